This is an optimization exercise on Yosys and OpenROAD, whose aim is small area, a short achievable clock period and few clock cycles per item, not a production implementation. Where RTL was checked, it was by simulation tests only, not by an equivalence proof against the original. Order is by start time. A run may have started before the one above it ended, and the first run may already hold edits. The series may have gaps, and a smaller design here may also do less where the tests do not look. Function not checked in runs 1 to 3, 6, 13 to 19, 22 to 28, 35 and 36: the RTL went through the layout flow alone. Power and IR drop assume default switching activity.

<file path="flow/run.sh">
#!/bin/bash
# synth_recipe.tcl (not shown) runs the flow's synth.tcl, then flattens the netlist and writes it again
# the make line also repeats each setting of config.mk as NAME=value (left out here)
make -C /OpenROAD-flow-scripts/flow DESIGN_CONFIG=/design/flow/config.mk WORK_HOME=/design/flow/orfs CLKGATE_MAP_FILE= SYNTH_SCRIPT=/design/flow/synth_recipe.tcl finish
</file>
<file path="flow/config.mk">
export PLATFORM = sky130hd
export DESIGN_NAME = game_step
export DESIGN_NICKNAME = game_step
export VERILOG_FILES = /design/flow/design.v
export SDC_FILE = /design/flow/constraint.sdc
export NUM_CORES = 4
export LEC_CHECK = 0
export CAP_MARGIN = 20
export CORE_MARGIN = 2
export CORE_UTILIZATION = 40
export SLEW_MARGIN = 20
</file>
<file path="flow/constraint.sdc">
create_clock -name core_clock -period 25.0 [get_ports {i_clk}]
set_input_delay 5.0000 -clock core_clock [delete_from_list [all_inputs] [get_ports {i_clk}]]
set_output_delay 5.0000 -clock core_clock [all_outputs]
set_load 0.01 [all_outputs]
</file>
<file path="flow/design.v">
`timescale 1ns/1ns
module step_control (
    input  logic i_clk,
    input  logic i_rstn,
    input  logic i_start,
    input  logic i_lose,
    output logic o_valid,
    output logic o_done
);
    always_ff @(posedge i_clk or negedge i_rstn) begin
        if (!i_rstn) begin
            o_valid <= 1'b0;
            o_done  <= 1'b0;
        end else begin
            o_valid <= i_start;
            o_done  <= o_done | (i_start & i_lose);  
        end
    end
endmodule
`timescale 1ns/1ns
module player_action #(
    parameter int N_BULLETS = 5
) (
    input  logic [2:0]            i_act,
    input  logic [31:0]           i_player,
    input  logic [N_BULLETS-1:0]  i_bullet_active,
    output logic [31:0]           o_player,
    output logic [N_BULLETS-1:0]  o_shot_sel,
    output logic [17:0]           o_shot
);
    localparam int unsigned SCREEN_WIDTH  = 210;
    localparam int unsigned SCREEN_HEIGHT = 160;
    localparam int unsigned PLAYER_SIZE   = 10;
    localparam logic [2:0] ACT_LEFT       = 3'b001;
    localparam logic [2:0] ACT_RIGHT      = 3'b010;
    localparam logic [2:0] ACT_UP         = 3'b100;
    localparam logic [2:0] ACT_DOWN       = 3'b011;
    localparam logic [2:0] ACT_FIRE_LEFT  = 3'b101;
    localparam logic [2:0] ACT_FIRE_RIGHT = 3'b110;
    logic [7:0]           px;
    logic [7:0]           py;
    logic [N_BULLETS-1:0] free_sel;
    logic                 fire;
    logic                 shot_dir;
    assign px = i_player[31:24];
    assign py = i_player[23:16];
    always_comb begin
        o_player = i_player;
        case (i_act)
            ACT_LEFT: begin
                if (px > 8'd0) o_player[31:24] = px - 8'd1;
            end
            ACT_RIGHT: begin
                if (px + PLAYER_SIZE < SCREEN_WIDTH) o_player[31:24] = px + 8'd1;
            end
            ACT_UP: begin
                if (py > 8'd0) o_player[23:16] = py - 8'd1;
            end
            ACT_DOWN: begin
                if (py + PLAYER_SIZE < SCREEN_HEIGHT) o_player[23:16] = py + 8'd1;
            end
            default: o_player = i_player;
        endcase
    end
    assign free_sel = ~i_bullet_active & (i_bullet_active + 1'b1);
    assign fire       = (i_act == ACT_FIRE_LEFT) || (i_act == ACT_FIRE_RIGHT);
    assign o_shot_sel = fire ? free_sel : '0;
    assign shot_dir = (i_act == ACT_FIRE_LEFT);
    assign o_shot = {shot_dir ? px - 8'd2 : px + 8'd2, py, shot_dir, 1'b1};
endmodule
`timescale 1ns/1ns
module object_lane (
    input  logic [17:0] i_obj,
    input  logic        i_spawn_sel,
    input  logic [17:0] i_spawn,
    output logic [17:0] o_obj
);
    localparam int unsigned SCREEN_WIDTH = 210;
    logic [7:0] ox;
    assign ox = i_obj[17:10];
    always_comb begin
        o_obj = i_obj;
        if (i_spawn_sel) begin
            o_obj = i_spawn;     
        end else if (i_obj[0]) begin
            if (i_obj[1]) begin
                if (ox == 8'd0) o_obj[0] = 1'b0;
                else o_obj[17:10] = ox - 8'd1;
            end else begin
                if (ox >= SCREEN_WIDTH) o_obj[0] = 1'b0;
                else o_obj[17:10] = ox + 8'd1;
            end
        end
    end
endmodule
`timescale 1ns/1ns
module collision_score #(
    parameter int N_BULLETS = 5,
    parameter int N_ENEMIES = 5,
    parameter int N_DIVERS  = 5
) (
    input  logic [31:0]             i_player,
    input  logic [18*N_BULLETS-1:0] i_bullets,
    input  logic [18*N_ENEMIES-1:0] i_enemies,
    input  logic [18*N_DIVERS-1:0]  i_divers,
    input  logic [31:0]             i_score,
    output logic [31:0]             o_player,
    output logic [18*N_BULLETS-1:0] o_bullets,
    output logic [18*N_ENEMIES-1:0] o_enemies,
    output logic [18*N_DIVERS-1:0]  o_divers,
    output logic [31:0]             o_score,
    output logic                    o_lose
);
    localparam int unsigned PLAYER_SIZE     = 10;
    localparam int unsigned ENEMY_SIZE      = 10;
    localparam int unsigned SURFACE_Y       = 10;  
    localparam int unsigned MAX_OXYGEN      = 1000;
    localparam int unsigned MAX_DIVERS_HELD = 6;
    localparam int unsigned SHOT_REWARD     = 20;
    localparam int unsigned DIVER_REWARD    = 50;
    localparam int unsigned RESCUE_REWARD   = 50;
    logic [31:0]             player_d;
    logic [18*N_BULLETS-1:0] bullets_d;
    logic [18*N_ENEMIES-1:0] enemies_d;
    logic [18*N_DIVERS-1:0]  divers_d;
    logic [31:0]             gain;
    logic                    lose;
    logic [7:0] px;
    logic [7:0] py;
    logic [9:0] poxy;
    logic [2:0] plives;
    logic [2:0] pdivc;
    assign px     = i_player[31:24];
    assign py     = i_player[23:16];
    assign poxy   = i_player[15:6];
    assign plives = i_player[5:3];
    assign pdivc  = i_player[2:0];
    always_comb begin
        player_d  = i_player;
        bullets_d = i_bullets;
        enemies_d = i_enemies;
        divers_d  = i_divers;
        gain      = '0;
        lose      = 1'b0;
        for (int e = 0; e < N_ENEMIES; e++) begin
            for (int b = 0; b < N_BULLETS; b++) begin
                if (enemies_d[18*e] && bullets_d[18*b]
                        && bullets_d[18*b+10 +: 8] > enemies_d[18*e+10 +: 8]
                        && bullets_d[18*b+10 +: 8] < enemies_d[18*e+10 +: 8] + ENEMY_SIZE
                        && bullets_d[18*b+2 +: 8] > enemies_d[18*e+2 +: 8]
                        && bullets_d[18*b+2 +: 8] < enemies_d[18*e+2 +: 8] + ENEMY_SIZE) begin
                    enemies_d[18*e] = 1'b0;
                    bullets_d[18*b] = 1'b0;
                    gain = gain + SHOT_REWARD;
                end
            end
        end
        for (int d = 0; d < N_DIVERS; d++) begin
            if (divers_d[18*d]
                    && divers_d[18*d+10 +: 8] >= px
                    && divers_d[18*d+10 +: 8] < px + PLAYER_SIZE
                    && divers_d[18*d+2 +: 8] >= py
                    && divers_d[18*d+2 +: 8] < py + PLAYER_SIZE) begin
                divers_d[18*d] = 1'b0;
                gain = gain + DIVER_REWARD;
                if (player_d[2:0] < 3'(MAX_DIVERS_HELD)) begin
                    player_d[2:0] = player_d[2:0] + 3'd1;
                end
            end
        end
        if (py < SURFACE_Y) begin
            player_d[15:6] = 10'(MAX_OXYGEN);
            if (pdivc == 3'(MAX_DIVERS_HELD)) begin   
                player_d[2:0] = 3'd0;
                gain = gain + RESCUE_REWARD;
            end
        end else if (poxy <= 10'd1) begin
            player_d[15:6] = 10'(MAX_OXYGEN);
            if (plives <= 3'd1) begin
                player_d[5:3] = 3'd0;
                lose = 1'b1;
            end else begin
                player_d[5:3] = plives - 3'd1;
            end
        end else begin
            player_d[15:6] = poxy - 10'd1;
        end
    end
    assign o_player  = player_d;
    assign o_bullets = bullets_d;
    assign o_enemies = enemies_d;
    assign o_divers  = divers_d;
    assign o_score   = i_score + gain;
    assign o_lose    = lose;
endmodule
`timescale 1ns/1ns
module game_step #(
    parameter int N_BULLETS = 5,
    parameter int N_ENEMIES = 5,
    parameter int N_DIVERS  = 5
) (
    input  logic                    i_clk,
    input  logic                    i_rstn,
    input  logic                    i_start,
    input  logic [2:0]              i_act,
    input  logic [31:0]             i_player,
    input  logic [18*N_BULLETS-1:0] i_bullets,
    input  logic [18*N_ENEMIES-1:0] i_enemies,
    input  logic [18*N_DIVERS-1:0]  i_divers,
    input  logic [31:0]             i_score,
    output logic [31:0]             o_player,
    output logic [18*N_BULLETS-1:0] o_bullets,
    output logic [18*N_ENEMIES-1:0] o_enemies,
    output logic [18*N_DIVERS-1:0]  o_divers,
    output logic [31:0]             o_score,
    output logic                    o_done,
    output logic                    o_valid
);
    logic                    lose;
    logic [31:0]             moved_player;
    logic [N_BULLETS-1:0]    bullet_active;
    logic [N_BULLETS-1:0]    shot_sel;
    logic [17:0]             shot;
    logic [18*N_BULLETS-1:0] moved_bullets;
    logic [18*N_ENEMIES-1:0] moved_enemies;
    logic [18*N_DIVERS-1:0]  moved_divers;
    step_control step_control_i (
        .i_clk   (i_clk),
        .i_rstn  (i_rstn),
        .i_start (i_start),
        .i_lose  (lose),
        .o_valid (o_valid),
        .o_done  (o_done)
    );
    player_action #(.N_BULLETS(N_BULLETS)) player_action_i (
        .i_act           (i_act),
        .i_player        (i_player),
        .i_bullet_active (bullet_active),
        .o_player        (moved_player),
        .o_shot_sel      (shot_sel),
        .o_shot          (shot)
    );
    for (genvar g = 0; g < N_BULLETS; g++) begin : g_bullet
        assign bullet_active[g] = i_bullets[18*g];
        object_lane lane_i (.i_obj(i_bullets[18*g +: 18]), .i_spawn_sel(shot_sel[g]),
            .i_spawn(shot), .o_obj(moved_bullets[18*g +: 18]));
    end
    for (genvar g = 0; g < N_ENEMIES; g++) begin : g_enemy
        object_lane lane_i (.i_obj(i_enemies[18*g +: 18]), .i_spawn_sel(1'b0),
            .i_spawn(18'd0), .o_obj(moved_enemies[18*g +: 18]));
    end
    for (genvar g = 0; g < N_DIVERS; g++) begin : g_diver
        object_lane lane_i (.i_obj(i_divers[18*g +: 18]), .i_spawn_sel(1'b0),
            .i_spawn(18'd0), .o_obj(moved_divers[18*g +: 18]));
    end
    collision_score #(
        .N_BULLETS (N_BULLETS),
        .N_ENEMIES (N_ENEMIES),
        .N_DIVERS  (N_DIVERS)
    ) collision_score_i (
        .i_player  (moved_player),
        .i_bullets (moved_bullets),
        .i_enemies (moved_enemies),
        .i_divers  (moved_divers),
        .i_score   (i_score),
        .o_player  (o_player),
        .o_bullets (o_bullets),
        .o_enemies (o_enemies),
        .o_divers  (o_divers),
        .o_score   (o_score),
        .o_lose    (lose)
    );
endmodule
</file>
==> impl_metrics.csv, run 1 <==
group,metric,value,unit
grt,antenna_found_initial,11,
timing,fin_crit,33.37,ns
die,core,91800,um2
min_path,hold_class,"reg2reg",
timing,hold_viol_final,0,
clock_tree,cts_max_level,1,
drt,drtIter0Drc,3579,
yosys,synth_fa_ha_area_share,34.9,%
yosys,synth_compound_area_share,28.8,%
yosys,synth-simple-area-share,22.0,%
drt,viasPerCell,5.74,
yosys,ys_ff_latch,2,
clock_tree,cts_tree,"built",
yosys,synthArstFlopShare,100,%
worst_setup_path,start_kind,"input port",
yosys,ys_seq_area_share,0.135,%
yosys,synth.avg_cell_area,7.44,um2
clock_tree,clock-sinks,2,
die,io_pins,676,
yosys,ys_types,127,
power,power_leakage,27.3,nW
worst_setup_path,max_stage_delay,0.48,ns
timing,max_slew_margin,19.8,%
die,initial_core_util,40.5,%
yosys,synth_xor_area_share,6.13,%
grt,grt_start_max_net_pins,20,
layout,final_util,61.4,%
worst_setup_path,worst_setup_path_end_kind,"output port",
drt,wire_per_inst,21.8,um
clock_tree,numCtsBuffers,3,
power,power_density,29.3,nW/um2
clock_tree,holdBufCountCts,0,
timing,drv_slew,0,
clock_tree,ctsRootBufferMaster,"clkbuf_16",
grt,grt_pass1_wl,261000,um
yosys,synth_comb_area_leader,"adder cells",
drt,drc,0,
yosys,synthesis.area,37200,um2
yosys,synthMuxAreaShare,1.88,%
worst_setup_path,cp_max_fo,4,
drt,dr.pass1.iters,6,
worst_setup_path,critical_path.top_delay_family,"compound AO/OA/AOI/OAI gates",
yosys,yosysWarnings,4,
timing,fin_ws,-8.37,ns
worst_setup_path,critPathRequiredTime,20.00,ns
timing,tns,-190.02,ns
timing,rsz0062_at_grt,"true",
drt,vias,46200,
worst_setup_path,crit_type,"in2out",
layout,area_delta_synth_final,51.7,%
timing,min_period_over_period,133,%
timing,tightest_slew,1.19,ns
clock_tree,clock_path_buffers,2,
worst_setup_path,cp.arrival,28.37,ns
die,fp.dieArea,95400,um2
run,timing.max_cap.violations,0,
run_status,outcome,"failed layout checks",
layout,num-nets-final,8176,
worst_setup_path,cp_slowest_cell,"or4_4",
place,routabilityCongestion,0.993,
die,die_w,309,um
yosys,synthFlopType,"dfrtp_1",
worst_setup_path,reg2reg_slack,24.27,ns
clock_tree,clk_latency,0.22,ns
power,peakVddDrop,0.0248,mV
drt,wirelength,175000,um
grt,grt_pass1_vias,44100,
yosys,netlist_instances,4992,
die,die_height,309,um
place,place_hpwl,143000,um
grt,grt_remaining_overflow,0,
yosys,synth_edf_count,0,
timing,fin_hold_ws,0.514,ns
worst_setup_path,critPathBufInv,17,
die,rows,111,
place,io_buffers,673,
run_status,so_faults,"negative setup slack",
clock_tree,clk_pin_slew,0.03,ns
grt,track_usage,34.8,%
drt,antenna_left,0,
layout,drive_above_1_share,26.4,%
timing,max_freq,0.0300,GHz
timing,finalClockSkew,0,ns
timing,setup_viol,29,
-- logic make-up after synthesis --
| group | Yosys count |
|---|---|
| compound gates | 1627 |
| simple gates | 1533 |
| fa+ha+maj | 1036 |
| buf+inv | 498 |
| xor+xnor | 230 |
| mux | 65 |
| flops | 2 |
| other cells | 1 |
-- area by class of cell --
type | count | area [um2]
inverters | 293 | 1110
fillers | 8312 | 35400
clock buffers | 3 | 75.1
multi-input cells | 4511 | 36800
flip-flops and latches | 2 | 50.0
diodes | 9 | 22.5
repair buffers | 1992 | 16700
well taps | 1243 | 1560
-- power by group --
group	switching, W	total, W	internal, W
logic	0.000825	0.00162	0.000799
registers	0.0000000362	0.00000340	0.00000336
clock network	0.00000378	0.0000241	0.0000204
-- cell usage after synthesis, drive strengths merged, types with 11 or more instances --
library cell | count | area, um2
and3 | 56 | 355
nand2b | 144 | 901
or4 | 22 | 169
o21bai | 55 | 413
nand4 | 91 | 569
o31ai | 39 | 313
nor4 | 29 | 188
a21boi | 16 | 124
clkbuf | 91 | 343
xnor2 | 155 | 1410
o211a | 14 | 148
a22o | 18 | 158
xor2 | 64 | 606
a221oi | 12 | 111
o21a | 166 | 1250
inv | 292 | 1100
o21ai | 405 | 2050
o211ai | 47 | 363
nand3 | 121 | 616
or3 | 37 | 231
mux2i | 28 | 280
a21o | 149 | 1120
or2 | 30 | 190
a31oi | 35 | 225
o2111ai | 24 | 210
nor2b | 154 | 963
nor4b | 14 | 123
o221ai | 17 | 149
and2 | 40 | 253
o22ai | 28 | 175
nand2 | 274 | 1030
a211oi | 41 | 313
a21oi | 408 | 2070
mux2 | 37 | 417
a211o | 11 | 96.3
nand4b | 20 | 175
nor2 | 303 | 1140
nor3b | 28 | 215
and4 | 13 | 114
nor3 | 113 | 566
ha | 1031 | 12900
nand3b | 18 | 135
buf | 114 | 820
-- flip-flops by register name, summed over array words and instances (netlist names) --
signal and count:
step_control_i.o_done 1, step_control_i.o_valid 1
-- layer usage --
layer / GRT usage, % / routed length, um / vias to the layer above
met3: 4.51 / 13700 / 369
met5: 0 / 55 / -
li1: - / - / 22300
met1: 45.3 / 74700 / 21700
met4: 13.5 / 7920 / 8
met2: 58.2 / 78800 / 1932
-- worst paths after layout --
check                                                startpoint                          endpoint  cells past startpoint
min in group asynchronous                                i_rstn   step_control_i.o_done$_DFF_PN0_                      1
max in group asynchronous                                i_rstn  step_control_i.o_valid$_DFF_PN0_                      1
worst min-delay path            step_control_i.o_done$_DFF_PN0_   step_control_i.o_done$_DFF_PN0_                      1
worst max register to register  step_control_i.o_done$_DFF_PN0_   step_control_i.o_done$_DFF_PN0_                      1
worst min register to register  step_control_i.o_done$_DFF_PN0_   step_control_i.o_done$_DFF_PN0_                      1
worst max-delay path                              i_enemies[14]                       o_score[31]                    140
-- cells in the final DEF (no fill, tap or decap), types with 39 or more instances in the layout --
cell type and instances:
buf_4 1272, clkdlybuf4s50_1 615, nand2_1 264, nand2b_1 141
o21bai_1 52, nor3_1 107, a21oi_2 48, ha_4 39
nor2b_1 151, nand4_1 91, nand3_1 115, xor2_1 51
ha_1 990, o211ai_1 45, a21o_1 149, nor2_1 290
o21a_1 165, buf_6 49, and3_1 53, o21ai_0 349
inv_1 272, a21oi_1 354, xnor2_1 118
-- per-stage QoR --
stage,instances,setup slack (ns),total power [W],area [um2]
final,8053,-8.37,0.00165,56400
after global routing,8049,-9.61,0.00180,56400
after CTS,8006,-7.86,0.00157,55200
after detailed placement,7895,-9.16,0.00150,53800
after global placement,7895,-8.65,0.00147,53800
after floorplan,5011,-7.78,0.000802,37800
-- what timing repair did --
action / CTS / global route
gates cloned: 0 / 0
pin swaps: 120 / 153
endpoints found under the setup margin: 29 / 29
setup buffers: 118 / 47
hold endpoints to repair: 0 / 0
gates resized for setup: 305 / 170
==> run 2, diff against run 1 <==
--- a/flow/design.v
+++ b/flow/design.v
@@ -97,7 +97,8 @@
 module collision_score #(
     parameter int N_BULLETS = 5,
     parameter int N_ENEMIES = 5,
-    parameter int N_DIVERS  = 5
+    parameter int N_DIVERS  = 5,
+    parameter int WIN       = 0
 ) (
     input  logic [31:0]             i_player,
     input  logic [18*N_BULLETS-1:0] i_bullets,
@@ -111,87 +112,79 @@
     output logic [31:0]             o_score,
     output logic                    o_lose
 );
-    localparam int unsigned PLAYER_SIZE     = 10;
-    localparam int unsigned ENEMY_SIZE      = 10;
-    localparam int unsigned SURFACE_Y       = 10;  
-    localparam int unsigned MAX_OXYGEN      = 1000;
-    localparam int unsigned MAX_DIVERS_HELD = 6;
-    localparam int unsigned SHOT_REWARD     = 20;
-    localparam int unsigned DIVER_REWARD    = 50;
-    localparam int unsigned RESCUE_REWARD   = 50;
-    logic [31:0]             player_d;
-    logic [18*N_BULLETS-1:0] bullets_d;
-    logic [18*N_ENEMIES-1:0] enemies_d;
-    logic [18*N_DIVERS-1:0]  divers_d;
-    logic [31:0]             gain;
-    logic                    lose;
-    logic [7:0] px;
-    logic [7:0] py;
+    function automatic win(input logic [7:0] a, input logic [7:0] b,
+                                 input logic [1:0] lo, input logic [3:0] n);
+        logic [8:0] d;
+        d = {1'b0, a} - {1'b0, b} - {7'd0, lo};
+        win = d < {5'd0, n};
+    endfunction
+    logic [7:0] px, py;
     logic [9:0] poxy;
-    logic [2:0] plives;
-    logic [2:0] pdivc;
+    logic [2:0] plives, pdivc;
     assign px     = i_player[31:24];
     assign py     = i_player[23:16];
     assign poxy   = i_player[15:6];
     assign plives = i_player[5:3];
     assign pdivc  = i_player[2:0];
-    always_comb begin
-        player_d  = i_player;
-        bullets_d = i_bullets;
-        enemies_d = i_enemies;
-        divers_d  = i_divers;
-        gain      = '0;
-        lose      = 1'b0;
+    logic [N_BULLETS-1:0] match [N_ENEMIES];
+    always_comb begin
+        for (int e = 0; e < N_ENEMIES; e++)
+            for (int b = 0; b < N_BULLETS; b++)
+                match[e][b] = i_enemies[18*e] && i_bullets[18*b]
+                    && win(i_bullets[18*b+10 +: 8], i_enemies[18*e+10 +: 8], 2'd1, 4'd9)
+                    && win(i_bullets[18*b+2 +: 8], i_enemies[18*e+2 +: 8], 2'd1, 4'd9);
+    end
+    logic [N_BULLETS-1:0] avail [N_ENEMIES+1];
+    logic [N_BULLETS-1:0] cand  [N_ENEMIES];
+    logic [N_BULLETS-1:0] take  [N_ENEMIES];
+    logic [N_ENEMIES-1:0] hit;
+    always_comb begin
+        avail[0] = '1;
         for (int e = 0; e < N_ENEMIES; e++) begin
-            for (int b = 0; b < N_BULLETS; b++) begin
-                if (enemies_d[18*e] && bullets_d[18*b]
-                        && bullets_d[18*b+10 +: 8] > enemies_d[18*e+10 +: 8]
-                        && bullets_d[18*b+10 +: 8] < enemies_d[18*e+10 +: 8] + ENEMY_SIZE
-                        && bullets_d[18*b+2 +: 8] > enemies_d[18*e+2 +: 8]
-                        && bullets_d[18*b+2 +: 8] < enemies_d[18*e+2 +: 8] + ENEMY_SIZE) begin
-                    enemies_d[18*e] = 1'b0;
-                    bullets_d[18*b] = 1'b0;
-                    gain = gain + SHOT_REWARD;
-                end
-            end
+            cand[e]      = match[e] & avail[e];
+            take[e]      = cand[e] & ~(cand[e] - 1'b1);
+            hit[e]       = |cand[e];
+            avail[e + 1] = avail[e] & ~take[e];
         end
-        for (int d = 0; d < N_DIVERS; d++) begin
-            if (divers_d[18*d]
-                    && divers_d[18*d+10 +: 8] >= px
-                    && divers_d[18*d+10 +: 8] < px + PLAYER_SIZE
-                    && divers_d[18*d+2 +: 8] >= py
-                    && divers_d[18*d+2 +: 8] < py + PLAYER_SIZE) begin
-                divers_d[18*d] = 1'b0;
-                gain = gain + DIVER_REWARD;
-                if (player_d[2:0] < 3'(MAX_DIVERS_HELD)) begin
-                    player_d[2:0] = player_d[2:0] + 3'd1;
-                end
-            end
-        end
-        if (py < SURFACE_Y) begin
-            player_d[15:6] = 10'(MAX_OXYGEN);
-            if (pdivc == 3'(MAX_DIVERS_HELD)) begin   
-                player_d[2:0] = 3'd0;
-                gain = gain + RESCUE_REWARD;
-            end
-        end else if (poxy <= 10'd1) begin
-            player_d[15:6] = 10'(MAX_OXYGEN);
-            if (plives <= 3'd1) begin
-                player_d[5:3] = 3'd0;
-                lose = 1'b1;
-            end else begin
-                player_d[5:3] = plives - 3'd1;
-            end
-        end else begin
-            player_d[15:6] = poxy - 10'd1;
-        end
-    end
-    assign o_player  = player_d;
-    assign o_bullets = bullets_d;
-    assign o_enemies = enemies_d;
-    assign o_divers  = divers_d;
-    assign o_score   = i_score + gain;
-    assign o_lose    = lose;
+    end
+    logic [N_DIVERS-1:0] pick;
+    always_comb begin
+        for (int d = 0; d < N_DIVERS; d++)
+            pick[d] = i_divers[18*d]
+                && win(i_divers[18*d+10 +: 8], px, 2'd0, 4'd10)
+                && win(i_divers[18*d+2 +: 8], py, 2'd0, 4'd10);
+    end
+    logic [2:0] n_hit, n_pick;
+    logic       surface, rescue, starve;
+    logic [2:0] divc_picked;
+    always_comb begin
+        n_hit  = '0;
+        n_pick = '0;
+        for (int e = 0; e < N_ENEMIES; e++) n_hit  = n_hit + 3'(hit[e]);
+        for (int d = 0; d < N_DIVERS; d++)  n_pick = n_pick + 3'(pick[d]);
+        divc_picked = pdivc;
+        if (pdivc < 3'd6) divc_picked = (4'(pdivc) + 4'(n_pick) >= 4'd6) ? 3'd6 : pdivc + n_pick;
+    end
+    assign surface = py < 8'd10;
+    assign rescue  = surface && pdivc == 3'd6;
+    assign starve  = !surface && poxy <= 10'd1;
+    assign o_lose  = starve && plives <= 3'd1;
+    always_comb begin
+        o_player = i_player;
+        o_player[2:0] = rescue ? 3'd0 : divc_picked;
+        if (surface || starve) o_player[15:6] = 10'd1000;
+        else o_player[15:6] = poxy - 10'd1;
+        if (starve) o_player[5:3] = (plives <= 3'd1) ? 3'd0 : plives - 3'd1;
+    end
+    always_comb begin
+        o_bullets = i_bullets;
+        o_enemies = i_enemies;
+        o_divers  = i_divers;
+        for (int b = 0; b < N_BULLETS; b++) o_bullets[18*b] = i_bullets[18*b] & avail[N_ENEMIES][b];
+        for (int e = 0; e < N_ENEMIES; e++) o_enemies[18*e] = i_enemies[18*e] & ~hit[e];
+        for (int d = 0; d < N_DIVERS; d++)  o_divers[18*d]  = i_divers[18*d] & ~pick[d];
+    end
+    assign o_score = i_score + 32'(n_hit) * 32'd20 + (32'(n_pick) + 32'(rescue)) * 32'd50;
 endmodule
 `timescale 1ns/1ns
 module game_step #(
==> run 2 against run 1 <==
  * Now clean on timing, DRC and antenna
  * Critical path type unchanged
  * Highest routed layer is now met4
  * Count of clock-buffer cells in the layout stayed put
  * Clock skew is the same
  * Synthesized cell count is 15% lower
  * Clock power rose by 2%
  * Cell count fell by 29%
==> impl_metrics.csv, run 2 <==
group,metric,value,unit
drt,wire_per_inst,23.0,um
worst_setup_path,cp_slowest_cell,"a41oi_1",
timing,finalClockSkew,0,ns
layout,reg_top3,"step_control_i.o_done (1), step_control_i.o_valid (1)",
power,peakVddDrop,0.0201,mV
clock_tree,clock_path_buffers,2,
die,die_height,275,um
drt,antenna_left,0,
drt,drtIter0Drc,3470,
yosys,ys_seq_area_share,0.170,%
power,finalPower,0.00104,W
timing,rsz0062_at_grt,"false",
layout,final_common_cell,"clkdlybuf4s50_1",
die,die_w,275,um
yosys,synth_edf_count,0,
timing,max_slew_margin,28.7,%
place,place_hpwl,113000,um
worst_setup_path,crit_type,"in2out",
grt,track_usage,32.9,%
timing,tns,0,ns
yosys,yosysWarnings,8,
clock_tree,clk_latency,0.22,ns
run_status,outcome,"complete, no violations",
layout,instances_no_fill,5757,
place,dpl-instance-area,36700,um2
yosys,synth_top_area_share,24.2,%
timing,hold_viol_final,0,
grt,grt_pass1_vias,30400,
yosys,synth.area.top_cells,"ha_1 24%, a21oi_1 7.1%, xnor2_1 5.8%, nand2_1 5.2%, inv_1 5.0%",
yosys,yosysMostFrequentCell,"ha_1",
timing,max_freq,0.0437,GHz
clock_tree,ctsRootBufferMaster,"clkbuf_16",
layout,final_area,36800,um2
grt,grt_remaining_overflow,0,
power,power_density,28.2,nW/um2
yosys,synthesis.area,29400,um2
worst_setup_path,cp.arrival,17.88,ns
power,power_leakage,16.7,nW
die,fp.dieArea,75700,um2
drt,viasPerCell,5.90,
clock_tree,holdBufCountCts,0,
grt,grt_pass1_wl,192000,um
layout,drive_above_1_share,2.86,%
die,rows,99,
worst_setup_path,start_kind,"input port",
yosys,synth_common_cells,"569 x ha_1, 417 x a21oi_1, 407 x nand2_1",
die,io_pins,676,
clock_tree,numCtsBuffers,3,
drt,wirelength,133000,um
worst_setup_path,worst_setup_path_end_kind,"output port",
clock_tree,cts_tree,"built",
layout,area_delta_synth_final,25.3,%
layout,num-nets-final,5770,
die,initial_core_util,40.4,%
drt,dr.pass1.iters,6,
clock_tree,clk_pin_slew,0.03,ns
yosys,synth_top_cell_by_area,"ha_1",
timing,drv_slew,0,
clock_tree,cts_resized,0,
timing,min_period_over_period,91.5,%
timing,fin_crit,22.88,ns
timing,tightest_slew,1.07,ns
worst_setup_path,critPathRequiredTime,20.00,ns
place,placed_cells,5746,
drt,drc,0,
timing,fin_ws,2.12,ns
run,timing.max_cap.violations,0,
clock_tree,cts_max_level,1,
clock_tree,clock-sinks,2,
yosys,synthFlopType,"dfrtp_1",
yosys,netlist_instances,4252,
place,pre_cts_slack,2.38,ns
die,core,72800,um2
yosys,synth.avg_cell_area,6.91,um2
clock_tree,cts_setup_buffers,0,
drt,vias,34000,
yosys,synthArstFlopShare,100,%
timing,setup_viol,0,
grt,grt_start_max_net_pins,24,
yosys,ys_ff_latch,2,
min_path,hold_class,"reg2reg",
worst_setup_path,cp_max_fo,18,
yosys,ys_types,101,
place,io_buffers,673,
grt,antenna_found_initial,8,
layout,final_cell_mix,"673 x clkdlybuf4s50_1, 569 x ha_1, 417 x a21oi_1, 407 x nand2_1, 393 x inv_1",
worst_setup_path,max_stage_delay,0.80,ns
place,routabilityCongestion,1.01,
-- run 2: cell types whose count changed after synthesis, sizes merged, moves of 28 or more --
| cell | before | now |
|---|---|---|
| nand3 | 121 | 93 |
| fa | 2 | 69 |
| o21a | 166 | 31 |
| ha | 1031 | 569 |
| nor2 | 303 | 262 |
| inv | 292 | 396 |
| o21ai | 405 | 276 |
| nand2 | 274 | 407 |
| nor2b | 154 | 48 |
| xnor2 | 155 | 194 |
| nand2b | 144 | 64 |
| nor4 | 29 | 60 |
| xor2 | 64 | 93 |
| nand4 | 91 | 47 |
-- run 2: layout make-up --
cell class              instances  area (um2)
clock buffers                   3        75.1
well taps                     959        1200
flip-flops and latches          2        50.0
diodes                          8        20.0
fillers                      7248       36000
multi-input cells            3642       26700
repair buffers                745        7280
inverters                     398        1500
-- run 2: final timing paths --
| kind | startpoint | slack, ns | to | depth (start not counted) |
|---|---|---|---|---|
| hold / removal | step_control_i.o_done$_DFF_PN0_ | 0.48 | step_control_i.o_done$_DFF_PN0_ | 1 |
| setup / recovery | i_act[2] | 2.12 | o_score[31] | 49 |
| hold reg to reg | step_control_i.o_done$_DFF_PN0_ | 0.48 | step_control_i.o_done$_DFF_PN0_ | 1 |
| setup reg to reg | step_control_i.o_done$_DFF_PN0_ | 24.30 | step_control_i.o_done$_DFF_PN0_ | 1 |
| min in group asynchronous | i_rstn | 4.95 | step_control_i.o_valid$_DFF_PN0_ | 1 |
| max in group asynchronous | i_rstn | 19.92 | step_control_i.o_done$_DFF_PN0_ | 1 |
-- run 2: logic make-up (layout without fill, tap and decap cells) --
logic type / after synthesis / after routing / share of synthesized area (%)
flops: 2 / 2 / 0.170
fa+ha+maj: 647 / 647 / 29.2
mux: 45 / 45 / 1.60
buf+inv: 608 / 1146 / 9.03
compound gates: 1334 / 1334 / 29.0
simple gates: 1329 / 1329 / 22.4
other cells: 0 / 8 / 0
xor+xnor: 287 / 287 / 8.55
-- run 2: worst max-delay path: cells and delay by family --
kind | cells | cell delay, ns
AOI/OAI and AO/OA | 15 | 4.53
and+or+nand+nor | 15 | 3.11
adders and majority gates | 9 | 3.04
buffers and inverters | 8 | 1.75
xor gates and xnor gates | 2 | 0.42
-- run 2: metal layers --
| metal | vias to the layer above | global-route usage [%] | share of wire [%] |
|---|---|---|---|
| li1 | 16500 | - | - |
| met1 | 15700 | 47.4 | 45 |
| met2 | 1606 | 50.7 | 43 |
| met3 | 183 | 4.35 | 8.7 |
| met4 | 0 | 9.77 | 3.4 |
| met5 | - | 0 | 0 |
-- run 2: where the power goes --
group	total [W]	leakage, nW	internal [W]	switching [W]
Clock	0.0000247	0.0370	0.0000204	0.00000432
Combinational	0.00101	16.6	0.000425	0.000584
Sequential	0.00000343	0.0256	0.00000337	0.0000000641
-- run 2: metrics by stage --
stage | hold WS, ns | util, %
after floorplan | 0.512 | -
after global placement | 0.455 | 50.4
after detailed placement | 0.463 | 50.4
after CTS | 0.475 | 50.5
after global routing | 0.494 | 50.6
final | 0.479 | 50.6
==> run 3, diff against run 2 <==
--- a/flow/design.v
+++ b/flow/design.v
@@ -97,9 +97,9 @@
 module collision_score #(
     parameter int N_BULLETS = 5,
     parameter int N_ENEMIES = 5,
-    parameter int N_DIVERS  = 5,
-    parameter int WIN       = 0
+    parameter int N_DIVERS  = 5
 ) (
+    input  logic                    i_clk,
     input  logic [31:0]             i_player,
     input  logic [18*N_BULLETS-1:0] i_bullets,
     input  logic [18*N_ENEMIES-1:0] i_enemies,
@@ -113,26 +113,43 @@
     output logic                    o_lose
 );
     function automatic win(input logic [7:0] a, input logic [7:0] b,
-                                 input logic [1:0] lo, input logic [3:0] n);
+                           input logic [1:0] lo, input logic [3:0] n);
         logic [8:0] d;
         d = {1'b0, a} - {1'b0, b} - {7'd0, lo};
         win = d < {5'd0, n};
     endfunction
     logic [7:0] px, py;
-    logic [9:0] poxy;
-    logic [2:0] plives, pdivc;
-    assign px     = i_player[31:24];
-    assign py     = i_player[23:16];
-    assign poxy   = i_player[15:6];
-    assign plives = i_player[5:3];
-    assign pdivc  = i_player[2:0];
-    logic [N_BULLETS-1:0] match [N_ENEMIES];
+    assign px = i_player[31:24];
+    assign py = i_player[23:16];
+    logic [N_BULLETS*N_ENEMIES-1:0] match_d;
+    logic [N_DIVERS-1:0]            pick_d;
     always_comb begin
         for (int e = 0; e < N_ENEMIES; e++)
             for (int b = 0; b < N_BULLETS; b++)
-                match[e][b] = i_enemies[18*e] && i_bullets[18*b]
+                match_d[N_BULLETS*e+b] = i_enemies[18*e] && i_bullets[18*b]
                     && win(i_bullets[18*b+10 +: 8], i_enemies[18*e+10 +: 8], 2'd1, 4'd9)
                     && win(i_bullets[18*b+2 +: 8], i_enemies[18*e+2 +: 8], 2'd1, 4'd9);
+        for (int d = 0; d < N_DIVERS; d++)
+            pick_d[d] = i_divers[18*d]
+                && win(i_divers[18*d+10 +: 8], px, 2'd0, 4'd10)
+                && win(i_divers[18*d+2 +: 8], py, 2'd0, 4'd10);
+    end
+    assign o_lose = py >= 8'd10 && i_player[15:6] <= 10'd1 && i_player[5:3] <= 3'd1;
+    logic [31:0]                    player_q;
+    logic [18*N_BULLETS-1:0]        bullets_q;
+    logic [18*N_ENEMIES-1:0]        enemies_q;
+    logic [18*N_DIVERS-1:0]         divers_q;
+    logic [31:0]                    score_q;
+    logic [N_BULLETS*N_ENEMIES-1:0] match_q;
+    logic [N_DIVERS-1:0]            pick_q;
+    always_ff @(posedge i_clk) begin
+        player_q  <= i_player;
+        bullets_q <= i_bullets;
+        enemies_q <= i_enemies;
+        divers_q  <= i_divers;
+        score_q   <= i_score;
+        match_q   <= match_d;
+        pick_q    <= pick_d;
     end
     logic [N_BULLETS-1:0] avail [N_ENEMIES+1];
     logic [N_BULLETS-1:0] cand  [N_ENEMIES];
@@ -141,19 +158,19 @@
     always_comb begin
         avail[0] = '1;
         for (int e = 0; e < N_ENEMIES; e++) begin
-            cand[e]      = match[e] & avail[e];
+            cand[e]      = match_q[N_BULLETS*e +: N_BULLETS] & avail[e];
             take[e]      = cand[e] & ~(cand[e] - 1'b1);
             hit[e]       = |cand[e];
             avail[e + 1] = avail[e] & ~take[e];
         end
     end
-    logic [N_DIVERS-1:0] pick;
-    always_comb begin
-        for (int d = 0; d < N_DIVERS; d++)
-            pick[d] = i_divers[18*d]
-                && win(i_divers[18*d+10 +: 8], px, 2'd0, 4'd10)
-                && win(i_divers[18*d+2 +: 8], py, 2'd0, 4'd10);
-    end
+    logic [7:0] qy;
+    logic [9:0] qoxy;
+    logic [2:0] qlives, qdivc;
+    assign qy     = player_q[23:16];
+    assign qoxy   = player_q[15:6];
+    assign qlives = player_q[5:3];
+    assign qdivc  = player_q[2:0];
     logic [2:0] n_hit, n_pick;
     logic       surface, rescue, starve;
     logic [2:0] divc_picked;
@@ -161,30 +178,29 @@
         n_hit  = '0;
         n_pick = '0;
         for (int e = 0; e < N_ENEMIES; e++) n_hit  = n_hit + 3'(hit[e]);
-        for (int d = 0; d < N_DIVERS; d++)  n_pick = n_pick + 3'(pick[d]);
-        divc_picked = pdivc;
-        if (pdivc < 3'd6) divc_picked = (4'(pdivc) + 4'(n_pick) >= 4'd6) ? 3'd6 : pdivc + n_pick;
-    end
-    assign surface = py < 8'd10;
-    assign rescue  = surface && pdivc == 3'd6;
-    assign starve  = !surface && poxy <= 10'd1;
-    assign o_lose  = starve && plives <= 3'd1;
-    always_comb begin
-        o_player = i_player;
+        for (int d = 0; d < N_DIVERS; d++)  n_pick = n_pick + 3'(pick_q[d]);
+        divc_picked = qdivc;
+        if (qdivc < 3'd6) divc_picked = (4'(qdivc) + 4'(n_pick) >= 4'd6) ? 3'd6 : qdivc + n_pick;
+    end
+    assign surface = qy < 8'd10;
+    assign rescue  = surface && qdivc == 3'd6;
+    assign starve  = !surface && qoxy <= 10'd1;
+    always_comb begin
+        o_player = player_q;
         o_player[2:0] = rescue ? 3'd0 : divc_picked;
         if (surface || starve) o_player[15:6] = 10'd1000;
-        else o_player[15:6] = poxy - 10'd1;
-        if (starve) o_player[5:3] = (plives <= 3'd1) ? 3'd0 : plives - 3'd1;
-    end
-    always_comb begin
-        o_bullets = i_bullets;
-        o_enemies = i_enemies;
-        o_divers  = i_divers;
-        for (int b = 0; b < N_BULLETS; b++) o_bullets[18*b] = i_bullets[18*b] & avail[N_ENEMIES][b];
-        for (int e = 0; e < N_ENEMIES; e++) o_enemies[18*e] = i_enemies[18*e] & ~hit[e];
-        for (int d = 0; d < N_DIVERS; d++)  o_divers[18*d]  = i_divers[18*d] & ~pick[d];
-    end
-    assign o_score = i_score + 32'(n_hit) * 32'd20 + (32'(n_pick) + 32'(rescue)) * 32'd50;
+        else o_player[15:6] = qoxy - 10'd1;
+        if (starve) o_player[5:3] = (qlives <= 3'd1) ? 3'd0 : qlives - 3'd1;
+    end
+    always_comb begin
+        o_bullets = bullets_q;
+        o_enemies = enemies_q;
+        o_divers  = divers_q;
+        for (int b = 0; b < N_BULLETS; b++) o_bullets[18*b] = bullets_q[18*b] & avail[N_ENEMIES][b];
+        for (int e = 0; e < N_ENEMIES; e++) o_enemies[18*e] = enemies_q[18*e] & ~hit[e];
+        for (int d = 0; d < N_DIVERS; d++)  o_divers[18*d]  = divers_q[18*d] & ~pick_q[d];
+    end
+    assign o_score = score_q + 32'(n_hit) * 32'd20 + (32'(n_pick) + 32'(rescue)) * 32'd50;
 endmodule
 `timescale 1ns/1ns
 module game_step #(
@@ -251,6 +267,7 @@
         .N_ENEMIES (N_ENEMIES),
         .N_DIVERS  (N_DIVERS)
     ) collision_score_i (
+        .i_clk     (i_clk),
         .i_player  (moved_player),
         .i_bullets (moved_bullets),
         .i_enemies (moved_enemies),
==> run 3 against run 2 <==
  * Still clean
  * Fmax rose by 80%
  * Power rose by 120%
  * Global-route usage fell by 1.1 points
  * Final area rose by 23%
  * Register-to-register slack barely moved
  * Count of clock-buffer cells in the layout rose by 56
  * Via count rose by 6.2%
  * Synthesized cell count rose by 9.8%
  * Area after synthesis rose by 26%
  * Clock power rose to 29 times the previous value
  * Setup slack improved by 10 ns
  * Non-clock buffer count fell by 6
  * Largest cell class unchanged
==> impl_metrics.csv, run 3 <==
group,metric,value,unit
grt,antenna_found_initial,43,
layout,area_delta_synth_final,22.0,%
yosys,synthArstFlopShare,0.546,%
worst_setup_path,max_stage_delay,0.55,ns
min_path,hold_depth,1,
grt,track_usage,31.9,%
worst_setup_path,worst_setup_path_end_kind,"output port",
layout,reg_top3,"collision_score_i.bullets_q (90), collision_score_i.divers_q (90), collision_score_i.enemies_q (90)",
yosys,ys_ff_latch,366,
yosys,synth_common_cells,"583 x ha_1, 444 x a21oi_1, 398 x inv_1",
timing,max_freq,0.0786,GHz
layout,final_common_cell,"clkdlybuf4s50_1",
layout,num-nets-final,6095,
grt,grt_pass1_wl,223000,um
min_path,hold_class,"reg2reg",
min_path,hp-start,"step_control_i.o_done$_DFF_PN0_",
drt,vias,36100,
power,peakVddDrop,0.0431,mV
timing,finalClockSkew,0,ns
layout,drive_above_1_share,4.19,%
worst_setup_path,cp.depth,28,
timing,tightest_slew,1.22,ns
yosys,yosysMostFrequentCell,"ha_1",
die,die_w,308,um
yosys,ys_types,90,
worst_setup_path,cp.arrival,7.72,ns
clock_tree,holdBufCountCts,0,
worst_setup_path,start_kind,"register",
worst_setup_path,cp_max_fo,6,
layout,instances_no_fill,6342,
run,timing.max_cap.violations,0,
power,power_density,51.4,nW/um2
yosys,synth_top_cell_by_area,"ha_1",
yosys,ys_seq_area_share,19.8,%
worst_setup_path,crit_type,"reg2out",
worst_setup_path,r2r_cells,1,
clock_tree,numCtsBuffers,47,
yosys,synth_edf_count,0,
worst_setup_path,critPathLaunch,"collision_score_i.match_q[1]$_DFF_P_",
place,routabilityCongestion,0.986,
timing,rsz0062_at_grt,"false",
clock_tree,clock-sinks,366,
timing,tns,0,ns
worst_setup_path,cp_slowest_cell,"clkdlybuf4s50_1",
power,power_leakage,20.0,nW
layout,final_area,45200,um2
timing,setup_viol,0,
drt,drc,0,
timing,fin_crit,12.72,ns
timing,hold_viol_final,0,
die,rows,111,
layout,final_util,49.3,%
yosys,synth_top_area_share,19.7,%
yosys,synthesis.area,37000,um2
clock_tree,clk_latency,0.62,ns
clock_tree,clk_pin_slew,0.06,ns
place,placed_cells,6235,
clock_tree,cts_tree,"built",
timing,drv_slew,0,
die,die_height,308,um
power,finalPower,0.00233,W
place,io_buffers,675,
drt,viasPerCell,5.69,
worst_setup_path,critPathBufInv,4,
timing,min_period_over_period,50.9,%
grt,grt_pass1_vias,33300,
worst_setup_path,critPathRequiredTime,20.00,ns
clock_tree,cts_resized,0,
place,place_hpwl,124000,um
die,fp.dieArea,95100,um2
drt,antenna_left,0,
place,dpl-instance-area,43500,um2
die,io_pins,676,
grt,grt_start_max_net_pins,31,
layout,final_cell_mix,"675 x clkdlybuf4s50_1, 583 x ha_1, 436 x a21oi_1, 398 x inv_1, 364 x dfxtp_1",
yosys,synth.avg_cell_area,7.93,um2
yosys,netlist_instances,4669,
yosys,synth.area.top_cells,"ha_1 20%, dfxtp_1 20%, a21oi_1 6.0%, buf_4 5.5%, xnor2_1 4.2%",
drt,wirelength,157000,um
clock_tree,ctsRootBufferMaster,"clkbuf_16",
grt,grt_remaining_overflow,0,
worst_setup_path,reg2reg_from,"step_control_i.o_done$_DFF_PN0_",
clock_tree,cts_setup_buffers,0,
run_status,outcome,"complete, no violations",
yosys,yosysWarnings,7,
clock_tree,cts_max_level,2,
drt,drtIter0Drc,3516,
yosys,synthFlopType,"dfxtp_1",
clock_tree,clock_path_buffers,3,
die,initial_core_util,40.4,%
drt,wire_per_inst,24.7,um
die,core,91700,um2
drt,dr.pass1.iters,6,
timing,max_slew_margin,17.9,%
worst_setup_path,critical_path.top_delay_family,"compound AO/OA/AOI/OAI gates",
-- run 3: changes by cell type after synthesis, sizes merged, moves of 19 or more --
cell and change:
o21a +19, nor2 +84, clkbuf -30, buf +179
dfxtp +364, o21bai -21, a31oi +27, nand2 -75
a21oi +27, a21o -39, and2 -21
-- run 3: per-stage QoR --
| step | setup slack [ns] | hold WS, ns |
|---|---|---|
| after floorplan | 14.35 | 0.503 |
| after global placement | 13.08 | 0.471 |
| after detailed placement | 13.03 | 0.479 |
| after CTS | 12.31 | 0.499 |
| after global routing | 11.62 | 0.534 |
| final | 12.28 | 0.497 |
-- run 3: power breakdown --
| part | switching (W) | internal [W] | leakage, nW |
|---|---|---|---|
| registers | 0.0000145 | 0.000623 | 3.08 |
| logic | 0.000561 | 0.000416 | 16.1 |
| clock network | 0.000294 | 0.000418 | 0.779 |
| total | 0.000869 | 0.00146 | 20.0 |
-- run 3: path summary, 6_finish.rpt --
check                                                         to  slack, ns
worst min register to register   step_control_i.o_done$_DFF_PN0_       0.50
worst min-delay path             step_control_i.o_done$_DFF_PN0_       0.50
min in group asynchronous        step_control_i.o_done$_DFF_PN0_       4.57
worst max-delay path                                 o_score[24]      12.28
max in group asynchronous       step_control_i.o_valid$_DFF_PN0_      20.27
worst max register to register   step_control_i.o_done$_DFF_PN0_      24.29
-- run 3: area by class of cell --
cell class	count	area [um2]
Timing Repair Buffer	739	7240
Inverter	400	1500
Clock buffer	59	1280
Antenna cell	22	55.1
Fill cell	8965	46500
Multi-Input combinational cell	3544	26000
Tap cell	1186	1480
Clock inverter	26	324
Sequential cell	366	7340
-- run 3: cell families (layout without fill, tap and decap cells) --
logic type | after synthesis | in the layout | synth area share (%)
adders and majority gates | 657 | 657 | 23.7
and+or+nand+nor | 1292 | 1292 | 17.0
DFF | 366 | 366 | 19.8
muxes | 37 | 37 | 1.05
AOI/OAI and AO/OA | 1291 | 1291 | 21.6
buffers and inverters | 759 | 1224 | 10.5
xor gates and xnor gates | 267 | 267 | 6.35
other | 0 | 22 | 0
-- run 3: routing by layer --
layer / track usage (%) / vias up / part of all wire, %
met4: 14.6 / 34 / 4.8
li1: - / 17300 / -
met1: 41.5 / 16800 / 41
met3: 7.52 / 303 / 10
met2: 49.7 / 1670 / 43
met5: 0 / - / 0.16
==> run 4, diff against run 3 <==
--- a/flow/design.v
+++ b/flow/design.v
@@ -200,7 +200,24 @@
         for (int e = 0; e < N_ENEMIES; e++) o_enemies[18*e] = enemies_q[18*e] & ~hit[e];
         for (int d = 0; d < N_DIVERS; d++)  o_divers[18*d]  = divers_q[18*d] & ~pick_q[d];
     end
-    assign o_score = score_q + 32'(n_hit) * 32'd20 + (32'(n_pick) + 32'(rescue)) * 32'd50;
+    logic [9:0] low_base;
+    logic [9:0] low_k [N_ENEMIES+1];
+    logic [9:0] low;
+    logic [N_ENEMIES:0] k_is;
+    logic [31:9] carry_run;
+    assign low_base = {1'b0, score_q[8:0]} + 10'(n_pick + 3'(rescue)) * 10'd50;
+    always_comb begin
+        for (int k = 0; k <= N_ENEMIES; k++) begin
+            low_k[k] = low_base + 10'(20 * k);
+            k_is[k]  = n_hit == 3'(k);
+        end
+        low = '0;
+        for (int k = 0; k <= N_ENEMIES; k++) low = low | (low_k[k] & {10{k_is[k]}});
+        carry_run[9] = 1'b1;
+        for (int i = 10; i < 32; i++) carry_run[i] = carry_run[i-1] & score_q[i-1];
+        o_score[8:0] = low[8:0];
+        for (int i = 9; i < 32; i++) o_score[i] = score_q[i] ^ (low[9] & carry_run[i]);
+    end
 endmodule
 `timescale 1ns/1ns
 module game_step #(
--- a/flow/config.mk
+++ b/flow/config.mk
@@ -8,4 +8,5 @@
 export CAP_MARGIN = 20
 export CORE_MARGIN = 2
 export CORE_UTILIZATION = 40
+export SETUP_SLACK_MARGIN = 5
 export SLEW_MARGIN = 20
==> run 4 against run 3 <==
  * Sequential cell count unchanged
  * Synthesized cell count about the same
  * Sequential power about the same
  * Worst hold slack got worse by 0.016 ns
  * Clock skew unchanged
  * Count of clock-buffer cells in the layout increased by 1
==> impl_metrics.csv, run 4 <==
group,metric,value,unit
worst_setup_path,start_kind,"register",
layout,reg_top3,"collision_score_i.bullets_q (90), collision_score_i.divers_q (90), collision_score_i.enemies_q (90)",
yosys,synth.area.top_cells,"ha_1 20%, dfxtp_1 19%, a21oi_1 5.9%, buf_4 5.5%, xnor2_1 4.2%",
clock_tree,clk_latency,0.64,ns
worst_setup_path,cp_max_fo,15,
yosys,synth.avg_cell_area,8.00,um2
drt,antenna_left,0,
worst_setup_path,critPathLaunch,"collision_score_i.pick_q[1]$_DFF_P_",
drt,vias,36100,
yosys,synth_top_area_share,19.6,%
power,power_density,52.0,nW/um2
timing,setup_viol,0,
worst_setup_path,cp_common_cell,"ha_1",
clock_tree,cts_resized,0,
clock_tree,cts_setup_buffers,0,
clock_tree,clock-sinks,366,
clock_tree,ctsRootBufferMaster,"clkbuf_16",
drt,dr.pass1.iters,7,
clock_tree,numCtsBuffers,47,
power,power_leakage,20.1,nW
die,die_w,310,um
yosys,synth_edf_count,0,
worst_setup_path,worst_setup_path_end_kind,"output port",
yosys,ys_types,99,
timing,fin_crit,12.61,ns
drt,viasPerCell,5.64,
die,die_height,310,um
timing,tightest_slew,0.982,ns
timing,max_slew_margin,32.7,%
yosys,synthFlopType,"dfxtp_1",
grt,grt_start_max_net_pins,26,
yosys,yosysWarnings,8,
place,io_buffers,675,
place,dpl-instance-area,43800,um2
layout,drive_above_1_share,4.25,%
place,routabilityCongestion,0.964,
drt,drtIter0Drc,2870,
yosys,synth_top_cell_by_area,"ha_1",
clock_tree,cts_max_level,2,
layout,final_area,45500,um2
timing,rsz0062_at_grt,"false",
yosys,ys_ff_latch,366,
grt,antenna_found_initial,32,
yosys,ys_seq_area_share,19.6,%
timing,hold_viol_final,0,
yosys,yosysMostFrequentCell,"ha_1",
worst_setup_path,critical_path.top_delay_family,"adder cells",
worst_setup_path,max_stage_delay,0.66,ns
worst_setup_path,reg2reg_slack,24.22,ns
grt,grt_pass1_wl,218000,um
worst_setup_path,cp_slowest_cell,"nor2_1",
worst_setup_path,crit_chain,"ha_1 -> inv_1 -> fa_1 -> inv_1 -> ha_1 -> fa_1 -> ha_1 -> xor2_1 -> ha_1 -> o21ai_0 -> nor2_1 -> nor2_1 -> inv_1 -> ha_1 -> nor2b_1 -> a2111oi_0 -> or3_1 -> a211o_1 -> a22oi_1 -> o211ai_1 -> o21ai_2 -> ha_1 -> xor2_1 -> clkdlybuf4s50_1",
yosys,netlist_instances,4672,
die,io_pins,676,
worst_setup_path,critPathBufInv,4,
die,fp.dieArea,95900,um2
clock_tree,holdBufCountCts,0,
timing,tns,0,ns
die,initial_core_util,40.2,%
worst_setup_path,crit_type,"reg2out",
worst_setup_path,reg2reg_from,"step_control_i.o_done$_DFF_PN0_",
clock_tree,clock_path_buffers,3,
grt,grt_pass1_vias,34300,
die,core,92900,um2
clock_tree,cts_tree,"built",
timing,min_period_over_period,50.5,%
layout,final_common_cell,"clkdlybuf4s50_1",
worst_setup_path,critPathRequiredTime,20.00,ns
grt,grt_remaining_overflow,0,
yosys,synthArstFlopShare,0.546,%
drt,drc,0,
yosys,synthesis.area,37400,um2
timing,max_freq,0.0793,GHz
drt,wirelength,151000,um
timing,drv_slew,0,
timing,finalClockSkew,0,ns
layout,num-nets-final,6087,
worst_setup_path,cp.arrival,7.61,ns
layout,fill_cells,9020,
run,timing.max_cap.violations,0,
min_path,hold_class,"reg2reg",
place,place_hpwl,125000,um
run_status,outcome,"complete, no violations",
clock_tree,clk_pin_slew,0.06,ns
layout,area_delta_synth_final,21.6,%
power,peakVddDrop,0.0466,mV
die,rows,112,
min_path,hp-start,"step_control_i.o_done$_DFF_PN0_",
drt,wire_per_inst,23.6,um
yosys,synth_common_cells,"587 x ha_1, 439 x a21oi_1, 364 x dfxtp_1, 364 x inv_1, 358 x nand2_1",
grt,track_usage,30.5,%
layout,final_cell_mix,"675 x clkdlybuf4s50_1, 587 x ha_1, 439 x a21oi_1, 364 x inv_1, 364 x dfxtp_1",
==> run 4: per-stage QoR <==
| stage | hold slack [ns] | std cells | total power, W | utilization (%) | worst slack (ns) |
|---|---|---|---|---|---|
| detailed placement | 0.468 | 6297 | 0.00163 | 47.1 | 13.09 |
| CTS | 0.481 | 6380 | 0.00238 | 48.9 | 12.39 |
| finish | 0.480 | 6401 | 0.00236 | 48.9 | 12.39 |
| floorplan | 0.512 | 4672 | 0.00128 | - | 14.43 |
| global placement | 0.462 | 6297 | 0.00162 | 47.1 | 13.14 |
| global route | 0.492 | 6392 | 0.00250 | 48.9 | 11.90 |
==> run 4: final timing paths <==
kind                                                     to  cells after the start
setup / recovery                                o_score[10]                     24
hold / removal              step_control_i.o_done$_DFF_PN0_                      1
setup reg to reg            step_control_i.o_done$_DFF_PN0_                      1
hold reg to reg             step_control_i.o_done$_DFF_PN0_                      1
max in group asynchronous   step_control_i.o_done$_DFF_PN0_                      1
min in group asynchronous  step_control_i.o_valid$_DFF_PN0_                      1
==> run 4: logic make-up after synthesis <==
family / after synthesis / synth area share (%)
compound gates: 1339 / 22.8
simple gates: 1263 / 16.5
buf+inv: 736 / 10.2
fa+ha+maj: 656 / 23.3
flops: 366 / 19.6
xor+xnor: 278 / 6.55
mux: 34 / 0.957
==> run 4: area by class of cell <==
class	count	area (um2)	share of cell area (%)
Sequential cell	366	7340	16.1
Timing Repair Buffer	743	7270	16.0
Tap cell	1254	1570	3.45
Multi-Input combinational cell	3570	26200	57.7
Clock buffer	60	1270	2.80
Inverter	364	1370	3.01
Clock inverter	23	348	0.765
Antenna cell	21	52.6	0.116
==> run 4: power breakdown <==
group          switching, W  internal [W]  total [W]
Combinational      0.000571      0.000423   0.000994
Clock              0.000297      0.000434   0.000730
Sequential        0.0000156      0.000623   0.000639
==> run 4: layer usage <==
metal  global-route usage [%]  vias up  part of all wire, %
met5                        0        -                 0.14
met4                     13.8       30                  4.4
met3                     6.51      293                  7.9
met2                     51.9     1352                   47
met1                     36.7    17000                   40
li1                         -    17400                    -
Testbench counts for the RTL of run 4, summed over its fixed seeds: cycles 48,000, steps 24,000.
==> run 5, diff against run 4 <==
==> flow/flow/run.sh (new file) <==
#!/bin/bash
# Layout flow: the standard ORFS flow (standard.sh, with the standard flow's synthesis
# script) with these changes:
#  - synthesis leaves adders to ABC (no half/full adder extraction), so ABC
#    can restructure the arithmetic; registers are untouched
#  - every port still gets its own buffer, a plain buf_2 instead of the
#    default delay-cell buffer
set -euo pipefail
MARGIN=$(cat flow/margin.txt 2>/dev/null || echo 0)
bash standard.sh ADDER_MAP_FILE= synth > flow_synth.log 2>&1
bash standard.sh ADDER_MAP_FILE= "BUFFER_PORTS_ARGS=-buffer_cell sky130_fd_sc_hd__buf_2" \
    SETUP_SLACK_MARGIN=$MARGIN finish > flow_finish.log 2>&1
test -f out/final.def
==> flow/flow/margin.txt (new file) <==
14
==> flow/standard.sh (new file) <==
#!/bin/bash
# synth_recipe.tcl (not shown) runs the flow's synth.tcl, then flattens the netlist and writes it again
# the make line also repeats each setting of config.mk as NAME=value (left out here)
make -C /OpenROAD-flow-scripts/flow DESIGN_CONFIG=/design/flow/config.mk WORK_HOME=/design/flow/orfs CLKGATE_MAP_FILE= SYNTH_SCRIPT=/design/flow/synth_recipe.tcl "${@:-finish}"
--- a/flow/config.mk
+++ b/flow/config.mk
@@ -8,5 +8,4 @@
 export CAP_MARGIN = 20
 export CORE_MARGIN = 2
 export CORE_UTILIZATION = 40
-export SETUP_SLACK_MARGIN = 5
 export SLEW_MARGIN = 20
removed: flow/run.sh
==> run 5 against run 4 <==
  * Largest power group unchanged
  * Non-clock buffer count rose by 32
  * Core utilization shrank 3.7 points
  * Sequential power about the same
  * Still clean
  * Synthesized cell count shrank 0.24%
  * Worst hold slack worse by 0.0068 ns
  * Wire length down 2.8%
==> impl_metrics.csv, run 5 <==
group,metric,value,unit
worst_setup_path,cp_common_cell,"xnor2_1",
layout,final_cell_mix,"675 x buf_2, 446 x nand2_1, 424 x nor2_1, 364 x dfxtp_1, 331 x o21ai_0",
grt,antenna_found_initial,25,
die,die_height,294,um
drt,drc,0,
layout,num-nets-final,5284,
layout,final_util,45.3,%
timing,fin_ws,14.41,ns
clock_tree,clock-sinks,366,
yosys,yosysWarnings,8,
die,rows,106,
yosys,yosysMostFrequentCell,"nand2_1",
grt,grt_remaining_overflow,0,
power,p_sw,0.000783,W
layout,reg_top3,"collision_score_i.bullets_q (90), collision_score_i.divers_q (90), collision_score_i.enemies_q (90)",
timing,drv_slew,0,
power,seqPwrFrac,30.8,%
worst_setup_path,crit_chain,"xnor3_1 -> xnor2_1 -> maj3_2 -> a21oi_2 -> o21ai_0 -> nand2_1 -> a2111oi_2 -> xnor2_1 -> a21oi_1 -> o22ai_1 -> a311oi_2 -> nor3_4 -> nand4_1 -> xnor2_1 -> buf_2",
clock_tree,clk_pin_slew,0.06,ns
timing,max_freq,0.0944,GHz
yosys,synth_common_cells,"446 x nand2_1, 425 x nor2_1, 364 x dfxtp_1",
yosys,synth.avg_cell_area,7.20,um2
timing,hold_viol_final,0,
grt,grt_pass1_wl,211000,um
timing,fin_hold_ws,0.474,ns
timing,rsz0062_at_grt,"false",
worst_setup_path,crit_type,"reg2out",
power,power_density,54.8,nW/um2
layout,area_delta_synth_final,12.5,%
grt,track_usage,32.3,%
worst_setup_path,r2r_cells,1,
run,timing.max_cap.violations,0,
drt,dr.pass1.iters,6,
timing,min_period_over_period,42.4,%
die,initial_core_util,40.2,%
yosys,synth_edf_count,0,
min_path,hold_class,"reg2reg",
die,die_w,294,um
yosys,synth.area.top_cells,"dfxtp_1 22%, xnor2_1 8.3%, buf_4 6.1%, o21ai_0 5.1%, nand2_1 5.0%",
yosys,ys_seq_area_share,21.9,%
die,io_pins,676,
drt,drtIter0Drc,3175,
timing,tns,0,ns
timing,tightest_slew,1.30,ns
power,peakVddDrop,0.0451,mV
place,io_buffers,675,
power,power_leakage,15.4,nW
grt,grt_start_max_net_pins,30,
layout,fill_cells,8453,
worst_setup_path,start_kind,"register",
layout,drive_above_1_share,20.7,%
drt,antenna_left,0,
yosys,ys_types,107,
yosys,synthesis.area,33600,um2
yosys,ys_ff_latch,366,
power,swShare,37.9,%
power,combPwrFrac,34.7,%
min_path,hold_depth,1,
worst_setup_path,cp_slowest_cell,"xnor3_1",
yosys,netlist_instances,4661,
worst_setup_path,cp.arrival,5.59,ns
power,p_int,0.00129,W
run_status,outcome,"complete, no violations",
drt,wirelength,147000,um
timing,max_slew_margin,12.5,%
yosys,synth_top_area_share,21.7,%
clock_tree,cts_max_level,2,
yosys,synthFlopType,"dfxtp_1",
place,routabilityCongestion,1.00,
layout,final_common_cell,"buf_2",
timing,finalClockSkew,0,ns
timing,setup_viol,0,
grt,grt_pass1_vias,32100,
drt,viasPerCell,5.90,
timing,fin_crit,10.59,ns
clock_tree,clk_latency,0.62,ns
power,clock_power_share,34.5,%
place,pre_cts_slack,14.55,ns
clock_tree,clock_path_buffers,3,
worst_setup_path,cp_max_fo,10,
worst_setup_path,max_stage_delay,0.55,ns
die,core,83400,um2
drt,wire_per_inst,24.2,um
yosys,synthArstFlopShare,0.546,%
worst_setup_path,critPathRequiredTime,20.00,ns
power,finalPower,0.00207,W
clock_tree,numCtsBuffers,46,
clock_tree,cts_tree,"built",
place,place_hpwl,118000,um
clock_tree,ctsRootBufferMaster,"clkbuf_16",
yosys,synth_top_cell_by_area,"dfxtp_1",
die,fp.dieArea,86300,um2
drt,vias,35900,
worst_setup_path,worst_setup_path_end_kind,"output port",
-- run 5: cell count changes after synthesis, moves of 109 or more --
| cell | change |
|---|---|
| a21o_1 | -109 |
| a21oi_1 | -148 |
| clkbuf_1 | +144 |
| ha_1 | -587 |
| inv_1 | -190 |
| maj3_1 | +150 |
| nor2_1 | +118 |
| xnor2_1 | +140 |
-- run 5: layout make-up --
class / instances / area (um2) / share of cell area [%]
antenna: 22 / 55.1 / 0.146
clock buffer: 59 / 1280 / 3.39
clock inverter: 27 / 318 / 0.841
inverter: 203 / 762 / 2.02
multi-input combinational: 3552 / 22500 / 59.7
sequential: 366 / 7340 / 19.4
tap: 1080 / 1350 / 3.58
timing repair buffer: 775 / 4130 / 10.9
-- run 5: timing repair --
item,CTS,global route
pin swaps,0,2
resized for setup,1,6
setup buffers,0,1
endpoints found under the setup margin,19,20
hold buffers,0,0
cloned,0,1
-- run 5: layer usage --
metal	GRT usage, %	vias up	part of all wire (%)
li1	-	17000	-
met1	38.1	16700	39
met2	53.7	1741	46
met3	7.19	394	8.7
met4	19.1	10	6.7
met5	0	-	0.047
-- run 5: power by group through the flow --
stage / clock [W] / combinational [W] / sequential [W]
global placement: 0 / 0.000694 / 0.000650
floorplan: 0 / 0.000484 / 0.000642
detailed placement: 0 / 0.000699 / 0.000651
finish: 0.000714 / 0.000717 / 0.000638
CTS: 0.000731 / 0.000702 / 0.000638
global route: 0.000752 / 0.000769 / 0.000641
-- run 5: logic make-up (layout without fill, tap and decap cells) --
group	after synthesis	count (layout)	share of synthesized area [%]
DFF	366	366	21.9
buffers and inverters	744	1064	11.5
muxes	125	125	3.81
xor gates and xnor gates	386	386	10.2
and+or+nand+nor	1615	1616	23.2
other	0	22	0
adders and majority gates	166	166	5.01
AOI/OAI and AO/OA	1259	1259	24.5
-- run 5: metrics by stage --
stage | cell area, um2 | instances
finish | 37800 | 6084
CTS | 37700 | 6060
floorplan | 33600 | 4661
detailed placement | 36000 | 5974
global placement | 36000 | 5974
global route | 37800 | 6077
-- run 5: worst paths after layout --
path,start,end,slack (ns)
setup / recovery,collision_score_i.pick_q[1]$_DFF_P_,o_score[26],14.41
hold / removal,step_control_i.o_done$_DFF_PN0_,step_control_i.o_done$_DFF_PN0_,0.47
setup reg to reg,step_control_i.o_done$_DFF_PN0_,step_control_i.o_done$_DFF_PN0_,24.36
min in group asynchronous,i_rstn,step_control_i.o_valid$_DFF_PN0_,4.16
hold reg to reg,step_control_i.o_done$_DFF_PN0_,step_control_i.o_done$_DFF_PN0_,0.47
max in group asynchronous,i_rstn,step_control_i.o_done$_DFF_PN0_,20.75
-- run 5: critical path, delay by kind of cell, from the launching register on --
family	cells	cell delay, ns
DFF	1	0.49
buffers and inverters	1	0.14
adders and majority gates	1	0.39
AOI/OAI and AO/OA	6	1.73
and+or+nand+nor	3	0.83
xor gates and xnor gates	4	1.38
==> run 6, diff against run 5 <==
--- a/flow/design.v
+++ b/flow/design.v
@@ -62,7 +62,14 @@
             default: o_player = i_player;
         endcase
     end
-    assign free_sel = ~i_bullet_active & (i_bullet_active + 1'b1);
+    always_comb begin
+        logic below_busy;
+        below_busy = 1'b1;
+        for (int b = 0; b < N_BULLETS; b++) begin
+            free_sel[b] = below_busy & ~i_bullet_active[b];
+            below_busy  = below_busy & i_bullet_active[b];
+        end
+    end
     assign fire       = (i_act == ACT_FIRE_LEFT) || (i_act == ACT_FIRE_RIGHT);
     assign o_shot_sel = fire ? free_sel : '0;
     assign shot_dir = (i_act == ACT_FIRE_LEFT);
@@ -200,23 +207,24 @@
         for (int e = 0; e < N_ENEMIES; e++) o_enemies[18*e] = enemies_q[18*e] & ~hit[e];
         for (int d = 0; d < N_DIVERS; d++)  o_divers[18*d]  = divers_q[18*d] & ~pick_q[d];
     end
-    logic [9:0] low_base;
-    logic [9:0] low_k [N_ENEMIES+1];
-    logic [9:0] low;
-    logic [N_ENEMIES:0] k_is;
-    logic [31:9] carry_run;
-    assign low_base = {1'b0, score_q[8:0]} + 10'(n_pick + 3'(rescue)) * 10'd50;
-    always_comb begin
-        for (int k = 0; k <= N_ENEMIES; k++) begin
-            low_k[k] = low_base + 10'(20 * k);
-            k_is[k]  = n_hit == 3'(k);
-        end
+    logic [2:0]         n_save;
+    logic [9:0]         low_k [N_ENEMIES+1];
+    logic [N_ENEMIES:0] k_hot;
+    logic [9:0]         low;
+    logic [31:9]        all_ones;
+    assign n_save = n_pick + 3'(rescue);
+    always_comb begin
+        for (int k = 0; k <= N_ENEMIES; k++)
+            low_k[k] = {1'b0, score_q[8:0]} + (10'(n_save) * 10'd50 + 10'(20 * k));
+        k_hot = (N_ENEMIES+1)'(1);
+        for (int e = 0; e < N_ENEMIES; e++)
+            if (hit[e]) k_hot = k_hot << 1;
         low = '0;
-        for (int k = 0; k <= N_ENEMIES; k++) low = low | (low_k[k] & {10{k_is[k]}});
-        carry_run[9] = 1'b1;
-        for (int i = 10; i < 32; i++) carry_run[i] = carry_run[i-1] & score_q[i-1];
+        for (int k = 0; k <= N_ENEMIES; k++) low = low | (low_k[k] & {10{k_hot[k]}});
+        all_ones[9] = 1'b1;
+        for (int i = 10; i < 32; i++) all_ones[i] = all_ones[i-1] & score_q[i-1];
         o_score[8:0] = low[8:0];
-        for (int i = 9; i < 32; i++) o_score[i] = score_q[i] ^ (low[9] & carry_run[i]);
+        for (int i = 9; i < 32; i++) o_score[i] = score_q[i] ^ (low[9] & all_ones[i]);
     end
 endmodule
 `timescale 1ns/1ns
==> flow/flow/margin.txt (replaced) <==
15
==> run 6 against run 5 <==
  * Sequential power is essentially flat
  * Die area grew 6.0%
  * Final area rose by 6.3%
  * Via count up 8.4%
  * Critical endpoint is now o_score[31]
  * Highest routed layer unchanged
  * Synthesized cell count rose by 6.8%
  * Area after synthesis rose by 6.1%
  * Fmax up 8.2%
  * Global-route usage is 0.33 points lower
  * Critical path type unchanged
==> impl_metrics.csv, run 6 <==
group,metric,value,unit
layout,area_delta_synth_final,12.7,%
yosys,ys_seq_area_share,20.6,%
timing,rsz0062_at_grt,"true",
worst_setup_path,critPathLaunch,"collision_score_i.pick_q[1]$_DFF_P_",
yosys,yosysWarnings,8,
clock_tree,numCtsBuffers,47,
drt,dr.pass1.iters,7,
place,io_buffers,675,
timing,max_slew_margin,20.7,%
min_path,hp-start,"step_control_i.o_done$_DFF_PN0_",
yosys,synthArstFlopShare,0.546,%
worst_setup_path,cp_max_fo,20,
timing,hold_viol_final,0,
place,place_hpwl,123000,um
layout,reg_top3,"collision_score_i.bullets_q (90), collision_score_i.divers_q (90), collision_score_i.enemies_q (90)",
yosys,ys_types,104,
grt,grt_pass1_wl,224000,um
clock_tree,clk_latency,0.65,ns
worst_setup_path,cp.arrival,4.79,ns
die,core,88400,um2
layout,fill_cells,9238,
power,p_int,0.00130,W
clock_tree,clk_pin_slew,0.06,ns
clock_tree,clock-sinks,366,
power,seqPwrFrac,30.2,%
worst_setup_path,worst_setup_path_end_kind,"output port",
die,die_height,302,um
yosys,yosysMostFrequentCell,"nor2_1",
die,io_pins,676,
timing,tightest_slew,1.18,ns
timing,finalClockSkew,0,ns
worst_setup_path,start_kind,"register",
layout,drive_above_1_share,20.4,%
clock_tree,cts_tree,"built",
clock_tree,holdBufCountCts,0,
clock_tree,clock_path_buffers,3,
timing,fin_crit,9.79,ns
power,power_leakage,15.8,nW
run,timing.max_cap.violations,0,
clock_tree,ctsRootBufferMaster,"clkbuf_16",
layout,final_cell_mix,"675 x buf_2, 423 x nor2_1, 411 x nand2_1, 360 x xnor2_1, 360 x dfxtp_1",
run_status,outcome,"complete, no violations",
power,combPwrFrac,35.1,%
min_path,hold_class,"reg2reg",
power,p_sw,0.000815,W
layout,final_common_cell,"buf_2",
drt,wirelength,155000,um
layout,num-nets-final,5581,
power,power_density,52.8,nW/um2
timing,drv_slew,0,
yosys,synth.avg_cell_area,7.16,um2
die,initial_core_util,40.3,%
power,swShare,38.4,%
die,die_w,302,um
worst_setup_path,crit_type,"reg2out",
yosys,synthFlopType,"dfxtp_1",
yosys,synth_top_area_share,20.5,%
place,routabilityCongestion,0.994,
grt,grt_start_max_net_pins,32,
worst_setup_path,reg2reg_from,"step_control_i.o_done$_DFF_PN0_",
power,clock_power_share,34.7,%
yosys,synth_top_cell_by_area,"dfxtp_1",
die,fp.dieArea,91500,um2
yosys,ys_ff_latch,366,
yosys,synth.area.top_cells,"dfxtp_1 20%, xnor2_1 8.9%, buf_4 5.8%, o21ai_0 4.9%, a21oi_1 4.7%",
grt,antenna_found_initial,40,
grt,grt_remaining_overflow,0,
drt,viasPerCell,6.02,
die,rows,109,
yosys,synth_common_cells,"427 x nor2_1, 411 x nand2_1, 364 x dfxtp_1",
yosys,netlist_instances,4977,
timing,max_freq,0.102,GHz
power,peakVddDrop,0.0597,mV
drt,wire_per_inst,23.9,um
yosys,synthesis.area,35600,um2
timing,min_period_over_period,39.2,%
drt,drtIter0Drc,4040,
timing,fin_hold_ws,0.497,ns
drt,antenna_left,0,
worst_setup_path,critPathRequiredTime,20.00,ns
drt,vias,38900,
timing,tns,0,ns
clock_tree,cts_max_level,2,
yosys,synth_edf_count,0,
drt,drc,0,
grt,track_usage,32.0,%
grt,grt_pass1_vias,34900,
timing,setup_viol,0,
==> run 6: cell types whose count changed in the layout (fill, tap and decap cells not counted), moves of 20 or more <==
cell     before  now
xnor2_1     316  360
a21oi_1     290  329
nand2_1     446  411
nor3_1      144  179
nor4_1       46   77
buf_4       100  123
maj3_1      151  128
nand4_1      37   57
==> run 6: worst max-delay path, stage by stage (launching register included) <==
cell and delay, ns:
dfxtp_2 0.41, xnor3_2 0.50, xnor2_1 0.15, buf_4 0.23
maj3_2 0.38, maj3_2 0.37, maj3_1 0.41, a211oi_4 0.33
a21oi_1 0.16, o21ai_0 0.28, o21ai_2 0.14, nand4_1 0.10
buf_4 0.21, and4_1 0.23, xor2_1 0.13, buf_2 0.14
==> run 6: metrics by stage <==
stage | std cells | power [W] | util, % | area, um2 | setup WS (ns)
floorplan | 4977 | 0.00115 | - | 35600 | 16.05
global placement | 6340 | 0.00137 | 43.2 | 38200 | 14.50
detailed placement | 6340 | 0.00137 | 43.2 | 38200 | 14.39
CTS | 6433 | 0.00212 | 45.2 | 40000 | 15.03
global route | 6455 | 0.00221 | 45.4 | 40100 | 14.93
finish | 6462 | 0.00212 | 45.4 | 40200 | 15.21
==> run 6: cell type report <==
class,instances,area (um2),area share (%)
antenna,18,45.0,0.112
clock buffer,56,1240,3.09
inverter,202,758,1.89
sequential,366,7340,18.3
clock inverter,31,384,0.957
multi-input combinational,3826,24600,61.3
tap,1165,1460,3.63
timing repair buffer,798,4300,10.7
==> run 6: cell families after synthesis <==
| kind of cell | after synthesis | synth area share [%] |
|---|---|---|
| compound gates | 1453 | 26.7 |
| xor+xnor | 420 | 10.5 |
| fa+ha+maj | 139 | 3.94 |
| buf+inv | 786 | 11.2 |
| flops | 366 | 20.6 |
| mux | 134 | 3.86 |
| simple gates | 1679 | 23.2 |
==> run 6: routing by layer <==
layer,up-vias,track usage [%],routed length (um)
met5,-,0,275
met2,1911,51.3,69800
met3,325,6.37,14200
li1,18400,-,-
met4,40,11.9,6220
met1,18200,42.4,64000
==> run 6: final timing paths <==
check | endpoint | slack (ns) | cells after the start
max | o_score[31] | 15.21 | 15
min in group asynchronous | step_control_i.o_done$_DFF_PN0_ | 4.16 | 1
min | step_control_i.o_done$_DFF_PN0_ | 0.50 | 1
min reg2reg | step_control_i.o_done$_DFF_PN0_ | 0.50 | 1
max reg2reg | step_control_i.o_done$_DFF_PN0_ | 24.35 | 1
max in group asynchronous | step_control_i.o_valid$_DFF_PN0_ | 20.71 | 1
==> run 6: power groups by stage <==
stage	Clock (W)	Sequential [W]	Combinational, W
after floorplan	0	0.000642	0.000510
after global placement	0	0.000652	0.000718
after detailed placement	0	0.000651	0.000724
after CTS	0.000750	0.000639	0.000728
after global routing	0.000770	0.000642	0.000798
final	0.000737	0.000639	0.000744
==> run 6: what timing repair did <==
item                       4_1_cts  5_1_grt
setup endpoints to repair       26       25
setup buffers                    5       11
cloned                           1        0
pin swaps                        4        4
gates resized for setup         25       20
==> run 7, diff against run 6 <==
--- a/flow/design.v
+++ b/flow/design.v
@@ -120,10 +120,14 @@
     output logic                    o_lose
 );
     function automatic win(input logic [7:0] a, input logic [7:0] b,
-                           input logic [1:0] lo, input logic [3:0] n);
-        logic [8:0] d;
-        d = {1'b0, a} - {1'b0, b} - {7'd0, lo};
-        win = d < {5'd0, n};
+                           input logic cin, input logic [3:0] lim);
+        logic [4:0] lo;
+        logic [7:0] p, t;
+        lo  = {1'b0, a[3:0]} + {1'b0, ~b[3:0]} + {4'd0, cin};
+        p   = ~(a ^ b);
+        t   = a | ~b;
+        win = lo[3:0] <= lim && lo[4] == p[4] && t[4] == p[5] && t[5] == p[6]
+              && t[6] == p[7] && t[7];
     endfunction
     logic [7:0] px, py;
     assign px = i_player[31:24];
@@ -134,12 +138,12 @@
         for (int e = 0; e < N_ENEMIES; e++)
             for (int b = 0; b < N_BULLETS; b++)
                 match_d[N_BULLETS*e+b] = i_enemies[18*e] && i_bullets[18*b]
-                    && win(i_bullets[18*b+10 +: 8], i_enemies[18*e+10 +: 8], 2'd1, 4'd9)
-                    && win(i_bullets[18*b+2 +: 8], i_enemies[18*e+2 +: 8], 2'd1, 4'd9);
+                    && win(i_bullets[18*b+10 +: 8], i_enemies[18*e+10 +: 8], 1'b0, 4'd8)
+                    && win(i_bullets[18*b+2 +: 8], i_enemies[18*e+2 +: 8], 1'b0, 4'd8);
         for (int d = 0; d < N_DIVERS; d++)
             pick_d[d] = i_divers[18*d]
-                && win(i_divers[18*d+10 +: 8], px, 2'd0, 4'd10)
-                && win(i_divers[18*d+2 +: 8], py, 2'd0, 4'd10);
+                && win(i_divers[18*d+10 +: 8], px, 1'b1, 4'd9)
+                && win(i_divers[18*d+2 +: 8], py, 1'b1, 4'd9);
     end
     assign o_lose = py >= 8'd10 && i_player[15:6] <= 10'd1 && i_player[5:3] <= 3'd1;
     logic [31:0]                    player_q;
==> flow/flow/run.sh (replaced) <==
#!/bin/bash
# Layout flow: the standard ORFS flow (standard.sh, with the standard flow's synthesis
# script) with these changes:
#  - synthesis leaves adders to ABC (no half/full adder extraction), so ABC
#    can restructure the arithmetic; registers are untouched
#  - every port still gets its own buffer, a plain buf_1 instead of the
#    default delay-cell buffer
set -euo pipefail
MARGIN=$(cat flow/margin.txt 2>/dev/null || echo 0)
bash standard.sh ADDER_MAP_FILE= synth > flow_synth.log 2>&1
bash standard.sh ADDER_MAP_FILE= "BUFFER_PORTS_ARGS=-buffer_cell sky130_fd_sc_hd__buf_1" \
    SETUP_SLACK_MARGIN=$MARGIN finish > flow_finish.log 2>&1
test -f out/final.def
--- a/flow/config.mk
+++ b/flow/config.mk
@@ -8,4 +8,5 @@
 export CAP_MARGIN = 20
 export CORE_MARGIN = 2
 export CORE_UTILIZATION = 40
+export CTS_BUF_LIST = sky130_fd_sc_hd__clkbuf_4
 export SLEW_MARGIN = 20
==> run 7 against run 6 <==
  * Still clean
  * Via count decreased by 4.9%
  * Wire length decreased by 6.8%
  * Combinational power down 12%
  * Clock skew did not move
  * Cell count fell by 3.5%
  * Global-route usage is 0.26 points higher
  * Die area fell by 7.5%
  * Synthesized cell count is 6.6% lower
  * Sequential share of layout area grew 1.5 points
  * Register-to-register slack better by 0.02 ns
  * Critical path depth grew 2
  * Critical path type unchanged
==> impl_metrics.csv, run 7 <==
group,metric,value,unit
place,routabilityCongestion,1.01,
worst_setup_path,r2r_cells,1,
worst_setup_path,cp_common_cell,"buf_6",
clock_tree,clock_path_buffers,3,
layout,drive_above_1_share,11.1,%
drt,wirelength,144000,um
place,place_hpwl,111000,um
clock_tree,cts_tree,"built",
power,peakVddDrop,0.0405,mV
layout,fill_cells,8567,
layout,multi_input_comb_area,22300,um2
yosys,synth_top_area_share,22.1,%
worst_setup_path,reg2reg_from,"step_control_i.o_done$_DFF_PN0_",
die,fp.dieArea,84600,um2
drt,viasPerCell,5.93,
clock_tree,ctsRootBufferMaster,"clkbuf_4",
worst_setup_path,crit_chain,"xnor3_2 -> xnor2_4 -> buf_6 -> buf_6 -> nand4_1 -> nand3_2 -> nand4b_1 -> a21o_1 -> a21oi_2 -> o21ai_1 -> o211ai_1 -> a22oi_2 -> buf_6 -> o311a_4 -> nor4b_4 -> xor2_1 -> buf_2",
die,die_height,291,um
clock_tree,clk_latency,0.94,ns
yosys,synthFlopType,"dfxtp_1",
yosys,netlist_instances,4650,
clock_tree,cts_max_level,3,
clock_tree,clock-sinks,366,
grt,track_usage,32.3,%
die,initial_core_util,40.3,%
yosys,synth.avg_cell_area,7.08,um2
worst_setup_path,cp_max_fo,8,
timing,hold_viol_final,0,
yosys,ys_seq_area_share,22.3,%
drt,vias,37000,
timing,tightest_slew,1.19,ns
power,power_density,50.1,nW/um2
grt,antenna_found_initial,26,
yosys,synth.area.top_cells,"dfxtp_1 22%, xnor2_1 8.3%, buf_4 6.3%, a21oi_1 5.6%, o21ai_0 5.6%",
grt,grt_remaining_overflow,0,
die,die_w,291,um
clock_tree,clk_pin_slew,0.07,ns
timing,rsz0062_at_grt,"true",
worst_setup_path,critPathRequiredTime,20.00,ns
layout,final_cell_mix,"656 x buf_1, 461 x nand2_1, 416 x nor2_1, 363 x o21ai_0, 358 x a21oi_1",
yosys,synth_edf_count,0,
timing,max_freq,0.100,GHz
clock_tree,numCtsBuffers,103,
min_path,hold_depth,1,
grt,grt_start_max_net_pins,34,
timing,fin_crit,9.96,ns
layout,reg_top3,"collision_score_i.bullets_q (90), collision_score_i.divers_q (90), collision_score_i.enemies_q (90)",
grt,grt_pass1_vias,33000,
timing,tns,0,ns
yosys,synth_top_cell_by_area,"dfxtp_1",
layout,area_delta_synth_final,12.8,%
layout,final_common_cell,"buf_1",
worst_setup_path,cp.depth,17,
yosys,synthesis.area,32900,um2
drt,antenna_left,0,
drt,drtIter0Drc,4169,
yosys,yosysMostFrequentCell,"nand2_1",
yosys,ys_ff_latch,366,
power,power_leakage,13.9,nW
worst_setup_path,critPathLaunch,"collision_score_i.pick_q[0]$_DFF_P_",
place,dpl-instance-area,34500,um2
worst_setup_path,start_kind,"register",
run,timing.max_cap.violations,0,
die,rows,105,
timing,drv_slew,0,
worst_setup_path,critical_path.top_delay_family,"compound AO/OA/AOI/OAI gates",
layout,final_util,45.4,%
grt,grt_pass1_wl,210000,um
timing,min_period_over_period,39.8,%
worst_setup_path,worst_setup_path_end_kind,"output port",
worst_setup_path,crit_type,"reg2out",
place,io_buffers,675,
timing,max_slew_margin,20.2,%
drt,dr.pass1.iters,7,
worst_setup_path,cp.arrival,4.96,ns
die,core,81700,um2
timing,finalClockSkew,0,ns
yosys,ys_types,111,
worst_setup_path,critPathBufInv,4,
run_status,outcome,"complete, no violations",
timing,setup_viol,0,
drt,wire_per_inst,23.1,um
yosys,yosysWarnings,8,
worst_setup_path,cp_slowest_cell,"xnor3_2",
layout,final_area,37100,um2
die,io_pins,676,
min_path,hp-start,"step_control_i.o_done$_DFF_PN0_",
min_path,hold_class,"reg2reg",
layout,final-seq-area,7360,um2
clock_tree,holdBufCountCts,0,
layout,num-nets-final,5406,
yosys,synthArstFlopShare,0.546,%
worst_setup_path,max_stage_delay,0.53,ns
drt,drc,0,
timing,fin_hold_ws,0.481,ns
yosys,synth_common_cells,"465 x nand2_1, 420 x nor2_1, 371 x a21oi_1, 371 x o21ai_0, 364 x dfxtp_1",
## run 7: cell types whose count changed in the layout (fill, tap and decap cells not counted), moves of 50 or more
cell / change
buf_1: +656
clkbuf_4: +138
nand2_1: +50
buf_2: -660
xnor2_1: -54
maj3_1: -70
xor2_1: +51
## run 7: repair_timing
item | 4_1_cts | 5_1_grt
pin swaps | 25 | 51
resized for setup | 76 | 78
endpoints found under the setup margin | 28 | 24
setup buffers | 39 | 30
cloned | 3 | 0
## run 7: report_power, final
| part | switching [W] | total [W] | leakage (nW) | internal [W] |
|---|---|---|---|---|
| combinational | 0.000432 | 0.000652 | 10.0 | 0.000220 |
| clock | 0.000291 | 0.000571 | 0.761 | 0.000279 |
| sequential | 0.0000183 | 0.000638 | 3.09 | 0.000620 |
| total | 0.000741 | 0.00186 | 13.9 | 0.00112 |
## run 7: worst paths after layout
path / endpoint / slack [ns]
setup / recovery: o_score[31] / 15.04
hold / removal: step_control_i.o_done$_DFF_PN0_ / 0.48
setup reg to reg: step_control_i.o_done$_DFF_PN0_ / 24.37
hold reg to reg: step_control_i.o_done$_DFF_PN0_ / 0.48
max in group asynchronous: step_control_i.o_valid$_DFF_PN0_ / 21.01
min in group asynchronous: step_control_i.o_done$_DFF_PN0_ / 3.85
## run 7: logic make-up after synthesis
kind of cell / share of synthesized area (%)
adder cells (fa/ha/maj): 2.07
multiplexers: 2.52
buffers and inverters: 12.0
AND/OR/NAND/NOR: 23.1
XOR/XNOR: 11.5
flip-flops: 22.3
AO/OA/AOI/OAI: 26.6
## run 7: per-layer routing
layer	vias up	routed length, um	global-route usage, %
met2	2059	62200	49.2
li1	17200	-	-
met4	20	6510	14.1
met5	-	126	0
met3	408	14900	7.81
met1	17200	60400	43.1
## run 7: layout make-up
cell class	instances	area share, %
clock inverter	46	0.718
sequential	366	19.8
clock buffer	138	2.79
multi-input combinational	3530	60.2
antenna	21	0.142
tap	1070	3.61
timing repair buffer	853	10.6
inverter	212	2.14
## run 7: through the flow
step	instances	worst slack (ns)	power, W
3_5_place_dp	5959	14.91	0.00128
2_1_floorplan	4650	16.34	0.00109
4_1_cts	6185	15.01	0.00186
3_3_place_gp	5958	15.05	0.00127
5_1_grt	6230	14.84	0.00196
6_report	6236	15.04	0.00186
Testbench counts for the RTL of run 7, summed over its fixed seeds: cycles 48,000, steps 24,000.
==> run 8, diff against run 7 <==
==> flow/flow/run.sh (replaced) <==
#!/bin/bash
# Layout flow: the standard ORFS flow (standard.sh, with the standard flow's synthesis
# script) with these changes:
#  - synthesis leaves adders to ABC (no half/full adder extraction), so ABC
#    can restructure the arithmetic; registers are untouched
#  - every port still gets its own buffer, a plain buf_2 instead of the
#    default delay-cell buffer
set -euo pipefail
MARGIN=$(cat flow/margin.txt 2>/dev/null || echo 0)
bash standard.sh ADDER_MAP_FILE= synth > flow_synth.log 2>&1
bash standard.sh ADDER_MAP_FILE= "BUFFER_PORTS_ARGS=-buffer_cell sky130_fd_sc_hd__buf_2" \
    SETUP_SLACK_MARGIN=$MARGIN finish > flow_finish.log 2>&1
test -f out/final.def
==> flow/flow/margin.txt (replaced) <==
16.5
--- a/flow/config.mk
+++ b/flow/config.mk
@@ -8,5 +8,4 @@
 export CAP_MARGIN = 20
 export CORE_MARGIN = 2
 export CORE_UTILIZATION = 40
-export CTS_BUF_LIST = sky130_fd_sc_hd__clkbuf_4
 export SLEW_MARGIN = 20
==> run 8 against run 7 <==
  * Still clean on timing, DRC and antenna
  * Power grew 9.8%
  * Setup slack improved by 0.41 ns
  * Global-route usage down 0.059 points
  * Combinational power up 4.3%
  * Via count down 0.95%
  * Critical path type unchanged
  * Largest cell class unchanged
  * Largest power group is now the clock network
==> impl_metrics.csv, run 8 <==
group,metric,value,unit
yosys,synth.area.top_cells,"dfxtp_1 22%, xnor2_1 8.3%, buf_4 6.3%, a21oi_1 5.6%, o21ai_0 5.6%",
worst_setup_path,worst_setup_path_end_kind,"output port",
clock_tree,cts_tree,"built",
clock_tree,clk_pin_slew,0.06,ns
yosys,synthesis.area,32900,um2
grt,grt_start_max_net_pins,34,
timing,drv_slew,0,
layout,final_cell_mix,"675 x buf_2, 461 x nand2_1, 411 x nor2_1, 359 x o21ai_0, 358 x a21oi_1",
clock_tree,clk_latency,0.58,ns
drt,vias,36600,
yosys,netlist_instances,4650,
timing,setup_viol,0,
die,rows,105,
clock_tree,holdBufCountCts,0,
worst_setup_path,start_kind,"register",
timing,fin_crit,9.55,ns
run_status,outcome,"complete, no violations",
timing,finalClockSkew,0,ns
place,place_hpwl,111000,um
timing,max_slew_margin,26.0,%
yosys,ys_ff_latch,366,
timing,tns,0,ns
place,io_buffers,675,
drt,wirelength,146000,um
worst_setup_path,critPathRequiredTime,20.00,ns
yosys,synth_edf_count,0,
worst_setup_path,max_stage_delay,0.57,ns
clock_tree,ctsRootBufferMaster,"clkbuf_16",
layout,num-nets-final,5343,
power,finalPower,0.00204,W
worst_setup_path,crit_chain,"xnor3_2 -> xor2_4 -> maj3_2 -> o21a_4 -> o31ai_4 -> o21ai_1 -> o21ai_2 -> maj3_2 -> o211ai_1 -> a22oi_2 -> buf_6 -> o311a_4 -> nor4b_4 -> xor2_1 -> buf_2",
layout,drive_above_1_share,23.9,%
timing,tightest_slew,1.10,ns
worst_setup_path,critPathBufInv,2,
clock_tree,numCtsBuffers,46,
yosys,synthFlopType,"dfxtp_1",
worst_setup_path,cp_slowest_cell,"xnor3_2",
grt,track_usage,32.2,%
yosys,synthArstFlopShare,0.546,%
min_path,hold_class,"reg2reg",
clock_tree,clock_path_buffers,3,
power,combPwrFrac,33.3,%
timing,rsz0062_at_grt,"true",
yosys,synth_top_cell_by_area,"dfxtp_1",
place,routabilityCongestion,1.02,
grt,grt_remaining_overflow,0,
drt,drc,0,
drt,viasPerCell,5.97,
power,p_int,0.00129,W
drt,dr.pass1.iters,6,
yosys,yosysWarnings,8,
power,peakVddDrop,0.0519,mV
grt,grt_pass1_wl,210000,um
worst_setup_path,cp.arrival,4.55,ns
die,die_height,291,um
die,die_w,291,um
worst_setup_path,critical_path.top_delay_family,"compound AO/OA/AOI/OAI gates",
yosys,synth_top_area_share,22.1,%
power,p_sw,0.000753,W
yosys,ys_seq_area_share,22.3,%
yosys,synth_common_cells,"465 x nand2_1, 420 x nor2_1, 371 x a21oi_1, 371 x o21ai_0, 364 x dfxtp_1",
timing,max_freq,0.105,GHz
worst_setup_path,crit_type,"reg2out",
yosys,synth.avg_cell_area,7.08,um2
power,power_density,52.7,nW/um2
yosys,yosysMostFrequentCell,"nand2_1",
power,power_leakage,15.8,nW
yosys,ys_types,111,
timing,fin_hold_ws,0.462,ns
power,swShare,36.8,%
power,seqPwrFrac,31.2,%
run,timing.max_cap.violations,0,
timing,fin_ws,15.45,ns
worst_setup_path,cp_max_fo,6,
die,initial_core_util,40.3,%
grt,grt_pass1_vias,32000,
drt,wire_per_inst,23.8,um
layout,final_common_cell,"buf_2",
layout,reg_top3,"collision_score_i.bullets_q (90), collision_score_i.divers_q (90), collision_score_i.enemies_q (90)",
timing,hold_viol_final,0,
layout,area_delta_synth_final,17.7,%
layout,fill_cells,8299,
drt,antenna_left,0,
clock_tree,cts_max_level,2,
die,io_pins,676,
grt,antenna_found_initial,40,
clock_tree,clock-sinks,366,
worst_setup_path,cp_common_cell,"maj3_2",
timing,min_period_over_period,38.2,%
place,pre_cts_slack,15.21,ns
die,fp.dieArea,84600,um2
layout,final_util,47.4,%
drt,drtIter0Drc,4167,
die,core,81700,um2
power,clock_power_share,35.5,%
[run 8: cell count changes in the layout (fill, tap and decap cells not counted), moves of 6 or more]
cell / previous run / this run
clkbuf_16: 0 / 47
mux2i_4: 1 / 8
clkbuf_4: 138 / 0
clkbuf_8: 0 / 7
buf_4: 170 / 157
clkinv_1: 62 / 31
xnor2_1: 306 / 293
buf_6: 5 / 11
buf_1: 656 / 0
xnor2_2: 5 / 16
mux2i_1: 60 / 53
buf_2: 15 / 675
[run 8: routing by layer]
metal	GRT usage, %	up-vias	part of all wire, %
met1	43.5	17200	42
met4	11.7	26	3.6
met3	7.06	329	9.9
met2	50.2	2017	44
li1	-	17100	-
met5	0	-	0.10
[run 8: stage by stage]
stage | instance area, um2 | instances
floorplan | 33100 | 4650
global placement | 35300 | 5932
detailed placement | 35300 | 5932
CTS | 37900 | 6072
global route | 38700 | 6122
finish | 38800 | 6134
[run 8: power groups by stage]
stage          Clock, W  Sequential (W)  Combinational, W
6_report       0.000725        0.000638          0.000680
4_1_cts        0.000738        0.000638          0.000652
5_1_grt        0.000755        0.000641          0.000727
3_5_place_dp          0        0.000650          0.000643
2_1_floorplan         0        0.000642          0.000451
3_3_place_gp          0        0.000650          0.000641
[run 8: layout make-up]
| class | count | area, um2 | share of cell area [%] |
|---|---|---|---|
| Clock buffer | 57 | 1280 | 3.31 |
| Timing Repair Buffer | 846 | 4740 | 12.2 |
| Sequential cell | 366 | 7360 | 19.0 |
| Inverter | 212 | 807 | 2.08 |
| Tap cell | 1070 | 1340 | 3.45 |
| Clock inverter | 26 | 340 | 0.878 |
| Multi-Input combinational cell | 3531 | 22800 | 58.9 |
| Antenna cell | 26 | 65.1 | 0.168 |
[run 8: final timing paths]
| kind | start | end | slack [ns] | cells after the start |
|---|---|---|---|---|
| min in group asynchronous | i_rstn | step_control_i.o_valid$_DFF_PN0_ | 4.19 | 1 |
| worst min register to register | step_control_i.o_done$_DFF_PN0_ | step_control_i.o_done$_DFF_PN0_ | 0.46 | 1 |
| worst min-delay path | step_control_i.o_done$_DFF_PN0_ | step_control_i.o_done$_DFF_PN0_ | 0.46 | 1 |
| worst max-delay path | collision_score_i.pick_q[0]$_DFF_P_ | o_score[23] | 15.45 | 15 |
| max in group asynchronous | i_rstn | step_control_i.o_done$_DFF_PN0_ | 20.71 | 1 |
| worst max register to register | step_control_i.o_done$_DFF_PN0_ | step_control_i.o_done$_DFF_PN0_ | 24.38 | 1 |
[run 8: kinds of logic (layout without fill, tap and decap cells)]
logic type      count (synthesis)  after routing  share of synthesized area, %
buf+inv                       757           1141                          12.0
compound gates               1377           1380                          26.6
simple gates                 1581           1581                          23.1
mux                            80             80                          2.52
xor+xnor                      422            423                          11.5
other cells                     0             26                             0
flops                         366            366                          22.3
fa+ha+maj                      67             67                          2.07
[run 8: repair_timing]
action / 4_1_cts / 5_1_grt
gates resized for setup: 105 / 87
setup buffers: 53 / 36
pin swaps: 59 / 41
cloned: 4 / 0
endpoints found under the setup margin: 47 / 55
endpoints found under the hold margin: 0 / 0
==> run 9, diff against run 8 <==
==> flow/flow/margin.txt (replaced) <==
18
==> run 9 against run 8 <==
  * Still clean on timing, DRC and antenna
  * Wire length increased by 9.9%
  * First-iteration DRC count is 0.53% lower
  * Sequential share of layout area down 3.5 points
  * Register-to-register slack about the same
  * Sequential cell count did not move
  * Core utilization up 11 points
  * Clock skew unchanged
  * Die area unchanged
  * Highest routed layer unchanged
==> impl_metrics.csv, run 9 <==
group,metric,value,unit
drt,wire_per_inst,24.5,um
yosys,synth.avg_cell_area,7.08,um2
grt,grt_pass1_vias,35700,
worst_setup_path,cp_max_fo,5,
yosys,ys_ff_latch,366,
layout,instances_no_fill,6564,
place,place_hpwl,113000,um
clock_tree,cts_tree,"built",
die,fp.dieArea,84600,um2
worst_setup_path,max_stage_delay,0.49,ns
layout,drive_above_1_share,41.5,%
worst_setup_path,start_kind,"register",
layout,area_delta_synth_final,44.4,%
timing,fin_crit,9.66,ns
grt,grt_remaining_overflow,0,
layout,final_common_cell,"buf_2",
worst_setup_path,reg2reg_from,"step_control_i.o_done$_DFF_PN0_",
drt,vias,39600,
die,die_w,291,um
layout,num-nets-final,5773,
drt,drc,0,
timing,hold_viol_final,0,
clock_tree,clk_latency,0.61,ns
yosys,synth_top_cell_by_area,"dfxtp_1",
power,peakVddDrop,0.0578,mV
worst_setup_path,critical_path.top_delay_family,"compound AO/OA/AOI/OAI gates",
yosys,ys_types,111,
timing,tns,0,ns
yosys,ys_seq_area_share,22.3,%
yosys,synth_comb_area_leader,"compound AO/OA/AOI/OAI gates",
worst_setup_path,cp_slowest_cell,"xnor3_2",
yosys,synth_top_area_share,22.1,%
timing,max_freq,0.103,GHz
drt,antenna_left,0,
grt,grt_pass1_wl,229000,um
worst_setup_path,cp.arrival,4.66,ns
yosys,synth_compound_area_share,26.6,%
yosys,synth_fa_ha_area_share,2.07,%
worst_setup_path,crit_type,"reg2out",
timing,min_period_over_period,38.7,%
worst_setup_path,worst_setup_path_end_kind,"output port",
clock_tree,clock-sinks,366,
grt,grt_start_max_net_pins,27,
die,rows,105,
yosys,synth.area.top_cells,"dfxtp_1 22%, xnor2_1 8.3%, buf_4 6.3%, a21oi_1 5.6%, o21ai_0 5.6%",
die,core,81700,um2
clock_tree,clk_pin_slew,0.06,ns
clock_tree,cts_max_level,2,
place,placed_cells,5907,
timing,drv_slew,0,
worst_setup_path,critPathBufInv,3,
yosys,synth-simple-area-share,23.1,%
min_path,hold_class,"reg2reg",
yosys,synthArstFlopShare,0.546,%
grt,track_usage,35.4,%
worst_setup_path,crit_chain,"xnor3_2 -> xnor2_4 -> buf_12 -> a21oi_1 -> a311o_1 -> o31ai_4 -> a21oi_2 -> o21ai_2 -> maj3_2 -> o211ai_1 -> a22oi_2 -> o311a_4 -> buf_12 -> nor4b_4 -> xor2_1 -> buf_2",
drt,wirelength,161000,um
place,io_buffers,675,
timing,max_slew_margin,37.1,%
timing,fin_hold_ws,0.461,ns
yosys,yosysMostFrequentCell,"nand2_1",
clock_tree,ctsRootBufferMaster,"clkbuf_16",
drt,viasPerCell,6.04,
worst_setup_path,critPathRequiredTime,20.00,ns
die,io_pins,676,
timing,rsz0062_at_grt,"true",
layout,reg_top3,"collision_score_i.bullets_q (90), collision_score_i.divers_q (90), collision_score_i.enemies_q (90)",
yosys,synthMuxAreaShare,2.52,%
die,initial_core_util,40.3,%
power,power_leakage,19.4,nW
yosys,netlist_instances,4650,
min_path,hp-start,"step_control_i.o_done$_DFF_PN0_",
place,routabilityCongestion,1.00,
yosys,synthesis.area,32900,um2
yosys,synthFlopType,"dfxtp_1",
drt,drtIter0Drc,4145,
layout,final_cell_mix,"625 x buf_2, 456 x buf_4, 415 x nand2_1, 360 x nor2_1, 345 x dfxtp_1",
die,die_height,291,um
worst_setup_path,critPathLaunch,"collision_score_i.pick_q[1]$_DFF_P_",
timing,finalClockSkew,0,ns
clock_tree,clock_path_buffers,3,
yosys,synth_xor_area_share,11.5,%
worst_setup_path,cp_common_cell,"buf_12",
drt,dr.pass1.iters,9,
clock_tree,numCtsBuffers,46,
grt,antenna_found_initial,32,
timing,setup_viol,0,
yosys,synth_common_cells,"465 x nand2_1, 420 x nor2_1, 371 x a21oi_1, 371 x o21ai_0, 364 x dfxtp_1",
power,power_density,48.3,nW/um2
run,timing.max_cap.violations,0,
timing,tightest_slew,0.943,ns
yosys,synth_edf_count,0,
run_status,outcome,"complete, no violations",
yosys,yosysWarnings,8,
-- run 9: cell count changes in the layout (fill, tap and decap cells not counted), sizes merged --
cell / change
inv: -5
bufbuf: +2
clkinvlp: +19
mux2i: +1
bufinv: +2
o311a: -1
buf: +423
clkinv: -8
mux2: +1
xnor2: -1
diode: -3
-- run 9: repair_timing --
item                       CTS  global route
gates cloned                11             1
setup buffers              381           155
hold buffers                 0             0
setup endpoints to repair  104            87
pin swaps                  283           247
gates resized for setup    772           382
-- run 9: per-layer routing --
| metal | vias up | global-route usage [%] | part of all wire [%] |
|---|---|---|---|
| met4 | 16 | 20.9 | 6.9 |
| li1 | 18000 | - | - |
| met1 | 18700 | 43.4 | 38 |
| met2 | 2367 | 55.8 | 44 |
| met3 | 591 | 9.06 | 11 |
| met5 | - | 0 | 0.067 |
-- run 9: path summary, 6_finish.rpt --
path                                                    endpoint  slack, ns  depth (start not counted)
worst max-delay path                                 o_score[18]      15.34                         16
worst min-delay path             step_control_i.o_done$_DFF_PN0_       0.46                          1
worst max register to register   step_control_i.o_done$_DFF_PN0_      24.38                          1
worst min register to register   step_control_i.o_done$_DFF_PN0_       0.46                          1
max in group asynchronous       step_control_i.o_valid$_DFF_PN0_      20.74                          1
min in group asynchronous        step_control_i.o_done$_DFF_PN0_       4.16                          1
-- run 9: layout make-up --
cell class,count,area [um2]
repair inverters,1,5.00
inverters,212,1040
well taps,1070,1340
repair buffers,1275,9330
clock inverters,33,450
diodes,23,57.6
fillers,7440,34200
clock buffers,53,1250
flip-flops and latches,366,7380
multi-input cells,3531,26700
-- run 9: report_power, final --
group          internal (W)  switching (W)
clock              0.000448       0.000306
sequential         0.000620      0.0000179
combinational      0.000368       0.000536
total               0.00144       0.000860
-- run 9: metrics by stage --
step / util, % / cell area [um2] / worst slack, ns / power (W)
after detailed placement: 44.4 / 36300 / 15.17 / 0.00132
final: 58.2 / 47500 / 15.34 / 0.00230
after global routing: 58.1 / 47500 / 15.19 / 0.00238
after floorplan: - / 34700 / 16.41 / 0.00113
after global placement: 44.4 / 36300 / 15.26 / 0.00131
after CTS: 54.6 / 44600 / 15.39 / 0.00222
-- run 9: logic make-up after synthesis --
kind of cell    after synthesis
buf+inv                     757
xor+xnor                    422
mux                          80
flops                       366
compound gates             1377
fa+ha+maj                    67
simple gates               1581
==> run 10, diff against run 9 <==
==> flow/flow/margin.txt (replaced) <==
15
==> run 10 against run 9 <==
  * Still clean on timing, DRC and antenna
  * Combinational power down 27%
  * Final area is 22% lower
  * Count of clock-buffer cells in the layout rose by 6
  * Core utilization shrank 13 points
  * Sequential share of layout area increased by 4.2 points
  * First-iteration DRC count shrank 0.94%
  * Synthesized cell count did not move
  * Fmax down 1.4%
  * Register-to-register slack barely moved
  * Critical path type unchanged
  * Largest cell class unchanged
  * Largest power group is now the clock network
==> impl_metrics.csv, run 10 <==
group,metric,value,unit
timing,rsz0062_at_grt,"false",
worst_setup_path,cp_max_fo,8,
power,peakVddDrop,0.0457,mV
layout,final_common_cell,"buf_2",
yosys,synth.avg_cell_area,7.08,um2
clock_tree,clock-sinks,366,
yosys,synth.area.top_cells,"dfxtp_1 22%, xnor2_1 8.3%, buf_4 6.3%, a21oi_1 5.6%, o21ai_0 5.6%",
clock_tree,clk_pin_slew,0.07,ns
clock_tree,ctsRootBufferMaster,"clkbuf_16",
yosys,synth_compound_area_share,26.6,%
worst_setup_path,critPathBufInv,2,
timing,hold_viol_final,0,
worst_setup_path,max_stage_delay,0.57,ns
yosys,synth_edf_count,0,
timing,max_freq,0.102,GHz
grt,grt_remaining_overflow,0,
power,seqPwrFrac,31.9,%
die,fp.dieArea,84600,um2
clock_tree,numCtsBuffers,46,
layout,reg_top3,"collision_score_i.bullets_q (90), collision_score_i.divers_q (90), collision_score_i.enemies_q (90)",
drt,wire_per_inst,23.6,um
place,routabilityCongestion,0.989,
yosys,synth_common_cells,"465 x nand2_1, 420 x nor2_1, 371 x a21oi_1, 371 x o21ai_0, 364 x dfxtp_1",
timing,tns,0,ns
yosys,synthesis.area,32900,um2
worst_setup_path,start_kind,"register",
die,core,81700,um2
power,clock_power_share,35.0,%
power,p_sw,0.000745,W
run,timing.max_cap.violations,0,
timing,fin_crit,9.80,ns
timing,max_slew_margin,20.4,%
grt,track_usage,31.9,%
min_path,hold_class,"reg2reg",
worst_setup_path,worst_setup_path_end_kind,"output port",
die,die_w,291,um
place,place_hpwl,111000,um
yosys,synth-simple-area-share,23.1,%
worst_setup_path,cp_slowest_cell,"xnor3_2",
timing,fin_hold_ws,0.459,ns
worst_setup_path,cp.arrival,4.80,ns
clock_tree,clk_latency,0.61,ns
power,combPwrFrac,33.1,%
power,power_density,53.8,nW/um2
worst_setup_path,crit_chain,"xnor3_2 -> xnor2_4 -> buf_4 -> a21oi_1 -> a311o_1 -> o31ai_4 -> o21ai_0 -> o21ai_2 -> maj3_2 -> o211ai_1 -> a22oi_2 -> o311a_4 -> nor4b_2 -> xor2_1 -> buf_2",
layout,num-nets-final,5270,
drt,viasPerCell,5.96,
worst_setup_path,critPathRequiredTime,20.00,ns
power,power_leakage,15.2,nW
worst_setup_path,critical_path.top_delay_family,"compound AO/OA/AOI/OAI gates",
yosys,synth_comb_area_leader,"compound AO/OA/AOI/OAI gates",
drt,dr.pass1.iters,6,
yosys,synthMuxAreaShare,2.52,%
die,die_height,291,um
run_status,outcome,"complete, no violations",
drt,drtIter0Drc,4106,
grt,grt_pass1_wl,208000,um
drt,antenna_left,0,
timing,setup_viol,0,
worst_setup_path,crit_type,"reg2out",
yosys,synthArstFlopShare,0.546,%
grt,grt_pass1_vias,32000,
drt,drc,0,
yosys,synthFlopType,"dfxtp_1",
yosys,yosysWarnings,8,
clock_tree,cts_max_level,2,
layout,final_cell_mix,"675 x buf_2, 465 x nand2_1, 420 x nor2_1, 369 x a21oi_1, 366 x o21ai_0",
yosys,netlist_instances,4650,
drt,vias,36100,
yosys,synth_fa_ha_area_share,2.07,%
power,p_int,0.00126,W
layout,drive_above_1_share,20.5,%
clock_tree,clock_path_buffers,3,
power,swShare,37.2,%
clock_tree,holdBufCountCts,0,
timing,tightest_slew,1.19,ns
place,io_buffers,675,
yosys,synth_xor_area_share,11.5,%
yosys,ys_ff_latch,366,
die,io_pins,676,
layout,final_util,45.5,%
yosys,yosysMostFrequentCell,"nand2_1",
yosys,ys_types,111,
timing,drv_slew,0,
grt,antenna_found_initial,49,
yosys,synth_top_cell_by_area,"dfxtp_1",
yosys,synth_top_area_share,22.1,%
timing,finalClockSkew,0,ns
timing,min_period_over_period,39.2,%
clock_tree,cts_tree,"built",
die,initial_core_util,40.3,%
yosys,ys_seq_area_share,22.3,%
grt,grt_start_max_net_pins,34,
layout,area_delta_synth_final,13.0,%
drt,wirelength,143000,um
die,rows,105,
==> run 10: cell count changes in the layout (fill, tap and decap cells not counted), sizes merged, moves of 3 or more <==
cell | previous run | this run
inv | 177 | 183
clkinv | 35 | 48
bufinv | 8 | 3
clkbuf | 57 | 60
buf | 1269 | 773
clkinvlp | 26 | 4
==> run 10: per-stage QoR <==
step / area, um2 / total power (W) / std cells / setup slack, ns
finish: 37200 / 0.00200 / 6062 / 15.20
global route: 37200 / 0.00209 / 6046 / 14.96
CTS: 36800 / 0.00200 / 6024 / 15.02
detailed placement: 35200 / 0.00129 / 5935 / 15.22
global placement: 35200 / 0.00129 / 5935 / 15.12
floorplan: 32900 / 0.00109 / 4650 / 16.34
==> run 10: power by group through the flow <==
stage	registers, W	clock network, W	logic, W
after global routing	0.000641	0.000740	0.000712
after CTS	0.000638	0.000714	0.000644
after floorplan	0.000642	0	0.000450
after detailed placement	0.000650	0	0.000640
after global placement	0.000650	0	0.000637
final	0.000638	0.000701	0.000662
==> run 10: layout make-up <==
| cell class | instances | area (um2) |
|---|---|---|
| fillers | 8415 | 44500 |
| multi-input cells | 3530 | 21900 |
| flip-flops and latches | 366 | 7350 |
| repair buffers | 774 | 4130 |
| well taps | 1070 | 1340 |
| clock buffers | 59 | 1300 |
| inverters | 212 | 796 |
| clock inverters | 26 | 285 |
| diodes | 25 | 62.6 |
==> run 10: cells by family after synthesis <==
kind of cell,after synthesis
AND/OR/NAND/NOR,1581
multiplexers,80
AO/OA/AOI/OAI,1377
flip-flops,366
adder cells (fa/ha/maj),67
buffers and inverters,757
XOR/XNOR,422
==> run 10: timing repair <==
action / in CTS / in global routing
endpoints found under the setup margin: 23 / 23
gates cloned: 0 / 3
resized for setup: 5 / 31
endpoints found under the hold margin: 0 / 0
setup buffers: 4 / 9
pin swaps: 1 / 10
==> run 10: worst paths after layout <==
path	start	endpoint	slack [ns]	depth (start not counted)
min	step_control_i.o_done$_DFF_PN0_	step_control_i.o_done$_DFF_PN0_	0.46	1
min in group asynchronous	i_rstn	step_control_i.o_valid$_DFF_PN0_	4.16	1
max	collision_score_i.pick_q[2]$_DFF_P_	o_score[23]	15.20	15
min reg2reg	step_control_i.o_done$_DFF_PN0_	step_control_i.o_done$_DFF_PN0_	0.46	1
max reg2reg	step_control_i.o_done$_DFF_PN0_	step_control_i.o_done$_DFF_PN0_	24.39	1
max in group asynchronous	i_rstn	step_control_i.o_done$_DFF_PN0_	20.74	1
==> run 10: routing by layer <==
layer / global-route usage (%) / up-vias / share of wire [%]
li1: - / 16900 / -
met1: 42.9 / 16900 / 41
met2: 49.6 / 2021 / 44
met3: 7.64 / 335 / 11
met4: 11.3 / 28 / 3.8
met5: 0 / - / 0.14
==> run 11, diff against run 10 <==
==> flow/flow/margin.txt (replaced) <==
13.5
==> run 11 against run 10 <==
  * Via count down 0.35%
  * Fmax down 6.3%
  * Setup slack worse by 0.66 ns
  * Clock skew unchanged
  * Combinational power about the same
  * Die area unchanged
  * Final area down 0.93%
  * Clock power about the same
  * Cell count down 0.31%
  * Still clean on timing, DRC and antenna
  * Global-route usage about the same
  * First-iteration DRC count down 6.4%
  * Count of clock-buffer cells in the layout unchanged
==> impl_metrics.csv, run 11 <==
group,metric,value,unit
run_status,outcome,"complete, no violations",
power,peakVddDrop,0.0465,mV
power,power_leakage,15.0,nW
yosys,yosysWarnings,8,
timing,hold_viol_final,0,
drt,dr.pass1.iters,6,
drt,wirelength,142000,um
die,die_height,291,um
yosys,synthesis.area,32900,um2
yosys,synth_common_cells,"465 x nand2_1, 420 x nor2_1, 371 x a21oi_1, 371 x o21ai_0, 364 x dfxtp_1",
layout,reg_top3,"collision_score_i.bullets_q (90), collision_score_i.divers_q (90), collision_score_i.enemies_q (90)",
layout,final_cell_mix,"675 x buf_2, 465 x nand2_1, 420 x nor2_1, 369 x a21oi_1, 367 x o21ai_0",
clock_tree,cts_tree,"built",
grt,grt_remaining_overflow,0,
layout,num-nets-final,5254,
run,timing.max_cap.violations,0,
timing,max_freq,0.0956,GHz
drt,viasPerCell,5.96,
worst_setup_path,max_stage_delay,0.78,ns
worst_setup_path,crit_chain,"nor2_1 -> a32oi_1 -> a311oi_1 -> o311a_1 -> a221o_1 -> a31oi_2 -> mux2i_1 -> nand3_1 -> nand3_1 -> a22oi_1 -> o311a_4 -> nor4b_2 -> xor2_1 -> buf_2",
min_path,hold_class,"reg2reg",
timing,rsz0062_at_grt,"false",
timing,drv_slew,0,
worst_setup_path,start_kind,"register",
yosys,netlist_instances,4650,
clock_tree,clk_latency,0.62,ns
clock_tree,clock_path_buffers,3,
drt,vias,36000,
yosys,ys_types,111,
grt,grt_pass1_wl,208000,um
yosys,synth.avg_cell_area,7.08,um2
clock_tree,cts_resized,0,
clock_tree,ctsRootBufferMaster,"clkbuf_16",
timing,tightest_slew,1.21,ns
worst_setup_path,cp_common_cell,"nand3_1",
clock_tree,clk_pin_slew,0.06,ns
layout,fill_cells,8452,
place,io_buffers,675,
timing,min_period_over_period,41.9,%
worst_setup_path,cp.arrival,5.47,ns
worst_setup_path,crit_type,"reg2out",
timing,finalClockSkew,0,ns
layout,final_common_cell,"buf_2",
drt,antenna_left,0,
die,io_pins,676,
drt,wire_per_inst,23.5,um
place,routabilityCongestion,0.989,
yosys,synth_edf_count,0,
worst_setup_path,cp_slowest_cell,"a31oi_2",
clock_tree,numCtsBuffers,46,
yosys,synth.area.top_cells,"dfxtp_1 22%, xnor2_1 8.3%, buf_4 6.3%, a21oi_1 5.6%, o21ai_0 5.6%",
grt,track_usage,31.9,%
grt,grt_pass1_vias,32000,
yosys,synth_top_cell_by_area,"dfxtp_1",
die,core,81700,um2
timing,max_slew_margin,19.1,%
yosys,synth_top_area_share,22.1,%
grt,grt_start_max_net_pins,34,
layout,drive_above_1_share,19.8,%
clock_tree,clock-sinks,366,
drt,drc,0,
timing,fin_crit,10.47,ns
yosys,ys_ff_latch,366,
clock_tree,holdBufCountCts,0,
yosys,yosysMostFrequentCell,"nand2_1",
power,power_density,54.3,nW/um2
drt,drtIter0Drc,3842,
yosys,synthFlopType,"dfxtp_1",
die,die_w,291,um
yosys,synthArstFlopShare,0.546,%
worst_setup_path,critPathRequiredTime,20.00,ns
die,rows,105,
timing,tns,0,ns
timing,setup_viol,0,
die,fp.dieArea,84600,um2
clock_tree,cts_setup_buffers,0,
worst_setup_path,cp_max_fo,23,
place,place_hpwl,111000,um
die,initial_core_util,40.3,%
yosys,ys_seq_area_share,22.3,%
timing,fin_hold_ws,0.460,ns
layout,area_delta_synth_final,12.0,%
grt,antenna_found_initial,51,
clock_tree,cts_max_level,2,
worst_setup_path,worst_setup_path_end_kind,"output port",
## run 11: final cells by class
type,count,area [um2],share of cell area [%]
tap,1070,1340,3.63
inverter,212,796,2.16
clock inverter,26,285,0.774
multi-input combinational,3527,21700,58.9
antenna,22,55.1,0.149
timing repair buffer,761,4020,10.9
clock buffer,59,1300,3.53
sequential,366,7340,19.9
## run 11: power breakdown
group	internal [W]	leakage (nW)	switching, W
sequential	0.000621	3.08	0.0000167
clock	0.000404	0.776	0.000300
combinational	0.000231	11.2	0.000430
total	0.00126	15.0	0.000747
## run 11: through the flow
stage | util, % | total power (W) | cells | area [um2] | setup slack, ns
6_report | 45.1 | 0.00200 | 6043 | 36900 | 14.53
5_1_grt | 45.1 | 0.00209 | 6030 | 36800 | 14.16
4_1_cts | 45.0 | 0.00200 | 6020 | 36800 | 14.59
3_5_place_dp | 43.1 | 0.00129 | 5935 | 35200 | 15.22
3_3_place_gp | 43.1 | 0.00129 | 5935 | 35200 | 15.12
2_1_floorplan | - | 0.00109 | 4650 | 32900 | 16.34
## run 11: path summary, 6_finish.rpt
check                      depth (start not counted)                          endpoint  slack, ns                                 start
max                                               14                       o_score[23]      14.53  collision_score_i.match_q[0]$_DFF_P_
min                                                1   step_control_i.o_done$_DFF_PN0_       0.46       step_control_i.o_done$_DFF_PN0_
min in group asynchronous                          1  step_control_i.o_valid$_DFF_PN0_       4.16                                i_rstn
min reg2reg                                        1   step_control_i.o_done$_DFF_PN0_       0.46       step_control_i.o_done$_DFF_PN0_
max reg2reg                                        1   step_control_i.o_done$_DFF_PN0_      24.39       step_control_i.o_done$_DFF_PN0_
max in group asynchronous                          1   step_control_i.o_done$_DFF_PN0_      20.74                                i_rstn
## run 11: per-layer routing
metal | vias up | wire, um | share of wire [%] | global-route usage, %
met2 | 1954 | 61900 | 44 | 49.4
met5 | - | 225 | 0.16 | 0
met3 | 347 | 15300 | 11 | 7.95
met1 | 16800 | 59300 | 42 | 42.7
li1 | 16900 | - | - | -
met4 | 36 | 5360 | 3.8 | 11.4
## run 11: kinds of logic (layout without fill, tap and decap cells)
group	count (synthesis)	after routing	synth area share (%)
flops	366	366	22.3
simple gates	1581	1581	23.1
fa+ha+maj	67	67	2.07
compound gates	1377	1377	26.6
other cells	0	22	0
buf+inv	757	1058	12.0
xor+xnor	422	422	11.5
mux	80	80	2.52
## run 11: worst max-delay path, delay by kind of cell, from the launching register on
kind,cells,cell delay (ns)
AO/OA/AOI/OAI,7,2.63
multiplexers,1,0.33
XOR/XNOR,1,0.17
flip-flops,1,0.62
buffers and inverters,1,0.15
AND/OR/NAND/NOR,4,0.92
==> run 12, diff against run 11 <==
--- a/flow/flow/run.sh
+++ b/flow/flow/run.sh
@@ -5,9 +5,11 @@
 #    can restructure the arithmetic; registers are untouched
 #  - every port still gets its own buffer, a plain buf_2 instead of the
 #    default delay-cell buffer
+#  - the buffers ABC put in are taken out before placement; OpenROAD
+#    buffers the placed design instead
 set -euo pipefail
 MARGIN=$(cat flow/margin.txt 2>/dev/null || echo 0)
 bash standard.sh ADDER_MAP_FILE= synth > flow_synth.log 2>&1
 bash standard.sh ADDER_MAP_FILE= "BUFFER_PORTS_ARGS=-buffer_cell sky130_fd_sc_hd__buf_2" \
-    SETUP_SLACK_MARGIN=$MARGIN finish > flow_finish.log 2>&1
+    SETUP_SLACK_MARGIN=$MARGIN REMOVE_ABC_BUFFERS=1 finish > flow_finish.log 2>&1
 test -f out/final.def
==> flow/flow/margin.txt (replaced) <==
15
==> run 12 against run 11 <==
  * Register-to-register slack got worse by 0.03 ns
  * Fmax increased by 6.9%
  * Sequential share of layout area decreased by 0.21 points
  * Area after synthesis unchanged
  * Non-clock buffer count increased by 20
  * Global-route usage decreased by 0.57 points
  * Sequential power about the same
  * Final area increased by 1.2%
==> impl_metrics.csv, run 12 <==
group,metric,value,unit
layout,fill_cells,8410,
clock_tree,clock_path_buffers,3,
power,power_leakage,15.3,nW
drt,dr.pass1.iters,6,
grt,grt_pass1_wl,204000,um
die,initial_core_util,40.3,%
drt,antenna_left,0,
clock_tree,clk_latency,0.60,ns
clock_tree,clk_pin_slew,0.06,ns
worst_setup_path,cp.arrival,4.79,ns
timing,rsz0062_at_grt,"false",
drt,viasPerCell,5.90,
timing,tightest_slew,1.20,ns
worst_setup_path,start_kind,"register",
timing,max_slew_margin,19.9,%
timing,tns,0,ns
grt,antenna_found_initial,33,
yosys,ys_ff_latch,366,
yosys,yosysWarnings,8,
drt,drc,0,
yosys,netlist_instances,4650,
grt,track_usage,31.3,%
yosys,synthArstFlopShare,0.546,%
layout,final_cell_mix,"675 x buf_2, 465 x nand2_1, 420 x nor2_1, 369 x a21oi_1, 366 x o21ai_0",
die,core,81700,um2
timing,max_freq,0.102,GHz
worst_setup_path,critPathRequiredTime,20.00,ns
yosys,synth_edf_count,0,
yosys,synthesis.area,32900,um2
die,rows,105,
die,die_height,291,um
die,io_pins,676,
drt,vias,35700,
layout,area_delta_synth_final,13.4,%
run,timing.max_cap.violations,0,
drt,drtIter0Drc,3727,
clock_tree,cts_max_level,2,
grt,grt_pass1_vias,31300,
die,die_w,291,um
timing,fin_ws,15.21,ns
power,power_density,54.5,nW/um2
yosys,yosysMostFrequentCell,"nand2_1",
timing,min_period_over_period,39.2,%
worst_setup_path,cp_max_fo,12,
timing,fin_crit,9.79,ns
yosys,synthFlopType,"dfxtp_1",
yosys,ys_types,111,
clock_tree,numCtsBuffers,44,
yosys,synth_top_area_share,22.1,%
worst_setup_path,crit_type,"reg2out",
grt,grt_start_max_net_pins,34,
power,peakVddDrop,0.0467,mV
die,fp.dieArea,84600,um2
yosys,synth.avg_cell_area,7.08,um2
clock_tree,ctsRootBufferMaster,"clkbuf_16",
timing,drv_slew,0,
run_status,outcome,"complete, no violations",
min_path,hold_class,"reg2reg",
timing,setup_viol,0,
clock_tree,cts_tree,"built",
yosys,synth_common_cells,"465 x nand2_1, 420 x nor2_1, 371 x a21oi_1, 371 x o21ai_0, 364 x dfxtp_1",
yosys,synth_top_cell_by_area,"dfxtp_1",
layout,final_common_cell,"buf_2",
drt,wire_per_inst,23.3,um
drt,wirelength,141000,um
layout,num-nets-final,5274,
grt,grt_remaining_overflow,0,
place,pre_cts_slack,14.90,ns
clock_tree,clock-sinks,366,
yosys,ys_seq_area_share,22.3,%
timing,finalClockSkew,0,ns
layout,drive_above_1_share,20.6,%
place,place_hpwl,109000,um
worst_setup_path,worst_setup_path_end_kind,"output port",
yosys,synth.area.top_cells,"dfxtp_1 22%, xnor2_1 8.3%, buf_4 6.3%, a21oi_1 5.6%, o21ai_0 5.6%",
timing,hold_viol_final,0,
place,io_buffers,675,
place,routabilityCongestion,0.987,
layout,reg_top3,"collision_score_i.bullets_q (90), collision_score_i.divers_q (90), collision_score_i.enemies_q (90)",
run 12: cell count changes in the layout (fill, tap and decap cells not counted), sizes merged:
cell | before | now
buf | 760 | 779
clkinv | 48 | 38
diode | 22 | 14
bufinv | 3 | 8
clkbuf | 60 | 55
inv | 183 | 188
clkinvlp | 4 | 6
o311a | 4 | 5
xnor2 | 316 | 317
run 12: repair_timing:
| action | CTS | global route |
|---|---|---|
| cloned | 1 | 1 |
| endpoints found under the setup margin | 23 | 23 |
| pin swaps | 2 | 6 |
| hold buffers | 0 | 0 |
| resized for setup | 7 | 33 |
| setup buffers | 10 | 6 |
| endpoints found under the hold margin | 0 | 0 |
run 12: cells by family after synthesis:
kind of cell / after synthesis / synth area share, %
simple gates: 1581 / 23.1
buf+inv: 757 / 12.0
fa+ha+maj: 67 / 2.07
xor+xnor: 422 / 11.5
flops: 366 / 22.3
mux: 80 / 2.52
compound gates: 1377 / 26.6
run 12: worst max-delay path, cell delays in order (launching register included):
cell	delay (ns)
dfxtp_4	0.40
xnor3_2	0.57
xnor2_4	0.25
buf_4	0.18
buf_4	0.13
nand4_1	0.13
o21ai_0	0.13
or2_2	0.33
maj3_1	0.35
a21oi_1	0.28
a21o_1	0.17
o2111ai_1	0.13
nor3_2	0.32
o311a_4	0.39
nand2b_1	0.15
xnor2_1	0.12
buf_2	0.15
run 12: final cells by class:
| cell class | instances | area (um2) | share of cell area [%] |
|---|---|---|---|
| multi-input cells | 3529 | 22000 | 58.8 |
| flip-flops and latches | 366 | 7350 | 19.7 |
| repair buffers | 781 | 4190 | 11.2 |
| well taps | 1070 | 1340 | 3.59 |
| clock buffers | 53 | 1230 | 3.29 |
| inverters | 212 | 796 | 2.13 |
| clock inverters | 28 | 428 | 1.15 |
| diodes | 14 | 35.0 | 0.0939 |
run 12: path summary, 6_finish.rpt:
check,startpoint,end,slack (ns),depth (start not counted)
setup / recovery,collision_score_i.pick_q[2]$_DFF_P_,o_score[24],15.21,16
hold / removal,step_control_i.o_done$_DFF_PN0_,step_control_i.o_done$_DFF_PN0_,0.49,1
hold reg to reg,step_control_i.o_done$_DFF_PN0_,step_control_i.o_done$_DFF_PN0_,0.49,1
setup reg to reg,step_control_i.o_done$_DFF_PN0_,step_control_i.o_done$_DFF_PN0_,24.36,1
min in group asynchronous,i_rstn,step_control_i.o_valid$_DFF_PN0_,4.20,1
max in group asynchronous,i_rstn,step_control_i.o_done$_DFF_PN0_,20.68,1
run 12: metal layers:
metal	GRT usage (%)	wire [um]	vias to the layer above
li1	-	-	16900
met1	42.3	59400	16700
met2	47.7	60800	1802
met3	8.28	15100	321
met4	11.4	5560	32
met5	0	196	-
run 12: where the power goes:
group	switching (W)	internal, W	total, W
combinational	0.000429	0.000232	0.000661
clock	0.000296	0.000440	0.000737
sequential	0.0000160	0.000620	0.000636
total	0.000741	0.00129	0.00203
run 12: metrics by stage:
step / util (%) / hold WS, ns / total power, W / area [um2] / cells
2_1_floorplan: - / 0.504 / 0.00102 / 29800 / 4105
3_3_place_gp: 43.1 / 0.472 / 0.00129 / 35200 / 5937
3_5_place_dp: 43.1 / 0.474 / 0.00129 / 35200 / 5937
4_1_cts: 45.3 / 0.492 / 0.00203 / 37000 / 6029
5_1_grt: 45.6 / 0.503 / 0.00212 / 37300 / 6041
6_report: 45.7 / 0.492 / 0.00203 / 37300 / 6053
==> run 13, diff against run 12 <==
--- a/flow/design.v
+++ b/flow/design.v
@@ -182,13 +182,11 @@
     assign qoxy   = player_q[15:6];
     assign qlives = player_q[5:3];
     assign qdivc  = player_q[2:0];
-    logic [2:0] n_hit, n_pick;
+    logic [2:0] n_pick;
     logic       surface, rescue, starve;
     logic [2:0] divc_picked;
     always_comb begin
-        n_hit  = '0;
         n_pick = '0;
-        for (int e = 0; e < N_ENEMIES; e++) n_hit  = n_hit + 3'(hit[e]);
         for (int d = 0; d < N_DIVERS; d++)  n_pick = n_pick + 3'(pick_q[d]);
         divc_picked = qdivc;
         if (qdivc < 3'd6) divc_picked = (4'(qdivc) + 4'(n_pick) >= 4'd6) ? 3'd6 : qdivc + n_pick;
@@ -211,20 +209,31 @@
         for (int e = 0; e < N_ENEMIES; e++) o_enemies[18*e] = enemies_q[18*e] & ~hit[e];
         for (int d = 0; d < N_DIVERS; d++)  o_divers[18*d]  = divers_q[18*d] & ~pick_q[d];
     end
-    logic [2:0]         n_save;
-    logic [9:0]         low_k [N_ENEMIES+1];
-    logic [N_ENEMIES:0] k_hot;
-    logic [9:0]         low;
-    logic [31:9]        all_ones;
-    assign n_save = n_pick + 3'(rescue);
+    logic [N_DIVERS+1:0] q_hot;
+    logic [N_ENEMIES:0]  k_hot;
+    logic [9:0]          low_q [N_DIVERS+2];
+    logic [9:0]          low_p;
+    logic [9:0]          low_k [N_ENEMIES+1];
+    logic [9:0]          low;
+    logic [31:9]         all_ones;
     always_comb begin
-        for (int k = 0; k <= N_ENEMIES; k++)
-            low_k[k] = {1'b0, score_q[8:0]} + (10'(n_save) * 10'd50 + 10'(20 * k));
+        q_hot = (N_DIVERS+2)'(1);
+        for (int d = 0; d < N_DIVERS; d++)
+            if (pick_q[d]) q_hot = q_hot << 1;
+        if (rescue) q_hot = q_hot << 1;
         k_hot = (N_ENEMIES+1)'(1);
         for (int e = 0; e < N_ENEMIES; e++)
             if (hit[e]) k_hot = k_hot << 1;
+        low_p = '0;
+        for (int q = 0; q <= N_DIVERS + 1; q++) begin
+            low_q[q] = {1'b0, score_q[8:0]} + 10'(50 * q);
+            low_p    = low_p | (low_q[q] & {10{q_hot[q]}});
+        end
         low = '0;
-        for (int k = 0; k <= N_ENEMIES; k++) low = low | (low_k[k] & {10{k_hot[k]}});
+        for (int k = 0; k <= N_ENEMIES; k++) begin
+            low_k[k] = low_p + 10'(20 * k);
+            low      = low | (low_k[k] & {10{k_hot[k]}});
+        end
         all_ones[9] = 1'b1;
         for (int i = 10; i < 32; i++) all_ones[i] = all_ones[i-1] & score_q[i-1];
         o_score[8:0] = low[8:0];
==> flow/flow/run.sh (replaced) <==
#!/bin/bash
# Layout flow: the standard ORFS flow (standard.sh, with the standard flow's synthesis
# script) with these changes:
#  - synthesis leaves adders to ABC (no half/full adder extraction), so ABC
#    can restructure the arithmetic; registers are untouched
#  - every port still gets its own buffer, a plain buf_2 instead of the
#    default delay-cell buffer
set -euo pipefail
MARGIN=$(cat flow/margin.txt 2>/dev/null || echo 0)
bash standard.sh ADDER_MAP_FILE= synth > flow_synth.log 2>&1
bash standard.sh ADDER_MAP_FILE= "BUFFER_PORTS_ARGS=-buffer_cell sky130_fd_sc_hd__buf_2" \
    SETUP_SLACK_MARGIN=$MARGIN finish > flow_finish.log 2>&1
test -f out/final.def
==> run 13 against run 12 <==
  * Final area fell by 1.8%
  * Critical endpoint is now o_score[20]
  * Non-clock buffer count did not move
  * Core utilization barely moved
==> impl_metrics.csv, run 13 <==
group,metric,value,unit
run_status,outcome,"complete, no violations",
yosys,synth_common_cells,"413 x nand2_1, 413 x nor2_1, 364 x dfxtp_1",
worst_setup_path,critical_path.top_delay_family,"compound AO/OA/AOI/OAI gates",
grt,grt_pass1_vias,31200,
clock_tree,numCtsBuffers,46,
timing,tns,0,ns
yosys,ys_ff_latch,366,
timing,drv_slew,0,
die,fp.dieArea,83200,um2
yosys,synthArstFlopShare,0.546,%
layout,num-nets-final,5164,
clock_tree,ctsRootBufferMaster,"clkbuf_16",
drt,dr.pass1.iters,9,
place,routabilityCongestion,0.978,
yosys,synthesis.area,32400,um2
worst_setup_path,max_stage_delay,0.60,ns
timing,hold_viol_final,0,
worst_setup_path,critPathBufInv,2,
worst_setup_path,crit_chain,"or4b_4 -> a21bo_1 -> a22o_1 -> o21a_1 -> a311oi_4 -> mux2i_2 -> o22ai_1 -> a21oi_2 -> a32o_1 -> nand4b_1 -> a21oi_1 -> buf_4 -> nand4_1 -> xnor2_1 -> buf_2",
worst_setup_path,cp.arrival,4.69,ns
clock_tree,cts_tree,"built",
layout,drive_above_1_share,20.7,%
timing,rsz0062_at_grt,"true",
drt,vias,35200,
worst_setup_path,cp.depth,15,
die,io_pins,676,
timing,min_period_over_period,38.8,%
grt,grt_start_max_net_pins,31,
timing,setup_viol,0,
run,timing.max_cap.violations,0,
clock_tree,clock-sinks,366,
yosys,yosysWarnings,9,
layout,final_cell_mix,"675 x buf_2, 413 x nand2_1, 410 x nor2_1, 357 x dfxtp_1, 355 x o21ai_0",
timing,finalClockSkew,0,ns
yosys,ys_types,106,
worst_setup_path,reg2reg_slack,24.31,ns
worst_setup_path,cp_slowest_cell,"or4b_4",
die,die_w,288,um
place,dpl-instance-area,34700,um2
die,die_height,288,um
layout,area_delta_synth_final,13.2,%
yosys,netlist_instances,4546,
drt,drtIter0Drc,3740,
drt,wire_per_inst,24.3,um
yosys,synth.avg_cell_area,7.12,um2
die,core,80300,um2
worst_setup_path,start_kind,"register",
timing,max_slew_margin,27.5,%
layout,final_common_cell,"buf_2",
clock_tree,clk_latency,0.61,ns
layout,final_area,36600,um2
clock_tree,cts_max_level,2,
worst_setup_path,worst_setup_path_end_kind,"output port",
worst_setup_path,r2r_cells,1,
worst_setup_path,rr_endpoint,"step_control_i.o_done$_DFF_PN0_",
worst_setup_path,critPathLaunch,"collision_score_i.match_q[0]$_DFF_P_",
yosys,synth_edf_count,0,
yosys,synth.area.top_cells,"dfxtp_1 23%, xnor2_1 8.8%, buf_4 6.4%, o21ai_0 5.5%, a21oi_1 5.4%",
drt,wirelength,145000,um
clock_tree,clk_pin_slew,0.06,ns
place,io_buffers,675,
timing,fin_crit,9.69,ns
worst_setup_path,crit_type,"reg2out",
timing,max_freq,0.103,GHz
yosys,ys_seq_area_share,22.7,%
drt,drc,0,
clock_tree,holdBufCountCts,0,
die,initial_core_util,40.3,%
layout,fill_cells,8246,
yosys,synth_top_cell_by_area,"dfxtp_1",
drt,antenna_left,0,
worst_setup_path,cp_max_fo,20,
power,power_leakage,14.8,nW
power,peakVddDrop,0.0535,mV
yosys,synthFlopType,"dfxtp_1",
worst_setup_path,critPathRequiredTime,20.00,ns
worst_setup_path,reg2reg_from,"step_control_i.o_done$_DFF_PN0_",
worst_setup_path,crit_end,"o_score[20]",
min_path,hold_class,"reg2reg",
clock_tree,clock_path_buffers,3,
die,rows,104,
grt,antenna_found_initial,27,
timing,tightest_slew,1.08,ns
yosys,synth_top_area_share,22.5,%
grt,track_usage,32.9,%
layout,reg_top3,"collision_score_i.bullets_q (90), collision_score_i.divers_q (90), collision_score_i.enemies_q (90)",
power,power_density,55.0,nW/um2
place,place_hpwl,114000,um
grt,grt_pass1_wl,206000,um
grt,grt_remaining_overflow,0,
drt,viasPerCell,5.92,
[run 13: logic make-up after synthesis]
group | count (synthesis) | share of synthesized area [%]
and+or+nand+nor | 1545 | 23.0
buffers and inverters | 746 | 11.9
DFF | 366 | 22.7
adders and majority gates | 73 | 2.27
xor gates and xnor gates | 419 | 11.4
muxes | 92 | 3.00
AOI/OAI and AO/OA | 1305 | 25.7
[run 13: cell type report]
cell class                 count  area, um2  share of cell area (%)
timing repair buffer         781       4180                    11.4
sequential                   366       7350                    20.1
tap                         1060       1330                    3.62
multi-input combinational   3434      21400                    58.3
inverter                     195        732                    2.00
antenna                       20       50.0                   0.137
clock buffer                  63       1340                    3.65
clock inverter                23        293                   0.799
[run 13: worst min-delay path by stage]
stage                                          startpoint  cells after the start                               to  slack (ns)
after floorplan           step_control_i.o_done$_DFF_PN0_                      1  step_control_i.o_done$_DFF_PN0_        0.50
after global placement    step_control_i.o_done$_DFF_PN0_                      1  step_control_i.o_done$_DFF_PN0_        0.47
after detailed placement  step_control_i.o_done$_DFF_PN0_                      1  step_control_i.o_done$_DFF_PN0_        0.46
after CTS                 step_control_i.o_done$_DFF_PN0_                      1  step_control_i.o_done$_DFF_PN0_        0.48
after global routing      step_control_i.o_done$_DFF_PN0_                      1  step_control_i.o_done$_DFF_PN0_        0.49
final                     step_control_i.o_done$_DFF_PN0_                      1  step_control_i.o_done$_DFF_PN0_        0.48
[run 13: per-stage QoR]
step	hold slack (ns)	util, %	worst slack [ns]	cells	power, W
final	0.476	45.6	15.31	5942	0.00202
after global routing	0.485	45.6	14.95	5935	0.00210
after CTS	0.479	45.3	15.01	5914	0.00201
after detailed placement	0.465	43.2	14.77	5823	0.00129
after global placement	0.466	43.2	14.98	5822	0.00129
after floorplan	0.503	-	16.18	4546	0.00109
[run 13: layer usage]
| layer | share of wire [%] | track usage, % | wire [um] | vias to the layer above |
|---|---|---|---|---|
| met2 | 46 | 55.0 | 67000 | 1825 |
| met5 | 0.037 | 0 | 54 | - |
| met1 | 39 | 40.6 | 56800 | 16500 |
| met3 | 9.0 | 5.92 | 13000 | 314 |
| met4 | 5.3 | 16.3 | 7680 | 10 |
| li1 | - | - | - | 16600 |
[run 13: repair_timing]
| item | CTS | global route |
|---|---|---|
| setup buffers | 5 | 8 |
| pin swaps | 3 | 5 |
| setup endpoints to repair | 28 | 30 |
| resized for setup | 6 | 29 |
[run 13: power breakdown]
part	leakage, nW	total [W]	switching [W]	internal, W
clock network	0.778	0.000716	0.000295	0.000421
logic	10.9	0.000659	0.000427	0.000232
registers	3.09	0.000642	0.0000205	0.000621
total	14.8	0.00202	0.000742	0.00127
==> run 14, diff against run 13 <==
==> flow/flow/run.sh (replaced) <==
#!/bin/bash
# Layout flow: the standard ORFS flow (standard.sh, with the standard flow's synthesis
# script) with these changes:
#  - synthesis leaves adders to ABC (no half/full adder extraction), and ABC
#    maps for area (flow/abc_area_map.script in place of ORFS's
#    abc_speed.script, in a copy of ORFS's scripts folder used for synthesis
#    only); registers are untouched
#  - every port still gets its own buffer, a plain buf_2 instead of the
#    default delay-cell buffer
set -euo pipefail
MARGIN=$(cat flow/margin.txt 2>/dev/null || echo 0)
rm -rf synth_scripts
cp -r "$FLOW_HOME/scripts" synth_scripts
cp flow/abc_area_map.script synth_scripts/abc_speed.script
bash standard.sh ADDER_MAP_FILE= SCRIPTS_DIR="$PWD/synth_scripts" synth > flow_synth.log 2>&1
bash standard.sh ADDER_MAP_FILE= "BUFFER_PORTS_ARGS=-buffer_cell sky130_fd_sc_hd__buf_2" \
    SETUP_SLACK_MARGIN=$MARGIN finish > flow_finish.log 2>&1
test -f out/final.def
==> flow/flow/abc_area_map.script (new file) <==
strash
dch -f
map -a
topo
==> run 14 against run 13 <==
  * Still clean on timing, DRC and antenna
  * Synthesized cell count rose by 18%
  * Cell count rose by 18%
  * Non-clock buffer count fell by 16
  * Core utilization rose by 1.4 points
  * Critical endpoint is now o_score[13]
  * Largest power group is now combinational cells
==> impl_metrics.csv, run 14 <==
group,metric,value,unit
min_path,hp-start,"step_control_i.o_done$_DFF_PN0_",
clock_tree,cts_max_level,2,
yosys,ys_ff_latch,366,
timing,fin_crit,9.64,ns
worst_setup_path,cp_max_fo,8,
yosys,ys_seq_area_share,23.3,%
place,place_hpwl,117000,um
timing,max_slew_margin,24.7,%
yosys,synth_common_cells,"1205 x nor2_1, 933 x nand2_1, 834 x clkinv_1",
place,io_buffers,675,
layout,drive_above_1_share,15.5,%
drt,wire_per_inst,20.0,um
grt,grt_start_max_net_pins,26,
worst_setup_path,worst_setup_path_end_kind,"output port",
die,fp.dieArea,80900,um2
layout,final_cell_mix,"1193 x nor2_1, 930 x nand2_1, 822 x clkinv_1, 675 x buf_2, 406 x o21ai_0",
power,peakVddDrop,0.0556,mV
yosys,synth_edf_count,0,
drt,drtIter0Drc,3563,
place,pre_cts_slack,14.29,ns
drt,vias,37400,
run_status,outcome,"complete, no violations",
yosys,synth-simple-area-share,32.3,%
clock_tree,clk_latency,0.61,ns
min_path,hold_depth,1,
timing,hold_viol_final,0,
min_path,hold_end,"step_control_i.o_done$_DFF_PN0_",
yosys,yosysWarnings,9,
grt,antenna_found_initial,53,
yosys,yosysMostFrequentCell,"nor2_1",
worst_setup_path,reg2reg_slack,24.35,ns
clock_tree,cts_tree,"built",
grt,grt_remaining_overflow,0,
die,initial_core_util,40.5,%
yosys,netlist_instances,5372,
worst_setup_path,cp_common_cell,"nor2_1",
worst_setup_path,cp.arrival,4.64,ns
layout,area_delta_synth_final,16.1,%
power,power_density,55.6,nW/um2
yosys,synthesis.area,31500,um2
run,timing.max_cap.violations,0,
yosys,synth.area.top_cells,"dfxtp_1 23%, nor2_1 14%, nand2_1 11%, clkinv_1 9.9%, o21ai_0 6.7%",
die,io_pins,676,
worst_setup_path,max_stage_delay,0.33,ns
clock_tree,clock-sinks,366,
timing,tightest_slew,1.13,ns
die,rows,102,
yosys,synth_comb_area_leader,"simple AND/OR/NAND/NOR gates",
worst_setup_path,start_kind,"register",
yosys,synthMuxAreaShare,0.0954,%
timing,min_period_over_period,38.6,%
clock_tree,clock_path_buffers,3,
yosys,synth_top_cell_by_area,"dfxtp_1",
timing,finalClockSkew,0,ns
die,core,77700,um2
clock_tree,clk_pin_slew,0.07,ns
timing,rsz0062_at_grt,"true",
yosys,ys_types,47,
yosys,synth_top_area_share,23.2,%
drt,drc,0,
drt,antenna_left,0,
worst_setup_path,r2r_cells,1,
timing,max_freq,0.104,GHz
timing,fin_ws,15.36,ns
layout,reg_top3,"collision_score_i.bullets_q (90), collision_score_i.divers_q (90), collision_score_i.enemies_q (90)",
die,die_height,284,um
worst_setup_path,crit_type,"reg2out",
drt,wirelength,140000,um
clock_tree,ctsRootBufferMaster,"clkbuf_16",
yosys,synth.avg_cell_area,5.86,um2
yosys,synth_compound_area_share,19.9,%
grt,track_usage,33.0,%
min_path,hold_class,"reg2reg",
place,routabilityCongestion,1.03,
timing,tns,0,ns
grt,grt_pass1_vias,33000,
yosys,synthFlopType,"dfxtp_1",
worst_setup_path,critPathRequiredTime,20.00,ns
grt,grt_pass1_wl,204000,um
timing,fin_hold_ws,0.481,ns
layout,final_common_cell,"nor2_1",
worst_setup_path,rr_endpoint,"step_control_i.o_done$_DFF_PN0_",
worst_setup_path,reg2reg_from,"step_control_i.o_done$_DFF_PN0_",
timing,drv_slew,0,
die,die_w,284,um
worst_setup_path,critPathLaunch,"collision_score_i.player_q[20]$_DFF_P_",
worst_setup_path,cp_slowest_cell,"nor3_4",
power,finalPower,0.00203,W
clock_tree,numCtsBuffers,44,
timing,setup_viol,0,
layout,num-nets-final,6251,
power,power_leakage,15.7,nW
yosys,synthArstFlopShare,0.546,%
yosys,synth_fa_ha_area_share,0.0636,%
clock_tree,holdBufCountCts,0,
drt,dr.pass1.iters,6,
yosys,synth_xor_area_share,7.85,%
drt,viasPerCell,5.33,
==> run 14: cell types whose count changed after synthesis, sizes merged, moves of 76 or more <==
cell | before | now
clkbuf | 236 | 0
xnor2 | 325 | 109
nand2 | 414 | 933
mux2i | 79 | 3
xor2 | 93 | 173
clkinv | 19 | 834
nor2 | 413 | 1205
inv | 176 | 0
==> run 14: repair_timing <==
| action | CTS | global route |
|---|---|---|
| gates cloned | 0 | 0 |
| resized for setup | 9 | 48 |
| endpoints found under the setup margin | 26 | 28 |
| pin swaps | 1 | 9 |
| setup buffers | 3 | 6 |
==> run 14: worst max-delay path, delay by kind of cell, from the launching register on <==
family / cells / cell delay [ns]
flops: 1 / 0.32
buf+inv: 6 / 0.59
compound gates: 3 / 0.46
simple gates: 16 / 2.65
==> run 14: through the flow <==
step	cell area [um2]	std cells	utilization (%)
floorplan	31500	5372	-
global placement	34800	6896	44.7
detailed placement	34800	6896	44.7
CTS	36300	6980	46.7
global route	36500	7003	47.0
finish	36500	7017	47.0
==> run 14: layout make-up <==
type	instances	area (um2)
Antenna cell	31	77.6
Clock buffer	53	1200
Clock inverter	28	289
Fill cell	8441	41200
Inverter	834	3150
Multi-Input combinational cell	3900	19100
Sequential cell	366	7340
Tap cell	1040	1300
Timing Repair Buffer	765	4060
==> run 14: cell families (layout without fill, tap and decap cells) <==
kind of cell             Yosys count  count (layout)
AO/OA/AOI/OAI                   1079            1079
XOR/XNOR                         282             282
adder cells (fa/ha/maj)            2               2
buffers and inverters           1106            1680
flip-flops                       366             366
multiplexers                       3               3
other                              0              31
AND/OR/NAND/NOR                 2534            2534
==> run 14: power breakdown <==
group          internal (W)  leakage [nW]  switching, W  total [W]
sequential         0.000624          3.09     0.0000155   0.000639
combinational      0.000228          11.9      0.000492   0.000720
clock              0.000381         0.745      0.000291   0.000673
total               0.00123          15.7      0.000799    0.00203
==> run 14: worst max-delay path by stage <==
stage                                                       to  slack [ns]  depth (start not counted)
after global routing                               o_score[13]       14.97                         34
final                                              o_score[13]       15.36                         25
after floorplan           collision_score_i.match_q[1]$_DFF_P_       15.01                         16
after CTS                                          o_score[13]       15.00                         31
after detailed placement                           o_score[31]       14.29                         23
after global placement                             o_score[31]       14.37                         23
==> run 14: routing by layer <==
metal	routed length, um	vias up	GRT usage (%)
li1	-	18400	-
met4	6750	32	14.5
met1	56500	16800	41.4
met3	13900	337	7.56
met5	225	-	0
met2	62900	1819	53.8
==> run 15, diff against run 14 <==
==> flow/flow/run.sh (replaced) <==
#!/bin/bash
# Layout flow: the standard ORFS flow (standard.sh, with the standard flow's synthesis
# script) with these changes:
#  - synthesis leaves adders to ABC (no half/full adder extraction), so ABC
#    can restructure the arithmetic; registers are untouched
#  - every port still gets its own buffer, a plain buf_2 instead of the
#    default delay-cell buffer
set -euo pipefail
MARGIN=$(cat flow/margin.txt 2>/dev/null || echo 0)
bash standard.sh ADDER_MAP_FILE= synth > flow_synth.log 2>&1
bash standard.sh ADDER_MAP_FILE= "BUFFER_PORTS_ARGS=-buffer_cell sky130_fd_sc_hd__buf_2" \
    SETUP_SLACK_MARGIN=$MARGIN finish > flow_finish.log 2>&1
test -f out/final.def
==> flow/flow/margin.txt (replaced) <==
16
removed: flow/flow/abc_area_map.script
==> run 15 against run 14 <==
  * Still clean
  * Count of clock-buffer cells in the layout rose by 10
  * Combinational power is 7.8% lower
  * Sequential share of layout area down 0.36 points
  * Worst hold slack got worse by 0.0051 ns
  * Critical path type unchanged
  * Critical endpoint is now o_score[20]
  * Largest power group is now the clock network
  * Highest routed layer unchanged
==> impl_metrics.csv, run 15 <==
group,metric,value,unit
die,io_pins,676,
yosys,yosysWarnings,9,
die,initial_core_util,40.3,%
power,power_leakage,15.0,nW
die,die_height,288,um
worst_setup_path,worst_setup_path_end_kind,"output port",
timing,drv_slew,0,
timing,finalClockSkew,0,ns
yosys,synth_common_cells,"413 x nand2_1, 413 x nor2_1, 364 x dfxtp_1",
yosys,synthMuxAreaShare,3.00,%
power,power_density,54.2,nW/um2
grt,grt_remaining_overflow,0,
drt,wire_per_inst,24.4,um
timing,max_slew_margin,30.0,%
yosys,synth.area.top_cells,"dfxtp_1 23%, xnor2_1 8.8%, buf_4 6.4%, o21ai_0 5.5%, a21oi_1 5.4%",
yosys,synth_top_area_share,22.5,%
yosys,ys_seq_area_share,22.7,%
clock_tree,numCtsBuffers,46,
clock_tree,ctsRootBufferMaster,"clkbuf_16",
power,combPwrFrac,32.8,%
timing,setup_viol,0,
layout,num-nets-final,5197,
timing,fin_hold_ws,0.476,ns
clock_tree,clk_latency,0.61,ns
power,swShare,36.9,%
grt,track_usage,33.1,%
layout,final_cell_mix,"676 x buf_2, 410 x nand2_1, 406 x nor2_1, 354 x dfxtp_1",
layout,area_delta_synth_final,15.2,%
yosys,synth_edf_count,0,
timing,min_period_over_period,38.5,%
yosys,synthesis.area,32400,um2
place,place_hpwl,114000,um
drt,drtIter0Drc,3764,
worst_setup_path,critPathRequiredTime,20.00,ns
timing,tns,0,ns
worst_setup_path,critical_path.top_delay_family,"compound AO/OA/AOI/OAI gates",
die,die_w,288,um
min_path,hold_class,"reg2reg",
clock_tree,holdBufCountCts,0,
grt,grt_start_max_net_pins,31,
worst_setup_path,start_kind,"register",
timing,rsz0062_at_grt,"true",
worst_setup_path,max_stage_delay,0.57,ns
worst_setup_path,reg2reg_from,"step_control_i.o_done$_DFF_PN0_",
layout,reg_top3,"collision_score_i.bullets_q (90), collision_score_i.divers_q (90), collision_score_i.enemies_q (90)",
worst_setup_path,cp.arrival,4.62,ns
grt,grt_pass1_vias,31500,
worst_setup_path,rr_endpoint,"step_control_i.o_done$_DFF_PN0_",
clock_tree,cts_max_level,2,
worst_setup_path,critPathBufInv,2,
power,seqPwrFrac,31.7,%
timing,fin_crit,9.62,ns
timing,tightest_slew,1.02,ns
yosys,synthFlopType,"dfxtp_1",
yosys,synth.avg_cell_area,7.12,um2
place,routabilityCongestion,0.978,
run,timing.max_cap.violations,0,
die,rows,104,
layout,fill_cells,8214,
die,fp.dieArea,83200,um2
yosys,synthArstFlopShare,0.546,%
yosys,synth_top_cell_by_area,"dfxtp_1",
place,io_buffers,675,
drt,drc,0,
drt,dr.pass1.iters,6,
min_path,hp-start,"step_control_i.o_done$_DFF_PN0_",
drt,antenna_left,0,
min_path,hold_depth,1,
power,clock_power_share,35.4,%
run_status,outcome,"complete, no violations",
worst_setup_path,cp_max_fo,20,
timing,max_freq,0.104,GHz
layout,final_common_cell,"buf_2",
yosys,synth_comb_area_leader,"compound AO/OA/AOI/OAI gates",
worst_setup_path,crit_chain,"or4b_4 -> a21bo_1 -> a22o_1 -> o21a_1 -> a311oi_4 -> mux2i_4 -> o22ai_2 -> o2111ai_2 -> a32o_1 -> nand4b_1 -> a21oi_2 -> buf_6 -> nand4_1 -> xnor2_1 -> buf_2",
die,core,80300,um2
clock_tree,clock_path_buffers,3,
clock_tree,cts_tree,"built",
grt,antenna_found_initial,29,
yosys,synth_compound_area_share,25.7,%
min_path,hold_end,"step_control_i.o_done$_DFF_PN0_",
yosys,synth-simple-area-share,23.0,%
yosys,netlist_instances,4546,
yosys,ys_types,106,
yosys,ys_ff_latch,366,
drt,vias,35400,
drt,viasPerCell,5.93,
layout,drive_above_1_share,22.3,%
drt,wirelength,146000,um
timing,hold_viol_final,0,
power,p_int,0.00128,W
worst_setup_path,crit_type,"reg2out",
worst_setup_path,reg2reg_slack,24.31,ns
power,p_sw,0.000745,W
clock_tree,clock-sinks,366,
clock_tree,clk_pin_slew,0.06,ns
power,peakVddDrop,0.0532,mV
yosys,synth_xor_area_share,11.4,%
worst_setup_path,r2r_cells,1,
grt,grt_pass1_wl,208000,um
yosys,synth_fa_ha_area_share,2.27,%
worst_setup_path,cp_slowest_cell,"or4b_4",
## run 15: changes by cell type after synthesis, sizes merged, moves of 71 or more
| cell | delta |
|---|---|
| clkbuf | +236 |
| clkinv | -815 |
| inv | +176 |
| maj3 | +71 |
| mux2i | +76 |
| nand2 | -519 |
| nor2 | -792 |
| xnor2 | +216 |
| xor2 | -80 |
## run 15: layout make-up
type                    count  area (um2)  area share (%)
flip-flops and latches    366        7350            19.7
clock inverters            23         293           0.785
well taps                1060        1330            3.56
repair buffers            813        4450            11.9
inverters                 195         734            1.97
multi-input cells        3435       21700            58.3
clock buffers              63        1340            3.58
diodes                     17        42.5           0.114
## run 15: timing repair
action | in CTS | in global routing
cloned | 2 | 0
hold endpoints to repair | 0 | 0
gates resized for setup | 68 | 56
pin swaps | 22 | 18
setup endpoints to repair | 40 | 44
setup buffers | 36 | 8
## run 15: power groups by stage
stage	clock, W	combinational [W]	sequential, W
after floorplan	0	0.000444	0.000643
after global placement	0	0.000637	0.000654
after detailed placement	0	0.000640	0.000654
after CTS	0.000730	0.000646	0.000641
after global routing	0.000751	0.000712	0.000644
final	0.000715	0.000664	0.000642
## run 15: cells by family after synthesis
group,Yosys count
xor+xnor,419
buf+inv,746
fa+ha+maj,73
flops,366
mux,92
simple gates,1545
compound gates,1305
## run 15: how the worst max path moves through the flow
stage	startpoint	to	slack [ns]	depth (start not counted)
final	collision_score_i.match_q[0]$_DFF_P_	o_score[20]	15.38	15
after global routing	collision_score_i.match_q[0]$_DFF_P_	o_score[16]	15.17	17
after CTS	collision_score_i.pick_q[2]$_DFF_P_	o_score[20]	15.46	15
after detailed placement	i_act[0]	collision_score_i.match_q[23]$_DFF_P_	14.77	14
after global placement	i_act[1]	collision_score_i.match_q[23]$_DFF_P_	14.98	14
after floorplan	collision_score_i.match_q[0]$_DFF_P_	o_score[16]	16.18	15
## run 15: layer usage
layer  wire length, um  part of all wire (%)  vias up  global-route usage (%)
li1                  -                     -    16700                       -
met1             57700                    40    16600                    40.7
met2             66800                    46     1813                    54.8
met3             12700                   8.7      351                    6.25
met4              8440                   5.8       18                    17.6
met5               102                 0.070        -                       0
## run 15: stage by stage
step | std cells | cell area [um2] | power [W] | setup WS, ns | util [%]
global route | 5966 | 37300 | 0.00211 | 15.17 | 46.4
detailed placement | 5823 | 34700 | 0.00129 | 14.77 | 43.2
CTS | 5947 | 36900 | 0.00202 | 15.46 | 46.0
floorplan | 4546 | 32400 | 0.00109 | 16.18 | -
finish | 5972 | 37300 | 0.00202 | 15.38 | 46.4
global placement | 5822 | 34700 | 0.00129 | 14.98 | 43.2
==> run 16, diff against run 15 <==
==> flow/flow/run.sh (replaced) <==
#!/bin/bash
# Layout flow: the standard ORFS flow (standard.sh, with the standard flow's synthesis
# script) with these changes:
#  - synthesis leaves adders to ABC (no half/full adder extraction), and ABC
#    maps for area (flow/abc_area_map.script in place of ORFS's
#    abc_speed.script, in a copy of ORFS's scripts folder used for synthesis
#    only); registers are untouched
#  - every port still gets its own buffer, a plain buf_2 instead of the
#    default delay-cell buffer
set -euo pipefail
MARGIN=$(cat flow/margin.txt 2>/dev/null || echo 0)
rm -rf synth_scripts
cp -r "$FLOW_HOME/scripts" synth_scripts
cp flow/abc_area_map.script synth_scripts/abc_speed.script
bash standard.sh ADDER_MAP_FILE= SCRIPTS_DIR="$PWD/synth_scripts" synth > flow_synth.log 2>&1
bash standard.sh ADDER_MAP_FILE= "BUFFER_PORTS_ARGS=-buffer_cell sky130_fd_sc_hd__buf_2" \
    SETUP_SLACK_MARGIN=$MARGIN finish > flow_finish.log 2>&1
test -f out/final.def
==> flow/flow/abc_area_map.script (new file) <==
strash
dch -f
map -a
topo
==> flow/flow/margin.txt (replaced) <==
12
==> run 16 against run 15 <==
  * Critical path depth rose by 15
  * Power rose by 3.0%
  * Global-route usage fell by 0.17 points
  * Sequential share of layout area rose by 0.38 points
  * Core utilization rose by 0.52 points
  * Die area fell by 2.7%
  * First-iteration DRC count fell by 7.1%
  * Critical path type unchanged
  * Largest cell class unchanged
  * Largest power group unchanged
  * Highest routed layer unchanged
==> impl_metrics.csv, run 16 <==
group,metric,value,unit
drt,wirelength,140000,um
timing,max_slew_margin,19.8,%
clock_tree,ctsRootBufferMaster,"clkbuf_16",
power,swShare,38.4,%
drt,viasPerCell,5.31,
place,placed_cells,6902,
drt,drc,0,
grt,grt_pass1_wl,205000,um
timing,tns,0,ns
worst_setup_path,crit_type,"reg2out",
drt,wire_per_inst,19.9,um
yosys,yosysMostFrequentCell,"nor2_1",
min_path,hold_class,"reg2reg",
yosys,ys_ff_latch,366,
yosys,netlist_instances,5372,
worst_setup_path,worst_setup_path_end_kind,"output port",
clock_tree,clk_latency,0.61,ns
layout,final_common_cell,"nor2_1",
clock_tree,clock_path_buffers,3,
clock_tree,clock-sinks,366,
place,dpl-instance-area,34800,um2
die,fp.dieArea,80900,um2
min_path,hold_depth,1,
layout,final_cell_mix,"1204 x nor2_1, 933 x nand2_1, 834 x clkinv_1, 675 x buf_2, 414 x o21ai_0",
worst_setup_path,cp_common_cell,"clkinv_1",
die,initial_core_util,40.5,%
layout,drive_above_1_share,14.7,%
layout,area_delta_synth_final,16.0,%
power,p_int,0.00128,W
drt,drtIter0Drc,3496,
clock_tree,numCtsBuffers,46,
drt,vias,37200,
clock_tree,clk_pin_slew,0.06,ns
worst_setup_path,cp_max_fo,12,
yosys,ys_types,47,
worst_setup_path,cp_slowest_cell,"nor3_1",
drt,dr.pass1.iters,6,
timing,max_freq,0.0885,GHz
die,die_w,284,um
grt,track_usage,33.0,%
yosys,synthArstFlopShare,0.546,%
worst_setup_path,start_kind,"register",
grt,grt_pass1_vias,33200,
clock_tree,cts_resized,0,
grt,grt_start_max_net_pins,25,
grt,grt_remaining_overflow,0,
worst_setup_path,critPathRequiredTime,20.00,ns
place,place_hpwl,116000,um
timing,fin_crit,11.30,ns
clock_tree,cts_tree,"built",
grt,antenna_found_initial,49,
layout,reg_top3,"collision_score_i.bullets_q (90), collision_score_i.divers_q (90), collision_score_i.enemies_q (90)",
yosys,synth.avg_cell_area,5.86,um2
die,die_height,284,um
layout,fill_cells,8543,
timing,min_period_over_period,45.2,%
yosys,synth_common_cells,"1205 x nor2_1, 933 x nand2_1, 834 x clkinv_1",
worst_setup_path,max_stage_delay,0.62,ns
layout,final_area,36500,um2
timing,fin_hold_ws,0.473,ns
place,routabilityCongestion,1.03,
timing,hold_viol_final,0,
worst_setup_path,cp.arrival,6.30,ns
yosys,synth.area.top_cells,"dfxtp_1 23%, nor2_1 14%, nand2_1 11%, clkinv_1 9.9%, o21ai_0 6.7%",
power,clock_power_share,34.8,%
worst_setup_path,r2r_cells,1,
yosys,synth_edf_count,0,
clock_tree,cts_max_level,2,
layout,instances_no_fill,7009,
timing,tightest_slew,1.20,ns
timing,drv_slew,0,
clock_tree,cts_setup_buffers,0,
power,power_density,57.1,nW/um2
power,p_sw,0.000800,W
run,timing.max_cap.violations,0,
yosys,ys_seq_area_share,23.3,%
timing,rsz0062_at_grt,"false",
timing,setup_viol,0,
power,peakVddDrop,0.0538,mV
power,seqPwrFrac,30.7,%
yosys,synth_top_cell_by_area,"dfxtp_1",
power,combPwrFrac,34.5,%
place,pre_cts_slack,14.28,ns
clock_tree,holdBufCountCts,0,
yosys,synth_top_area_share,23.2,%
place,io_buffers,675,
yosys,yosysWarnings,9,
layout,num-nets-final,6250,
timing,fin_ws,13.70,ns
die,io_pins,676,
yosys,synthFlopType,"dfxtp_1",
drt,antenna_left,0,
yosys,synthesis.area,31500,um2
timing,finalClockSkew,0,ns
run_status,outcome,"complete, no violations",
die,rows,102,
die,core,77700,um2
power,power_leakage,15.7,nW
[run 16: changes by cell type after synthesis, moves of 48 or more]
cell	before	now
clkbuf_1	236	0
o21ai_0	358	422
nor2_1	413	1205
or3_1	48	0
mux2i_1	75	3
xor2_1	92	173
nand2_1	413	933
maj3_1	70	2
xnor2_1	324	109
clkinv_1	19	834
inv_1	158	0
[run 16: final cells by class]
cell class	count	area, um2	share of cell area, %
Timing Repair Buffer	762	4030	11.0
Clock inverter	24	354	0.970
Sequential cell	366	7340	20.1
Tap cell	1040	1300	3.57
Clock buffer	60	1280	3.52
Antenna cell	23	57.6	0.158
Multi-Input combinational cell	3900	19000	52.0
Inverter	834	3130	8.58
[run 16: logic make-up (layout without fill, tap and decap cells)]
logic type	after synthesis	in the layout	synth area share (%)
mux	3	3	0.0954
compound gates	1079	1079	19.9
simple gates	2534	2534	32.3
other cells	0	23	0
buf+inv	1106	1680	16.4
fa+ha+maj	2	2	0.0636
flops	366	366	23.3
xor+xnor	282	282	7.85
[run 16: final timing paths]
path	start	endpoint	slack, ns
max	collision_score_i.player_q[2]$_DFF_P_	o_score[31]	13.70
min	step_control_i.o_done$_DFF_PN0_	step_control_i.o_done$_DFF_PN0_	0.47
max reg2reg	step_control_i.o_done$_DFF_PN0_	step_control_i.o_done$_DFF_PN0_	24.35
min reg2reg	step_control_i.o_done$_DFF_PN0_	step_control_i.o_done$_DFF_PN0_	0.47
max in group asynchronous	i_rstn	step_control_i.o_done$_DFF_PN0_	20.74
min in group asynchronous	i_rstn	step_control_i.o_valid$_DFF_PN0_	4.17
[run 16: power by group through the flow]
stage | combinational [W] | sequential (W) | clock (W)
final | 0.000718 | 0.000640 | 0.000725
after CTS | 0.000701 | 0.000640 | 0.000739
after floorplan | 0.000463 | 0.000647 | 0
after global placement | 0.000697 | 0.000652 | 0
after detailed placement | 0.000698 | 0.000652 | 0
after global routing | 0.000778 | 0.000642 | 0.000762
[run 16: stage by stage]
step	utilization (%)	total power, W
floorplan	-	0.00111
global placement	44.8	0.00135
detailed placement	44.8	0.00135
CTS	46.9	0.00208
global route	46.9	0.00218
finish	46.9	0.00208
[run 16: per-layer routing]
layer  vias to the layer above  routed length, um  track usage [%]
li1                      18500                  -                -
met1                     16700              57400             42.6
met2                      1767              63100             53.7
met3                       303              13500             6.91
met4                        26               5500             12.6
met5                         -                175                0
[run 16: critical path, delay by kind of cell (launching register included)]
family | cells | cell delay [ns]
AO/OA/AOI/OAI | 3 | 0.44
XOR/XNOR | 1 | 0.13
flip-flops | 1 | 0.35
buffers and inverters | 11 | 1.76
AND/OR/NAND/NOR | 15 | 3.00
==> run 17, diff against run 16 <==
--- a/flow/design.v
+++ b/flow/design.v
@@ -104,11 +104,15 @@
 module collision_score #(
     parameter int N_BULLETS = 5,
     parameter int N_ENEMIES = 5,
-    parameter int N_DIVERS  = 5
+    parameter int N_DIVERS  = 5,
+    parameter int N_EARLY   = 2    
 ) (
     input  logic                    i_clk,
     input  logic [31:0]             i_player,
     input  logic [18*N_BULLETS-1:0] i_bullets,
+    input  logic [18*N_BULLETS-1:0] i_bullets_moved,
+    input  logic [N_BULLETS-1:0]    i_shot_sel,
+    input  logic [17:0]             i_shot,
     input  logic [18*N_ENEMIES-1:0] i_enemies,
     input  logic [18*N_DIVERS-1:0]  i_divers,
     input  logic [31:0]             i_score,
@@ -133,25 +137,41 @@
     assign px = i_player[31:24];
     assign py = i_player[23:16];
     logic [N_BULLETS*N_ENEMIES-1:0] match_d;
+    logic [N_ENEMIES-1:0]           shot_match;
     logic [N_DIVERS-1:0]            pick_d;
     always_comb begin
-        for (int e = 0; e < N_ENEMIES; e++)
+        for (int e = 0; e < N_ENEMIES; e++) begin
+            shot_match[e] = win(i_shot[17:10], i_enemies[18*e+10 +: 8], 1'b0, 4'd8)
+                && win(i_shot[9:2], i_enemies[18*e+2 +: 8], 1'b0, 4'd8);
             for (int b = 0; b < N_BULLETS; b++)
-                match_d[N_BULLETS*e+b] = i_enemies[18*e] && i_bullets[18*b]
-                    && win(i_bullets[18*b+10 +: 8], i_enemies[18*e+10 +: 8], 1'b0, 4'd8)
-                    && win(i_bullets[18*b+2 +: 8], i_enemies[18*e+2 +: 8], 1'b0, 4'd8);
+                match_d[N_BULLETS*e+b] = i_enemies[18*e] && (i_shot_sel[b] && shot_match[e]
+                    || i_bullets_moved[18*b]
+                    && win(i_bullets_moved[18*b+10 +: 8], i_enemies[18*e+10 +: 8], 1'b0, 4'd8)
+                    && win(i_bullets_moved[18*b+2 +: 8], i_enemies[18*e+2 +: 8], 1'b0, 4'd8));
+        end
         for (int d = 0; d < N_DIVERS; d++)
             pick_d[d] = i_divers[18*d]
                 && win(i_divers[18*d+10 +: 8], px, 1'b1, 4'd9)
                 && win(i_divers[18*d+2 +: 8], py, 1'b1, 4'd9);
     end
+    logic [N_BULLETS*N_EARLY-1:0] take_d;
+    always_comb begin
+        logic [N_BULLETS-1:0] free, cand;
+        free = '1;
+        for (int e = 0; e < N_EARLY; e++) begin
+            cand = match_d[N_BULLETS*e +: N_BULLETS] & free;
+            take_d[N_BULLETS*e +: N_BULLETS] = cand & ~(cand - 1'b1);
+            free = free & ~take_d[N_BULLETS*e +: N_BULLETS];
+        end
+    end
     assign o_lose = py >= 8'd10 && i_player[15:6] <= 10'd1 && i_player[5:3] <= 3'd1;
     logic [31:0]                    player_q;
     logic [18*N_BULLETS-1:0]        bullets_q;
     logic [18*N_ENEMIES-1:0]        enemies_q;
     logic [18*N_DIVERS-1:0]         divers_q;
     logic [31:0]                    score_q;
-    logic [N_BULLETS*N_ENEMIES-1:0] match_q;
+    logic [N_BULLETS*(N_ENEMIES-N_EARLY)-1:0] match_q;    
+    logic [N_BULLETS*N_EARLY-1:0]   take_q;
     logic [N_DIVERS-1:0]            pick_q;
     always_ff @(posedge i_clk) begin
         player_q  <= i_player;
@@ -159,7 +179,8 @@
         enemies_q <= i_enemies;
         divers_q  <= i_divers;
         score_q   <= i_score;
-        match_q   <= match_d;
+        match_q   <= match_d[N_BULLETS*N_EARLY +: N_BULLETS*(N_ENEMIES-N_EARLY)];
+        take_q    <= take_d;
         pick_q    <= pick_d;
     end
     logic [N_BULLETS-1:0] avail [N_ENEMIES+1];
@@ -169,7 +190,8 @@
     always_comb begin
         avail[0] = '1;
         for (int e = 0; e < N_ENEMIES; e++) begin
-            cand[e]      = match_q[N_BULLETS*e +: N_BULLETS] & avail[e];
+            if (e < N_EARLY) cand[e] = take_q[N_BULLETS*e +: N_BULLETS];
+            else cand[e] = match_q[N_BULLETS*(e-N_EARLY) +: N_BULLETS] & avail[e];
             take[e]      = cand[e] & ~(cand[e] - 1'b1);
             hit[e]       = |cand[e];
             avail[e + 1] = avail[e] & ~take[e];
@@ -269,6 +291,7 @@
     logic [N_BULLETS-1:0]    shot_sel;
     logic [17:0]             shot;
     logic [18*N_BULLETS-1:0] moved_bullets;
+    logic [18*N_BULLETS-1:0] travelled_bullets;
     logic [18*N_ENEMIES-1:0] moved_enemies;
     logic [18*N_DIVERS-1:0]  moved_divers;
     step_control step_control_i (
@@ -289,8 +312,9 @@
     );
     for (genvar g = 0; g < N_BULLETS; g++) begin : g_bullet
         assign bullet_active[g] = i_bullets[18*g];
-        object_lane lane_i (.i_obj(i_bullets[18*g +: 18]), .i_spawn_sel(shot_sel[g]),
-            .i_spawn(shot), .o_obj(moved_bullets[18*g +: 18]));
+        object_lane lane_i (.i_obj(i_bullets[18*g +: 18]), .i_spawn_sel(1'b0),
+            .i_spawn(18'd0), .o_obj(travelled_bullets[18*g +: 18]));
+        assign moved_bullets[18*g +: 18] = shot_sel[g] ? shot : travelled_bullets[18*g +: 18];
     end
     for (genvar g = 0; g < N_ENEMIES; g++) begin : g_enemy
         object_lane lane_i (.i_obj(i_enemies[18*g +: 18]), .i_spawn_sel(1'b0),
@@ -308,6 +332,9 @@
         .i_clk     (i_clk),
         .i_player  (moved_player),
         .i_bullets (moved_bullets),
+        .i_bullets_moved (travelled_bullets),
+        .i_shot_sel (shot_sel),
+        .i_shot    (shot),
         .i_enemies (moved_enemies),
         .i_divers  (moved_divers),
         .i_score   (i_score),
==> flow/flow/run.sh (replaced) <==
#!/bin/bash
# Layout flow: the standard ORFS flow (standard.sh, with the standard flow's synthesis
# script) with these changes:
#  - synthesis leaves adders to ABC (no half/full adder extraction), so ABC
#    can restructure the arithmetic; registers are untouched
#  - every port still gets its own buffer, a plain buf_2 instead of the
#    default delay-cell buffer
set -euo pipefail
MARGIN=$(cat flow/margin.txt 2>/dev/null || echo 0)
bash standard.sh ADDER_MAP_FILE= synth > flow_synth.log 2>&1
bash standard.sh ADDER_MAP_FILE= "BUFFER_PORTS_ARGS=-buffer_cell sky130_fd_sc_hd__buf_2" \
    SETUP_SLACK_MARGIN=$MARGIN finish > flow_finish.log 2>&1
test -f out/final.def
==> flow/flow/margin.txt (replaced) <==
15
removed: flow/flow/abc_area_map.script
==> run 17 against run 16 <==
  * Fmax rose by 15%
  * Highest routed layer unchanged
  * Largest power group is now combinational cells
  * Sequential power is essentially flat
  * Still clean
  * Wire length up 21%
==> impl_metrics.csv, run 17 <==
group,metric,value,unit
clock_tree,clock-sinks,366,
timing,finalClockSkew,0,ns
timing,max_freq,0.102,GHz
yosys,ys_seq_area_share,19.7,%
layout,reg_top3,"collision_score_i.bullets_q (90), collision_score_i.divers_q (90), collision_score_i.enemies_q (90)",
timing,tightest_slew,1.16,ns
clock_tree,ctsRootBufferMaster,"clkbuf_16",
yosys,ys_types,109,
worst_setup_path,rr_endpoint,"step_control_i.o_done$_DFF_PN0_",
clock_tree,numCtsBuffers,48,
drt,viasPerCell,6.17,
clock_tree,cts_tree,"built",
die,die_height,309,um
worst_setup_path,cp.arrival,4.84,ns
yosys,synth_edf_count,0,
grt,antenna_found_initial,37,
layout,num-nets-final,5837,
timing,hold_viol_final,0,
worst_setup_path,cp_max_fo,12,
layout,final_common_cell,"buf_2",
worst_setup_path,start_kind,"register",
die,rows,112,
timing,min_period_over_period,39.4,%
worst_setup_path,max_stage_delay,0.55,ns
grt,grt_pass1_wl,241000,um
die,initial_core_util,40.2,%
drt,dr.pass1.iters,6,
timing,fin_crit,9.84,ns
grt,grt_remaining_overflow,0,
yosys,synthFlopType,"dfxtp_1",
layout,area_delta_synth_final,12.0,%
min_path,hold_end,"step_control_i.o_done$_DFF_PN0_",
yosys,synth_top_area_share,19.5,%
power,peakVddDrop,0.0523,mV
worst_setup_path,critPathRequiredTime,20.00,ns
power,swShare,39.0,%
power,combPwrFrac,35.5,%
timing,drv_slew,0,
drt,drtIter0Drc,5093,
timing,rsz0062_at_grt,"false",
min_path,hold_depth,1,
yosys,ys_ff_latch,366,
drt,antenna_left,0,
place,place_hpwl,131000,um
timing,setup_viol,0,
power,power_density,50.9,nW/um2
place,io_buffers,675,
min_path,hp-start,"step_control_i.o_done$_DFF_PN0_",
yosys,yosysMostFrequentCell,"nand2_1",
die,io_pins,676,
worst_setup_path,cp_slowest_cell,"or4_4",
clock_tree,clk_pin_slew,0.06,ns
drt,drc,0,
die,die_w,309,um
drt,vias,42000,
yosys,synth_common_cells,"496 x nand2_1, 445 x o21ai_0, 428 x nor2_1",
clock_tree,cts_max_level,2,
yosys,synth.avg_cell_area,7.06,um2
worst_setup_path,worst_setup_path_end_kind,"output port",
timing,max_slew_margin,20.2,%
yosys,netlist_instances,5285,
grt,grt_pass1_vias,36800,
power,power_leakage,16.6,nW
worst_setup_path,crit_chain,"or4_4 -> or3_4 -> nor4_4 -> nor2_1 -> a221o_1 -> a221o_2 -> o31ai_4 -> o41ai_4 -> o211a_4 -> a311oi_4 -> buf_12 -> nand2b_1 -> xnor2_1 -> buf_2",
grt,track_usage,33.2,%
yosys,synthesis.area,37300,um2
die,core,92900,um2
yosys,yosysWarnings,9,
clock_tree,holdBufCountCts,0,
layout,drive_above_1_share,19.1,%
place,placed_cells,6682,
layout,final_cell_mix,"676 x buf_2, 496 x nand2_1, 440 x o21ai_0, 424 x nor2_1, 359 x dfxtp_1",
power,seqPwrFrac,30.0,%
timing,tns,0,ns
min_path,hold_class,"reg2reg",
clock_tree,clk_latency,0.65,ns
power,clock_power_share,34.5,%
worst_setup_path,critical_path.top_delay_family,"compound AO/OA/AOI/OAI gates",
power,p_int,0.00130,W
die,fp.dieArea,95800,um2
yosys,synthArstFlopShare,0.546,%
worst_setup_path,reg2reg_from,"step_control_i.o_done$_DFF_PN0_",
run_status,outcome,"complete, no violations",
layout,instances_no_fill,6801,
yosys,synth_top_cell_by_area,"dfxtp_1",
drt,wirelength,169000,um
worst_setup_path,crit_type,"reg2out",
yosys,synth.area.top_cells,"dfxtp_1 20%, xnor2_1 6.4%, o21ai_0 6.0%, buf_4 5.5%, nand2_1 5.0%",
grt,grt_start_max_net_pins,37,
drt,wire_per_inst,24.9,um
place,routabilityCongestion,1.01,
worst_setup_path,critPathBufInv,2,
worst_setup_path,r2r_cells,1,
worst_setup_path,reg2reg_slack,24.30,ns
clock_tree,clock_path_buffers,3,
run,timing.max_cap.violations,0,
power,p_sw,0.000830,W
-- run 17: timing repair --
action	4_1_cts	5_1_grt
endpoints found under the setup margin	26	25
pin swaps	4	9
cloned	1	0
setup buffers	2	16
gates resized for setup	31	23
-- run 17: worst max path at each step --
| stage | start | endpoint | slack, ns | cells past startpoint |
|---|---|---|---|---|
| 2_1_floorplan | collision_score_i.player_q[23]$_DFF_P_ | o_score[23] | 16.05 | 15 |
| 3_3_place_gp | collision_score_i.player_q[23]$_DFF_P_ | o_score[31] | 15.00 | 13 |
| 3_5_place_dp | collision_score_i.player_q[23]$_DFF_P_ | o_score[31] | 14.91 | 13 |
| 4_1_cts | collision_score_i.take_q[5]$_DFF_P_ | o_score[31] | 15.01 | 14 |
| 5_1_grt | collision_score_i.player_q[23]$_DFF_P_ | o_score[29] | 14.98 | 15 |
| 6_report | collision_score_i.player_q[23]$_DFF_P_ | o_score[10] | 15.16 | 14 |
-- run 17: layer usage --
| layer | share of wire (%) | GRT usage [%] | vias up |
|---|---|---|---|
| met1 | 40 | 43.8 | 19700 |
| met3 | 11 | 8.14 | 471 |
| met4 | 5.5 | 16.6 | 40 |
| met2 | 43 | 50.4 | 2422 |
| li1 | - | - | 19400 |
| met5 | 0.15 | 0 | - |
-- run 17: power by group through the flow --
stage	clock network [W]	registers (W)	logic (W)
after floorplan	0	0.000642	0.000507
after global placement	0	0.000650	0.000721
after detailed placement	0	0.000649	0.000728
after CTS	0.000753	0.000637	0.000732
after global routing	0.000775	0.000640	0.000806
final	0.000734	0.000637	0.000756
-- run 17: per-stage QoR --
| step | setup WS, ns | power, W | hold slack [ns] | cell area (um2) | utilization [%] |
|---|---|---|---|---|---|
| 5_1_grt | 14.98 | 0.00222 | 0.496 | 41800 | 45.0 |
| 3_5_place_dp | 14.91 | 0.00138 | 0.466 | 39700 | 42.7 |
| 2_1_floorplan | 16.05 | 0.00115 | 0.503 | 37300 | - |
| 6_report | 15.16 | 0.00213 | 0.485 | 41800 | 45.0 |
| 4_1_cts | 15.01 | 0.00212 | 0.480 | 41500 | 44.7 |
| 3_3_place_gp | 15.00 | 0.00137 | 0.460 | 39700 | 42.7 |
-- run 17: area by class of cell --
type / count / area, um2
Clock inverter: 33 / 400
Timing Repair Buffer: 782 / 4200
Sequential cell: 366 / 7340
Multi-Input combinational cell: 4113 / 26300
Tap cell: 1254 / 1570
Fill cell: 9575 / 51100
Antenna cell: 11 / 27.5
Inverter: 186 / 698
Clock buffer: 56 / 1300
-- run 17: cells by family (layout without fill, tap and decap cells) --
logic type               count (synthesis)  count (layout)  share of synthesized area [%]
multiplexers                           114             114                           3.18
XOR/XNOR                               434             434                           10.4
adder cells (fa/ha/maj)                 86              86                           2.31
other                                    0              11                              0
buffers and inverters                  807            1057                           10.9
AO/OA/AOI/OAI                         1613            1614                           28.5
flip-flops                             366             366                           19.7
AND/OR/NAND/NOR                       1865            1865                           25.0
==> run 18, diff against run 17 <==
==> flow/design.v: back to that of run 13 <==
==> flow/flow/run.sh (replaced) <==
#!/bin/bash
# Layout flow: the standard ORFS flow (standard.sh, with the standard flow's synthesis
# script) with these changes:
#  - synthesis leaves adders to ABC (no half/full adder extraction), and ABC
#    maps for area (flow/abc_area_map.script in place of ORFS's
#    abc_speed.script, in a copy of ORFS's scripts folder used for synthesis
#    only); registers are untouched
#  - every port still gets its own buffer, a plain buf_2 instead of the
#    default delay-cell buffer
set -euo pipefail
MARGIN=$(cat flow/margin.txt 2>/dev/null || echo 0)
rm -rf synth_scripts
cp -r "$FLOW_HOME/scripts" synth_scripts
cp flow/abc_area_map.script synth_scripts/abc_speed.script
bash standard.sh ADDER_MAP_FILE= SCRIPTS_DIR="$PWD/synth_scripts" synth > flow_synth.log 2>&1
bash standard.sh ADDER_MAP_FILE= "BUFFER_PORTS_ARGS=-buffer_cell sky130_fd_sc_hd__buf_2" \
    SETUP_SLACK_MARGIN=$MARGIN finish > flow_finish.log 2>&1
test -f out/final.def
==> flow/flow/abc_area_map.script (new file) <==
strash
dch -f
map -a
topo
==> flow/flow/margin.txt (replaced) <==
16
==> run 18 against run 17 <==
  * Global-route usage increased by 0.54 points
  * First-iteration DRC count decreased by 25%
  * Largest cell class unchanged
  * Area after synthesis decreased by 16%
  * Final area decreased by 10%
  * Setup slack improved by 0.50 ns
  * Sequential power about the same
  * Die area decreased by 15%
  * Core utilization increased by 3.3 points
  * Combinational power decreased by 2%
  * Critical path type unchanged
  * Wire length decreased by 15%
  * Still clean on timing, DRC and antenna
  * Worst hold slack improved by 0.0055 ns
  * Sequential cell count unchanged
==> impl_metrics.csv, run 18 <==
group,metric,value,unit
run_status,outcome,"complete, no violations",
die,die_height,284,um
clock_tree,cts_max_level,2,
yosys,synthesis.area,31500,um2
power,peakVddDrop,0.0601,mV
grt,grt_start_max_net_pins,27,
drt,vias,38000,
grt,antenna_found_initial,42,
power,p_int,0.00126,W
die,initial_core_util,40.5,%
clock_tree,clock-sinks,366,
clock_tree,holdBufCountCts,0,
yosys,synth-simple-area-share,32.3,%
place,place_hpwl,118000,um
yosys,yosysWarnings,9,
clock_tree,numCtsBuffers,44,
yosys,synth_comb_area_leader,"simple AND/OR/NAND/NOR gates",
yosys,synth_xor_area_share,7.85,%
layout,drive_above_1_share,18.1,%
yosys,synthFlopType,"dfxtp_1",
timing,finalClockSkew,0,ns
power,power_density,55.3,nW/um2
die,rows,102,
yosys,netlist_instances,5372,
die,core,77700,um2
die,fp.dieArea,80900,um2
yosys,synth_top_area_share,23.2,%
yosys,ys_ff_latch,366,
worst_setup_path,cp.arrival,4.34,ns
layout,reg_top3,"collision_score_i.bullets_q (90), collision_score_i.divers_q (90), collision_score_i.enemies_q (90)",
worst_setup_path,critPathRequiredTime,20.00,ns
power,finalPower,0.00208,W
drt,drtIter0Drc,3829,
drt,wirelength,144000,um
grt,grt_pass1_vias,33800,
yosys,synth.area.top_cells,"dfxtp_1 23%, nor2_1 14%, nand2_1 11%, clkinv_1 9.9%, o21ai_0 6.7%",
timing,fin_crit,9.34,ns
drt,antenna_left,0,
layout,final_common_cell,"nor2_1",
clock_tree,ctsRootBufferMaster,"clkbuf_16",
timing,hold_viol_final,0,
yosys,synth_fa_ha_area_share,0.0636,%
yosys,synth_common_cells,"1205 x nor2_1, 933 x nand2_1, 834 x clkinv_1",
yosys,yosysMostFrequentCell,"nor2_1",
drt,viasPerCell,5.38,
yosys,synth_compound_area_share,19.9,%
worst_setup_path,start_kind,"register",
clock_tree,clk_pin_slew,0.06,ns
power,clock_power_share,33.5,%
yosys,ys_types,47,
yosys,synth.avg_cell_area,5.86,um2
grt,grt_pass1_wl,209000,um
die,die_w,284,um
worst_setup_path,worst_setup_path_end_kind,"output port",
grt,grt_remaining_overflow,0,
timing,setup_viol,0,
drt,dr.pass1.iters,8,
die,io_pins,676,
place,io_buffers,675,
place,routabilityCongestion,1.05,
worst_setup_path,crit_type,"reg2out",
power,power_leakage,16.2,nW
clock_tree,clock_path_buffers,3,
run,timing.max_cap.violations,0,
power,combPwrFrac,35.7,%
power,swShare,39.5,%
worst_setup_path,cp_max_fo,7,
yosys,ys_seq_area_share,23.3,%
timing,rsz0062_at_grt,"true",
clock_tree,cts_tree,"built",
grt,track_usage,33.8,%
layout,final_cell_mix,"1170 x nor2_1, 912 x nand2_1, 795 x clkinv_1, 675 x buf_2, 386 x o21ai_0",
drt,wire_per_inst,20.4,um
yosys,synth_edf_count,0,
power,p_sw,0.000821,W
timing,min_period_over_period,37.4,%
layout,area_delta_synth_final,19.3,%
timing,drv_slew,0,
clock_tree,clk_latency,0.63,ns
yosys,synth_top_cell_by_area,"dfxtp_1",
timing,max_slew_margin,20.0,%
layout,fill_cells,8422,
yosys,synthMuxAreaShare,0.0954,%
timing,max_freq,0.107,GHz
drt,drc,0,
timing,tightest_slew,1.19,ns
timing,tns,0,ns
power,seqPwrFrac,30.8,%
min_path,hold_class,"reg2reg",
layout,num-nets-final,6306,
yosys,synthArstFlopShare,0.546,%
-- run 18: worst paths after layout --
check / depth (start not counted) / start / end / slack (ns)
min in group asynchronous: 1 / i_rstn / step_control_i.o_done$_DFF_PN0_ / 4.14
worst min register to register: 1 / step_control_i.o_done$_DFF_PN0_ / step_control_i.o_done$_DFF_PN0_ / 0.49
worst max register to register: 1 / step_control_i.o_done$_DFF_PN0_ / step_control_i.o_done$_DFF_PN0_ / 24.33
max in group asynchronous: 1 / i_rstn / step_control_i.o_done$_DFF_PN0_ / 20.77
worst max-delay path: 26 / collision_score_i.match_q[0]$_DFF_P_ / o_score[31] / 15.66
worst min-delay path: 1 / step_control_i.o_done$_DFF_PN0_ / step_control_i.o_done$_DFF_PN0_ / 0.49
-- run 18: metrics by stage --
step                      instances  utilization [%]  hold slack (ns)  setup WS, ns  area (um2)
final                          7059             48.3            0.490         15.66       37500
after CTS                      7015             47.5            0.480         15.62       37000
after detailed placement       6893             44.7            0.461         14.53       34800
after global routing           7048             48.3            0.514         15.39       37500
after global placement         6893             44.7            0.462         14.58       34800
after floorplan                5372                -            0.513         15.98       31500
-- run 18: layer usage --
metal / wire length, um / global-route usage (%) / vias up / part of all wire, %
met5: 209 / 0 / - / 0.15
met1: 57400 / 42.3 / 17300 / 40
met4: 7300 / 15.0 / 32 / 5.1
met2: 64900 / 55.1 / 1783 / 45
li1: - / - / 18500 / -
met3: 14200 / 7.87 / 392 / 9.9
-- run 18: worst max-delay path: stages (launching register included) --
cell      delay, ns
dfxtp_2        0.39
nor2_1         0.10
nand2_1        0.07
clkinv_1       0.11
nor2_1         0.11
a21oi_1        0.05
nand2_1        0.08
clkinv_1       0.13
a21oi_4        0.19
clkinv_1       0.15
a31oi_4        0.22
o21ai_0        0.12
clkinv_1       0.07
nand2_1        0.07
nand2_4        0.13
clkinv_2       0.12
or2_2          0.34
nand2_4        0.11
clkinv_2       0.10
o21ai_0        0.09
nand4_1        0.19
nor2_4         0.22
clkinv_4       0.10
nand4_1        0.12
nor2_1         0.07
xor2_1         0.15
buf_2          0.14
-- run 18: cell families after synthesis --
family                   count (synthesis)
flip-flops                             366
XOR/XNOR                               282
buffers and inverters                 1106
AO/OA/AOI/OAI                         1079
adder cells (fa/ha/maj)                  2
multiplexers                             3
AND/OR/NAND/NOR                       2534
-- run 18: cell type report --
| type | count | area, um2 | share of cell area (%) |
|---|---|---|---|
| multi-input combinational | 3900 | 19600 | 52.3 |
| sequential | 366 | 7350 | 19.6 |
| timing repair buffer | 819 | 4470 | 11.9 |
| inverter | 834 | 3190 | 8.50 |
| tap | 1040 | 1300 | 3.47 |
| clock buffer | 56 | 1230 | 3.27 |
| clock inverter | 24 | 320 | 0.853 |
| antenna | 19 | 47.5 | 0.127 |
| timing repair inverter | 1 | 5.00 | 0.0133 |
-- run 18: power by group through the flow --
stage | combinational [W] | clock [W] | sequential (W)
floorplan | 0.000463 | 0 | 0.000647
global placement | 0.000701 | 0 | 0.000652
detailed placement | 0.000702 | 0 | 0.000652
CTS | 0.000713 | 0.000708 | 0.000640
global route | 0.000800 | 0.000730 | 0.000643
finish | 0.000740 | 0.000695 | 0.000640
-- run 18: timing repair --
action	CTS	global route
resized for setup	123	118
gates cloned	0	1
endpoints found under the setup margin	47	53
setup buffers	42	24
pin swaps	32	47
==> run 19, diff against run 18 <==
==> flow/flow/margin.txt (replaced) <==
17
==> run 19 against run 18 <==
  * Count of clock-buffer cells in the layout did not move
  * Setup slack worse by 0.13 ns
  * Still clean
  * Clock skew unchanged
  * Core utilization increased by 5.0 points
  * Highest routed layer unchanged
==> impl_metrics.csv, run 19 <==
group,metric,value,unit
drt,viasPerCell,5.47,
timing,fin_ws,15.52,ns
yosys,synth_fa_ha_area_share,0.0636,%
drt,wirelength,150000,um
clock_tree,clock_path_buffers,3,
place,pre_cts_slack,15.10,ns
timing,setup_viol,0,
layout,final_util,53.3,%
drt,dr.max_layer_used,"met5",
yosys,synthFlopType,"dfxtp_1",
worst_setup_path,cp_slowest_cell,"dfxtp_4",
layout,fill_cells,8095,
clock_tree,clk_pin_slew,0.06,ns
timing,max_slew_margin,32.4,%
drt,drtIter0Drc,3653,
clock_tree,cts_tree,"built",
grt,grt_pass1_wl,212000,um
yosys,ys_ff_latch,366,
clock_tree,ctsRootBufferMaster,"clkbuf_16",
min_path,hold_depth,1,
clock_tree,cts_max_level,2,
timing,max_freq,0.106,GHz
layout,num-nets-final,6433,
die,die_w,284,um
die,io_pins,676,
drt,dr.pass1.iters,8,
layout,final_area,41400,um2
yosys,ys_seq_area_share,23.3,%
yosys,netlist_instances,5372,
layout,area_delta_synth_final,31.6,%
yosys,ys_types,47,
clock_tree,clock-sinks,366,
yosys,synth_comb_area_leader,"simple AND/OR/NAND/NOR gates",
grt,track_usage,34.3,%
place,place_hpwl,117000,um
yosys,synth_top_cell_by_area,"dfxtp_1",
timing,hold_viol_final,0,
yosys,synth_top_area_share,23.2,%
grt,antenna_found_initial,24,
timing,finalClockSkew,0,ns
drt,wire_per_inst,21.0,um
layout,final_common_cell,"nor2_1",
yosys,yosysWarnings,9,
worst_setup_path,cp_max_fo,4,
worst_setup_path,reg2reg_slack,24.36,ns
timing,min_period_over_period,37.9,%
drt,dr_wl_met3,15200,um
worst_setup_path,start_kind,"register",
min_path,hold_class,"reg2reg",
timing,tns,0,ns
power,power_density,53.2,nW/um2
worst_setup_path,reg2reg_from,"step_control_i.o_done$_DFF_PN0_",
grt,grt_pass1_vias,34700,
die,initial_core_util,40.5,%
worst_setup_path,critical_path.top_delay_family,"buffers and inverters",
power,peakVddDrop,0.0512,mV
worst_setup_path,critPathRequiredTime,20.00,ns
drt,antenna_left,0,
timing,rsz0062_at_grt,"true",
place,routabilityCongestion,1.02,
worst_setup_path,cp.arrival,4.48,ns
drt,drc,0,
clock_tree,holdBufCountCts,0,
layout,reg_top3,"collision_score_i.bullets_q (90), collision_score_i.divers_q (90), collision_score_i.enemies_q (90)",
clock_tree,numCtsBuffers,47,
worst_setup_path,cp_common_cell,"buf_4",
die,fp.dieArea,80900,um2
yosys,synth_xor_area_share,7.85,%
drt,vias,39300,
place,io_buffers,675,
yosys,synth_common_cells,"1205 x nor2_1, 933 x nand2_1, 834 x clkinv_1",
timing,fin_hold_ws,0.475,ns
worst_setup_path,critPathBufInv,15,
yosys,synth.area.top_cells,"dfxtp_1 23%, nor2_1 14%, nand2_1 11%, clkinv_1 9.9%, o21ai_0 6.7%",
run,timing.max_cap.violations,0,
yosys,synthMuxAreaShare,0.0954,%
yosys,synthArstFlopShare,0.546,%
layout,final_cell_mix,"1018 x nor2_1, 878 x nand2_1, 670 x clkinv_1, 667 x buf_2, 357 x dfxtp_1",
layout,drive_above_1_share,28.4,%
die,die_height,284,um
timing,drv_slew,0,
min_path,hp-start,"step_control_i.o_done$_DFF_PN0_",
yosys,synth.avg_cell_area,5.86,um2
yosys,synth_edf_count,0,
die,core,77700,um2
die,rows,102,
worst_setup_path,crit_type,"reg2out",
drt,met2WireLength,66900,um
timing,fin_crit,9.48,ns
min_path,hold_end,"step_control_i.o_done$_DFF_PN0_",
worst_setup_path,r2r_cells,1,
worst_setup_path,max_stage_delay,0.37,ns
worst_setup_path,rr_endpoint,"step_control_i.o_done$_DFF_PN0_",
power,power_leakage,17.5,nW
drt,wl_met1,60400,um
yosys,synth_compound_area_share,19.9,%
place,dpl-instance-area,35200,um2
timing,tightest_slew,1.01,ns
run_status,outcome,"complete, no violations",
yosys,yosysMostFrequentCell,"nor2_1",
grt,grt_start_max_net_pins,27,
clock_tree,clk_latency,0.63,ns
yosys,synth-simple-area-share,32.3,%
worst_setup_path,worst_setup_path_end_kind,"output port",
yosys,synthesis.area,31500,um2
grt,grt_remaining_overflow,0,
-- run 19: cell count changes in the layout (fill, tap and decap cells not counted), moves of 64 or more --
cell / previous run / this run
nor2_1: 1170 / 1018
clkinv_1: 795 / 670
nor2_2: 17 / 141
buf_4: 142 / 230
o21ai_0: 386 / 313
a21oi_1: 330 / 266
-- run 19: final cells by class --
| type | instances | area (um2) | area share, % |
|---|---|---|---|
| inverters | 834 | 3510 | 8.48 |
| flip-flops and latches | 366 | 7350 | 17.8 |
| multi-input cells | 3900 | 21800 | 52.6 |
| clock buffers | 56 | 1290 | 3.12 |
| diodes | 10 | 25.0 | 0.0604 |
| clock inverters | 31 | 355 | 0.858 |
| repair buffers | 944 | 5800 | 14.0 |
| well taps | 1040 | 1300 | 3.14 |
-- run 19: worst max path at each step --
stage               depth (start not counted)                               endpoint  slack (ns)                              startpoint
CTS                                        29                             o_score[3]       15.60     collision_score_i.pick_q[2]$_DFF_P_
floorplan                                  28                            o_score[31]       16.37  collision_score_i.player_q[20]$_DFF_P_
detailed placement                         19  collision_score_i.match_q[13]$_DFF_P_       15.10                                i_act[0]
global placement                           19  collision_score_i.match_q[13]$_DFF_P_       15.11                                i_act[0]
global route                               26                            o_score[16]       15.27  collision_score_i.player_q[23]$_DFF_P_
finish                                     28                             o_score[3]       15.52     collision_score_i.pick_q[0]$_DFF_P_
-- run 19: cell families (layout without fill, tap and decap cells) --
group / after synthesis / count (layout)
AND/OR/NAND/NOR: 2534 / 2534
other: 0 / 10
XOR/XNOR: 282 / 282
buffers and inverters: 1106 / 1865
multiplexers: 3 / 3
adder cells (fa/ha/maj): 2 / 2
AO/OA/AOI/OAI: 1079 / 1079
flip-flops: 366 / 366
-- run 19: layer usage --
| layer | GRT usage [%] | vias up |
|---|---|---|
| met2 | 55.1 | 2041 |
| li1 | - | 18800 |
| met3 | 6.66 | 413 |
| met4 | 14.7 | 16 |
| met1 | 44.6 | 18100 |
| met5 | 0 | - |
-- run 19: power by group --
group	total (W)	internal (W)	leakage [nW]	switching, W
combinational	0.000828	0.000283	13.6	0.000546
clock	0.000732	0.000417	0.776	0.000315
sequential	0.000641	0.000624	3.09	0.0000178
-- run 19: through the flow --
stage | total power [W] | cells
2_1_floorplan | 0.00112 | 5372
3_3_place_gp | 0.00135 | 6867
3_5_place_dp | 0.00135 | 6870
4_1_cts | 0.00212 | 7041
5_1_grt | 0.00230 | 7178
6_report | 0.00220 | 7181
-- run 19: what timing repair did --
action,in CTS,in global routing
cloned,1,4
setup buffers,83,126
pin swaps,48,138
setup endpoints to repair,64,63
hold endpoints to repair,0,0
resized for setup,320,549
==> run 20, diff against run 19 <==
--- a/flow/design.v
+++ b/flow/design.v
@@ -145,7 +145,22 @@
                 && win(i_divers[18*d+10 +: 8], px, 1'b1, 4'd9)
                 && win(i_divers[18*d+2 +: 8], py, 1'b1, 4'd9);
     end
-    assign o_lose = py >= 8'd10 && i_player[15:6] <= 10'd1 && i_player[5:3] <= 3'd1;
+    logic [9:0] poxy;
+    logic [2:0] plives;
+    logic       surface, starve, rescue_d;
+    logic [31:0] player_d;
+    assign poxy     = i_player[15:6];
+    assign plives   = i_player[5:3];
+    assign surface  = py < 8'd10;
+    assign starve   = !surface && poxy <= 10'd1;
+    assign rescue_d = surface && i_player[2:0] == 3'd6;
+    assign o_lose   = starve && plives <= 3'd1;
+    always_comb begin
+        player_d = i_player;
+        if (surface || starve) player_d[15:6] = 10'd1000;
+        else player_d[15:6] = poxy - 10'd1;
+        if (starve) player_d[5:3] = (plives <= 3'd1) ? 3'd0 : plives - 3'd1;
+    end
     logic [31:0]                    player_q;
     logic [18*N_BULLETS-1:0]        bullets_q;
     logic [18*N_ENEMIES-1:0]        enemies_q;
@@ -153,8 +168,10 @@
     logic [31:0]                    score_q;
     logic [N_BULLETS*N_ENEMIES-1:0] match_q;
     logic [N_DIVERS-1:0]            pick_q;
+    logic                           rescue;
     always_ff @(posedge i_clk) begin
-        player_q  <= i_player;
+        player_q  <= player_d;
+        rescue    <= rescue_d;
         bullets_q <= i_bullets;
         enemies_q <= i_enemies;
         divers_q  <= i_divers;
@@ -175,15 +192,9 @@
             avail[e + 1] = avail[e] & ~take[e];
         end
     end
-    logic [7:0] qy;
-    logic [9:0] qoxy;
-    logic [2:0] qlives, qdivc;
-    assign qy     = player_q[23:16];
-    assign qoxy   = player_q[15:6];
-    assign qlives = player_q[5:3];
-    assign qdivc  = player_q[2:0];
+    logic [2:0] qdivc;
+    assign qdivc = player_q[2:0];
     logic [2:0] n_pick;
-    logic       surface, rescue, starve;
     logic [2:0] divc_picked;
     always_comb begin
         n_pick = '0;
@@ -191,15 +202,9 @@
         divc_picked = qdivc;
         if (qdivc < 3'd6) divc_picked = (4'(qdivc) + 4'(n_pick) >= 4'd6) ? 3'd6 : qdivc + n_pick;
     end
-    assign surface = qy < 8'd10;
-    assign rescue  = surface && qdivc == 3'd6;
-    assign starve  = !surface && qoxy <= 10'd1;
     always_comb begin
         o_player = player_q;
         o_player[2:0] = rescue ? 3'd0 : divc_picked;
-        if (surface || starve) o_player[15:6] = 10'd1000;
-        else o_player[15:6] = qoxy - 10'd1;
-        if (starve) o_player[5:3] = (qlives <= 3'd1) ? 3'd0 : qlives - 3'd1;
     end
     always_comb begin
         o_bullets = bullets_q;
@@ -218,9 +223,9 @@
     logic [31:9]         all_ones;
     always_comb begin
         q_hot = (N_DIVERS+2)'(1);
+        if (rescue) q_hot = q_hot << 1;
         for (int d = 0; d < N_DIVERS; d++)
             if (pick_q[d]) q_hot = q_hot << 1;
-        if (rescue) q_hot = q_hot << 1;
         k_hot = (N_ENEMIES+1)'(1);
         for (int e = 0; e < N_ENEMIES; e++)
             if (hit[e]) k_hot = k_hot << 1;
==> flow/flow/margin.txt (replaced) <==
15
==> run 20 against run 19 <==
  * Final area fell by 12%
  * Sequential cell count is 1 higher
  * Register-to-register slack lost 0.07 ns
  * Wire length decreased by 3.9%
  * First-iteration DRC count down 5.4%
  * Combinational power down 13%
  * Worst hold slack better by 0.019 ns
  * Sequential share of layout area is 2.4 points higher
  * Power is 6.4% lower
  * Setup slack worse by 0.16 ns
  * Area after synthesis hardly changed
  * Critical endpoint is now o_score[31]
  * Highest routed layer unchanged
==> impl_metrics.csv, run 20 <==
group,metric,value,unit
worst_setup_path,rr_endpoint,"step_control_i.o_done$_DFF_PN0_",
clock_tree,clock-sinks,367,
worst_setup_path,cp.arrival,4.64,ns
grt,track_usage,34.0,%
layout,reg_top3,"collision_score_i.bullets_q (90), collision_score_i.divers_q (90), collision_score_i.enemies_q (90)",
clock_tree,cts_max_level,2,
yosys,ys_ff_latch,367,
layout,final-seq-area,7360,um2
place,routabilityCongestion,1.02,
yosys,synth_common_cells,"1184 x nor2_1, 925 x nand2_1, 784 x clkinv_1",
layout,final_common_cell,"nor2_1",
timing,tns,0,ns
worst_setup_path,crit_type,"reg2out",
yosys,synthesis.area,31500,um2
die,io_pins,676,
power,power_leakage,15.8,nW
die,die_height,284,um
power,peakVddDrop,0.0574,mV
drt,vias,37500,
yosys,synth.area.top_cells,"dfxtp_1 23%, nor2_1 14%, nand2_1 11%, clkinv_1 9.4%, buf_4 6.8%",
yosys,synth_top_area_share,23.2,%
worst_setup_path,r2r_cells,1,
timing,max_slew_margin,29.5,%
clock_tree,numCtsBuffers,46,
die,fp.dieArea,80900,um2
drt,antenna_left,0,
place,io_buffers,675,
worst_setup_path,start_kind,"register",
die,die_w,284,um
timing,max_freq,0.104,GHz
clock_tree,clock_path_buffers,3,
worst_setup_path,reg2reg_slack,24.29,ns
clock_tree,holdBufCountCts,0,
timing,fin_crit,9.64,ns
worst_setup_path,cp_max_fo,12,
die,core,77600,um2
yosys,synthArstFlopShare,0.545,%
layout,final_cell_mix,"1174 x nor2_1, 924 x nand2_1, 774 x clkinv_1, 675 x buf_2, 367 x o21ai_0",
place,dpl-instance-area,34700,um2
drt,wirelength,145000,um
die,rows,102,
timing,rsz0062_at_grt,"true",
timing,setup_viol,0,
power,power_density,56.5,nW/um2
die,initial_core_util,40.5,%
drt,drtIter0Drc,3455,
worst_setup_path,max_stage_delay,0.40,ns
clock_tree,clk_pin_slew,0.07,ns
layout,fill_cells,8581,
clock_tree,ctsRootBufferMaster,"clkbuf_16",
worst_setup_path,critPathLaunch,"collision_score_i.pick_q[1]$_DFF_P_",
yosys,yosysWarnings,9,
worst_setup_path,reg2reg_from,"step_control_i.o_done$_DFF_PN0_",
drt,drc,0,
yosys,ys_types,51,
drt,viasPerCell,5.40,
grt,grt_remaining_overflow,0,
layout,multi_input_comb_area,19200,um2
timing,fin_ws,15.36,ns
layout,drive_above_1_share,16.1,%
layout,final_area,36500,um2
timing,min_period_over_period,38.6,%
yosys,synth_edf_count,0,
drt,dr.pass1.iters,7,
yosys,synth_top_cell_by_area,"dfxtp_1",
timing,finalClockSkew,0,ns
clock_tree,clk_latency,0.61,ns
grt,grt_pass1_wl,209000,um
run,timing.max_cap.violations,0,
place,pre_cts_slack,14.78,ns
yosys,synth.avg_cell_area,5.92,um2
layout,area_delta_synth_final,16.0,%
worst_setup_path,cp_slowest_cell,"dfxtp_2",
grt,grt_start_max_net_pins,22,
drt,wire_per_inst,20.8,um
worst_setup_path,worst_setup_path_end_kind,"output port",
yosys,yosysMostFrequentCell,"nor2_1",
timing,tightest_slew,1.05,ns
place,place_hpwl,121000,um
timing,hold_viol_final,0,
min_path,hold_class,"reg2reg",
yosys,netlist_instances,5309,
worst_setup_path,critPathRequiredTime,20.00,ns
yosys,ys_seq_area_share,23.4,%
clock_tree,cts_tree,"built",
run_status,outcome,"complete, no violations",
layout,num-nets-final,6186,
grt,grt_pass1_vias,33700,
grt,antenna_found_initial,39,
timing,drv_slew,0,
worst_setup_path,crit_end,"o_score[31]",
yosys,synthFlopType,"dfxtp_1",
[run 20: worst min-delay path by stage]
stage	from	end	slack (ns)	cells after the start
2_1_floorplan	step_control_i.o_done$_DFF_PN0_	step_control_i.o_done$_DFF_PN0_	0.51	1
3_3_place_gp	step_control_i.o_done$_DFF_PN0_	step_control_i.o_done$_DFF_PN0_	0.48	1
3_5_place_dp	step_control_i.o_done$_DFF_PN0_	step_control_i.o_done$_DFF_PN0_	0.47	1
4_1_cts	step_control_i.o_done$_DFF_PN0_	step_control_i.o_done$_DFF_PN0_	0.49	1
5_1_grt	step_control_i.o_done$_DFF_PN0_	step_control_i.o_done$_DFF_PN0_	0.53	1
6_report	step_control_i.o_done$_DFF_PN0_	step_control_i.o_done$_DFF_PN0_	0.49	1
[run 20: kinds of logic (layout without fill, tap and decap cells)]
family | after synthesis | count (layout) | synth area share, %
xor+xnor | 293 | 293 | 8.16
compound gates | 1080 | 1080 | 20.3
fa+ha+maj | 1 | 1 | 0.0318
buf+inv | 1069 | 1644 | 16.1
other cells | 0 | 19 | 0
flops | 367 | 367 | 23.4
simple gates | 2499 | 2499 | 32.0
[run 20: layer usage]
layer / global-route usage (%) / routed length (um) / vias up
met2: 55.5 / 65200 / 1699
met1: 43.5 / 59300 / 17200
met3: 7.18 / 13500 / 315
met5: 0 / 248 / -
met4: 13.5 / 6420 / 38
li1: - / - / 18300
[run 20: area by class of cell]
cell class	instances	area share, %
Sequential cell	367	20.2
Multi-Input combinational cell	3873	52.5
Timing Repair Buffer	774	11.3
Tap cell	1040	3.57
Inverter	784	8.08
Clock inverter	27	0.789
Antenna cell	19	0.130
Clock buffer	59	3.45
[run 20: stage by stage]
step           hold slack [ns]  power [W]  util [%]  cells
2_1_floorplan            0.512    0.00112         -   5309
6_report                 0.494    0.00206      47.0   6943
4_1_cts                  0.488    0.00206      46.7   6912
3_3_place_gp             0.476    0.00136      44.7   6825
3_5_place_dp             0.466    0.00136      44.7   6825
5_1_grt                  0.534    0.00216      47.0   6935
[run 20: power by group]
part / switching [W] / total, W / internal (W)
sequential: 0.0000161 / 0.000642 / 0.000626
clock: 0.000295 / 0.000697 / 0.000402
combinational: 0.000490 / 0.000721 / 0.000232
total: 0.000801 / 0.00206 / 0.00126
[run 20: critical path, delay by kind of cell (launching register included)]
kind	cells	cell delay (ns)
AO/OA/AOI/OAI	7	1.30
XOR/XNOR	1	0.13
flip-flops	1	0.40
AND/OR/NAND/NOR	11	1.14
buffers and inverters	8	1.06
[run 20: timing repair]
action	CTS	global route
setup buffers	1	12
setup endpoints to repair	25	26
pin swaps	1	6
gates resized for setup	18	38
gates cloned	0	0
Testbench counts for the RTL of run 20, summed over its fixed seeds: cycles 48,000, steps 24,000.
==> run 21, diff against run 20 <==
==> flow/flow/margin.txt (replaced) <==
16
==> run 21 against run 20 <==
  * Still clean on timing, DRC and antenna
  * Area after synthesis is the same
  * Sequential power is essentially flat
  * Count of clock-buffer cells in the layout shrank 1
  * Sequential cell count is the same
  * First-iteration DRC count grew 3.8%
  * Sequential share of layout area shrank 0.77 points
  * Fmax grew 5.3%
  * Clock power grew 3.2%
  * Critical path type unchanged
  * Highest routed layer unchanged
==> impl_metrics.csv, run 21 <==
group,metric,value,unit
run_status,outcome,"complete, no violations",
clock_tree,ctsRootBufferMaster,"clkbuf_16",
die,fp.dieArea,80900,um2
clock_tree,numCtsBuffers,46,
yosys,synth_common_cells,"1184 x nor2_1, 925 x nand2_1, 784 x clkinv_1",
timing,setup_viol,0,
layout,reg_top3,"collision_score_i.bullets_q (90), collision_score_i.divers_q (90), collision_score_i.enemies_q (90)",
clock_tree,clk_pin_slew,0.06,ns
clock_tree,clock-sinks,367,
die,die_w,284,um
timing,max_freq,0.109,GHz
timing,max_slew_margin,21.1,%
timing,min_period_over_period,36.6,%
yosys,synthFlopType,"dfxtp_1",
drt,drc,0,
yosys,synth_compound_area_share,20.3,%
layout,final_common_cell,"nor2_1",
layout,drive_above_1_share,19.9,%
yosys,synth_top_area_share,23.2,%
timing,hold_viol_final,0,
power,power_density,55.2,nW/um2
yosys,synth-simple-area-share,32.0,%
drt,dr.pass1.iters,8,
worst_setup_path,crit_chain,"nor2_4 -> inv_4 -> nor2_4 -> o21ai_2 -> nand2_2 -> nand2_2 -> o21ai_2 -> or2_4 -> o21ai_4 -> buf_6 -> a311oi_2 -> nand3_1 -> nor2_4 -> nor2_4 -> a22oi_2 -> o2111ai_4 -> a21boi_4 -> clkinv_4 -> nand3b_1 -> nor2_2 -> xor2_1 -> buf_2",
worst_setup_path,rr_endpoint,"step_control_i.o_done$_DFF_PN0_",
drt,antenna_left,0,
yosys,synth.avg_cell_area,5.92,um2
grt,grt_pass1_vias,34700,
worst_setup_path,cp.arrival,4.15,ns
timing,drv_slew,0,
worst_setup_path,reg2reg_slack,24.31,ns
drt,wirelength,146000,um
yosys,synth_comb_area_leader,"simple AND/OR/NAND/NOR gates",
worst_setup_path,crit_type,"reg2out",
worst_setup_path,critPathBufInv,4,
die,die_height,284,um
place,pre_cts_slack,14.62,ns
worst_setup_path,cp_max_fo,7,
timing,fin_crit,9.15,ns
yosys,synth_edf_count,0,
clock_tree,clk_latency,0.61,ns
run,timing.max_cap.violations,0,
clock_tree,holdBufCountCts,0,
clock_tree,cts_tree,"built",
die,io_pins,676,
die,core,77600,um2
min_path,hold_class,"reg2reg",
yosys,synth_top_cell_by_area,"dfxtp_1",
yosys,synth_xor_area_share,8.16,%
timing,rsz0062_at_grt,"true",
power,power_leakage,16.5,nW
yosys,ys_ff_latch,367,
layout,num-nets-final,6258,
worst_setup_path,start_kind,"register",
yosys,synth_fa_ha_area_share,0.0318,%
worst_setup_path,cp_common_cell,"nor2_4",
worst_setup_path,critical_path.top_delay_family,"simple AND/OR/NAND/NOR gates",
layout,instances_no_fill,7027,
yosys,ys_types,51,
die,rows,102,
layout,final_area,38000,um2
worst_setup_path,critPathRequiredTime,20.00,ns
power,seqPwrFrac,30.7,%
layout,fill_cells,8368,
die,initial_core_util,40.5,%
grt,grt_remaining_overflow,0,
place,place_hpwl,120000,um
place,routabilityCongestion,1.04,
worst_setup_path,worst_setup_path_end_kind,"output port",
worst_setup_path,crit_end,"o_score[31]",
worst_setup_path,cp.depth,22,
grt,track_usage,34.2,%
timing,finalClockSkew,0,ns
grt,antenna_found_initial,49,
place,placed_cells,6820,
layout,final_cell_mix,"1138 x nor2_1, 896 x nand2_1, 726 x clkinv_1, 673 x buf_2, 356 x dfxtp_1",
power,p_sw,0.000812,W
yosys,netlist_instances,5309,
clock_tree,clock_path_buffers,3,
yosys,yosysWarnings,9,
yosys,yosysMostFrequentCell,"nor2_1",
worst_setup_path,max_stage_delay,0.38,ns
power,swShare,38.7,%
place,dpl-instance-area,34600,um2
place,io_buffers,675,
worst_setup_path,reg2reg_from,"step_control_i.o_done$_DFF_PN0_",
yosys,synth.area.top_cells,"dfxtp_1 23%, nor2_1 14%, nand2_1 11%, clkinv_1 9.4%, buf_4 6.8%",
yosys,synthMuxAreaShare,0,%
layout,area_delta_synth_final,20.9,%
drt,wire_per_inst,20.8,um
timing,tightest_slew,1.17,ns
drt,drtIter0Drc,3586,
power,combPwrFrac,35.1,%
grt,grt_start_max_net_pins,21,
yosys,synthArstFlopShare,0.545,%
worst_setup_path,critPathLaunch,"collision_score_i.rescue$_DFF_P_",
drt,viasPerCell,5.43,
power,peakVddDrop,0.0521,mV
yosys,synthesis.area,31500,um2
timing,tns,0,ns
timing,fin_hold_ws,0.470,ns
drt,vias,38100,
power,clock_power_share,34.3,%
power,p_int,0.00129,W
clock_tree,cts_max_level,2,
worst_setup_path,r2r_cells,1,
worst_setup_path,cp_slowest_cell,"dfxtp_4",
min_path,hold_depth,1,
grt,grt_pass1_wl,211000,um
yosys,ys_seq_area_share,23.4,%
timing,fin_ws,15.85,ns
run 21: changes by cell type in the layout (fill, tap and decap cells not counted), moves of 14 or more:
cell | previous run | this run
buf_4 | 98 | 163
clkinv_1 | 774 | 726
nor2_1 | 1174 | 1138
nand2_1 | 924 | 896
nand2_2 | 0 | 24
nor2_4 | 2 | 24
clkinv_2 | 12 | 33
nor2_2 | 8 | 22
run 21: cell families after synthesis:
kind of cell | Yosys count
flops | 367
compound gates | 1080
buf+inv | 1069
xor+xnor | 293
fa+ha+maj | 1
simple gates | 2499
run 21: layout make-up:
class                      count  area (um2)  share of cell area (%)
multi-input combinational   3873       19900                    52.3
antenna                       31        77.6                   0.204
timing repair inverter         1        7.51                  0.0197
timing repair buffer         845        4710                    12.4
clock inverter                28         352                   0.924
sequential                   367        7380                    19.4
inverter                     784        3070                    8.06
tap                         1040        1300                    3.42
clock buffer                  58        1250                    3.28
run 21: layer usage:
layer	up-vias	wire, um	GRT usage, %	share of wire, %
met5	-	161	0	0.11
met4	26	7880	17.1	5.4
met3	380	14500	7.73	9.9
met2	1899	65400	55.2	45
met1	17400	58400	42.8	40
li1	18400	-	-	-
run 21: how the worst min path moves through the flow:
stage                                     from                              end  slack [ns]
2_1_floorplan  step_control_i.o_done$_DFF_PN0_  step_control_i.o_done$_DFF_PN0_        0.51
3_3_place_gp   step_control_i.o_done$_DFF_PN0_  step_control_i.o_done$_DFF_PN0_        0.45
3_5_place_dp   step_control_i.o_done$_DFF_PN0_  step_control_i.o_done$_DFF_PN0_        0.45
4_1_cts        step_control_i.o_done$_DFF_PN0_  step_control_i.o_done$_DFF_PN0_        0.47
5_1_grt        step_control_i.o_done$_DFF_PN0_  step_control_i.o_done$_DFF_PN0_        0.49
6_report       step_control_i.o_done$_DFF_PN0_  step_control_i.o_done$_DFF_PN0_        0.47
run 21: repair_timing:
action                     4_1_cts  5_1_grt
gates resized for setup        210      119
cloned                           0        1
pin swaps                       52       48
hold endpoints to repair         0        0
setup buffers                   54       35
setup endpoints to repair       55       67
run 21: per-stage QoR:
stage                     util [%]  total power, W
after floorplan                  -         0.00112
after CTS                     48.1         0.00208
after detailed placement      44.7         0.00135
after global placement        44.6         0.00135
after global routing          49.0         0.00220
final                         49.0         0.00210
run 21: power groups by stage:
| stage | Sequential, W | Clock (W) | Combinational (W) |
|---|---|---|---|
| 6_report | 0.000644 | 0.000719 | 0.000736 |
| 5_1_grt | 0.000647 | 0.000753 | 0.000799 |
| 4_1_cts | 0.000644 | 0.000730 | 0.000709 |
| 3_5_place_dp | 0.000656 | 0 | 0.000696 |
| 3_3_place_gp | 0.000657 | 0 | 0.000695 |
| 2_1_floorplan | 0.000649 | 0 | 0.000467 |
==> run 22, diff against run 21 <==
==> flow/design.v: back to that of run 13 <==
==> flow/flow/abc_area_map.script (replaced) <==
strash
dch -f
amap
topo
==> flow/flow/margin.txt (replaced) <==
15.5
==> run 22 against run 21 <==
  * Fmax fell by 6.6%
  * Sequential power hardly changed
  * First-iteration DRC count fell by 1.4%
  * Largest cell class unchanged
  * Largest power group is now the clock network
  * Count of clock-buffer cells in the layout unchanged
  * Cell count shrank 13%
  * Via count fell by 6.6%
  * Core utilization grew 0.66 points
  * Area after synthesis decreased by 8.1%
  * Clock skew did not move
  * Final area is 6.6% lower
  * Setup slack got worse by 0.64 ns
  * Synthesized cell count down 14%
==> impl_metrics.csv, run 22 <==
group,metric,value,unit
clock_tree,cts_max_level,2,
min_path,hold_class,"reg2reg",
drt,dr.pass1.iters,7,
die,fp.dieArea,74400,um2
grt,gr-usage-met3,7.21,%
yosys,synthFlopType,"dfxtp_1",
yosys,netlist_instances,4547,
layout,final_cell_mix,"917 x nor2_1, 675 x buf_2, 480 x clkinv_1, 456 x a21oi_1, 432 x nand2_1",
yosys,synth.area.top_cells,"dfxtp_1 25%, nor2_1 12%, a21oi_1 8.1%, o21ai_0 7.1%, buf_4 7.0%",
layout,multi_input_comb_area,18800,um2
worst_setup_path,cp.arrival,4.79,ns
drt,antenna_left,0,
timing,finalClockSkew,0,ns
yosys,ys_types,58,
place,routabilityCongestion,1.01,
yosys,ys_ff_latch,366,
run,timing.max_cap.violations,0,
grt,track_usage,34.6,%
drt,vias,35600,
grt,grt_pass1_wl,195000,um
yosys,ys_seq_area_share,25.4,%
run_status,outcome,"complete, no violations",
yosys,yosysMostFrequentCell,"nor2_1",
yosys,synth_top_cell_by_area,"dfxtp_1",
yosys,synthArstFlopShare,0.546,%
timing,rsz0062_at_grt,"true",
grt,antenna_found_initial,23,
clock_tree,clock_path_buffers,3,
timing,setup_viol,0,
drt,drc,0,
yosys,synthesis.area,28900,um2
place,place_hpwl,108000,um
worst_setup_path,crit_type,"reg2out",
power,swShare,37.1,%
worst_setup_path,reg2reg_from,"step_control_i.o_done$_DFF_PN0_",
layout,area_delta_synth_final,22.9,%
yosys,synth-simple-area-share,24.1,%
die,die_height,273,um
yosys,synth_edf_count,0,
yosys,synth.avg_cell_area,6.36,um2
layout,drive_above_1_share,21.3,%
power,clock_power_share,36.5,%
layout,fill_cells,7350,
grt,use_met2,54.0,%
die,rows,98,
power,p_int,0.00130,W
clock_tree,cts_tree,"built",
worst_setup_path,crit_end,"o_score[31]",
drt,wire_per_inst,22.2,um
die,die_w,273,um
clock_tree,clk_pin_slew,0.06,ns
yosys,synth_comb_area_leader,"compound AO/OA/AOI/OAI gates",
grt,gr-usage-met1,46.4,%
power,combPwrFrac,32.6,%
timing,tns,0,ns
power,seqPwrFrac,30.9,%
power,peakVddDrop,0.0488,mV
power,p_sw,0.000768,W
worst_setup_path,worst_setup_path_end_kind,"output port",
worst_setup_path,reg2reg_slack,24.30,ns
drt,wirelength,136000,um
layout,num-nets-final,5484,
layout,final-seq-area,7350,um2
die,core,71500,um2
clock_tree,ctsRootBufferMaster,"clkbuf_16",
clock_tree,clk_latency,0.61,ns
clock_tree,holdBufCountCts,0,
worst_setup_path,r2r_cells,1,
timing,max_slew_margin,20.2,%
worst_setup_path,critPathRequiredTime,20.00,ns
timing,tightest_slew,1.19,ns
place,io_buffers,675,
grt,grt_remaining_overflow,0,
drt,drtIter0Drc,3537,
worst_setup_path,rr_endpoint,"step_control_i.o_done$_DFF_PN0_",
grt,top_usage_layer,"met2",
timing,hold_viol_final,0,
yosys,synth_fa_ha_area_share,0,%
yosys,synth_common_cells,"960 x nor2_1, 509 x clkinv_1, 470 x a21oi_1",
worst_setup_path,critPathLaunch,"collision_score_i.score_q[10]$_DFF_P_",
yosys,synth_xor_area_share,0.0606,%
layout,reg_top3,"collision_score_i.bullets_q (90), collision_score_i.divers_q (90), collision_score_i.enemies_q (90)",
yosys,yosysWarnings,9,
timing,fin_crit,9.79,ns
layout,final_util,49.7,%
power,power_density,58.3,nW/um2
clock_tree,numCtsBuffers,46,
die,initial_core_util,40.4,%
grt,grt_start_max_net_pins,21,
power,power_leakage,14.1,nW
timing,drv_slew,0,
layout,final_common_cell,"nor2_1",
die,io_pins,676,
grt,grt_pass1_vias,30400,
timing,min_period_over_period,39.2,%
timing,max_freq,0.102,GHz
yosys,synth_compound_area_share,36.8,%
worst_setup_path,start_kind,"register",
clock_tree,clock-sinks,366,
yosys,synth_top_area_share,25.2,%
yosys,synthMuxAreaShare,0,%
worst_setup_path,cp_max_fo,4,
drt,viasPerCell,5.80,
-- run 22: cell count changes in the layout (fill, tap and decap cells not counted), sizes merged, moves of 35 or more --
cell,previous run,this run
nand2,925,440
clkinv,769,504
nor2,1184,960
o22ai,35,226
xor2,181,0
a21oi,332,470
nand3,150,24
xnor2,112,2
a211oi,23,93
o32ai,1,60
o21a,6,53
nor2b,0,40
a21boi,36,1
nand4,40,5
-- run 22: worst min-delay path by stage --
stage | to | depth (start not counted) | slack (ns) | startpoint
6_report | step_control_i.o_done$_DFF_PN0_ | 1 | 0.49 | step_control_i.o_done$_DFF_PN0_
5_1_grt | step_control_i.o_done$_DFF_PN0_ | 1 | 0.52 | step_control_i.o_done$_DFF_PN0_
4_1_cts | step_control_i.o_done$_DFF_PN0_ | 1 | 0.49 | step_control_i.o_done$_DFF_PN0_
3_5_place_dp | step_control_i.o_done$_DFF_PN0_ | 1 | 0.48 | step_control_i.o_done$_DFF_PN0_
3_3_place_gp | step_control_i.o_done$_DFF_PN0_ | 1 | 0.45 | step_control_i.o_done$_DFF_PN0_
2_1_floorplan | step_control_i.o_done$_DFF_PN0_ | 1 | 0.50 | step_control_i.o_done$_DFF_PN0_
-- run 22: area by class of cell --
class,count,share of cell area [%]
multi-input cells,3401,52.9
clock buffers,58,3.54
repair buffers,820,12.7
flip-flops and latches,366,20.7
clock inverters,25,1.18
inverters,509,5.56
diodes,14,0.0986
well taps,950,3.35
-- run 22: cell families (layout without fill, tap and decap cells) --
family	Yosys count	after routing
other	0	14
AOI/OAI and AO/OA	1699	1699
DFF	366	366
xor gates and xnor gates	2	2
and+or+nand+nor	1699	1700
buffers and inverters	781	1412
-- run 22: power groups by stage --
stage	clock, W	combinational [W]	sequential [W]
floorplan	0	0.000423	0.000646
global placement	0	0.000636	0.000653
detailed placement	0	0.000638	0.000652
CTS	0.000764	0.000650	0.000640
global route	0.000788	0.000734	0.000643
finish	0.000756	0.000676	0.000641
-- run 22: layer usage --
metal,up-vias,share of wire (%)
li1,17400,-
met1,16100,42
met2,1751,44
met3,300,9.9
met4,12,4.6
met5,-,0.059
-- run 22: what timing repair did --
| item | 4_1_cts | 5_1_grt |
|---|---|---|
| setup endpoints to repair | 49 | 51 |
| pin swaps | 26 | 47 |
| setup buffers | 39 | 24 |
| resized for setup | 164 | 129 |
| cloned | 1 | 0 |
-- run 22: stage by stage --
| step | hold slack, ns | worst slack [ns] | total power [W] | instance area, um2 | instances |
|---|---|---|---|---|---|
| 4_1_cts | 0.493 | 15.29 | 0.00205 | 34800 | 6102 |
| 2_1_floorplan | 0.503 | 15.55 | 0.00107 | 29000 | 4547 |
| 5_1_grt | 0.516 | 14.97 | 0.00217 | 35500 | 6137 |
| 6_report | 0.490 | 15.21 | 0.00207 | 35500 | 6143 |
| 3_5_place_dp | 0.477 | 14.31 | 0.00129 | 32200 | 5979 |
| 3_3_place_gp | 0.451 | 14.36 | 0.00129 | 32200 | 5978 |
-- run 22: critical path: stages (launching register included) --
cell,delay (ns)
dfxtp_4,0.37
nand4_1,0.14
nand2b_4,0.17
nand3b_1,0.17
or3_4,0.41
or3_4,0.36
or3_4,0.41
or3_4,0.42
or3_4,0.40
or2_4,0.27
or3_4,0.40
nor3_4,0.21
and2_4,0.20
nor2_4,0.03
a21oi_2,0.10
buf_2,0.14
==> run 23, diff against run 22 <==
--- a/flow/design.v
+++ b/flow/design.v
@@ -145,7 +145,22 @@
                 && win(i_divers[18*d+10 +: 8], px, 1'b1, 4'd9)
                 && win(i_divers[18*d+2 +: 8], py, 1'b1, 4'd9);
     end
-    assign o_lose = py >= 8'd10 && i_player[15:6] <= 10'd1 && i_player[5:3] <= 3'd1;
+    logic [9:0] poxy;
+    logic [2:0] plives;
+    logic       surface, starve, rescue_d;
+    logic [31:0] player_d;
+    assign poxy     = i_player[15:6];
+    assign plives   = i_player[5:3];
+    assign surface  = py < 8'd10;
+    assign starve   = !surface && poxy <= 10'd1;
+    assign rescue_d = surface && i_player[2:0] == 3'd6;
+    assign o_lose   = starve && plives <= 3'd1;
+    always_comb begin
+        player_d = i_player;
+        if (surface || starve) player_d[15:6] = 10'd1000;
+        else player_d[15:6] = poxy - 10'd1;
+        if (starve) player_d[5:3] = (plives <= 3'd1) ? 3'd0 : plives - 3'd1;
+    end
     logic [31:0]                    player_q;
     logic [18*N_BULLETS-1:0]        bullets_q;
     logic [18*N_ENEMIES-1:0]        enemies_q;
@@ -153,8 +168,10 @@
     logic [31:0]                    score_q;
     logic [N_BULLETS*N_ENEMIES-1:0] match_q;
     logic [N_DIVERS-1:0]            pick_q;
+    logic                           rescue;
     always_ff @(posedge i_clk) begin
-        player_q  <= i_player;
+        player_q  <= player_d;
+        rescue    <= rescue_d;
         bullets_q <= i_bullets;
         enemies_q <= i_enemies;
         divers_q  <= i_divers;
@@ -175,15 +192,9 @@
             avail[e + 1] = avail[e] & ~take[e];
         end
     end
-    logic [7:0] qy;
-    logic [9:0] qoxy;
-    logic [2:0] qlives, qdivc;
-    assign qy     = player_q[23:16];
-    assign qoxy   = player_q[15:6];
-    assign qlives = player_q[5:3];
-    assign qdivc  = player_q[2:0];
+    logic [2:0] qdivc;
+    assign qdivc = player_q[2:0];
     logic [2:0] n_pick;
-    logic       surface, rescue, starve;
     logic [2:0] divc_picked;
     always_comb begin
         n_pick = '0;
@@ -191,15 +202,9 @@
         divc_picked = qdivc;
         if (qdivc < 3'd6) divc_picked = (4'(qdivc) + 4'(n_pick) >= 4'd6) ? 3'd6 : qdivc + n_pick;
     end
-    assign surface = qy < 8'd10;
-    assign rescue  = surface && qdivc == 3'd6;
-    assign starve  = !surface && qoxy <= 10'd1;
     always_comb begin
         o_player = player_q;
         o_player[2:0] = rescue ? 3'd0 : divc_picked;
-        if (surface || starve) o_player[15:6] = 10'd1000;
-        else o_player[15:6] = qoxy - 10'd1;
-        if (starve) o_player[5:3] = (qlives <= 3'd1) ? 3'd0 : qlives - 3'd1;
     end
     always_comb begin
         o_bullets = bullets_q;
@@ -210,30 +215,32 @@
         for (int d = 0; d < N_DIVERS; d++)  o_divers[18*d]  = divers_q[18*d] & ~pick_q[d];
     end
     logic [N_DIVERS+1:0] q_hot;
-    logic [N_ENEMIES:0]  k_hot;
+    logic [N_ENEMIES-1:0] k_hot;
     logic [9:0]          low_q [N_DIVERS+2];
     logic [9:0]          low_p;
-    logic [9:0]          low_k [N_ENEMIES+1];
+    logic [9:0]          low_miss, low_hit;
     logic [9:0]          low;
     logic [31:9]         all_ones;
     always_comb begin
         q_hot = (N_DIVERS+2)'(1);
+        if (rescue) q_hot = q_hot << 1;
         for (int d = 0; d < N_DIVERS; d++)
             if (pick_q[d]) q_hot = q_hot << 1;
-        if (rescue) q_hot = q_hot << 1;
-        k_hot = (N_ENEMIES+1)'(1);
-        for (int e = 0; e < N_ENEMIES; e++)
+        k_hot = N_ENEMIES'(1);
+        for (int e = 0; e < N_ENEMIES - 1; e++)
             if (hit[e]) k_hot = k_hot << 1;
         low_p = '0;
         for (int q = 0; q <= N_DIVERS + 1; q++) begin
             low_q[q] = {1'b0, score_q[8:0]} + 10'(50 * q);
             low_p    = low_p | (low_q[q] & {10{q_hot[q]}});
         end
-        low = '0;
-        for (int k = 0; k <= N_ENEMIES; k++) begin
-            low_k[k] = low_p + 10'(20 * k);
-            low      = low | (low_k[k] & {10{k_hot[k]}});
+        low_miss = '0;
+        low_hit  = '0;
+        for (int k = 0; k < N_ENEMIES; k++) begin
+            low_miss = low_miss | ((low_p + 10'(20 * k)) & {10{k_hot[k]}});
+            low_hit  = low_hit | ((low_p + 10'(20 * (k + 1))) & {10{k_hot[k]}});
         end
+        low = hit[N_ENEMIES-1] ? low_hit : low_miss;
         all_ones[9] = 1'b1;
         for (int i = 10; i < 32; i++) all_ones[i] = all_ones[i-1] & score_q[i-1];
         o_score[8:0] = low[8:0];
==> flow/flow/margin.txt (replaced) <==
16.5
==> run 23 against run 22 <==
  * Power increased by 0.85%
  * Area after synthesis is 0.63% higher
  * Worst hold slack got worse by 0.0020 ns
  * Sequential share of layout area down 1.0 points
  * Sequential cell count grew 1
  * First-iteration DRC count down 11%
  * Combinational power up 6.8%
  * Register-to-register slack better by 0.02 ns
==> impl_metrics.csv, run 23 <==
group,metric,value,unit
yosys,synth_edf_count,0,
yosys,synth_top_cell_by_area,"dfxtp_1",
clock_tree,clock_path_buffers,3,
timing,tightest_slew,1.01,ns
worst_setup_path,cp_common_cell,"nor2_4",
timing,setup_viol,0,
worst_setup_path,reg2reg_slack,24.32,ns
drt,antenna_left,0,
yosys,synthArstFlopShare,0.545,%
power,seqPwrFrac,30.6,%
timing,hold_viol_final,0,
grt,grt_pass1_vias,31600,
drt,drc,0,
grt,grt_start_max_net_pins,20,
min_path,hold_depth,1,
power,swShare,37.2,%
place,routabilityCongestion,1.02,
yosys,ys_ff_latch,367,
clock_tree,clock-sinks,367,
timing,finalClockSkew,0,ns
yosys,ys_seq_area_share,25.3,%
timing,min_period_over_period,40.4,%
die,die_w,274,um
die,rows,98,
power,peakVddDrop,0.0725,mV
grt,grt_pass1_wl,190000,um
yosys,synth_common_cells,"961 x nor2_1, 520 x a21oi_1, 500 x clkinv_1",
timing,max_freq,0.0989,GHz
timing,tns,0,ns
clock_tree,cts_max_level,2,
worst_setup_path,worst_setup_path_end_kind,"output port",
timing,fin_crit,10.11,ns
die,core,71700,um2
die,die_height,274,um
yosys,synth_top_area_share,25.1,%
clock_tree,numCtsBuffers,45,
clock_tree,cts_tree,"built",
worst_setup_path,cp_max_fo,7,
timing,drv_slew,0,
grt,antenna_found_initial,41,
place,place_hpwl,104000,um
power,p_int,0.00131,W
layout,fill_cells,7283,
worst_setup_path,cp.arrival,5.11,ns
run,timing.max_cap.violations,0,
drt,drtIter0Drc,3162,
timing,max_slew_margin,32.4,%
min_path,hold_end,"step_control_i.o_done$_DFF_PN0_",
run_status,outcome,"complete, no violations",
worst_setup_path,max_stage_delay,0.39,ns
yosys,synth.avg_cell_area,6.38,um2
timing,rsz0062_at_grt,"true",
place,io_buffers,675,
die,initial_core_util,40.6,%
yosys,ys_types,61,
clock_tree,clk_pin_slew,0.07,ns
worst_setup_path,critPathRequiredTime,20.00,ns
drt,viasPerCell,5.80,
layout,final_common_cell,"nor2_1",
worst_setup_path,crit_type,"reg2out",
power,power_density,55.8,nW/um2
power,p_sw,0.000777,W
layout,num-nets-final,5533,
yosys,synth.area.top_cells,"dfxtp_1 25%, nor2_1 12%, a21oi_1 8.9%, buf_4 7.3%, o21ai_0 6.6%",
worst_setup_path,cp_slowest_cell,"dfxtp_4",
power,finalPower,0.00209,W
grt,grt_remaining_overflow,0,
yosys,synthesis.area,29100,um2
grt,track_usage,33.3,%
power,clock_power_share,34.8,%
min_path,hold_class,"reg2reg",
yosys,yosysMostFrequentCell,"nor2_1",
drt,dr.pass1.iters,6,
power,combPwrFrac,34.5,%
yosys,synthFlopType,"dfxtp_1",
worst_setup_path,start_kind,"register",
clock_tree,ctsRootBufferMaster,"clkbuf_16",
yosys,yosysWarnings,8,
drt,wirelength,132000,um
worst_setup_path,rr_endpoint,"step_control_i.o_done$_DFF_PN0_",
die,fp.dieArea,74900,um2
die,io_pins,676,
layout,area_delta_synth_final,28.7,%
layout,drive_above_1_share,25.7,%
worst_setup_path,reg2reg_from,"step_control_i.o_done$_DFF_PN0_",
drt,wire_per_inst,21.3,um
layout,final_cell_mix,"888 x nor2_1, 666 x buf_2, 481 x a21oi_1, 422 x clkinv_1, 406 x nand2_1",
yosys,netlist_instances,4556,
power,power_leakage,14.6,nW
worst_setup_path,r2r_cells,1,
min_path,hp-start,"step_control_i.o_done$_DFF_PN0_",
layout,reg_top3,"collision_score_i.bullets_q (90), collision_score_i.divers_q (90), collision_score_i.enemies_q (90)",
drt,vias,35900,
clock_tree,clk_latency,0.59,ns
## run 23: cell count changes after synthesis, moves of 12 or more
cell,delta
a21oi_1,+50
o21a_1,-12
o32ai_1,+13
o21ai_0,-24
o211ai_1,-12
buf_4,+13
nand2_1,-29
## run 23: area by class of cell
class,count,area [um2],share of cell area [%]
diodes,13,32.5,0.0869
clock buffers,65,1360,3.64
clock inverters,17,259,0.692
inverters,500,2110,5.64
multi-input cells,3406,20000,53.4
flip-flops and latches,367,7370,19.7
well taps,950,1190,3.18
repair buffers,873,5120,13.7
## run 23: how the worst max path moves through the flow
| stage | startpoint | to | slack, ns | depth (start not counted) |
|---|---|---|---|---|
| 6_report | collision_score_i.pick_q[0]$_DFF_P_ | o_score[16] | 14.89 | 29 |
| 2_1_floorplan | collision_score_i.pick_q[1]$_DFF_P_ | o_score[24] | 15.88 | 28 |
| 3_3_place_gp | i_player[28] | collision_score_i.pick_q[0]$_DFF_P_ | 14.45 | 21 |
| 5_1_grt | collision_score_i.pick_q[0]$_DFF_P_ | o_score[16] | 14.71 | 30 |
| 3_5_place_dp | i_player[28] | collision_score_i.pick_q[0]$_DFF_P_ | 14.46 | 21 |
| 4_1_cts | collision_score_i.pick_q[0]$_DFF_P_ | o_score[24] | 15.12 | 30 |
## run 23: power by group through the flow
stage | Sequential [W] | Clock (W) | Combinational (W)
2_1_floorplan | 0.000649 | 0 | 0.000439
3_3_place_gp | 0.000652 | 0 | 0.000644
3_5_place_dp | 0.000653 | 0 | 0.000648
4_1_cts | 0.000640 | 0.000739 | 0.000677
5_1_grt | 0.000644 | 0.000759 | 0.000783
6_report | 0.000641 | 0.000727 | 0.000722
## run 23: through the flow
stage	cell area (um2)	std cells	util [%]	hold slack (ns)	setup WS (ns)
4_1_cts	36100	6123	50.3	0.489	15.12
3_5_place_dp	32800	5965	45.7	0.477	14.46
2_1_floorplan	29800	4556	-	0.506	15.88
5_1_grt	37400	6186	52.2	0.499	14.71
6_report	37400	6191	52.2	0.489	14.89
3_3_place_gp	32800	5964	45.7	0.459	14.45
## run 23: logic make-up after synthesis
logic type	share of synthesized area [%]
compound gates	36.8
xor+xnor	0.0903
simple gates	24.0
buf+inv	13.8
flops	25.3
## run 23: routing by layer
layer	share of wire [%]	wire length, um	global-route usage [%]
met5	0.20	261	0
met4	5.7	7570	16.5
met3	9.2	12100	7.22
met2	46	60800	55.0
met1	39	51300	40.7
## run 23: critical path, delay by kind of cell (launching register included)
kind            cells  cell delay (ns)
flops               1             0.39
compound gates     11             2.03
simple gates        7             0.78
buf+inv            11             1.27
## run 23: timing repair
item / CTS / global route
setup buffers: 73 / 55
setup endpoints to repair: 63 / 61
resized for setup: 251 / 205
gates cloned: 3 / 0
hold buffers: 0 / 0
pin swaps: 56 / 53
==> run 24, diff against run 23 <==
==> flow/flow/margin.txt (replaced) <==
16
==> run 24 against run 23 <==
  * Count of clock-buffer cells in the layout decreased by 8
  * Combinational power decreased by 3.2%
  * Setup slack got worse by 0.030 ns
  * Fmax decreased by 0.30%
  * Highest routed layer unchanged
  * Power decreased by 3.1%
  * Via count increased by 0.57%
  * Sequential share of layout area increased by 0.66 points
==> impl_metrics.csv, run 24 <==
group,metric,value,unit
grt,grt_remaining_overflow,0,
grt,antenna_found_initial,39,
die,rows,98,
yosys,synth.area.top_cells,"dfxtp_1 25%, nor2_1 12%, a21oi_1 8.9%, buf_4 7.3%, o21ai_0 6.6%",
worst_setup_path,worst_setup_path_end_kind,"output port",
clock_tree,numCtsBuffers,46,
layout,num-nets-final,5518,
drt,wire_per_inst,21.7,um
drt,drtIter0Drc,3996,
timing,drv_slew,0,
clock_tree,cts_max_level,2,
die,initial_core_util,40.6,%
yosys,synth_compound_area_share,36.8,%
die,die_height,274,um
drt,dr.pass1.iters,8,
yosys,ys_seq_area_share,25.3,%
min_path,hold_class,"reg2reg",
yosys,synth.avg_cell_area,6.38,um2
yosys,yosysWarnings,8,
yosys,synth_top_cell_by_area,"dfxtp_1",
run_status,outcome,"complete, no violations",
clock_tree,clk_latency,0.61,ns
worst_setup_path,cp_slowest_cell,"dfxtp_4",
yosys,synth_fa_ha_area_share,0,%
layout,instances_no_fill,6175,
power,power_density,55.9,nW/um2
clock_tree,clock_path_buffers,3,
min_path,hold_depth,1,
yosys,yosysMostFrequentCell,"nor2_1",
yosys,synthArstFlopShare,0.545,%
grt,grt_start_max_net_pins,20,
yosys,synthFlopType,"dfxtp_1",
worst_setup_path,cp_max_fo,6,
worst_setup_path,reg2reg_from,"step_control_i.o_done$_DFF_PN0_",
timing,finalClockSkew,0,ns
yosys,synth-simple-area-share,24.0,%
timing,hold_viol_final,0,
clock_tree,holdBufCountCts,0,
timing,fin_crit,10.14,ns
drt,viasPerCell,5.85,
timing,max_freq,0.0986,GHz
timing,tns,0,ns
grt,track_usage,33.6,%
die,io_pins,676,
worst_setup_path,rr_endpoint,"step_control_i.o_done$_DFF_PN0_",
timing,max_slew_margin,18.7,%
power,peakVddDrop,0.0525,mV
grt,grt_pass1_wl,193000,um
run,timing.max_cap.violations,0,
yosys,ys_ff_latch,367,
worst_setup_path,max_stage_delay,0.40,ns
timing,tightest_slew,1.21,ns
die,fp.dieArea,74900,um2
yosys,synth_edf_count,0,
drt,wirelength,134000,um
worst_setup_path,cp_common_cell,"nor2_4",
yosys,synthesis.area,29100,um2
worst_setup_path,critPathRequiredTime,20.00,ns
clock_tree,ctsRootBufferMaster,"clkbuf_16",
worst_setup_path,critical_path.top_delay_family,"compound AO/OA/AOI/OAI gates",
place,io_buffers,675,
layout,area_delta_synth_final,24.5,%
drt,antenna_left,0,
clock_tree,clock-sinks,367,
worst_setup_path,cp.arrival,5.14,ns
die,die_w,274,um
worst_setup_path,r2r_cells,1,
place,pre_cts_slack,14.30,ns
yosys,synth_xor_area_share,0.0903,%
worst_setup_path,crit_type,"reg2out",
layout,final_common_cell,"nor2_1",
timing,min_period_over_period,40.6,%
layout,drive_above_1_share,23.0,%
timing,rsz0062_at_grt,"true",
place,routabilityCongestion,1.02,
yosys,synthMuxAreaShare,0,%
worst_setup_path,start_kind,"register",
timing,setup_viol,0,
min_path,hold_end,"step_control_i.o_done$_DFF_PN0_",
clock_tree,cts_tree,"built",
clock_tree,clk_pin_slew,0.07,ns
min_path,hp-start,"step_control_i.o_done$_DFF_PN0_",
layout,reg_top3,"collision_score_i.bullets_q (90), collision_score_i.divers_q (90), collision_score_i.enemies_q (90)",
yosys,synth_top_area_share,25.1,%
place,place_hpwl,106000,um
worst_setup_path,reg2reg_slack,24.33,ns
yosys,synth_comb_area_leader,"compound AO/OA/AOI/OAI gates",
place,placed_cells,5965,
timing,fin_ws,14.86,ns
power,power_leakage,14.2,nW
grt,grt_pass1_vias,31300,
die,core,71700,um2
yosys,ys_types,61,
worst_setup_path,critPathBufInv,10,
layout,final_cell_mix,"895 x nor2_1, 665 x buf_2, 494 x a21oi_1, 459 x clkinv_1, 407 x nand2_1",
yosys,netlist_instances,4556,
yosys,synth_common_cells,"961 x nor2_1, 520 x a21oi_1, 500 x clkinv_1",
drt,vias,36100,
drt,drc,0,
==> run 24: worst max-delay path by stage <==
stage | from | depth (start not counted) | to
2_1_floorplan | i_act[0] | 16 | collision_score_i.match_q[2]$_DFF_P_
3_3_place_gp | i_act[0] | 18 | collision_score_i.match_q[2]$_DFF_P_
3_5_place_dp | i_act[0] | 18 | collision_score_i.match_q[2]$_DFF_P_
4_1_cts | collision_score_i.score_q[3]$_DFF_P_ | 25 | o_score[14]
5_1_grt | collision_score_i.pick_q[0]$_DFF_P_ | 31 | o_score[18]
6_report | collision_score_i.pick_q[0]$_DFF_P_ | 29 | o_score[18]
==> run 24: area by class of cell <==
| class | count | area (um2) |
|---|---|---|
| Inverter | 500 | 1990 |
| Clock buffer | 57 | 1270 |
| Fill cell | 7245 | 35500 |
| Clock inverter | 22 | 226 |
| Tap cell | 950 | 1190 |
| Antenna cell | 16 | 40.0 |
| Sequential cell | 367 | 7370 |
| Multi-Input combinational cell | 3406 | 19200 |
| Timing Repair Buffer | 857 | 4950 |
==> run 24: logic make-up after synthesis <==
| family | count (synthesis) |
|---|---|
| AOI/OAI and AO/OA | 1713 |
| and+or+nand+nor | 1688 |
| buffers and inverters | 785 |
| DFF | 367 |
| xor gates and xnor gates | 3 |
==> run 24: report_power, final <==
part	switching [W]	internal, W
combinational	0.000466	0.000233
clock	0.000293	0.000392
sequential	0.0000161	0.000626
total	0.000775	0.00125
==> run 24: per-layer routing <==
layer | vias up | wire (um) | global-route usage, %
met2 | 1932 | 60500 | 54.8
li1 | 17600 | - | -
met1 | 16200 | 52400 | 42.6
met5 | - | 233 | 0
met3 | 387 | 13300 | 6.56
met4 | 38 | 7420 | 15.9
==> run 24: per-stage QoR <==
stage	hold slack [ns]	instance area (um2)	total power, W	util (%)
3_3_place_gp	0.446	32500	0.00130	45.4
2_1_floorplan	0.506	29500	0.00108	-
5_1_grt	0.488	36200	0.00212	50.5
6_report	0.484	36200	0.00203	50.5
4_1_cts	0.480	35300	0.00201	49.2
3_5_place_dp	0.466	32500	0.00130	45.4
==> run 24: repair_timing <==
| item | in CTS | in global routing |
|---|---|---|
| setup buffers | 69 | 43 |
| cloned | 3 | 0 |
| setup endpoints to repair | 59 | 62 |
| endpoints found under the hold margin | 0 | 0 |
| resized for setup | 157 | 131 |
| pin swaps | 35 | 54 |
==> run 25, diff against run 24 <==
--- a/flow/design.v
+++ b/flow/design.v
@@ -145,39 +145,58 @@
                 && win(i_divers[18*d+10 +: 8], px, 1'b1, 4'd9)
                 && win(i_divers[18*d+2 +: 8], py, 1'b1, 4'd9);
     end
-    logic [9:0] poxy;
-    logic [2:0] plives;
-    logic       surface, starve, rescue_d;
+    logic [9:0]  poxy;
+    logic [2:0]  plives, pdivc;
+    logic        surface, starve, rescue;
+    logic [2:0]  n_pick;
     logic [31:0] player_d;
-    assign poxy     = i_player[15:6];
-    assign plives   = i_player[5:3];
-    assign surface  = py < 8'd10;
-    assign starve   = !surface && poxy <= 10'd1;
-    assign rescue_d = surface && i_player[2:0] == 3'd6;
-    assign o_lose   = starve && plives <= 3'd1;
+    logic [18*N_DIVERS-1:0] divers_d;
+    assign poxy    = i_player[15:6];
+    assign plives  = i_player[5:3];
+    assign pdivc   = i_player[2:0];
+    assign surface = py < 8'd10;
+    assign starve  = !surface && poxy <= 10'd1;
+    assign rescue  = surface && pdivc == 3'd6;
+    assign o_lose  = starve && plives <= 3'd1;
     always_comb begin
+        n_pick = '0;
+        for (int d = 0; d < N_DIVERS; d++) n_pick = n_pick + 3'(pick_d[d]);
         player_d = i_player;
+        if (rescue) player_d[2:0] = 3'd0;
+        else if (pdivc < 3'd6)
+            player_d[2:0] = (4'(pdivc) + 4'(n_pick) >= 4'd6) ? 3'd6 : pdivc + n_pick;
         if (surface || starve) player_d[15:6] = 10'd1000;
         else player_d[15:6] = poxy - 10'd1;
         if (starve) player_d[5:3] = (plives <= 3'd1) ? 3'd0 : plives - 3'd1;
+        divers_d = i_divers;
+        for (int d = 0; d < N_DIVERS; d++) divers_d[18*d] = i_divers[18*d] & ~pick_d[d];
+    end
+    logic [N_DIVERS+1:0] q_hot;
+    logic [9:0]          low_d;
+    always_comb begin
+        q_hot = (N_DIVERS+2)'(1);
+        if (rescue) q_hot = q_hot << 1;
+        for (int d = 0; d < N_DIVERS; d++)
+            if (pick_d[d]) q_hot = q_hot << 1;
+        low_d = '0;
+        for (int q = 0; q <= N_DIVERS + 1; q++)
+            low_d = low_d | (({1'b0, i_score[8:0]} + 10'(50 * q)) & {10{q_hot[q]}});
     end
     logic [31:0]                    player_q;
     logic [18*N_BULLETS-1:0]        bullets_q;
     logic [18*N_ENEMIES-1:0]        enemies_q;
     logic [18*N_DIVERS-1:0]         divers_q;
-    logic [31:0]                    score_q;
+    logic [31:9]                    score_q;
+    logic [9:0]                     low_q;
     logic [N_BULLETS*N_ENEMIES-1:0] match_q;
-    logic [N_DIVERS-1:0]            pick_q;
-    logic                           rescue;
     always_ff @(posedge i_clk) begin
         player_q  <= player_d;
-        rescue    <= rescue_d;
         bullets_q <= i_bullets;
         enemies_q <= i_enemies;
-        divers_q  <= i_divers;
-        score_q   <= i_score;
+        divers_q  <= divers_d;
+        score_q   <= i_score[31:9];
+        low_q     <= low_d;
         match_q   <= match_d;
-        pick_q    <= pick_d;
     end
     logic [N_BULLETS-1:0] avail [N_ENEMIES+1];
     logic [N_BULLETS-1:0] cand  [N_ENEMIES];
@@ -192,55 +211,24 @@
             avail[e + 1] = avail[e] & ~take[e];
         end
     end
-    logic [2:0] qdivc;
-    assign qdivc = player_q[2:0];
-    logic [2:0] n_pick;
-    logic [2:0] divc_picked;
-    always_comb begin
-        n_pick = '0;
-        for (int d = 0; d < N_DIVERS; d++)  n_pick = n_pick + 3'(pick_q[d]);
-        divc_picked = qdivc;
-        if (qdivc < 3'd6) divc_picked = (4'(qdivc) + 4'(n_pick) >= 4'd6) ? 3'd6 : qdivc + n_pick;
-    end
-    always_comb begin
-        o_player = player_q;
-        o_player[2:0] = rescue ? 3'd0 : divc_picked;
-    end
+    assign o_player = player_q;
+    assign o_divers = divers_q;
     always_comb begin
         o_bullets = bullets_q;
         o_enemies = enemies_q;
-        o_divers  = divers_q;
         for (int b = 0; b < N_BULLETS; b++) o_bullets[18*b] = bullets_q[18*b] & avail[N_ENEMIES][b];
         for (int e = 0; e < N_ENEMIES; e++) o_enemies[18*e] = enemies_q[18*e] & ~hit[e];
-        for (int d = 0; d < N_DIVERS; d++)  o_divers[18*d]  = divers_q[18*d] & ~pick_q[d];
     end
-    logic [N_DIVERS+1:0] q_hot;
-    logic [N_ENEMIES-1:0] k_hot;
-    logic [9:0]          low_q [N_DIVERS+2];
-    logic [9:0]          low_p;
-    logic [9:0]          low_miss, low_hit;
-    logic [9:0]          low;
-    logic [31:9]         all_ones;
+    logic [N_ENEMIES:0] k_hot;
+    logic [9:0]         low;
+    logic [31:9]        all_ones;
     always_comb begin
-        q_hot = (N_DIVERS+2)'(1);
-        if (rescue) q_hot = q_hot << 1;
-        for (int d = 0; d < N_DIVERS; d++)
-            if (pick_q[d]) q_hot = q_hot << 1;
-        k_hot = N_ENEMIES'(1);
-        for (int e = 0; e < N_ENEMIES - 1; e++)
+        k_hot = (N_ENEMIES+1)'(1);
+        for (int e = 0; e < N_ENEMIES; e++)
             if (hit[e]) k_hot = k_hot << 1;
-        low_p = '0;
-        for (int q = 0; q <= N_DIVERS + 1; q++) begin
-            low_q[q] = {1'b0, score_q[8:0]} + 10'(50 * q);
-            low_p    = low_p | (low_q[q] & {10{q_hot[q]}});
-        end
-        low_miss = '0;
-        low_hit  = '0;
-        for (int k = 0; k < N_ENEMIES; k++) begin
-            low_miss = low_miss | ((low_p + 10'(20 * k)) & {10{k_hot[k]}});
-            low_hit  = low_hit | ((low_p + 10'(20 * (k + 1))) & {10{k_hot[k]}});
-        end
-        low = hit[N_ENEMIES-1] ? low_hit : low_miss;
+        low = '0;
+        for (int k = 0; k <= N_ENEMIES; k++)
+            low = low | ((low_q + 10'(20 * k)) & {10{k_hot[k]}});
         all_ones[9] = 1'b1;
         for (int i = 10; i < 32; i++) all_ones[i] = all_ones[i-1] & score_q[i-1];
         o_score[8:0] = low[8:0];
==> run 25 against run 24 <==
  * First-iteration DRC count shrank 14%
  * Worst hold slack lost 0.019 ns
  * Sequential cell count shrank 5
  * Cell count grew 3.9%
  * Combinational power grew 7.0%
  * Via count grew 3.9%
  * Synthesized cell count grew 0.57%
  * Wire length grew 3.5%
  * Global-route usage grew 0.91 points
  * Largest power group unchanged
==> impl_metrics.csv, run 25 <==
group,metric,value,unit
run_status,outcome,"complete, no violations",
clock_tree,clk_pin_slew,0.07,ns
run,timing.max_cap.violations,0,
layout,area_delta_synth_final,33.3,%
die,io_pins,676,
clock_tree,clk_latency,0.59,ns
drt,wirelength,138000,um
min_path,hold_class,"reg2reg",
yosys,synthArstFlopShare,0.552,%
worst_setup_path,critPathBufInv,6,
grt,grt_remaining_overflow,0,
worst_setup_path,reg2reg_from,"step_control_i.o_done$_DFF_PN0_",
drt,dr.pass1.iters,6,
grt,track_usage,34.5,%
yosys,ys_seq_area_share,25.0,%
yosys,synth_common_cells,"949 x nor2_1, 546 x clkinv_1, 481 x a21oi_1",
worst_setup_path,crit_type,"in2reg",
worst_setup_path,reg2reg_slack,24.34,ns
timing,drv_slew,0,
clock_tree,cts_max_level,2,
grt,use_met2,57.3,%
die,core,71600,um2
worst_setup_path,max_stage_delay,0.52,ns
worst_setup_path,critical_path.top_delay_family,"compound AO/OA/AOI/OAI gates",
yosys,synth_top_area_share,24.9,%
clock_tree,clock-sinks,362,
worst_setup_path,cp.arrival,10.94,ns
worst_setup_path,start_kind,"input port",
drt,drc,0,
timing,tns,0,ns
grt,top_usage_layer,"met2",
clock_tree,numCtsBuffers,45,
worst_setup_path,crit_end,"collision_score_i.player_q[2]$_SDFF_PP0_",
layout,final_common_cell,"nor2_1",
layout,final_cell_mix,"864 x nor2_1, 659 x buf_2, 495 x clkinv_1, 459 x a21oi_1, 363 x nand2_1",
layout,reg_top3,"collision_score_i.bullets_q (90), collision_score_i.divers_q (90), collision_score_i.enemies_q (90)",
layout,num-nets-final,5757,
yosys,ys_ff_latch,362,
worst_setup_path,cp_max_fo,4,
worst_setup_path,r2r_cells,1,
yosys,synth.avg_cell_area,6.32,um2
worst_setup_path,worst_setup_path_end_kind,"register",
place,io_buffers,675,
die,die_w,273,um
power,peakVddDrop,0.0579,mV
drt,drtIter0Drc,3442,
drt,viasPerCell,5.85,
yosys,synth_top_cell_by_area,"dfxtp_1",
yosys,yosysMostFrequentCell,"nor2_1",
die,rows,98,
layout,final_util,53.9,%
worst_setup_path,cp_slowest_cell,"or4_4",
drt,vias,37600,
timing,finalClockSkew,0,ns
yosys,yosysWarnings,7,
grt,grt_pass1_wl,198000,um
timing,fin_crit,10.44,ns
yosys,synth.area.top_cells,"dfxtp_1 25%, nor2_1 12%, a21oi_1 8.3%, clkinv_1 7.1%, o21ai_0 7.0%",
clock_tree,cts_tree,"built",
yosys,ys_types,60,
worst_setup_path,critPathRequiredTime,25.50,ns
power,power_density,53.5,nW/um2
timing,tightest_slew,1.12,ns
timing,min_period_over_period,41.8,%
grt,antenna_found_initial,35,
place,routabilityCongestion,1.01,
clock_tree,ctsRootBufferMaster,"clkbuf_16",
timing,rsz0062_at_grt,"true",
worst_setup_path,cp_common_cell,"nor2_4",
clock_tree,holdBufCountCts,0,
worst_setup_path,cp.depth,40,
timing,hold_viol_final,0,
yosys,synth_edf_count,0,
grt,gr-usage-met3,7.88,%
grt,grt_pass1_vias,33100,
die,initial_core_util,40.5,%
grt,grt_start_max_net_pins,22,
place,place_hpwl,107000,um
timing,fin_hold_ws,0.466,ns
yosys,netlist_instances,4582,
timing,max_slew_margin,24.6,%
timing,max_freq,0.0958,GHz
yosys,synthFlopType,"dfxtp_1",
power,power_leakage,15.2,nW
die,die_height,273,um
yosys,synthesis.area,29000,um2
grt,gr-usage-met1,41.3,%
timing,setup_viol,0,
layout,drive_above_1_share,25.9,%
clock_tree,clock_path_buffers,3,
worst_setup_path,critPathLaunch,"i_player[17]",
drt,antenna_left,0,
worst_setup_path,rr_endpoint,"step_control_i.o_done$_DFF_PN0_",
drt,wire_per_inst,21.6,um
die,fp.dieArea,74600,um2
run 25: changes by cell type after synthesis, sizes merged, moves of 11 or more:
cell	delta
buf	-112
o22ai	+63
clkinv	+46
a21oi	-39
a211oi	+32
o21a	+31
nand2	-24
or4	+22
o221ai	-20
o21ai	+17
nand3	+15
or3	+14
nor2	-12
or2	+11
run 25: worst min-delay path by stage:
stage | startpoint | end | slack, ns | depth (start not counted)
after detailed placement | step_control_i.o_done$_DFF_PN0_ | step_control_i.o_done$_DFF_PN0_ | 0.45 | 1
after floorplan | step_control_i.o_done$_DFF_PN0_ | step_control_i.o_done$_DFF_PN0_ | 0.51 | 1
after global placement | step_control_i.o_done$_DFF_PN0_ | step_control_i.o_done$_DFF_PN0_ | 0.45 | 1
after global routing | step_control_i.o_done$_DFF_PN0_ | step_control_i.o_done$_DFF_PN0_ | 0.51 | 1
final | step_control_i.o_done$_DFF_PN0_ | step_control_i.o_done$_DFF_PN0_ | 0.47 | 1
after CTS | step_control_i.o_done$_DFF_PN0_ | step_control_i.o_done$_DFF_PN0_ | 0.47 | 1
run 25: power breakdown:
part	switching [W]	internal (W)	total, W
clock	0.000280	0.000402	0.000682
sequential	0.0000154	0.000618	0.000634
combinational	0.000488	0.000260	0.000748
run 25: layer usage:
layer  share of wire [%]  vias to the layer above
met3                 9.7                      452
met2                  46                     1868
met4                 6.1                       38
met5                0.19                        -
met1                  38                    16900
li1                    -                    18300
run 25: area by class of cell:
| cell class | count | area, um2 |
|---|---|---|
| multi-input cells | 3501 | 20500 |
| clock buffers | 58 | 1270 |
| flip-flops and latches | 362 | 7270 |
| well taps | 950 | 1190 |
| fillers | 7177 | 33000 |
| inverters | 546 | 2210 |
| diodes | 14 | 35.0 |
| clock inverters | 25 | 269 |
| repair buffers | 961 | 5920 |
run 25: kinds of logic (layout without fill, tap and decap cells):
group | Yosys count | count (layout) | synth area share [%]
AO/OA/AOI/OAI | 1771 | 1771 | 38.1
AND/OR/NAND/NOR | 1729 | 1729 | 25.3
buffers and inverters | 719 | 1590 | 11.5
flip-flops | 362 | 362 | 25.0
XOR/XNOR | 1 | 1 | 0.0302
other | 0 | 14 | 0
run 25: per-stage QoR:
step / std cells / area [um2] / worst slack (ns) / total power (W)
CTS: 6339 / 37000 / 14.61 / 0.00203
global route: 6413 / 38600 / 14.27 / 0.00216
global placement: 6128 / 33500 / 13.21 / 0.00131
detailed placement: 6128 / 33500 / 13.04 / 0.00131
finish: 6417 / 38600 / 14.56 / 0.00206
floorplan: 4582 / 29400 / 14.22 / 0.00107
run 25: what timing repair did:
action | 4_1_cts | 5_1_grt
endpoints found under the setup margin | 71 | 69
gates cloned | 1 | 0
pin swaps | 80 | 121
resized for setup | 266 | 302
setup buffers | 127 | 64
hold endpoints to repair | 0 | 0
==> run 26, diff against run 25 <==
==> flow/flow/margin.txt (replaced) <==
15.5
==> run 26 against run 25 <==
  * Global-route usage barely moved
  * Wire length fell by 1.4%
  * Final area fell by 5.4%
  * Synthesized cell count did not move
  * Count of clock-buffer cells in the layout did not move
==> impl_metrics.csv, run 26 <==
group,metric,value,unit
worst_setup_path,cp_max_fo,4,
layout,area_delta_synth_final,26.1,%
drt,antenna_left,0,
layout,drive_above_1_share,21.2,%
yosys,synth_fa_ha_area_share,0,%
grt,grt_pass1_vias,32300,
timing,max_slew_margin,20.5,%
drt,dr.pass1.iters,6,
place,routabilityCongestion,1.04,
clock_tree,cts_tree,"built",
grt,grt_start_max_net_pins,22,
yosys,synth-simple-area-share,25.3,%
yosys,synth_common_cells,"949 x nor2_1, 546 x clkinv_1, 481 x a21oi_1",
timing,fin_ws,14.29,ns
timing,drv_slew,0,
drt,viasPerCell,5.83,
power,power_leakage,14.3,nW
timing,min_period_over_period,42.8,%
yosys,yosysMostFrequentCell,"nor2_1",
timing,finalClockSkew,0,ns
layout,final_cell_mix,"914 x nor2_1, 669 x buf_2, 515 x clkinv_1, 470 x a21oi_1, 377 x nand2_1",
clock_tree,cts_max_level,2,
timing,fin_hold_ws,0.489,ns
drt,wirelength,136000,um
worst_setup_path,worst_setup_path_end_kind,"register",
drt,drc,0,
clock_tree,numCtsBuffers,46,
clock_tree,clk_pin_slew,0.06,ns
yosys,ys_ff_latch,362,
yosys,synth_comb_area_leader,"compound AO/OA/AOI/OAI gates",
yosys,synth_compound_area_share,38.1,%
place,place_hpwl,109000,um
yosys,synthMuxAreaShare,0,%
yosys,synthFlopType,"dfxtp_1",
run,timing.max_cap.violations,0,
die,rows,98,
drt,wire_per_inst,21.7,um
die,die_w,273,um
clock_tree,clk_latency,0.59,ns
worst_setup_path,start_kind,"input port",
yosys,synth_top_area_share,24.9,%
worst_setup_path,max_stage_delay,0.42,ns
clock_tree,ctsRootBufferMaster,"clkbuf_16",
timing,tightest_slew,1.18,ns
drt,vias,36700,
die,core,71600,um2
clock_tree,holdBufCountCts,0,
worst_setup_path,cp_common_cell,"o21ai_2",
timing,rsz0062_at_grt,"true",
layout,final_common_cell,"nor2_1",
yosys,ys_types,60,
yosys,synthesis.area,29000,um2
drt,met2WireLength,62500,um
yosys,yosysWarnings,7,
die,initial_core_util,40.5,%
drt,wl_met1,53400,um
grt,antenna_found_initial,41,
yosys,netlist_instances,4582,
grt,track_usage,34.5,%
die,die_height,273,um
layout,final_util,51.0,%
grt,grt_remaining_overflow,0,
worst_setup_path,critPathRequiredTime,25.49,ns
yosys,synth_edf_count,0,
timing,setup_viol,0,
power,power_density,57.4,nW/um2
layout,num-nets-final,5635,
worst_setup_path,cp_slowest_cell,"a2111oi_4",
timing,fin_crit,10.71,ns
clock_tree,clock_path_buffers,3,
timing,tns,0,ns
timing,max_freq,0.0934,GHz
power,peakVddDrop,0.0648,mV
yosys,ys_seq_area_share,25.0,%
yosys,synth.area.top_cells,"dfxtp_1 25%, nor2_1 12%, a21oi_1 8.3%, clkinv_1 7.1%, o21ai_0 7.0%",
layout,reg_top3,"collision_score_i.bullets_q (90), collision_score_i.divers_q (90), collision_score_i.enemies_q (90)",
die,io_pins,676,
grt,grt_pass1_wl,197000,um
die,fp.dieArea,74600,um2
timing,hold_viol_final,0,
worst_setup_path,cp.arrival,11.19,ns
drt,drtIter0Drc,3399,
layout,fill_cells,7406,
yosys,synth_top_cell_by_area,"dfxtp_1",
place,io_buffers,675,
drt,dr.max_layer_used,"met5",
run_status,outcome,"complete, no violations",
clock_tree,clock-sinks,362,
yosys,synth.avg_cell_area,6.32,um2
min_path,hold_class,"reg2reg",
worst_setup_path,crit_type,"in2reg",
yosys,synthArstFlopShare,0.552,%
layout,final-seq-area,7260,um2
place,pre_cts_slack,13.21,ns
power,finalPower,0.00210,W
layout,multi_input_comb_area,19500,um2
yosys,synth_xor_area_share,0.0302,%
drt,dr_wl_met3,13300,um
run 26: cell counts after synthesis:
Identical to the previous run, type by type.
run 26: timing repair:
action	4_1_cts	5_1_grt
cloned	0	0
pin swaps	31	45
endpoints found under the setup margin	53	51
gates resized for setup	110	141
setup buffers	32	29
run 26: logic make-up (layout without fill, tap and decap cells):
| kind of cell | count (synthesis) | after routing |
|---|---|---|
| compound gates | 1771 | 1771 |
| simple gates | 1729 | 1729 |
| buf+inv | 719 | 1467 |
| flops | 362 | 362 |
| xor+xnor | 1 | 1 |
| other cells | 0 | 10 |
run 26: worst paths after layout:
check                           slack (ns)                            start                                  endpoint  cells after the start
worst min register to register        0.49  step_control_i.o_done$_DFF_PN0_           step_control_i.o_done$_DFF_PN0_                      1
worst min-delay path                  0.49  step_control_i.o_done$_DFF_PN0_           step_control_i.o_done$_DFF_PN0_                      1
max in group asynchronous            20.72                           i_rstn           step_control_i.o_done$_DFF_PN0_                      1
worst max register to register       24.32  step_control_i.o_done$_DFF_PN0_           step_control_i.o_done$_DFF_PN0_                      1
worst max-delay path                 14.29                     i_divers[12]  collision_score_i.player_q[2]$_SDFF_PP0_                     40
min in group asynchronous             4.18                           i_rstn          step_control_i.o_valid$_DFF_PN0_                      1
run 26: cell type report:
type                       instances  share of cell area, %
multi-input combinational       3501                   53.5
tap                              950                   3.25
antenna                           10                 0.0685
clock buffer                      58                   3.47
inverter                         546                   5.87
sequential                       362                   19.9
clock inverter                    25                   1.18
timing repair buffer             838                   12.8
run 26: power by group:
group	total, W	switching [W]	leakage [nW]	internal, W
combinational	0.000706	0.000473	10.4	0.000233
clock	0.000758	0.000285	0.823	0.000473
sequential	0.000634	0.0000151	3.05	0.000619
total	0.00210	0.000773	14.3	0.00132
run 26: worst max-delay path: cells and delay by family:
kind            cells  cell delay [ns]
simple gates       19             3.11
compound gates     16             2.60
buf+inv             5             0.49
run 26: metrics by stage:
step | cell area [um2] | cells
after CTS | 35700 | 6251
after detailed placement | 33300 | 6136
after global placement | 33300 | 6136
after global routing | 36500 | 6284
final | 36500 | 6290
after floorplan | 29200 | 4582
run 26: layer usage:
layer,track usage (%),vias up
li1,-,18000
met1,42.2,16500
met2,57.2,1682
met3,8.21,354
met4,15.9,48
met5,0,-
==> run 27, diff against run 26 <==
--- a/flow/design.v
+++ b/flow/design.v
@@ -148,7 +148,7 @@
     logic [9:0]  poxy;
     logic [2:0]  plives, pdivc;
     logic        surface, starve, rescue;
-    logic [2:0]  n_pick;
+    logic [N_DIVERS+1:0] q_hot;
     logic [31:0] player_d;
     logic [18*N_DIVERS-1:0] divers_d;
     assign poxy    = i_player[15:6];
@@ -159,25 +159,24 @@
     assign rescue  = surface && pdivc == 3'd6;
     assign o_lose  = starve && plives <= 3'd1;
     always_comb begin
-        n_pick = '0;
-        for (int d = 0; d < N_DIVERS; d++) n_pick = n_pick + 3'(pick_d[d]);
+        q_hot = (N_DIVERS+2)'(1);
+        if (rescue) q_hot = q_hot << 1;
+        for (int d = 0; d < N_DIVERS; d++)
+            if (pick_d[d]) q_hot = q_hot << 1;
         player_d = i_player;
-        if (rescue) player_d[2:0] = 3'd0;
-        else if (pdivc < 3'd6)
-            player_d[2:0] = (4'(pdivc) + 4'(n_pick) >= 4'd6) ? 3'd6 : pdivc + n_pick;
+        player_d[2:0] = '0;
+        if (!rescue)
+            for (int n = 0; n <= N_DIVERS; n++)
+                player_d[2:0] = player_d[2:0] | ({3{q_hot[n]}} & ((pdivc >= 3'd6) ? pdivc
+                    : (4'(pdivc) + 4'(n) >= 4'd6) ? 3'd6 : pdivc + 3'(n)));
         if (surface || starve) player_d[15:6] = 10'd1000;
         else player_d[15:6] = poxy - 10'd1;
         if (starve) player_d[5:3] = (plives <= 3'd1) ? 3'd0 : plives - 3'd1;
         divers_d = i_divers;
         for (int d = 0; d < N_DIVERS; d++) divers_d[18*d] = i_divers[18*d] & ~pick_d[d];
     end
-    logic [N_DIVERS+1:0] q_hot;
-    logic [9:0]          low_d;
+    logic [9:0] low_d;
     always_comb begin
-        q_hot = (N_DIVERS+2)'(1);
-        if (rescue) q_hot = q_hot << 1;
-        for (int d = 0; d < N_DIVERS; d++)
-            if (pick_d[d]) q_hot = q_hot << 1;
         low_d = '0;
         for (int q = 0; q <= N_DIVERS + 1; q++)
             low_d = low_d | (({1'b0, i_score[8:0]} + 10'(50 * q)) & {10{q_hot[q]}});
==> flow/flow/margin.txt (replaced) <==
16
==> run 27 against run 26 <==
  * Power down 1.8%
  * Sequential share of layout area is 1.0 points lower
  * Area after synthesis is 2.0% lower
  * Wire length down 0.59%
  * Highest routed layer unchanged
  * First-iteration DRC count increased by 3.7%
  * Non-clock buffer count grew 140
  * Critical path type unchanged
==> impl_metrics.csv, run 27 <==
group,metric,value,unit
min_path,hold_class,"reg2reg",
grt,antenna_found_initial,38,
yosys,synthesis.area,28400,um2
timing,drv_slew,0,
yosys,synth.avg_cell_area,6.30,um2
worst_setup_path,cp_slowest_cell,"or4_1",
place,placed_cells,6023,
layout,reg_top3,"collision_score_i.bullets_q (90), collision_score_i.divers_q (90), collision_score_i.enemies_q (90)",
worst_setup_path,crit_type,"in2reg",
timing,hold_viol_final,0,
place,io_buffers,675,
die,initial_core_util,40.5,%
power,p_int,0.00128,W
layout,instances_no_fill,6347,
run,timing.max_cap.violations,0,
drt,viasPerCell,5.83,
timing,rsz0062_at_grt,"true",
clock_tree,clock_path_buffers,3,
timing,max_slew_margin,25.0,%
grt,grt_remaining_overflow,0,
layout,area_delta_synth_final,35.6,%
clock_tree,cts_max_level,2,
power,peakVddDrop,0.0533,mV
run_status,outcome,"complete, no violations",
clock_tree,cts_tree,"built",
drt,antenna_left,0,
power,clock_power_share,33.5,%
timing,max_freq,0.0993,GHz
clock_tree,clk_pin_slew,0.06,ns
layout,final_cell_mix,"912 x nor2_1, 655 x buf_2, 462 x a21oi_1, 461 x clkinv_1, 388 x nand2_1",
die,io_pins,676,
clock_tree,clk_latency,0.58,ns
die,core,70100,um2
timing,setup_viol,0,
timing,tightest_slew,1.12,ns
drt,vias,37000,
power,power_leakage,15.3,nW
timing,fin_hold_ws,0.476,ns
yosys,synth_top_cell_by_area,"dfxtp_1",
clock_tree,ctsRootBufferMaster,"clkbuf_16",
clock_tree,clock-sinks,362,
worst_setup_path,critical_path.top_delay_family,"simple AND/OR/NAND/NOR gates",
yosys,synth.area.top_cells,"dfxtp_1 25%, nor2_1 13%, a21oi_1 8.6%, clkinv_1 6.9%, o21ai_0 6.8%",
drt,wire_per_inst,21.4,um
yosys,yosysMostFrequentCell,"nor2_1",
place,place_hpwl,105000,um
die,rows,97,
yosys,synth_edf_count,0,
grt,track_usage,34.5,%
drt,dr.pass1.iters,6,
yosys,synth_common_cells,"992 x nor2_1, 522 x clkinv_1, 489 x a21oi_1",
grt,grt_pass1_wl,195000,um
layout,final_common_cell,"nor2_1",
worst_setup_path,critPathRequiredTime,25.46,ns
place,routabilityCongestion,1.01,
power,p_sw,0.000781,W
yosys,synthArstFlopShare,0.552,%
worst_setup_path,worst_setup_path_end_kind,"register",
timing,finalClockSkew,0,ns
worst_setup_path,cp.arrival,10.53,ns
drt,drc,0,
die,die_w,270,um
grt,grt_start_max_net_pins,21,
grt,grt_pass1_vias,32600,
yosys,yosysWarnings,7,
worst_setup_path,start_kind,"input port",
worst_setup_path,cp_max_fo,6,
drt,drtIter0Drc,3526,
yosys,ys_ff_latch,362,
power,combPwrFrac,35.8,%
die,die_height,270,um
timing,min_period_over_period,40.3,%
yosys,ys_types,61,
yosys,synth_top_area_share,25.4,%
die,fp.dieArea,73100,um2
layout,drive_above_1_share,26.9,%
yosys,ys_seq_area_share,25.6,%
power,swShare,37.9,%
clock_tree,numCtsBuffers,44,
worst_setup_path,max_stage_delay,0.48,ns
power,seqPwrFrac,30.7,%
yosys,synthFlopType,"dfxtp_1",
power,power_density,53.5,nW/um2
drt,wirelength,136000,um
timing,fin_crit,10.07,ns
yosys,netlist_instances,4502,
worst_setup_path,critPathBufInv,8,
layout,num-nets-final,5694,
timing,tns,0,ns
run 27: final cells by class:
cell class              instances  area, um2
diodes                         17       42.5
clock buffers                  54       1230
clock inverters                28        305
fillers                      6873      31700
inverters                     522       2120
multi-input cells            3445      20200
flip-flops and latches        362       7260
well taps                     940       1180
repair buffers                978       6100
repair inverters                1       5.00
run 27: per-stage QoR:
stage / setup slack (ns) / area [um2] / power, W / util, %
global route: 14.78 / 38500 / 0.00215 / 54.8
detailed placement: 13.17 / 32800 / 0.00130 / 46.7
floorplan: 14.93 / 28900 / 0.00107 / -
global placement: 13.26 / 32800 / 0.00129 / 46.7
finish: 14.93 / 38500 / 0.00206 / 54.9
CTS: 15.28 / 36900 / 0.00202 / 52.6
run 27: routing by layer:
metal / wire [um] / GRT usage (%)
met5: 202 / 0
met4: 8250 / 18.9
met3: 13300 / 7.75
met2: 62700 / 57.1
met1: 51200 / 41.3
run 27: cell families after synthesis:
family / share of synthesized area (%)
xor+xnor: 0.185
compound gates: 36.9
flops: 25.6
buf+inv: 11.4
simple gates: 25.9
run 27: timing repair:
item,in CTS,in global routing
gates resized for setup,327,250
hold buffers,0,0
gates cloned,0,1
setup buffers,162,62
setup endpoints to repair,71,66
pin swaps,115,98
run 27: path summary, 6_finish.rpt:
kind | cells past startpoint | startpoint | slack (ns) | end
max | 31 | i_player[28] | 14.93 | collision_score_i.low_q[6]$_DFF_P_
min | 1 | step_control_i.o_done$_DFF_PN0_ | 0.48 | step_control_i.o_done$_DFF_PN0_
max reg2reg | 1 | step_control_i.o_done$_DFF_PN0_ | 24.33 | step_control_i.o_done$_DFF_PN0_
min reg2reg | 1 | step_control_i.o_done$_DFF_PN0_ | 0.48 | step_control_i.o_done$_DFF_PN0_
max in group asynchronous | 1 | i_rstn | 20.71 | step_control_i.o_done$_DFF_PN0_
min in group asynchronous | 1 | i_rstn | 4.19 | step_control_i.o_valid$_DFF_PN0_
run 27: power by group through the flow:
stage	combinational [W]	sequential [W]	clock, W
after floorplan	0.000418	0.000649	0
after global placement	0.000650	0.000645	0
after detailed placement	0.000654	0.000644	0
after CTS	0.000692	0.000632	0.000701
after global routing	0.000798	0.000636	0.000720
final	0.000737	0.000633	0.000689
==> run 28, diff against run 27 <==
==> flow/flow/margin.txt (replaced) <==
15.5
==> run 28 against run 27 <==
  * Still clean on timing, DRC and antenna
  * Sequential cell count unchanged
  * Synthesized cell count unchanged
  * Sequential share of layout area up 0.68 points
  * Via count down 1.5%
  * Worst hold slack worse by 0.0072 ns
  * Global-route usage down 0.20 points
  * Clock skew unchanged
  * Count of clock-buffer cells in the layout up 7
  * Critical path type unchanged
  * Area after synthesis unchanged
==> impl_metrics.csv, run 28 <==
group,metric,value,unit
die,io_pins,676,
clock_tree,clock-sinks,362,
layout,area_delta_synth_final,30.8,%
layout,reg_top3,"collision_score_i.bullets_q (90), collision_score_i.divers_q (90), collision_score_i.enemies_q (90)",
drt,antenna_left,0,
yosys,synthFlopType,"dfxtp_1",
die,fp.dieArea,73100,um2
yosys,ys_types,61,
timing,max_slew_margin,22.3,%
drt,wire_per_inst,21.3,um
yosys,synth.avg_cell_area,6.30,um2
timing,fin_ws,14.95,ns
power,power_density,54.9,nW/um2
yosys,synthArstFlopShare,0.552,%
grt,antenna_found_initial,43,
yosys,synth_common_cells,"992 x nor2_1, 522 x clkinv_1, 489 x a21oi_1",
power,combPwrFrac,35.3,%
timing,min_period_over_period,40.2,%
run,timing.max_cap.violations,0,
place,pre_cts_slack,13.04,ns
worst_setup_path,max_stage_delay,0.32,ns
drt,wirelength,134000,um
worst_setup_path,start_kind,"input port",
yosys,yosysWarnings,7,
timing,hold_viol_final,0,
clock_tree,clk_pin_slew,0.06,ns
timing,finalClockSkew,0,ns
timing,tightest_slew,1.17,ns
grt,grt_remaining_overflow,0,
place,place_hpwl,106000,um
clock_tree,cts_tree,"built",
grt,gr-usage-met3,7.98,%
drt,vias,36400,
worst_setup_path,cp_slowest_cell,"o32ai_2",
layout,final_common_cell,"nor2_1",
timing,tns,0,ns
layout,drive_above_1_share,24.0,%
drt,viasPerCell,5.79,
clock_tree,clk_latency,0.59,ns
drt,drc,0,
worst_setup_path,crit_type,"in2reg",
grt,use_met2,57.6,%
die,die_w,270,um
drt,dr.pass1.iters,6,
grt,grt_start_max_net_pins,21,
die,die_height,270,um
power,p_sw,0.000769,W
die,initial_core_util,40.5,%
worst_setup_path,worst_setup_path_end_kind,"register",
worst_setup_path,cp_common_cell,"buf_6",
clock_tree,clock_path_buffers,3,
layout,final_util,52.9,%
worst_setup_path,cp.arrival,10.54,ns
yosys,synth_edf_count,0,
worst_setup_path,critPathRequiredTime,25.49,ns
drt,drtIter0Drc,3581,
power,seqPwrFrac,31.0,%
yosys,yosysMostFrequentCell,"nor2_1",
yosys,ys_ff_latch,362,
run_status,outcome,"complete, no violations",
clock_tree,numCtsBuffers,43,
grt,grt_pass1_vias,31900,
clock_tree,ctsRootBufferMaster,"clkbuf_16",
grt,track_usage,34.3,%
power,p_int,0.00127,W
layout,num-nets-final,5633,
yosys,synth_top_area_share,25.4,%
yosys,ys_seq_area_share,25.6,%
timing,drv_slew,0,
power,clock_power_share,33.6,%
yosys,synth.area.top_cells,"dfxtp_1 25%, nor2_1 13%, a21oi_1 8.6%, clkinv_1 6.9%, o21ai_0 6.8%",
timing,setup_viol,0,
grt,top_usage_layer,"met2",
timing,max_freq,0.0995,GHz
clock_tree,cts_max_level,2,
place,io_buffers,675,
yosys,synth_top_cell_by_area,"dfxtp_1",
power,power_leakage,14.7,nW
power,swShare,37.7,%
yosys,netlist_instances,4502,
place,routabilityCongestion,1.02,
min_path,hold_class,"reg2reg",
grt,grt_pass1_wl,193000,um
grt,gr-usage-met1,41.4,%
die,core,70100,um2
timing,fin_crit,10.05,ns
die,rows,97,
power,peakVddDrop,0.0554,mV
worst_setup_path,cp_max_fo,2,
timing,rsz0062_at_grt,"true",
layout,final_cell_mix,"934 x nor2_1, 667 x buf_2, 483 x clkinv_1, 467 x a21oi_1, 395 x nand2_1",
yosys,synthesis.area,28400,um2
run 28: cell types whose count changed in the layout (fill, tap and decap cells not counted), sizes merged:
cell      before  now
buf          977  913
bufinv         6    5
clkbuf        55   67
clkinv       501  505
clkinvlp      15    9
diode         17   21
inv           29   21
run 28: worst paths after layout:
check	startpoint	to	slack, ns	cells after the start
max reg2reg	step_control_i.o_done$_DFF_PN0_	step_control_i.o_done$_DFF_PN0_	24.34	1
max in group asynchronous	i_rstn	step_control_i.o_done$_DFF_PN0_	20.72	1
min	step_control_i.o_done$_DFF_PN0_	step_control_i.o_done$_DFF_PN0_	0.47	1
min reg2reg	step_control_i.o_done$_DFF_PN0_	step_control_i.o_done$_DFF_PN0_	0.47	1
min in group asynchronous	i_rstn	step_control_i.o_valid$_DFF_PN0_	4.18	1
max	i_divers[11]	collision_score_i.divers_q[16]$_DFF_P_	14.95	47
run 28: kinds of logic (layout without fill, tap and decap cells):
family	Yosys count	in the layout	synth area share [%]
xor+xnor	6	6	0.185
flops	362	362	25.6
compound gates	1680	1680	36.9
simple gates	1759	1759	25.9
buf+inv	695	1520	11.4
other cells	0	21	0
run 28: stage by stage:
| stage | std cells | area [um2] | power [W] | hold WS (ns) |
|---|---|---|---|---|
| 6_report | 6288 | 37100 | 0.00204 | 0.469 |
| 5_1_grt | 6276 | 37100 | 0.00213 | 0.480 |
| 4_1_cts | 6221 | 36000 | 0.00201 | 0.469 |
| 2_1_floorplan | 4502 | 28800 | 0.00107 | 0.506 |
| 3_3_place_gp | 6019 | 32700 | 0.00130 | 0.447 |
| 3_5_place_dp | 6019 | 32700 | 0.00130 | 0.455 |
run 28: power groups by stage:
stage / registers (W) / clock network (W) / logic, W
after global placement: 0.000645 / 0 / 0.000653
after global routing: 0.000636 / 0.000719 / 0.000780
after detailed placement: 0.000644 / 0 / 0.000657
after floorplan: 0.000649 / 0 / 0.000418
after CTS: 0.000632 / 0.000696 / 0.000685
final: 0.000632 / 0.000685 / 0.000720
run 28: routing by layer:
metal,up-vias,wire length [um]
met4,36,7170
met5,-,227
met2,1718,61900
li1,17800,-
met1,16500,51700
met3,369,12900
run 28: area by class of cell:
cell class | instances | area [um2]
diodes | 21 | 52.6
fillers | 7115 | 33000
multi-input cells | 3445 | 19700
well taps | 940 | 1180
clock buffers | 61 | 1260
clock inverters | 18 | 262
repair buffers | 919 | 5410
flip-flops and latches | 362 | 7260
inverters | 522 | 2040
run 28: what timing repair did:
| action | 4_1_cts | 5_1_grt |
|---|---|---|
| gates resized for setup | 206 | 187 |
| hold buffers | 0 | 0 |
| endpoints found under the setup margin | 63 | 47 |
| pin swaps | 82 | 88 |
| setup buffers | 123 | 43 |
run 28: critical path: cells and delay by family:
family	cells	cell delay, ns
buffers and inverters	36	3.99
AO/OA/AOI/OAI	3	0.60
AND/OR/NAND/NOR	8	0.89
==> run 29, diff against run 28 <==
==> flow/design.v: back to that of run 20 <==
==> run 29 against run 28 <==
  * Critical path depth fell by 24
  * First-iteration DRC count fell by 5.4%
  * Clock skew unchanged
  * Clock power grew 9.3%
  * Worst hold slack improved by 0.0094 ns
  * Sequential power is 1% higher
  * Area after synthesis is 1.8% higher
  * Power up 1.3%
  * Synthesized cell count rose by 0.84%
==> impl_metrics.csv, run 29 <==
group,metric,value,unit
power,power_leakage,14.2,nW
yosys,yosysMostFrequentCell,"nor2_1",
worst_setup_path,worst_setup_path_end_kind,"output port",
min_path,hold_class,"reg2reg",
grt,antenna_found_initial,52,
worst_setup_path,start_kind,"register",
power,peakVddDrop,0.0559,mV
drt,wire_per_inst,21.4,um
clock_tree,holdBufCountCts,0,
yosys,synthFlopType,"dfxtp_1",
drt,antenna_left,0,
layout,area_delta_synth_final,23.6,%
layout,final_cell_mix,"913 x nor2_1, 674 x buf_2, 491 x a21oi_1, 465 x clkinv_1, 402 x nand2_1",
die,initial_core_util,40.4,%
clock_tree,cts_tree,"built",
clock_tree,clock_path_buffers,3,
die,die_height,273,um
min_path,hp-start,"step_control_i.o_done$_DFF_PN0_",
worst_setup_path,cp.arrival,4.69,ns
yosys,ys_types,59,
yosys,yosysWarnings,9,
power,seqPwrFrac,31.0,%
drt,drc,0,
clock_tree,clock-sinks,367,
power,swShare,36.7,%
run_status,outcome,"complete, no violations",
worst_setup_path,rr_endpoint,"step_control_i.o_done$_DFF_PN0_",
min_path,hold_end,"step_control_i.o_done$_DFF_PN0_",
yosys,synth.area.top_cells,"dfxtp_1 25%, nor2_1 12%, a21oi_1 8.8%, buf_4 7.4%, o21ai_0 6.9%",
power,p_int,0.00131,W
clock_tree,clk_pin_slew,0.06,ns
timing,finalClockSkew,0,ns
timing,tightest_slew,1.14,ns
timing,hold_viol_final,0,
drt,viasPerCell,5.74,
min_path,hold_depth,1,
layout,fill_cells,7290,
layout,final_common_cell,"nor2_1",
timing,max_freq,0.103,GHz
timing,fin_crit,9.69,ns
layout,num-nets-final,5492,
timing,max_slew_margin,23.5,%
layout,drive_above_1_share,22.2,%
power,clock_power_share,36.3,%
layout,reg_top3,"collision_score_i.bullets_q (90), collision_score_i.divers_q (90), collision_score_i.enemies_q (90)",
yosys,ys_seq_area_share,25.4,%
run,timing.max_cap.violations,0,
yosys,synthArstFlopShare,0.545,%
yosys,synth_common_cells,"957 x nor2_1, 506 x a21oi_1, 499 x clkinv_1",
power,p_sw,0.000759,W
clock_tree,cts_max_level,2,
drt,dr.pass1.iters,6,
power,combPwrFrac,32.7,%
grt,grt_pass1_wl,190000,um
die,io_pins,676,
worst_setup_path,cp_max_fo,5,
die,die_w,273,um
yosys,synth_top_cell_by_area,"dfxtp_1",
grt,track_usage,33.5,%
timing,tns,0,ns
place,routabilityCongestion,1.01,
timing,rsz0062_at_grt,"true",
die,fp.dieArea,74400,um2
die,rows,98,
worst_setup_path,r2r_cells,1,
worst_setup_path,reg2reg_slack,24.31,ns
grt,grt_remaining_overflow,0,
grt,grt_start_max_net_pins,21,
drt,wirelength,132000,um
drt,drtIter0Drc,3389,
place,pre_cts_slack,14.12,ns
timing,setup_viol,0,
worst_setup_path,critPathRequiredTime,20.00,ns
yosys,synthesis.area,28900,um2
yosys,synth_edf_count,0,
timing,fin_ws,15.31,ns
worst_setup_path,crit_type,"reg2out",
clock_tree,clk_latency,0.59,ns
timing,drv_slew,0,
yosys,ys_ff_latch,367,
die,core,71500,um2
drt,vias,35300,
power,power_density,57.8,nW/um2
timing,min_period_over_period,38.8,%
place,io_buffers,675,
grt,grt_pass1_vias,30900,
place,place_hpwl,106000,um
clock_tree,numCtsBuffers,45,
worst_setup_path,reg2reg_from,"step_control_i.o_done$_DFF_PN0_",
clock_tree,ctsRootBufferMaster,"clkbuf_16",
yosys,synth_top_area_share,25.3,%
yosys,synth.avg_cell_area,6.37,um2
yosys,netlist_instances,4540,
==> run 29: per-layer routing <==
metal / global-route usage [%] / routed length (um) / vias to the layer above
li1: - / - / 17400
met1: 40.8 / 51200 / 15900
met2: 56.7 / 61700 / 1571
met3: 6.86 / 11800 / 352
met4: 14.8 / 7110 / 40
met5: 0 / 252 / -
==> run 29: repair_timing <==
item | 4_1_cts | 5_1_grt
pin swaps | 33 | 71
resized for setup | 162 | 162
gates cloned | 3 | 0
endpoints found under the setup margin | 48 | 49
setup buffers | 56 | 30
==> run 29: area by class of cell <==
| type | instances | area [um2] | share of cell area [%] |
|---|---|---|---|
| Clock inverter | 30 | 458 | 1.28 |
| Multi-Input combinational cell | 3392 | 18800 | 52.5 |
| Inverter | 499 | 1920 | 5.38 |
| Timing Repair Buffer | 847 | 4750 | 13.3 |
| Sequential cell | 367 | 7380 | 20.6 |
| Clock buffer | 53 | 1220 | 3.41 |
| Tap cell | 950 | 1190 | 3.33 |
| Antenna cell | 22 | 55.1 | 0.154 |
==> run 29: power by group through the flow <==
stage                     Clock [W]  Combinational [W]  Sequential, W
after floorplan                   0           0.000428       0.000647
after global placement            0           0.000635       0.000652
after detailed placement          0           0.000637       0.000652
after CTS                  0.000760           0.000651       0.000640
after global routing       0.000784           0.000736       0.000643
final                      0.000749           0.000676       0.000640
==> run 29: worst max-delay path by stage <==
| stage | from | endpoint | slack, ns |
|---|---|---|---|
| finish | collision_score_i.match_q[0]$_DFF_P_ | o_score[23] | 15.31 |
| global route | collision_score_i.match_q[5]$_DFF_P_ | o_score[23] | 15.13 |
| CTS | collision_score_i.score_q[9]$_DFF_P_ | o_score[31] | 15.36 |
| detailed placement | i_act[0] | collision_score_i.match_q[21]$_DFF_P_ | 14.12 |
| global placement | i_act[0] | collision_score_i.match_q[21]$_DFF_P_ | 14.16 |
| floorplan | i_act[0] | collision_score_i.match_q[7]$_DFF_P_ | 15.31 |
==> run 29: stage by stage <==
step	util, %	hold WS [ns]	cell area, um2	total power (W)	instances
final	50.0	0.478	35700	0.00206	6160
after global routing	50.0	0.505	35700	0.00216	6152
after CTS	48.7	0.475	34800	0.00205	6106
after detailed placement	44.9	0.450	32100	0.00129	5964
after global placement	44.9	0.442	32100	0.00129	5964
after floorplan	-	0.503	28900	0.00108	4540
==> run 29: worst max-delay path, cell delays in order, from the launching register on <==
cell	delay (ns)
dfxtp_4	0.35
or2_4	0.27
nor2b_4	0.12
o21bai_1	0.09
a21o_1	0.20
nor2_2	0.14
nor2_1	0.07
a211oi_2	0.31
buf_4	0.18
and3_4	0.23
o22ai_4	0.09
nand2_1	0.09
o21ai_2	0.07
buf_6	0.12
o32a_1	0.36
o21ai_2	0.11
nor3_4	0.06
buf_6	0.13
o311a_4	0.39
buf_6	0.15
nor3_4	0.18
nand2_1	0.10
o21ai_2	0.10
buf_2	0.17
==> run 29: logic make-up after synthesis <==
logic type | count (synthesis) | synth area share [%]
buffers and inverters | 784 | 13.9
DFF | 367 | 25.4
AOI/OAI and AO/OA | 1694 | 36.4
and+or+nand+nor | 1693 | 24.3
xor gates and xnor gates | 2 | 0.0606
Testbench counts for the RTL of run 29, summed over its fixed seeds: cycles 48,000, steps 24,000.
==> run 30, diff against run 29 <==
==> flow/flow/margin.txt (replaced) <==
16
==> run 30 against run 29 <==
  * Combinational power about the same
  * Critical path type unchanged
  * Fmax grew 0.21%
  * Sequential power about the same
  * Still clean
  * Die area did not move
==> impl_metrics.csv, run 30 <==
group,metric,value,unit
run_status,outcome,"complete, no violations",
worst_setup_path,crit_type,"reg2out",
worst_setup_path,max_stage_delay,0.34,ns
die,die_w,273,um
timing,hold_viol_final,0,
drt,antenna_left,0,
clock_tree,clk_pin_slew,0.06,ns
place,placed_cells,5960,
layout,drive_above_1_share,21.7,%
clock_tree,cts_tree,"built",
worst_setup_path,cp_common_cell,"buf_4",
worst_setup_path,start_kind,"register",
drt,drtIter0Drc,3534,
timing,fin_crit,9.67,ns
timing,tightest_slew,1.21,ns
place,pre_cts_slack,14.29,ns
yosys,synth_top_cell_by_area,"dfxtp_1",
yosys,synth_common_cells,"957 x nor2_1, 506 x a21oi_1, 499 x clkinv_1",
timing,max_slew_margin,18.2,%
min_path,hold_class,"reg2reg",
timing,fin_ws,15.33,ns
timing,fin_hold_ws,0.470,ns
yosys,netlist_instances,4540,
worst_setup_path,cp.arrival,4.67,ns
yosys,synthesis.area,28900,um2
die,core,71500,um2
yosys,synth_top_area_share,25.3,%
clock_tree,clock-sinks,367,
grt,grt_start_max_net_pins,21,
timing,drv_slew,0,
die,fp.dieArea,74400,um2
worst_setup_path,cp_slowest_cell,"dfxtp_2",
die,die_height,273,um
timing,tns,0,ns
clock_tree,numCtsBuffers,46,
yosys,synthFlopType,"dfxtp_1",
place,place_hpwl,106000,um
yosys,yosysWarnings,9,
drt,vias,35700,
power,power_density,57.3,nW/um2
worst_setup_path,critPathRequiredTime,20.00,ns
die,io_pins,676,
timing,min_period_over_period,38.7,%
yosys,synth.area.top_cells,"dfxtp_1 25%, nor2_1 12%, a21oi_1 8.8%, buf_4 7.4%, o21ai_0 6.9%",
timing,rsz0062_at_grt,"true",
grt,grt_remaining_overflow,0,
clock_tree,holdBufCountCts,0,
drt,dr.pass1.iters,8,
layout,final_cell_mix,"930 x nor2_1, 674 x buf_2, 492 x a21oi_1, 461 x clkinv_1, 405 x nand2_1",
layout,num-nets-final,5480,
drt,wirelength,133000,um
clock_tree,clock_path_buffers,3,
yosys,yosysMostFrequentCell,"nor2_1",
worst_setup_path,cp_max_fo,3,
grt,grt_pass1_wl,192000,um
drt,drc,0,
timing,setup_viol,0,
yosys,ys_ff_latch,367,
yosys,synth.avg_cell_area,6.37,um2
grt,antenna_found_initial,44,
grt,track_usage,33.6,%
clock_tree,cts_max_level,2,
worst_setup_path,worst_setup_path_end_kind,"output port",
drt,wire_per_inst,21.6,um
clock_tree,clk_latency,0.59,ns
power,finalPower,0.00203,W
power,power_leakage,14.0,nW
clock_tree,ctsRootBufferMaster,"clkbuf_16",
die,initial_core_util,40.4,%
layout,reg_top3,"collision_score_i.bullets_q (90), collision_score_i.divers_q (90), collision_score_i.enemies_q (90)",
layout,instances_no_fill,6151,
drt,viasPerCell,5.81,
power,peakVddDrop,0.0486,mV
place,io_buffers,675,
yosys,synth_edf_count,0,
layout,final_common_cell,"nor2_1",
timing,max_freq,0.103,GHz
yosys,synthArstFlopShare,0.545,%
run,timing.max_cap.violations,0,
grt,grt_pass1_vias,31300,
yosys,ys_types,59,
timing,finalClockSkew,0,ns
place,routabilityCongestion,1.01,
die,rows,98,
layout,area_delta_synth_final,22.8,%
yosys,ys_seq_area_share,25.4,%
## run 30: cell counts after synthesis
No cell type changed its count.
## run 30: worst paths after layout
path	slack, ns	cells after the start	to	startpoint
setup / recovery	15.33	30	o_score[14]	collision_score_i.score_q[9]$_DFF_P_
min in group asynchronous	4.18	1	step_control_i.o_valid$_DFF_PN0_	i_rstn
hold reg to reg	0.47	1	step_control_i.o_done$_DFF_PN0_	step_control_i.o_done$_DFF_PN0_
setup reg to reg	24.32	1	step_control_i.o_done$_DFF_PN0_	step_control_i.o_done$_DFF_PN0_
max in group asynchronous	20.72	1	step_control_i.o_done$_DFF_PN0_	i_rstn
hold / removal	0.47	1	step_control_i.o_done$_DFF_PN0_	step_control_i.o_done$_DFF_PN0_
## run 30: power breakdown
group / leakage [nW] / internal [W] / switching (W) / total, W
Clock: 0.784 / 0.000433 / 0.000282 / 0.000715
Sequential: 3.10 / 0.000626 / 0.0000146 / 0.000640
Combinational: 10.1 / 0.000224 / 0.000454 / 0.000678
## run 30: cell families (layout without fill, tap and decap cells)
family          count (synthesis)  after routing  share of synthesized area [%]
buf+inv                       784           1418                           13.9
other cells                     0             25                              0
flops                         367            367                           25.4
xor+xnor                        2              2                         0.0606
simple gates                 1693           1693                           24.3
compound gates               1694           1696                           36.4
## run 30: layout make-up
class	count	area, um2
timing repair buffer	835	4610
fill	7280	36000
sequential	367	7380
clock inverter	12	173
antenna	25	62.6
multi-input combinational	3391	18700
tap	950	1190
clock buffer	72	1430
inverter	499	1960
## run 30: per-stage QoR
step | area, um2 | utilization (%)
3_3_place_gp | 32100 | 44.9
3_5_place_dp | 32100 | 44.9
5_1_grt | 35500 | 49.6
4_1_cts | 34800 | 48.7
2_1_floorplan | 29000 | -
6_report | 35500 | 49.6
## run 30: per-layer routing
| layer | track usage, % | share of wire [%] | vias up |
|---|---|---|---|
| met3 | 7.04 | 8.9 | 368 |
| met5 | 0 | 0.19 | - |
| met2 | 56.5 | 46 | 1723 |
| li1 | - | - | 17400 |
| met1 | 40.8 | 39 | 16200 |
| met4 | 16.3 | 5.5 | 40 |
## run 30: worst max-delay path, delay by kind of cell, from the launching register on
family	cells	cell delay, ns
buffers and inverters	25	3.15
AND/OR/NAND/NOR	5	0.58
flip-flops	1	0.34
## run 30: timing repair
action | in CTS | in global routing
setup buffers | 64 | 16
endpoints found under the setup margin | 55 | 59
cloned | 1 | 1
pin swaps | 33 | 20
gates resized for setup | 175 | 111
==> run 31, diff against run 30 <==
--- a/flow/config.mk
+++ b/flow/config.mk
@@ -5,7 +5,7 @@
 export SDC_FILE = /design/flow/constraint.sdc
 export NUM_CORES = 4
 export LEC_CHECK = 0
-export CAP_MARGIN = 20
+export CAP_MARGIN = 0
 export CORE_MARGIN = 2
 export CORE_UTILIZATION = 40
-export SLEW_MARGIN = 20
+export SLEW_MARGIN = 0
==> run 31 against run 30 <==
  * Setup slack improved by 0.18 ns
  * Clock skew did not move
  * Largest power group unchanged
  * Highest routed layer unchanged
  * Sequential cell count is the same
  * Global-route usage is 0.15 points lower
  * Synthesized cell count did not move
  * Worst hold slack better by 0.0076 ns
  * Cell count about the same
  * Area after synthesis is the same
  * Core utilization increased by 0.35 points
  * Non-clock buffer count shrank 2
  * First-iteration DRC count fell by 9.5%
==> impl_metrics.csv, run 31 <==
group,metric,value,unit
clock_tree,clk_latency,0.59,ns
clock_tree,numCtsBuffers,46,
worst_setup_path,critPathLaunch,"collision_score_i.pick_q[0]$_DFF_P_",
drt,wirelength,132000,um
timing,finalClockSkew,0,ns
layout,final_cell_mix,"913 x nor2_1, 672 x buf_2, 490 x a21oi_1, 451 x clkinv_1, 401 x nand2_1",
yosys,synth_compound_area_share,36.4,%
grt,grt_start_max_net_pins,21,
worst_setup_path,reg2reg_slack,24.31,ns
worst_setup_path,worst_setup_path_end_kind,"output port",
die,io_pins,676,
yosys,synth-simple-area-share,24.3,%
yosys,synth_comb_area_leader,"compound AO/OA/AOI/OAI gates",
worst_setup_path,cp_slowest_cell,"dfxtp_4",
run_status,outcome,"complete, no violations",
yosys,synth_top_cell_by_area,"dfxtp_1",
layout,drive_above_1_share,22.4,%
timing,max_freq,0.105,GHz
yosys,netlist_instances,4540,
drt,dr_wl_met3,11800,um
layout,fill_cells,7383,
worst_setup_path,cp_common_cell,"nor2_4",
grt,grt_pass1_wl,191000,um
worst_setup_path,cp_max_fo,7,
timing,drv_slew,0,
worst_setup_path,crit_end,"o_score[31]",
layout,area_delta_synth_final,23.6,%
clock_tree,clock-sinks,367,
place,routabilityCongestion,1.01,
die,rows,98,
yosys,synth_top_area_share,25.3,%
layout,final_common_cell,"nor2_1",
die,die_height,273,um
yosys,synth.area.top_cells,"dfxtp_1 25%, nor2_1 12%, a21oi_1 8.8%, buf_4 7.4%, o21ai_0 6.9%",
grt,track_usage,33.5,%
worst_setup_path,r2r_cells,1,
timing,tns,0,ns
timing,fin_crit,9.49,ns
layout,num-nets-final,5478,
yosys,synth_edf_count,0,
drt,viasPerCell,5.78,
die,initial_core_util,40.4,%
yosys,synthFlopType,"dfxtp_1",
clock_tree,clock_path_buffers,3,
timing,setup_viol,0,
clock_tree,cts_tree,"built",
worst_setup_path,critPathBufInv,4,
die,die_w,273,um
power,peakVddDrop,0.0520,mV
clock_tree,ctsRootBufferMaster,"clkbuf_16",
grt,grt_pass1_vias,31200,
power,finalPower,0.00207,W
power,power_density,57.8,nW/um2
yosys,synthMuxAreaShare,0,%
yosys,synth_common_cells,"957 x nor2_1, 506 x a21oi_1, 499 x clkinv_1",
layout,reg_top3,"collision_score_i.bullets_q (90), collision_score_i.divers_q (90), collision_score_i.enemies_q (90)",
run,timing.max_cap.violations,0,
yosys,synthesis.area,28900,um2
yosys,yosysMostFrequentCell,"nor2_1",
layout,final-seq-area,7380,um2
worst_setup_path,critPathRequiredTime,20.00,ns
die,fp.dieArea,74400,um2
timing,rsz0062_at_grt,"true",
drt,drtIter0Drc,3198,
worst_setup_path,start_kind,"register",
place,place_hpwl,106000,um
worst_setup_path,max_stage_delay,0.39,ns
worst_setup_path,rr_endpoint,"step_control_i.o_done$_DFF_PN0_",
yosys,synthArstFlopShare,0.545,%
worst_setup_path,critical_path.top_delay_family,"compound AO/OA/AOI/OAI gates",
min_path,hold_class,"reg2reg",
drt,drc,0,
timing,max_slew_margin,20.5,%
clock_tree,cts_max_level,2,
place,io_buffers,675,
yosys,synth_fa_ha_area_share,0,%
drt,antenna_left,0,
yosys,synth.avg_cell_area,6.37,um2
worst_setup_path,reg2reg_from,"step_control_i.o_done$_DFF_PN0_",
drt,dr.pass1.iters,6,
yosys,yosysWarnings,9,
die,core,71500,um2
clock_tree,clk_pin_slew,0.06,ns
worst_setup_path,cp.depth,25,
yosys,synth_xor_area_share,0.0606,%
yosys,ys_ff_latch,367,
drt,dr.max_layer_used,"met5",
timing,min_period_over_period,38.0,%
drt,vias,35500,
layout,multi_input_comb_area,18800,um2
yosys,ys_seq_area_share,25.4,%
grt,grt_remaining_overflow,0,
grt,antenna_found_initial,50,
timing,hold_viol_final,0,
drt,wl_met1,51300,um
yosys,ys_types,59,
worst_setup_path,cp.arrival,4.49,ns
power,power_leakage,14.1,nW
timing,tightest_slew,1.18,ns
drt,met2WireLength,61400,um
worst_setup_path,crit_type,"reg2out",
drt,wire_per_inst,21.4,um
==> run 31: cell count changes in the layout (fill, tap and decap cells not counted), moves of 6 or more <==
cell      change
nor2_1       -17
nor2_4       +14
clkinv_1     -10
clkinv_4      +9
clkbuf_1      -6
inv_2         +6
o21ai_0       -6
==> run 31: worst min-delay path by stage <==
stage                                    start                               to  cells after the start
6_report       step_control_i.o_done$_DFF_PN0_  step_control_i.o_done$_DFF_PN0_                      1
5_1_grt        step_control_i.o_done$_DFF_PN0_  step_control_i.o_done$_DFF_PN0_                      1
4_1_cts        step_control_i.o_done$_DFF_PN0_  step_control_i.o_done$_DFF_PN0_                      1
3_5_place_dp   step_control_i.o_done$_DFF_PN0_  step_control_i.o_done$_DFF_PN0_                      1
3_3_place_gp   step_control_i.o_done$_DFF_PN0_  step_control_i.o_done$_DFF_PN0_                      1
2_1_floorplan  step_control_i.o_done$_DFF_PN0_  step_control_i.o_done$_DFF_PN0_                      1
==> run 31: per-stage QoR <==
stage	instances	area [um2]	hold WS [ns]	util (%)	worst slack, ns
2_1_floorplan	4540	29000	0.503	-	16.00
3_3_place_gp	5959	32100	0.450	44.9	14.40
3_5_place_dp	5959	32100	0.454	44.9	14.23
4_1_cts	6103	35000	0.474	49.0	15.55
5_1_grt	6139	35700	0.529	50.0	15.31
6_report	6147	35700	0.477	50.0	15.51
==> run 31: where the power goes <==
part / switching [W] / leakage, nW / internal, W / total (W)
Combinational: 0.000456 / 10.2 / 0.000227 / 0.000682
Sequential: 0.0000146 / 3.10 / 0.000626 / 0.000640
Clock: 0.000292 / 0.819 / 0.000452 / 0.000744
==> run 31: per-layer routing <==
layer / track usage (%) / vias to the layer above
met5: 0 / -
met4: 15.4 / 50
met3: 7.05 / 348
met2: 56.5 / 1677
met1: 40.7 / 16000
li1: - / 17400
==> run 31: area by class of cell <==
| class | instances | area share (%) |
|---|---|---|
| inverter | 499 | 5.51 |
| clock buffer | 65 | 3.91 |
| clock inverter | 21 | 0.816 |
| sequential | 367 | 20.6 |
| antenna | 21 | 0.147 |
| multi-input combinational | 3391 | 52.7 |
| tap | 950 | 3.33 |
| timing repair buffer | 833 | 12.9 |
==> run 31: logic make-up (layout without fill, tap and decap cells) <==
family                 after synthesis  count (layout)
AND/OR/NAND/NOR                   1693            1693
other                                0              21
XOR/XNOR                             2               2
AO/OA/AOI/OAI                     1694            1696
buffers and inverters              784            1418
flip-flops                         367             367
==> run 31: repair_timing <==
item	4_1_cts	5_1_grt
endpoints found under the setup margin	56	57
hold buffers	0	0
gates resized for setup	210	139
cloned	1	1
pin swaps	44	38
setup buffers	57	22
==> run 32, diff against run 31 <==
--- a/flow/config.mk
+++ b/flow/config.mk
@@ -8,4 +8,6 @@
 export CAP_MARGIN = 0
 export CORE_MARGIN = 2
 export CORE_UTILIZATION = 40
+export CTS_CLUSTER_DIAMETER = 100
+export CTS_CLUSTER_SIZE = 30
 export SLEW_MARGIN = 0
==> run 32 against run 31 <==
  * Sequential cell count did not move
  * Via count decreased by 0.42%
  * Sequential share of layout area up 0.46 points
  * Setup slack worse by 0.053 ns
  * Fmax fell by 0.56%
  * Sequential power about the same
  * Worst hold slack improved by 0.012 ns
  * Final area down 2.1%
  * Critical endpoint unchanged
  * Largest power group is now combinational cells
==> impl_metrics.csv, run 32 <==
group,metric,value,unit
clock_tree,clock-sinks,367,
timing,drv_slew,0,
grt,grt_pass1_wl,191000,um
yosys,synthesis.area,28900,um2
yosys,synth_top_area_share,25.3,%
yosys,ys_seq_area_share,25.4,%
power,p_int,0.00104,W
drt,dr.pass1.iters,8,
place,routabilityCongestion,1.01,
yosys,synth.area.top_cells,"dfxtp_1 25%, nor2_1 12%, a21oi_1 8.8%, buf_4 7.4%, o21ai_0 6.9%",
die,die_height,273,um
yosys,yosysMostFrequentCell,"nor2_1",
timing,fin_crit,9.54,ns
worst_setup_path,critPathRequiredTime,20.00,ns
clock_tree,cts_max_level,1,
timing,hold_viol_final,0,
power,power_leakage,13.8,nW
yosys,ys_ff_latch,367,
power,p_sw,0.000741,W
yosys,synth.avg_cell_area,6.37,um2
timing,setup_viol,0,
timing,rsz0062_at_grt,"true",
worst_setup_path,critical_path.top_delay_family,"simple AND/OR/NAND/NOR gates",
yosys,netlist_instances,4540,
grt,grt_start_max_net_pins,30,
timing,finalClockSkew,0,ns
layout,drive_above_1_share,21.9,%
layout,final_common_cell,"nor2_1",
drt,wirelength,131000,um
worst_setup_path,crit_type,"reg2out",
timing,max_slew_margin,24.9,%
clock_tree,clock_path_buffers,3,
clock_tree,numCtsBuffers,23,
worst_setup_path,critPathBufInv,1,
timing,fin_hold_ws,0.489,ns
yosys,synth_top_cell_by_area,"dfxtp_1",
clock_tree,holdBufCountCts,0,
place,io_buffers,675,
timing,tightest_slew,1.13,ns
grt,grt_pass1_vias,31000,
grt,antenna_found_initial,46,
power,seqPwrFrac,35.8,%
clock_tree,ctsRootBufferMaster,"clkbuf_16",
worst_setup_path,cp_slowest_cell,"or3_4",
yosys,synthFlopType,"dfxtp_1",
yosys,yosysWarnings,9,
place,place_hpwl,106000,um
timing,min_period_over_period,38.2,%
die,die_w,273,um
grt,track_usage,33.3,%
worst_setup_path,worst_setup_path_end_kind,"output port",
die,fp.dieArea,74400,um2
worst_setup_path,cp_common_cell,"or3_4",
power,combPwrFrac,38.3,%
layout,reg_top3,"collision_score_i.bullets_q (90), collision_score_i.divers_q (90), collision_score_i.enemies_q (90)",
power,power_density,51.0,nW/um2
layout,num-nets-final,5469,
worst_setup_path,cp_max_fo,3,
layout,fill_cells,7466,
clock_tree,clk_latency,0.62,ns
worst_setup_path,crit_chain,"nand4_1 -> nand3b_1 -> nand2b_4 -> or3_4 -> or3_4 -> or3_4 -> or3_4 -> or3_1 -> or2_1 -> or3_4 -> nor3_4 -> and2_4 -> nor2_4 -> a21oi_2 -> buf_2",
run,timing.max_cap.violations,0,
layout,final_cell_mix,"916 x nor2_1, 672 x buf_2, 491 x a21oi_1, 456 x clkinv_1, 402 x nand2_1",
drt,vias,35400,
worst_setup_path,max_stage_delay,0.36,ns
power,peakVddDrop,0.0468,mV
layout,area_delta_synth_final,21.0,%
drt,antenna_left,0,
drt,viasPerCell,5.78,
run_status,outcome,"complete, no violations",
power,finalPower,0.00178,W
die,io_pins,676,
die,core,71500,um2
yosys,ys_types,59,
yosys,synth_edf_count,0,
grt,grt_remaining_overflow,0,
drt,wire_per_inst,21.5,um
power,swShare,41.5,%
die,initial_core_util,40.4,%
yosys,synth_common_cells,"957 x nor2_1, 506 x a21oi_1, 499 x clkinv_1",
clock_tree,cts_tree,"built",
timing,tns,0,ns
layout,final_util,48.9,%
min_path,hold_class,"reg2reg",
power,clock_power_share,25.9,%
yosys,synthArstFlopShare,0.545,%
worst_setup_path,start_kind,"register",
drt,drtIter0Drc,3280,
clock_tree,clk_pin_slew,0.11,ns
die,rows,98,
worst_setup_path,cp.arrival,4.54,ns
timing,max_freq,0.105,GHz
drt,drc,0,
## run 32: worst paths after layout
check | endpoint | cells past startpoint | from | slack [ns]
worst max-delay path | o_score[31] | 15 | collision_score_i.score_q[12]$_DFF_P_ | 15.46
worst min-delay path | step_control_i.o_done$_DFF_PN0_ | 1 | step_control_i.o_done$_DFF_PN0_ | 0.49
worst max register to register | step_control_i.o_done$_DFF_PN0_ | 1 | step_control_i.o_done$_DFF_PN0_ | 24.30
worst min register to register | step_control_i.o_done$_DFF_PN0_ | 1 | step_control_i.o_done$_DFF_PN0_ | 0.49
max in group asynchronous | step_control_i.o_valid$_DFF_PN0_ | 1 | i_rstn | 20.77
min in group asynchronous | step_control_i.o_done$_DFF_PN0_ | 1 | i_rstn | 4.14
## run 32: cells by family (layout without fill, tap and decap cells)
group	count (synthesis)	count (layout)	share of synthesized area, %
flip-flops	367	367	25.4
AND/OR/NAND/NOR	1693	1693	24.3
other	0	23	0
buffers and inverters	784	1388	13.9
AO/OA/AOI/OAI	1694	1696	36.4
XOR/XNOR	2	2	0.0606
## run 32: area by class of cell
| class | instances | area [um2] | share of cell area (%) |
|---|---|---|---|
| antenna | 23 | 57.6 | 0.165 |
| clock buffer | 26 | 587 | 1.68 |
| clock inverter | 16 | 263 | 0.751 |
| inverter | 499 | 1950 | 5.58 |
| multi-input combinational | 3391 | 18800 | 53.9 |
| sequential | 367 | 7380 | 21.1 |
| tap | 950 | 1190 | 3.40 |
| timing repair buffer | 847 | 4710 | 13.5 |
## run 32: power by group through the flow
| stage | Clock [W] | Combinational (W) | Sequential [W] |
|---|---|---|---|
| finish | 0.000462 | 0.000683 | 0.000639 |
| global placement | 0 | 0.000637 | 0.000653 |
| detailed placement | 0 | 0.000639 | 0.000652 |
| global route | 0.000490 | 0.000742 | 0.000643 |
| CTS | 0.000471 | 0.000654 | 0.000639 |
| floorplan | 0 | 0.000429 | 0.000647 |
## run 32: per-layer routing
metal	up-vias	GRT usage, %	part of all wire (%)
li1	17400	-	-
met1	16000	40.8	39
met2	1610	56.6	47
met3	320	6.23	9.1
met4	46	15.0	5.1
met5	-	0	0.22
## run 32: repair_timing
action | CTS | global route
hold endpoints to repair | 0 | 0
gates cloned | 1 | 1
endpoints found under the setup margin | 55 | 57
resized for setup | 206 | 132
setup buffers | 66 | 27
pin swaps | 55 | 40
## run 32: metrics by stage
| step | instances | setup slack (ns) | instance area (um2) |
|---|---|---|---|
| 2_1_floorplan | 4540 | 16.00 | 29000 |
| 3_3_place_gp | 5959 | 14.40 | 32100 |
| 3_5_place_dp | 5959 | 14.23 | 32100 |
| 4_1_cts | 6068 | 15.54 | 34200 |
| 5_1_grt | 6108 | 15.30 | 35000 |
| 6_report | 6119 | 15.46 | 35000 |
==> run 33, diff against run 32 <==
==> flow/flow/margin.txt (replaced) <==
16.5
--- a/flow/config.mk
+++ b/flow/config.mk
@@ -9,5 +9,5 @@
 export CORE_MARGIN = 2
 export CORE_UTILIZATION = 40
 export CTS_CLUSTER_DIAMETER = 100
-export CTS_CLUSTER_SIZE = 30
+export CTS_CLUSTER_SIZE = 20
 export SLEW_MARGIN = 0
==> run 33 against run 32 <==
  * Fmax decreased by 0.75%
  * Global-route usage decreased by 0.71 points
  * Cell count grew 0.31%
  * Worst hold slack got worse by 0.0085 ns
  * Non-clock buffer count is 21 higher
  * Sequential power hardly changed
  * First-iteration DRC count down 9.9%
  * Sequential cell count unchanged
  * Core utilization up 1.6 points
  * Largest power group unchanged
==> impl_metrics.csv, run 33 <==
group,metric,value,unit
run_status,outcome,"complete, no violations",
yosys,synth_comb_area_leader,"compound AO/OA/AOI/OAI gates",
clock_tree,ctsRootBufferMaster,"clkbuf_16",
timing,drv_slew,0,
drt,wire_per_inst,21.2,um
worst_setup_path,cp.arrival,4.61,ns
die,initial_core_util,40.4,%
timing,finalClockSkew,0,ns
layout,num-nets-final,5495,
grt,grt_start_max_net_pins,22,
die,io_pins,676,
timing,min_period_over_period,38.5,%
timing,hold_viol_final,0,
min_path,hold_class,"reg2reg",
power,power_leakage,14.1,nW
drt,vias,35500,
die,fp.dieArea,74400,um2
yosys,synth_fa_ha_area_share,0,%
yosys,netlist_instances,4540,
yosys,synthArstFlopShare,0.545,%
yosys,synth_edf_count,0,
yosys,ys_ff_latch,367,
yosys,synth_compound_area_share,36.4,%
clock_tree,cts_max_level,1,
timing,tightest_slew,1.28,ns
layout,final_common_cell,"nor2_1",
yosys,synthFlopType,"dfxtp_1",
yosys,synthesis.area,28900,um2
yosys,yosysMostFrequentCell,"nor2_1",
yosys,synth_top_area_share,25.3,%
yosys,synth_xor_area_share,0.0606,%
run,timing.max_cap.violations,0,
timing,max_slew_margin,13.5,%
clock_tree,clock_path_buffers,3,
yosys,ys_types,59,
worst_setup_path,cp_max_fo,6,
layout,area_delta_synth_final,25.0,%
grt,grt_pass1_vias,31000,
timing,max_freq,0.104,GHz
drt,drc,0,
power,peakVddDrop,0.0561,mV
yosys,synthMuxAreaShare,0,%
place,io_buffers,675,
timing,fin_crit,9.61,ns
yosys,synth_common_cells,"957 x nor2_1, 506 x a21oi_1, 499 x clkinv_1",
drt,drtIter0Drc,2954,
layout,reg_top3,"collision_score_i.bullets_q (90), collision_score_i.divers_q (90), collision_score_i.enemies_q (90)",
clock_tree,clk_latency,0.63,ns
yosys,ys_seq_area_share,25.4,%
grt,antenna_found_initial,53,
yosys,synth.area.top_cells,"dfxtp_1 25%, nor2_1 12%, a21oi_1 8.8%, buf_4 7.4%, o21ai_0 6.9%",
timing,tns,0,ns
place,place_hpwl,104000,um
place,pre_cts_slack,14.64,ns
drt,dr.pass1.iters,7,
grt,track_usage,32.6,%
drt,viasPerCell,5.79,
yosys,synth-simple-area-share,24.3,%
layout,drive_above_1_share,24.6,%
yosys,synth.avg_cell_area,6.37,um2
drt,antenna_left,0,
power,power_density,50.4,nW/um2
grt,use_met2,54.5,%
timing,rsz0062_at_grt,"true",
timing,fin_ws,15.39,ns
drt,wirelength,130000,um
timing,setup_viol,0,
grt,gr-usage-met1,39.9,%
grt,grt_pass1_wl,187000,um
clock_tree,clock-sinks,367,
die,rows,98,
yosys,yosysWarnings,9,
clock_tree,numCtsBuffers,27,
grt,top_usage_layer,"met2",
worst_setup_path,worst_setup_path_end_kind,"output port",
grt,gr-usage-met3,6.69,%
yosys,synth_top_cell_by_area,"dfxtp_1",
grt,grt_remaining_overflow,0,
layout,final_cell_mix,"902 x nor2_1, 673 x buf_2, 474 x a21oi_1, 430 x clkinv_1, 400 x nand2_1",
die,die_height,273,um
worst_setup_path,start_kind,"register",
die,core,71500,um2
place,routabilityCongestion,0.998,
clock_tree,holdBufCountCts,0,
die,die_w,273,um
worst_setup_path,crit_type,"reg2out",
clock_tree,cts_tree,"built",
worst_setup_path,critPathRequiredTime,20.00,ns
clock_tree,clk_pin_slew,0.09,ns
run 33: final timing paths:
path / slack [ns] / from / cells past startpoint / endpoint
setup / recovery: 15.39 / collision_score_i.rescue$_DFF_P_ / 22 / o_score[31]
min in group asynchronous: 4.13 / i_rstn / 1 / step_control_i.o_done$_DFF_PN0_
hold / removal: 0.48 / step_control_i.o_done$_DFF_PN0_ / 1 / step_control_i.o_done$_DFF_PN0_
max in group asynchronous: 20.77 / i_rstn / 1 / step_control_i.o_valid$_DFF_PN0_
setup reg to reg: 24.31 / step_control_i.o_done$_DFF_PN0_ / 1 / step_control_i.o_done$_DFF_PN0_
hold reg to reg: 0.48 / step_control_i.o_done$_DFF_PN0_ / 1 / step_control_i.o_done$_DFF_PN0_
run 33: cell type report:
type,instances,area (um2)
fill,7287,35300
multi-input combinational,3392,19700
sequential,367,7380
timing repair buffer,868,4950
inverter,499,2040
tap,950,1190
clock buffer,31,711
clock inverter,11,165
antenna,20,50.0
run 33: cell families after synthesis:
group,Yosys count
AO/OA/AOI/OAI,1694
AND/OR/NAND/NOR,1693
XOR/XNOR,2
buffers and inverters,784
flip-flops,367
run 33: where the power goes:
group,internal (W),switching (W)
Clock,0.000223,0.000256
Combinational,0.000238,0.000464
Sequential,0.000625,0.0000145
Total,0.00109,0.000735
run 33: worst max-delay path: stages (launching register included):
cell and delay, ns:
dfxtp_4 0.38, nor2_4 0.12, nand2_1 0.13, nand2_1 0.14, o22ai_2 0.10, o22a_2 0.29
o22ai_4 0.23, clkinv_2 0.10, a222oi_1 0.47, o2111ai_4 0.27, clkinv_4 0.14, nor2_4 0.06
nand2_2 0.10, clkinv_4 0.06, nor3_4 0.18, o21ai_2 0.13, nor3_4 0.26, o311a_4 0.31
nor3_4 0.05, and2_4 0.18, nor2_4 0.10, a21oi_4 0.03, buf_2 0.14
run 33: stage by stage:
step / hold WS, ns / power (W) / instance area, um2 / std cells / utilization, %
CTS: 0.480 / 0.00179 / 34700 / 6065 / 48.6
finish: 0.481 / 0.00182 / 36100 / 6138 / 50.6
global placement: 0.456 / 0.00129 / 32400 / 5960 / 45.4
floorplan: 0.503 / 0.00108 / 29400 / 4540 / -
global route: 0.495 / 0.00192 / 36100 / 6135 / 50.5
detailed placement: 0.453 / 0.00129 / 32400 / 5960 / 45.4
run 33: timing repair:
item,CTS,global route
endpoints found under the hold margin,0,0
setup buffers,61,51
gates resized for setup,243,237
cloned,2,2
pin swaps,53,58
setup endpoints to repair,62,73
run 33: routing by layer:
layer / up-vias / share of wire [%]
li1: 17400 / -
met1: 16000 / 38
met2: 1690 / 46
met3: 374 / 9.5
met4: 52 / 5.5
met5: - / 0.27
==> run 34, diff against run 33 <==
==> flow/flow/margin.txt (replaced) <==
16
==> run 34 against run 33 <==
  * Still clean
  * Wire length up 1.2%
  * First-iteration DRC count is 14% higher
  * Register-to-register slack hardly changed
  * Clock power decreased by 8.4%
  * Final area decreased by 3.5%
  * Global-route usage is 0.74 points higher
  * Sequential power is essentially flat
  * Cell count shrank 0.49%
  * Synthesized cell count unchanged
  * Sequential share of layout area grew 0.74 points
  * Via count is essentially flat
  * Power is 3.3% lower
  * Critical path type unchanged
  * Highest routed layer unchanged
==> impl_metrics.csv, run 34 <==
group,metric,value,unit
run_status,outcome,"complete, no violations",
yosys,ys_seq_area_share,25.4,%
yosys,synthFlopType,"dfxtp_1",
timing,max_freq,0.104,GHz
power,power_leakage,13.7,nW
timing,rsz0062_at_grt,"true",
yosys,synth_top_cell_by_area,"dfxtp_1",
yosys,ys_ff_latch,367,
worst_setup_path,start_kind,"register",
worst_setup_path,cp_common_cell,"or3_4",
yosys,netlist_instances,4540,
worst_setup_path,cp.arrival,4.59,ns
drt,vias,35500,
drt,wirelength,131000,um
power,finalPower,0.00176,W
die,fp.dieArea,74400,um2
grt,grt_pass1_vias,31000,
place,place_hpwl,106000,um
yosys,synthArstFlopShare,0.545,%
drt,drtIter0Drc,3378,
worst_setup_path,cp_max_fo,4,
clock_tree,clk_latency,0.61,ns
grt,grt_remaining_overflow,0,
grt,track_usage,33.3,%
worst_setup_path,crit_type,"reg2out",
die,rows,98,
timing,min_period_over_period,38.4,%
yosys,synth.area.top_cells,"dfxtp_1 25%, nor2_1 12%, a21oi_1 8.8%, buf_4 7.4%, o21ai_0 6.9%",
timing,drv_slew,0,
layout,area_delta_synth_final,20.6,%
grt,grt_start_max_net_pins,22,
worst_setup_path,cp_slowest_cell,"or3_4",
yosys,synth_common_cells,"957 x nor2_1, 506 x a21oi_1, 499 x clkinv_1",
clock_tree,cts_tree,"built",
timing,tns,0,ns
clock_tree,ctsRootBufferMaster,"clkbuf_16",
drt,antenna_left,0,
yosys,yosysMostFrequentCell,"nor2_1",
yosys,synth.avg_cell_area,6.37,um2
die,io_pins,676,
timing,fin_hold_ws,0.485,ns
clock_tree,clock-sinks,367,
drt,viasPerCell,5.82,
power,peakVddDrop,0.0507,mV
drt,drc,0,
timing,max_slew_margin,21.8,%
run,timing.max_cap.violations,0,
clock_tree,numCtsBuffers,25,
timing,fin_crit,9.59,ns
grt,grt_pass1_wl,191000,um
grt,antenna_found_initial,48,
yosys,synth_edf_count,0,
layout,drive_above_1_share,21.6,%
yosys,yosysWarnings,9,
timing,setup_viol,0,
place,routabilityCongestion,1.01,
timing,finalClockSkew,0,ns
die,initial_core_util,40.4,%
clock_tree,holdBufCountCts,0,
die,die_height,273,um
layout,num-nets-final,5465,
drt,dr.pass1.iters,9,
drt,wire_per_inst,21.5,um
clock_tree,cts_max_level,1,
die,die_w,273,um
clock_tree,clock_path_buffers,3,
layout,fill_cells,7497,
worst_setup_path,critical_path.top_delay_family,"simple AND/OR/NAND/NOR gates",
layout,final_cell_mix,"919 x nor2_1, 673 x buf_2, 492 x a21oi_1, 454 x clkinv_1, 404 x nand2_1",
worst_setup_path,critPathBufInv,1,
layout,final_util,48.8,%
layout,reg_top3,"collision_score_i.bullets_q (90), collision_score_i.divers_q (90), collision_score_i.enemies_q (90)",
yosys,synthesis.area,28900,um2
yosys,ys_types,59,
place,io_buffers,675,
worst_setup_path,worst_setup_path_end_kind,"output port",
die,core,71500,um2
worst_setup_path,critPathRequiredTime,20.00,ns
timing,hold_viol_final,0,
layout,final_common_cell,"nor2_1",
yosys,synth_top_area_share,25.3,%
min_path,hold_class,"reg2reg",
timing,tightest_slew,1.14,ns
worst_setup_path,crit_chain,"nand4_1 -> nand3b_1 -> nand2b_4 -> or3_4 -> or3_4 -> or3_4 -> or3_4 -> or3_1 -> or2_1 -> or3_4 -> nor3_4 -> and2_4 -> nor2_4 -> a21oi_2 -> buf_2",
clock_tree,clk_pin_slew,0.09,ns
worst_setup_path,max_stage_delay,0.38,ns
power,power_density,50.5,nW/um2
-- run 34: cell counts after synthesis --
Identical to the previous run, type by type.
-- run 34: what timing repair did --
item,CTS,global route
gates cloned,3,0
setup buffers,59,27
setup endpoints to repair,55,57
resized for setup,211,128
pin swaps,37,55
-- run 34: worst paths after layout --
path,start,endpoint,slack [ns],cells after the start
max in group asynchronous,i_rstn,step_control_i.o_valid$_DFF_PN0_,20.74,1
min reg2reg,step_control_i.o_done$_DFF_PN0_,step_control_i.o_done$_DFF_PN0_,0.49,1
max,collision_score_i.score_q[10]$_DFF_P_,o_score[31],15.41,15
max reg2reg,step_control_i.o_done$_DFF_PN0_,step_control_i.o_done$_DFF_PN0_,24.31,1
min,step_control_i.o_done$_DFF_PN0_,step_control_i.o_done$_DFF_PN0_,0.49,1
min in group asynchronous,i_rstn,step_control_i.o_done$_DFF_PN0_,4.16,1
-- run 34: where the power goes --
group          switching (W)  internal, W
Combinational       0.000455     0.000226
Clock               0.000240     0.000200
Sequential         0.0000145     0.000625
Total               0.000709      0.00105
-- run 34: cells by family after synthesis --
logic type,share of synthesized area (%)
AOI/OAI and AO/OA,36.4
and+or+nand+nor,24.3
buffers and inverters,13.9
DFF,25.4
xor gates and xnor gates,0.0606
-- run 34: per-stage QoR --
| stage | std cells | instance area, um2 | setup slack [ns] |
|---|---|---|---|
| 2_1_floorplan | 4540 | 29000 | 16.00 |
| 3_3_place_gp | 5959 | 32100 | 14.40 |
| 3_5_place_dp | 5959 | 32100 | 14.23 |
| 4_1_cts | 6058 | 34100 | 15.49 |
| 5_1_grt | 6101 | 34900 | 15.24 |
| 6_report | 6108 | 34900 | 15.41 |
-- run 34: area by class of cell --
type                       instances  area, um2  share of cell area, %
multi-input combinational       3392      18900                   54.1
sequential                       367       7380                   21.2
timing repair buffer             840       4660                   13.4
inverter                         499       1950                   5.60
tap                              950       1190                   3.41
clock buffer                      28        647                   1.86
clock inverter                     9        114                  0.327
antenna                           23       57.6                  0.165
-- run 34: metal layers --
layer	GRT usage, %	vias to the layer above	share of wire (%)
li1	-	17400	-
met1	41.1	16100	39
met2	56.8	1635	47
met3	6.10	325	9.0
met4	14.3	38	4.9
met5	0	-	0.17
==> run 35, diff against run 34 <==
--- a/flow/design.v
+++ b/flow/design.v
@@ -145,21 +145,35 @@
                 && win(i_divers[18*d+10 +: 8], px, 1'b1, 4'd9)
                 && win(i_divers[18*d+2 +: 8], py, 1'b1, 4'd9);
     end
-    logic [9:0] poxy;
-    logic [2:0] plives;
-    logic       surface, starve, rescue_d;
+    logic [9:0]  poxy;
+    logic [2:0]  plives, pdivc;
+    logic        surface, starve, rescue;
+    logic [N_DIVERS+1:0] q_hot_d;
     logic [31:0] player_d;
-    assign poxy     = i_player[15:6];
-    assign plives   = i_player[5:3];
-    assign surface  = py < 8'd10;
-    assign starve   = !surface && poxy <= 10'd1;
-    assign rescue_d = surface && i_player[2:0] == 3'd6;
-    assign o_lose   = starve && plives <= 3'd1;
+    logic [18*N_DIVERS-1:0] divers_d;
+    assign poxy    = i_player[15:6];
+    assign plives  = i_player[5:3];
+    assign pdivc   = i_player[2:0];
+    assign surface = py < 8'd10;
+    assign starve  = !surface && poxy <= 10'd1;
+    assign rescue  = surface && pdivc == 3'd6;
+    assign o_lose  = starve && plives <= 3'd1;
     always_comb begin
+        q_hot_d = (N_DIVERS+2)'(1);
+        if (rescue) q_hot_d = q_hot_d << 1;
+        for (int d = 0; d < N_DIVERS; d++)
+            if (pick_d[d]) q_hot_d = q_hot_d << 1;
         player_d = i_player;
+        player_d[2:0] = '0;
+        if (!rescue)
+            for (int n = 0; n <= N_DIVERS; n++)
+                player_d[2:0] = player_d[2:0] | ({3{q_hot_d[n]}} & ((pdivc >= 3'd6) ? pdivc
+                    : (4'(pdivc) + 4'(n) >= 4'd6) ? 3'd6 : pdivc + 3'(n)));
         if (surface || starve) player_d[15:6] = 10'd1000;
         else player_d[15:6] = poxy - 10'd1;
         if (starve) player_d[5:3] = (plives <= 3'd1) ? 3'd0 : plives - 3'd1;
+        divers_d = i_divers;
+        for (int d = 0; d < N_DIVERS; d++) divers_d[18*d] = i_divers[18*d] & ~pick_d[d];
     end
     logic [31:0]                    player_q;
     logic [18*N_BULLETS-1:0]        bullets_q;
@@ -167,17 +181,15 @@
     logic [18*N_DIVERS-1:0]         divers_q;
     logic [31:0]                    score_q;
     logic [N_BULLETS*N_ENEMIES-1:0] match_q;
-    logic [N_DIVERS-1:0]            pick_q;
-    logic                           rescue;
+    logic [N_DIVERS+1:0]            q_hot;
     always_ff @(posedge i_clk) begin
         player_q  <= player_d;
-        rescue    <= rescue_d;
         bullets_q <= i_bullets;
         enemies_q <= i_enemies;
-        divers_q  <= i_divers;
+        divers_q  <= divers_d;
         score_q   <= i_score;
         match_q   <= match_d;
-        pick_q    <= pick_d;
+        q_hot     <= q_hot_d;
     end
     logic [N_BULLETS-1:0] avail [N_ENEMIES+1];
     logic [N_BULLETS-1:0] cand  [N_ENEMIES];
@@ -192,29 +204,14 @@
             avail[e + 1] = avail[e] & ~take[e];
         end
     end
-    logic [2:0] qdivc;
-    assign qdivc = player_q[2:0];
-    logic [2:0] n_pick;
-    logic [2:0] divc_picked;
-    always_comb begin
-        n_pick = '0;
-        for (int d = 0; d < N_DIVERS; d++)  n_pick = n_pick + 3'(pick_q[d]);
-        divc_picked = qdivc;
-        if (qdivc < 3'd6) divc_picked = (4'(qdivc) + 4'(n_pick) >= 4'd6) ? 3'd6 : qdivc + n_pick;
-    end
-    always_comb begin
-        o_player = player_q;
-        o_player[2:0] = rescue ? 3'd0 : divc_picked;
-    end
+    assign o_player = player_q;
+    assign o_divers = divers_q;
     always_comb begin
         o_bullets = bullets_q;
         o_enemies = enemies_q;
-        o_divers  = divers_q;
         for (int b = 0; b < N_BULLETS; b++) o_bullets[18*b] = bullets_q[18*b] & avail[N_ENEMIES][b];
         for (int e = 0; e < N_ENEMIES; e++) o_enemies[18*e] = enemies_q[18*e] & ~hit[e];
-        for (int d = 0; d < N_DIVERS; d++)  o_divers[18*d]  = divers_q[18*d] & ~pick_q[d];
     end
-    logic [N_DIVERS+1:0] q_hot;
     logic [N_ENEMIES:0]  k_hot;
     logic [9:0]          low_q [N_DIVERS+2];
     logic [9:0]          low_p;
@@ -222,10 +219,6 @@
     logic [9:0]          low;
     logic [31:9]         all_ones;
     always_comb begin
-        q_hot = (N_DIVERS+2)'(1);
-        if (rescue) q_hot = q_hot << 1;
-        for (int d = 0; d < N_DIVERS; d++)
-            if (pick_q[d]) q_hot = q_hot << 1;
         k_hot = (N_ENEMIES+1)'(1);
         for (int e = 0; e < N_ENEMIES; e++)
             if (hit[e]) k_hot = k_hot << 1;
==> run 35 against run 34 <==
  * Still clean
  * Power grew 4.7%
  * Register-to-register slack is essentially flat
  * Setup slack gained 0.011 ns
  * Sequential power is essentially flat
  * Worst hold slack lost 0.0047 ns
  * Critical path depth grew 10
  * Clock power grew 13%
  * Wire length shrank 1.5%
  * Largest cell class unchanged
==> impl_metrics.csv, run 35 <==
group,metric,value,unit
min_path,hold_depth,1,
timing,max_freq,0.104,GHz
yosys,synthFlopType,"dfxtp_1",
worst_setup_path,critPathLaunch,"collision_score_i.score_q[2]$_DFF_P_",
yosys,synthesis.area,28100,um2
die,initial_core_util,40.3,%
worst_setup_path,max_stage_delay,0.41,ns
worst_setup_path,cp_slowest_cell,"a2111oi_4",
clock_tree,clk_latency,0.61,ns
clock_tree,clk_pin_slew,0.09,ns
grt,grt_pass1_wl,189000,um
die,core,69800,um2
yosys,synth.avg_cell_area,6.34,um2
worst_setup_path,crit_type,"reg2out",
die,die_w,269,um
power,seqPwrFrac,34.8,%
timing,rsz0062_at_grt,"true",
yosys,synth.area.top_cells,"dfxtp_1 26%, nor2_1 13%, a21oi_1 8.3%, o21ai_0 7.1%, clkinv_1 6.8%",
yosys,yosysMostFrequentCell,"nor2_1",
worst_setup_path,r2r_cells,1,
worst_setup_path,start_kind,"register",
place,pre_cts_slack,13.81,ns
yosys,synth_top_cell_by_area,"dfxtp_1",
yosys,synth_top_area_share,26.1,%
grt,track_usage,33.4,%
die,die_height,269,um
timing,tightest_slew,1.24,ns
drt,vias,35700,
worst_setup_path,cp_common_cell,"nor2_2",
min_path,hp-start,"step_control_i.o_done$_DFF_PN0_",
yosys,ys_types,59,
grt,grt_pass1_vias,31400,
die,io_pins,676,
die,rows,97,
yosys,synth_common_cells,"978 x nor2_1, 512 x clkinv_1, 468 x a21oi_1",
clock_tree,clock_path_buffers,3,
worst_setup_path,critPathRequiredTime,20.00,ns
drt,wirelength,129000,um
timing,drv_slew,0,
place,io_buffers,675,
min_path,hold_end,"step_control_i.o_done$_DFF_PN0_",
timing,max_slew_margin,17.7,%
timing,tns,0,ns
timing,finalClockSkew,0,ns
drt,drc,0,
worst_setup_path,worst_setup_path_end_kind,"output port",
run,timing.max_cap.violations,0,
place,routabilityCongestion,1.03,
worst_setup_path,reg2reg_slack,24.31,ns
power,swShare,39.5,%
clock_tree,holdBufCountCts,0,
place,place_hpwl,102000,um
yosys,ys_ff_latch,368,
power,power_leakage,14.4,nW
layout,final_cell_mix,"904 x nor2_1, 669 x buf_2, 448 x clkinv_1, 446 x a21oi_1, 397 x nand2_1",
die,fp.dieArea,72400,um2
run_status,outcome,"complete, no violations",
yosys,netlist_instances,4438,
grt,grt_start_max_net_pins,22,
timing,hold_viol_final,0,
layout,reg_top3,"collision_score_i.bullets_q (90), collision_score_i.divers_q (90), collision_score_i.enemies_q (90)",
layout,final_common_cell,"nor2_1",
yosys,ys_seq_area_share,26.2,%
layout,area_delta_synth_final,29.8,%
worst_setup_path,rr_endpoint,"step_control_i.o_done$_DFF_PN0_",
grt,antenna_found_initial,36,
yosys,yosysWarnings,9,
timing,fin_ws,15.42,ns
power,combPwrFrac,38.2,%
timing,fin_crit,9.58,ns
timing,min_period_over_period,38.3,%
clock_tree,cts_max_level,1,
clock_tree,numCtsBuffers,27,
worst_setup_path,reg2reg_from,"step_control_i.o_done$_DFF_PN0_",
drt,wire_per_inst,20.9,um
drt,dr.pass1.iters,6,
drt,viasPerCell,5.76,
power,peakVddDrop,0.0447,mV
worst_setup_path,cp_max_fo,7,
drt,drtIter0Drc,3155,
yosys,synthArstFlopShare,0.543,%
worst_setup_path,cp.arrival,4.58,ns
timing,setup_viol,0,
clock_tree,clock-sinks,368,
yosys,synth_edf_count,0,
drt,antenna_left,0,
clock_tree,cts_tree,"built",
power,p_int,0.00111,W
layout,num-nets-final,5561,
power,p_sw,0.000729,W
power,power_density,50.5,nW/um2
min_path,hold_class,"reg2reg",
layout,drive_above_1_share,25.3,%
clock_tree,ctsRootBufferMaster,"clkbuf_16",
power,clock_power_share,27.0,%
grt,grt_remaining_overflow,0,
[run 35: cell count changes after synthesis, moves of 11 or more]
| cell | delta |
|---|---|
| a211oi_1 | +14 |
| a21oi_1 | -38 |
| buf_4 | -114 |
| clkinv_1 | +13 |
| nor2_1 | +21 |
| o22ai_1 | -11 |
[run 35: final cells by class]
cell class / instances / area [um2]
Clock inverter: 14 / 239
Timing Repair inverter: 1 / 5.00
Timing Repair Buffer: 922 / 5400
Antenna cell: 16 / 40.0
Inverter: 512 / 2060
Multi-Input combinational cell: 3389 / 19500
Sequential cell: 368 / 7390
Clock buffer: 30 / 687
Tap cell: 940 / 1180
Fill cell: 7101 / 33300
[run 35: power groups by stage]
stage / sequential [W] / combinational [W] / clock (W)
5_1_grt: 0.000645 / 0.000765 / 0.000530
3_3_place_gp: 0.000655 / 0.000628 / 0
4_1_cts: 0.000642 / 0.000665 / 0.000511
6_report: 0.000642 / 0.000703 / 0.000498
2_1_floorplan: 0.000659 / 0.000403 / 0
3_5_place_dp: 0.000655 / 0.000631 / 0
[run 35: routing by layer]
metal | GRT usage (%) | up-vias | part of all wire (%)
met5 | 0 | - | 0.15
met1 | 40.4 | 16200 | 39
met2 | 57.2 | 1604 | 48
met4 | 15.2 | 30 | 4.9
met3 | 6.23 | 333 | 8.2
li1 | - | 17500 | -
[run 35: through the flow]
stage               util [%]  hold slack, ns  cell area [um2]  cells  total power, W
floorplan                  -           0.503            28400   4438         0.00106
global placement        46.4           0.449            32300   5971         0.00128
detailed placement      46.4           0.464            32300   5971         0.00129
CTS                     50.3           0.484            35100   6115         0.00182
global route            52.3           0.511            36500   6189         0.00194
finish                  52.3           0.481            36500   6192         0.00184
[run 35: cells by family after synthesis]
kind of cell | count (synthesis) | share of synthesized area [%]
AND/OR/NAND/NOR | 1710 | 25.0
AO/OA/AOI/OAI | 1673 | 37.2
buffers and inverters | 682 | 11.4
flip-flops | 368 | 26.2
XOR/XNOR | 5 | 0.156
[run 35: repair_timing]
action	CTS	global route
setup buffers	99	60
endpoints found under the hold margin	0	0
pin swaps	57	82
gates cloned	1	1
endpoints found under the setup margin	70	61
resized for setup	280	248
[run 35: worst max-delay path by stage]
stage / end / slack (ns) / cells past startpoint
after CTS: o_score[17] / 15.53 / 28
final: o_score[14] / 15.42 / 25
after global placement: collision_score_i.player_q[2]$_SDFF_PP0_ / 13.94 / 25
after detailed placement: collision_score_i.player_q[1]$_SDFF_PP0_ / 13.81 / 25
after global routing: o_score[14] / 15.20 / 25
after floorplan: collision_score_i.player_q[1]$_SDFF_PP0_ / 15.13 / 26
[run 35: critical path, delay by kind of cell (launching register included)]
kind	cells	cell delay, ns
simple gates	12	1.52
compound gates	7	1.23
buf+inv	6	0.79
flops	1	0.40
==> run 36, diff against run 35 <==
==> flow/flow/margin.txt (replaced) <==
16.5
==> run 36 against run 35 <==
  * Critical path depth decreased by 2
  * Sequential power about the same
  * First-iteration DRC count decreased by 11%
  * Largest cell class unchanged
  * Highest routed layer unchanged
==> impl_metrics.csv, run 36 <==
group,metric,value,unit
die,die_w,269,um
clock_tree,ctsRootBufferMaster,"clkbuf_16",
min_path,hold_end,"step_control_i.o_done$_DFF_PN0_",
timing,finalClockSkew,0,ns
power,p_sw,0.000746,W
yosys,ys_types,59,
clock_tree,clock_path_buffers,3,
power,power_leakage,14.9,nW
worst_setup_path,rr_endpoint,"step_control_i.o_done$_DFF_PN0_",
timing,rsz0062_at_grt,"true",
worst_setup_path,r2r_cells,1,
place,routabilityCongestion,1.02,
drt,wirelength,130000,um
die,fp.dieArea,72400,um2
layout,final_common_cell,"nor2_1",
clock_tree,clock-sinks,368,
worst_setup_path,reg2reg_slack,24.32,ns
die,core,69800,um2
drt,wire_per_inst,20.9,um
layout,num-nets-final,5585,
worst_setup_path,critPathBufInv,5,
grt,track_usage,33.5,%
yosys,synth.area.top_cells,"dfxtp_1 26%, nor2_1 13%, a21oi_1 8.3%, o21ai_0 7.1%, clkinv_1 6.8%",
drt,drtIter0Drc,2812,
timing,tightest_slew,1.07,ns
worst_setup_path,crit_type,"reg2out",
run_status,outcome,"complete, no violations",
timing,max_slew_margin,28.8,%
power,p_int,0.00111,W
clock_tree,cts_tree,"built",
timing,drv_slew,0,
clock_tree,holdBufCountCts,0,
place,io_buffers,675,
layout,drive_above_1_share,28.4,%
clock_tree,numCtsBuffers,27,
worst_setup_path,max_stage_delay,0.38,ns
min_path,hold_depth,1,
yosys,netlist_instances,4438,
yosys,ys_ff_latch,368,
layout,final_util,54.3,%
drt,antenna_left,0,
min_path,hold_class,"reg2reg",
worst_setup_path,reg2reg_from,"step_control_i.o_done$_DFF_PN0_",
timing,fin_crit,9.64,ns
power,clock_power_share,26.0,%
drt,viasPerCell,5.76,
place,place_hpwl,102000,um
grt,grt_pass1_wl,191000,um
yosys,yosysMostFrequentCell,"nor2_1",
worst_setup_path,worst_setup_path_end_kind,"output port",
yosys,synth_top_cell_by_area,"dfxtp_1",
worst_setup_path,critical_path.top_delay_family,"simple AND/OR/NAND/NOR gates",
power,seqPwrFrac,34.5,%
clock_tree,clk_pin_slew,0.08,ns
timing,hold_viol_final,0,
yosys,ys_seq_area_share,26.2,%
clock_tree,cts_max_level,1,
layout,reg_top3,"collision_score_i.bullets_q (90), collision_score_i.divers_q (90), collision_score_i.enemies_q (90)",
timing,max_freq,0.104,GHz
yosys,yosysWarnings,9,
place,dpl-instance-area,32700,um2
yosys,synth_edf_count,0,
min_path,hp-start,"step_control_i.o_done$_DFF_PN0_",
worst_setup_path,cp_max_fo,6,
timing,tns,0,ns
die,io_pins,676,
power,swShare,40.2,%
power,combPwrFrac,39.5,%
clock_tree,clk_latency,0.60,ns
die,initial_core_util,40.3,%
power,power_density,49.0,nW/um2
power,finalPower,0.00186,W
grt,grt_start_max_net_pins,22,
die,die_height,269,um
timing,min_period_over_period,38.6,%
layout,area_delta_synth_final,34.8,%
drt,drc,0,
yosys,synth.avg_cell_area,6.34,um2
power,peakVddDrop,0.0544,mV
yosys,synthArstFlopShare,0.543,%
yosys,synth_common_cells,"978 x nor2_1, 512 x clkinv_1, 468 x a21oi_1",
timing,setup_viol,0,
die,rows,97,
drt,dr.pass1.iters,6,
yosys,synthesis.area,28100,um2
layout,final_cell_mix,"880 x nor2_1, 662 x buf_2, 433 x a21oi_1, 423 x clkinv_1, 393 x nand2_1",
grt,grt_remaining_overflow,0,
yosys,synth_top_area_share,26.1,%
worst_setup_path,start_kind,"register",
worst_setup_path,cp_slowest_cell,"dfxtp_4",
worst_setup_path,critPathRequiredTime,20.00,ns
layout,final_area,37900,um2
drt,vias,35800,
yosys,synthFlopType,"dfxtp_1",
grt,antenna_found_initial,44,
timing,fin_hold_ws,0.472,ns
worst_setup_path,crit_chain,"or2_4 -> or3_4 -> nor2_2 -> clkinv_1 -> nor3_4 -> nor2_4 -> nor2_4 -> a21oi_2 -> buf_6 -> o21ai_4 -> clkinv_4 -> a211oi_4 -> o21ai_2 -> nor2_2 -> nor2_2 -> a211oi_4 -> buf_12 -> nor3_4 -> and2_4 -> and3_4 -> nor2_4 -> a21oi_4 -> buf_6",
grt,grt_pass1_vias,31900,
run,timing.max_cap.violations,0,
worst_setup_path,cp.arrival,4.64,ns
[run 36: cell counts after synthesis]
No cell type changed its count.
[run 36: layout make-up]
class,count,area (um2)
antenna,24,60.1
clock buffer,30,697
clock inverter,11,180
fill,6965,31900
inverter,512,2170
multi-input combinational,3389,20500
sequential,368,7400
tap,940,1180
timing repair buffer,947,5740
[run 36: how the worst max path moves through the flow]
stage	from	to	slack, ns	depth (start not counted)
floorplan	i_player[16]	collision_score_i.player_q[1]$_SDFF_PP0_	15.14	26
finish	collision_score_i.match_q[0]$_DFF_P_	o_score[31]	15.36	23
CTS	collision_score_i.match_q[0]$_DFF_P_	o_score[31]	15.48	25
global placement	i_player[16]	collision_score_i.player_q[1]$_SDFF_PP0_	14.06	24
global route	collision_score_i.match_q[0]$_DFF_P_	o_score[31]	15.17	25
detailed placement	i_player[16]	collision_score_i.player_q[2]$_SDFF_PP0_	14.03	27
[run 36: logic make-up (layout without fill, tap and decap cells)]
family / Yosys count / count (layout) / share of synthesized area [%]
buffers and inverters: 682 / 1500 / 11.4
DFF: 368 / 368 / 26.2
other: 0 / 24 / 0
and+or+nand+nor: 1710 / 1711 / 25.0
AOI/OAI and AO/OA: 1673 / 1673 / 37.2
xor gates and xnor gates: 5 / 5 / 0.156
[run 36: metrics by stage]
stage	cells	worst slack, ns
5_1_grt	6212	15.17
6_report	6221	15.36
4_1_cts	6105	15.48
3_5_place_dp	5955	14.03
2_1_floorplan	4438	15.14
3_3_place_gp	5955	14.06
[run 36: power by group through the flow]
stage	Clock (W)	Sequential, W	Combinational (W)
after floorplan	0	0.000659	0.000408
after CTS	0.000493	0.000640	0.000681
after global placement	0	0.000654	0.000632
after detailed placement	0	0.000653	0.000635
after global routing	0.000515	0.000644	0.000794
final	0.000482	0.000640	0.000734
[run 36: timing repair]
item,in CTS,in global routing
pin swaps,74,119
cloned,3,1
gates resized for setup,373,306
endpoints found under the setup margin,72,69
setup buffers,106,91
[run 36: routing by layer]
layer	track usage [%]	wire length [um]
met5	0	254
met3	7.25	11100
met4	17.0	8070
met2	56.2	59900
met1	40.4	50800
==> run 37, diff against run 36 <==
==> flow/design.v: back to that of run 20 <==
==> flow/flow/margin.txt (replaced) <==
16
--- a/flow/config.mk
+++ b/flow/config.mk
@@ -10,4 +10,5 @@
 export CORE_UTILIZATION = 40
 export CTS_CLUSTER_DIAMETER = 100
 export CTS_CLUSTER_SIZE = 20
+export GPL_TIMING_DRIVEN = 1
 export SLEW_MARGIN = 0
==> run 37 against run 36 <==
  * Via count fell by 0.89%
  * Setup slack improved by 0.054 ns
  * Clock skew unchanged
  * Largest cell class unchanged
  * Core utilization decreased by 5.5 points
==> impl_metrics.csv, run 37 <==
group,metric,value,unit
worst_setup_path,r2r_cells,1,
die,rows,98,
grt,grt_remaining_overflow,0,
timing,fin_hold_ws,0.485,ns
timing,fin_crit,9.59,ns
die,die_height,273,um
yosys,synth_edf_count,0,
clock_tree,cts_tree,"built",
timing,max_slew_margin,21.8,%
worst_setup_path,cp_common_cell,"or3_4",
layout,reg_top3,"collision_score_i.bullets_q (90), collision_score_i.divers_q (90), collision_score_i.enemies_q (90)",
drt,drc,0,
layout,final_area,34900,um2
yosys,synth.area.top_cells,"dfxtp_1 25%, nor2_1 12%, a21oi_1 8.8%, buf_4 7.4%, o21ai_0 6.9%",
min_path,hold_end,"step_control_i.o_done$_DFF_PN0_",
yosys,synth_common_cells,"957 x nor2_1, 506 x a21oi_1, 499 x clkinv_1",
worst_setup_path,critical_path.top_delay_family,"simple AND/OR/NAND/NOR gates",
clock_tree,clock-sinks,367,
drt,antenna_left,0,
timing,tightest_slew,1.14,ns
layout,area_delta_synth_final,20.6,%
power,power_leakage,13.7,nW
grt,grt_start_max_net_pins,22,
die,io_pins,676,
clock_tree,holdBufCountCts,0,
timing,hold_viol_final,0,
power,peakVddDrop,0.0507,mV
die,core,71500,um2
drt,viasPerCell,5.82,
min_path,hold_depth,1,
worst_setup_path,reg2reg_slack,24.31,ns
worst_setup_path,max_stage_delay,0.38,ns
drt,wirelength,131000,um
yosys,ys_seq_area_share,25.4,%
yosys,synth_top_cell_by_area,"dfxtp_1",
place,io_buffers,675,
clock_tree,clk_pin_slew,0.09,ns
clock_tree,ctsRootBufferMaster,"clkbuf_16",
worst_setup_path,reg2reg_from,"step_control_i.o_done$_DFF_PN0_",
yosys,synth_top_area_share,25.3,%
yosys,synthFlopType,"dfxtp_1",
yosys,netlist_instances,4540,
timing,setup_viol,0,
layout,fill_cells,7497,
layout,drive_above_1_share,21.6,%
worst_setup_path,critPathRequiredTime,20.00,ns
grt,grt_pass1_vias,31000,
timing,drv_slew,0,
yosys,synthesis.area,28900,um2
layout,num-nets-final,5465,
clock_tree,numCtsBuffers,25,
die,initial_core_util,40.4,%
yosys,ys_ff_latch,367,
yosys,ys_types,59,
worst_setup_path,cp_max_fo,4,
place,place_hpwl,106000,um
layout,final_common_cell,"nor2_1",
grt,track_usage,33.3,%
drt,drtIter0Drc,3378,
worst_setup_path,crit_chain,"nand4_1 -> nand3b_1 -> nand2b_4 -> or3_4 -> or3_4 -> or3_4 -> or3_4 -> or3_1 -> or2_1 -> or3_4 -> nor3_4 -> and2_4 -> nor2_4 -> a21oi_2 -> buf_2",
timing,min_period_over_period,38.4,%
worst_setup_path,rr_endpoint,"step_control_i.o_done$_DFF_PN0_",
run,timing.max_cap.violations,0,
worst_setup_path,worst_setup_path_end_kind,"output port",
yosys,synthArstFlopShare,0.545,%
min_path,hp-start,"step_control_i.o_done$_DFF_PN0_",
timing,finalClockSkew,0,ns
power,power_density,50.5,nW/um2
clock_tree,clk_latency,0.61,ns
clock_tree,cts_max_level,1,
yosys,yosysWarnings,9,
die,fp.dieArea,74400,um2
drt,wire_per_inst,21.5,um
min_path,hold_class,"reg2reg",
run_status,outcome,"complete, no violations",
worst_setup_path,start_kind,"register",
place,routabilityCongestion,1.01,
worst_setup_path,critPathBufInv,1,
timing,tns,0,ns
layout,final_cell_mix,"919 x nor2_1, 673 x buf_2, 492 x a21oi_1, 454 x clkinv_1, 404 x nand2_1",
yosys,yosysMostFrequentCell,"nor2_1",
worst_setup_path,cp.arrival,4.59,ns
clock_tree,clock_path_buffers,3,
timing,rsz0062_at_grt,"true",
worst_setup_path,crit_type,"reg2out",
grt,grt_pass1_wl,191000,um
worst_setup_path,cp_slowest_cell,"or3_4",
drt,dr.pass1.iters,9,
place,dpl-instance-area,32100,um2
grt,antenna_found_initial,48,
yosys,synth.avg_cell_area,6.37,um2
drt,vias,35500,
timing,max_freq,0.104,GHz
die,die_w,273,um
[run 37: cell families after synthesis]
logic type      synth area share (%)
compound gates                  36.4
buf+inv                         13.9
flops                           25.4
simple gates                    24.3
xor+xnor                      0.0606
[run 37: routing by layer]
metal,up-vias,GRT usage [%],wire length (um)
met1,16100,41.1,51300
met3,325,6.10,11800
met4,38,14.3,6460
met2,1635,56.8,61700
li1,17400,-,-
met5,-,0,228
[run 37: what timing repair did]
action | in CTS | in global routing
endpoints found under the hold margin | 0 | 0
setup buffers | 59 | 27
endpoints found under the setup margin | 55 | 57
pin swaps | 37 | 55
gates resized for setup | 211 | 128
gates cloned | 3 | 0
[run 37: per-stage QoR]
step                      std cells  power [W]  util (%)  setup WS, ns
final                          6108    0.00176      48.8         15.41
after global placement         5959    0.00129      44.9         14.40
after CTS                      6058    0.00174      47.7         15.49
after detailed placement       5959    0.00129      44.9         14.23
after global routing           6101    0.00185      48.8         15.24
after floorplan                4540    0.00108         -         16.00
[run 37: cell type report]
| type | count | area (um2) | share of cell area, % |
|---|---|---|---|
| multi-input cells | 3392 | 18900 | 54.1 |
| flip-flops and latches | 367 | 7380 | 21.2 |
| repair buffers | 840 | 4660 | 13.4 |
| inverters | 499 | 1950 | 5.60 |
| well taps | 950 | 1190 | 3.41 |
| clock buffers | 28 | 647 | 1.86 |
| clock inverters | 9 | 114 | 0.327 |
| diodes | 23 | 57.6 | 0.165 |
[run 37: worst max path at each step]
stage / from / endpoint / slack [ns] / cells past startpoint
global placement: i_act[0] / collision_score_i.match_q[13]$_DFF_P_ / 14.40 / 17
finish: collision_score_i.score_q[10]$_DFF_P_ / o_score[31] / 15.41 / 15
floorplan: i_act[0] / collision_score_i.match_q[7]$_DFF_P_ / 16.00 / 16
CTS: collision_score_i.pick_q[0]$_DFF_P_ / o_score[14] / 15.49 / 24
detailed placement: i_act[0] / collision_score_i.match_q[13]$_DFF_P_ / 14.23 / 17
global route: collision_score_i.pick_q[0]$_DFF_P_ / o_score[31] / 15.24 / 26
[run 37: power breakdown]
part / switching [W] / total (W) / internal [W]
sequential: 0.0000145 / 0.000639 / 0.000625
clock: 0.000240 / 0.000439 / 0.000200
combinational: 0.000455 / 0.000681 / 0.000226
Testbench counts for the RTL of run 37, summed over its fixed seeds: cycles 48,000, steps 24,000.
==> run 38, diff against run 37 <==
--- a/flow/config.mk
+++ b/flow/config.mk
@@ -7,8 +7,8 @@
 export LEC_CHECK = 0
 export CAP_MARGIN = 0
 export CORE_MARGIN = 2
-export CORE_UTILIZATION = 40
+export CORE_UTILIZATION = 65
 export CTS_CLUSTER_DIAMETER = 100
 export CTS_CLUSTER_SIZE = 20
-export GPL_TIMING_DRIVEN = 1
+export PLACE_DENSITY = 0.75
 export SLEW_MARGIN = 0
==> run 38 against run 37 <==
  * Power down 2.5%
  * Global-route usage up 17 points
  * Critical endpoint unchanged
  * Highest routed layer unchanged
  * Sequential share of layout area up 0.31 points
  * Synthesized cell count unchanged
  * Still clean on timing, DRC and antenna
  * Final area down 1.4%
  * Die area down 38%
  * Wire length down 4.5%
  * Sequential cell count unchanged
==> impl_metrics.csv, run 38 <==
group,metric,value,unit
grt,antenna_found_initial,39,
die,fp.dieArea,46200,um2
yosys,ys_types,59,
clock_tree,clk_pin_slew,0.09,ns
worst_setup_path,crit_type,"reg2out",
layout,num-nets-final,5468,
die,rows,77,
die,die_w,215,um
timing,max_freq,0.103,GHz
drt,viasPerCell,6.62,
layout,drive_above_1_share,21.5,%
grt,grt_start_max_net_pins,22,
power,peakVddDrop,0.0696,mV
drt,wire_per_inst,21.8,um
timing,drv_slew,0,
clock_tree,numCtsBuffers,22,
yosys,synth_edf_count,0,
timing,setup_viol,0,
timing,fin_hold_ws,0.492,ns
layout,reg_top3,"collision_score_i.bullets_q (90), collision_score_i.divers_q (90), collision_score_i.enemies_q (90)",
timing,min_period_over_period,38.7,%
place,routabilityCongestion,1.10,
yosys,yosysMostFrequentCell,"nor2_1",
yosys,ys_ff_latch,367,
layout,final_util,78.1,%
drt,dr.pass1.iters,9,
clock_tree,ctsRootBufferMaster,"clkbuf_16",
yosys,yosysWarnings,9,
clock_tree,cts_tree,"built",
yosys,ys_seq_area_share,25.4,%
grt,grt_pass1_vias,33700,
yosys,synth_top_cell_by_area,"dfxtp_1",
die,die_height,215,um
clock_tree,holdBufCountCts,0,
drt,vias,38100,
power,power_density,49.9,nW/um2
min_path,hp-start,"step_control_i.o_done$_DFF_PN0_",
clock_tree,cts_max_level,1,
worst_setup_path,reg2reg_from,"step_control_i.o_done$_DFF_PN0_",
clock_tree,clock_path_buffers,3,
timing,fin_crit,9.68,ns
drt,drc,0,
die,core,44000,um2
power,power_leakage,13.6,nW
run_status,outcome,"complete, no violations",
clock_tree,clock-sinks,367,
die,initial_core_util,65.7,%
timing,finalClockSkew,0,ns
worst_setup_path,cp_max_fo,3,
layout,fill_cells,3398,
yosys,synth.area.top_cells,"dfxtp_1 25%, nor2_1 12%, a21oi_1 8.8%, buf_4 7.4%, o21ai_0 6.9%",
layout,final_common_cell,"nor2_1",
layout,area_delta_synth_final,18.9,%
layout,final_cell_mix,"921 x nor2_1, 677 x buf_2, 492 x a21oi_1, 461 x clkinv_1, 404 x nand2_1",
timing,tightest_slew,1.20,ns
run,timing.max_cap.violations,0,
clock_tree,clk_latency,0.57,ns
yosys,synthesis.area,28900,um2
worst_setup_path,cp.arrival,4.68,ns
worst_setup_path,critPathRequiredTime,20.00,ns
min_path,hold_class,"reg2reg",
worst_setup_path,start_kind,"register",
timing,max_slew_margin,19.7,%
yosys,synth_top_area_share,25.3,%
place,place_hpwl,93000,um
timing,tns,0,ns
drt,antenna_left,0,
die,io_pins,676,
yosys,synth.avg_cell_area,6.37,um2
worst_setup_path,worst_setup_path_end_kind,"output port",
place,io_buffers,675,
grt,grt_pass1_wl,184000,um
drt,wirelength,125000,um
yosys,synthArstFlopShare,0.545,%
yosys,synthFlopType,"dfxtp_1",
yosys,netlist_instances,4540,
worst_setup_path,critPathLaunch,"collision_score_i.score_q[12]$_DFF_P_",
grt,grt_remaining_overflow,0,
timing,rsz0062_at_grt,"true",
yosys,synth_common_cells,"957 x nor2_1, 506 x a21oi_1, 499 x clkinv_1",
timing,hold_viol_final,0,
grt,track_usage,50.0,%
drt,drtIter0Drc,5581,
==> run 38: worst max-delay path, stage by stage, from the launching register on <==
cell      delay [ns]
dfxtp_2         0.36
nand4_1         0.11
nand3b_1        0.27
nand2b_4        0.20
or3_4           0.39
or3_4           0.34
or3_4           0.34
or3_4           0.34
or3_4           0.38
or2_4           0.26
or3_4           0.39
nor3_4          0.19
and2_4          0.20
nor2_4          0.04
a21oi_2         0.13
buf_2           0.15
==> run 38: cell families after synthesis <==
kind of cell	Yosys count	synth area share, %
flops	367	25.4
xor+xnor	2	0.0606
simple gates	1693	24.3
compound gates	1694	36.4
buf+inv	784	13.9
==> run 38: stage by stage <==
step	power (W)	area, um2	worst slack [ns]	instances
2_1_floorplan	0.00108	29000	16.00	4540
3_3_place_gp	0.00125	31600	14.76	5596
3_5_place_dp	0.00127	31600	14.62	5596
4_1_cts	0.00165	33600	15.52	5698
5_1_grt	0.00178	34400	15.12	5751
6_report	0.00172	34400	15.32	5758
==> run 38: final timing paths <==
check	end	slack, ns	cells past startpoint
max reg2reg	step_control_i.o_done$_DFF_PN0_	24.30	1
min in group asynchronous	step_control_i.o_done$_DFF_PN0_	4.19	1
max	o_score[31]	15.32	15
min reg2reg	step_control_i.o_done$_DFF_PN0_	0.49	1
min	step_control_i.o_done$_DFF_PN0_	0.49	1
max in group asynchronous	step_control_i.o_valid$_DFF_PN0_	20.72	1
==> run 38: final cells by class <==
type	instances	area (um2)	area share [%]
Tap cell	592	741	2.15
Sequential cell	367	7380	21.5
Clock inverter	2	16.3	0.0473
Inverter	499	1950	5.66
Clock buffer	25	583	1.70
Timing Repair Buffer	846	4740	13.8
Antenna cell	35	87.6	0.255
Multi-Input combinational cell	3392	18900	54.9
==> run 38: metal layers <==
layer	share of wire (%)	track usage, %	wire (um)
met2	42	77.1	52300
met4	11	40.2	13500
met1	33	57.3	41700
met5	0.078	0	98
met3	14	15.4	17800
==> run 38: repair_timing <==
item                       4_1_cts  5_1_grt
gates cloned                     3        0
setup endpoints to repair       54       60
pin swaps                       54       28
setup buffers                   72       23
resized for setup              219      125
==> run 38: where the power goes <==
part	internal, W	switching, W
clock	0.000166	0.000222
sequential	0.000625	0.0000155
combinational	0.000227	0.000461
total	0.00102	0.000698

==> afterwards: timing with drivers on the ports <==
The flow's constraints put no driver on any port. The routed layouts listed below were extracted and timed again, unchanged, in two steps. Step 1 assumes that a clkbuf_16 drives the clock port and a buf_2 every other input. Step 2 adds t to the input delays and takes it off the output delays; t is the mean of the earliest and latest rising clock arrival at the registers after step 1. Input paths then give back, and output paths get back, about the clock's delay inside the block. Slacks: ideal ports / drivers / drivers and shift; pairs: ideal ports / drivers.
run | shift t [ns] | slack for setup (ns) | worst setup path after step 2 | worst register clock-pin slew, ns | pins driven straight from the clock port
run 1 | 0.245 | -8.372 / -8.400 / -8.400 | input to output | 0.03 / 0.03 | 1
run 2 | 0.251 | 2.121 / 2.087 / 2.087 | input to output | 0.03 / 0.03 | 1
run 3 | 0.704 | 12.276 / 12.199 / 12.903 | register to output | 0.07 / 0.07 | 1
run 4 | 0.702 | 12.386 / 12.320 / 13.022 | register to output | 0.07 / 0.07 | 1
run 5 | 0.687 | 14.408 / 14.340 / 14.567 | input to register | 0.07 / 0.07 | 1
run 6 | 0.706 | 15.206 / 15.136 / 14.795 | input to register | 0.07 / 0.07 | 1
run 7 | 1.038 | 15.040 / 14.967 / 14.784 | input to register | 0.09 / 0.09 | 1
run 8 | 0.663 | 15.450 / 15.380 / 15.902 | input to register | 0.07 / 0.07 | 1
run 9 | 0.675 | 15.335 / 15.261 / 15.937 | register to output | 0.08 / 0.08 | 1
run 10 | 0.674 | 15.196 / 15.125 / 15.045 | input to register | 0.07 / 0.07 | 1
run 11 | 0.679 | 14.535 / 14.464 / 14.976 | input to register | 0.07 / 0.07 | 1
run 12 | 0.677 | 15.207 / 15.133 / 14.971 | input to register | 0.08 / 0.08 | 1
run 13 | 0.671 | 15.307 / 15.235 / 14.849 | input to register | 0.06 / 0.06 | 1
run 14 | 0.674 | 15.356 / 15.281 / 14.841 | input to register | 0.07 / 0.07 | 1
run 15 | 0.674 | 15.378 / 15.302 / 15.526 | input to register | 0.07 / 0.07 | 1
run 16 | 0.676 | 13.698 / 13.624 / 13.818 | input to register | 0.07 / 0.07 | 1
run 17 | 0.722 | 15.160 / 15.086 / 15.155 | input to register | 0.07 / 0.07 | 1
run 18 | 0.685 | 15.657 / 15.584 / 15.468 | input to register | 0.07 / 0.07 | 1
run 19 | 0.687 | 15.523 / 15.454 / 16.141 | register to output | 0.07 / 0.07 | 1
run 20 | 0.673 | 15.361 / 15.291 / 14.754 | input to register | 0.07 / 0.07 | 1
run 21 | 0.673 | 15.847 / 15.776 / 15.487 | input to register | 0.07 / 0.07 | 1
run 22 | 0.664 | 15.205 / 15.133 / 15.131 | input to register | 0.07 / 0.07 | 1
run 23 | 0.665 | 14.889 / 14.822 / 15.486 | register to output | 0.07 / 0.07 | 1
run 24 | 0.671 | 14.859 / 14.790 / 15.461 | register to output | 0.07 / 0.07 | 1
run 25 | 0.661 | 14.562 / 14.570 / 13.909 | input to register | 0.07 / 0.07 | 1
run 26 | 0.667 | 14.294 / 14.327 / 13.660 | input to register | 0.07 / 0.07 | 1
run 27 | 0.659 | 14.933 / 14.949 / 14.290 | input to register | 0.07 / 0.07 | 1
run 28 | 0.647 | 14.948 / 14.973 / 14.326 | input to register | 0.07 / 0.07 | 1
run 29 | 0.657 | 15.309 / 15.241 / 15.105 | input to register | 0.07 / 0.07 | 1
run 30 | 0.657 | 15.329 / 15.262 / 15.596 | input to register | 0.06 / 0.06 | 1
run 31 | 0.663 | 15.512 / 15.443 / 15.521 | input to register | 0.07 / 0.07 | 1
run 32 | 0.673 | 15.459 / 15.385 / 15.508 | input to register | 0.12 / 0.12 | 1
run 33 | 0.689 | 15.387 / 15.319 / 15.791 | input to register | 0.10 / 0.10 | 1
run 34 | 0.668 | 15.412 / 15.340 / 15.442 | input to register | 0.10 / 0.10 | 1
run 35 | 0.678 | 15.423 / 15.350 / 14.803 | input to register | 0.09 / 0.09 | 1
run 36 | 0.680 | 15.359 / 15.286 / 14.813 | input to register | 0.10 / 0.10 | 1
run 37 | 0.668 | 15.412 / 15.340 / 15.442 | input to register | 0.10 / 0.10 | 1
run 38 | 0.649 | 15.315 / 15.254 / 15.308 | input to register | 0.11 / 0.11 | 1
The setup slack of run 25, which loses most, moves by +0.008 ns with the drivers and by -0.653 ns with both steps.
